From an optimization exercise on the open Yosys and OpenROAD flow, aimed at small area, a short achievable clock period and few clock cycles; shortcuts taken in it are not production practice. Where RTL was checked, it was by simulation tests only, not by an equivalence proof against the original. The runs stand in the order in which they began. Some may have run side by side, so a run need not build on the results above it, and the first need not be the original design. Not every run is shown, and edits may drop behaviour that the tests do not exercise. No functional check of the RTL was part of runs 5 to 8 and 16 to 20. Power and IR drop assume default switching activity.

<file path="flow/run.sh">
#!/bin/bash
# synth_recipe.tcl (not shown) runs the flow's synth.tcl, then flattens the netlist and writes it again
# the make line also repeats each setting of config.mk as NAME=value (left out here)
make -C /OpenROAD-flow-scripts/flow DESIGN_CONFIG=/design/flow/config.mk WORK_HOME=/design/flow/orfs CLKGATE_MAP_FILE= SYNTH_SCRIPT=/design/flow/synth_recipe.tcl finish
</file>
<file path="flow/config.mk">
export PLATFORM = sky130hd
export DESIGN_NAME = bezier_middle_control_solver
export DESIGN_NICKNAME = bezier_middle_control_solver
export VERILOG_FILES = /design/flow/design.v
export SDC_FILE = /design/flow/constraint.sdc
export NUM_CORES = 8
export LEC_CHECK = 0
export CAP_MARGIN = 40
export CORE_MARGIN = 2
export CORE_UTILIZATION = 40
export SLEW_MARGIN = 40
</file>
<file path="flow/constraint.sdc">
create_clock -name core_clock -period 15.0 [get_ports {clock}]
set_input_delay 3.0000 -clock core_clock [delete_from_list [all_inputs] [get_ports {clock}]]
set_output_delay 3.0000 -clock core_clock [all_outputs]
set_load 0.01 [all_outputs]
</file>
<file path="flow/design.v">
package bmcs_pkg;
   localparam int HALVINGS   = 14;
   localparam int ROUND_W    = $clog2(HALVINGS);
   localparam int T_W        = 17;
   localparam logic [T_W-1:0] ONE_T = 17'h10000;
   localparam int COORD_W    = 32;
   localparam int DIFF_W     = COORD_W + 1;
   localparam int WIDE_W     = 128;
   localparam int CHUNK_W    = 32;
   localparam int MUL_W      = 34;
   localparam int PROD_W     = 2 * MUL_W;
   localparam int NUM_W      = 68;
   localparam int DVSR_W     = 33;
   localparam int DIV_STEPS  = NUM_W;
   localparam int DSTEP_W    = $clog2(DIV_STEPS);
   localparam int REQ_DATA_W = 6 * COORD_W;
   localparam int RSP_DATA_W = 88;
   localparam logic [3:0] OP_NOP    = 4'd0;
   localparam logic [3:0] OP_LOAD   = 4'd1;
   localparam logic [3:0] OP_MUL    = 4'd2;
   localparam logic [3:0] OP_ACC    = 4'd3;
   localparam logic [3:0] OP_COEF   = 4'd4;
   localparam logic [3:0] OP_HLOAD  = 4'd5;
   localparam logic [3:0] OP_MAC    = 4'd6;
   localparam logic [3:0] OP_DECIDE = 4'd7;
   localparam logic [3:0] OP_FINAL  = 4'd8;
   localparam logic [3:0] OP_MINIT  = 4'd9;
   localparam logic [3:0] OP_DPREP  = 4'd10;
   localparam logic [3:0] OP_DIV    = 4'd11;
   localparam logic [3:0] OP_EMIT   = 4'd12;
   localparam logic [3:0] SEL_UXUX = 4'd0;
   localparam logic [3:0] SEL_UYUY = 4'd1;
   localparam logic [3:0] SEL_UXVX = 4'd2;
   localparam logic [3:0] SEL_UYVY = 4'd3;
   localparam logic [3:0] SEL_VXVX = 4'd4;
   localparam logic [3:0] SEL_VYVY = 4'd5;
   localparam logic [3:0] SEL_SS   = 4'd6;
   localparam logic [3:0] SEL_KK   = 4'd7;
   localparam logic [3:0] SEL_KS   = 4'd8;
   localparam logic [3:0] SEL_SXSS = 4'd9;
   localparam logic [3:0] SEL_EXKK = 4'd10;
   localparam logic [3:0] SEL_SYSS = 4'd11;
   localparam logic [3:0] SEL_EYKK = 4'd12;
   localparam logic [1:0] LAST_CHUNK  = 2'd3;
   localparam logic [1:0] LAST_HSTAGE = 2'd2;
   typedef struct packed {
      logic [3:0] op;
      logic [3:0] sel;
      logic [1:0] chunk;
      logic [1:0] hstage;
   } bmcs_cmd_type;
   typedef struct packed {
      logic zero_hit;
   } bmcs_stat_type;
   typedef struct packed {
      logic               saturated;
      logic               exact_root;
      logic [COORD_W-1:0] middle_y;
      logic [COORD_W-1:0] middle_x;
      logic [T_W-1:0]     param_t;
   } bmcs_result_type;
endpackage
import bmcs_pkg::*;
module bmcs_ctrl (
   input  logic                    clock,
   input  logic                    reset,
   input  logic                    req_tvalid,
   output logic                    req_tready,
   input  logic                    slot_free,
   input  bmcs_pkg::bmcs_stat_type stat,
   output bmcs_pkg::bmcs_cmd_type  cmd
);
   localparam logic [3:0] S_IDLE   = 4'd0;
   localparam logic [3:0] S_MUL    = 4'd1;
   localparam logic [3:0] S_ACC    = 4'd2;
   localparam logic [3:0] S_COEF   = 4'd3;
   localparam logic [3:0] S_HLOAD  = 4'd4;
   localparam logic [3:0] S_MAC    = 4'd5;
   localparam logic [3:0] S_DECIDE = 4'd6;
   localparam logic [3:0] S_FINAL  = 4'd7;
   localparam logic [3:0] S_MINIT  = 4'd8;
   localparam logic [3:0] S_DPREP  = 4'd9;
   localparam logic [3:0] S_DIV    = 4'd10;
   localparam logic [3:0] S_EMIT   = 4'd11;
   logic [3:0]         state_ff, state_in;
   logic [3:0]         sel_ff, sel_in;
   logic [1:0]         chunk_ff, chunk_in, hstage_ff, hstage_in;
   logic [ROUND_W-1:0] round_ff, round_in;
   logic [DSTEP_W-1:0] dcnt_ff, dcnt_in;
   assign req_tready = (state_ff == S_IDLE);
   always_comb begin
      state_in   = state_ff;
      sel_in     = sel_ff;
      chunk_in   = chunk_ff;
      hstage_in  = hstage_ff;
      round_in   = round_ff;
      dcnt_in    = dcnt_ff;
      cmd.op     = OP_NOP;
      cmd.sel    = sel_ff;
      cmd.chunk  = chunk_ff;
      cmd.hstage = hstage_ff;
      unique case (state_ff)
         S_IDLE: begin
            if (req_tvalid) begin
               cmd.op   = OP_LOAD;
               sel_in   = SEL_UXUX;
               state_in = S_MUL;
            end
         end
         S_MUL: begin
            cmd.op   = OP_MUL;
            state_in = S_ACC;
         end
         S_ACC: begin
            cmd.op = OP_ACC;
            if (sel_ff == SEL_VYVY) begin
               state_in = S_COEF;
            end else if (sel_ff == SEL_EYKK) begin
               state_in = S_DPREP;
            end else begin
               sel_in   = sel_ff + 4'd1;
               state_in = S_MUL;
            end
         end
         S_COEF: begin
            cmd.op    = OP_COEF;
            round_in  = '0;
            hstage_in = '0;
            state_in  = S_HLOAD;
         end
         S_HLOAD: begin
            cmd.op   = OP_HLOAD;
            chunk_in = '0;
            state_in = S_MAC;
         end
         S_MAC: begin
            cmd.op = OP_MAC;
            if (chunk_ff == LAST_CHUNK) begin
               if (hstage_ff == LAST_HSTAGE) begin
                  state_in = S_DECIDE;
               end else begin
                  hstage_in = hstage_ff + 2'd1;
                  state_in  = S_HLOAD;
               end
            end else begin
               chunk_in = chunk_ff + 2'd1;
            end
         end
         S_DECIDE: begin
            cmd.op = OP_DECIDE;
            if (stat.zero_hit) begin
               state_in = S_MINIT;
            end else if (round_ff == ROUND_W'(HALVINGS - 1)) begin
               state_in = S_FINAL;
            end else begin
               round_in  = round_ff + 1'b1;
               hstage_in = '0;
               state_in  = S_HLOAD;
            end
         end
         S_FINAL: begin
            cmd.op   = OP_FINAL;
            state_in = S_MINIT;
         end
         S_MINIT: begin
            cmd.op   = OP_MINIT;
            sel_in   = SEL_SS;
            state_in = S_MUL;
         end
         S_DPREP: begin
            cmd.op   = OP_DPREP;
            dcnt_in  = '0;
            state_in = S_DIV;
         end
         S_DIV: begin
            cmd.op = OP_DIV;
            if (dcnt_ff == DSTEP_W'(DIV_STEPS - 1))
               state_in = S_EMIT;
            else
               dcnt_in = dcnt_ff + 1'b1;
         end
         S_EMIT: begin
            if (slot_free) begin
               cmd.op   = OP_EMIT;
               state_in = S_IDLE;
            end
         end
         default: state_in = S_IDLE;
      endcase
   end
   always_ff @(posedge clock) begin
      if (reset) begin
         state_ff  <= S_IDLE;
         sel_ff    <= '0;
         chunk_ff  <= '0;
         hstage_ff <= '0;
         round_ff  <= '0;
         dcnt_ff   <= '0;
      end else begin
         state_ff  <= state_in;
         sel_ff    <= sel_in;
         chunk_ff  <= chunk_in;
         hstage_ff <= hstage_in;
         round_ff  <= round_in;
         dcnt_ff   <= dcnt_in;
      end
   end
endmodule
import bmcs_pkg::*;
module bmcs_datapath (
   input  logic                          clock,
   input  bmcs_pkg::bmcs_cmd_type        cmd,
   input  logic [bmcs_pkg::REQ_DATA_W-1:0] req_data,
   output bmcs_pkg::bmcs_stat_type       stat,
   output bmcs_pkg::bmcs_result_type     result
);
   logic signed [COORD_W-1:0] sx_ff, sy_ff, ex_ff, ey_ff, qx_ff, qy_ff;
   logic signed [DIFF_W-1:0]  ux_ff, uy_ff, vx_ff, vy_ff;
   logic signed [PROD_W-1:0]  prod_ff;
   logic [WIDE_W-1:0] uu_ff, uv_ff, vv_ff, ca_ff, cb_ff, cc_ff, cd_ff;
   logic [WIDE_W-1:0] cur_ff, acc_ff, f0_ff;
   logic [T_W-1:0]    k_ff, t0_ff, t1_ff, t_ff;
   logic              exact_ff;
   logic [32:0]       ss_ff, kk_ff;
   logic [31:0]       ks_ff;
   logic [NUM_W-1:0]  nx_ff, ny_ff, dvx_ff, dvy_ff, qox_ff, qoy_ff;
   logic [DVSR_W:0]   rmx_ff, rmy_ff;
   logic [DVSR_W-1:0] dvsr_ff;
   logic              negx_ff, negy_ff;
   logic signed [MUL_W-1:0] ma, mb;
   logic [WIDE_W-1:0]  prod_wide, part_wide, neg_vv;
   logic [CHUNK_W-1:0] chunk_val;
   logic [CHUNK_W+T_W-1:0] chunk_prod;
   logic [T_W:0]       tsum;
   logic [T_W-1:0]     s_val;
   logic [31:0]        d_val;
   logic [NUM_W-1:0]   magx, magy;
   logic [DVSR_W:0]    rx2, ry2;
   logic               gex, gey;
   assign s_val     = ONE_T - t_ff;
   assign tsum      = {1'b0, t0_ff} + {1'b0, t1_ff};
   assign prod_wide = {{(WIDE_W-PROD_W){prod_ff[PROD_W-1]}}, prod_ff};
   assign neg_vv    = -vv_ff;
   assign chunk_val = cur_ff[cmd.chunk*CHUNK_W +: CHUNK_W];
   assign chunk_prod = chunk_val * k_ff;
   assign part_wide = {{(WIDE_W-CHUNK_W-T_W){1'b0}}, chunk_prod} << (CHUNK_W * cmd.chunk);
   assign d_val     = (ks_ff == '0) ? 32'd1 : {ks_ff[30:0], 1'b0};
   assign magx      = nx_ff[NUM_W-1] ? -nx_ff : nx_ff;
   assign magy      = ny_ff[NUM_W-1] ? -ny_ff : ny_ff;
   assign rx2       = {rmx_ff[DVSR_W-1:0], dvx_ff[NUM_W-1]};
   assign ry2       = {rmy_ff[DVSR_W-1:0], dvy_ff[NUM_W-1]};
   assign gex       = rx2 >= {1'b0, dvsr_ff};
   assign gey       = ry2 >= {1'b0, dvsr_ff};
   assign stat.zero_hit = (acc_ff == '0) || (f0_ff == '0);
   always_comb begin
      ma = '0;
      mb = '0;
      unique case (cmd.sel)
         SEL_UXUX: begin ma = MUL_W'(ux_ff); mb = MUL_W'(ux_ff); end
         SEL_UYUY: begin ma = MUL_W'(uy_ff); mb = MUL_W'(uy_ff); end
         SEL_UXVX: begin ma = MUL_W'(ux_ff); mb = MUL_W'(vx_ff); end
         SEL_UYVY: begin ma = MUL_W'(uy_ff); mb = MUL_W'(vy_ff); end
         SEL_VXVX: begin ma = MUL_W'(vx_ff); mb = MUL_W'(vx_ff); end
         SEL_VYVY: begin ma = MUL_W'(vy_ff); mb = MUL_W'(vy_ff); end
         SEL_SS:   begin ma = {17'd0, s_val}; mb = {17'd0, s_val}; end
         SEL_KK:   begin ma = {17'd0, t_ff}; mb = {17'd0, t_ff}; end
         SEL_KS:   begin ma = {17'd0, t_ff}; mb = {17'd0, s_val}; end
         SEL_SXSS: begin ma = MUL_W'(sx_ff); mb = {1'b0, ss_ff}; end
         SEL_EXKK: begin ma = MUL_W'(ex_ff); mb = {1'b0, kk_ff}; end
         SEL_SYSS: begin ma = MUL_W'(sy_ff); mb = {1'b0, ss_ff}; end
         SEL_EYKK: begin ma = MUL_W'(ey_ff); mb = {1'b0, kk_ff}; end
         default:  begin ma = '0; mb = '0; end
      endcase
   end
   always_ff @(posedge clock) begin
      case (cmd.op)
         OP_LOAD: begin
            sx_ff <= req_data[0*COORD_W +: COORD_W];
            sy_ff <= req_data[1*COORD_W +: COORD_W];
            ex_ff <= req_data[2*COORD_W +: COORD_W];
            ey_ff <= req_data[3*COORD_W +: COORD_W];
            qx_ff <= req_data[4*COORD_W +: COORD_W];
            qy_ff <= req_data[5*COORD_W +: COORD_W];
            ux_ff <= DIFF_W'($signed(req_data[2*COORD_W +: COORD_W]))
                   - DIFF_W'($signed(req_data[0*COORD_W +: COORD_W]));
            uy_ff <= DIFF_W'($signed(req_data[3*COORD_W +: COORD_W]))
                   - DIFF_W'($signed(req_data[1*COORD_W +: COORD_W]));
            vx_ff <= DIFF_W'($signed(req_data[0*COORD_W +: COORD_W]))
                   - DIFF_W'($signed(req_data[4*COORD_W +: COORD_W]));
            vy_ff <= DIFF_W'($signed(req_data[1*COORD_W +: COORD_W]))
                   - DIFF_W'($signed(req_data[5*COORD_W +: COORD_W]));
            uu_ff <= '0;
            uv_ff <= '0;
            vv_ff <= '0;
            exact_ff <= 1'b0;
         end
         OP_MUL: prod_ff <= ma * mb;
         OP_ACC: begin
            case (cmd.sel)
               SEL_UXUX, SEL_UYUY: uu_ff <= uu_ff + prod_wide;
               SEL_UXVX, SEL_UYVY: uv_ff <= uv_ff + prod_wide;
               SEL_VXVX, SEL_VYVY: vv_ff <= vv_ff + prod_wide;
               SEL_SS:             ss_ff <= prod_ff[32:0];
               SEL_KK:             kk_ff <= prod_ff[32:0];
               SEL_KS:             ks_ff <= prod_ff[31:0];
               SEL_SXSS, SEL_EXKK: nx_ff <= nx_ff - NUM_W'(prod_ff);
               SEL_SYSS, SEL_EYKK: ny_ff <= ny_ff - NUM_W'(prod_ff);
               default: ;
            endcase
         end
         OP_COEF: begin
            ca_ff <= uu_ff;
            cb_ff <= uv_ff + (uv_ff << 1);
            cc_ff <= (vv_ff << 1) - uv_ff;
            cd_ff <= neg_vv;
            f0_ff <= neg_vv << 48;
            t0_ff <= '0;
            t1_ff <= ONE_T;
         end
         OP_HLOAD: begin
            case (cmd.hstage)
               2'd0: begin
                  k_ff   <= tsum[T_W:1];
                  cur_ff <= ca_ff;
                  acc_ff <= cb_ff << 16;
               end
               2'd1: begin
                  cur_ff <= acc_ff;
                  acc_ff <= cc_ff << 32;
               end
               default: begin
                  cur_ff <= acc_ff;
                  acc_ff <= cd_ff << 48;
               end
            endcase
         end
         OP_MAC: acc_ff <= acc_ff + part_wide;
         OP_DECIDE: begin
            if (acc_ff == '0) begin
               t_ff     <= k_ff;
               exact_ff <= 1'b1;
            end else if (f0_ff == '0) begin
               t_ff     <= t0_ff;
               exact_ff <= 1'b1;
            end else if (acc_ff[WIDE_W-1] != f0_ff[WIDE_W-1]) begin
               t1_ff <= k_ff;
            end else begin
               t0_ff <= k_ff;
               f0_ff <= acc_ff;
            end
         end
         OP_FINAL: t_ff <= tsum[T_W:1];
         OP_MINIT: begin
            nx_ff <= {{(NUM_W-64){qx_ff[COORD_W-1]}}, qx_ff, 32'd0};
            ny_ff <= {{(NUM_W-64){qy_ff[COORD_W-1]}}, qy_ff, 32'd0};
         end
         OP_DPREP: begin
            negx_ff <= nx_ff[NUM_W-1];
            negy_ff <= ny_ff[NUM_W-1];
            dvx_ff  <= {magx[NUM_W-2:0], 1'b0} + NUM_W'(d_val);
            dvy_ff  <= {magy[NUM_W-2:0], 1'b0} + NUM_W'(d_val);
            dvsr_ff <= {d_val, 1'b0};
            rmx_ff  <= '0;
            rmy_ff  <= '0;
            qox_ff  <= '0;
            qoy_ff  <= '0;
         end
         OP_DIV: begin
            dvx_ff <= {dvx_ff[NUM_W-2:0], 1'b0};
            dvy_ff <= {dvy_ff[NUM_W-2:0], 1'b0};
            rmx_ff <= gex ? rx2 - {1'b0, dvsr_ff} : rx2;
            rmy_ff <= gey ? ry2 - {1'b0, dvsr_ff} : ry2;
            qox_ff <= {qox_ff[NUM_W-2:0], gex};
            qoy_ff <= {qoy_ff[NUM_W-2:0], gey};
         end
         default: ;
      endcase
   end
   logic satx, saty;
   always_comb begin
      satx = negx_ff ? ((|qox_ff[NUM_W-1:32]) || (qox_ff[31] && (|qox_ff[30:0])))
                     : (|qox_ff[NUM_W-1:31]);
      saty = negy_ff ? ((|qoy_ff[NUM_W-1:32]) || (qoy_ff[31] && (|qoy_ff[30:0])))
                     : (|qoy_ff[NUM_W-1:31]);
      result.param_t    = t_ff;
      result.exact_root = exact_ff;
      result.saturated  = satx || saty;
      if (satx)
         result.middle_x = negx_ff ? 32'h8000_0000 : 32'h7fff_ffff;
      else
         result.middle_x = negx_ff ? -qox_ff[31:0] : qox_ff[31:0];
      if (saty)
         result.middle_y = negy_ff ? 32'h8000_0000 : 32'h7fff_ffff;
      else
         result.middle_y = negy_ff ? -qoy_ff[31:0] : qoy_ff[31:0];
   end
endmodule
import bmcs_pkg::*;
module bezier_middle_control_solver (
   input  logic                            clock,
   input  logic                            reset,
   input  logic                            req_tvalid,
   output logic                            req_tready,
   input  logic [bmcs_pkg::REQ_DATA_W-1:0] req_tdata,
   output logic                            rsp_tvalid,
   input  logic                            rsp_tready,
   output logic [bmcs_pkg::RSP_DATA_W-1:0] rsp_tdata
);
   bmcs_pkg::bmcs_cmd_type    cmd;
   bmcs_pkg::bmcs_stat_type   stat;
   bmcs_pkg::bmcs_result_type result;
   logic            rsp_valid_ff;
   logic [RSP_DATA_W-1:0] rsp_data_ff;
   logic            slot_free;
   assign slot_free  = !rsp_valid_ff || rsp_tready;
   assign rsp_tvalid = rsp_valid_ff;
   assign rsp_tdata  = rsp_data_ff;
   bmcs_ctrl u_ctrl (
      .clock      (clock),
      .reset      (reset),
      .req_tvalid (req_tvalid),
      .req_tready (req_tready),
      .slot_free  (slot_free),
      .stat       (stat),
      .cmd        (cmd)
   );
   bmcs_datapath u_datapath (
      .clock    (clock),
      .cmd      (cmd),
      .req_data (req_tdata),
      .stat     (stat),
      .result   (result)
   );
   always_ff @(posedge clock) begin
      if (reset) begin
         rsp_valid_ff <= 1'b0;
      end else if (cmd.op == OP_EMIT) begin
         rsp_valid_ff <= 1'b1;
      end else if (rsp_tready) begin
         rsp_valid_ff <= 1'b0;
      end
   end
   always_ff @(posedge clock) begin
      if (cmd.op == OP_EMIT) begin
         rsp_data_ff <= {{(RSP_DATA_W - $bits(result)){1'b0}}, result};
      end
   end
endmodule
</file>
==> flow_summary.json, run 1 <==
{
  "status": "no timing/DRC/antenna violations",
  "syn_avg_cell_area_um2": 9.592,
  "fp.coreArea_um2": 523900,
  "synth_area_leaders": "edfxtp_1 (33%), fa_1 (16%), ha_1 (8.4%), nand2_1 (4.3%), inv_1 (4.3%)",
  "die_area_um2": 530700,
  "synth_top_area_cell": "edfxtp_1",
  "ys_ff_latch": 2307,
  "cts_setup_buffers": 0,
  "finClkSkew_ns": 0.07816,
  "max_cap_violations": 0,
  "crit_path_max_incr_delay_ns": 0.66,
  "dp_hpwl_um": 636500,
  "fp.dieH_um": 728.5,
  "drt-total-wl_um": 807800,
  "cts_root_buffer": "clkbuf_16",
  "arrival_ns": 14.30,
  "syn_inst": 21890,
  "async_flop_share_pct": 0,
  "drc_errors": 0,
  "h-tree-depth": 5,
  "area_delta_synth_final_pct": 10.26,
  "nNetsFinal": 25130,
  "hold_depth": 0,
  "worstPathRequired_ns": 15.66,
  "drv_slew": 0,
  "cp-end-kind": "flop",
  "grt_max_degree": 137,
  "clock_sinks": 2307,
  "fin_crit_ns": 13.64,
  "grt_pass1_vias": 164100,
  "path_buf_inv": 7,
  "drtIter0Drc": 19820,
  "holdWs_ns": 0.4466,
  "synthDistinctLibCells": 104,
  "cts_buffers": 278,
  "gr-total-overflow": 0,
  "chipWidth_um": 728.5,
  "rows": 266,
  "min_to": "u_datapath.ca_ff[36]",
  "crit_fanout": 26,
  "start_kind": "flop",
  "ant_nets": 0,
  "fin_tns_setup_ns": 0,
  "ys.warnings.count": 3,
  "mostFrequentLayoutCells": "inv_1 (2376), nand2_1 (2370), edfxtp_1 (2283)",
  "vias": 171900,
  "yosysSeqAreaShare_pct": 32.88,
  "synth-edff-count": 2283,
  "min_period_over_period_pct": 90.94,
  "rsz0062_at_grt": "false",
  "clock_latency_ns": 0.99,
  "fmax_ghz": 0.07331,
  "slowest_stage": "a2111oi_0",
  "synthFlopType": "edfxtp_1",
  "slew_headroom_pct": 32.95,
  "syn-cell-area_um2": 210000,
  "io_pins": 286,
  "final_common_cell": "inv_1",
  "cp_top_family": "compound AO/OA/AOI/OAI gates",
  "routedWlPerCell_um": 27.77,
  "ctsHoldBuffers": 0,
  "reg2reg_depth": 43,
  "hold_start": "u_datapath.uu_ff[36]",
  "portBuffers": 280,
  "first_pass_iters": 9,
  "finalHoldViolCount": 0,
  "grt_pass1_wl_um": 1156000,
  "start_util_pct": 40.08,
  "drive_gt1_share_pct": 5.973,
  "ctsResizeCount": 0,
  "clock_path_buffers": 4,
  "critical_path_class": "flop to flop",
  "rr_endpoint": "u_datapath.acc_ff[121]",
  "antenna_found_initial": 102,
  "place_congestion": 1.015,
  "clk_pin_slew_ns": 0.06,
  "r2r-start": "u_ctrl.chunk_ff[1]",
  "routed_via_density": 5.907,
  "min_path_type": "flop to flop",
  "r2r_slack_ns": 1.36,
  "track_usage_pct": 29.59,
  "worst_pin_slew_ns": 1.006,
  "synth_top_area_share_pct": 32.65,
  "setup-violations-final": 0,
  "cts_tree": "done"
}
==> cell usage after synthesis, drive strengths merged (98+ instances only) <==
cell type     n
nand2b      182
nor3        285
a21oi      1686
ha         1410
nand3       288
nand4       312
o21a        133
xor2        557
a31oi       168
fa         1684
o21bai      225
clkbuf      998
a211oi      184
inv        2380
a22o        162
or3         133
nor2b       182
and3        321
mux2        171
o21ai       850
and2        316
nor2       1697
nand2      2387
nor4        193
xnor2       820
a21o        677
edfxtp     2283
o31ai        98
==> worst register-to-register path: cells and delay by family (launching register included) <==
family / cells / cell delay (ns)
buffers and inverters: 7 / 1.39
XOR/XNOR: 2 / 0.38
multiplexers: 1 / 0.62
flip-flops: 1 / 0.63
AO/OA/AOI/OAI: 22 / 6.01
AND/OR/NAND/NOR: 3 / 0.43
adder cells (fa/ha/maj): 8 / 3.91
==> kinds of logic (layout without fill, tap and decap cells) <==
| family | count (synthesis) | after routing | share of synthesized area, % |
|---|---|---|---|
| adders and majority gates | 3094 | 3094 | 24.46 |
| and+or+nand+nor | 6549 | 6549 | 14.52 |
| buffers and inverters | 3420 | 3591 | 6.132 |
| AOI/OAI and AO/OA | 4899 | 4899 | 14.81 |
| muxes | 244 | 244 | 1.456 |
| other | 1 | 66 | 0.001786 |
| DFF | 2307 | 2307 | 32.88 |
| xor gates and xnor gates | 1377 | 1377 | 5.744 |
==> metrics by stage <==
step / util [%] / setup slack (ns) / std cells / instance area, um2
3_5_place_dp: 42.36 / 1.694 / 28510 / 221900
6_report: 44.20 / 1.360 / 29100 / 231500
3_3_place_gp: 42.20 / 1.703 / 28480 / 221100
4_1_cts: 44.11 / 1.625 / 29020 / 231100
2_1_floorplan: - / 3.046 / 21900 / 210000
5_1_grt: 44.17 / 0.7405 / 29040 / 231400
==> sequential cells by signal, summed over array words and instances, names as in the netlist, 67 cells and up <==
register and count:
rsp_data_ff 83, u_datapath.acc_ff 128, u_datapath.ca_ff 128, u_datapath.cb_ff 111
u_datapath.cc_ff 96, u_datapath.cd_ff 80, u_datapath.cur_ff 128, u_datapath.dvx_ff 67
u_datapath.dvy_ff 68, u_datapath.f0_ff 128, u_datapath.nx_ff 68, u_datapath.ny_ff 68
u_datapath.prod_ff 68, u_datapath.qox_ff 68, u_datapath.qoy_ff 68, u_datapath.uu_ff 128
u_datapath.uv_ff 112, u_datapath.vv_ff 95
==> routing by layer <==
metal	vias to the layer above	global-route usage, %	share of wire [%]
met1	85600	40.98	41
li1	76100	-	-
met2	8543	43.48	42
met5	-	0	0.040
met4	48	14.74	5.7
met3	1560	6.737	10
==> cell type report <==
class / count / area [um2]
clock inverter: 182 / 1943
clock buffer: 325 / 7249
multi-input combinational: 16170 / 129100
timing repair buffer: 701 / 6366
inverter: 2383 / 8965
fill: 50370 / 292300
tap: 6968 / 8718
sequential: 2307 / 69040
antenna: 61 / 152.6
==> worst max-delay path by stage <==
| stage | from | endpoint | slack (ns) | depth (start not counted) |
|---|---|---|---|---|
| 6_report | u_ctrl.chunk_ff[1] | u_datapath.acc_ff[121] | 1.36 | 43 |
| 3_5_place_dp | u_ctrl.chunk_ff[1] | u_datapath.acc_ff[121] | 1.69 | 43 |
| 5_1_grt | u_ctrl.chunk_ff[1] | u_datapath.acc_ff[121] | 0.74 | 43 |
| 3_3_place_gp | u_ctrl.chunk_ff[0] | u_datapath.acc_ff[121] | 1.70 | 42 |
| 4_1_cts | u_ctrl.chunk_ff[1] | u_datapath.acc_ff[121] | 1.62 | 43 |
| 2_1_floorplan | u_ctrl.state_ff[2] | u_datapath.f0_ff[0] | 3.05 | 5 |
Testbench counts, summed over its fixed seeds: cycles 124,424.
Power of run 1 is left out: the tool's default activity adds up to more than one toggle a clock period on the data nets, which glitch-free logic cannot reach.
==> run 2, diff against run 1 <==
==> flow/design.v (replaced) <==
package bmcs_pkg;
   localparam int COORD_W    = 32;
   localparam int REQ_DATA_W = 6 * COORD_W;
   localparam int RSP_DATA_W = 88;
   localparam int T_W        = 17;
   localparam int ACC_W      = 70;
endpackage
import bmcs_pkg::*;
module bmcs_setup (
   input  logic                    clock,
   input  logic                    reset,
   input  logic                    req_tvalid,
   output logic                    req_tready,
   input  logic [REQ_DATA_W-1:0]   req_tdata,
   input  logic                    take,
   output logic                    full,
   output logic [64:0]             o_e3,
   output logic signed [ACC_W-1:0] o_e2,
   output logic signed [ACC_W-1:0] o_e1,
   output logic signed [ACC_W-1:0] o_e0,
   output logic [31:0]             o_p0x,
   output logic [31:0]             o_p0y,
   output logic [31:0]             o_p2x,
   output logic [31:0]             o_p2y,
   output logic [31:0]             o_qx,
   output logic [31:0]             o_qy,
   output logic                    o_z0
);
   logic        busy;
   logic [3:0]  cnt;
   logic [31:0] p0x, p0y, p2x, p2y, qx, qy;
   logic [31:0] op;
   logic [64:0] r1;
   logic signed [ACC_W-1:0] r2, r3, r4;
   logic        z0;
   assign req_tready = !busy && !full;
   wire accept = req_tvalid && req_tready;
   logic [31:0] da, db;
   logic signed [32:0] diff;
   logic [31:0] mag;
   always_comb begin
      unique case (cnt[2:1])
         2'd0:    begin da = cnt[0] ? p2y : p2x; db = cnt[0] ? p0y : p0x; end
         2'd1:    begin da = cnt[0] ? p0y : p0x; db = cnt[0] ? qy  : qx;  end
         default: begin da = cnt[0] ? p2y : p2x; db = cnt[0] ? qy  : qx;  end
      endcase
      diff = $signed({da[31], da}) - $signed({db[31], db});
      mag  = diff[32] ? 32'(-diff) : diff[31:0];
   end
   logic [63:0] sq;
   always_comb begin
      sq = '0;
      for (int i = 0; i < 32; i++) begin
         sq = sq + (op[i] ? (64'({op[31:0] >> (i + 1), 2'b01}) << (2 * i)) : 64'd0);
      end
   end
   logic signed [ACC_W-1:0] xv, yv, sum;
   logic sq_en, xneg, yneg;
   always_comb begin
      sq_en = 1'b0; xv = '0; yv = '0; xneg = 1'b0; yneg = 1'b0;
      unique case (cnt)
         4'd1:  begin sq_en = 1'b1; end
         4'd2:  begin sq_en = 1'b1; xv = ACC_W'(r1); end
         4'd3:  begin sq_en = 1'b1; end
         4'd4:  begin sq_en = 1'b1; xv = r2; end
         4'd5:  begin sq_en = 1'b1; yv = ACC_W'(r1); yneg = 1'b1; end
         4'd6:  begin sq_en = 1'b1; xv = r3; end
         4'd7:  begin xv = r3; yv = r2; yneg = 1'b1; end
         4'd8:  begin xv = r2 <<< 3; yv = r3 <<< 1; yneg = 1'b1; end
         4'd9:  begin xv = r3; yv = r3 <<< 1; end
         4'd10: begin xv = r2 <<< 3; xneg = 1'b1; end
         default: ;
      endcase
      sum = (sq_en ? ACC_W'(sq) : ACC_W'(0)) + (xv ^ {ACC_W{xneg}}) + (yv ^ {ACC_W{yneg}})
          + ACC_W'(xneg) + ACC_W'(yneg);
   end
   always_ff @(posedge clock) begin
      if (reset) begin
         busy <= 1'b0;
         full <= 1'b0;
         cnt  <= '0;
      end else begin
         if (accept) begin
            busy <= 1'b1;
            cnt  <= '0;
         end else if (busy) begin
            cnt <= cnt + 4'd1;
            if (cnt == 4'd10) begin
               busy <= 1'b0;
               full <= 1'b1;
            end
         end
         if (take) full <= 1'b0;
      end
   end
   always_ff @(posedge clock) begin
      if (accept) begin
         p0x <= req_tdata[0*32 +: 32];
         p0y <= req_tdata[1*32 +: 32];
         p2x <= req_tdata[2*32 +: 32];
         p2y <= req_tdata[3*32 +: 32];
         qx  <= req_tdata[4*32 +: 32];
         qy  <= req_tdata[5*32 +: 32];
      end
      if (busy) begin
         op <= mag;
         if (cnt == 4'd0) z0 <= (p0x == qx) && (p0y == qy);
         unique case (cnt)
            4'd1, 4'd2:        r1 <= sum[64:0];
            4'd3, 4'd4, 4'd10: r2 <= sum;
            4'd5, 4'd6, 4'd7, 4'd9: r3 <= sum;
            4'd8:              r4 <= sum;
            default: ;
         endcase
      end
   end
   assign o_e3  = r1;
   assign o_e2  = r3;
   assign o_e1  = r4;
   assign o_e0  = r2;
   assign o_p0x = p0x;
   assign o_p0y = p0y;
   assign o_p2x = p2x;
   assign o_p2y = p2y;
   assign o_qx  = qx;
   assign o_qy  = qy;
   assign o_z0  = z0;
endmodule
import bmcs_pkg::*;
module bmcs_bisect (
   input  logic                    clock,
   input  logic                    reset,
   input  logic                    s_full,
   output logic                    s_take,
   input  logic [64:0]             i_e3,
   input  logic signed [ACC_W-1:0] i_e2,
   input  logic signed [ACC_W-1:0] i_e1,
   input  logic signed [ACC_W-1:0] i_e0,
   input  logic [31:0]             i_p0x,
   input  logic [31:0]             i_p0y,
   input  logic [31:0]             i_p2x,
   input  logic [31:0]             i_p2y,
   input  logic [31:0]             i_qx,
   input  logic [31:0]             i_qy,
   input  logic                    i_z0,
   input  logic                    v_idle,
   output logic                    h_valid,
   output logic [64:0]             h_nx,
   output logic [64:0]             h_ny,
   output logic [31:0]             h_d,
   output logic [T_W-1:0]          h_t,
   output logic                    h_exact
);
   logic         busy, exact, z0;
   logic [3:0]   j;
   logic [15:2]  t0;
   logic [107:0] e0r;
   logic [114:0] e1r;
   logic [110:0] e2r;
   logic [103:0] e3r;
   logic [62:0]  nx0, ny0;
   logic [63:0]  nx1, ny1;
   logic [61:0]  nx2, ny2;
   logic [28:0]  d0;
   logic [30:0]  d1;
   wire is_round = busy && (j >= 4'd2);
   wire is_final = busy && (j == 4'd1);
   wire is_wait  = busy && (j == 4'd0);
   wire mask     = exact || is_wait;
   assign h_valid = busy && (j <= 4'd1) && v_idle;
   assign s_take  = s_full && (!busy || h_valid);
   logic [116:0] E0, E1, E2, E3, fm, s4, s5;
   assign E0 = {e0r, 9'd0};
   assign E1 = {e1r, 2'd0};
   assign E2 = {{2{e2r[110]}}, e2r, 4'd0};
   assign E3 = {7'd0, e3r, 6'd0};
   assign fm = E0 + E1 + E2 + E3;
   assign s4 = E1 + (E2 << 1) + (E3 << 1) + E3;
   assign s5 = E2 + (E3 << 1) + E3;
   wire fz   = (fm == '0);
   wire same = (fm[116] == E0[116]);
   logic mv;
   always_comb begin
      if (is_round)      mv = !exact && (fz || (!z0 && same));
      else if (is_final) mv = !exact;
      else               mv = 1'b0;
   end
   logic [65:0] NX0, NX1, NX2, NY0, NY1, NY2, ncx, ncy, nx1h, ny1h, nx1m, ny1m;
   assign NX0 = {{1{nx0[62]}}, nx0, 2'd0};
   assign NX1 = {nx1, 2'd0};
   assign NX2 = {{2{nx2[61]}}, nx2, 2'd0};
   assign NY0 = {{1{ny0[62]}}, ny0, 2'd0};
   assign NY1 = {ny1, 2'd0};
   assign NY2 = {{2{ny2[61]}}, ny2, 2'd0};
   assign ncx = NX0 + (mask ? 66'd0 : NX1) + (mask ? 66'd0 : NX2);
   assign ncy = NY0 + (mask ? 66'd0 : NY1) + (mask ? 66'd0 : NY2);
   assign nx1h = {NX1[65], NX1[65:1]};
   assign ny1h = {NY1[65], NY1[65:1]};
   assign nx1m = nx1h + NX2;
   assign ny1m = ny1h + NY2;
   logic [33:0] D0, D1, D2, dc, d1h, d1m;
   assign D0  = {2'd0, d0, 3'd0};
   assign D1  = {d1, 3'd0};
   assign D2  = -(34'd2 << (2 * j));
   assign dc  = D0 + (mask ? 34'd0 : D1) + (mask ? 34'd0 : D2);
   assign d1h = {D1[33], D1[33:1]};
   assign d1m = d1h + D2;
   assign h_nx    = ncx[64:0];
   assign h_ny    = ncy[64:0];
   assign h_d     = dc[31:0];
   assign h_t     = {1'b0, t0, !exact, 1'b0};
   assign h_exact = exact;
   wire [32:0] dqx = {i_qx[31], i_qx} - {i_p0x[31], i_p0x};
   wire [32:0] dqy = {i_qy[31], i_qy} - {i_p0y[31], i_p0y};
   wire [33:0] spx = 34'd0 - ({{2{i_p0x[31]}}, i_p0x} + {{2{i_p2x[31]}}, i_p2x});
   wire [33:0] spy = 34'd0 - ({{2{i_p0y[31]}}, i_p0y} + {{2{i_p2y[31]}}, i_p2y});
   always_ff @(posedge clock) begin
      if (reset) begin
         busy <= 1'b0;
      end else if (s_take) begin
         busy <= 1'b1;
      end else if (h_valid) begin
         busy <= 1'b0;
      end
   end
   always_ff @(posedge clock) begin
      if (s_take) begin
         j     <= 4'd15;
         exact <= 1'b0;
         z0    <= i_z0;
         t0    <= '0;
         e3r   <= {i_e3, 39'd0};
         e2r   <= {i_e2, 41'd0};
         e1r   <= {{2{i_e1[ACC_W-1]}}, i_e1, 43'd0};
         e0r   <= {{2{i_e0[ACC_W-1]}}, i_e0, 36'd0};
         nx0   <= {dqx, 30'd0};
         ny0   <= {dqy, 30'd0};
         nx1   <= {{2{i_p0x[31]}}, i_p0x, 30'd0};
         ny1   <= {{2{i_p0y[31]}}, i_p0y, 30'd0};
         nx2   <= {spx, 28'd0};
         ny2   <= {spy, 28'd0};
         d0    <= '0;
         d1    <= 31'h2000_0000;
      end else begin
         if (is_round) begin
            j <= j - 4'd1;
            if (fz || z0) exact <= 1'b1;
            if (mv) t0[j] <= 1'b1;
         end else if (is_final) begin
            j <= 4'd0;
         end
         e0r <= mv ? fm[116:9] : e0r;
         e1r <= mv ? {s4[116], s4[116:3]} : {e1r[114], e1r[114:1]};
         e2r <= mv ? s5[116:6] : {{2{e2r[110]}}, e2r[110:2]};
         e3r <= {3'd0, e3r[103:3]};
         nx0 <= mv ? ncx[64:2] : nx0;
         ny0 <= mv ? ncy[64:2] : ny0;
         nx1 <= mv ? nx1m[65:2] : nx1h[65:2];
         ny1 <= mv ? ny1m[65:2] : ny1h[65:2];
         nx2 <= NX2[65:4];
         ny2 <= NY2[65:4];
         d0  <= mv ? dc[31:3] : d0;
         d1  <= mv ? d1m[33:3] : d1h[33:3];
      end
   end
endmodule
module bmcs_divide (
   input  logic                  clock,
   input  logic                  reset,
   input  logic                  h_valid,
   input  logic [64:0]           h_nx,
   input  logic [64:0]           h_ny,
   input  logic [31:0]           h_d,
   input  logic [T_W-1:0]        h_t,
   input  logic                  h_exact,
   output logic                  v_idle,
   output logic                  rsp_tvalid,
   input  logic                  rsp_tready,
   output logic [RSP_DATA_W-1:0] rsp_tdata
);
   localparam logic [2:0] V_IDLE = 3'd0, V_PREP = 3'd1, V_STEP = 3'd2, V_FMT = 3'd3,
                          V_OUT = 3'd4;
   logic [2:0]  st;
   logic [3:0]  cnt;
   logic [32:0] rx, ry, sx, sy;
   logic        negx, negy, ovfx, ovfy, satx, saty;
   logic [28:0] dv;
   logic        dz;
   logic [T_W-1:0] t;
   logic        exact;
   assign v_idle     = (st == V_IDLE);
   assign rsp_tvalid = (st == V_OUT);
   assign rsp_tdata  = {5'd0, satx | saty, exact, sy[31:0], sx[31:0], t};
   wire [32:0] Y  = dz ? 33'd2 : {dv, 4'd0};
   wire [31:0] Dp = dz ? 32'd1 : {dv, 3'd0};
   wire [65:0] Nx = {rx, sx};
   wire [65:0] Ny = {ry, sy};
   wire [65:0] Xx = {(Nx[64:0] ^ {65{Nx[65]}}), 1'b0} + {64'd0, Nx[65], 1'b0} + {34'd0, Dp};
   wire [65:0] Xy = {(Ny[64:0] ^ {65{Ny[65]}}), 1'b0} + {64'd0, Ny[65], 1'b0} + {34'd0, Dp};
   function automatic logic [65:0] step3(input logic [32:0] r, input logic [32:0] s,
                                         input logic [32:0] y);
      logic [32:0] rr, ss, r2;
      rr = r;
      ss = s;
      for (int k = 0; k < 3; k++) begin
         r2 = {rr[31:0], ss[32]};
         ss = {ss[31:0], 1'b0};
         if (r2 >= y) begin
            rr = r2 - y;
            ss[0] = 1'b1;
         end else begin
            rr = r2;
         end
      end
      step3 = {rr, ss};
   endfunction
   wire [65:0] stx = step3(rx, sx, Y);
   wire [65:0] sty = step3(ry, sy, Y);
   function automatic logic [32:0] fmt(input logic [32:0] q, input logic neg, input logic ovf);
      logic [31:0] m;
      logic        sat;
      if (ovf || q[32]) begin
         sat = 1'b1;
         m   = neg ? 32'h8000_0000 : 32'h7fff_ffff;
      end else if (neg) begin
         sat = q[31] && (|q[30:0]);
         m   = q[31] ? 32'h8000_0000 : 32'(-q[31:0]);
      end else begin
         sat = q[31];
         m   = q[31] ? 32'h7fff_ffff : q[31:0];
      end
      fmt = {sat, m};
   endfunction
   wire [32:0] fx = fmt(sx, negx, ovfx);
   wire [32:0] fy = fmt(sy, negy, ovfy);
   always_ff @(posedge clock) begin
      if (reset) begin
         st <= V_IDLE;
      end else begin
         unique case (st)
            V_IDLE: if (h_valid) st <= V_PREP;
            V_PREP: st <= V_STEP;
            V_STEP: if (cnt == 4'd10) st <= V_FMT;
            V_FMT:  st <= V_OUT;
            V_OUT:  if (rsp_tready) st <= V_IDLE;
            default: st <= V_IDLE;
         endcase
      end
   end
   always_ff @(posedge clock) begin
      unique case (st)
         V_IDLE: begin
            if (h_valid) begin
               {rx, sx} <= {h_nx[64], h_nx};
               {ry, sy} <= {h_ny[64], h_ny};
               dv       <= h_d[31:3];
               dz       <= (h_d == 32'd0);
               t        <= h_t;
               exact    <= h_exact;
            end
         end
         V_PREP: begin
            negx     <= Nx[65];
            negy     <= Ny[65];
            {rx, sx} <= Xx;
            {ry, sy} <= Xy;
            cnt      <= '0;
         end
         V_STEP: begin
            if (cnt == 4'd0) begin
               ovfx <= (rx >= Y);
               ovfy <= (ry >= Y);
            end
            {rx, sx} <= stx;
            {ry, sy} <= sty;
            cnt      <= cnt + 4'd1;
         end
         V_FMT: begin
            satx     <= fx[32];
            sx[31:0] <= fx[31:0];
            saty     <= fy[32];
            sy[31:0] <= fy[31:0];
         end
         default: ;
      endcase
   end
endmodule
import bmcs_pkg::*;
module bezier_middle_control_solver (
   input  logic                  clock,
   input  logic                  reset,
   input  logic                  req_tvalid,
   output logic                  req_tready,
   input  logic [REQ_DATA_W-1:0] req_tdata,
   output logic                  rsp_tvalid,
   input  logic                  rsp_tready,
   output logic [RSP_DATA_W-1:0] rsp_tdata
);
   logic                    s_full, s_take, z0;
   logic [64:0]             e3;
   logic signed [ACC_W-1:0] e2, e1, e0;
   logic [31:0]             p0x, p0y, p2x, p2y, qx, qy;
   logic                    v_idle, h_valid, h_exact;
   logic [64:0]             h_nx, h_ny;
   logic [31:0]             h_d;
   logic [T_W-1:0]          h_t;
   bmcs_setup u_setup (
      .clock      (clock),
      .reset      (reset),
      .req_tvalid (req_tvalid),
      .req_tready (req_tready),
      .req_tdata  (req_tdata),
      .take       (s_take),
      .full       (s_full),
      .o_e3       (e3),
      .o_e2       (e2),
      .o_e1       (e1),
      .o_e0       (e0),
      .o_p0x      (p0x),
      .o_p0y      (p0y),
      .o_p2x      (p2x),
      .o_p2y      (p2y),
      .o_qx       (qx),
      .o_qy       (qy),
      .o_z0       (z0)
   );
   bmcs_bisect u_bisect (
      .clock   (clock),
      .reset   (reset),
      .s_full  (s_full),
      .s_take  (s_take),
      .i_e3    (e3),
      .i_e2    (e2),
      .i_e1    (e1),
      .i_e0    (e0),
      .i_p0x   (p0x),
      .i_p0y   (p0y),
      .i_p2x   (p2x),
      .i_p2y   (p2y),
      .i_qx    (qx),
      .i_qy    (qy),
      .i_z0    (z0),
      .v_idle  (v_idle),
      .h_valid (h_valid),
      .h_nx    (h_nx),
      .h_ny    (h_ny),
      .h_d     (h_d),
      .h_t     (h_t),
      .h_exact (h_exact)
   );
   bmcs_divide u_divide (
      .clock      (clock),
      .reset      (reset),
      .h_valid    (h_valid),
      .h_nx       (h_nx),
      .h_ny       (h_ny),
      .h_d        (h_d),
      .h_t        (h_t),
      .h_exact    (h_exact),
      .v_idle     (v_idle),
      .rsp_tvalid (rsp_tvalid),
      .rsp_tready (rsp_tready),
      .rsp_tdata  (rsp_tdata)
   );
endmodule
==> run 2 against run 1 <==
  * Synthesized cell count shrank 9.1%
  * Count of clock-buffer cells in the layout shrank 59
  * Final cell count shrank 12%
  * Synthesized area shrank 19%
  * Hold slack lost 0.018 ns
  * Worst setup slack gained 2.3 ns
  * Critical path type unchanged
  * Maximum frequency grew 20%
  * Highest routed layer unchanged
  * Core utilization shrank 0.36 points
  * Sequential cell count shrank 713
  * Via count shrank 13%
  * Critical path depth shrank 3
  * Largest cell class unchanged
  * Die area shrank 19%
==> flow_summary.json, run 2 <==
{
  "status": "no timing/DRC/antenna violations",
  "top_regs": "u_bisect.e1r (115), u_bisect.e2r (111), u_bisect.e0r (108)",
  "first_pass_iters": 11,
  "holdWs_ns": 0.4289,
  "yosys.area_share.adder_pct": 23.72,
  "yosys.cell_count.top_type": "nand2_1",
  "cts_tree": "done",
  "finalHoldViolCount": 0,
  "wl_met2_um": 247900,
  "chipWidth_um": 654.3,
  "regMostFlops": "u_bisect.e1r",
  "synth-edff-count": 833,
  "fp.coreArea_um2": 420800,
  "regArea_um2": 40250,
  "power.density_nw_per_um2": 211.7,
  "synthDistinctLibCells": 102,
  "ys_ff_latch": 1594,
  "routedWlPerCell_um": 23.19,
  "start_util_pct": 40.20,
  "synthMuxAreaShare_pct": 1.912,
  "setup-violations-final": 0,
  "fmax_ghz": 0.08782,
  "portBuffers": 278,
  "min_path_type": "flop to flop",
  "cp-end-kind": "flop",
  "design_area_um2": 184400,
  "drt-total-wl_um": 591000,
  "fin_tns_setup_ns": 0,
  "ctsResizeCount": 0,
  "slowest_stage": "edfxtp_1",
  "place_area_um2": 177400,
  "drtIter0Drc": 15430,
  "synthFlopType": "edfxtp_1",
  "clock_sinks": 1594,
  "vias": 148700,
  "clock_path_buffers": 4,
  "h-tree-depth": 4,
  "arrival_ns": 12.12,
  "largest_reg_flops": 115,
  "clock_latency_ns": 1.00,
  "worstPathRequired_ns": 15.73,
  "yosysSeqAreaShare_pct": 23.79,
  "min_period_over_period_pct": 75.92,
  "grt_pass1_wl_um": 892500,
  "max_cap_violations": 0,
  "ys.warnings.count": 3,
  "synth_top_area_cell": "edfxtp_1",
  "fp.dieH_um": 654.3,
  "critical_path_class": "flop to flop",
  "synthSimpleGateAreaFrac_pct": 16.82,
  "fillCellCount": 41750,
  "p_leak_nw": 82.36,
  "routed-wl-met3_um": 50690,
  "final_common_cell": "nand2_1",
  "fin_util_pct": 43.83,
  "die_area_um2": 428100,
  "worst_pin_slew_ns": 0.9774,
  "synth_top_area_share_pct": 14.79,
  "fin_crit_ns": 11.39,
  "multi_input_area_um2": 119900,
  "synth_comb_area_leader": "adder cells",
  "track_usage_pct": 26.89,
  "drc_errors": 0,
  "antenna_found_initial": 29,
  "syn_inst": 19890,
  "dr.max_layer_used": "met5",
  "place_congestion": 0.9940,
  "syn_avg_cell_area_um2": 8.505,
  "crit_path_max_incr_delay_ns": 0.70,
  "synth_common_cells": "nand2_1 (2650), a21oi_1 (1793), ha_1 (1564), inv_1 (1441), nor2_1 (1178)",
  "wl_met1_um": 271300,
  "drive_gt1_share_pct": 4.421,
  "start_kind": "flop",
  "slew_headroom_pct": 34.84,
  "rsz0062_at_grt": "false",
  "grt_max_degree": 187,
  "io_pins": 286,
  "place_ws_ns": 3.782,
  "ir_worst_vdd_uv": 834.5,
  "synth_compound_area_share_pct": 20.85,
  "area_delta_synth_final_pct": 9.031,
  "async_flop_share_pct": 0,
  "rows": 238,
  "synth_area_leaders": "edfxtp_1 (15%), fa_1 (12%), ha_1 (12%), dfxtp_1 (9.0%), nand2_1 (5.9%)",
  "ant_nets": 0,
  "clk_pin_slew_ns": 0.06,
  "synth_xor_area_share_pct": 7.316,
  "crit_fanout": 19,
  "finClkSkew_ns": 0.1574,
  "cts_buffers": 202,
  "drv_slew": 0,
  "routed_via_density": 5.835,
  "path_common_cell": "ha_1",
  "syn-cell-area_um2": 169200,
  "ctsHoldBuffers": 0,
  "nNetsFinal": 22450,
  "finalWorstSetupSlack_ns": 3.613,
  "cts_setup_buffers": 0,
  "gr-total-overflow": 0,
  "grt_pass1_vias": 142600,
  "mostFrequentLayoutCells": "nand2_1 (2644), a21oi_1 (1789), ha_1 (1564)",
  "dp_hpwl_um": 467500,
  "cts_root_buffer": "clkbuf_16"
}
==> run 2: worst paths after layout <==
check	from	end	slack (ns)	cells after the start
worst min-delay path	u_setup.z0	u_bisect.z0	0.43	0
worst min register to register	u_setup.z0	u_bisect.z0	0.43	0
worst max register to register	u_setup.op[6]	u_setup.r4[67]	3.61	40
worst max-delay path	u_setup.op[6]	u_setup.r4[67]	3.61	40
==> run 2: cell families after synthesis <==
kind of cell | count (synthesis)
AOI/OAI and AO/OA | 5502
xor gates and xnor gates | 1413
adders and majority gates | 2591
buffers and inverters | 2398
DFF | 1594
muxes | 239
other | 1
and+or+nand+nor | 6151
==> run 2: stage by stage <==
step / cells / total power, mW
2_1_floorplan: 19900 / 26.13
3_3_place_gp: 25080 / 33.34
3_5_place_dp: 25090 / 33.57
4_1_cts: 25470 / 39.04
5_1_grt: 25480 / 42.87
6_report: 25480 / 39.04
==> run 2: where the power goes <==
group / internal (mW) / leakage (nW) / switching (mW) / total (mW)
Clock: 3.00 / 3.33 / 2.19 / 5.19
Sequential: 5.33 / 14.0 / 0.313 / 5.65
Combinational: 11.5 / 65.0 / 16.7 / 28.2
Total: 19.8 / 82.4 / 19.2 / 39.0
==> run 2: routing by layer <==
| metal | GRT usage, % | vias up |
|---|---|---|
| met5 | 0 | - |
| met4 | 8.600 | 14 |
| met3 | 4.326 | 792 |
| met2 | 39.98 | 5808 |
| met1 | 39.53 | 72150 |
| li1 | - | 69940 |
==> run 2: cell type report <==
cell class	count	share of cell area, %
Clock buffer	266	3.022
Tap cell	5640	3.826
Clock inverter	111	0.7191
Inverter	1445	2.946
Timing Repair Buffer	517	2.635
Sequential cell	1594	21.82
Antenna cell	8	0.01085
Multi-Input combinational cell	15900	65.02
==> run 2: worst max-delay path: cells and delay by family, from the launching register on <==
family          cells  cell delay [ns]
xor+xnor            2             0.37
flops               1             0.70
simple gates        6             0.89
buf+inv             4             0.76
fa+ha+maj           9             3.36
compound gates     19             5.08
Testbench counts for the RTL of run 2, summed over its fixed seeds: cycles 5,976.
==> run 3, diff against run 2 <==
==> flow/design.v (replaced) <==
package bmcs_pkg;
   localparam int COORD_W    = 32;
   localparam int REQ_DATA_W = 6 * COORD_W;
   localparam int RSP_DATA_W = 88;
   localparam int T_W        = 17;
   localparam int ACC_W      = 71;
endpackage
import bmcs_pkg::*;
module bmcs_setup (
   input  logic                    clock,
   input  logic                    reset,
   input  logic                    req_tvalid,
   output logic                    req_tready,
   input  logic [REQ_DATA_W-1:0]   req_tdata,
   input  logic                    take,
   output logic                    full,
   output logic [64:0]             o_uu,
   output logic signed [65:0]      o_g,
   output logic signed [ACC_W-1:0] o_c1,
   output logic signed [68:0]      o_c2,
   output logic [32:0]             o_dpx,
   output logic [32:0]             o_dpy,
   output logic [32:0]             o_spx,
   output logic [32:0]             o_spy,
   output logic [36:0]             o_nqx,
   output logic [36:0]             o_nqy,
   output logic                    o_z0
);
   logic        busy;
   logic [3:0]  cnt;
   logic signed [32:0] a0x, a0y, a2x, a2y;
   logic signed [36:0] aqx, aqy;
   logic [31:0] op;
   logic [64:0] r1;
   logic signed [65:0] r2;
   logic signed [ACC_W-1:0] r3;
   logic signed [68:0] r4;
   logic        z0;
   assign req_tready = !busy && (!full || take);
   wire accept = req_tvalid && req_tready;
   wire yc = cnt[0];
   logic signed [37:0] da, db, dsum;
   logic dsub;
   always_comb begin
      dsub = 1'b1;
      unique case (cnt[3:1])
         3'd0: begin da = yc ? a2y : a2x; db = yc ? a0y : a0x; end
         3'd1: begin da = yc ? a2y : a2x; db = yc ? aqy : aqx; end
         3'd2: begin da = yc ? a0y : a0x; db = yc ? aqy : aqx; end
         3'd3: begin da = yc ? a0y : a0x; db = yc ? a2y : a2x; dsub = 1'b0; end
         3'd4: begin da = (yc ? a0y : a0x) <<< 1; db = yc ? a2y : a2x; end
         default: begin da = (yc ? aqy : aqx) <<< 4; db = (yc ? a2y : a2x) <<< 2; end
      endcase
      dsum = dsub ? da - db : da + db;
   end
   wire [31:0] mag = dsum[37] ? 32'(-dsum) : dsum[31:0];
   wire sq_en = (cnt >= 4'd1) && (cnt <= 4'd6);
   logic [63:0] sqs_n, sqc_n, sqs, sqc;
   bmcs_sqtree u_sq (
      .x (op & {32{sq_en}}),
      .s (sqs_n),
      .c (sqc_n)
   );
   logic signed [ACC_W-1:0] xv, yv, sum;
   logic yneg;
   always_comb begin
      xv = '0; yv = '0; yneg = 1'b0;
      unique case (cnt)
         4'd3:  xv = ACC_W'(r1);
         4'd5:  xv = ACC_W'(r2);
         4'd6:  xv = ACC_W'(r2);
         4'd7:  xv = r3;
         4'd8:  begin xv = ACC_W'(r2) <<< 1; yv = r3; yneg = 1'b1; end
         4'd9:  begin xv = r3 <<< 4; yv = ACC_W'(r1) <<< 2; yneg = 1'b1; end
         4'd10: begin xv = ACC_W'(r2) <<< 2; yv = ACC_W'(r2) <<< 1; end
         default: ;
      endcase
      sum = ACC_W'(sqs) + ACC_W'(sqc) + xv + (yv ^ {ACC_W{yneg}}) + ACC_W'(yneg);
   end
   always_ff @(posedge clock) begin
      if (reset) begin
         busy <= 1'b0;
         full <= 1'b0;
         cnt  <= '0;
      end else begin
         if (accept) begin
            busy <= 1'b1;
            cnt  <= '0;
         end else if (busy) begin
            cnt <= cnt + 4'd1;
            if (cnt == 4'd11) begin
               busy <= 1'b0;
               full <= 1'b1;
            end
         end
         if (take && !(busy && cnt == 4'd11)) full <= 1'b0;
      end
   end
   always_ff @(posedge clock) begin
      if (accept) begin
         a0x <= {req_tdata[0*32+31], req_tdata[0*32 +: 32]};
         a0y <= {req_tdata[1*32+31], req_tdata[1*32 +: 32]};
         a2x <= {req_tdata[2*32+31], req_tdata[2*32 +: 32]};
         a2y <= {req_tdata[3*32+31], req_tdata[3*32 +: 32]};
         aqx <= {{5{req_tdata[4*32+31]}}, req_tdata[4*32 +: 32]};
         aqy <= {{5{req_tdata[5*32+31]}}, req_tdata[5*32 +: 32]};
      end else if (busy) begin
         unique case (cnt)
            4'd6:  a2x <= dsum[32:0];
            4'd7:  a2y <= dsum[32:0];
            4'd8:  a0x <= dsum[32:0];
            4'd9:  a0y <= dsum[32:0];
            4'd10: aqx <= dsum[36:0];
            4'd11: aqy <= dsum[36:0];
            default: ;
         endcase
      end
      sqs <= sqs_n;
      sqc <= sqc_n;
      if (busy) begin
         op <= mag;
         if (cnt == 4'd1) z0 <= (a0x == aqx[32:0]) && (a0y == aqy[32:0]);
         unique case (cnt)
            4'd2, 4'd3:       r1 <= sum[64:0];
            4'd4, 4'd5, 4'd8: r2 <= sum[65:0];
            4'd6, 4'd7, 4'd9: r3 <= sum;
            4'd10:            r4 <= sum[68:0];
            default: ;
         endcase
      end
   end
   assign o_uu  = r1;
   assign o_g   = r2;
   assign o_c1  = r3;
   assign o_c2  = r4;
   assign o_dpx = a0x;
   assign o_dpy = a0y;
   assign o_spx = a2x;
   assign o_spy = a2y;
   assign o_nqx = aqx;
   assign o_nqy = aqy;
   assign o_z0  = z0;
endmodule
module bmcs_sqtree (
   input  logic [31:0] x,
   output logic [63:0] s,
   output logic [63:0] c
);
   wire s1 = (x[0] & x[25]) ^ (x[1] & x[24]);
   wire c2 = (x[0] & x[25]) & (x[1] & x[24]);
   wire s3 = (x[0] & x[26]) ^ (x[1] & x[25]);
   wire c4 = (x[0] & x[26]) & (x[1] & x[25]);
   wire s5 = (x[0] & x[27]) ^ (x[1] & x[26]) ^ (x[2] & x[25]);
   wire c6 = ((x[0] & x[27]) & (x[1] & x[26])) | ((x[0] & x[27]) & (x[2] & x[25])) | ((x[1] & x[26]) & (x[2] & x[25]));
   wire s7 = (x[3] & x[24]) ^ (x[4] & x[23]);
   wire c8 = (x[3] & x[24]) & (x[4] & x[23]);
   wire s9 = (x[0] & x[28]) ^ (x[1] & x[27]) ^ (x[2] & x[26]);
   wire c10 = ((x[0] & x[28]) & (x[1] & x[27])) | ((x[0] & x[28]) & (x[2] & x[26])) | ((x[1] & x[27]) & (x[2] & x[26]));
   wire s11 = (x[3] & x[25]) ^ (x[4] & x[24]);
   wire c12 = (x[3] & x[25]) & (x[4] & x[24]);
   wire s13 = (x[0] & x[29]) ^ (x[1] & x[28]) ^ (x[2] & x[27]);
   wire c14 = ((x[0] & x[29]) & (x[1] & x[28])) | ((x[0] & x[29]) & (x[2] & x[27])) | ((x[1] & x[28]) & (x[2] & x[27]));
   wire s15 = (x[3] & x[26]) ^ (x[4] & x[25]) ^ (x[5] & x[24]);
   wire c16 = ((x[3] & x[26]) & (x[4] & x[25])) | ((x[3] & x[26]) & (x[5] & x[24])) | ((x[4] & x[25]) & (x[5] & x[24]));
   wire s17 = (x[6] & x[23]) ^ (x[7] & x[22]);
   wire c18 = (x[6] & x[23]) & (x[7] & x[22]);
   wire s19 = (x[0] & x[30]) ^ (x[1] & x[29]) ^ (x[2] & x[28]);
   wire c20 = ((x[0] & x[30]) & (x[1] & x[29])) | ((x[0] & x[30]) & (x[2] & x[28])) | ((x[1] & x[29]) & (x[2] & x[28]));
   wire s21 = (x[3] & x[27]) ^ (x[4] & x[26]) ^ (x[5] & x[25]);
   wire c22 = ((x[3] & x[27]) & (x[4] & x[26])) | ((x[3] & x[27]) & (x[5] & x[25])) | ((x[4] & x[26]) & (x[5] & x[25]));
   wire s23 = (x[6] & x[24]) ^ (x[7] & x[23]);
   wire c24 = (x[6] & x[24]) & (x[7] & x[23]);
   wire s25 = (x[0] & x[31]) ^ (x[1] & x[30]) ^ (x[2] & x[29]);
   wire c26 = ((x[0] & x[31]) & (x[1] & x[30])) | ((x[0] & x[31]) & (x[2] & x[29])) | ((x[1] & x[30]) & (x[2] & x[29]));
   wire s27 = (x[3] & x[28]) ^ (x[4] & x[27]) ^ (x[5] & x[26]);
   wire c28 = ((x[3] & x[28]) & (x[4] & x[27])) | ((x[3] & x[28]) & (x[5] & x[26])) | ((x[4] & x[27]) & (x[5] & x[26]));
   wire s29 = (x[6] & x[25]) ^ (x[7] & x[24]) ^ (x[8] & x[23]);
   wire c30 = ((x[6] & x[25]) & (x[7] & x[24])) | ((x[6] & x[25]) & (x[8] & x[23])) | ((x[7] & x[24]) & (x[8] & x[23]));
   wire s31 = (x[9] & x[22]) ^ (x[10] & x[21]);
   wire c32 = (x[9] & x[22]) & (x[10] & x[21]);
   wire s33 = (x[1] & x[31]) ^ (x[2] & x[30]) ^ (x[3] & x[29]);
   wire c34 = ((x[1] & x[31]) & (x[2] & x[30])) | ((x[1] & x[31]) & (x[3] & x[29])) | ((x[2] & x[30]) & (x[3] & x[29]));
   wire s35 = (x[4] & x[28]) ^ (x[5] & x[27]) ^ (x[6] & x[26]);
   wire c36 = ((x[4] & x[28]) & (x[5] & x[27])) | ((x[4] & x[28]) & (x[6] & x[26])) | ((x[5] & x[27]) & (x[6] & x[26]));
   wire s37 = (x[7] & x[25]) ^ (x[8] & x[24]) ^ (x[9] & x[23]);
   wire c38 = ((x[7] & x[25]) & (x[8] & x[24])) | ((x[7] & x[25]) & (x[9] & x[23])) | ((x[8] & x[24]) & (x[9] & x[23]));
   wire s39 = (x[2] & x[31]) ^ (x[3] & x[30]) ^ (x[4] & x[29]);
   wire c40 = ((x[2] & x[31]) & (x[3] & x[30])) | ((x[2] & x[31]) & (x[4] & x[29])) | ((x[3] & x[30]) & (x[4] & x[29]));
   wire s41 = (x[5] & x[28]) ^ (x[6] & x[27]) ^ (x[7] & x[26]);
   wire c42 = ((x[5] & x[28]) & (x[6] & x[27])) | ((x[5] & x[28]) & (x[7] & x[26])) | ((x[6] & x[27]) & (x[7] & x[26]));
   wire s43 = (x[8] & x[25]) ^ (x[9] & x[24]) ^ (x[10] & x[23]);
   wire c44 = ((x[8] & x[25]) & (x[9] & x[24])) | ((x[8] & x[25]) & (x[10] & x[23])) | ((x[9] & x[24]) & (x[10] & x[23]));
   wire s45 = (x[3] & x[31]) ^ (x[4] & x[30]) ^ (x[5] & x[29]);
   wire c46 = ((x[3] & x[31]) & (x[4] & x[30])) | ((x[3] & x[31]) & (x[5] & x[29])) | ((x[4] & x[30]) & (x[5] & x[29]));
   wire s47 = (x[6] & x[28]) ^ (x[7] & x[27]) ^ (x[8] & x[26]);
   wire c48 = ((x[6] & x[28]) & (x[7] & x[27])) | ((x[6] & x[28]) & (x[8] & x[26])) | ((x[7] & x[27]) & (x[8] & x[26]));
   wire s49 = (x[4] & x[31]) ^ (x[5] & x[30]) ^ (x[6] & x[29]);
   wire c50 = ((x[4] & x[31]) & (x[5] & x[30])) | ((x[4] & x[31]) & (x[6] & x[29])) | ((x[5] & x[30]) & (x[6] & x[29]));
   wire s51 = (x[7] & x[28]) ^ (x[8] & x[27]) ^ (x[9] & x[26]);
   wire c52 = ((x[7] & x[28]) & (x[8] & x[27])) | ((x[7] & x[28]) & (x[9] & x[26])) | ((x[8] & x[27]) & (x[9] & x[26]));
   wire s53 = (x[5] & x[31]) ^ (x[6] & x[30]) ^ (x[7] & x[29]);
   wire c54 = ((x[5] & x[31]) & (x[6] & x[30])) | ((x[5] & x[31]) & (x[7] & x[29])) | ((x[6] & x[30]) & (x[7] & x[29]));
   wire s55 = (x[6] & x[31]) ^ (x[7] & x[30]) ^ (x[8] & x[29]);
   wire c56 = ((x[6] & x[31]) & (x[7] & x[30])) | ((x[6] & x[31]) & (x[8] & x[29])) | ((x[7] & x[30]) & (x[8] & x[29]));
   wire s57 = (x[0] & x[17]) ^ (x[1] & x[16]);
   wire c58 = (x[0] & x[17]) & (x[1] & x[16]);
   wire s59 = (x[0] & x[18]) ^ (x[1] & x[17]);
   wire c60 = (x[0] & x[18]) & (x[1] & x[17]);
   wire s61 = (x[0] & x[19]) ^ (x[1] & x[18]) ^ (x[2] & x[17]);
   wire c62 = ((x[0] & x[19]) & (x[1] & x[18])) | ((x[0] & x[19]) & (x[2] & x[17])) | ((x[1] & x[18]) & (x[2] & x[17]));
   wire s63 = (x[3] & x[16]) ^ (x[4] & x[15]);
   wire c64 = (x[3] & x[16]) & (x[4] & x[15]);
   wire s65 = (x[0] & x[20]) ^ (x[1] & x[19]) ^ (x[2] & x[18]);
   wire c66 = ((x[0] & x[20]) & (x[1] & x[19])) | ((x[0] & x[20]) & (x[2] & x[18])) | ((x[1] & x[19]) & (x[2] & x[18]));
   wire s67 = (x[3] & x[17]) ^ (x[4] & x[16]);
   wire c68 = (x[3] & x[17]) & (x[4] & x[16]);
   wire s69 = (x[0] & x[21]) ^ (x[1] & x[20]) ^ (x[2] & x[19]);
   wire c70 = ((x[0] & x[21]) & (x[1] & x[20])) | ((x[0] & x[21]) & (x[2] & x[19])) | ((x[1] & x[20]) & (x[2] & x[19]));
   wire s71 = (x[3] & x[18]) ^ (x[4] & x[17]) ^ (x[5] & x[16]);
   wire c72 = ((x[3] & x[18]) & (x[4] & x[17])) | ((x[3] & x[18]) & (x[5] & x[16])) | ((x[4] & x[17]) & (x[5] & x[16]));
   wire s73 = (x[6] & x[15]) ^ (x[7] & x[14]);
   wire c74 = (x[6] & x[15]) & (x[7] & x[14]);
   wire s75 = (x[0] & x[22]) ^ (x[1] & x[21]) ^ (x[2] & x[20]);
   wire c76 = ((x[0] & x[22]) & (x[1] & x[21])) | ((x[0] & x[22]) & (x[2] & x[20])) | ((x[1] & x[21]) & (x[2] & x[20]));
   wire s77 = (x[3] & x[19]) ^ (x[4] & x[18]) ^ (x[5] & x[17]);
   wire c78 = ((x[3] & x[19]) & (x[4] & x[18])) | ((x[3] & x[19]) & (x[5] & x[17])) | ((x[4] & x[18]) & (x[5] & x[17]));
   wire s79 = (x[6] & x[16]) ^ (x[7] & x[15]);
   wire c80 = (x[6] & x[16]) & (x[7] & x[15]);
   wire s81 = (x[0] & x[23]) ^ (x[1] & x[22]) ^ (x[2] & x[21]);
   wire c82 = ((x[0] & x[23]) & (x[1] & x[22])) | ((x[0] & x[23]) & (x[2] & x[21])) | ((x[1] & x[22]) & (x[2] & x[21]));
   wire s83 = (x[3] & x[20]) ^ (x[4] & x[19]) ^ (x[5] & x[18]);
   wire c84 = ((x[3] & x[20]) & (x[4] & x[19])) | ((x[3] & x[20]) & (x[5] & x[18])) | ((x[4] & x[19]) & (x[5] & x[18]));
   wire s85 = (x[6] & x[17]) ^ (x[7] & x[16]) ^ (x[8] & x[15]);
   wire c86 = ((x[6] & x[17]) & (x[7] & x[16])) | ((x[6] & x[17]) & (x[8] & x[15])) | ((x[7] & x[16]) & (x[8] & x[15]));
   wire s87 = (x[9] & x[14]) ^ (x[10] & x[13]);
   wire c88 = (x[9] & x[14]) & (x[10] & x[13]);
   wire s89 = (x[0] & x[24]) ^ (x[1] & x[23]) ^ (x[2] & x[22]);
   wire c90 = ((x[0] & x[24]) & (x[1] & x[23])) | ((x[0] & x[24]) & (x[2] & x[22])) | ((x[1] & x[23]) & (x[2] & x[22]));
   wire s91 = (x[3] & x[21]) ^ (x[4] & x[20]) ^ (x[5] & x[19]);
   wire c92 = ((x[3] & x[21]) & (x[4] & x[20])) | ((x[3] & x[21]) & (x[5] & x[19])) | ((x[4] & x[20]) & (x[5] & x[19]));
   wire s93 = (x[6] & x[18]) ^ (x[7] & x[17]) ^ (x[8] & x[16]);
   wire c94 = ((x[6] & x[18]) & (x[7] & x[17])) | ((x[6] & x[18]) & (x[8] & x[16])) | ((x[7] & x[17]) & (x[8] & x[16]));
   wire s95 = (x[9] & x[15]) ^ (x[10] & x[14]);
   wire c96 = (x[9] & x[15]) & (x[10] & x[14]);
   wire s97 = (x[2] & x[23]) ^ (x[3] & x[22]) ^ (x[4] & x[21]);
   wire c98 = ((x[2] & x[23]) & (x[3] & x[22])) | ((x[2] & x[23]) & (x[4] & x[21])) | ((x[3] & x[22]) & (x[4] & x[21]));
   wire s99 = (x[5] & x[20]) ^ (x[6] & x[19]) ^ (x[7] & x[18]);
   wire c100 = ((x[5] & x[20]) & (x[6] & x[19])) | ((x[5] & x[20]) & (x[7] & x[18])) | ((x[6] & x[19]) & (x[7] & x[18]));
   wire s101 = (x[8] & x[17]) ^ (x[9] & x[16]) ^ (x[10] & x[15]);
   wire c102 = ((x[8] & x[17]) & (x[9] & x[16])) | ((x[8] & x[17]) & (x[10] & x[15])) | ((x[9] & x[16]) & (x[10] & x[15]));
   wire s103 = (x[11] & x[14]) ^ (x[12] & x[13]) ^ x[13];
   wire c104 = ((x[11] & x[14]) & (x[12] & x[13])) | ((x[11] & x[14]) & x[13]) | ((x[12] & x[13]) & x[13]);
   wire s105 = (x[2] & x[24]) ^ (x[3] & x[23]) ^ (x[4] & x[22]);
   wire c106 = ((x[2] & x[24]) & (x[3] & x[23])) | ((x[2] & x[24]) & (x[4] & x[22])) | ((x[3] & x[23]) & (x[4] & x[22]));
   wire s107 = (x[5] & x[21]) ^ (x[6] & x[20]) ^ (x[7] & x[19]);
   wire c108 = ((x[5] & x[21]) & (x[6] & x[20])) | ((x[5] & x[21]) & (x[7] & x[19])) | ((x[6] & x[20]) & (x[7] & x[19]));
   wire s109 = (x[8] & x[18]) ^ (x[9] & x[17]) ^ (x[10] & x[16]);
   wire c110 = ((x[8] & x[18]) & (x[9] & x[17])) | ((x[8] & x[18]) & (x[10] & x[16])) | ((x[9] & x[17]) & (x[10] & x[16]));
   wire s111 = (x[11] & x[15]) ^ (x[12] & x[14]) ^ c2;
   wire c112 = ((x[11] & x[15]) & (x[12] & x[14])) | ((x[11] & x[15]) & c2) | ((x[12] & x[14]) & c2);
   wire s113 = (x[5] & x[22]) ^ (x[6] & x[21]) ^ (x[7] & x[20]);
   wire c114 = ((x[5] & x[22]) & (x[6] & x[21])) | ((x[5] & x[22]) & (x[7] & x[20])) | ((x[6] & x[21]) & (x[7] & x[20]));
   wire s115 = (x[8] & x[19]) ^ (x[9] & x[18]) ^ (x[10] & x[17]);
   wire c116 = ((x[8] & x[19]) & (x[9] & x[18])) | ((x[8] & x[19]) & (x[10] & x[17])) | ((x[9] & x[18]) & (x[10] & x[17]));
   wire s117 = (x[11] & x[16]) ^ (x[12] & x[15]) ^ (x[13] & x[14]);
   wire c118 = ((x[11] & x[16]) & (x[12] & x[15])) | ((x[11] & x[16]) & (x[13] & x[14])) | ((x[12] & x[15]) & (x[13] & x[14]));
   wire s119 = x[14] ^ c4 ^ s5;
   wire c120 = (x[14] & c4) | (x[14] & s5) | (c4 & s5);
   wire s121 = (x[5] & x[23]) ^ (x[6] & x[22]) ^ (x[7] & x[21]);
   wire c122 = ((x[5] & x[23]) & (x[6] & x[22])) | ((x[5] & x[23]) & (x[7] & x[21])) | ((x[6] & x[22]) & (x[7] & x[21]));
   wire s123 = (x[8] & x[20]) ^ (x[9] & x[19]) ^ (x[10] & x[18]);
   wire c124 = ((x[8] & x[20]) & (x[9] & x[19])) | ((x[8] & x[20]) & (x[10] & x[18])) | ((x[9] & x[19]) & (x[10] & x[18]));
   wire s125 = (x[11] & x[17]) ^ (x[12] & x[16]) ^ (x[13] & x[15]);
   wire c126 = ((x[11] & x[17]) & (x[12] & x[16])) | ((x[11] & x[17]) & (x[13] & x[15])) | ((x[12] & x[16]) & (x[13] & x[15]));
   wire s127 = c6 ^ c8 ^ s9;
   wire c128 = (c6 & c8) | (c6 & s9) | (c8 & s9);
   wire s129 = (x[8] & x[21]) ^ (x[9] & x[20]) ^ (x[10] & x[19]);
   wire c130 = ((x[8] & x[21]) & (x[9] & x[20])) | ((x[8] & x[21]) & (x[10] & x[19])) | ((x[9] & x[20]) & (x[10] & x[19]));
   wire s131 = (x[11] & x[18]) ^ (x[12] & x[17]) ^ (x[13] & x[16]);
   wire c132 = ((x[11] & x[18]) & (x[12] & x[17])) | ((x[11] & x[18]) & (x[13] & x[16])) | ((x[12] & x[17]) & (x[13] & x[16]));
   wire s133 = (x[14] & x[15]) ^ x[15] ^ c10;
   wire c134 = ((x[14] & x[15]) & x[15]) | ((x[14] & x[15]) & c10) | (x[15] & c10);
   wire s135 = c12 ^ s13 ^ s15;
   wire c136 = (c12 & s13) | (c12 & s15) | (s13 & s15);
   wire s137 = (x[8] & x[22]) ^ (x[9] & x[21]) ^ (x[10] & x[20]);
   wire c138 = ((x[8] & x[22]) & (x[9] & x[21])) | ((x[8] & x[22]) & (x[10] & x[20])) | ((x[9] & x[21]) & (x[10] & x[20]));
   wire s139 = (x[11] & x[19]) ^ (x[12] & x[18]) ^ (x[13] & x[17]);
   wire c140 = ((x[11] & x[19]) & (x[12] & x[18])) | ((x[11] & x[19]) & (x[13] & x[17])) | ((x[12] & x[18]) & (x[13] & x[17]));
   wire s141 = (x[14] & x[16]) ^ c14 ^ c16;
   wire c142 = ((x[14] & x[16]) & c14) | ((x[14] & x[16]) & c16) | (c14 & c16);
   wire s143 = c18 ^ s19 ^ s21;
   wire c144 = (c18 & s19) | (c18 & s21) | (s19 & s21);
   wire s145 = (x[11] & x[20]) ^ (x[12] & x[19]) ^ (x[13] & x[18]);
   wire c146 = ((x[11] & x[20]) & (x[12] & x[19])) | ((x[11] & x[20]) & (x[13] & x[18])) | ((x[12] & x[19]) & (x[13] & x[18]));
   wire s147 = (x[14] & x[17]) ^ (x[15] & x[16]) ^ x[16];
   wire c148 = ((x[14] & x[17]) & (x[15] & x[16])) | ((x[14] & x[17]) & x[16]) | ((x[15] & x[16]) & x[16]);
   wire s149 = c20 ^ c22 ^ c24;
   wire c150 = (c20 & c22) | (c20 & c24) | (c22 & c24);
   wire s151 = s25 ^ s27 ^ s29;
   wire c152 = (s25 & s27) | (s25 & s29) | (s27 & s29);
   wire s153 = (x[10] & x[22]) ^ (x[11] & x[21]) ^ (x[12] & x[20]);
   wire c154 = ((x[10] & x[22]) & (x[11] & x[21])) | ((x[10] & x[22]) & (x[12] & x[20])) | ((x[11] & x[21]) & (x[12] & x[20]));
   wire s155 = (x[13] & x[19]) ^ (x[14] & x[18]) ^ (x[15] & x[17]);
   wire c156 = ((x[13] & x[19]) & (x[14] & x[18])) | ((x[13] & x[19]) & (x[15] & x[17])) | ((x[14] & x[18]) & (x[15] & x[17]));
   wire s157 = c26 ^ c28 ^ c30;
   wire c158 = (c26 & c28) | (c26 & c30) | (c28 & c30);
   wire s159 = c32 ^ s33 ^ s35;
   wire c160 = (c32 & s33) | (c32 & s35) | (s33 & s35);
   wire s161 = (x[11] & x[22]) ^ (x[12] & x[21]) ^ (x[13] & x[20]);
   wire c162 = ((x[11] & x[22]) & (x[12] & x[21])) | ((x[11] & x[22]) & (x[13] & x[20])) | ((x[12] & x[21]) & (x[13] & x[20]));
   wire s163 = (x[14] & x[19]) ^ (x[15] & x[18]) ^ (x[16] & x[17]);
   wire c164 = ((x[14] & x[19]) & (x[15] & x[18])) | ((x[14] & x[19]) & (x[16] & x[17])) | ((x[15] & x[18]) & (x[16] & x[17]));
   wire s165 = x[17] ^ c34 ^ c36;
   wire c166 = (x[17] & c34) | (x[17] & c36) | (c34 & c36);
   wire s167 = c38 ^ s39 ^ s41;
   wire c168 = (c38 & s39) | (c38 & s41) | (s39 & s41);
   wire s169 = (x[9] & x[25]) ^ (x[10] & x[24]) ^ (x[11] & x[23]);
   wire c170 = ((x[9] & x[25]) & (x[10] & x[24])) | ((x[9] & x[25]) & (x[11] & x[23])) | ((x[10] & x[24]) & (x[11] & x[23]));
   wire s171 = (x[12] & x[22]) ^ (x[13] & x[21]) ^ (x[14] & x[20]);
   wire c172 = ((x[12] & x[22]) & (x[13] & x[21])) | ((x[12] & x[22]) & (x[14] & x[20])) | ((x[13] & x[21]) & (x[14] & x[20]));
   wire s173 = (x[15] & x[19]) ^ (x[16] & x[18]) ^ c40;
   wire c174 = ((x[15] & x[19]) & (x[16] & x[18])) | ((x[15] & x[19]) & c40) | ((x[16] & x[18]) & c40);
   wire s175 = c42 ^ c44 ^ s45;
   wire c176 = (c42 & c44) | (c42 & s45) | (c44 & s45);
   wire s177 = (x[10] & x[25]) ^ (x[11] & x[24]) ^ (x[12] & x[23]);
   wire c178 = ((x[10] & x[25]) & (x[11] & x[24])) | ((x[10] & x[25]) & (x[12] & x[23])) | ((x[11] & x[24]) & (x[12] & x[23]));
   wire s179 = (x[13] & x[22]) ^ (x[14] & x[21]) ^ (x[15] & x[20]);
   wire c180 = ((x[13] & x[22]) & (x[14] & x[21])) | ((x[13] & x[22]) & (x[15] & x[20])) | ((x[14] & x[21]) & (x[15] & x[20]));
   wire s181 = (x[16] & x[19]) ^ (x[17] & x[18]) ^ x[18];
   wire c182 = ((x[16] & x[19]) & (x[17] & x[18])) | ((x[16] & x[19]) & x[18]) | ((x[17] & x[18]) & x[18]);
   wire s183 = c46 ^ c48 ^ s49;
   wire c184 = (c46 & c48) | (c46 & s49) | (c48 & s49);
   wire s185 = (x[8] & x[28]) ^ (x[9] & x[27]) ^ (x[10] & x[26]);
   wire c186 = ((x[8] & x[28]) & (x[9] & x[27])) | ((x[8] & x[28]) & (x[10] & x[26])) | ((x[9] & x[27]) & (x[10] & x[26]));
   wire s187 = (x[11] & x[25]) ^ (x[12] & x[24]) ^ (x[13] & x[23]);
   wire c188 = ((x[11] & x[25]) & (x[12] & x[24])) | ((x[11] & x[25]) & (x[13] & x[23])) | ((x[12] & x[24]) & (x[13] & x[23]));
   wire s189 = (x[14] & x[22]) ^ (x[15] & x[21]) ^ (x[16] & x[20]);
   wire c190 = ((x[14] & x[22]) & (x[15] & x[21])) | ((x[14] & x[22]) & (x[16] & x[20])) | ((x[15] & x[21]) & (x[16] & x[20]));
   wire s191 = (x[17] & x[19]) ^ c50 ^ c52;
   wire c192 = ((x[17] & x[19]) & c50) | ((x[17] & x[19]) & c52) | (c50 & c52);
   wire s193 = (x[9] & x[28]) ^ (x[10] & x[27]) ^ (x[11] & x[26]);
   wire c194 = ((x[9] & x[28]) & (x[10] & x[27])) | ((x[9] & x[28]) & (x[11] & x[26])) | ((x[10] & x[27]) & (x[11] & x[26]));
   wire s195 = (x[12] & x[25]) ^ (x[13] & x[24]) ^ (x[14] & x[23]);
   wire c196 = ((x[12] & x[25]) & (x[13] & x[24])) | ((x[12] & x[25]) & (x[14] & x[23])) | ((x[13] & x[24]) & (x[14] & x[23]));
   wire s197 = (x[15] & x[22]) ^ (x[16] & x[21]) ^ (x[17] & x[20]);
   wire c198 = ((x[15] & x[22]) & (x[16] & x[21])) | ((x[15] & x[22]) & (x[17] & x[20])) | ((x[16] & x[21]) & (x[17] & x[20]));
   wire s199 = (x[18] & x[19]) ^ x[19] ^ c54;
   wire c200 = ((x[18] & x[19]) & x[19]) | ((x[18] & x[19]) & c54) | (x[19] & c54);
   wire s201 = (x[7] & x[31]) ^ (x[8] & x[30]) ^ (x[9] & x[29]);
   wire c202 = ((x[7] & x[31]) & (x[8] & x[30])) | ((x[7] & x[31]) & (x[9] & x[29])) | ((x[8] & x[30]) & (x[9] & x[29]));
   wire s203 = (x[10] & x[28]) ^ (x[11] & x[27]) ^ (x[12] & x[26]);
   wire c204 = ((x[10] & x[28]) & (x[11] & x[27])) | ((x[10] & x[28]) & (x[12] & x[26])) | ((x[11] & x[27]) & (x[12] & x[26]));
   wire s205 = (x[13] & x[25]) ^ (x[14] & x[24]) ^ (x[15] & x[23]);
   wire c206 = ((x[13] & x[25]) & (x[14] & x[24])) | ((x[13] & x[25]) & (x[15] & x[23])) | ((x[14] & x[24]) & (x[15] & x[23]));
   wire s207 = (x[16] & x[22]) ^ (x[17] & x[21]) ^ (x[18] & x[20]);
   wire c208 = ((x[16] & x[22]) & (x[17] & x[21])) | ((x[16] & x[22]) & (x[18] & x[20])) | ((x[17] & x[21]) & (x[18] & x[20]));
   wire s209 = (x[8] & x[31]) ^ (x[9] & x[30]) ^ (x[10] & x[29]);
   wire c210 = ((x[8] & x[31]) & (x[9] & x[30])) | ((x[8] & x[31]) & (x[10] & x[29])) | ((x[9] & x[30]) & (x[10] & x[29]));
   wire s211 = (x[11] & x[28]) ^ (x[12] & x[27]) ^ (x[13] & x[26]);
   wire c212 = ((x[11] & x[28]) & (x[12] & x[27])) | ((x[11] & x[28]) & (x[13] & x[26])) | ((x[12] & x[27]) & (x[13] & x[26]));
   wire s213 = (x[14] & x[25]) ^ (x[15] & x[24]) ^ (x[16] & x[23]);
   wire c214 = ((x[14] & x[25]) & (x[15] & x[24])) | ((x[14] & x[25]) & (x[16] & x[23])) | ((x[15] & x[24]) & (x[16] & x[23]));
   wire s215 = (x[17] & x[22]) ^ (x[18] & x[21]) ^ (x[19] & x[20]);
   wire c216 = ((x[17] & x[22]) & (x[18] & x[21])) | ((x[17] & x[22]) & (x[19] & x[20])) | ((x[18] & x[21]) & (x[19] & x[20]));
   wire s217 = (x[9] & x[31]) ^ (x[10] & x[30]) ^ (x[11] & x[29]);
   wire c218 = ((x[9] & x[31]) & (x[10] & x[30])) | ((x[9] & x[31]) & (x[11] & x[29])) | ((x[10] & x[30]) & (x[11] & x[29]));
   wire s219 = (x[12] & x[28]) ^ (x[13] & x[27]) ^ (x[14] & x[26]);
   wire c220 = ((x[12] & x[28]) & (x[13] & x[27])) | ((x[12] & x[28]) & (x[14] & x[26])) | ((x[13] & x[27]) & (x[14] & x[26]));
   wire s221 = (x[15] & x[25]) ^ (x[16] & x[24]) ^ (x[17] & x[23]);
   wire c222 = ((x[15] & x[25]) & (x[16] & x[24])) | ((x[15] & x[25]) & (x[17] & x[23])) | ((x[16] & x[24]) & (x[17] & x[23]));
   wire s223 = (x[10] & x[31]) ^ (x[11] & x[30]) ^ (x[12] & x[29]);
   wire c224 = ((x[10] & x[31]) & (x[11] & x[30])) | ((x[10] & x[31]) & (x[12] & x[29])) | ((x[11] & x[30]) & (x[12] & x[29]));
   wire s225 = (x[13] & x[28]) ^ (x[14] & x[27]) ^ (x[15] & x[26]);
   wire c226 = ((x[13] & x[28]) & (x[14] & x[27])) | ((x[13] & x[28]) & (x[15] & x[26])) | ((x[14] & x[27]) & (x[15] & x[26]));
   wire s227 = (x[16] & x[25]) ^ (x[17] & x[24]) ^ (x[18] & x[23]);
   wire c228 = ((x[16] & x[25]) & (x[17] & x[24])) | ((x[16] & x[25]) & (x[18] & x[23])) | ((x[17] & x[24]) & (x[18] & x[23]));
   wire s229 = (x[11] & x[31]) ^ (x[12] & x[30]) ^ (x[13] & x[29]);
   wire c230 = ((x[11] & x[31]) & (x[12] & x[30])) | ((x[11] & x[31]) & (x[13] & x[29])) | ((x[12] & x[30]) & (x[13] & x[29]));
   wire s231 = (x[14] & x[28]) ^ (x[15] & x[27]) ^ (x[16] & x[26]);
   wire c232 = ((x[14] & x[28]) & (x[15] & x[27])) | ((x[14] & x[28]) & (x[16] & x[26])) | ((x[15] & x[27]) & (x[16] & x[26]));
   wire s233 = (x[12] & x[31]) ^ (x[13] & x[30]) ^ (x[14] & x[29]);
   wire c234 = ((x[12] & x[31]) & (x[13] & x[30])) | ((x[12] & x[31]) & (x[14] & x[29])) | ((x[13] & x[30]) & (x[14] & x[29]));
   wire s235 = (x[15] & x[28]) ^ (x[16] & x[27]) ^ (x[17] & x[26]);
   wire c236 = ((x[15] & x[28]) & (x[16] & x[27])) | ((x[15] & x[28]) & (x[17] & x[26])) | ((x[16] & x[27]) & (x[17] & x[26]));
   wire s237 = (x[13] & x[31]) ^ (x[14] & x[30]) ^ (x[15] & x[29]);
   wire c238 = ((x[13] & x[31]) & (x[14] & x[30])) | ((x[13] & x[31]) & (x[15] & x[29])) | ((x[14] & x[30]) & (x[15] & x[29]));
   wire s239 = (x[14] & x[31]) ^ (x[15] & x[30]) ^ (x[16] & x[29]);
   wire c240 = ((x[14] & x[31]) & (x[15] & x[30])) | ((x[14] & x[31]) & (x[16] & x[29])) | ((x[15] & x[30]) & (x[16] & x[29]));
   wire s241 = (x[0] & x[11]) ^ (x[1] & x[10]);
   wire c242 = (x[0] & x[11]) & (x[1] & x[10]);
   wire s243 = (x[0] & x[12]) ^ (x[1] & x[11]);
   wire c244 = (x[0] & x[12]) & (x[1] & x[11]);
   wire s245 = (x[0] & x[13]) ^ (x[1] & x[12]) ^ (x[2] & x[11]);
   wire c246 = ((x[0] & x[13]) & (x[1] & x[12])) | ((x[0] & x[13]) & (x[2] & x[11])) | ((x[1] & x[12]) & (x[2] & x[11]));
   wire s247 = (x[3] & x[10]) ^ (x[4] & x[9]);
   wire c248 = (x[3] & x[10]) & (x[4] & x[9]);
   wire s249 = (x[0] & x[14]) ^ (x[1] & x[13]) ^ (x[2] & x[12]);
   wire c250 = ((x[0] & x[14]) & (x[1] & x[13])) | ((x[0] & x[14]) & (x[2] & x[12])) | ((x[1] & x[13]) & (x[2] & x[12]));
   wire s251 = (x[3] & x[11]) ^ (x[4] & x[10]);
   wire c252 = (x[3] & x[11]) & (x[4] & x[10]);
   wire s253 = (x[0] & x[15]) ^ (x[1] & x[14]) ^ (x[2] & x[13]);
   wire c254 = ((x[0] & x[15]) & (x[1] & x[14])) | ((x[0] & x[15]) & (x[2] & x[13])) | ((x[1] & x[14]) & (x[2] & x[13]));
   wire s255 = (x[3] & x[12]) ^ (x[4] & x[11]) ^ (x[5] & x[10]);
   wire c256 = ((x[3] & x[12]) & (x[4] & x[11])) | ((x[3] & x[12]) & (x[5] & x[10])) | ((x[4] & x[11]) & (x[5] & x[10]));
   wire s257 = (x[6] & x[9]) ^ (x[7] & x[8]);
   wire c258 = (x[6] & x[9]) & (x[7] & x[8]);
   wire s259 = (x[0] & x[16]) ^ (x[1] & x[15]) ^ (x[2] & x[14]);
   wire c260 = ((x[0] & x[16]) & (x[1] & x[15])) | ((x[0] & x[16]) & (x[2] & x[14])) | ((x[1] & x[15]) & (x[2] & x[14]));
   wire s261 = (x[3] & x[13]) ^ (x[4] & x[12]) ^ (x[5] & x[11]);
   wire c262 = ((x[3] & x[13]) & (x[4] & x[12])) | ((x[3] & x[13]) & (x[5] & x[11])) | ((x[4] & x[12]) & (x[5] & x[11]));
   wire s263 = (x[6] & x[10]) ^ (x[7] & x[9]);
   wire c264 = (x[6] & x[10]) & (x[7] & x[9]);
   wire s265 = (x[2] & x[15]) ^ (x[3] & x[14]) ^ (x[4] & x[13]);
   wire c266 = ((x[2] & x[15]) & (x[3] & x[14])) | ((x[2] & x[15]) & (x[4] & x[13])) | ((x[3] & x[14]) & (x[4] & x[13]));
   wire s267 = (x[5] & x[12]) ^ (x[6] & x[11]) ^ (x[7] & x[10]);
   wire c268 = ((x[5] & x[12]) & (x[6] & x[11])) | ((x[5] & x[12]) & (x[7] & x[10])) | ((x[6] & x[11]) & (x[7] & x[10]));
   wire s269 = (x[8] & x[9]) ^ x[9] ^ s57;
   wire c270 = ((x[8] & x[9]) & x[9]) | ((x[8] & x[9]) & s57) | (x[9] & s57);
   wire s271 = (x[2] & x[16]) ^ (x[3] & x[15]) ^ (x[4] & x[14]);
   wire c272 = ((x[2] & x[16]) & (x[3] & x[15])) | ((x[2] & x[16]) & (x[4] & x[14])) | ((x[3] & x[15]) & (x[4] & x[14]));
   wire s273 = (x[5] & x[13]) ^ (x[6] & x[12]) ^ (x[7] & x[11]);
   wire c274 = ((x[5] & x[13]) & (x[6] & x[12])) | ((x[5] & x[13]) & (x[7] & x[11])) | ((x[6] & x[12]) & (x[7] & x[11]));
   wire s275 = (x[8] & x[10]) ^ c58 ^ s59;
   wire c276 = ((x[8] & x[10]) & c58) | ((x[8] & x[10]) & s59) | (c58 & s59);
   wire s277 = (x[5] & x[14]) ^ (x[6] & x[13]) ^ (x[7] & x[12]);
   wire c278 = ((x[5] & x[14]) & (x[6] & x[13])) | ((x[5] & x[14]) & (x[7] & x[12])) | ((x[6] & x[13]) & (x[7] & x[12]));
   wire s279 = (x[8] & x[11]) ^ (x[9] & x[10]) ^ x[10];
   wire c280 = ((x[8] & x[11]) & (x[9] & x[10])) | ((x[8] & x[11]) & x[10]) | ((x[9] & x[10]) & x[10]);
   wire s281 = c60 ^ s61 ^ s63;
   wire c282 = (c60 & s61) | (c60 & s63) | (s61 & s63);
   wire s283 = (x[5] & x[15]) ^ (x[6] & x[14]) ^ (x[7] & x[13]);
   wire c284 = ((x[5] & x[15]) & (x[6] & x[14])) | ((x[5] & x[15]) & (x[7] & x[13])) | ((x[6] & x[14]) & (x[7] & x[13]));
   wire s285 = (x[8] & x[12]) ^ (x[9] & x[11]) ^ c62;
   wire c286 = ((x[8] & x[12]) & (x[9] & x[11])) | ((x[8] & x[12]) & c62) | ((x[9] & x[11]) & c62);
   wire s287 = c64 ^ s65 ^ s67;
   wire c288 = (c64 & s65) | (c64 & s67) | (s65 & s67);
   wire s289 = (x[8] & x[13]) ^ (x[9] & x[12]) ^ (x[10] & x[11]);
   wire c290 = ((x[8] & x[13]) & (x[9] & x[12])) | ((x[8] & x[13]) & (x[10] & x[11])) | ((x[9] & x[12]) & (x[10] & x[11]));
   wire s291 = x[11] ^ c66 ^ c68;
   wire c292 = (x[11] & c66) | (x[11] & c68) | (c66 & c68);
   wire s293 = s69 ^ s71 ^ s73;
   wire c294 = (s69 & s71) | (s69 & s73) | (s71 & s73);
   wire s295 = (x[8] & x[14]) ^ (x[9] & x[13]) ^ (x[10] & x[12]);
   wire c296 = ((x[8] & x[14]) & (x[9] & x[13])) | ((x[8] & x[14]) & (x[10] & x[12])) | ((x[9] & x[13]) & (x[10] & x[12]));
   wire s297 = c70 ^ c72 ^ c74;
   wire c298 = (c70 & c72) | (c70 & c74) | (c72 & c74);
   wire s299 = s75 ^ s77 ^ s79;
   wire c300 = (s75 & s77) | (s75 & s79) | (s77 & s79);
   wire s301 = (x[11] & x[12]) ^ x[12] ^ c76;
   wire c302 = ((x[11] & x[12]) & x[12]) | ((x[11] & x[12]) & c76) | (x[12] & c76);
   wire s303 = c78 ^ c80 ^ s81;
   wire c304 = (c78 & c80) | (c78 & s81) | (c80 & s81);
   wire s305 = s83 ^ s85 ^ s87;
   wire c306 = (s83 & s85) | (s83 & s87) | (s85 & s87);
   wire s307 = (x[11] & x[13]) ^ c82 ^ c84;
   wire c308 = ((x[11] & x[13]) & c82) | ((x[11] & x[13]) & c84) | (c82 & c84);
   wire s309 = c86 ^ c88 ^ s89;
   wire c310 = (c86 & c88) | (c86 & s89) | (c88 & s89);
   wire s311 = s91 ^ s93 ^ s95;
   wire c312 = (s91 & s93) | (s91 & s95) | (s93 & s95);
   wire s313 = s1 ^ c90 ^ c92;
   wire c314 = (s1 & c90) | (s1 & c92) | (c90 & c92);
   wire s315 = c94 ^ c96 ^ s97;
   wire c316 = (c94 & c96) | (c94 & s97) | (c96 & s97);
   wire s317 = s99 ^ s101 ^ s103;
   wire c318 = (s99 & s101) | (s99 & s103) | (s101 & s103);
   wire s319 = s3 ^ c98 ^ c100;
   wire c320 = (s3 & c98) | (s3 & c100) | (c98 & c100);
   wire s321 = c102 ^ c104 ^ s105;
   wire c322 = (c102 & c104) | (c102 & s105) | (c104 & s105);
   wire s323 = s107 ^ s109 ^ s111;
   wire c324 = (s107 & s109) | (s107 & s111) | (s109 & s111);
   wire s325 = s7 ^ c106 ^ c108;
   wire c326 = (s7 & c106) | (s7 & c108) | (c106 & c108);
   wire s327 = c110 ^ c112 ^ s113;
   wire c328 = (c110 & c112) | (c110 & s113) | (c112 & s113);
   wire s329 = s115 ^ s117 ^ s119;
   wire c330 = (s115 & s117) | (s115 & s119) | (s117 & s119);
   wire s331 = s11 ^ c114 ^ c116;
   wire c332 = (s11 & c114) | (s11 & c116) | (c114 & c116);
   wire s333 = c118 ^ c120 ^ s121;
   wire c334 = (c118 & c120) | (c118 & s121) | (c120 & s121);
   wire s335 = s123 ^ s125 ^ s127;
   wire c336 = (s123 & s125) | (s123 & s127) | (s125 & s127);
   wire s337 = s17 ^ c122 ^ c124;
   wire c338 = (s17 & c122) | (s17 & c124) | (c122 & c124);
   wire s339 = c126 ^ c128 ^ s129;
   wire c340 = (c126 & c128) | (c126 & s129) | (c128 & s129);
   wire s341 = s131 ^ s133 ^ s135;
   wire c342 = (s131 & s133) | (s131 & s135) | (s133 & s135);
   wire s343 = s23 ^ c130 ^ c132;
   wire c344 = (s23 & c130) | (s23 & c132) | (c130 & c132);
   wire s345 = c134 ^ c136 ^ s137;
   wire c346 = (c134 & c136) | (c134 & s137) | (c136 & s137);
   wire s347 = s139 ^ s141 ^ s143;
   wire c348 = (s139 & s141) | (s139 & s143) | (s141 & s143);
   wire s349 = s31 ^ c138 ^ c140;
   wire c350 = (s31 & c138) | (s31 & c140) | (c138 & c140);
   wire s351 = c142 ^ c144 ^ s145;
   wire c352 = (c142 & c144) | (c142 & s145) | (c144 & s145);
   wire s353 = s147 ^ s149 ^ s151;
   wire c354 = (s147 & s149) | (s147 & s151) | (s149 & s151);
   wire s355 = s37 ^ c146 ^ c148;
   wire c356 = (s37 & c146) | (s37 & c148) | (c146 & c148);
   wire s357 = c150 ^ c152 ^ s153;
   wire c358 = (c150 & c152) | (c150 & s153) | (c152 & s153);
   wire s359 = s155 ^ s157 ^ s159;
   wire c360 = (s155 & s157) | (s155 & s159) | (s157 & s159);
   wire s361 = s43 ^ c154 ^ c156;
   wire c362 = (s43 & c154) | (s43 & c156) | (c154 & c156);
   wire s363 = c158 ^ c160 ^ s161;
   wire c364 = (c158 & c160) | (c158 & s161) | (c160 & s161);
   wire s365 = s163 ^ s165 ^ s167;
   wire c366 = (s163 & s165) | (s163 & s167) | (s165 & s167);
   wire s367 = s47 ^ c162 ^ c164;
   wire c368 = (s47 & c162) | (s47 & c164) | (c162 & c164);
   wire s369 = c166 ^ c168 ^ s169;
   wire c370 = (c166 & c168) | (c166 & s169) | (c168 & s169);
   wire s371 = s171 ^ s173 ^ s175;
   wire c372 = (s171 & s173) | (s171 & s175) | (s173 & s175);
   wire s373 = s51 ^ c170 ^ c172;
   wire c374 = (s51 & c170) | (s51 & c172) | (c170 & c172);
   wire s375 = c174 ^ c176 ^ s177;
   wire c376 = (c174 & c176) | (c174 & s177) | (c176 & s177);
   wire s377 = s179 ^ s181 ^ s183;
   wire c378 = (s179 & s181) | (s179 & s183) | (s181 & s183);
   wire s379 = s53 ^ c178 ^ c180;
   wire c380 = (s53 & c178) | (s53 & c180) | (c178 & c180);
   wire s381 = c182 ^ c184 ^ s185;
   wire c382 = (c182 & c184) | (c182 & s185) | (c184 & s185);
   wire s383 = s187 ^ s189 ^ s191;
   wire c384 = (s187 & s189) | (s187 & s191) | (s189 & s191);
   wire s385 = s55 ^ c186 ^ c188;
   wire c386 = (s55 & c186) | (s55 & c188) | (c186 & c188);
   wire s387 = c190 ^ c192 ^ s193;
   wire c388 = (c190 & c192) | (c190 & s193) | (c192 & s193);
   wire s389 = s195 ^ s197 ^ s199;
   wire c390 = (s195 & s197) | (s195 & s199) | (s197 & s199);
   wire s391 = c56 ^ c194 ^ c196;
   wire c392 = (c56 & c194) | (c56 & c196) | (c194 & c196);
   wire s393 = c198 ^ c200 ^ s201;
   wire c394 = (c198 & c200) | (c198 & s201) | (c200 & s201);
   wire s395 = s203 ^ s205 ^ s207;
   wire c396 = (s203 & s205) | (s203 & s207) | (s205 & s207);
   wire s397 = x[20] ^ c202 ^ c204;
   wire c398 = (x[20] & c202) | (x[20] & c204) | (c202 & c204);
   wire s399 = c206 ^ c208 ^ s209;
   wire c400 = (c206 & c208) | (c206 & s209) | (c208 & s209);
   wire s401 = s211 ^ s213 ^ s215;
   wire c402 = (s211 & s213) | (s211 & s215) | (s213 & s215);
   wire s403 = (x[18] & x[22]) ^ (x[19] & x[21]) ^ c210;
   wire c404 = ((x[18] & x[22]) & (x[19] & x[21])) | ((x[18] & x[22]) & c210) | ((x[19] & x[21]) & c210);
   wire s405 = c212 ^ c214 ^ c216;
   wire c406 = (c212 & c214) | (c212 & c216) | (c214 & c216);
   wire s407 = s217 ^ s219 ^ s221;
   wire c408 = (s217 & s219) | (s217 & s221) | (s219 & s221);
   wire s409 = (x[19] & x[22]) ^ (x[20] & x[21]) ^ x[21];
   wire c410 = ((x[19] & x[22]) & (x[20] & x[21])) | ((x[19] & x[22]) & x[21]) | ((x[20] & x[21]) & x[21]);
   wire s411 = c218 ^ c220 ^ c222;
   wire c412 = (c218 & c220) | (c218 & c222) | (c220 & c222);
   wire s413 = s223 ^ s225 ^ s227;
   wire c414 = (s223 & s225) | (s223 & s227) | (s225 & s227);
   wire s415 = (x[17] & x[25]) ^ (x[18] & x[24]) ^ (x[19] & x[23]);
   wire c416 = ((x[17] & x[25]) & (x[18] & x[24])) | ((x[17] & x[25]) & (x[19] & x[23])) | ((x[18] & x[24]) & (x[19] & x[23]));
   wire s417 = (x[20] & x[22]) ^ c224 ^ c226;
   wire c418 = ((x[20] & x[22]) & c224) | ((x[20] & x[22]) & c226) | (c224 & c226);
   wire s419 = c228 ^ s229 ^ s231;
   wire c420 = (c228 & s229) | (c228 & s231) | (s229 & s231);
   wire s421 = (x[18] & x[25]) ^ (x[19] & x[24]) ^ (x[20] & x[23]);
   wire c422 = ((x[18] & x[25]) & (x[19] & x[24])) | ((x[18] & x[25]) & (x[20] & x[23])) | ((x[19] & x[24]) & (x[20] & x[23]));
   wire s423 = (x[21] & x[22]) ^ x[22] ^ c230;
   wire c424 = ((x[21] & x[22]) & x[22]) | ((x[21] & x[22]) & c230) | (x[22] & c230);
   wire s425 = c232 ^ s233 ^ s235;
   wire c426 = (c232 & s233) | (c232 & s235) | (s233 & s235);
   wire s427 = (x[16] & x[28]) ^ (x[17] & x[27]) ^ (x[18] & x[26]);
   wire c428 = ((x[16] & x[28]) & (x[17] & x[27])) | ((x[16] & x[28]) & (x[18] & x[26])) | ((x[17] & x[27]) & (x[18] & x[26]));
   wire s429 = (x[19] & x[25]) ^ (x[20] & x[24]) ^ (x[21] & x[23]);
   wire c430 = ((x[19] & x[25]) & (x[20] & x[24])) | ((x[19] & x[25]) & (x[21] & x[23])) | ((x[20] & x[24]) & (x[21] & x[23]));
   wire s431 = c234 ^ c236 ^ s237;
   wire c432 = (c234 & c236) | (c234 & s237) | (c236 & s237);
   wire s433 = (x[17] & x[28]) ^ (x[18] & x[27]) ^ (x[19] & x[26]);
   wire c434 = ((x[17] & x[28]) & (x[18] & x[27])) | ((x[17] & x[28]) & (x[19] & x[26])) | ((x[18] & x[27]) & (x[19] & x[26]));
   wire s435 = (x[20] & x[25]) ^ (x[21] & x[24]) ^ (x[22] & x[23]);
   wire c436 = ((x[20] & x[25]) & (x[21] & x[24])) | ((x[20] & x[25]) & (x[22] & x[23])) | ((x[21] & x[24]) & (x[22] & x[23]));
   wire s437 = x[23] ^ c238 ^ s239;
   wire c438 = (x[23] & c238) | (x[23] & s239) | (c238 & s239);
   wire s439 = (x[15] & x[31]) ^ (x[16] & x[30]) ^ (x[17] & x[29]);
   wire c440 = ((x[15] & x[31]) & (x[16] & x[30])) | ((x[15] & x[31]) & (x[17] & x[29])) | ((x[16] & x[30]) & (x[17] & x[29]));
   wire s441 = (x[18] & x[28]) ^ (x[19] & x[27]) ^ (x[20] & x[26]);
   wire c442 = ((x[18] & x[28]) & (x[19] & x[27])) | ((x[18] & x[28]) & (x[20] & x[26])) | ((x[19] & x[27]) & (x[20] & x[26]));
   wire s443 = (x[21] & x[25]) ^ (x[22] & x[24]) ^ c240;
   wire c444 = ((x[21] & x[25]) & (x[22] & x[24])) | ((x[21] & x[25]) & c240) | ((x[22] & x[24]) & c240);
   wire s445 = (x[16] & x[31]) ^ (x[17] & x[30]) ^ (x[18] & x[29]);
   wire c446 = ((x[16] & x[31]) & (x[17] & x[30])) | ((x[16] & x[31]) & (x[18] & x[29])) | ((x[17] & x[30]) & (x[18] & x[29]));
   wire s447 = (x[19] & x[28]) ^ (x[20] & x[27]) ^ (x[21] & x[26]);
   wire c448 = ((x[19] & x[28]) & (x[20] & x[27])) | ((x[19] & x[28]) & (x[21] & x[26])) | ((x[20] & x[27]) & (x[21] & x[26]));
   wire s449 = (x[22] & x[25]) ^ (x[23] & x[24]) ^ x[24];
   wire c450 = ((x[22] & x[25]) & (x[23] & x[24])) | ((x[22] & x[25]) & x[24]) | ((x[23] & x[24]) & x[24]);
   wire s451 = (x[17] & x[31]) ^ (x[18] & x[30]) ^ (x[19] & x[29]);
   wire c452 = ((x[17] & x[31]) & (x[18] & x[30])) | ((x[17] & x[31]) & (x[19] & x[29])) | ((x[18] & x[30]) & (x[19] & x[29]));
   wire s453 = (x[20] & x[28]) ^ (x[21] & x[27]) ^ (x[22] & x[26]);
   wire c454 = ((x[20] & x[28]) & (x[21] & x[27])) | ((x[20] & x[28]) & (x[22] & x[26])) | ((x[21] & x[27]) & (x[22] & x[26]));
   wire s455 = (x[18] & x[31]) ^ (x[19] & x[30]) ^ (x[20] & x[29]);
   wire c456 = ((x[18] & x[31]) & (x[19] & x[30])) | ((x[18] & x[31]) & (x[20] & x[29])) | ((x[19] & x[30]) & (x[20] & x[29]));
   wire s457 = (x[21] & x[28]) ^ (x[22] & x[27]) ^ (x[23] & x[26]);
   wire c458 = ((x[21] & x[28]) & (x[22] & x[27])) | ((x[21] & x[28]) & (x[23] & x[26])) | ((x[22] & x[27]) & (x[23] & x[26]));
   wire s459 = (x[19] & x[31]) ^ (x[20] & x[30]) ^ (x[21] & x[29]);
   wire c460 = ((x[19] & x[31]) & (x[20] & x[30])) | ((x[19] & x[31]) & (x[21] & x[29])) | ((x[20] & x[30]) & (x[21] & x[29]));
   wire s461 = (x[20] & x[31]) ^ (x[21] & x[30]) ^ (x[22] & x[29]);
   wire c462 = ((x[20] & x[31]) & (x[21] & x[30])) | ((x[20] & x[31]) & (x[22] & x[29])) | ((x[21] & x[30]) & (x[22] & x[29]));
   wire s463 = (x[0] & x[7]) ^ (x[1] & x[6]);
   wire c464 = (x[0] & x[7]) & (x[1] & x[6]);
   wire s465 = (x[0] & x[8]) ^ (x[1] & x[7]);
   wire c466 = (x[0] & x[8]) & (x[1] & x[7]);
   wire s467 = (x[0] & x[9]) ^ (x[1] & x[8]) ^ (x[2] & x[7]);
   wire c468 = ((x[0] & x[9]) & (x[1] & x[8])) | ((x[0] & x[9]) & (x[2] & x[7])) | ((x[1] & x[8]) & (x[2] & x[7]));
   wire s469 = (x[3] & x[6]) ^ (x[4] & x[5]);
   wire c470 = (x[3] & x[6]) & (x[4] & x[5]);
   wire s471 = (x[0] & x[10]) ^ (x[1] & x[9]) ^ (x[2] & x[8]);
   wire c472 = ((x[0] & x[10]) & (x[1] & x[9])) | ((x[0] & x[10]) & (x[2] & x[8])) | ((x[1] & x[9]) & (x[2] & x[8]));
   wire s473 = (x[3] & x[7]) ^ (x[4] & x[6]);
   wire c474 = (x[3] & x[7]) & (x[4] & x[6]);
   wire s475 = (x[2] & x[9]) ^ (x[3] & x[8]) ^ (x[4] & x[7]);
   wire c476 = ((x[2] & x[9]) & (x[3] & x[8])) | ((x[2] & x[9]) & (x[4] & x[7])) | ((x[3] & x[8]) & (x[4] & x[7]));
   wire s477 = (x[5] & x[6]) ^ x[6] ^ s241;
   wire c478 = ((x[5] & x[6]) & x[6]) | ((x[5] & x[6]) & s241) | (x[6] & s241);
   wire s479 = (x[2] & x[10]) ^ (x[3] & x[9]) ^ (x[4] & x[8]);
   wire c480 = ((x[2] & x[10]) & (x[3] & x[9])) | ((x[2] & x[10]) & (x[4] & x[8])) | ((x[3] & x[9]) & (x[4] & x[8]));
   wire s481 = (x[5] & x[7]) ^ c242 ^ s243;
   wire c482 = ((x[5] & x[7]) & c242) | ((x[5] & x[7]) & s243) | (c242 & s243);
   wire s483 = (x[5] & x[8]) ^ (x[6] & x[7]) ^ x[7];
   wire c484 = ((x[5] & x[8]) & (x[6] & x[7])) | ((x[5] & x[8]) & x[7]) | ((x[6] & x[7]) & x[7]);
   wire s485 = c244 ^ s245 ^ s247;
   wire c486 = (c244 & s245) | (c244 & s247) | (s245 & s247);
   wire s487 = (x[5] & x[9]) ^ (x[6] & x[8]) ^ c246;
   wire c488 = ((x[5] & x[9]) & (x[6] & x[8])) | ((x[5] & x[9]) & c246) | ((x[6] & x[8]) & c246);
   wire s489 = c248 ^ s249 ^ s251;
   wire c490 = (c248 & s249) | (c248 & s251) | (s249 & s251);
   wire s491 = x[8] ^ c250 ^ c252;
   wire c492 = (x[8] & c250) | (x[8] & c252) | (c250 & c252);
   wire s493 = s253 ^ s255 ^ s257;
   wire c494 = (s253 & s255) | (s253 & s257) | (s255 & s257);
   wire s495 = c254 ^ c256 ^ c258;
   wire c496 = (c254 & c256) | (c254 & c258) | (c256 & c258);
   wire s497 = s259 ^ s261 ^ s263;
   wire c498 = (s259 & s261) | (s259 & s263) | (s261 & s263);
   wire s499 = c260 ^ c262 ^ c264;
   wire c500 = (c260 & c262) | (c260 & c264) | (c262 & c264);
   wire s501 = s265 ^ s267 ^ s269;
   wire c502 = (s265 & s267) | (s265 & s269) | (s267 & s269);
   wire s503 = c266 ^ c268 ^ c270;
   wire c504 = (c266 & c268) | (c266 & c270) | (c268 & c270);
   wire s505 = s271 ^ s273 ^ s275;
   wire c506 = (s271 & s273) | (s271 & s275) | (s273 & s275);
   wire s507 = c272 ^ c274 ^ c276;
   wire c508 = (c272 & c274) | (c272 & c276) | (c274 & c276);
   wire s509 = s277 ^ s279 ^ s281;
   wire c510 = (s277 & s279) | (s277 & s281) | (s279 & s281);
   wire s511 = c278 ^ c280 ^ c282;
   wire c512 = (c278 & c280) | (c278 & c282) | (c280 & c282);
   wire s513 = s283 ^ s285 ^ s287;
   wire c514 = (s283 & s285) | (s283 & s287) | (s285 & s287);
   wire s515 = c284 ^ c286 ^ c288;
   wire c516 = (c284 & c286) | (c284 & c288) | (c286 & c288);
   wire s517 = s289 ^ s291 ^ s293;
   wire c518 = (s289 & s291) | (s289 & s293) | (s291 & s293);
   wire s519 = c290 ^ c292 ^ c294;
   wire c520 = (c290 & c292) | (c290 & c294) | (c292 & c294);
   wire s521 = s295 ^ s297 ^ s299;
   wire c522 = (s295 & s297) | (s295 & s299) | (s297 & s299);
   wire s523 = c296 ^ c298 ^ c300;
   wire c524 = (c296 & c298) | (c296 & c300) | (c298 & c300);
   wire s525 = s301 ^ s303 ^ s305;
   wire c526 = (s301 & s303) | (s301 & s305) | (s303 & s305);
   wire s527 = c302 ^ c304 ^ c306;
   wire c528 = (c302 & c304) | (c302 & c306) | (c304 & c306);
   wire s529 = s307 ^ s309 ^ s311;
   wire c530 = (s307 & s309) | (s307 & s311) | (s309 & s311);
   wire s531 = c308 ^ c310 ^ c312;
   wire c532 = (c308 & c310) | (c308 & c312) | (c310 & c312);
   wire s533 = s313 ^ s315 ^ s317;
   wire c534 = (s313 & s315) | (s313 & s317) | (s315 & s317);
   wire s535 = c314 ^ c316 ^ c318;
   wire c536 = (c314 & c316) | (c314 & c318) | (c316 & c318);
   wire s537 = s319 ^ s321 ^ s323;
   wire c538 = (s319 & s321) | (s319 & s323) | (s321 & s323);
   wire s539 = c320 ^ c322 ^ c324;
   wire c540 = (c320 & c322) | (c320 & c324) | (c322 & c324);
   wire s541 = s325 ^ s327 ^ s329;
   wire c542 = (s325 & s327) | (s325 & s329) | (s327 & s329);
   wire s543 = c326 ^ c328 ^ c330;
   wire c544 = (c326 & c328) | (c326 & c330) | (c328 & c330);
   wire s545 = s331 ^ s333 ^ s335;
   wire c546 = (s331 & s333) | (s331 & s335) | (s333 & s335);
   wire s547 = c332 ^ c334 ^ c336;
   wire c548 = (c332 & c334) | (c332 & c336) | (c334 & c336);
   wire s549 = s337 ^ s339 ^ s341;
   wire c550 = (s337 & s339) | (s337 & s341) | (s339 & s341);
   wire s551 = c338 ^ c340 ^ c342;
   wire c552 = (c338 & c340) | (c338 & c342) | (c340 & c342);
   wire s553 = s343 ^ s345 ^ s347;
   wire c554 = (s343 & s345) | (s343 & s347) | (s345 & s347);
   wire s555 = c344 ^ c346 ^ c348;
   wire c556 = (c344 & c346) | (c344 & c348) | (c346 & c348);
   wire s557 = s349 ^ s351 ^ s353;
   wire c558 = (s349 & s351) | (s349 & s353) | (s351 & s353);
   wire s559 = c350 ^ c352 ^ c354;
   wire c560 = (c350 & c352) | (c350 & c354) | (c352 & c354);
   wire s561 = s355 ^ s357 ^ s359;
   wire c562 = (s355 & s357) | (s355 & s359) | (s357 & s359);
   wire s563 = c356 ^ c358 ^ c360;
   wire c564 = (c356 & c358) | (c356 & c360) | (c358 & c360);
   wire s565 = s361 ^ s363 ^ s365;
   wire c566 = (s361 & s363) | (s361 & s365) | (s363 & s365);
   wire s567 = c362 ^ c364 ^ c366;
   wire c568 = (c362 & c364) | (c362 & c366) | (c364 & c366);
   wire s569 = s367 ^ s369 ^ s371;
   wire c570 = (s367 & s369) | (s367 & s371) | (s369 & s371);
   wire s571 = c368 ^ c370 ^ c372;
   wire c572 = (c368 & c370) | (c368 & c372) | (c370 & c372);
   wire s573 = s373 ^ s375 ^ s377;
   wire c574 = (s373 & s375) | (s373 & s377) | (s375 & s377);
   wire s575 = c374 ^ c376 ^ c378;
   wire c576 = (c374 & c376) | (c374 & c378) | (c376 & c378);
   wire s577 = s379 ^ s381 ^ s383;
   wire c578 = (s379 & s381) | (s379 & s383) | (s381 & s383);
   wire s579 = c380 ^ c382 ^ c384;
   wire c580 = (c380 & c382) | (c380 & c384) | (c382 & c384);
   wire s581 = s385 ^ s387 ^ s389;
   wire c582 = (s385 & s387) | (s385 & s389) | (s387 & s389);
   wire s583 = c386 ^ c388 ^ c390;
   wire c584 = (c386 & c388) | (c386 & c390) | (c388 & c390);
   wire s585 = s391 ^ s393 ^ s395;
   wire c586 = (s391 & s393) | (s391 & s395) | (s393 & s395);
   wire s587 = c392 ^ c394 ^ c396;
   wire c588 = (c392 & c394) | (c392 & c396) | (c394 & c396);
   wire s589 = s397 ^ s399 ^ s401;
   wire c590 = (s397 & s399) | (s397 & s401) | (s399 & s401);
   wire s591 = c398 ^ c400 ^ c402;
   wire c592 = (c398 & c400) | (c398 & c402) | (c400 & c402);
   wire s593 = s403 ^ s405 ^ s407;
   wire c594 = (s403 & s405) | (s403 & s407) | (s405 & s407);
   wire s595 = c404 ^ c406 ^ c408;
   wire c596 = (c404 & c406) | (c404 & c408) | (c406 & c408);
   wire s597 = s409 ^ s411 ^ s413;
   wire c598 = (s409 & s411) | (s409 & s413) | (s411 & s413);
   wire s599 = c410 ^ c412 ^ c414;
   wire c600 = (c410 & c412) | (c410 & c414) | (c412 & c414);
   wire s601 = s415 ^ s417 ^ s419;
   wire c602 = (s415 & s417) | (s415 & s419) | (s417 & s419);
   wire s603 = c416 ^ c418 ^ c420;
   wire c604 = (c416 & c418) | (c416 & c420) | (c418 & c420);
   wire s605 = s421 ^ s423 ^ s425;
   wire c606 = (s421 & s423) | (s421 & s425) | (s423 & s425);
   wire s607 = c422 ^ c424 ^ c426;
   wire c608 = (c422 & c424) | (c422 & c426) | (c424 & c426);
   wire s609 = s427 ^ s429 ^ s431;
   wire c610 = (s427 & s429) | (s427 & s431) | (s429 & s431);
   wire s611 = c428 ^ c430 ^ c432;
   wire c612 = (c428 & c430) | (c428 & c432) | (c430 & c432);
   wire s613 = s433 ^ s435 ^ s437;
   wire c614 = (s433 & s435) | (s433 & s437) | (s435 & s437);
   wire s615 = c434 ^ c436 ^ c438;
   wire c616 = (c434 & c436) | (c434 & c438) | (c436 & c438);
   wire s617 = s439 ^ s441 ^ s443;
   wire c618 = (s439 & s441) | (s439 & s443) | (s441 & s443);
   wire s619 = c440 ^ c442 ^ c444;
   wire c620 = (c440 & c442) | (c440 & c444) | (c442 & c444);
   wire s621 = s445 ^ s447 ^ s449;
   wire c622 = (s445 & s447) | (s445 & s449) | (s447 & s449);
   wire s623 = (x[23] & x[25]) ^ c446 ^ c448;
   wire c624 = ((x[23] & x[25]) & c446) | ((x[23] & x[25]) & c448) | (c446 & c448);
   wire s625 = c450 ^ s451 ^ s453;
   wire c626 = (c450 & s451) | (c450 & s453) | (s451 & s453);
   wire s627 = (x[24] & x[25]) ^ x[25] ^ c452;
   wire c628 = ((x[24] & x[25]) & x[25]) | ((x[24] & x[25]) & c452) | (x[25] & c452);
   wire s629 = c454 ^ s455 ^ s457;
   wire c630 = (c454 & s455) | (c454 & s457) | (s455 & s457);
   wire s631 = (x[22] & x[28]) ^ (x[23] & x[27]) ^ (x[24] & x[26]);
   wire c632 = ((x[22] & x[28]) & (x[23] & x[27])) | ((x[22] & x[28]) & (x[24] & x[26])) | ((x[23] & x[27]) & (x[24] & x[26]));
   wire s633 = c456 ^ c458 ^ s459;
   wire c634 = (c456 & c458) | (c456 & s459) | (c458 & s459);
   wire s635 = (x[23] & x[28]) ^ (x[24] & x[27]) ^ (x[25] & x[26]);
   wire c636 = ((x[23] & x[28]) & (x[24] & x[27])) | ((x[23] & x[28]) & (x[25] & x[26])) | ((x[24] & x[27]) & (x[25] & x[26]));
   wire s637 = x[26] ^ c460 ^ s461;
   wire c638 = (x[26] & c460) | (x[26] & s461) | (c460 & s461);
   wire s639 = (x[21] & x[31]) ^ (x[22] & x[30]) ^ (x[23] & x[29]);
   wire c640 = ((x[21] & x[31]) & (x[22] & x[30])) | ((x[21] & x[31]) & (x[23] & x[29])) | ((x[22] & x[30]) & (x[23] & x[29]));
   wire s641 = (x[24] & x[28]) ^ (x[25] & x[27]) ^ c462;
   wire c642 = ((x[24] & x[28]) & (x[25] & x[27])) | ((x[24] & x[28]) & c462) | ((x[25] & x[27]) & c462);
   wire s643 = (x[22] & x[31]) ^ (x[23] & x[30]) ^ (x[24] & x[29]);
   wire c644 = ((x[22] & x[31]) & (x[23] & x[30])) | ((x[22] & x[31]) & (x[24] & x[29])) | ((x[23] & x[30]) & (x[24] & x[29]));
   wire s645 = (x[25] & x[28]) ^ (x[26] & x[27]) ^ x[27];
   wire c646 = ((x[25] & x[28]) & (x[26] & x[27])) | ((x[25] & x[28]) & x[27]) | ((x[26] & x[27]) & x[27]);
   wire s647 = (x[23] & x[31]) ^ (x[24] & x[30]) ^ (x[25] & x[29]);
   wire c648 = ((x[23] & x[31]) & (x[24] & x[30])) | ((x[23] & x[31]) & (x[25] & x[29])) | ((x[24] & x[30]) & (x[25] & x[29]));
   wire s649 = (x[24] & x[31]) ^ (x[25] & x[30]) ^ (x[26] & x[29]);
   wire c650 = ((x[24] & x[31]) & (x[25] & x[30])) | ((x[24] & x[31]) & (x[26] & x[29])) | ((x[25] & x[30]) & (x[26] & x[29]));
   wire s651 = (x[0] & x[5]) ^ (x[1] & x[4]);
   wire c652 = (x[0] & x[5]) & (x[1] & x[4]);
   wire s653 = (x[0] & x[6]) ^ (x[1] & x[5]);
   wire c654 = (x[0] & x[6]) & (x[1] & x[5]);
   wire s655 = (x[2] & x[5]) ^ (x[3] & x[4]) ^ x[4];
   wire c656 = ((x[2] & x[5]) & (x[3] & x[4])) | ((x[2] & x[5]) & x[4]) | ((x[3] & x[4]) & x[4]);
   wire s657 = (x[2] & x[6]) ^ (x[3] & x[5]) ^ c464;
   wire c658 = ((x[2] & x[6]) & (x[3] & x[5])) | ((x[2] & x[6]) & c464) | ((x[3] & x[5]) & c464);
   wire s659 = x[5] ^ c466 ^ s467;
   wire c660 = (x[5] & c466) | (x[5] & s467) | (c466 & s467);
   wire s661 = c468 ^ c470 ^ s471;
   wire c662 = (c468 & c470) | (c468 & s471) | (c470 & s471);
   wire s663 = c472 ^ c474 ^ s475;
   wire c664 = (c472 & c474) | (c472 & s475) | (c474 & s475);
   wire s665 = c476 ^ c478 ^ s479;
   wire c666 = (c476 & c478) | (c476 & s479) | (c478 & s479);
   wire s667 = c480 ^ c482 ^ s483;
   wire c668 = (c480 & c482) | (c480 & s483) | (c482 & s483);
   wire s669 = c484 ^ c486 ^ s487;
   wire c670 = (c484 & c486) | (c484 & s487) | (c486 & s487);
   wire s671 = c488 ^ c490 ^ s491;
   wire c672 = (c488 & c490) | (c488 & s491) | (c490 & s491);
   wire s673 = c492 ^ c494 ^ s495;
   wire c674 = (c492 & c494) | (c492 & s495) | (c494 & s495);
   wire s675 = c496 ^ c498 ^ s499;
   wire c676 = (c496 & c498) | (c496 & s499) | (c498 & s499);
   wire s677 = c500 ^ c502 ^ s503;
   wire c678 = (c500 & c502) | (c500 & s503) | (c502 & s503);
   wire s679 = c504 ^ c506 ^ s507;
   wire c680 = (c504 & c506) | (c504 & s507) | (c506 & s507);
   wire s681 = c508 ^ c510 ^ s511;
   wire c682 = (c508 & c510) | (c508 & s511) | (c510 & s511);
   wire s683 = c512 ^ c514 ^ s515;
   wire c684 = (c512 & c514) | (c512 & s515) | (c514 & s515);
   wire s685 = c516 ^ c518 ^ s519;
   wire c686 = (c516 & c518) | (c516 & s519) | (c518 & s519);
   wire s687 = c520 ^ c522 ^ s523;
   wire c688 = (c520 & c522) | (c520 & s523) | (c522 & s523);
   wire s689 = c524 ^ c526 ^ s527;
   wire c690 = (c524 & c526) | (c524 & s527) | (c526 & s527);
   wire s691 = c528 ^ c530 ^ s531;
   wire c692 = (c528 & c530) | (c528 & s531) | (c530 & s531);
   wire s693 = c532 ^ c534 ^ s535;
   wire c694 = (c532 & c534) | (c532 & s535) | (c534 & s535);
   wire s695 = c536 ^ c538 ^ s539;
   wire c696 = (c536 & c538) | (c536 & s539) | (c538 & s539);
   wire s697 = c540 ^ c542 ^ s543;
   wire c698 = (c540 & c542) | (c540 & s543) | (c542 & s543);
   wire s699 = c544 ^ c546 ^ s547;
   wire c700 = (c544 & c546) | (c544 & s547) | (c546 & s547);
   wire s701 = c548 ^ c550 ^ s551;
   wire c702 = (c548 & c550) | (c548 & s551) | (c550 & s551);
   wire s703 = c552 ^ c554 ^ s555;
   wire c704 = (c552 & c554) | (c552 & s555) | (c554 & s555);
   wire s705 = c556 ^ c558 ^ s559;
   wire c706 = (c556 & c558) | (c556 & s559) | (c558 & s559);
   wire s707 = c560 ^ c562 ^ s563;
   wire c708 = (c560 & c562) | (c560 & s563) | (c562 & s563);
   wire s709 = c564 ^ c566 ^ s567;
   wire c710 = (c564 & c566) | (c564 & s567) | (c566 & s567);
   wire s711 = c568 ^ c570 ^ s571;
   wire c712 = (c568 & c570) | (c568 & s571) | (c570 & s571);
   wire s713 = c572 ^ c574 ^ s575;
   wire c714 = (c572 & c574) | (c572 & s575) | (c574 & s575);
   wire s715 = c576 ^ c578 ^ s579;
   wire c716 = (c576 & c578) | (c576 & s579) | (c578 & s579);
   wire s717 = c580 ^ c582 ^ s583;
   wire c718 = (c580 & c582) | (c580 & s583) | (c582 & s583);
   wire s719 = c584 ^ c586 ^ s587;
   wire c720 = (c584 & c586) | (c584 & s587) | (c586 & s587);
   wire s721 = c588 ^ c590 ^ s591;
   wire c722 = (c588 & c590) | (c588 & s591) | (c590 & s591);
   wire s723 = c592 ^ c594 ^ s595;
   wire c724 = (c592 & c594) | (c592 & s595) | (c594 & s595);
   wire s725 = c596 ^ c598 ^ s599;
   wire c726 = (c596 & c598) | (c596 & s599) | (c598 & s599);
   wire s727 = c600 ^ c602 ^ s603;
   wire c728 = (c600 & c602) | (c600 & s603) | (c602 & s603);
   wire s729 = c604 ^ c606 ^ s607;
   wire c730 = (c604 & c606) | (c604 & s607) | (c606 & s607);
   wire s731 = c608 ^ c610 ^ s611;
   wire c732 = (c608 & c610) | (c608 & s611) | (c610 & s611);
   wire s733 = c612 ^ c614 ^ s615;
   wire c734 = (c612 & c614) | (c612 & s615) | (c614 & s615);
   wire s735 = c616 ^ c618 ^ s619;
   wire c736 = (c616 & c618) | (c616 & s619) | (c618 & s619);
   wire s737 = c620 ^ c622 ^ s623;
   wire c738 = (c620 & c622) | (c620 & s623) | (c622 & s623);
   wire s739 = c624 ^ c626 ^ s627;
   wire c740 = (c624 & c626) | (c624 & s627) | (c626 & s627);
   wire s741 = c628 ^ c630 ^ s631;
   wire c742 = (c628 & c630) | (c628 & s631) | (c630 & s631);
   wire s743 = c632 ^ c634 ^ s635;
   wire c744 = (c632 & c634) | (c632 & s635) | (c634 & s635);
   wire s745 = c636 ^ c638 ^ s639;
   wire c746 = (c636 & c638) | (c636 & s639) | (c638 & s639);
   wire s747 = c640 ^ c642 ^ s643;
   wire c748 = (c640 & c642) | (c640 & s643) | (c642 & s643);
   wire s749 = (x[26] & x[28]) ^ c644 ^ c646;
   wire c750 = ((x[26] & x[28]) & c644) | ((x[26] & x[28]) & c646) | (c644 & c646);
   wire s751 = (x[27] & x[28]) ^ x[28] ^ c648;
   wire c752 = ((x[27] & x[28]) & x[28]) | ((x[27] & x[28]) & c648) | (x[28] & c648);
   wire s753 = (x[25] & x[31]) ^ (x[26] & x[30]) ^ (x[27] & x[29]);
   wire c754 = ((x[25] & x[31]) & (x[26] & x[30])) | ((x[25] & x[31]) & (x[27] & x[29])) | ((x[26] & x[30]) & (x[27] & x[29]));
   wire s755 = (x[26] & x[31]) ^ (x[27] & x[30]) ^ (x[28] & x[29]);
   wire c756 = ((x[26] & x[31]) & (x[27] & x[30])) | ((x[26] & x[31]) & (x[28] & x[29])) | ((x[27] & x[30]) & (x[28] & x[29]));
   wire s757 = (x[0] & x[3]) ^ (x[1] & x[2]);
   wire c758 = (x[0] & x[3]) & (x[1] & x[2]);
   wire s759 = (x[0] & x[4]) ^ (x[1] & x[3]);
   wire c760 = (x[0] & x[4]) & (x[1] & x[3]);
   wire s761 = (x[2] & x[3]) ^ x[3] ^ s651;
   wire c762 = ((x[2] & x[3]) & x[3]) | ((x[2] & x[3]) & s651) | (x[3] & s651);
   wire s763 = (x[2] & x[4]) ^ c652 ^ s653;
   wire c764 = ((x[2] & x[4]) & c652) | ((x[2] & x[4]) & s653) | (c652 & s653);
   wire s765 = s463 ^ c654 ^ s655;
   wire c766 = (s463 & c654) | (s463 & s655) | (c654 & s655);
   wire s767 = s465 ^ c656 ^ s657;
   wire c768 = (s465 & c656) | (s465 & s657) | (c656 & s657);
   wire s769 = s469 ^ c658 ^ s659;
   wire c770 = (s469 & c658) | (s469 & s659) | (c658 & s659);
   wire s771 = s473 ^ c660 ^ s661;
   wire c772 = (s473 & c660) | (s473 & s661) | (c660 & s661);
   wire s773 = s477 ^ c662 ^ s663;
   wire c774 = (s477 & c662) | (s477 & s663) | (c662 & s663);
   wire s775 = s481 ^ c664 ^ s665;
   wire c776 = (s481 & c664) | (s481 & s665) | (c664 & s665);
   wire s777 = s485 ^ c666 ^ s667;
   wire c778 = (s485 & c666) | (s485 & s667) | (c666 & s667);
   wire s779 = s489 ^ c668 ^ s669;
   wire c780 = (s489 & c668) | (s489 & s669) | (c668 & s669);
   wire s781 = s493 ^ c670 ^ s671;
   wire c782 = (s493 & c670) | (s493 & s671) | (c670 & s671);
   wire s783 = s497 ^ c672 ^ s673;
   wire c784 = (s497 & c672) | (s497 & s673) | (c672 & s673);
   wire s785 = s501 ^ c674 ^ s675;
   wire c786 = (s501 & c674) | (s501 & s675) | (c674 & s675);
   wire s787 = s505 ^ c676 ^ s677;
   wire c788 = (s505 & c676) | (s505 & s677) | (c676 & s677);
   wire s789 = s509 ^ c678 ^ s679;
   wire c790 = (s509 & c678) | (s509 & s679) | (c678 & s679);
   wire s791 = s513 ^ c680 ^ s681;
   wire c792 = (s513 & c680) | (s513 & s681) | (c680 & s681);
   wire s793 = s517 ^ c682 ^ s683;
   wire c794 = (s517 & c682) | (s517 & s683) | (c682 & s683);
   wire s795 = s521 ^ c684 ^ s685;
   wire c796 = (s521 & c684) | (s521 & s685) | (c684 & s685);
   wire s797 = s525 ^ c686 ^ s687;
   wire c798 = (s525 & c686) | (s525 & s687) | (c686 & s687);
   wire s799 = s529 ^ c688 ^ s689;
   wire c800 = (s529 & c688) | (s529 & s689) | (c688 & s689);
   wire s801 = s533 ^ c690 ^ s691;
   wire c802 = (s533 & c690) | (s533 & s691) | (c690 & s691);
   wire s803 = s537 ^ c692 ^ s693;
   wire c804 = (s537 & c692) | (s537 & s693) | (c692 & s693);
   wire s805 = s541 ^ c694 ^ s695;
   wire c806 = (s541 & c694) | (s541 & s695) | (c694 & s695);
   wire s807 = s545 ^ c696 ^ s697;
   wire c808 = (s545 & c696) | (s545 & s697) | (c696 & s697);
   wire s809 = s549 ^ c698 ^ s699;
   wire c810 = (s549 & c698) | (s549 & s699) | (c698 & s699);
   wire s811 = s553 ^ c700 ^ s701;
   wire c812 = (s553 & c700) | (s553 & s701) | (c700 & s701);
   wire s813 = s557 ^ c702 ^ s703;
   wire c814 = (s557 & c702) | (s557 & s703) | (c702 & s703);
   wire s815 = s561 ^ c704 ^ s705;
   wire c816 = (s561 & c704) | (s561 & s705) | (c704 & s705);
   wire s817 = s565 ^ c706 ^ s707;
   wire c818 = (s565 & c706) | (s565 & s707) | (c706 & s707);
   wire s819 = s569 ^ c708 ^ s709;
   wire c820 = (s569 & c708) | (s569 & s709) | (c708 & s709);
   wire s821 = s573 ^ c710 ^ s711;
   wire c822 = (s573 & c710) | (s573 & s711) | (c710 & s711);
   wire s823 = s577 ^ c712 ^ s713;
   wire c824 = (s577 & c712) | (s577 & s713) | (c712 & s713);
   wire s825 = s581 ^ c714 ^ s715;
   wire c826 = (s581 & c714) | (s581 & s715) | (c714 & s715);
   wire s827 = s585 ^ c716 ^ s717;
   wire c828 = (s585 & c716) | (s585 & s717) | (c716 & s717);
   wire s829 = s589 ^ c718 ^ s719;
   wire c830 = (s589 & c718) | (s589 & s719) | (c718 & s719);
   wire s831 = s593 ^ c720 ^ s721;
   wire c832 = (s593 & c720) | (s593 & s721) | (c720 & s721);
   wire s833 = s597 ^ c722 ^ s723;
   wire c834 = (s597 & c722) | (s597 & s723) | (c722 & s723);
   wire s835 = s601 ^ c724 ^ s725;
   wire c836 = (s601 & c724) | (s601 & s725) | (c724 & s725);
   wire s837 = s605 ^ c726 ^ s727;
   wire c838 = (s605 & c726) | (s605 & s727) | (c726 & s727);
   wire s839 = s609 ^ c728 ^ s729;
   wire c840 = (s609 & c728) | (s609 & s729) | (c728 & s729);
   wire s841 = s613 ^ c730 ^ s731;
   wire c842 = (s613 & c730) | (s613 & s731) | (c730 & s731);
   wire s843 = s617 ^ c732 ^ s733;
   wire c844 = (s617 & c732) | (s617 & s733) | (c732 & s733);
   wire s845 = s621 ^ c734 ^ s735;
   wire c846 = (s621 & c734) | (s621 & s735) | (c734 & s735);
   wire s847 = s625 ^ c736 ^ s737;
   wire c848 = (s625 & c736) | (s625 & s737) | (c736 & s737);
   wire s849 = s629 ^ c738 ^ s739;
   wire c850 = (s629 & c738) | (s629 & s739) | (c738 & s739);
   wire s851 = s633 ^ c740 ^ s741;
   wire c852 = (s633 & c740) | (s633 & s741) | (c740 & s741);
   wire s853 = s637 ^ c742 ^ s743;
   wire c854 = (s637 & c742) | (s637 & s743) | (c742 & s743);
   wire s855 = s641 ^ c744 ^ s745;
   wire c856 = (s641 & c744) | (s641 & s745) | (c744 & s745);
   wire s857 = s645 ^ c746 ^ s747;
   wire c858 = (s645 & c746) | (s645 & s747) | (c746 & s747);
   wire s859 = s647 ^ c748 ^ s749;
   wire c860 = (s647 & c748) | (s647 & s749) | (c748 & s749);
   wire s861 = s649 ^ c750 ^ s751;
   wire c862 = (s649 & c750) | (s649 & s751) | (c750 & s751);
   wire s863 = c650 ^ c752 ^ s753;
   wire c864 = (c650 & c752) | (c650 & s753) | (c752 & s753);
   wire s865 = x[29] ^ c754 ^ s755;
   wire c866 = (x[29] & c754) | (x[29] & s755) | (c754 & s755);
   wire s867 = (x[27] & x[31]) ^ (x[28] & x[30]) ^ c756;
   wire c868 = ((x[27] & x[31]) & (x[28] & x[30])) | ((x[27] & x[31]) & c756) | ((x[28] & x[30]) & c756);
   wire s869 = (x[28] & x[31]) ^ (x[29] & x[30]) ^ x[30];
   wire c870 = ((x[28] & x[31]) & (x[29] & x[30])) | ((x[28] & x[31]) & x[30]) | ((x[29] & x[30]) & x[30]);
   assign s[0] = x[0];
   assign c[0] = 1'b0;
   assign s[1] = 1'b0;
   assign c[1] = 1'b0;
   assign s[2] = (x[0] & x[1]);
   assign c[2] = x[1];
   assign s[3] = (x[0] & x[2]);
   assign c[3] = 1'b0;
   assign s[4] = x[2];
   assign c[4] = s757;
   assign s[5] = c758;
   assign c[5] = s759;
   assign s[6] = c760;
   assign c[6] = s761;
   assign s[7] = c762;
   assign c[7] = s763;
   assign s[8] = c764;
   assign c[8] = s765;
   assign s[9] = c766;
   assign c[9] = s767;
   assign s[10] = c768;
   assign c[10] = s769;
   assign s[11] = c770;
   assign c[11] = s771;
   assign s[12] = c772;
   assign c[12] = s773;
   assign s[13] = c774;
   assign c[13] = s775;
   assign s[14] = c776;
   assign c[14] = s777;
   assign s[15] = c778;
   assign c[15] = s779;
   assign s[16] = c780;
   assign c[16] = s781;
   assign s[17] = c782;
   assign c[17] = s783;
   assign s[18] = c784;
   assign c[18] = s785;
   assign s[19] = c786;
   assign c[19] = s787;
   assign s[20] = c788;
   assign c[20] = s789;
   assign s[21] = c790;
   assign c[21] = s791;
   assign s[22] = c792;
   assign c[22] = s793;
   assign s[23] = c794;
   assign c[23] = s795;
   assign s[24] = c796;
   assign c[24] = s797;
   assign s[25] = c798;
   assign c[25] = s799;
   assign s[26] = c800;
   assign c[26] = s801;
   assign s[27] = c802;
   assign c[27] = s803;
   assign s[28] = c804;
   assign c[28] = s805;
   assign s[29] = c806;
   assign c[29] = s807;
   assign s[30] = c808;
   assign c[30] = s809;
   assign s[31] = c810;
   assign c[31] = s811;
   assign s[32] = c812;
   assign c[32] = s813;
   assign s[33] = c814;
   assign c[33] = s815;
   assign s[34] = c816;
   assign c[34] = s817;
   assign s[35] = c818;
   assign c[35] = s819;
   assign s[36] = c820;
   assign c[36] = s821;
   assign s[37] = c822;
   assign c[37] = s823;
   assign s[38] = c824;
   assign c[38] = s825;
   assign s[39] = c826;
   assign c[39] = s827;
   assign s[40] = c828;
   assign c[40] = s829;
   assign s[41] = c830;
   assign c[41] = s831;
   assign s[42] = c832;
   assign c[42] = s833;
   assign s[43] = c834;
   assign c[43] = s835;
   assign s[44] = c836;
   assign c[44] = s837;
   assign s[45] = c838;
   assign c[45] = s839;
   assign s[46] = c840;
   assign c[46] = s841;
   assign s[47] = c842;
   assign c[47] = s843;
   assign s[48] = c844;
   assign c[48] = s845;
   assign s[49] = c846;
   assign c[49] = s847;
   assign s[50] = c848;
   assign c[50] = s849;
   assign s[51] = c850;
   assign c[51] = s851;
   assign s[52] = c852;
   assign c[52] = s853;
   assign s[53] = c854;
   assign c[53] = s855;
   assign s[54] = c856;
   assign c[54] = s857;
   assign s[55] = c858;
   assign c[55] = s859;
   assign s[56] = c860;
   assign c[56] = s861;
   assign s[57] = c862;
   assign c[57] = s863;
   assign s[58] = c864;
   assign c[58] = s865;
   assign s[59] = c866;
   assign c[59] = s867;
   assign s[60] = c868;
   assign c[60] = s869;
   assign s[61] = (x[29] & x[31]);
   assign c[61] = c870;
   assign s[62] = (x[30] & x[31]);
   assign c[62] = x[31];
   assign s[63] = 1'b0;
   assign c[63] = 1'b0;
endmodule
import bmcs_pkg::*;
module bmcs_bisect (
   input  logic                    clock,
   input  logic                    reset,
   input  logic                    s_full,
   output logic                    s_take,
   input  logic [64:0]             i_uu,
   input  logic signed [65:0]      i_g,
   input  logic signed [ACC_W-1:0] i_c1,
   input  logic signed [68:0]      i_c2,
   input  logic [32:0]             i_dpx,
   input  logic [32:0]             i_dpy,
   input  logic [32:0]             i_spx,
   input  logic [32:0]             i_spy,
   input  logic [36:0]             i_nqx,
   input  logic [36:0]             i_nqy,
   input  logic                    i_z0,
   input  logic                    v_idle,
   output logic                    h_valid,
   output logic [64:0]             h_nx,
   output logic [64:0]             h_ny,
   output logic [31:0]             h_d,
   output logic [T_W-1:0]          h_t,
   output logic                    h_exact,
   output logic                    h_zt
);
   logic         busy, waiting, exact, zt, z0, zcr;
   logic [3:0]   rnd;
   logic [15:2]  t0;
   logic [110:0] c0r;
   logic [113:0] c1r;
   logic [108:0] c2r;
   logic [100:0] c3r;
   logic [62:0]  nx0, ny0, nx1, ny1;
   logic [59:0]  sx2, sy2;
   logic [28:0]  d0;
   logic [29:0]  d1;
   wire [3:0] j      = 4'd14 - rnd;
   wire last         = (rnd == 4'd13);
   wire frozen       = exact || zt || waiting;
   wire sn           = !c0r[110];        
   wire en           = !frozen && !zcr && !z0;
   wire hit          = !frozen && zcr;   
   wire hit0         = !frozen && !zcr && z0;   
   assign h_valid = busy && (last || waiting) && v_idle;
   assign s_take  = s_full && (!busy || h_valid);
   logic [116:0] C0, C1, C2, C3, X1, X2, X3, c0n, c1n, c2n;
   assign C0 = {c0r, 6'd0};
   assign C1 = {c1r[113], c1r, 2'd0};
   assign C2 = {{4{c2r[108]}}, c2r, 4'd0};
   assign C3 = {10'd0, c3r, 6'd0};
   assign X1 = {c1r[113] ^ sn, c1r ^ {114{sn}}, 2'd0};
   assign X2 = {{4{c2r[108] ^ sn}}, c2r ^ {109{sn}}, 4'd0};
   assign X3 = {{10{sn}}, c3r ^ {101{sn}}, 6'd0};
   logic [116:0] O1, O4, s1, y1, S0, Y0;
   assign O1 = C0 | (117'(sn) << 2) | 117'(sn);
   assign O4 = C3 ^ {117{sn}};
   assign s1 = O1 ^ X1 ^ C2;
   assign y1 = ((O1 & X1) | (O1 & C2) | (X1 & C2)) << 1;
   assign S0 = s1 ^ y1 ^ O4;
   assign Y0 = ((s1 & y1) | (s1 & O4) | (y1 & O4)) << 1;
   assign c0n = S0 + Y0;
   wire zcn = ((S0 ^ Y0) == ((S0 | Y0) << 1));
   assign c1n = C1 + (X2 << 1) + (C3 << 1) + C3 + (117'(sn) << 5);
   assign c2n = C2 + (X3 << 1) + X3 + (117'(sn) << 7) + (117'(sn) << 6);
   logic [64:0] NX0, NX1, NY0, NY1, SX2, SY2, nx0n, ny0n, nx1n, ny1n;
   assign NX0 = {nx0, 2'd0};
   assign NY0 = {ny0, 2'd0};
   assign NX1 = {nx1, 2'd0};
   assign NY1 = {ny1, 2'd0};
   assign SX2 = {{3{sx2[59]}}, sx2, 2'd0};
   assign SY2 = {{3{sy2[59]}}, sy2, 2'd0};
   assign nx0n = NX0 + ((NX1 ^ {65{sn}}) & {65{en}}) + (~SX2 & {65{en}})
               + 65'(en && sn) + 65'(en);
   assign ny0n = NY0 + ((NY1 ^ {65{sn}}) & {65{en}}) + (~SY2 & {65{en}})
               + 65'(en && sn) + 65'(en);
   assign nx1n = {NX1[64], NX1[64:1]} + (SX2 ^ {65{!sn}}) + 65'(!sn);
   assign ny1n = {NY1[64], NY1[64:1]} + (SY2 ^ {65{!sn}}) + 65'(!sn);
   logic [33:0] D0, D1, P2, d0n, d1n;
   assign D0  = {2'd0, d0, 3'd0};
   assign D1  = {d1[29], d1, 3'd0};
   assign P2  = 34'd2 << (2 * j);
   assign d0n = D0 + ((D1 ^ {34{sn}}) & {34{en}}) + 34'(en && sn) + ((~P2) & {34{en}})
              + 34'(en);
   assign d1n = {D1[33], D1[33:1]} + (sn ? P2 : ~P2) + 34'(!sn);
   logic [15:2] t0n;
   always_comb begin
      t0n = t0;
      if ((en && !sn) || hit) t0n[j + 1] = 1'b1;
   end
   wire exn = exact || hit;
   wire ztn = zt || hit0;
   assign h_nx    = nx0n;
   assign h_ny    = ny0n;
   assign h_d     = d0n[31:0];
   assign h_t     = ztn ? '0 : {1'b0, t0n, !exn, 1'b0};
   assign h_exact = exn || ztn;
   assign h_zt    = ztn;
   always_ff @(posedge clock) begin
      if (reset) begin
         busy <= 1'b0;
      end else if (s_take) begin
         busy <= 1'b1;
      end else if (h_valid) begin
         busy <= 1'b0;
      end
   end
   always_ff @(posedge clock) begin
      if (s_take) begin
         rnd     <= '0;
         waiting <= 1'b0;
         exact   <= 1'b0;
         zt      <= 1'b0;
         z0      <= i_z0;
         zcr     <= (i_g == '0);
         t0      <= '0;
         c0r     <= {{6{i_g[65]}}, i_g, 39'd0};
         c1r     <= {{3{i_c1[ACC_W-1]}}, i_c1, 40'd0};
         c2r     <= {{2{i_c2[68]}}, i_c2, 38'd0};
         c3r     <= {i_uu, 36'd0};
         nx0     <= {i_nqx, 26'd0};
         ny0     <= {i_nqy, 26'd0};
         nx1     <= {{2{i_dpx[32]}}, i_dpx, 28'd0};
         ny1     <= {{2{i_dpy[32]}}, i_dpy, 28'd0};
         sx2     <= {i_spx[32], i_spx, 26'd0};
         sy2     <= {i_spy[32], i_spy, 26'd0};
         d0      <= 29'h1000_0000;
         d1      <= '0;
      end else begin
         if (!waiting) rnd <= rnd + 4'd1;
         if (last) waiting <= 1'b1;
         exact <= exn;
         zt    <= ztn;
         t0    <= t0n;
         c0r   <= c0n[116:6];
         zcr   <= zcn;
         c1r   <= c1n[116:3];
         c2r   <= c2n[114:6];
         c3r   <= {3'd0, c3r[100:3]};
         nx0   <= nx0n[64:2];
         ny0   <= ny0n[64:2];
         nx1   <= nx1n[64:2];
         ny1   <= ny1n[64:2];
         sx2   <= {{2{sx2[59]}}, sx2[59:2]};
         sy2   <= {{2{sy2[59]}}, sy2[59:2]};
         d0    <= d0n[31:3];
         d1    <= d1n[32:3];
      end
   end
endmodule
function automatic logic [33:0] bmcs_nstep(input logic [33:0] r, input logic b,
                                           input logic [33:0] d);
   bmcs_nstep = {r[32:0], b} + (d ^ {34{!r[33]}}) + 34'(!r[33]);
endfunction
module bmcs_divide1 (
   input  logic           clock,
   input  logic           reset,
   input  logic           h_valid,
   input  logic [64:0]    h_nx,
   input  logic [64:0]    h_ny,
   input  logic [31:0]    h_d,
   input  logic [T_W-1:0] h_t,
   input  logic           h_exact,
   input  logic           h_zt,
   output logic           v_idle,
   input  logic           w_idle,
   output logic           w_valid,
   output logic [33:0]    w_rx,
   output logic [33:0]    w_ry,
   output logic [33:0]    w_sx,
   output logic [33:0]    w_sy,
   output logic [28:0]    w_dv,
   output logic [T_W+5:0] w_flags
);
   logic        busy;
   logic [3:0]  cnt;
   logic [33:0] rx, ry, sx, sy;
   logic        negx, negy, ovfx, ovfy;
   logic [28:0] dv;
   logic [T_W-1:0] t;
   logic        exact, zt;
   wire last = (cnt == 4'd8);
   assign v_idle  = !busy;
   assign w_valid = busy && last && w_idle;
   wire [33:0] Dv = {2'd0, dv, 3'd0};
   wire [33:0] rx1 = bmcs_nstep(rx,  sx[33], Dv);
   wire [33:0] rx2 = bmcs_nstep(rx1, sx[32], Dv);
   wire [33:0] ry1 = bmcs_nstep(ry,  sy[33], Dv);
   wire [33:0] ry2 = bmcs_nstep(ry1, sy[32], Dv);
   wire [33:0] ox = rx + (Dv ^ {34{!rx[33]}}) + 34'(!rx[33]);
   wire [33:0] oy = ry + (Dv ^ {34{!ry[33]}}) + 34'(!ry[33]);
   wire ovfxn = (cnt == 4'd0) ? (ox[33] == rx[33]) : ovfx;
   wire ovfyn = (cnt == 4'd0) ? (oy[33] == ry[33]) : ovfy;
   assign w_rx    = rx2;
   assign w_ry    = ry2;
   assign w_sx    = {sx[31:0], !rx1[33], !rx2[33]};
   assign w_sy    = {sy[31:0], !ry1[33], !ry2[33]};
   assign w_dv    = dv;
   assign w_flags = {negx, negy, ovfxn, ovfyn, exact, zt, t};
   always_ff @(posedge clock) begin
      if (reset) begin
         busy <= 1'b0;
      end else if (h_valid) begin
         busy <= 1'b1;
      end else if (w_valid) begin
         busy <= 1'b0;
      end
   end
   always_ff @(posedge clock) begin
      if (h_valid) begin
         cnt   <= '0;
         rx    <= {{2{h_nx[64]}}, h_nx[64:33]};
         ry    <= {{2{h_ny[64]}}, h_ny[64:33]};
         sx    <= {h_nx[32:0], 1'b0};
         sy    <= {h_ny[32:0], 1'b0};
         negx  <= h_nx[64];
         negy  <= h_ny[64];
         dv    <= h_d[31:3];
         t     <= h_t;
         exact <= h_exact;
         zt    <= h_zt;
      end else if (busy && !last) begin
         cnt  <= cnt + 4'd1;
         ovfx <= ovfxn;
         ovfy <= ovfyn;
         rx   <= rx2;
         ry   <= ry2;
         sx   <= w_sx;
         sy   <= w_sy;
      end
   end
endmodule
module bmcs_divide2 (
   input  logic                  clock,
   input  logic                  reset,
   input  logic                  w_valid,
   input  logic [33:0]           w_rx,
   input  logic [33:0]           w_ry,
   input  logic [33:0]           w_sx,
   input  logic [33:0]           w_sy,
   input  logic [28:0]           w_dv,
   input  logic [T_W+5:0]        w_flags,
   output logic                  w_idle,
   output logic                  rsp_tvalid,
   input  logic                  rsp_tready,
   output logic [RSP_DATA_W-1:0] rsp_tdata
);
   localparam logic [1:0] V_IDLE = 2'd0, V_STEP = 2'd1, V_FMT = 2'd2, V_OUT = 2'd3;
   logic [1:0]  st;
   logic [2:0]  cnt;
   logic [33:0] rx, ry, sx, sy;
   logic        negx, negy, ovfx, ovfy, sat;
   logic [28:0] dv;
   logic [T_W-1:0] t;
   logic        exact, zt;
   assign w_idle     = (st == V_IDLE);
   assign rsp_tvalid = (st == V_OUT);
   assign rsp_tdata  = {5'd0, sat, exact, sy[31:0], sx[31:0], t};
   wire [33:0] Dv = {2'd0, dv, 3'd0};
   wire [33:0] rx1 = bmcs_nstep(rx,  sx[33], Dv);
   wire [33:0] rx2 = bmcs_nstep(rx1, sx[32], Dv);
   wire [33:0] ry1 = bmcs_nstep(ry,  sy[33], Dv);
   wire [33:0] ry2 = bmcs_nstep(ry1, sy[32], Dv);
   function automatic logic [32:0] fmt(input logic [33:0] s, input logic [33:0] r,
                                       input logic neg, input logic ovf);
      logic        inc, sat1;
      logic [33:0] mid;
      inc  = s[0] && (!neg || (r != '0));
      mid  = {neg, s[33:1]} + 34'(inc);
      sat1 = ovf || !((mid[33:31] == 3'b000) || (mid[33:31] == 3'b111));
      fmt  = {sat1, sat1 ? (neg ? 32'h8000_0000 : 32'h7fff_ffff) : mid[31:0]};
   endfunction
   wire [32:0] fx = fmt(sx, rx, negx, ovfx);
   wire [32:0] fy = fmt(sy, ry, negy, ovfy);
   always_ff @(posedge clock) begin
      if (reset) begin
         st <= V_IDLE;
      end else begin
         unique case (st)
            V_IDLE: if (w_valid) st <= V_STEP;
            V_STEP: if (cnt == 3'd7) st <= V_FMT;
            V_FMT:  st <= V_OUT;
            default: if (rsp_tready) st <= V_IDLE;
         endcase
      end
   end
   always_ff @(posedge clock) begin
      unique case (st)
         V_IDLE: begin
            cnt <= '0;
            if (w_valid) begin
               rx <= w_rx;
               ry <= w_ry;
               sx <= w_sx;
               sy <= w_sy;
               dv <= w_dv;
               {negx, negy, ovfx, ovfy, exact, zt, t} <= w_flags;
            end
         end
         V_STEP: begin
            rx  <= rx2;
            ry  <= ry2;
            sx  <= {sx[31:0], !rx1[33], !rx2[33]};
            sy  <= {sy[31:0], !ry1[33], !ry2[33]};
            cnt <= cnt + 3'd1;
         end
         V_FMT: begin
            sx[31:0] <= zt ? 32'd0 : fx[31:0];
            sy[31:0] <= zt ? 32'd0 : fy[31:0];
            sat      <= !zt && (fx[32] || fy[32]);
         end
         default: ;
      endcase
   end
endmodule
import bmcs_pkg::*;
module bezier_middle_control_solver (
   input  logic                  clock,
   input  logic                  reset,
   input  logic                  req_tvalid,
   output logic                  req_tready,
   input  logic [REQ_DATA_W-1:0] req_tdata,
   output logic                  rsp_tvalid,
   input  logic                  rsp_tready,
   output logic [RSP_DATA_W-1:0] rsp_tdata
);
   logic                    s_full, s_take, z0;
   logic [64:0]             uu;
   logic signed [65:0]      g;
   logic signed [ACC_W-1:0] c1;
   logic signed [68:0]      c2;
   logic [32:0]             dpx, dpy, spx, spy;
   logic [36:0]             nqx, nqy;
   logic                    v_idle, h_valid, h_exact, h_zt;
   logic [64:0]             h_nx, h_ny;
   logic [31:0]             h_d;
   logic [T_W-1:0]          h_t;
   logic                    w_idle, w_valid;
   logic [33:0]             w_rx, w_ry, w_sx, w_sy;
   logic [28:0]             w_dv;
   logic [T_W+5:0]          w_flags;
   bmcs_setup u_setup (
      .clock      (clock),
      .reset      (reset),
      .req_tvalid (req_tvalid),
      .req_tready (req_tready),
      .req_tdata  (req_tdata),
      .take       (s_take),
      .full       (s_full),
      .o_uu       (uu),
      .o_g        (g),
      .o_c1       (c1),
      .o_c2       (c2),
      .o_dpx      (dpx),
      .o_dpy      (dpy),
      .o_spx      (spx),
      .o_spy      (spy),
      .o_nqx      (nqx),
      .o_nqy      (nqy),
      .o_z0       (z0)
   );
   bmcs_bisect u_bisect (
      .clock   (clock),
      .reset   (reset),
      .s_full  (s_full),
      .s_take  (s_take),
      .i_uu    (uu),
      .i_g     (g),
      .i_c1    (c1),
      .i_c2    (c2),
      .i_dpx   (dpx),
      .i_dpy   (dpy),
      .i_spx   (spx),
      .i_spy   (spy),
      .i_nqx   (nqx),
      .i_nqy   (nqy),
      .i_z0    (z0),
      .v_idle  (v_idle),
      .h_valid (h_valid),
      .h_nx    (h_nx),
      .h_ny    (h_ny),
      .h_d     (h_d),
      .h_t     (h_t),
      .h_exact (h_exact),
      .h_zt    (h_zt)
   );
   bmcs_divide1 u_divide1 (
      .clock   (clock),
      .reset   (reset),
      .h_valid (h_valid),
      .h_nx    (h_nx),
      .h_ny    (h_ny),
      .h_d     (h_d),
      .h_t     (h_t),
      .h_exact (h_exact),
      .h_zt    (h_zt),
      .v_idle  (v_idle),
      .w_idle  (w_idle),
      .w_valid (w_valid),
      .w_rx    (w_rx),
      .w_ry    (w_ry),
      .w_sx    (w_sx),
      .w_sy    (w_sy),
      .w_dv    (w_dv),
      .w_flags (w_flags)
   );
   bmcs_divide2 u_divide2 (
      .clock      (clock),
      .reset      (reset),
      .w_valid    (w_valid),
      .w_rx       (w_rx),
      .w_ry       (w_ry),
      .w_sx       (w_sx),
      .w_sy       (w_sy),
      .w_dv       (w_dv),
      .w_flags    (w_flags),
      .w_idle     (w_idle),
      .rsp_tvalid (rsp_tvalid),
      .rsp_tready (rsp_tready),
      .rsp_tdata  (rsp_tdata)
   );
endmodule
==> flow/flow/run.sh (new file) <==
#!/bin/bash
# Standard layout with a tighter setup target for timing repair.
set -e
echo "export SETUP_SLACK_MARGIN = 9" >> config.mk
bash standard.sh > standard.log 2>&1
==> flow/standard.sh (new file) <==
#!/bin/bash
# synth_recipe.tcl (not shown) runs the flow's synth.tcl, then flattens the netlist and writes it again
# the make line also repeats each setting of config.mk as NAME=value (left out here)
make -C /OpenROAD-flow-scripts/flow DESIGN_CONFIG=/design/flow/config.mk WORK_HOME=/design/flow/orfs CLKGATE_MAP_FILE= SYNTH_SCRIPT=/design/flow/synth_recipe.tcl "${@:-finish}"
--- a/flow/config.mk
+++ b/flow/config.mk
@@ -11 +11,2 @@
 export SLEW_MARGIN = 40
+export SETUP_SLACK_MARGIN = 9
removed: flow/run.sh
==> run 3 against run 2 <==
  * Clock skew fell by 0.035 ns
  * Core utilization is 4.2 points higher
  * Non-clock buffer count is 730 higher
  * Final cell count rose by 7.0%
  * Synthesized area increased by 6.9%
  * Count of clock-buffer cells in the layout is 34 higher
  * Sequential cell count up 317
  * Hold slack worse by 0.013 ns
  * Sequential share of layout area hardly changed
  * Worst setup slack gained 4.7 ns
  * Via count grew 7.7%
==> flow_summary.json, run 3 <==
{
  "yosysSeqAreaShare_pct": 26.06,
  "ys_ff_latch": 1911,
  "clk_pin_slew_ns": 0.06,
  "setup-violations-final": 0,
  "synth-edff-count": 887,
  "grt_pass1_vias": 155400,
  "synth_area_leaders": "edfxtp_1 (15%), fa_1 (12%), dfxtp_1 (11%), ha_1 (11%), xnor2_1 (5.7%)",
  "grt_pass1_wl_um": 1087000,
  "top_regs": "u_bisect.c1r (114), u_bisect.c0r (111), u_bisect.c2r (109)",
  "worst_pin_slew_ns": 1.100,
  "first_pass_iters": 10,
  "holdWs_ns": 0.4164,
  "min_period_over_period_pct": 44.78,
  "clock_sinks": 1911,
  "area_delta_synth_final_pct": 19.36,
  "rr_endpoint": "u_divide2.rx[30]",
  "grt_max_degree": 155,
  "start_util_pct": 40.22,
  "hold_start": "u_divide1.t[1]",
  "antenna_found_initial": 81,
  "die_area_um2": 457600,
  "drv_slew": 0,
  "crit_fanout": 17,
  "min_path_type": "flop to flop",
  "clock_path_buffers": 4,
  "syn_avg_cell_area_um2": 8.751,
  "finalWorstSetupSlack_ns": 8.283,
  "dp_hpwl_um": 588400,
  "path_common_cell": "buf_6",
  "drc_errors": 0,
  "ant_nets": 0,
  "syn_inst": 20670,
  "ys.warnings.count": 4,
  "fp.dieH_um": 676.5,
  "portBuffers": 278,
  "cts_root_buffer": "clkbuf_16",
  "drtIter0Drc": 16380,
  "gr-total-overflow": 0,
  "cts_buffers": 238,
  "place_ws_ns": 6.722,
  "synthDistinctLibCells": 111,
  "start_kind": "flop",
  "fin_tns_setup_ns": 0,
  "multi_input_area_um2": 131100,
  "fmax_ghz": 0.1489,
  "synthFlopType": "dfxtp_1",
  "syn-cell-area_um2": 180900,
  "regMostFlops": "u_bisect.c1r",
  "synth_top_area_cell": "edfxtp_1",
  "final_common_cell": "inv_1",
  "min_to": "u_divide2.t[1]",
  "async_flop_share_pct": 0,
  "finalHoldViolCount": 0,
  "track_usage_pct": 32.06,
  "max_cap_violations": 0,
  "io_pins": 286,
  "hold_depth": 0,
  "chipWidth_um": 676.5,
  "crit_path_max_incr_delay_ns": 0.45,
  "h-tree-depth": 4,
  "synth_top_area_share_pct": 14.73,
  "largest_reg_flops": 114,
  "path_buf_inv": 6,
  "critical_path_class": "flop to flop",
  "cp-end-kind": "flop",
  "status": "no timing/DRC/antenna violations",
  "reg2reg_depth": 27,
  "routedWlPerCell_um": 28.17,
  "clock_latency_ns": 1.04,
  "mostFrequentLayoutCells": "inv_1 (2024), nand2_1 (1752), a21oi_1 (1564)",
  "nNetsFinal": 23950,
  "rsz0062_at_grt": "true",
  "cp_top_family": "compound AO/OA/AOI/OAI gates",
  "worstPathRequired_ns": 15.64,
  "rows": 246,
  "yosys.cell_count.top_type": "inv_1",
  "r2r_slack_ns": 8.28,
  "synth_common_cells": "inv_1 (2049), nand2_1 (1800), a21oi_1 (1749), ha_1 (1598), nor2_1 (1379)",
  "finClkSkew_ns": 0.1226,
  "place_congestion": 1.107,
  "arrival_ns": 7.36,
  "fillCellCount": 42310,
  "regArea_um2": 47190,
  "slew_headroom_pct": 26.69,
  "fp.coreArea_um2": 449700,
  "vias": 160100,
  "cts_tree": "done",
  "ctsHoldBuffers": 0,
  "drive_gt1_share_pct": 13.76,
  "fin_crit_ns": 6.717,
  "r2r-start": "u_divide1.rx[33]",
  "path_depth": 27,
  "drt-total-wl_um": 768300,
  "slowest_stage": "a2111o_1",
  "routed_via_density": 5.872
}
## run 3: layout make-up
| class | instances | share of cell area (%) |
|---|---|---|
| clock buffers | 300 | 3.050 |
| well taps | 5952 | 3.450 |
| repair buffers | 1247 | 6.228 |
| inverters | 2053 | 3.604 |
| diodes | 74 | 0.08577 |
| multi-input cells | 15580 | 60.71 |
| clock inverters | 151 | 1.013 |
| flip-flops and latches | 1911 | 21.86 |
## run 3: worst reg2reg max path, stage by stage, from the launching register on
cell        delay (ns)
edfxtp_1          0.44
clkinvlp_4        0.28
ha_4              0.24
or2_4             0.24
a221o_1           0.36
a2111o_1          0.45
a31oi_4           0.25
o22ai_4           0.12
nor3_4            0.16
o41a_1            0.28
xnor2_4           0.17
buf_6             0.16
buf_4             0.13
buf_16            0.20
xnor2_1           0.10
ha_1              0.43
o21ai_0           0.19
a21oi_2           0.33
nand2_1           0.16
o21ai_4           0.22
a41oi_2           0.18
a211oi_2          0.29
a41o_1            0.29
buf_6             0.12
nor2_2            0.04
xnor2_2           0.15
buf_6             0.15
mux2_2            0.26
## run 3: metal layers
layer | GRT usage, % | up-vias | wire [um]
li1 | - | 72050 | -
met1 | 40.80 | 78810 | 303300
met2 | 49.83 | 7435 | 336200
met3 | 6.395 | 1806 | 67110
met4 | 20.29 | 44 | 61480
met5 | 0 | - | 292
## run 3: worst max path at each step
stage	end	start	slack [ns]
3_3_place_gp	u_bisect.c0r[110]	u_bisect.c0r[110]	5.97
4_1_cts	u_divide2.rx[32]	u_divide1.rx[33]	8.39
5_1_grt	u_divide2.rx[30]	u_divide1.rx[33]	8.03
3_5_place_dp	u_divide1.rx[31]	u_bisect.waiting	6.72
2_1_floorplan	u_divide1.ry[32]	u_divide1.ry[33]	8.84
6_report	u_divide2.rx[30]	u_divide1.rx[33]	8.28
## run 3: logic make-up (layout without fill, tap and decap cells)
logic type | after synthesis | in the layout | share of synthesized area [%]
other cells | 1 | 81 | 0.002073
simple gates | 5420 | 5425 | 14.20
xor+xnor | 2120 | 2123 | 10.31
buf+inv | 3190 | 3751 | 6.850
compound gates | 5107 | 5107 | 17.82
flops | 1911 | 1911 | 26.06
mux | 197 | 197 | 1.247
fa+ha+maj | 2724 | 2724 | 23.52
## run 3: stage by stage
stage               cells  utilization, %  area (um2)
floorplan           20680               -      181600
CTS                 26940           46.49      209100
finish              27270           48.01      215900
global placement    26020           42.08      189200
detailed placement  26030           42.24      190000
global route        27240           47.99      215800
## run 3: repair_timing
item                                     CTS  global route
pin swaps                                335           411
endpoints found under the hold margin      0             0
setup buffers                            411           236
cloned                                    47            19
resized for setup                       1122           828
endpoints found under the setup margin  1021           509
Testbench counts for the RTL of run 3, summed over its fixed seeds: cycles 5,640.
Power of run 3 is not shown: default switching activity piles up to over one toggle a cycle in this logic, so the estimate is an artifact.
==> run 4, diff against run 3 <==
--- a/flow/config.mk
+++ b/flow/config.mk
@@ -9,3 +9,3 @@
 export CORE_MARGIN = 2
-export CORE_UTILIZATION = 40
+export CORE_UTILIZATION = 60
 export SLEW_MARGIN = 40
==> run 4 against run 3 <==
  * Core utilization is 21 points higher
  * Cell area is 4.1% lower
  * Die area is 33% lower
  * Register-to-register slack better by 0.23 ns
  * Wire length is 16% lower
  * Sequential share of layout area is 0.93 points higher
  * Clock skew is 0.068 ns lower
  * Hold slack better by 0.0021 ns
  * Count of clock-buffer cells in the layout is 1 higher
  * Critical path type unchanged
  * Critical endpoint is now u_divide1.ry[6]
  * Largest cell class unchanged
==> flow_summary.json, run 4 <==
{
  "largest_reg_flops": 114,
  "endpoint": "u_divide1.ry[6]",
  "finClkSkew_ns": 0.05454,
  "fp.coreArea_um2": 299800,
  "hold_start": "u_divide1.t[5]",
  "syn-cell-area_um2": 180900,
  "final_common_cell": "inv_1",
  "arrival_ns": 7.30,
  "fp.dieH_um": 553.1,
  "rows": 201,
  "clock_sinks": 1911,
  "ys_ff_latch": 1911,
  "vias": 159000,
  "cp-end-kind": "flop",
  "nNetsFinal": 23700,
  "finalHoldViolCount": 0,
  "gr-total-overflow": 0,
  "crit_start": "u_divide1.ry[33]",
  "ant_nets": 0,
  "grt_pass1_vias": 150300,
  "rsz0062_at_grt": "true",
  "path_common_cell": "buf_6",
  "routedWlPerCell_um": 25.83,
  "dp_hpwl_um": 472400,
  "place_congestion": 1.035,
  "clock_path_buffers": 4,
  "synth-edff-count": 887,
  "wl_met2_um": 262200,
  "max_cap_violations": 0,
  "synth_top_area_cell": "edfxtp_1",
  "place_area_um2": 186400,
  "yosysSeqAreaShare_pct": 26.06,
  "design_area_um2": 207100,
  "cts_tree": "done",
  "worst_pin_slew_ns": 1.103,
  "drtIter0Drc": 19910,
  "routed-wl-met3_um": 82340,
  "r2r_slack_ns": 8.52,
  "min_path_type": "flop to flop",
  "mostFrequentLayoutCells": "inv_1 (2032), nand2_1 (1765), a21oi_1 (1605)",
  "dr.max_layer_used": "met5",
  "area_delta_synth_final_pct": 14.49,
  "setup-violations-final": 0,
  "regArea_um2": 47180,
  "slew_headroom_pct": 25.78,
  "synthDistinctLibCells": 111,
  "drc_errors": 0,
  "syn_inst": 20670,
  "crit_path_max_incr_delay_ns": 0.41,
  "drv_slew": 0,
  "portBuffers": 278,
  "wl_met1_um": 271600,
  "routed_via_density": 6.374,
  "syn_avg_cell_area_um2": 8.751,
  "async_flop_share_pct": 0,
  "cts_buffers": 227,
  "first_pass_iters": 12,
  "grt_pass1_wl_um": 940600,
  "chipWidth_um": 553.1,
  "fmax_ghz": 0.1542,
  "worstPathRequired_ns": 15.81,
  "slowest_stage": "edfxtp_1",
  "yosys.cell_count.top_type": "inv_1",
  "die_area_um2": 305900,
  "reg2reg_depth": 41,
  "ys.warnings.count": 4,
  "h-tree-depth": 4,
  "drive_gt1_share_pct": 11.22,
  "crit_fanout": 7,
  "synthFlopType": "dfxtp_1",
  "clock_latency_ns": 0.97,
  "status": "no timing/DRC/antenna violations",
  "critical_path_class": "flop to flop",
  "multi_input_area_um2": 129100,
  "track_usage_pct": 40.05,
  "synth_area_leaders": "edfxtp_1 (15%), fa_1 (12%), dfxtp_1 (11%), ha_1 (11%), xnor2_1 (5.7%)",
  "regMostFlops": "u_bisect.c1r",
  "fin_crit_ns": 6.484,
  "synth_top_area_share_pct": 14.73,
  "io_pins": 286,
  "start_util_pct": 60.34,
  "rr_endpoint": "u_divide1.ry[6]",
  "clk_pin_slew_ns": 0.07,
  "cts_root_buffer": "clkbuf_16",
  "antenna_found_initial": 34,
  "top_regs": "u_bisect.c1r (114), u_bisect.c0r (111), u_bisect.c2r (109)",
  "fin_tns_setup_ns": 0,
  "start_kind": "flop",
  "synth_common_cells": "inv_1 (2049), nand2_1 (1800), a21oi_1 (1749), ha_1 (1598), nor2_1 (1379)",
  "min_period_over_period_pct": 43.23,
  "r2r-start": "u_divide1.ry[33]",
  "ctsHoldBuffers": 0,
  "fillCellCount": 24070,
  "drt-total-wl_um": 644100,
  "grt_max_degree": 168
}
==> run 4: worst min path at each step <==
stage / endpoint / depth (start not counted)
6_report: u_divide2.t[5] / 0
3_3_place_gp: u_divide2.t[2] / 0
4_1_cts: u_divide2.t[11] / 0
2_1_floorplan: u_bisect.z0 / 0
5_1_grt: u_divide2.t[1] / 0
3_5_place_dp: u_divide2.t[10] / 0
==> run 4: cell type report <==
cell class,count,share of cell area [%]
diodes,9,0.01088
clock buffers,301,3.040
flip-flops and latches,1911,22.78
clock inverters,123,0.6253
multi-input cells,15590,62.35
inverters,2053,3.756
well taps,3958,2.391
repair buffers,998,5.041
==> run 4: through the flow <==
stage | util (%) | hold WS, ns | setup slack [ns] | cells
CTS | 66.95 | 0.4203 | 8.686 | 24690
detailed placement | 62.17 | 0.4045 | 7.020 | 23960
global placement | 62.09 | 0.4007 | 7.052 | 23960
floorplan | - | 0.4003 | 8.842 | 20680
global route | 69.07 | 0.4288 | 8.288 | 24930
finish | 69.08 | 0.4185 | 8.516 | 24940
==> run 4: kinds of logic after synthesis <==
logic type / count (synthesis) / share of synthesized area [%]
fa+ha+maj: 2724 / 23.52
simple gates: 5420 / 14.20
mux: 197 / 1.247
flops: 1911 / 26.06
xor+xnor: 2120 / 10.31
compound gates: 5107 / 17.82
buf+inv: 3190 / 6.850
other cells: 1 / 0.002073
==> run 4: per-layer routing <==
layer	global-route usage, %	vias to the layer above
li1	-	71460
met1	58.84	77060
met2	57.09	8942
met3	9.896	1487
met4	13.61	22
met5	0	-
==> run 4: worst max-delay path: cells and delay by family, from the launching register on <==
family                     cells  cell delay [ns]
and+or+nand+nor                7             0.75
xor gates and xnor gates       2             0.29
buffers and inverters         21             2.54
adders and majority gates      3             0.67
DFF                            1             0.41
AOI/OAI and AO/OA              8             1.68
==> run 4: timing repair <==
action                     4_1_cts  5_1_grt
setup endpoints to repair      984      452
setup buffers                  269      216
pin swaps                      260      382
cloned                          42       18
gates resized for setup        703      791
Power of run 4 is left out for the same reason.
--- run 5: outline of the changes from run 4 ---
flow/design.v: 1569 -> 1742 lines; modules unchanged: 1
  bmcs_ks: new, 29 lines
  bmcs_csa: new, 12 lines
  bmcs_setup: edited, 135 -> 139 lines
  bmcs_sqtree: edited, 1004 -> 1127 lines, shown in part
  bmcs_bisect: edited, 149 -> 156 lines
  bmcs_divide1: edited, 78 -> 79 lines
  bmcs_divide2: edited, 83 -> 84 lines
  code outside the modules changed too, not shown
==> module bmcs_ks as of run 5 <==
module bmcs_ks #(parameter int W = 34) (
   input  logic [W-1:0] a,
   input  logic [W-1:0] b,
   input  logic         ci,
   output logic [W-1:0] s
);
   localparam int L = $clog2(W);
   logic [W-1:0] g [0:L];
   logic [W-1:0] p [0:L];
   logic [W-1:0] h;
   assign h    = a ^ b;
   assign g[0] = (a & b) | {{(W-1){1'b0}}, h[0] & ci};
   assign p[0] = h;
   genvar k, i;
   generate
      for (k = 0; k < L; k++) begin : lv
         for (i = 0; i < W; i++) begin : bt
            if (i >= (1 << k)) begin : n
               assign g[k+1][i] = g[k][i] | (p[k][i] & g[k][i - (1 << k)]);
               assign p[k+1][i] = p[k][i] & p[k][i - (1 << k)];
            end else begin : w
               assign g[k+1][i] = g[k][i];
               assign p[k+1][i] = p[k][i];
            end
         end
      end
   endgenerate
   assign s = h ^ {g[L][W-2:0], ci};
endmodule
==> module bmcs_csa as of run 5 <==
module bmcs_csa #(parameter int W = 34) (
   input  logic [W-1:0] a,
   input  logic [W-1:0] b,
   input  logic [W-1:0] d,
   output logic [W-1:0] s,
   output logic [W-1:0] c
);
   logic [W-1:0] m;
   assign m = (a & b) | (a & d) | (b & d);
   assign s = a ^ b ^ d;
   assign c = {m[W-2:0], 1'b0};
endmodule
==> module bmcs_setup, changes in run 5 <==
@@ -25,2 +25,3 @@
    logic [31:0] op;
+   logic        ope;
    logic [64:0] r1;
@@ -30,3 +31,3 @@
    logic        z0;
-   assign req_tready = !busy && (!full || take);
+   assign req_tready = !busy && !full;
    wire accept = req_tvalid && req_tready;
@@ -45,5 +46,4 @@
       endcase
-      dsum = dsub ? da - db : da + db;
    end
-   wire [31:0] mag = dsum[37] ? 32'(-dsum) : dsum[31:0];
+   bmcs_ks #(38) u_dadd (.a(da), .b(db ^ {38{dsub}}), .ci(dsub), .s(dsum));
    wire sq_en = (cnt >= 4'd1) && (cnt <= 4'd6);
@@ -52,2 +52,3 @@
       .x (op & {32{sq_en}}),
+      .e (ope & sq_en),
       .s (sqs_n),
@@ -55,3 +56,3 @@
    );
-   logic signed [ACC_W-1:0] xv, yv, sum;
+   logic [ACC_W-1:0] xv, yv, sum, as1, ac1, as2, ac2;
    logic yneg;
@@ -64,9 +65,11 @@
          4'd7:  xv = r3;
-         4'd8:  begin xv = ACC_W'(r2) <<< 1; yv = r3; yneg = 1'b1; end
-         4'd9:  begin xv = r3 <<< 4; yv = ACC_W'(r1) <<< 2; yneg = 1'b1; end
-         4'd10: begin xv = ACC_W'(r2) <<< 2; yv = ACC_W'(r2) <<< 1; end
+         4'd8:  begin xv = (ACC_W'(r2) << 1) | ACC_W'(1); yv = ~r3; yneg = 1'b1; end
+         4'd9:  begin xv = (r3 << 4) | ACC_W'(1); yv = ~(ACC_W'(r1) << 2); yneg = 1'b1; end
+         4'd10: begin xv = ACC_W'(r2) << 2; yv = ACC_W'(r2) << 1; end
          default: ;
       endcase
-      sum = ACC_W'(sqs) + ACC_W'(sqc) + xv + (yv ^ {ACC_W{yneg}}) + ACC_W'(yneg);
    end
+   bmcs_csa #(ACC_W) u_acs1 (.a(ACC_W'(sqs)), .b(ACC_W'(sqc)), .d(xv), .s(as1), .c(ac1));
+   bmcs_csa #(ACC_W) u_acs2 (.a(as1), .b(ac1), .d(yv), .s(as2), .c(ac2));
+   bmcs_ks #(ACC_W) u_aadd (.a(as2), .b(ac2), .ci(1'b0), .s(sum));
    always_ff @(posedge clock) begin
@@ -87,3 +90,3 @@
          end
-         if (take && !(busy && cnt == 4'd11)) full <= 1'b0;
+         if (take) full <= 1'b0;
       end
@@ -112,3 +115,4 @@
       if (busy) begin
-         op <= mag;
+         op  <= dsum[31:0] ^ {32{dsum[37]}};
+         ope <= dsum[37];
          if (cnt == 4'd1) z0 <= (a0x == aqx[32:0]) && (a0y == aqy[32:0]);
==> module bmcs_sqtree as of run 5, first 30 of 1127 lines <==
module bmcs_sqtree (
   input  logic [31:0] x,
   input  logic        e,
   output logic [63:0] s,
   output logic [63:0] c
);
   wire s1 = (e & x[23]) ^ (x[0] & x[23]);
   wire c2 = (e & x[23]) & (x[0] & x[23]);
   wire s3 = (e & x[24]) ^ (x[0] & x[24]);
   wire c4 = (e & x[24]) & (x[0] & x[24]);
   wire s5 = (e & x[25]) ^ (x[0] & x[25]) ^ (x[1] & x[24]);
   wire c6 = ((e & x[25]) & (x[0] & x[25])) | ((e & x[25]) & (x[1] & x[24])) | ((x[0] & x[25]) & (x[1] & x[24]));
   wire s7 = (x[2] & x[23]) ^ (x[3] & x[22]);
   wire c8 = (x[2] & x[23]) & (x[3] & x[22]);
   wire s9 = (e & x[26]) ^ (x[0] & x[26]) ^ (x[1] & x[25]);
   wire c10 = ((e & x[26]) & (x[0] & x[26])) | ((e & x[26]) & (x[1] & x[25])) | ((x[0] & x[26]) & (x[1] & x[25]));
   wire s11 = (x[2] & x[24]) ^ (x[3] & x[23]);
   wire c12 = (x[2] & x[24]) & (x[3] & x[23]);
   wire s13 = (e & x[27]) ^ (x[0] & x[27]) ^ (x[1] & x[26]);
   wire c14 = ((e & x[27]) & (x[0] & x[27])) | ((e & x[27]) & (x[1] & x[26])) | ((x[0] & x[27]) & (x[1] & x[26]));
   wire s15 = (x[2] & x[25]) ^ (x[3] & x[24]) ^ (x[4] & x[23]);
   wire c16 = ((x[2] & x[25]) & (x[3] & x[24])) | ((x[2] & x[25]) & (x[4] & x[23])) | ((x[3] & x[24]) & (x[4] & x[23]));
   wire s17 = (x[5] & x[22]) ^ (x[6] & x[21]);
   wire c18 = (x[5] & x[22]) & (x[6] & x[21]);
   wire s19 = (e & x[28]) ^ (x[0] & x[28]) ^ (x[1] & x[27]);
   wire c20 = ((e & x[28]) & (x[0] & x[28])) | ((e & x[28]) & (x[1] & x[27])) | ((x[0] & x[28]) & (x[1] & x[27]));
   wire s21 = (x[2] & x[26]) ^ (x[3] & x[25]) ^ (x[4] & x[24]);
   wire c22 = ((x[2] & x[26]) & (x[3] & x[25])) | ((x[2] & x[26]) & (x[4] & x[24])) | ((x[3] & x[25]) & (x[4] & x[24]));
   wire s23 = (x[5] & x[23]) ^ (x[6] & x[22]);
   wire c24 = (x[5] & x[23]) & (x[6] & x[22]);
==> module bmcs_bisect, changes in run 5 <==
@@ -53,13 +53,15 @@
    assign X3 = {{10{sn}}, c3r ^ {101{sn}}, 6'd0};
-   logic [116:0] O1, O4, s1, y1, S0, Y0;
-   assign O1 = C0 | (117'(sn) << 2) | 117'(sn);
-   assign O4 = C3 ^ {117{sn}};
-   assign s1 = O1 ^ X1 ^ C2;
-   assign y1 = ((O1 & X1) | (O1 & C2) | (X1 & C2)) << 1;
-   assign S0 = s1 ^ y1 ^ O4;
-   assign Y0 = ((s1 & y1) | (s1 & O4) | (y1 & O4)) << 1;
-   assign c0n = S0 + Y0;
+   logic [116:0] s1, y1, S0, Y0;
+   bmcs_csa #(117) u_c0a (.a(C0 | (117'(sn) << 2) | 117'(sn)), .b(X1), .d(C2), .s(s1), .c(y1));
+   bmcs_csa #(117) u_c0b (.a(s1), .b(y1), .d(C3 ^ {117{sn}}), .s(S0), .c(Y0));
+   bmcs_ks #(117) u_c0 (.a(S0), .b(Y0), .ci(1'b0), .s(c0n));
    wire zcn = ((S0 ^ Y0) == ((S0 | Y0) << 1));
-   assign c1n = C1 + (X2 << 1) + (C3 << 1) + C3 + (117'(sn) << 5);
-   assign c2n = C2 + (X3 << 1) + X3 + (117'(sn) << 7) + (117'(sn) << 6);
+   logic [116:0] s2, y2, S1, Y1;
+   bmcs_csa #(117) u_c1a (.a(C1), .b(X2 << 1), .d((C3 << 1) | (117'(sn) << 5)), .s(s2), .c(y2));
+   bmcs_csa #(117) u_c1b (.a(s2), .b(y2), .d(C3), .s(S1), .c(Y1));
+   bmcs_ks #(117) u_c1 (.a(S1), .b(Y1), .ci(1'b0), .s(c1n));
+   logic [116:0] S2, Y2;
+   bmcs_csa #(117) u_c2a (.a(C2 | (117'(sn) << 1)), .b((C3 << 1) ^ {117{sn}}), .d(C3 ^ {117{sn}}),
+                          .s(S2), .c(Y2));
+   bmcs_ks #(117) u_c2 (.a(S2), .b(Y2), .ci(1'b0), .s(c2n));
    logic [64:0] NX0, NX1, NY0, NY1, SX2, SY2, nx0n, ny0n, nx1n, ny1n;
@@ -71,9 +73,13 @@
    assign SY2 = {{3{sy2[59]}}, sy2, 2'd0};
-   assign nx0n = NX0 + ((NX1 ^ {65{sn}}) & {65{en}}) + (~SX2 & {65{en}})
-               + 65'(en && sn) + 65'(en);
-   assign ny0n = NY0 + ((NY1 ^ {65{sn}}) & {65{en}}) + (~SY2 & {65{en}})
-               + 65'(en && sn) + 65'(en);
-   assign nx1n = {NX1[64], NX1[64:1]} + (SX2 ^ {65{!sn}}) + 65'(!sn);
-   assign ny1n = {NY1[64], NY1[64:1]} + (SY2 ^ {65{!sn}}) + 65'(!sn);
-   logic [33:0] D0, D1, P2, d0n, d1n;
+   wire [64:0] nk = {63'd0, en && sn, en && !sn};
+   logic [64:0] sx0, yx0, sy0, yy0;
+   bmcs_csa #(65) u_nx0a (.a(NX0 | nk), .b((NX1 ^ {65{sn}}) & {65{en}}), .d(~SX2 & {65{en}}),
+                          .s(sx0), .c(yx0));
+   bmcs_csa #(65) u_ny0a (.a(NY0 | nk), .b((NY1 ^ {65{sn}}) & {65{en}}), .d(~SY2 & {65{en}}),
+                          .s(sy0), .c(yy0));
+   bmcs_ks #(65) u_nx0 (.a(sx0), .b(yx0), .ci(1'b0), .s(nx0n));
+   bmcs_ks #(65) u_ny0 (.a(sy0), .b(yy0), .ci(1'b0), .s(ny0n));
+   bmcs_ks #(65) u_nx1 (.a({NX1[64], NX1[64:1]}), .b(SX2 ^ {65{!sn}}), .ci(!sn), .s(nx1n));
+   bmcs_ks #(65) u_ny1 (.a({NY1[64], NY1[64:1]}), .b(SY2 ^ {65{!sn}}), .ci(!sn), .s(ny1n));
+   logic [33:0] D0, D1, P2, d0n, d1n, sd0, yd0;
    assign D0  = {2'd0, d0, 3'd0};
@@ -81,5 +87,6 @@
    assign P2  = 34'd2 << (2 * j);
-   assign d0n = D0 + ((D1 ^ {34{sn}}) & {34{en}}) + 34'(en && sn) + ((~P2) & {34{en}})
-              + 34'(en);
-   assign d1n = {D1[33], D1[33:1]} + (sn ? P2 : ~P2) + 34'(!sn);
+   bmcs_csa #(34) u_d0a (.a(D0 | {32'd0, en && sn, en && !sn}), .b((D1 ^ {34{sn}}) & {34{en}}),
+                         .d((~P2) & {34{en}}), .s(sd0), .c(yd0));
+   bmcs_ks #(34) u_d0 (.a(sd0), .b(yd0), .ci(1'b0), .s(d0n));
+   bmcs_ks #(34) u_d1 (.a({D1[33], D1[33:1]}), .b(sn ? P2 : ~P2), .ci(!sn), .s(d1n));
    logic [15:2] t0n;
==> module bmcs_divide1, changes in run 5 <==
@@ -31,6 +31,7 @@
    wire [33:0] Dv = {2'd0, dv, 3'd0};
-   wire [33:0] rx1 = bmcs_nstep(rx,  sx[33], Dv);
-   wire [33:0] rx2 = bmcs_nstep(rx1, sx[32], Dv);
-   wire [33:0] ry1 = bmcs_nstep(ry,  sy[33], Dv);
-   wire [33:0] ry2 = bmcs_nstep(ry1, sy[32], Dv);
+   logic [33:0] rx1, rx2, ry1, ry2;
+   bmcs_ks #(34) u_x1 (.a({rx[32:0], sx[33]}),  .b(Dv ^ {34{!rx[33]}}),  .ci(!rx[33]),  .s(rx1));
+   bmcs_ks #(34) u_x2 (.a({rx1[32:0], sx[32]}), .b(Dv ^ {34{!rx1[33]}}), .ci(!rx1[33]), .s(rx2));
+   bmcs_ks #(34) u_y1 (.a({ry[32:0], sy[33]}),  .b(Dv ^ {34{!ry[33]}}),  .ci(!ry[33]),  .s(ry1));
+   bmcs_ks #(34) u_y2 (.a({ry1[32:0], sy[32]}), .b(Dv ^ {34{!ry1[33]}}), .ci(!ry1[33]), .s(ry2));
    wire [33:0] ox = rx + (Dv ^ {34{!rx[33]}}) + 34'(!rx[33]);
==> module bmcs_divide2, changes in run 5 <==
@@ -27,6 +27,7 @@
    wire [33:0] Dv = {2'd0, dv, 3'd0};
-   wire [33:0] rx1 = bmcs_nstep(rx,  sx[33], Dv);
-   wire [33:0] rx2 = bmcs_nstep(rx1, sx[32], Dv);
-   wire [33:0] ry1 = bmcs_nstep(ry,  sy[33], Dv);
-   wire [33:0] ry2 = bmcs_nstep(ry1, sy[32], Dv);
+   logic [33:0] rx1, rx2, ry1, ry2;
+   bmcs_ks #(34) u_x1 (.a({rx[32:0], sx[33]}),  .b(Dv ^ {34{!rx[33]}}),  .ci(!rx[33]),  .s(rx1));
+   bmcs_ks #(34) u_x2 (.a({rx1[32:0], sx[32]}), .b(Dv ^ {34{!rx1[33]}}), .ci(!rx1[33]), .s(rx2));
+   bmcs_ks #(34) u_y1 (.a({ry[32:0], sy[33]}),  .b(Dv ^ {34{!ry[33]}}),  .ci(!ry[33]),  .s(ry1));
+   bmcs_ks #(34) u_y2 (.a({ry1[32:0], sy[32]}), .b(Dv ^ {34{!ry1[33]}}), .ci(!ry1[33]), .s(ry2));
    function automatic logic [32:0] fmt(input logic [33:0] s, input logic [33:0] r,
--- a/flow/config.mk
+++ b/flow/config.mk
@@ -9,3 +9,3 @@
 export CORE_MARGIN = 2
-export CORE_UTILIZATION = 60
+export CORE_UTILIZATION = 40
 export SLEW_MARGIN = 40
==> run 5 against run 4 <==
  * Non-clock buffer count grew 18
  * Via count is 6.8% lower
  * Count of clock-buffer cells in the layout grew 4
  * First-iteration DRC count down 18%
  * Global-route usage is 12 points lower
  * Core utilization down 22 points
  * Worst setup slack got worse by 0.96 ns
  * Cell area fell by 1.3%
  * Die area rose by 44%
==> flow_summary.json, run 5 <==
{
  "synth_top_area_share_pct": 15.30,
  "synth_common_cells": "inv_1 (1805), nand2_1 (1686), nor2_1 (1515), a21oi_1 (1501), ha_1 (1325)",
  "setup-violations-final": 0,
  "min_path_type": "flop to flop",
  "chipWidth_um": 664.1,
  "ys.warnings.count": 19,
  "grt_pass1_vias": 141700,
  "async_flop_share_pct": 0,
  "design_area_um2": 204300,
  "hold_depth": 0,
  "critical_path_class": "flop to flop",
  "portBuffers": 278,
  "cts_buffers": 238,
  "nNetsFinal": 22520,
  "syn_inst": 19600,
  "dp_hpwl_um": 486500,
  "synth_top_area_cell": "edfxtp_1",
  "stdcell_count": 25730,
  "max_cap_violations": 0,
  "drv_slew": 0,
  "cts_tree": "done",
  "ant_nets": 0,
  "grt_max_degree": 187,
  "endpoint": "u_divide1.rx[32]",
  "arrival_ns": 8.17,
  "clock_path_buffers": 4,
  "finClkSkew_ns": 0.1510,
  "slew_headroom_pct": 32.46,
  "yosys.cell_count.top_type": "inv_1",
  "drc_errors": 0,
  "area_delta_synth_final_pct": 17.23,
  "yosysSeqAreaShare_pct": 27.11,
  "synth-edff-count": 888,
  "routedWlPerCell_um": 25.02,
  "h-tree-depth": 4,
  "synth_area_leaders": "edfxtp_1 (15%), fa_1 (14%), dfxtp_1 (12%), ha_1 (9.5%), xnor2_1 (5.4%)",
  "syn-cell-area_um2": 174300,
  "path_common_cell": "a221o_1",
  "synthDistinctLibCells": 105,
  "r2r_slack_ns": 7.55,
  "cts_root_buffer": "clkbuf_16",
  "clock_sinks": 1916,
  "gr-total-overflow": 0,
  "final_common_cell": "inv_1",
  "crit_fanout": 5,
  "ys_ff_latch": 1916,
  "fin_tns_setup_ns": 0,
  "hold_start": "u_divide1.t[12]",
  "fin_crit_ns": 7.449,
  "fp.dieH_um": 664.1,
  "status": "no timing/DRC/antenna violations",
  "mostFrequentLayoutCells": "inv_1 (1780), nand2_1 (1652), nor2_1 (1416)",
  "finalHoldViolCount": 0,
  "r2r-start": "u_divide1.rx[33]",
  "largest_reg_flops": 114,
  "drive_gt1_share_pct": 11.86,
  "track_usage_pct": 27.88,
  "rr_endpoint": "u_divide1.rx[32]",
  "top_regs": "u_bisect.c1r (114), u_bisect.c0r (111), u_bisect.c2r (109)",
  "clk_pin_slew_ns": 0.07,
  "reg2reg_depth": 34,
  "die_area_um2": 441000,
  "place_area_um2": 182400,
  "start_kind": "flop",
  "start_util_pct": 40.14,
  "crit_path_max_incr_delay_ns": 0.51,
  "fillCellCount": 41260,
  "first_pass_iters": 8,
  "antenna_found_initial": 32,
  "syn_avg_cell_area_um2": 8.891,
  "drtIter0Drc": 16330,
  "worst_pin_slew_ns": 1.013,
  "slowest_stage": "edfxtp_1",
  "dpl.cell_count": 24700,
  "cp-end-kind": "flop",
  "routed_via_density": 5.761,
  "clock_latency_ns": 1.02,
  "drt-total-wl_um": 643700,
  "worstPathRequired_ns": 15.72,
  "place_congestion": 0.9799,
  "io_pins": 286,
  "grt_pass1_wl_um": 936600,
  "rsz0062_at_grt": "true",
  "min_period_over_period_pct": 49.66,
  "crit_start": "u_divide1.rx[33]",
  "fmax_ghz": 0.1342,
  "regMostFlops": "u_bisect.c1r",
  "fp.coreArea_um2": 434200,
  "rows": 242,
  "vias": 148200,
  "synthFlopType": "dfxtp_1"
}
## run 5: how the worst min path moves through the flow
stage                                 end  slack, ns
final                     u_divide2.t[12]       0.42
after global routing      u_divide2.t[15]       0.43
after CTS                 u_divide2.t[14]       0.42
after detailed placement   u_divide2.negy       0.41
after global placement     u_divide2.negy       0.40
after floorplan               u_bisect.z0       0.40
## run 5: routing by layer
| metal | vias to the layer above | global-route usage [%] | routed length [um] |
|---|---|---|---|
| met5 | - | 0 | 55 |
| met4 | 8 | 8.733 | 23720 |
| met3 | 1006 | 4.763 | 58860 |
| met2 | 6526 | 40.96 | 270000 |
| met1 | 73220 | 41.40 | 291000 |
| li1 | 67460 | - | - |
## run 5: final cells by class
type	instances	area (um2)	area share (%)
clock buffer	305	6586	3.224
tap	5734	7174	3.511
timing repair buffer	1016	11060	5.415
clock inverter	140	1454	0.7116
multi-input combinational	14800	123900	60.62
inverter	1807	6867	3.361
sequential	1916	47270	23.14
antenna	14	35.03	0.01715
## run 5: repair_timing
item                                    in CTS  in global routing
hold buffers                                 0                  0
setup buffers                              296                213
endpoints found under the setup margin     836                456
pin swaps                                  312                369
gates resized for setup                    913                640
gates cloned                                42                 17
## run 5: cells by family (layout without fill, tap and decap cells)
family / after synthesis / count (layout) / share of synthesized area [%]
AO/OA/AOI/OAI: 4618 / 4621 / 16.86
XOR/XNOR: 2100 / 2100 / 10.58
adder cells (fa/ha/maj): 2544 / 2544 / 23.51
buffers and inverters: 2902 / 3268 / 6.434
flip-flops: 1916 / 1916 / 27.11
multiplexers: 177 / 177 / 1.080
other: 1 / 21 / 0.002152
AND/OR/NAND/NOR: 5345 / 5348 / 14.43
## run 5: critical path, delay by kind of cell (launching register included)
family / cells / cell delay (ns)
flops: 1 / 0.51
buf+inv: 5 / 0.81
xor+xnor: 3 / 0.55
mux: 1 / 0.10
compound gates: 14 / 2.87
simple gates: 8 / 1.60
fa+ha+maj: 3 / 0.70
## run 5: stage by stage
stage / worst slack, ns / hold slack (ns) / utilization, %
2_1_floorplan: 8.040 / 0.4003 / -
3_3_place_gp: 6.118 / 0.4008 / 41.93
3_5_place_dp: 6.114 / 0.4052 / 42.02
4_1_cts: 7.597 / 0.4191 / 45.84
5_1_grt: 7.325 / 0.4338 / 47.05
6_report: 7.551 / 0.4175 / 47.06
Power of run 5 is left out for the same reason.
==> run 6, diff against run 5 <==
--- a/flow/design.v
+++ b/flow/design.v
@@ -7,43 +7,2 @@
 endpackage
-module bmcs_ks #(parameter int W = 34) (
-   input  logic [W-1:0] a,
-   input  logic [W-1:0] b,
-   input  logic         ci,
-   output logic [W-1:0] s
-);
-   localparam int L = $clog2(W);
-   logic [W-1:0] g [0:L];
-   logic [W-1:0] p [0:L];
-   logic [W-1:0] h;
-   assign h    = a ^ b;
-   assign g[0] = (a & b) | {{(W-1){1'b0}}, h[0] & ci};
-   assign p[0] = h;
-   genvar k, i;
-   generate
-      for (k = 0; k < L; k++) begin : lv
-         for (i = 0; i < W; i++) begin : bt
-            if (i >= (1 << k)) begin : n
-               assign g[k+1][i] = g[k][i] | (p[k][i] & g[k][i - (1 << k)]);
-               assign p[k+1][i] = p[k][i] & p[k][i - (1 << k)];
-            end else begin : w
-               assign g[k+1][i] = g[k][i];
-               assign p[k+1][i] = p[k][i];
-            end
-         end
-      end
-   endgenerate
-   assign s = h ^ {g[L][W-2:0], ci};
-endmodule
-module bmcs_csa #(parameter int W = 34) (
-   input  logic [W-1:0] a,
-   input  logic [W-1:0] b,
-   input  logic [W-1:0] d,
-   output logic [W-1:0] s,
-   output logic [W-1:0] c
-);
-   logic [W-1:0] m;
-   assign m = (a & b) | (a & d) | (b & d);
-   assign s = a ^ b ^ d;
-   assign c = {m[W-2:0], 1'b0};
-endmodule
 import bmcs_pkg::*;
@@ -95,4 +54,4 @@
       endcase
+      dsum = dsub ? da - db : da + db;
    end
-   bmcs_ks #(38) u_dadd (.a(da), .b(db ^ {38{dsub}}), .ci(dsub), .s(dsum));
    wire sq_en = (cnt >= 4'd1) && (cnt <= 4'd6);
@@ -105,6 +64,5 @@
    );
-   logic [ACC_W-1:0] xv, yv, sum, as1, ac1, as2, ac2;
-   logic yneg;
+   logic [ACC_W-1:0] xv, yv, sum;
    always_comb begin
-      xv = '0; yv = '0; yneg = 1'b0;
+      xv = '0; yv = '0;
       unique case (cnt)
@@ -114,4 +72,4 @@
          4'd7:  xv = r3;
-         4'd8:  begin xv = (ACC_W'(r2) << 1) | ACC_W'(1); yv = ~r3; yneg = 1'b1; end
-         4'd9:  begin xv = (r3 << 4) | ACC_W'(1); yv = ~(ACC_W'(r1) << 2); yneg = 1'b1; end
+         4'd8:  begin xv = (ACC_W'(r2) << 1) | ACC_W'(1); yv = ~r3; end
+         4'd9:  begin xv = (r3 << 4) | ACC_W'(1); yv = ~(ACC_W'(r1) << 2); end
          4'd10: begin xv = ACC_W'(r2) << 2; yv = ACC_W'(r2) << 1; end
@@ -120,5 +78,3 @@
    end
-   bmcs_csa #(ACC_W) u_acs1 (.a(ACC_W'(sqs)), .b(ACC_W'(sqc)), .d(xv), .s(as1), .c(ac1));
-   bmcs_csa #(ACC_W) u_acs2 (.a(as1), .b(ac1), .d(yv), .s(as2), .c(ac2));
-   bmcs_ks #(ACC_W) u_aadd (.a(as2), .b(ac2), .ci(1'b0), .s(sum));
+   assign sum = ACC_W'(sqs) + ACC_W'(sqc) + xv + yv;
    always_ff @(posedge clock) begin
@@ -1369,15 +1325,13 @@
    assign X3 = {{10{sn}}, c3r ^ {101{sn}}, 6'd0};
-   logic [116:0] s1, y1, S0, Y0;
-   bmcs_csa #(117) u_c0a (.a(C0 | (117'(sn) << 2) | 117'(sn)), .b(X1), .d(C2), .s(s1), .c(y1));
-   bmcs_csa #(117) u_c0b (.a(s1), .b(y1), .d(C3 ^ {117{sn}}), .s(S0), .c(Y0));
-   bmcs_ks #(117) u_c0 (.a(S0), .b(Y0), .ci(1'b0), .s(c0n));
+   logic [116:0] O1, O4, s1, y1, S0, Y0;
+   assign O1 = C0 | (117'(sn) << 2) | 117'(sn);
+   assign O4 = C3 ^ {117{sn}};
+   assign s1 = O1 ^ X1 ^ C2;
+   assign y1 = ((O1 & X1) | (O1 & C2) | (X1 & C2)) << 1;
+   assign S0 = s1 ^ y1 ^ O4;
+   assign Y0 = ((s1 & y1) | (s1 & O4) | (y1 & O4)) << 1;
+   assign c0n = S0 + Y0;
    wire zcn = ((S0 ^ Y0) == ((S0 | Y0) << 1));
-   logic [116:0] s2, y2, S1, Y1;
-   bmcs_csa #(117) u_c1a (.a(C1), .b(X2 << 1), .d((C3 << 1) | (117'(sn) << 5)), .s(s2), .c(y2));
-   bmcs_csa #(117) u_c1b (.a(s2), .b(y2), .d(C3), .s(S1), .c(Y1));
-   bmcs_ks #(117) u_c1 (.a(S1), .b(Y1), .ci(1'b0), .s(c1n));
-   logic [116:0] S2, Y2;
-   bmcs_csa #(117) u_c2a (.a(C2 | (117'(sn) << 1)), .b((C3 << 1) ^ {117{sn}}), .d(C3 ^ {117{sn}}),
-                          .s(S2), .c(Y2));
-   bmcs_ks #(117) u_c2 (.a(S2), .b(Y2), .ci(1'b0), .s(c2n));
+   assign c1n = C1 + (X2 << 1) + (C3 << 1) + C3 + (117'(sn) << 5);
+   assign c2n = C2 + (X3 << 1) + X3 + (117'(sn) << 7) + (117'(sn) << 6);
    logic [64:0] NX0, NX1, NY0, NY1, SX2, SY2, nx0n, ny0n, nx1n, ny1n;
@@ -1389,13 +1343,9 @@
    assign SY2 = {{3{sy2[59]}}, sy2, 2'd0};
-   wire [64:0] nk = {63'd0, en && sn, en && !sn};
-   logic [64:0] sx0, yx0, sy0, yy0;
-   bmcs_csa #(65) u_nx0a (.a(NX0 | nk), .b((NX1 ^ {65{sn}}) & {65{en}}), .d(~SX2 & {65{en}}),
-                          .s(sx0), .c(yx0));
-   bmcs_csa #(65) u_ny0a (.a(NY0 | nk), .b((NY1 ^ {65{sn}}) & {65{en}}), .d(~SY2 & {65{en}}),
-                          .s(sy0), .c(yy0));
-   bmcs_ks #(65) u_nx0 (.a(sx0), .b(yx0), .ci(1'b0), .s(nx0n));
-   bmcs_ks #(65) u_ny0 (.a(sy0), .b(yy0), .ci(1'b0), .s(ny0n));
-   bmcs_ks #(65) u_nx1 (.a({NX1[64], NX1[64:1]}), .b(SX2 ^ {65{!sn}}), .ci(!sn), .s(nx1n));
-   bmcs_ks #(65) u_ny1 (.a({NY1[64], NY1[64:1]}), .b(SY2 ^ {65{!sn}}), .ci(!sn), .s(ny1n));
-   logic [33:0] D0, D1, P2, d0n, d1n, sd0, yd0;
+   assign nx0n = NX0 + ((NX1 ^ {65{sn}}) & {65{en}}) + (~SX2 & {65{en}})
+               + 65'(en && sn) + 65'(en);
+   assign ny0n = NY0 + ((NY1 ^ {65{sn}}) & {65{en}}) + (~SY2 & {65{en}})
+               + 65'(en && sn) + 65'(en);
+   assign nx1n = {NX1[64], NX1[64:1]} + (SX2 ^ {65{!sn}}) + 65'(!sn);
+   assign ny1n = {NY1[64], NY1[64:1]} + (SY2 ^ {65{!sn}}) + 65'(!sn);
+   logic [33:0] D0, D1, P2, d0n, d1n;
    assign D0  = {2'd0, d0, 3'd0};
@@ -1403,6 +1353,5 @@
    assign P2  = 34'd2 << (2 * j);
-   bmcs_csa #(34) u_d0a (.a(D0 | {32'd0, en && sn, en && !sn}), .b((D1 ^ {34{sn}}) & {34{en}}),
-                         .d((~P2) & {34{en}}), .s(sd0), .c(yd0));
-   bmcs_ks #(34) u_d0 (.a(sd0), .b(yd0), .ci(1'b0), .s(d0n));
-   bmcs_ks #(34) u_d1 (.a({D1[33], D1[33:1]}), .b(sn ? P2 : ~P2), .ci(!sn), .s(d1n));
+   assign d0n = D0 + ((D1 ^ {34{sn}}) & {34{en}}) + 34'(en && sn) + ((~P2) & {34{en}})
+              + 34'(en);
+   assign d1n = {D1[33], D1[33:1]} + (sn ? P2 : ~P2) + 34'(!sn);
    logic [15:2] t0n;
@@ -1472,2 +1421,6 @@
 endmodule
+function automatic logic [33:0] bmcs_nstep(input logic [33:0] r, input logic b,
+                                           input logic [33:0] d);
+   bmcs_nstep = {r[32:0], b} + (d ^ {34{!r[33]}}) + 34'(!r[33]);
+endfunction
 module bmcs_divide1 (
@@ -1503,7 +1456,6 @@
    wire [33:0] Dv = {2'd0, dv, 3'd0};
-   logic [33:0] rx1, rx2, ry1, ry2;
-   bmcs_ks #(34) u_x1 (.a({rx[32:0], sx[33]}),  .b(Dv ^ {34{!rx[33]}}),  .ci(!rx[33]),  .s(rx1));
-   bmcs_ks #(34) u_x2 (.a({rx1[32:0], sx[32]}), .b(Dv ^ {34{!rx1[33]}}), .ci(!rx1[33]), .s(rx2));
-   bmcs_ks #(34) u_y1 (.a({ry[32:0], sy[33]}),  .b(Dv ^ {34{!ry[33]}}),  .ci(!ry[33]),  .s(ry1));
-   bmcs_ks #(34) u_y2 (.a({ry1[32:0], sy[32]}), .b(Dv ^ {34{!ry1[33]}}), .ci(!ry1[33]), .s(ry2));
+   wire [33:0] rx1 = bmcs_nstep(rx,  sx[33], Dv);
+   wire [33:0] rx2 = bmcs_nstep(rx1, sx[32], Dv);
+   wire [33:0] ry1 = bmcs_nstep(ry,  sy[33], Dv);
+   wire [33:0] ry2 = bmcs_nstep(ry1, sy[32], Dv);
    wire [33:0] ox = rx + (Dv ^ {34{!rx[33]}}) + 34'(!rx[33]);
@@ -1578,7 +1530,6 @@
    wire [33:0] Dv = {2'd0, dv, 3'd0};
-   logic [33:0] rx1, rx2, ry1, ry2;
-   bmcs_ks #(34) u_x1 (.a({rx[32:0], sx[33]}),  .b(Dv ^ {34{!rx[33]}}),  .ci(!rx[33]),  .s(rx1));
-   bmcs_ks #(34) u_x2 (.a({rx1[32:0], sx[32]}), .b(Dv ^ {34{!rx1[33]}}), .ci(!rx1[33]), .s(rx2));
-   bmcs_ks #(34) u_y1 (.a({ry[32:0], sy[33]}),  .b(Dv ^ {34{!ry[33]}}),  .ci(!ry[33]),  .s(ry1));
-   bmcs_ks #(34) u_y2 (.a({ry1[32:0], sy[32]}), .b(Dv ^ {34{!ry1[33]}}), .ci(!ry1[33]), .s(ry2));
+   wire [33:0] rx1 = bmcs_nstep(rx,  sx[33], Dv);
+   wire [33:0] rx2 = bmcs_nstep(rx1, sx[32], Dv);
+   wire [33:0] ry1 = bmcs_nstep(ry,  sy[33], Dv);
+   wire [33:0] ry2 = bmcs_nstep(ry1, sy[32], Dv);
    function automatic logic [32:0] fmt(input logic [33:0] s, input logic [33:0] r,
--- a/flow/config.mk
+++ b/flow/config.mk
@@ -9,3 +9,3 @@
 export CORE_MARGIN = 2
-export CORE_UTILIZATION = 40
+export CORE_UTILIZATION = 60
 export SLEW_MARGIN = 40
==> run 6 against run 5 <==
  * First-iteration DRC count grew 7.8%
  * Hold slack gained 0.00082 ns
  * Wire length grew 3.0%
  * Critical path depth shrank 6
  * Sequential cell count is the same
  * Critical endpoint is now u_divide2.rx[32]
  * Die area shrank 31%
  * Count of clock-buffer cells in the layout grew 10
  * Maximum frequency grew 4.2%
  * Synthesized cell count grew 4.7%
  * Core utilization grew 23 points
  * Non-clock buffer count grew 92
  * Cell area grew 2.8%
==> flow_summary.json, run 6 <==
{
  "start_util_pct": 60.35,
  "finClkSkew_ns": 0.08186,
  "syn_avg_cell_area_um2": 8.833,
  "place_area_um2": 186900,
  "vias": 158500,
  "fillCellCount": 23630,
  "min_to": "u_divide2.t[5]",
  "arrival_ns": 7.80,
  "top_regs": "u_bisect.c1r (114), u_bisect.c0r (111), u_bisect.c2r (109)",
  "fin_crit_ns": 7.147,
  "drtIter0Drc": 17610,
  "cp-end-kind": "flop",
  "place_ws_ns": 6.480,
  "chipWidth_um": 553.6,
  "min_path_type": "flop to flop",
  "regArea_um2": 47270,
  "cp_top_family": "compound AO/OA/AOI/OAI gates",
  "grt_pass1_vias": 153100,
  "drv_slew": 0,
  "crit_path_max_incr_delay_ns": 0.56,
  "start_kind": "flop",
  "worst_pin_slew_ns": 1.175,
  "synth_top_area_share_pct": 14.72,
  "clock_sinks": 1916,
  "yosysSeqAreaShare_pct": 26.07,
  "hold_start": "u_divide1.t[5]",
  "status": "no timing/DRC/antenna violations",
  "place_congestion": 1.046,
  "synth_common_cells": "inv_1 (2170), nand2_1 (1723), ha_1 (1622), a21oi_1 (1546), nor2_1 (1279)",
  "nNetsFinal": 23780,
  "io_pins": 286,
  "clock_latency_ns": 0.97,
  "finalHoldViolCount": 0,
  "routed_via_density": 6.349,
  "cts_tree": "done",
  "finalWorstSetupSlack_ns": 7.853,
  "design_area_um2": 210000,
  "rows": 201,
  "drive_gt1_share_pct": 12.03,
  "drt-total-wl_um": 662700,
  "slowest_stage": "ha_1",
  "top_usage_layer": "met2",
  "grt_max_degree": 165,
  "track_usage_pct": 41.48,
  "synth_area_leaders": "edfxtp_1 (15%), fa_1 (13%), dfxtp_1 (11%), ha_1 (11%), xnor2_1 (5.5%)",
  "max_cap_violations": 0,
  "ys.warnings.count": 4,
  "min_period_over_period_pct": 47.65,
  "fp.coreArea_um2": 300300,
  "slew_headroom_pct": 21.41,
  "rr_endpoint": "u_divide2.rx[32]",
  "ant_nets": 0,
  "final_common_cell": "inv_1",
  "fmax_ghz": 0.1399,
  "cts_buffers": 227,
  "fin_util_pct": 69.93,
  "antenna_found_initial": 32,
  "syn-cell-area_um2": 181200,
  "ys_ff_latch": 1916,
  "hold_depth": 0,
  "clk_pin_slew_ns": 0.06,
  "crit_fanout": 17,
  "r2r-start": "u_divide1.rx[33]",
  "setup-violations-final": 0,
  "area_delta_synth_final_pct": 15.88,
  "rsz0062_at_grt": "true",
  "h-tree-depth": 4,
  "synth_top_area_cell": "edfxtp_1",
  "fin_tns_setup_ns": 0,
  "multi_input_area_um2": 130300,
  "mostFrequentLayoutCells": "inv_1 (2143), nand2_1 (1695), ha_1 (1473)",
  "grtUsageMet1_pct": 53.74,
  "r2r_slack_ns": 7.85,
  "synthDistinctLibCells": 103,
  "cts_root_buffer": "clkbuf_16",
  "reg2reg_depth": 28,
  "path_buf_inv": 5,
  "syn_inst": 20520,
  "synthFlopType": "dfxtp_1",
  "grt_pass1_wl_um": 970900,
  "met2_usage_pct": 64.84,
  "gr-total-overflow": 0,
  "first_pass_iters": 9,
  "fp.dieH_um": 553.6,
  "portBuffers": 278,
  "worstPathRequired_ns": 15.66,
  "regMostFlops": "u_bisect.c1r",
  "drc_errors": 0,
  "synth-edff-count": 888,
  "clock_path_buffers": 4,
  "async_flop_share_pct": 0,
  "largest_reg_flops": 114,
  "die_area_um2": 306400,
  "critical_path_class": "flop to flop",
  "routedWlPerCell_um": 26.54,
  "grtUsageMet3_pct": 7.943,
  "yosys.cell_count.top_type": "inv_1",
  "dp_hpwl_um": 493400
}
-- run 6: cell count changes in the layout (fill, tap and decap cells not counted), moves of 46 or more --
cell and delta:
o22ai_1 +75, buf_4 +68, a221oi_1 +46, a21o_1 +163, nand4_1 -68, o221ai_1 -59, nand2b_1 +134, ha_1 +336
nor2_1 -195, inv_1 +363, ha_4 -47, fa_1 -53, xor2_1 -129
-- run 6: how the worst max path moves through the flow --
stage	slack, ns	depth (start not counted)	from	to
final	7.85	28	u_divide1.rx[33]	u_divide2.rx[32]
after global routing	7.70	29	u_divide1.rx[33]	u_divide1.rx[32]
after CTS	8.22	31	u_divide1.rx[33]	u_divide2.rx[32]
after detailed placement	6.48	23	u_bisect.c0r[110]	u_divide1.rx[29]
after global placement	6.51	23	u_bisect.c0r[110]	u_divide1.rx[29]
after floorplan	8.65	30	u_divide1.rx[33]	u_divide2.sx[0]
-- run 6: final cells by class --
class                           count  area share, %
Antenna cell                       15        0.01788
Clock buffer                      315          3.054
Clock inverter                    112         0.5303
Inverter                         2172          3.909
Multi-Input combinational cell  15370          62.04
Sequential cell                  1916          22.51
Tap cell                         3958          2.358
Timing Repair Buffer             1108          5.575
-- run 6: layer usage --
metal	wire length [um]	part of all wire, %
met1	256300	39
met3	64540	9.7
met4	49390	7.5
met5	246	0.037
met2	292300	44
-- run 6: worst register-to-register path: cells and delay by family (launching register included) --
kind	cells	cell delay, ns
and+or+nand+nor	5	1.04
DFF	1	0.40
adders and majority gates	2	0.74
buffers and inverters	5	0.88
xor gates and xnor gates	3	0.48
AOI/OAI and AO/OA	12	3.01
muxes	1	0.30
-- run 6: kinds of logic after synthesis --
kind of cell               after synthesis  synth area share [%]
AOI/OAI and AO/OA                     4966                 17.58
xor gates and xnor gates              2070                 10.02
adders and majority gates             2782                 24.01
buffers and inverters                 3233                 6.896
DFF                                   1916                 26.07
muxes                                  210                 1.350
other                                    1              0.002069
and+or+nand+nor                       5337                 14.07
-- run 6: repair_timing --
action                      CTS  global route
hold buffers                  0             0
setup endpoints to repair  1058           572
gates resized for setup     917           832
pin swaps                   323           439
cloned                       37            12
setup buffers               344           259
-- run 6: per-stage QoR --
stage | std cells | hold slack, ns
after detailed placement | 23870 | 0.4045
after global placement | 23860 | 0.4041
after floorplan | 20520 | 0.4003
final | 24970 | 0.4184
after global routing | 24960 | 0.4223
after CTS | 24680 | 0.4194
Power of run 6 is left out for the same reason.
==> run 7, diff against run 6 <==
--- a/flow/design.v
+++ b/flow/design.v
@@ -57,3 +57,4 @@
    wire sq_en = (cnt >= 4'd1) && (cnt <= 4'd6);
-   logic [63:0] sqs_n, sqc_n, sqs, sqc;
+   logic [63:0] sqs_n, sqc_n;
+   logic [ACC_W-1:0] sqs, sqc, xv, sum, ps, pc;
    bmcs_sqtree u_sq (
@@ -64,17 +65,18 @@
    );
-   logic [ACC_W-1:0] xv, yv, sum;
    always_comb begin
-      xv = '0; yv = '0;
       unique case (cnt)
-         4'd3:  xv = ACC_W'(r1);
-         4'd5:  xv = ACC_W'(r2);
-         4'd6:  xv = ACC_W'(r2);
-         4'd7:  xv = r3;
-         4'd8:  begin xv = (ACC_W'(r2) << 1) | ACC_W'(1); yv = ~r3; end
-         4'd9:  begin xv = (r3 << 4) | ACC_W'(1); yv = ~(ACC_W'(r1) << 2); end
-         4'd10: begin xv = ACC_W'(r2) << 2; yv = ACC_W'(r2) << 1; end
-         default: ;
+         4'd8:    begin ps = ACC_W'(r2) << 1; pc = ~r3; end
+         4'd9:    begin ps = r3 << 4;         pc = ~(ACC_W'(r1) << 2); end
+         4'd10:   begin ps = ACC_W'(r2) << 2; pc = ACC_W'(r2) << 1; end
+         default: begin ps = ACC_W'(sqs_n);   pc = ACC_W'(sqc_n); end
+      endcase
+      unique case (cnt)
+         4'd3:          xv = ACC_W'(r1);
+         4'd5, 4'd6:    xv = ACC_W'(r2);
+         4'd7:          xv = r3;
+         4'd9, 4'd10:   xv = ACC_W'(1);
+         default:       xv = '0;
       endcase
    end
-   assign sum = ACC_W'(sqs) + ACC_W'(sqc) + xv + yv;
+   assign sum = sqs + sqc + xv;
    always_ff @(posedge clock) begin
@@ -117,4 +119,4 @@
       end
-      sqs <= sqs_n;
-      sqc <= sqc_n;
+      sqs <= ps;
+      sqc <= pc;
       if (busy) begin
@@ -124,6 +126,6 @@
          unique case (cnt)
-            4'd2, 4'd3:       r1 <= sum[64:0];
-            4'd4, 4'd5, 4'd8: r2 <= sum[65:0];
-            4'd6, 4'd7, 4'd9: r3 <= sum;
-            4'd10:            r4 <= sum[68:0];
+            4'd2, 4'd3:        r1 <= sum[64:0];
+            4'd4, 4'd5, 4'd9:  r2 <= sum[65:0];
+            4'd6, 4'd7, 4'd10: r3 <= sum;
+            4'd11:             r4 <= sum[68:0];
             default: ;
@@ -1421,6 +1423,19 @@
 endmodule
-function automatic logic [33:0] bmcs_nstep(input logic [33:0] r, input logic b,
-                                           input logic [33:0] d);
-   bmcs_nstep = {r[32:0], b} + (d ^ {34{!r[33]}}) + 34'(!r[33]);
-endfunction
+module bmcs_dstep2 (
+   input  logic [33:0] r,
+   input  logic        b1,
+   input  logic        b2,
+   input  logic [33:0] d,
+   input  logic [33:0] d3,
+   output logic [33:0] r2,
+   output logic [1:0]  q
+);
+   wire         sg = r[33];
+   wire [33:0]  c  = {r[31:0], b1, b2};
+   wire [33:0]  r1 = {r[32:0], b1} + (sg ? d : ~d) + 34'(!sg);
+   wire [33:0]  ca = c + (sg ? d3 : ~d) + 34'(!sg);
+   wire [33:0]  cb = c + (sg ? d : ~d3) + 34'(!sg);
+   assign r2 = r1[33] ? ca : cb;
+   assign q  = {!r1[33], !r2[33]};
+endmodule
 module bmcs_divide1 (
@@ -1443,2 +1458,3 @@
    output logic [28:0]    w_dv,
+   output logic [33:0]    w_d3,
    output logic [T_W+5:0] w_flags
@@ -1447,3 +1463,3 @@
    logic [3:0]  cnt;
-   logic [33:0] rx, ry, sx, sy;
+   logic [33:0] rx, ry, sx, sy, d3;
    logic        negx, negy, ovfx, ovfy;
@@ -1452,3 +1468,4 @@
    logic        exact, zt;
-   wire last = (cnt == 4'd8);
+   wire first = (cnt == 4'd0);
+   wire last  = (cnt == 4'd9);
    assign v_idle  = !busy;
@@ -1456,16 +1473,15 @@
    wire [33:0] Dv = {2'd0, dv, 3'd0};
-   wire [33:0] rx1 = bmcs_nstep(rx,  sx[33], Dv);
-   wire [33:0] rx2 = bmcs_nstep(rx1, sx[32], Dv);
-   wire [33:0] ry1 = bmcs_nstep(ry,  sy[33], Dv);
-   wire [33:0] ry2 = bmcs_nstep(ry1, sy[32], Dv);
+   logic [33:0] rx2, ry2;
+   logic [1:0]  qx, qy;
+   bmcs_dstep2 u_sx (.r(rx), .b1(sx[33]), .b2(sx[32]), .d(Dv), .d3(d3), .r2(rx2), .q(qx));
+   bmcs_dstep2 u_sy (.r(ry), .b1(sy[33]), .b2(sy[32]), .d(Dv), .d3(d3), .r2(ry2), .q(qy));
    wire [33:0] ox = rx + (Dv ^ {34{!rx[33]}}) + 34'(!rx[33]);
    wire [33:0] oy = ry + (Dv ^ {34{!ry[33]}}) + 34'(!ry[33]);
-   wire ovfxn = (cnt == 4'd0) ? (ox[33] == rx[33]) : ovfx;
-   wire ovfyn = (cnt == 4'd0) ? (oy[33] == ry[33]) : ovfy;
    assign w_rx    = rx2;
    assign w_ry    = ry2;
-   assign w_sx    = {sx[31:0], !rx1[33], !rx2[33]};
-   assign w_sy    = {sy[31:0], !ry1[33], !ry2[33]};
+   assign w_sx    = {sx[31:0], qx};
+   assign w_sy    = {sy[31:0], qy};
    assign w_dv    = dv;
-   assign w_flags = {negx, negy, ovfxn, ovfyn, exact, zt, t};
+   assign w_d3    = d3;
+   assign w_flags = {negx, negy, ovfx, ovfy, exact, zt, t};
    always_ff @(posedge clock) begin
@@ -1492,10 +1508,13 @@
          zt    <= h_zt;
+      end else if (busy && first) begin
+         cnt  <= 4'd1;
+         d3   <= Dv + {Dv[32:0], 1'b0};
+         ovfx <= (ox[33] == rx[33]);
+         ovfy <= (oy[33] == ry[33]);
       end else if (busy && !last) begin
-         cnt  <= cnt + 4'd1;
-         ovfx <= ovfxn;
-         ovfy <= ovfyn;
-         rx   <= rx2;
-         ry   <= ry2;
-         sx   <= w_sx;
-         sy   <= w_sy;
+         cnt <= cnt + 4'd1;
+         rx  <= rx2;
+         ry  <= ry2;
+         sx  <= w_sx;
+         sy  <= w_sy;
       end
@@ -1512,2 +1531,3 @@
    input  logic [28:0]           w_dv,
+   input  logic [33:0]           w_d3,
    input  logic [T_W+5:0]        w_flags,
@@ -1521,3 +1541,3 @@
    logic [2:0]  cnt;
-   logic [33:0] rx, ry, sx, sy;
+   logic [33:0] rx, ry, sx, sy, d3;
    logic        negx, negy, ovfx, ovfy, sat;
@@ -1530,6 +1550,6 @@
    wire [33:0] Dv = {2'd0, dv, 3'd0};
-   wire [33:0] rx1 = bmcs_nstep(rx,  sx[33], Dv);
-   wire [33:0] rx2 = bmcs_nstep(rx1, sx[32], Dv);
-   wire [33:0] ry1 = bmcs_nstep(ry,  sy[33], Dv);
-   wire [33:0] ry2 = bmcs_nstep(ry1, sy[32], Dv);
+   logic [33:0] rx2, ry2;
+   logic [1:0]  qx, qy;
+   bmcs_dstep2 u_sx (.r(rx), .b1(sx[33]), .b2(sx[32]), .d(Dv), .d3(d3), .r2(rx2), .q(qx));
+   bmcs_dstep2 u_sy (.r(ry), .b1(sy[33]), .b2(sy[32]), .d(Dv), .d3(d3), .r2(ry2), .q(qy));
    function automatic logic [32:0] fmt(input logic [33:0] s, input logic [33:0] r,
@@ -1567,2 +1587,3 @@
                dv <= w_dv;
+               d3 <= w_d3;
                {negx, negy, ovfx, ovfy, exact, zt, t} <= w_flags;
@@ -1573,4 +1594,4 @@
             ry  <= ry2;
-            sx  <= {sx[31:0], !rx1[33], !rx2[33]};
-            sy  <= {sy[31:0], !ry1[33], !ry2[33]};
+            sx  <= {sx[31:0], qx};
+            sy  <= {sy[31:0], qy};
             cnt <= cnt + 3'd1;
@@ -1611,2 +1632,3 @@
    logic [28:0]             w_dv;
+   logic [33:0]             w_d3;
    logic [T_W+5:0]          w_flags;
@@ -1675,2 +1697,3 @@
       .w_dv    (w_dv),
+      .w_d3    (w_d3),
       .w_flags (w_flags)
@@ -1686,2 +1709,3 @@
       .w_dv       (w_dv),
+      .w_d3       (w_d3),
       .w_flags    (w_flags),
==> run 7 against run 6 <==
  * Synthesized cell count rose by 3.9%
  * Worst setup slack improved by 1.1 ns
  * Critical path depth decreased by 8
  * Largest cell class unchanged
  * Die area rose by 3.4%
  * Sequential cell count is 78 higher
  * Maximum frequency up 18%
  * Still clean
  * Via count rose by 7.9%
  * Highest routed layer unchanged
==> flow_summary.json, run 7 <==
{
  "status": "no timing/DRC/antenna violations",
  "syn-cell-area_um2": 187400,
  "rows": 205,
  "routed_via_density": 6.677,
  "cts_root_buffer": "clkbuf_16",
  "synth_top_area_share_pct": 15.22,
  "fillCellCount": 25020,
  "start_util_pct": 60.19,
  "holdWs_ns": 0.4250,
  "max_cap_violations": 0,
  "critical_path_class": "flop to flop",
  "syn_avg_cell_area_um2": 8.795,
  "stdcell_count": 25610,
  "top_regs": "u_bisect.c1r (114), u_bisect.c0r (111), u_bisect.c2r (109)",
  "regMostFlops": "u_bisect.c1r",
  "nNetsFinal": 24270,
  "dp_hpwl_um": 630500,
  "cts_buffers": 229,
  "slowest_stage": "a221o_1",
  "fp.dieH_um": 562.9,
  "synth_area_leaders": "edfxtp_1 (15%), fa_1 (12%), ha_1 (11%), dfxtp_1 (11%), xnor2_1 (5.0%)",
  "vias": 171000,
  "io_pins": 286,
  "place_congestion": 1.193,
  "final_common_cell": "inv_1",
  "slew_headroom_pct": 28.26,
  "finalHoldViolCount": 0,
  "drive_gt1_share_pct": 7.593,
  "track_usage_pct": 48.66,
  "ant_nets": 0,
  "min_period_over_period_pct": 40.27,
  "fmax_ghz": 0.1656,
  "worst_pin_slew_ns": 1.072,
  "path_cells": "buf_12 > buf_16 > buf_4 > buf_12 > xnor2_4 > fa_1 > ha_1 > ha_1 > a21oi_1 > o21ai_0 > a21oi_1 > o21ai_1 > a221o_1 > or2_2 > a21oi_1 > o21bai_1 > a21o_1 > a211oi_1 > xnor2_1 > a21oi_1",
  "die_area_um2": 316800,
  "clock_sinks": 1994,
  "first_pass_iters": 10,
  "mostFrequentLayoutCells": "inv_1 (2122), nand2_1 (1858), a21oi_1 (1683)",
  "portBuffers": 278,
  "drc_errors": 0,
  "cp-end-kind": "flop",
  "fin_crit_ns": 6.040,
  "setup-violations-final": 0,
  "synthDistinctLibCells": 95,
  "largest_reg_flops": 114,
  "drt-total-wl_um": 801800,
  "cp_top_family": "compound AO/OA/AOI/OAI gates",
  "h-tree-depth": 4,
  "grt_pass1_wl_um": 1117000,
  "synth_common_cells": "inv_1 (2129), nand2_1 (1870), a21oi_1 (1733), ha_1 (1701), nor2_1 (1502)",
  "chipWidth_um": 562.9,
  "clk_pin_slew_ns": 0.07,
  "crit_path_max_incr_delay_ns": 0.54,
  "drv_slew": 0,
  "fin_tns_setup_ns": 0,
  "yosysSeqAreaShare_pct": 26.37,
  "area_delta_synth_final_pct": 11.54,
  "path_buf_inv": 4,
  "place_ws_ns": 6.710,
  "synthFlopType": "dfxtp_1",
  "yosys.cell_count.top_type": "inv_1",
  "clock_latency_ns": 1.01,
  "rsz0062_at_grt": "true",
  "finalWorstSetupSlack_ns": 8.960,
  "min_path_type": "flop to flop",
  "arrival_ns": 6.89,
  "grt_max_degree": 125,
  "worstPathRequired_ns": 15.85,
  "ys_ff_latch": 1994,
  "synth_top_area_cell": "edfxtp_1",
  "syn_inst": 21310,
  "dpl.cell_count": 24900,
  "gr-total-overflow": 0,
  "grt_pass1_vias": 158200,
  "routedWlPerCell_um": 31.31,
  "crit_fanout": 15,
  "drtIter0Drc": 25760,
  "finClkSkew_ns": 0.1048,
  "ys.warnings.count": 4,
  "clock_path_buffers": 4,
  "async_flop_share_pct": 0,
  "cts_tree": "done",
  "path_common_cell": "a21oi_1",
  "synth-edff-count": 950,
  "start_kind": "flop",
  "antenna_found_initial": 83,
  "fp.coreArea_um2": 311400
}
[run 7: final timing paths]
path,slack [ns],cells past startpoint,start,to
setup reg to reg,8.96,20,u_bisect.c0r[110],u_bisect.c2r[71]
setup / recovery,8.96,20,u_bisect.c0r[110],u_bisect.c2r[71]
hold reg to reg,0.43,0,u_divide1.t[13],u_divide2.t[13]
hold / removal,0.43,0,u_divide1.t[13],u_divide2.t[13]
[run 7: area by class of cell]
type	count	area (um2)	share of cell area (%)
clock inverters	130	1629	0.7793
well taps	4140	5180	2.478
flip-flops and latches	1994	49450	23.66
inverters	2137	8051	3.852
diodes	53	132.6	0.06345
multi-input cells	16100	129800	62.11
clock buffers	301	6524	3.121
repair buffers	749	8230	3.937
[run 7: stage by stage]
step / utilization, % / cell area, um2
6_report: 67.13 / 209000
2_1_floorplan: - / 187600
3_3_place_gp: 62.17 / 193600
4_1_cts: 65.96 / 205400
5_1_grt: 67.10 / 208900
3_5_place_dp: 62.32 / 194100
[run 7: routing by layer]
| layer | vias to the layer above | global-route usage [%] | share of wire [%] |
|---|---|---|---|
| li1 | 73560 | - | - |
| met1 | 82930 | 64.35 | 37 |
| met2 | 12020 | 64.85 | 38 |
| met3 | 2420 | 18.34 | 15 |
| met4 | 54 | 34.29 | 8.9 |
| met5 | - | 0.5873 | 0.13 |
[run 7: cells by family (layout without fill, tap and decap cells)]
kind of cell / count (synthesis) / count (layout) / synth area share [%]
AO/OA/AOI/OAI: 5285 / 5286 / 17.90
XOR/XNOR: 1938 / 1938 / 9.067
adder cells (fa/ha/maj): 2863 / 2863 / 23.77
buffers and inverters: 3218 / 3317 / 6.493
flip-flops: 1994 / 1994 / 26.37
multiplexers: 357 / 357 / 2.177
other: 1 / 60 / 0.002001
AND/OR/NAND/NOR: 5653 / 5653 / 14.22
[run 7: what timing repair did]
item | in CTS | in global routing
hold buffers | 0 | 0
pin swaps | 54 | 103
hold endpoints to repair | 0 | 0
setup buffers | 93 | 78
setup endpoints to repair | 931 | 431
gates cloned | 22 | 24
resized for setup | 359 | 381
Power of run 7 is left out for the same reason.
==> run 8, diff against run 7 <==
--- a/flow/design.v
+++ b/flow/design.v
@@ -1299,3 +1299,3 @@
 );
-   logic         busy, waiting, exact, zt, z0, zcr;
+   logic         busy, waiting, exact, zt, z0, zcr, enr, mx, px;
    logic [3:0]   rnd;
@@ -1314,3 +1314,2 @@
    wire sn           = !c0r[110];        
-   wire en           = !frozen && !zcr && !z0;
    wire hit          = !frozen && zcr;   
@@ -1345,8 +1344,8 @@
    assign SY2 = {{3{sy2[59]}}, sy2, 2'd0};
-   assign nx0n = NX0 + ((NX1 ^ {65{sn}}) & {65{en}}) + (~SX2 & {65{en}})
-               + 65'(en && sn) + 65'(en);
-   assign ny0n = NY0 + ((NY1 ^ {65{sn}}) & {65{en}}) + (~SY2 & {65{en}})
-               + 65'(en && sn) + 65'(en);
-   assign nx1n = {NX1[64], NX1[64:1]} + (SX2 ^ {65{!sn}}) + 65'(!sn);
-   assign ny1n = {NY1[64], NY1[64:1]} + (SY2 ^ {65{!sn}}) + 65'(!sn);
+   assign nx0n = NX0 + ((NX1 & {65{px}}) | (~NX1 & {65{mx}})) + (~SX2 & {65{enr}})
+               + {63'd0, mx, px};
+   assign ny0n = NY0 + ((NY1 & {65{px}}) | (~NY1 & {65{mx}})) + (~SY2 & {65{enr}})
+               + {63'd0, mx, px};
+   assign nx1n = {NX1[64], NX1[64:1]} + ((SX2 & {65{mx}}) | (~SX2 & {65{px}})) + 65'(px);
+   assign ny1n = {NY1[64], NY1[64:1]} + ((SY2 & {65{mx}}) | (~SY2 & {65{px}})) + 65'(px);
    logic [33:0] D0, D1, P2, d0n, d1n;
@@ -1355,5 +1354,5 @@
    assign P2  = 34'd2 << (2 * j);
-   assign d0n = D0 + ((D1 ^ {34{sn}}) & {34{en}}) + 34'(en && sn) + ((~P2) & {34{en}})
-              + 34'(en);
-   assign d1n = {D1[33], D1[33:1]} + (sn ? P2 : ~P2) + 34'(!sn);
+   assign d0n = D0 + ((D1 & {34{px}}) | (~D1 & {34{mx}})) + ((~P2) & {34{enr}})
+              + {32'd0, mx, px};
+   assign d1n = {D1[33], D1[33:1]} + ((P2 & {34{mx}}) | (~P2 & {34{px}})) + 34'(px);
    logic [15:2] t0n;
@@ -1361,3 +1360,3 @@
       t0n = t0;
-      if ((en && !sn) || hit) t0n[j + 1] = 1'b1;
+      if (px || hit) t0n[j + 1] = 1'b1;
    end
@@ -1365,2 +1364,3 @@
    wire ztn = zt || hit0;
+   wire enn = !(exn || ztn || waiting || last) && !zcn && !z0;
    assign h_nx    = nx0n;
@@ -1388,2 +1388,5 @@
          zcr     <= (i_g == '0);
+         enr     <= (i_g != '0) && !i_z0;
+         mx      <= (i_g != '0) && !i_z0 && !i_g[65];
+         px      <= (i_g != '0) && !i_z0 && i_g[65];
          t0      <= '0;
@@ -1409,2 +1412,5 @@
          zcr   <= zcn;
+         enr   <= enn;
+         mx    <= enn && !c0n[116];
+         px    <= enn && c0n[116];
          c1r   <= c1n[116:3];
@@ -1475,6 +1481,6 @@
    logic [1:0]  qx, qy;
-   bmcs_dstep2 u_sx (.r(rx), .b1(sx[33]), .b2(sx[32]), .d(Dv), .d3(d3), .r2(rx2), .q(qx));
-   bmcs_dstep2 u_sy (.r(ry), .b1(sy[33]), .b2(sy[32]), .d(Dv), .d3(d3), .r2(ry2), .q(qy));
-   wire [33:0] ox = rx + (Dv ^ {34{!rx[33]}}) + 34'(!rx[33]);
-   wire [33:0] oy = ry + (Dv ^ {34{!ry[33]}}) + 34'(!ry[33]);
+   bmcs_dstep2 u_sx (.r(first ? {rx[33], rx[33:1]} : rx), .b1(first ? rx[0] : sx[33]),
+                     .b2(sx[32]), .d(Dv), .d3(d3), .r2(rx2), .q(qx));
+   bmcs_dstep2 u_sy (.r(first ? {ry[33], ry[33:1]} : ry), .b1(first ? ry[0] : sy[33]),
+                     .b2(sy[32]), .d(Dv), .d3(d3), .r2(ry2), .q(qy));
    assign w_rx    = rx2;
@@ -1511,4 +1517,4 @@
          d3   <= Dv + {Dv[32:0], 1'b0};
-         ovfx <= (ox[33] == rx[33]);
-         ovfy <= (oy[33] == ry[33]);
+         ovfx <= (qx[1] != rx[33]);
+         ovfy <= (qy[1] != ry[33]);
       end else if (busy && !last) begin
==> flow/flow/run.sh (replaced) <==
#!/bin/bash
# Standard layout with a tighter setup target for timing repair.
set -e
echo "export SETUP_SLACK_MARGIN = 10" >> config.mk
bash standard.sh > standard.log 2>&1
--- a/flow/config.mk
+++ b/flow/config.mk
@@ -11,2 +11,2 @@
 export SLEW_MARGIN = 40
-export SETUP_SLACK_MARGIN = 9
+export SETUP_SLACK_MARGIN = 10
==> run 8 against run 7 <==
  * Synthesized cell count shrank 1.9%
  * Non-clock buffer count grew 948
  * Via count shrank 0.15%
  * Maximum frequency shrank 3.3%
  * Worst setup slack lost 0.21 ns
  * Sequential cell count grew 3
  * Still clean on timing, DRC and antenna
==> flow_summary.json, run 8 <==
{
  "status": "no timing/DRC/antenna violations",
  "arrival_ns": 6.92,
  "synth_top_area_cell": "edfxtp_1",
  "start_util_pct": 60.29,
  "cp_top_family": "compound AO/OA/AOI/OAI gates",
  "syn_avg_cell_area_um2": 8.813,
  "cts_tree": "done",
  "drt-total-wl_um": 718100,
  "yosys.cell_count.top_type": "nand2_1",
  "mostFrequentLayoutCells": "inv_1 (1742), nand2_1 (1738), nor2_1 (1425)",
  "cp-end-kind": "flop",
  "routed_via_density": 6.539,
  "slew_headroom_pct": 33.90,
  "io_pins": 286,
  "synthDistinctLibCells": 105,
  "drtIter0Drc": 22330,
  "setup-violations-final": 0,
  "fp.dieH_um": 558.1,
  "top_usage_layer": "met2",
  "top_regs": "u_bisect.c1r (114), u_bisect.c0r (111), u_bisect.c2r (109)",
  "clk_pin_slew_ns": 0.06,
  "met2_usage_pct": 60.97,
  "worstPathRequired_ns": 15.67,
  "clock_sinks": 1997,
  "portBuffers": 278,
  "ant_nets": 0,
  "synth-edff-count": 950,
  "routedWlPerCell_um": 27.50,
  "ys_ff_latch": 1997,
  "largest_reg_flops": 114,
  "first_pass_iters": 9,
  "syn-cell-area_um2": 184200,
  "drv_slew": 0,
  "drc_errors": 0,
  "critical_path_class": "flop to flop",
  "grt_pass1_wl_um": 1009000,
  "fmax_ghz": 0.1601,
  "dpl.cell_count": 24410,
  "nNetsFinal": 24810,
  "max_cap_violations": 0,
  "rsz0062_at_grt": "true",
  "fin_crit_ns": 6.247,
  "grt_pass1_vias": 158900,
  "fp.coreArea_um2": 305600,
  "chipWidth_um": 558.1,
  "grtUsageMet3_pct": 11.71,
  "min_period_over_period_pct": 41.65,
  "min_path_type": "flop to flop",
  "crit_fanout": 6,
  "grt_max_degree": 177,
  "cts_root_buffer": "clkbuf_16",
  "drive_gt1_share_pct": 20.62,
  "syn_inst": 20900,
  "clock_path_buffers": 4,
  "yosysSeqAreaShare_pct": 26.87,
  "path_buf_inv": 8,
  "final_common_cell": "inv_1",
  "worst_pin_slew_ns": 0.9845,
  "finClkSkew_ns": 0.06698,
  "place_congestion": 1.045,
  "rows": 203,
  "vias": 170700,
  "synthFlopType": "dfxtp_1",
  "clock_latency_ns": 0.97,
  "h-tree-depth": 4,
  "gr-total-overflow": 0,
  "async_flop_share_pct": 0,
  "die_area_um2": 311500,
  "synth_area_leaders": "edfxtp_1 (15%), ha_1 (12%), fa_1 (12%), dfxtp_1 (11%), xnor2_1 (4.8%)",
  "antenna_found_initial": 35,
  "ys.warnings.count": 4,
  "regMostFlops": "u_bisect.c1r",
  "stdcell_count": 26110,
  "slowest_stage": "fa_1",
  "synth_common_cells": "nand2_1 (1848), inv_1 (1840), ha_1 (1744), a21oi_1 (1686), nor2_1 (1556)",
  "finalHoldViolCount": 0,
  "area_delta_synth_final_pct": 24.73,
  "grtUsageMet1_pct": 60.84,
  "crit_path_max_incr_delay_ns": 0.49,
  "dp_hpwl_um": 490200,
  "track_usage_pct": 42.74,
  "synth_top_area_share_pct": 15.49,
  "start_kind": "flop",
  "cts_buffers": 229,
  "fin_tns_setup_ns": 0
}
[run 8: cell count changes in the layout (fill, tap and decap cells not counted), moves of 177 or more]
cell,previous run,this run
xor2_1,854,677
ha_1,1614,1384
fa_1,1158,872
inv_1,2122,1742
a21oi_2,38,249
fa_2,4,206
xnor2_1,971,785
a21oi_1,1683,1354
ha_4,38,243
buf_6,29,347
buf_4,335,800
[run 8: area by class of cell]
class	count	area, um2
clock buffer	277	6052
inverter	1846	7034
timing repair inverter	4	45.04
sequential	1997	49540
clock inverter	155	1810
fill	21400	75800
timing repair buffer	1697	19130
tap	4100	5130
multi-input combinational	16020	141000
antenna	16	40.04
[run 8: routing by layer]
metal	wire length, um	vias to the layer above
li1	-	74530
met1	286400	82960
met2	295800	11080
met3	97430	2129
met4	37900	38
met5	489	-
[run 8: stage by stage]
step	cell area (um2)	worst slack [ns]	hold WS (ns)	util, %
2_1_floorplan	186800	9.213	0.4003	-
3_3_place_gp	191200	7.240	0.4010	62.59
3_5_place_dp	191700	7.151	0.4052	62.73
4_1_cts	218200	8.812	0.4167	71.42
5_1_grt	229700	8.600	0.4203	75.18
6_report	229800	8.753	0.4166	75.19
[run 8: worst paths after layout]
kind | start | to | slack (ns) | depth (start not counted)
min reg2reg | u_divide1.t[1] | u_divide2.t[1] | 0.42 | 0
max reg2reg | u_setup.cnt[1] | u_setup.r4[68] | 8.75 | 25
max | u_setup.cnt[1] | u_setup.r4[68] | 8.75 | 25
min | u_divide1.t[1] | u_divide2.t[1] | 0.42 | 0
[run 8: worst reg2reg max path, cell delays in order (launching register included)]
cell	delay [ns]
dfxtp_4	0.36
buf_12	0.14
buf_12	0.11
clkinvlp_4	0.12
ha_4	0.20
o21a_4	0.28
buf_12	0.17
buf_6	0.11
buf_6	0.11
a222oi_1	0.32
inv_1	0.11
fa_1	0.49
ha_4	0.30
nand4_1	0.21
nor3_4	0.31
nand4_1	0.19
o22ai_4	0.36
buf_6	0.16
nor2_4	0.05
o21ai_4	0.32
a31oi_4	0.18
a211o_1	0.39
a211o_1	0.36
a31o_4	0.30
mux2i_1	0.16
nand3_1	0.15
[run 8: what timing repair did]
| action | CTS | global route |
|---|---|---|
| resized for setup | 2142 | 1516 |
| setup endpoints to repair | 1403 | 961 |
| setup buffers | 701 | 415 |
| pin swaps | 707 | 882 |
| cloned | 103 | 27 |
| hold buffers | 0 | 0 |
[run 8: logic make-up after synthesis]
logic type | after synthesis | share of synthesized area (%)
AOI/OAI and AO/OA | 5364 | 18.29
adders and majority gates | 2822 | 23.56
xor gates and xnor gates | 1796 | 8.554
buffers and inverters | 2903 | 5.988
and+or+nand+nor | 5586 | 14.19
other | 1 | 0.002036
muxes | 432 | 2.553
DFF | 1997 | 26.87
Power of run 8 is left out for the same reason.
==> run 9, diff against run 8 <==
--- a/flow/design.v
+++ b/flow/design.v
@@ -32,4 +32,3 @@
    logic signed [36:0] aqx, aqy;
-   logic [31:0] op;
-   logic        ope;
+   logic [32:0] op;
    logic [64:0] r1;
@@ -60,4 +59,4 @@
    bmcs_sqtree u_sq (
-      .x (op & {32{sq_en}}),
-      .e (ope & sq_en),
+      .x ((op[31:0] ^ {32{op[32]}}) & {32{sq_en}}),
+      .e (op[32] & sq_en),
       .s (sqs_n),
@@ -122,4 +121,3 @@
       if (busy) begin
-         op  <= dsum[31:0] ^ {32{dsum[37]}};
-         ope <= dsum[37];
+         op  <= dsum[32:0];
          if (cnt == 4'd1) z0 <= (a0x == aqx[32:0]) && (a0y == aqy[32:0]);
@@ -1335,3 +1333,8 @@
    wire zcn = ((S0 ^ Y0) == ((S0 | Y0) << 1));
-   assign c1n = C1 + (X2 << 1) + (C3 << 1) + C3 + (117'(sn) << 5);
+   logic [116:0] s3, y3, S3, Y3;
+   assign s3  = C1 ^ (C3 << 1) ^ C3;
+   assign y3  = ((C1 & (C3 << 1)) | (C1 & C3) | ((C3 << 1) & C3)) << 1;
+   assign S3  = s3 ^ (y3 | (117'(sn) << 5)) ^ (X2 << 1);
+   assign Y3  = ((s3 & (y3 | (117'(sn) << 5))) | (s3 & (X2 << 1)) | ((y3 | (117'(sn) << 5)) & (X2 << 1))) << 1;
+   assign c1n = S3 + Y3;
    assign c2n = C2 + (X3 << 1) + X3 + (117'(sn) << 7) + (117'(sn) << 6);
==> flow/flow/run.sh (replaced) <==
#!/bin/bash
# Standard layout with a tighter setup target for timing repair.
set -e
echo "export SETUP_SLACK_MARGIN = 9" >> config.mk
bash standard.sh > standard.log 2>&1
--- a/flow/config.mk
+++ b/flow/config.mk
@@ -11,2 +11,2 @@
 export SLEW_MARGIN = 40
-export SETUP_SLACK_MARGIN = 10
+export SETUP_SLACK_MARGIN = 9
==> run 9 against run 8 <==
  * Global-route usage shrank 1.2 points
  * Sequential share of layout area rose by 3.0 points
  * Cell area fell by 12%
  * Sequential cell count unchanged
  * Still clean
  * Die area barely moved
  * Non-clock buffer count shrank 1141
  * Largest cell class unchanged
  * Highest routed layer unchanged
  * Core utilization down 9.4 points
  * Critical endpoint is now u_setup.r4[60]
  * Clock skew grew 0.060 ns
  * First-iteration DRC count is 5.2% lower
  * Worst setup slack better by 0.050 ns
  * Register-to-register slack better by 0.05 ns
==> flow_summary.json, run 9 <==
{
  "clk_pin_slew_ns": 0.07,
  "first_pass_iters": 8,
  "ys.warnings.count": 4,
  "synth_common_cells": "nand2_1 (2045), nor2_1 (1940), ha_1 (1836), a21oi_1 (1772), inv_1 (1485)",
  "path_depth": 16,
  "yosys.cell_count.top_type": "nand2_1",
  "crit_path_max_incr_delay_ns": 0.64,
  "drive_gt1_share_pct": 6.058,
  "synth_area_leaders": "edfxtp_1 (15%), ha_1 (12%), fa_1 (12%), dfxtp_1 (11%), xnor2_1 (4.9%)",
  "drc_errors": 0,
  "clock_path_buffers": 4,
  "grt_max_degree": 151,
  "synth_top_area_share_pct": 15.48,
  "drtIter0Drc": 21160,
  "antenna_found_initial": 41,
  "fin_tns_setup_ns": 0,
  "critical_path_class": "flop to flop",
  "synth_top_area_cell": "edfxtp_1",
  "fp.dieH_um": 558.3,
  "h-tree-depth": 4,
  "gr-total-overflow": 0,
  "chipWidth_um": 558.3,
  "cp-end-kind": "flop",
  "min_path_type": "flop to flop",
  "synthDistinctLibCells": 117,
  "path_cells": "buf_4 > ha_1 > and2_2 > buf_12 > a222oi_1 > inv_1 > fa_1 > ha_1 > a21oi_1 > o21bai_1 > a21oi_1 > nand2_1 > o21ai_0 > a21o_1 > o21ai_0 > a211oi_1",
  "syn-cell-area_um2": 184300,
  "rows": 203,
  "largest_reg_flops": 114,
  "io_pins": 286,
  "drv_slew": 0,
  "portBuffers": 278,
  "drt-total-wl_um": 665900,
  "final_common_cell": "nand2_1",
  "area_delta_synth_final_pct": 9.149,
  "fmax_ghz": 0.1614,
  "top_regs": "u_bisect.c1r (114), u_bisect.c0r (111), u_bisect.c2r (109)",
  "yosysSeqAreaShare_pct": 26.85,
  "cts_buffers": 230,
  "fin_util_pct": 65.79,
  "fin_crit_ns": 6.197,
  "syn_avg_cell_area_um2": 8.821,
  "mostFrequentLayoutCells": "nand2_1 (2025), nor2_1 (1912), ha_1 (1824)",
  "synthFlopType": "dfxtp_1",
  "routedWlPerCell_um": 26.67,
  "arrival_ns": 6.84,
  "path_buf_inv": 3,
  "rsz0062_at_grt": "true",
  "finClkSkew_ns": 0.1269,
  "crit_start": "u_setup.cnt[0]",
  "worstPathRequired_ns": 15.65,
  "max_cap_violations": 0,
  "dp_hpwl_um": 521600,
  "async_flop_share_pct": 0,
  "slowest_stage": "a21oi_1",
  "worst_pin_slew_ns": 1.029,
  "ys_ff_latch": 1997,
  "rr_endpoint": "u_setup.r4[60]",
  "start_kind": "flop",
  "synth-edff-count": 950,
  "slew_headroom_pct": 31.14,
  "cts_tree": "done",
  "regMostFlops": "u_bisect.c1r",
  "syn_inst": 20900,
  "reg2reg_depth": 16,
  "status": "no timing/DRC/antenna violations",
  "grt_pass1_wl_um": 976600,
  "dpl.cell_count": 24450,
  "place_congestion": 1.046,
  "vias": 161800,
  "cts_root_buffer": "clkbuf_16",
  "min_period_over_period_pct": 41.31,
  "track_usage_pct": 41.53,
  "grt_pass1_vias": 151000,
  "clock_latency_ns": 0.99,
  "nNetsFinal": 23760,
  "setup-violations-final": 0,
  "fp.coreArea_um2": 305800,
  "crit_fanout": 65,
  "endpoint": "u_setup.r4[60]",
  "start_util_pct": 60.27,
  "design_area_um2": 201200,
  "routed_via_density": 6.481,
  "cp_top_family": "compound AO/OA/AOI/OAI gates",
  "r2r_slack_ns": 8.80,
  "ant_nets": 0,
  "r2r-start": "u_setup.cnt[0]",
  "finalHoldViolCount": 0,
  "stdcell_count": 24970,
  "place_area_um2": 190600,
  "clock_sinks": 1997,
  "die_area_um2": 311700
}
==> run 9: cell types whose count changed after synthesis, sizes merged, moves of 24 or more <==
| cell | previous run | this run |
|---|---|---|
| nand2b | 155 | 122 |
| nor2 | 1557 | 1942 |
| ha | 1744 | 1836 |
| a21oi | 1688 | 1774 |
| xor2 | 779 | 704 |
| inv | 1844 | 1488 |
| xnor2 | 1017 | 1042 |
| nand4 | 260 | 306 |
| a21o | 958 | 904 |
| and3 | 541 | 155 |
| nor4 | 109 | 85 |
| nor3 | 216 | 190 |
| nand2 | 1849 | 2045 |
==> run 9: logic make-up after synthesis <==
group	Yosys count	share of synthesized area [%]
adders and majority gates	2914	24.17
xor gates and xnor gates	1746	8.300
AOI/OAI and AO/OA	5514	18.89
buffers and inverters	2534	5.240
and+or+nand+nor	5750	13.97
other	1	0.002034
DFF	1997	26.85
muxes	441	2.576
==> run 9: what timing repair did <==
action,CTS,global route
gates resized for setup,144,184
setup buffers,14,37
pin swaps,7,37
hold buffers,0,0
gates cloned,8,8
setup endpoints to repair,850,401
==> run 9: cell type report <==
cell class | count | area (um2)
antenna | 19 | 47.55
clock buffer | 280 | 6105
clock inverter | 148 | 1808
fill | 26010 | 104600
inverter | 1494 | 5677
multi-input combinational | 16370 | 127100
sequential | 1997 | 49510
tap | 4100 | 5130
timing repair buffer | 556 | 5791
==> run 9: stage by stage <==
stage / hold WS (ns) / setup WS, ns
after floorplan: 0.4003 / 8.981
after global placement: 0.4019 / 6.661
after detailed placement: 0.4045 / 6.690
after CTS: 0.4190 / 8.993
after global routing: 0.4214 / 8.860
final: 0.4200 / 8.803
==> run 9: routing by layer <==
metal | wire [um] | global-route usage, % | vias to the layer above | part of all wire (%)
met4 | 28920 | 15.25 | 41 | 4.3
met1 | 283100 | 60.80 | 78340 | 43
met5 | 821 | 1.868 | - | 0.12
met3 | 89860 | 12.15 | 1453 | 13
met2 | 263200 | 57.26 | 9439 | 40
li1 | - | - | 72530 | -
==> run 9: worst min-delay path by stage <==
stage	startpoint	endpoint	slack (ns)	cells after the start
after CTS	u_divide1.t[3]	u_divide2.t[3]	0.42	0
after detailed placement	u_divide1.t[11]	u_divide2.t[11]	0.40	0
final	u_divide1.t[14]	u_divide2.t[14]	0.42	0
after global placement	u_divide1.ovfy	u_divide2.ovfy	0.40	0
after global routing	u_divide1.t[5]	u_divide2.t[5]	0.42	0
after floorplan	u_divide1.exact	u_divide2.exact	0.40	0
Testbench counts for the RTL of run 9, summed over its fixed seeds: cycles 5,648.
Power of run 9 is left out for the same reason.
==> run 10, diff against run 9 <==
==> flow/flow/run.sh (replaced) <==
#!/bin/bash
# Standard layout with a tighter setup target for timing repair.
set -e
echo "export SETUP_SLACK_MARGIN = 8" >> config.mk
bash standard.sh > standard.log 2>&1
--- a/flow/config.mk
+++ b/flow/config.mk
@@ -11,2 +11,2 @@
 export SLEW_MARGIN = 40
-export SETUP_SLACK_MARGIN = 9
+export SETUP_SLACK_MARGIN = 8
==> run 10 against run 9 <==
  * Still clean
  * Wire length fell by 1.9%
  * Critical path type unchanged
  * Maximum frequency fell by 10%
  * Non-clock buffer count fell by 66
  * Critical path depth rose by 7
  * Register-to-register slack got worse by 0.71 ns
  * Worst setup slack got worse by 0.71 ns
  * Largest cell class unchanged
  * Final cell count fell by 0.28%
  * First-iteration DRC count rose by 3.8%
  * Core utilization fell by 0.67 points
  * Die area did not move
  * Count of clock-buffer cells in the layout fell by 7
==> flow_summary.json, run 10 <==
{
  "status": "no timing/DRC/antenna violations",
  "fillCellCount": 25990,
  "place_congestion": 1.034,
  "area_delta_synth_final_pct": 8.034,
  "worst_pin_slew_ns": 1.125,
  "grt_pass1_wl_um": 963100,
  "top_regs": "u_bisect.c1r (114), u_bisect.c0r (111), u_bisect.c2r (109)",
  "io_pins": 286,
  "gr-total-overflow": 0,
  "drive_gt1_share_pct": 5.140,
  "h-tree-depth": 4,
  "arrival_ns": 7.58,
  "async_flop_share_pct": 0,
  "largest_reg_flops": 114,
  "routed_via_density": 6.433,
  "synth_area_leaders": "edfxtp_1 (15%), ha_1 (12%), fa_1 (12%), dfxtp_1 (11%), xnor2_1 (4.9%)",
  "min_path_type": "flop to flop",
  "min_period_over_period_pct": 46.04,
  "stdcell_count": 24900,
  "die_area_um2": 311700,
  "start_kind": "flop",
  "chipWidth_um": 558.3,
  "portBuffers": 278,
  "synthFlopType": "dfxtp_1",
  "yosys.cell_count.top_type": "nand2_1",
  "ys_ff_latch": 1997,
  "syn_inst": 20900,
  "crit_start": "u_setup.cnt[0]",
  "ys.warnings.count": 4,
  "synth_top_area_cell": "edfxtp_1",
  "final_common_cell": "nand2_1",
  "vias": 160200,
  "regMostFlops": "u_bisect.c1r",
  "clk_pin_slew_ns": 0.06,
  "dpl.cell_count": 24440,
  "cts_tree": "done",
  "fin_tns_setup_ns": 0,
  "finClkSkew_ns": 0.1015,
  "setup-violations-final": 0,
  "drtIter0Drc": 21980,
  "first_pass_iters": 10,
  "start_util_pct": 60.27,
  "r2r-start": "u_setup.cnt[0]",
  "cts_buffers": 229,
  "ant_nets": 0,
  "slew_headroom_pct": 24.69,
  "syn_avg_cell_area_um2": 8.821,
  "finalWorstSetupSlack_ns": 8.094,
  "hold_start": "u_divide1.t[9]",
  "fmax_ghz": 0.1448,
  "nNetsFinal": 23690,
  "synth_top_area_share_pct": 15.48,
  "synthDistinctLibCells": 117,
  "rsz0062_at_grt": "true",
  "syn-cell-area_um2": 184300,
  "clock_latency_ns": 0.98,
  "drc_errors": 0,
  "synth-edff-count": 950,
  "place_ws_ns": 7.287,
  "antenna_found_initial": 30,
  "clock_path_buffers": 4,
  "finalHoldViolCount": 0,
  "cp-end-kind": "flop",
  "cts_root_buffer": "clkbuf_16",
  "clock_sinks": 1997,
  "max_cap_violations": 0,
  "critical_path_class": "flop to flop",
  "rows": 203,
  "grt_max_degree": 192,
  "drt-total-wl_um": 653100,
  "crit_fanout": 66,
  "routedWlPerCell_um": 26.23,
  "grt_pass1_vias": 149800,
  "fin_crit_ns": 6.906,
  "track_usage_pct": 40.83,
  "dp_hpwl_um": 519200,
  "synth_common_cells": "nand2_1 (2045), nor2_1 (1940), ha_1 (1836), a21oi_1 (1772), inv_1 (1485)",
  "worstPathRequired_ns": 15.67,
  "drv_slew": 0,
  "yosysSeqAreaShare_pct": 26.85,
  "fp.coreArea_um2": 305800,
  "fp.dieH_um": 558.3,
  "mostFrequentLayoutCells": "nand2_1 (2035), nor2_1 (1915), ha_1 (1834)"
}
## run 10: changes by cell type in the layout (fill, tap and decap cells not counted), moves of 10 or more
cell | previous run | this run
clkinv_2 | 24 | 34
buf_4 | 200 | 168
ha_1 | 1824 | 1834
fa_2 | 18 | 0
buf_16 | 14 | 2
fa_1 | 1060 | 1078
mux2i_1 | 249 | 261
clkbuf_16 | 239 | 229
nand2_1 | 2025 | 2035
o21ai_0 | 1151 | 1168
## run 10: worst paths after layout
kind,end,slack (ns),cells past startpoint
max,u_setup.r4[51],8.09,23
min,u_divide2.t[9],0.42,0
max reg2reg,u_setup.r4[51],8.09,23
min reg2reg,u_divide2.t[9],0.42,0
## run 10: what timing repair did
item | in CTS | in global routing
pin swaps | 1 | 1
hold buffers | 0 | 0
setup buffers | 2 | 1
setup endpoints to repair | 89 | 110
gates resized for setup | 19 | 31
## run 10: per-stage QoR
stage	hold slack, ns	util, %	cell area [um2]
2_1_floorplan	0.4003	-	184400
3_3_place_gp	0.4018	62.18	190100
3_5_place_dp	0.4056	62.31	190500
4_1_cts	0.4170	64.95	198600
5_1_grt	0.4266	65.11	199100
6_report	0.4164	65.12	199100
## run 10: critical path: stages (launching register included)
cell      delay [ns]
dfxtp_4         0.59
inv_1           0.15
ha_1            0.30
nor2_1          0.22
nor2_4          0.04
clkbuf_8        0.30
a222oi_1        0.39
inv_1           0.09
fa_1            0.49
ha_1            0.17
inv_1           0.07
fa_1            0.46
nor2b_1         0.16
o31a_1          0.18
o21ai_0         0.15
a21oi_1         0.31
a21oi_1         0.18
o31a_1          0.31
o21ai_1         0.34
a41o_1          0.42
a41oi_1         0.46
nand3_1         0.25
a41oi_1         0.16
xnor2_1         0.42
## run 10: layout make-up
class	count	area (um2)	area share, %
Multi-Input combinational cell	16370	126100	63.34
Clock buffer	273	6056	3.041
Sequential cell	1997	49510	24.86
Tap cell	4100	5130	2.576
Inverter	1494	5635	2.830
Timing Repair Buffer	490	4700	2.360
Antenna cell	18	45.04	0.02262
Clock inverter	154	1929	0.9689
## run 10: metal layers
layer  track usage, %  vias to the layer above  share of wire [%]
met3            12.21                     1147                 14
li1                 -                    72320                  -
met4            13.01                       22                3.7
met2            54.55                     9369                 38
met1            61.87                    77310                 44
met5            1.729                        -               0.16
## run 10: cell families after synthesis
group	synth area share, %
AO/OA/AOI/OAI	18.89
XOR/XNOR	8.300
adder cells (fa/ha/maj)	24.17
buffers and inverters	5.240
flip-flops	26.85
multiplexers	2.576
other	0.002034
AND/OR/NAND/NOR	13.97
Power of run 10 is left out for the same reason.
==> run 11, diff against run 10 <==
==> flow/flow/run.sh (replaced) <==
#!/bin/bash
# Standard layout with a tighter setup target for timing repair.
set -e
echo "export SETUP_SLACK_MARGIN = 9" >> config.mk
bash standard.sh > standard.log 2>&1
--- a/flow/config.mk
+++ b/flow/config.mk
@@ -7,6 +7,7 @@
 export LEC_CHECK = 0
-export CAP_MARGIN = 40
+export CAP_MARGIN = 20
 export CORE_MARGIN = 2
 export CORE_UTILIZATION = 60
-export SLEW_MARGIN = 40
-export SETUP_SLACK_MARGIN = 8
+export CTS_BUF_LIST = sky130_fd_sc_hd__clkbuf_8
+export SLEW_MARGIN = 20
+export SETUP_SLACK_MARGIN = 9
==> run 11 against run 10 <==
  * Non-clock buffer count is 54 higher
  * Critical path depth decreased by 7
  * Clock skew increased by 0.012 ns
  * Final cell count increased by 1.2%
  * Critical path type unchanged
==> flow_summary.json, run 11 <==
{
  "ctsHoldBuffers": 0,
  "mostFrequentLayoutCells": "nand2_1 (2027), nor2_1 (1923), ha_1 (1827)",
  "grt_pass1_wl_um": 978100,
  "cts_root_buffer": "clkbuf_8",
  "cts_tree": "done",
  "start_util_pct": 60.27,
  "min_period_over_period_pct": 41.26,
  "routed_via_density": 6.460,
  "die_area_um2": 311700,
  "place_area_um2": 190300,
  "dp_hpwl_um": 521400,
  "clock_sinks": 1997,
  "track_usage_pct": 41.56,
  "fin_tns_setup_ns": 0,
  "critical_path_class": "flop to flop",
  "design_area_um2": 200400,
  "crit_fanout": 65,
  "gr-total-overflow": 0,
  "synth_top_area_cell": "edfxtp_1",
  "setup-violations-final": 0,
  "yosys.area_share.adder_pct": 24.17,
  "fillCellCount": 26160,
  "fin_crit_ns": 6.188,
  "area_delta_synth_final_pct": 8.704,
  "multi_input_area_um2": 126900,
  "vias": 162800,
  "syn-cell-area_um2": 184300,
  "async_flop_share_pct": 0,
  "synthSimpleGateAreaFrac_pct": 13.97,
  "portBuffers": 278,
  "ant_nets": 0,
  "clock_latency_ns": 1.13,
  "cts_buffers": 358,
  "path_cells": "buf_8 > ha_1 > and2_2 > buf_12 > a222oi_1 > inv_1 > fa_1 > ha_1 > a21oi_1 > o21bai_1 > a21oi_1 > nand2_1 > o21ai_0 > a21o_1 > o21ai_0 > a211oi_1",
  "drive_gt1_share_pct": 6.449,
  "worst_pin_slew_ns": 1.324,
  "fp.dieH_um": 558.3,
  "clock_path_buffers": 4,
  "antenna_found_initial": 43,
  "fp.coreArea_um2": 305800,
  "largest_reg_flops": 114,
  "worstPathRequired_ns": 15.81,
  "min_path_type": "flop to flop",
  "drc_errors": 0,
  "rsz0062_at_grt": "true",
  "synth-edff-count": 950,
  "grt_pass1_vias": 152000,
  "regArea_um2": 49510,
  "synth_top_area_share_pct": 15.48,
  "slew_headroom_pct": 11.41,
  "ys_ff_latch": 1997,
  "synth_comb_area_leader": "adder cells",
  "holdWs_ns": 0.4023,
  "max_cap_violations": 0,
  "synth_xor_area_share_pct": 8.300,
  "drt-total-wl_um": 668600,
  "synth_common_cells": "nand2_1 (2045), nor2_1 (1940), ha_1 (1836), a21oi_1 (1772), inv_1 (1485)",
  "clk_pin_slew_ns": 0.06,
  "ys.warnings.count": 4,
  "fmax_ghz": 0.1616,
  "r2r_slack_ns": 8.81,
  "synth_compound_area_share_pct": 18.89,
  "start_kind": "flop",
  "crit_path_max_incr_delay_ns": 0.70,
  "chipWidth_um": 558.3,
  "finalHoldViolCount": 0,
  "top_regs": "u_bisect.c1r (114), u_bisect.c0r (111), u_bisect.c2r (109)",
  "syn_inst": 20900,
  "io_pins": 286,
  "drtIter0Drc": 21650,
  "finalWorstSetupSlack_ns": 8.812,
  "nNetsFinal": 23880,
  "place_congestion": 1.046,
  "arrival_ns": 7.00,
  "regMostFlops": "u_bisect.c1r",
  "grt_max_degree": 151,
  "status": "no timing/DRC/antenna violations",
  "cp-end-kind": "flop",
  "syn_avg_cell_area_um2": 8.821,
  "h-tree-depth": 5,
  "rows": 203,
  "synthDistinctLibCells": 117,
  "slowest_stage": "a21oi_1",
  "drv_slew": 0,
  "yosysSeqAreaShare_pct": 26.85,
  "yosys.cell_count.top_type": "nand2_1",
  "synthFlopType": "dfxtp_1",
  "first_pass_iters": 12,
  "synth_area_leaders": "edfxtp_1 (15%), ha_1 (12%), fa_1 (12%), dfxtp_1 (11%), xnor2_1 (4.9%)",
  "routedWlPerCell_um": 26.53,
  "finClkSkew_ns": 0.1135,
  "final_common_cell": "nand2_1",
  "place_ws_ns": 6.703,
  "synthMuxAreaShare_pct": 2.576
}
## run 11: cell types whose count changed in the layout (fill, tap and decap cells not counted), sizes merged
cell      before   now
diode         18    32
clkinv        88   102
bufbuf         0     3
clkbuf       275   421
buf          210   250
bufinv        32    20
clkinvlp      23    12
nand2b       122   123
o21a         149   150
inv         1505  1616
## run 11: cell families after synthesis
family / count (synthesis)
buffers and inverters: 2534
other: 1
DFF: 1997
and+or+nand+nor: 5750
xor gates and xnor gates: 1746
adders and majority gates: 2914
AOI/OAI and AO/OA: 5514
muxes: 441
## run 11: layer usage
metal	part of all wire, %	wire [um]	GRT usage, %	vias to the layer above
met1	43	284800	60.99	78880
met5	0.098	652	1.605	-
met3	14	90610	11.99	1445
met4	4.1	27750	14.88	30
li1	-	-	-	72790
met2	40	264800	57.46	9678
## run 11: worst paths after layout
check / cells after the start / end / from
worst max-delay path: 16 / u_setup.r1[60] / u_setup.cnt[1]
worst min register to register: 2 / u_bisect.sy2[41] / u_bisect.sy2[43]
worst min-delay path: 2 / u_bisect.sy2[41] / u_bisect.sy2[43]
worst max register to register: 16 / u_setup.r1[60] / u_setup.cnt[1]
## run 11: timing repair
| item | 4_1_cts | 5_1_grt |
|---|---|---|
| pin swaps | 9 | 34 |
| setup buffers | 17 | 29 |
| resized for setup | 154 | 178 |
| endpoints found under the setup margin | 862 | 439 |
| cloned | 6 | 11 |
## run 11: worst max-delay path, delay by kind of cell, from the launching register on
family	cells	cell delay (ns)
AOI/OAI and AO/OA	8	3.32
adders and majority gates	3	1.25
buffers and inverters	3	0.48
DFF	1	0.35
and+or+nand+nor	2	0.31
## run 11: layout make-up
class | count | area share (%)
Clock buffer | 408 | 2.803
Tap cell | 4100 | 2.560
Inverter | 1494 | 2.833
Antenna cell | 32 | 0.03997
Sequential cell | 1997 | 24.71
Timing Repair Buffer | 544 | 2.811
Clock inverter | 256 | 0.9186
Multi-Input combinational cell | 16370 | 63.32
## run 11: per-stage QoR
stage	instances	utilization, %
floorplan	20900	-
global placement	24450	62.23
detailed placement	24450	62.24
CTS	25130	65.04
global route	25180	65.50
finish	25210	65.52
Power of run 11 is left out for the same reason.
==> run 12, diff against run 11 <==
--- a/flow/config.mk
+++ b/flow/config.mk
@@ -7,3 +7,3 @@
 export LEC_CHECK = 0
-export CAP_MARGIN = 20
+export CAP_MARGIN = 40
 export CORE_MARGIN = 2
@@ -11,3 +11,3 @@
 export CTS_BUF_LIST = sky130_fd_sc_hd__clkbuf_8
-export SLEW_MARGIN = 20
+export SLEW_MARGIN = 40
 export SETUP_SLACK_MARGIN = 9
==> run 12 against run 11 <==
  * Sequential share of layout area about the same
  * Critical path depth unchanged
  * Count of clock-buffer cells in the layout shrank 2
  * Via count down 0.16%
  * Synthesized cell count unchanged
  * Core utilization increased by 0.13 points
  * Global-route usage about the same
  * Register-to-register slack improved by 0.02 ns
  * Die area stayed put
  * Hold slack gained 0.015 ns
  * Worst setup slack better by 0.021 ns
  * Sequential cell count did not move
==> flow_summary.json, run 12 <==
{
  "yosys.area_share.adder_pct": 24.17,
  "synth_area_leaders": "edfxtp_1 (15%), ha_1 (12%), fa_1 (12%), dfxtp_1 (11%), xnor2_1 (4.9%)",
  "rr_endpoint": "u_setup.r4[60]",
  "die_area_um2": 311700,
  "yosysSeqAreaShare_pct": 26.85,
  "fillCellCount": 26200,
  "min_path_type": "flop to flop",
  "synth_xor_area_share_pct": 8.300,
  "crit_start": "u_setup.cnt[1]",
  "drv_slew": 0,
  "drt-total-wl_um": 668100,
  "cp-end-kind": "flop",
  "synth_common_cells": "nand2_1 (2045), nor2_1 (1940), ha_1 (1836), a21oi_1 (1772), inv_1 (1485)",
  "crit_path_max_incr_delay_ns": 0.68,
  "yosys.cell_count.top_type": "nand2_1",
  "track_usage_pct": 41.61,
  "mostFrequentLayoutCells": "nand2_1 (2025), nor2_1 (1914), ha_1 (1822)",
  "max_cap_violations": 0,
  "ys.warnings.count": 4,
  "cts_buffers": 360,
  "nNetsFinal": 23900,
  "fp.coreArea_um2": 305800,
  "clock_path_buffers": 4,
  "drc_errors": 0,
  "routedWlPerCell_um": 26.49,
  "synth_compound_area_share_pct": 18.89,
  "start_kind": "flop",
  "synth_top_area_share_pct": 15.48,
  "arrival_ns": 7.00,
  "ctsHoldBuffers": 0,
  "top_regs": "u_bisect.c1r (114), u_bisect.c0r (111), u_bisect.c2r (109)",
  "slowest_stage": "a21oi_1",
  "synth_top_area_cell": "edfxtp_1",
  "ys_ff_latch": 1997,
  "dp_hpwl_um": 521600,
  "path_cells": "buf_12 > ha_2 > and2_2 > buf_12 > a222oi_1 > inv_1 > fa_1 > ha_1 > a21oi_1 > o21bai_1 > a21oi_1 > nand2_1 > o21ai_0 > a21o_1 > o21ai_0 > a211oi_1",
  "async_flop_share_pct": 0,
  "antenna_found_initial": 45,
  "place_congestion": 1.046,
  "syn-cell-area_um2": 184300,
  "worst_pin_slew_ns": 1.117,
  "start_util_pct": 60.27,
  "worstPathRequired_ns": 15.83,
  "grt_pass1_vias": 152100,
  "clk_pin_slew_ns": 0.08,
  "finClkSkew_ns": 0.1502,
  "syn_inst": 20900,
  "synth_comb_area_leader": "adder cells",
  "synthFlopType": "dfxtp_1",
  "grt_max_degree": 151,
  "final_common_cell": "nand2_1",
  "drive_gt1_share_pct": 6.712,
  "r2r_slack_ns": 8.83,
  "cts_tree": "done",
  "synthDistinctLibCells": 117,
  "ant_nets": 0,
  "finalHoldViolCount": 0,
  "area_delta_synth_final_pct": 8.916,
  "slew_headroom_pct": 25.25,
  "syn_avg_cell_area_um2": 8.821,
  "setup-violations-final": 0,
  "synth-edff-count": 950,
  "fin_crit_ns": 6.168,
  "grt_pass1_wl_um": 978900,
  "clock_sinks": 1997,
  "min_period_over_period_pct": 41.12,
  "synthSimpleGateAreaFrac_pct": 13.97,
  "first_pass_iters": 9,
  "largest_reg_flops": 114,
  "fp.dieH_um": 558.3,
  "reg2reg_depth": 16,
  "portBuffers": 278,
  "rsz0062_at_grt": "true",
  "fmax_ghz": 0.1621,
  "critical_path_class": "flop to flop",
  "routed_via_density": 6.445,
  "status": "no timing/DRC/antenna violations",
  "vias": 162600,
  "crit_fanout": 65,
  "chipWidth_um": 558.3,
  "drtIter0Drc": 20390,
  "fin_tns_setup_ns": 0,
  "r2r-start": "u_setup.cnt[1]",
  "endpoint": "u_setup.r4[60]",
  "cts_root_buffer": "clkbuf_8",
  "clock_latency_ns": 1.22,
  "synthMuxAreaShare_pct": 2.576,
  "h-tree-depth": 5,
  "io_pins": 286,
  "gr-total-overflow": 0,
  "regMostFlops": "u_bisect.c1r",
  "rows": 203
}
==> run 12: cell counts after synthesis <==
Identical to the previous run, type by type.
==> run 12: per-layer routing <==
| metal | wire length [um] | share of wire, % | GRT usage (%) |
|---|---|---|---|
| met5 | 1162 | 0.17 | 2.115 |
| met4 | 29310 | 4.4 | 15.79 |
| met3 | 92750 | 14 | 12.87 |
| met2 | 263700 | 39 | 57.18 |
| met1 | 281200 | 42 | 60.40 |
==> run 12: worst min-delay path by stage <==
| stage | from | endpoint | slack, ns | cells past startpoint |
|---|---|---|---|---|
| finish | u_divide1.t[1] | u_divide2.t[1] | 0.42 | 0 |
| global route | u_divide1.t[8] | u_divide2.t[8] | 0.43 | 0 |
| CTS | u_divide1.t[8] | u_divide2.t[8] | 0.42 | 0 |
| global placement | u_divide1.ovfy | u_divide2.ovfy | 0.40 | 0 |
| detailed placement | u_divide1.t[11] | u_divide2.t[11] | 0.40 | 0 |
| floorplan | u_divide1.exact | u_divide2.exact | 0.40 | 0 |
==> run 12: layout make-up <==
type / count / area [um2] / share of cell area, %
diodes: 25 / 62.56 / 0.03116
flip-flops and latches: 1997 / 49510 / 24.66
inverters: 1494 / 5677 / 2.828
clock buffers: 406 / 5588 / 2.783
repair buffers: 565 / 5913 / 2.945
multi-input cells: 16370 / 127100 / 63.31
clock inverters: 261 / 1769 / 0.8813
well taps: 4100 / 5130 / 2.555
==> run 12: logic make-up (layout without fill, tap and decap cells) <==
family,after synthesis,after routing
buffers and inverters,2534,2726
AND/OR/NAND/NOR,5750,5751
other,1,32
AO/OA/AOI/OAI,5514,5515
adder cells (fa/ha/maj),2914,2914
multiplexers,441,441
XOR/XNOR,1746,1746
flip-flops,1997,1997
==> run 12: per-stage QoR <==
stage                     instances  utilization [%]  setup WS [ns]  area [um2]  hold WS, ns
after floorplan               20900                -          8.981      184600       0.4003
after global placement        24450            62.23          6.661      190300       0.4019
after detailed placement      24450            62.34          6.690      190600       0.4045
after CTS                     25140            65.13          8.957      199200       0.4174
after global routing          25210            65.64          8.894      200700       0.4262
final                         25220            65.65          8.832      200800       0.4178
==> run 12: repair_timing <==
action                     4_1_cts  5_1_grt
setup endpoints to repair      849      374
resized for setup              155      180
setup buffers                   16       43
hold endpoints to repair         0        0
pin swaps                        8       36
cloned                           9        9
==> run 12: critical path: cells and delay by family (launching register included) <==
| family | cells | cell delay [ns] |
|---|---|---|
| adder cells (fa/ha/maj) | 3 | 1.30 |
| buffers and inverters | 3 | 0.46 |
| AO/OA/AOI/OAI | 8 | 3.22 |
| AND/OR/NAND/NOR | 2 | 0.27 |
| flip-flops | 1 | 0.36 |
Power of run 12 is left out for the same reason.
==> run 13, diff against run 12 <==
--- a/flow/design.v
+++ b/flow/design.v
@@ -35,5 +35,4 @@
    logic signed [65:0] r2;
-   logic signed [ACC_W-1:0] r3;
-   logic signed [68:0] r4;
-   logic        z0;
+   logic signed [ACC_W-1:0] r3, acc;
+   logic        z0, xa, x1;
    assign req_tready = !busy && !full;
@@ -66,15 +65,9 @@
       unique case (cnt)
-         4'd8:    begin ps = ACC_W'(r2) << 1; pc = ~r3; end
+         4'd8:    begin ps = ACC_W'(r2) << 1; pc = ~acc; end
          4'd9:    begin ps = r3 << 4;         pc = ~(ACC_W'(r1) << 2); end
-         4'd10:   begin ps = ACC_W'(r2) << 2; pc = ACC_W'(r2) << 1; end
+         4'd10:   begin ps = acc << 2;        pc = acc << 1; end
          default: begin ps = ACC_W'(sqs_n);   pc = ACC_W'(sqc_n); end
       endcase
-      unique case (cnt)
-         4'd3:          xv = ACC_W'(r1);
-         4'd5, 4'd6:    xv = ACC_W'(r2);
-         4'd7:          xv = r3;
-         4'd9, 4'd10:   xv = ACC_W'(1);
-         default:       xv = '0;
-      endcase
    end
+   assign xv  = (acc & {ACC_W{xa}}) | ACC_W'(x1);
    assign sum = sqs + sqc + xv;
@@ -120,10 +113,17 @@
       sqc <= pc;
+      if (accept) begin
+         xa <= 1'b0;
+         x1 <= 1'b0;
+      end else if (busy) begin
+         xa <= (cnt == 4'd2) || (cnt == 4'd4) || (cnt == 4'd5) || (cnt == 4'd6);
+         x1 <= (cnt == 4'd8) || (cnt == 4'd9);
+      end
       if (busy) begin
          op  <= dsum[32:0];
+         acc <= sum;
          if (cnt == 4'd1) z0 <= (a0x == aqx[32:0]) && (a0y == aqy[32:0]);
          unique case (cnt)
-            4'd2, 4'd3:        r1 <= sum[64:0];
-            4'd4, 4'd5, 4'd9:  r2 <= sum[65:0];
-            4'd6, 4'd7, 4'd10: r3 <= sum;
-            4'd11:             r4 <= sum[68:0];
+            4'd4:         r1 <= acc[64:0];
+            4'd6, 4'd10:  r2 <= acc[65:0];
+            4'd8, 4'd11:  r3 <= acc;
             default: ;
@@ -135,3 +135,3 @@
    assign o_c1  = r3;
-   assign o_c2  = r4;
+   assign o_c2  = acc[68:0];
    assign o_dpx = a0x;
@@ -1443,6 +1443,7 @@
    wire [33:0]  c  = {r[31:0], b1, b2};
-   wire [33:0]  r1 = {r[32:0], b1} + (sg ? d : ~d) + 34'(!sg);
-   wire [33:0]  ca = c + (sg ? d3 : ~d) + 34'(!sg);
-   wire [33:0]  cb = c + (sg ? d : ~d3) + 34'(!sg);
-   assign r2 = r1[33] ? ca : cb;
+   wire [33:0]  dd = d ^ {34{!sg}};
+   wire [33:0]  r1 = {r[32:0], b1} + dd + 34'(!sg);
+   wire [33:0]  c3 = c + (d3 ^ {34{!sg}}) + 34'(!sg);
+   wire [33:0]  c1 = c + dd + 34'(!sg);
+   assign r2 = (r1[33] == sg) ? c3 : c1;
    assign q  = {!r1[33], !r2[33]};
==> run 13 against run 12 <==
  * Still clean
  * Count of clock-buffer cells in the layout is 1 higher
  * Sequential cell count rose by 4
  * Worst setup slack improved by 0.22 ns
  * Sequential share of layout area grew 0.33 points
  * Maximum frequency is 3.7% higher
  * Hold slack worse by 0.031 ns
  * Synthesized cell count shrank 1.7%
  * Via count fell by 2.6%
  * Die area is 0.80% lower
  * Largest cell class unchanged
  * Highest routed layer unchanged
==> flow_summary.json, run 13 <==
{
  "status": "no timing/DRC/antenna violations",
  "nNetsFinal": 23560,
  "mostFrequentLayoutCells": "nor2_1 (1962), nand2_1 (1897), ha_1 (1831)",
  "synth_top_area_share_pct": 15.64,
  "area_delta_synth_final_pct": 8.592,
  "ys_ff_latch": 2001,
  "routed_via_density": 6.396,
  "grt_pass1_wl_um": 960900,
  "synth_compound_area_share_pct": 18.39,
  "gr-total-overflow": 0,
  "drv_slew": 0,
  "arrival_ns": 6.86,
  "rows": 202,
  "routedWlPerCell_um": 26.36,
  "max_cap_violations": 0,
  "grt_pass1_vias": 149600,
  "fin_tns_setup_ns": 0,
  "synthMuxAreaShare_pct": 2.166,
  "worstPathRequired_ns": 15.92,
  "io_pins": 286,
  "synth_xor_area_share_pct": 8.855,
  "synth_top_area_cell": "edfxtp_1",
  "clock_path_buffers": 4,
  "antenna_found_initial": 38,
  "clk_pin_slew_ns": 0.06,
  "largest_reg_flops": 114,
  "crit_fanout": 29,
  "worst_pin_slew_ns": 1.016,
  "fin_util_pct": 65.52,
  "vias": 158400,
  "first_pass_iters": 9,
  "place_congestion": 1.049,
  "chipWidth_um": 556.0,
  "synthDistinctLibCells": 128,
  "slowest_stage": "a211oi_1",
  "ant_nets": 0,
  "path_common_cell": "a21oi_1",
  "critical_path_class": "flop to flop",
  "fmax_ghz": 0.1681,
  "dp_hpwl_um": 514300,
  "rsz0062_at_grt": "true",
  "fillCellCount": 25730,
  "min_period_over_period_pct": 39.66,
  "track_usage_pct": 41.07,
  "h-tree-depth": 5,
  "drtIter0Drc": 19370,
  "die_area_um2": 309100,
  "drt-total-wl_um": 652700,
  "synthSimpleGateAreaFrac_pct": 14.09,
  "synth_comb_area_leader": "adder cells",
  "slew_headroom_pct": 32.28,
  "place_ws_ns": 7.265,
  "synth_common_cells": "nor2_1 (1992), nand2_1 (1916), ha_1 (1836), a21oi_1 (1786), inv_1 (1381)",
  "fin_crit_ns": 5.948,
  "regMostFlops": "u_bisect.c1r",
  "async_flop_share_pct": 0,
  "syn_inst": 20550,
  "yosys.cell_count.top_type": "nor2_1",
  "syn_avg_cell_area_um2": 8.899,
  "drive_gt1_share_pct": 6.651,
  "synth-edff-count": 952,
  "cts_tree": "done",
  "fp.coreArea_um2": 303000,
  "clock_latency_ns": 1.12,
  "drc_errors": 0,
  "synth_area_leaders": "edfxtp_1 (16%), ha_1 (13%), fa_1 (12%), dfxtp_1 (11%), xnor2_1 (5.9%)",
  "cts_buffers": 363,
  "finClkSkew_ns": 0.09619,
  "setup-violations-final": 0,
  "final_common_cell": "nor2_1",
  "finalHoldViolCount": 0,
  "start_util_pct": 60.33,
  "fp.dieH_um": 556.0,
  "grt_max_degree": 189,
  "synthFlopType": "dfxtp_1",
  "syn-cell-area_um2": 182800,
  "cp-end-kind": "flop",
  "clock_sinks": 2001,
  "top_regs": "u_bisect.c1r (114), u_bisect.c0r (111), u_bisect.c2r (109)",
  "ys.warnings.count": 4,
  "path_cells": "buf_16 > buf_16 > xnor2_1 > fa_1 > ha_1 > a21oi_1 > o21bai_1 > a21oi_1 > o2111ai_1 > a211oi_1 > a21oi_2 > o211ai_1 > a311oi_1 > buf_4 > nor2_1 > o21ai_0 > xnor2_1 > a21oi_1",
  "yosysSeqAreaShare_pct": 27.12,
  "portBuffers": 278,
  "finalWorstSetupSlack_ns": 9.052,
  "cts_root_buffer": "clkbuf_8",
  "yosys.area_share.adder_pct": 24.37,
  "crit_path_max_incr_delay_ns": 0.59,
  "min_path_type": "flop to flop",
  "start_kind": "flop"
}
==> run 13: worst max-delay path, delay by kind of cell (launching register included) <==
family	cells	cell delay, ns
XOR/XNOR	2	0.33
adder cells (fa/ha/maj)	2	0.83
buffers and inverters	3	0.82
AO/OA/AOI/OAI	10	2.93
AND/OR/NAND/NOR	1	0.35
flip-flops	1	0.48
==> run 13: through the flow <==
step           area (um2)  hold WS, ns  instances
6_report           198500       0.3866      24760
5_1_grt            198500       0.4181      24730
4_1_cts            197300       0.4050      24700
3_5_place_dp       189000       0.4045      24000
3_3_place_gp       188500       0.4012      24000
2_1_floorplan      183000       0.4003      20550
==> run 13: final timing paths <==
| kind | startpoint | to | slack [ns] | cells after the start |
|---|---|---|---|---|
| worst max-delay path | u_bisect.c0r[110] | u_bisect.c1r[102] | 9.05 | 18 |
| worst min-delay path | u_divide1.t[11] | u_divide2.t[11] | 0.39 | 0 |
| worst min register to register | u_divide1.t[11] | u_divide2.t[11] | 0.39 | 0 |
| worst max register to register | u_bisect.c0r[110] | u_bisect.c1r[102] | 9.05 | 18 |
==> run 13: cells by family after synthesis <==
family / count (synthesis)
compound gates: 5334
xor+xnor: 1847
fa+ha+maj: 2914
buf+inv: 2386
flops: 2001
mux: 346
other cells: 1
simple gates: 5716
==> run 13: timing repair <==
item                                    in CTS  in global routing
endpoints found under the setup margin     544                263
setup buffers                               25                 21
resized for setup                          104                126
pin swaps                                    9                 14
cloned                                       3                  7
hold buffers                                 0                  0
==> run 13: routing by layer <==
metal / share of wire [%] / track usage, % / up-vias
li1: - / - / 71420
met1: 43 / 60.62 / 76790
met2: 40 / 56.59 / 8829
met3: 13 / 11.71 / 1300
met4: 4.1 / 14.75 / 28
met5: 0.028 / 0 / -
==> run 13: area by class of cell <==
| type | count | area, um2 | area share, % |
|---|---|---|---|
| clock buffer | 407 | 5602 | 2.821 |
| inverter | 1389 | 5283 | 2.661 |
| tap | 3978 | 4977 | 2.507 |
| sequential | 2001 | 49620 | 24.99 |
| multi-input combinational | 16170 | 125700 | 63.31 |
| antenna | 31 | 77.57 | 0.03907 |
| timing repair buffer | 525 | 5439 | 2.739 |
| clock inverter | 263 | 1856 | 0.9346 |
Testbench counts for the RTL of run 13, summed over its fixed seeds: cycles 5,648.
Power of run 13 is left out for the same reason.
==> run 14, diff against run 13 <==
--- a/flow/config.mk
+++ b/flow/config.mk
@@ -12,2 +12,3 @@
 export SLEW_MARGIN = 40
+export TNS_END_PERCENT = 10
 export SETUP_SLACK_MARGIN = 9
==> run 14 against run 13 <==
  * Maximum frequency down 3.4%
  * Count of clock-buffer cells in the layout down 2
  * First-iteration DRC count up 5.9%
  * Non-clock buffer count up 10
  * Clock skew up 0.014 ns
  * Hold slack better by 0.033 ns
  * Largest cell class unchanged
  * Register-to-register slack worse by 0.21 ns
  * Synthesized cell count unchanged
==> flow_summary.json, run 14 <==
{
  "status": "no timing/DRC/antenna violations",
  "drtIter0Drc": 20520,
  "fp.dieH_um": 556.0,
  "mostFrequentLayoutCells": "nor2_1 (1966), nand2_1 (1902), ha_1 (1831)",
  "antenna_found_initial": 41,
  "vias": 158800,
  "setup-violations-final": 0,
  "synth_area_leaders": "edfxtp_1 (16%), ha_1 (13%), fa_1 (12%), dfxtp_1 (11%), xnor2_1 (5.9%)",
  "start_kind": "flop",
  "final_common_cell": "nor2_1",
  "cp_top_family": "compound AO/OA/AOI/OAI gates",
  "ctsHoldBuffers": 0,
  "fillCellCount": 25740,
  "die_area_um2": 309100,
  "gr-total-overflow": 0,
  "multi_input_area_um2": 125400,
  "place_area_um2": 189000,
  "yosysSeqAreaShare_pct": 27.12,
  "rsz0062_at_grt": "true",
  "clk_pin_slew_ns": 0.07,
  "crit_fanout": 71,
  "async_flop_share_pct": 0,
  "area_delta_synth_final_pct": 8.562,
  "largest_reg_flops": 114,
  "cts_root_buffer": "clkbuf_8",
  "ys_ff_latch": 2001,
  "max_cap_violations": 0,
  "slew_headroom_pct": 30.49,
  "worst_pin_slew_ns": 1.035,
  "path_common_cell": "a21oi_1",
  "fin_tns_setup_ns": 0,
  "track_usage_pct": 41.07,
  "synthFlopType": "dfxtp_1",
  "cts_buffers": 364,
  "min_period_over_period_pct": 41.04,
  "synthDistinctLibCells": 128,
  "first_pass_iters": 8,
  "synth-edff-count": 952,
  "arrival_ns": 7.01,
  "syn-cell-area_um2": 182800,
  "cts_tree": "done",
  "path_buf_inv": 1,
  "synth_top_area_cell": "edfxtp_1",
  "chipWidth_um": 556.0,
  "clock_latency_ns": 1.16,
  "yosys.cell_count.top_type": "nor2_1",
  "grt_pass1_wl_um": 961900,
  "syn_avg_cell_area_um2": 8.899,
  "cp-end-kind": "flop",
  "drv_slew": 0,
  "io_pins": 286,
  "critical_path_class": "flop to flop",
  "drt-total-wl_um": 651000,
  "clock_path_buffers": 4,
  "path_cells": "buf_6 > and2_1 > fa_1 > ha_1 > nand3_1 > nor4_1 > nand4_1 > nor3_1 > o211ai_1 > a21oi_1 > a41o_1 > o41ai_4 > o21ai_1 > a21oi_1 > xnor2_1",
  "h-tree-depth": 5,
  "min_path_type": "flop to flop",
  "place_congestion": 1.064,
  "routedWlPerCell_um": 26.29,
  "fp.coreArea_um2": 303000,
  "synth_top_area_share_pct": 15.64,
  "nNetsFinal": 23570,
  "rows": 202,
  "ant_nets": 0,
  "clock_sinks": 2001,
  "drive_gt1_share_pct": 6.575,
  "regArea_um2": 49620,
  "synth_common_cells": "nor2_1 (1992), nand2_1 (1916), ha_1 (1836), a21oi_1 (1786), inv_1 (1381)",
  "portBuffers": 278,
  "grt_pass1_vias": 150600,
  "top_regs": "u_bisect.c1r (114), u_bisect.c0r (111), u_bisect.c2r (109)",
  "worstPathRequired_ns": 15.85,
  "syn_inst": 20550,
  "start_util_pct": 60.33,
  "fin_crit_ns": 6.157,
  "fmax_ghz": 0.1624,
  "finClkSkew_ns": 0.1099,
  "design_area_um2": 198500,
  "slowest_stage": "nor3_1",
  "crit_path_max_incr_delay_ns": 0.70,
  "regMostFlops": "u_bisect.c1r",
  "grt_max_degree": 174,
  "routed_via_density": 6.412,
  "dp_hpwl_um": 513300,
  "drc_errors": 0,
  "ys.warnings.count": 4,
  "finalHoldViolCount": 0
}
-- run 14: layout make-up --
type | instances | share of cell area [%]
diodes | 26 | 0.03278
clock inverters | 265 | 1.053
flip-flops and latches | 2001 | 25.00
clock buffers | 405 | 2.808
well taps | 3978 | 2.508
multi-input cells | 16160 | 63.18
repair buffers | 535 | 2.759
inverters | 1389 | 2.663
-- run 14: cells by family after synthesis --
logic type | Yosys count | synth area share (%)
XOR/XNOR | 1847 | 8.855
multiplexers | 346 | 2.166
buffers and inverters | 2386 | 5.009
AND/OR/NAND/NOR | 5716 | 14.09
adder cells (fa/ha/maj) | 2914 | 24.37
AO/OA/AOI/OAI | 5334 | 18.39
other | 1 | 0.002051
flip-flops | 2001 | 27.12
-- run 14: metrics by stage --
step / cells / hold WS, ns / utilization [%] / setup WS, ns
floorplan: 20550 / 0.4003 / - / 8.916
global placement: 24000 / 0.4008 / 62.21 / 7.448
detailed placement: 24010 / 0.4066 / 62.36 / 7.745
CTS: 24700 / 0.4210 / 65.16 / 8.855
global route: 24740 / 0.4207 / 65.48 / 8.761
finish: 24760 / 0.4195 / 65.50 / 8.843
-- run 14: repair_timing --
item,CTS,global route
pin swaps,5,12
gates cloned,4,4
gates resized for setup,96,86
setup endpoints to repair,561,311
setup buffers,21,24
-- run 14: per-layer routing --
layer	share of wire [%]	GRT usage, %
met1	43	60.49
met2	40	57.41
met3	13	11.31
met4	3.8	13.90
met5	0.033	0
-- run 14: worst paths after layout --
kind         slack [ns]            from  depth (start not counted)         endpoint
max                8.84      u_setup.xa                         15  u_setup.acc[69]
min                0.42  u_divide1.t[8]                          0   u_divide2.t[8]
max reg2reg        8.84      u_setup.xa                         15  u_setup.acc[69]
min reg2reg        0.42  u_divide1.t[8]                          0   u_divide2.t[8]
Power of run 14 is left out for the same reason.
==> run 15, diff against run 14 <==
--- a/flow/config.mk
+++ b/flow/config.mk
@@ -11,4 +11,4 @@
 export CTS_BUF_LIST = sky130_fd_sc_hd__clkbuf_8
+export PLACE_DENSITY = 0.72
 export SLEW_MARGIN = 40
-export TNS_END_PERCENT = 10
 export SETUP_SLACK_MARGIN = 9
==> run 15 against run 14 <==
  * Still clean on timing, DRC and antenna
  * Maximum frequency rose by 1.2%
  * Sequential share of layout area fell by 0.090 points
  * Synthesized area did not move
  * Worst setup slack improved by 0.075 ns
  * Hold slack got worse by 0.0080 ns
  * Critical endpoint is now u_bisect.c2r[102]
==> flow_summary.json, run 15 <==
{
  "status": "no timing/DRC/antenna violations",
  "io_pins": 286,
  "cts_root_buffer": "clkbuf_8",
  "drv_slew": 0,
  "drive_gt1_share_pct": 6.880,
  "yosys.area_share.adder_pct": 24.37,
  "ys_ff_latch": 2001,
  "routed_via_density": 6.427,
  "min_period_over_period_pct": 40.54,
  "synth_comb_area_leader": "adder cells",
  "rows": 202,
  "final_common_cell": "nor2_1",
  "fp.coreArea_um2": 303000,
  "start_kind": "flop",
  "grt_pass1_vias": 150300,
  "worstPathRequired_ns": 16.02,
  "portBuffers": 278,
  "critical_path_class": "flop to flop",
  "synthDistinctLibCells": 128,
  "yosysSeqAreaShare_pct": 27.12,
  "start_util_pct": 60.33,
  "track_usage_pct": 41.27,
  "drt-total-wl_um": 655000,
  "place_congestion": 1.047,
  "grt_max_degree": 206,
  "syn_inst": 20550,
  "crit_fanout": 44,
  "async_flop_share_pct": 0,
  "largest_reg_flops": 114,
  "synth_top_area_cell": "edfxtp_1",
  "drtIter0Drc": 21550,
  "cts_tree": "done",
  "cts_buffers": 367,
  "synthMuxAreaShare_pct": 2.166,
  "chipWidth_um": 556.0,
  "clock_latency_ns": 1.15,
  "worst_pin_slew_ns": 1.016,
  "gr-total-overflow": 0,
  "vias": 159200,
  "fin_util_pct": 65.74,
  "area_delta_synth_final_pct": 8.956,
  "syn-cell-area_um2": 182800,
  "finalHoldViolCount": 0,
  "routedWlPerCell_um": 26.44,
  "finClkSkew_ns": 0.1126,
  "synthSimpleGateAreaFrac_pct": 14.09,
  "synthFlopType": "dfxtp_1",
  "dp_hpwl_um": 513200,
  "fin_tns_setup_ns": 0,
  "drc_errors": 0,
  "cp-end-kind": "flop",
  "first_pass_iters": 8,
  "die_area_um2": 309100,
  "synth_compound_area_share_pct": 18.39,
  "synth_area_leaders": "edfxtp_1 (16%), ha_1 (13%), fa_1 (12%), dfxtp_1 (11%), xnor2_1 (5.9%)",
  "clock_sinks": 2001,
  "synth_common_cells": "nor2_1 (1992), nand2_1 (1916), ha_1 (1836), a21oi_1 (1786), inv_1 (1381)",
  "ys.warnings.count": 4,
  "rsz0062_at_grt": "true",
  "mostFrequentLayoutCells": "nor2_1 (1957), nand2_1 (1898), ha_1 (1826)",
  "ctsHoldBuffers": 0,
  "arrival_ns": 7.10,
  "h-tree-depth": 5,
  "fp.dieH_um": 556.0,
  "min_path_type": "flop to flop",
  "syn_avg_cell_area_um2": 8.899,
  "setup-violations-final": 0,
  "regMostFlops": "u_bisect.c1r",
  "nNetsFinal": 23570,
  "grt_pass1_wl_um": 964900,
  "synth-edff-count": 952,
  "clock_path_buffers": 4,
  "max_cap_violations": 0,
  "antenna_found_initial": 47,
  "ant_nets": 0,
  "synth_top_area_share_pct": 15.64,
  "yosys.cell_count.top_type": "nor2_1",
  "slew_headroom_pct": 32.29,
  "clk_pin_slew_ns": 0.07,
  "top_regs": "u_bisect.c1r (114), u_bisect.c0r (111), u_bisect.c2r (109)",
  "fin_crit_ns": 6.081,
  "synth_xor_area_share_pct": 8.855,
  "fmax_ghz": 0.1644
}
-- run 15: cell counts after synthesis --
No cell type changed its count.
-- run 15: worst paths after layout --
path                      from           endpoint  slack [ns]  cells after the start
min reg2reg     u_divide1.t[7]     u_divide2.t[7]        0.41                      0
max          u_bisect.c0r[110]  u_bisect.c2r[102]        8.92                     21
max reg2reg  u_bisect.c0r[110]  u_bisect.c2r[102]        8.92                     21
min             u_divide1.t[7]     u_divide2.t[7]        0.41                      0
-- run 15: area by class of cell --
| type | instances | area [um2] |
|---|---|---|
| diodes | 23 | 57.56 |
| clock buffers | 416 | 5725 |
| clock inverters | 259 | 2085 |
| fillers | 25480 | 103800 |
| inverters | 1389 | 5279 |
| multi-input cells | 16170 | 125900 |
| flip-flops and latches | 2001 | 49620 |
| well taps | 3978 | 4977 |
| repair buffers | 540 | 5565 |
-- run 15: metrics by stage --
stage	hold WS, ns	std cells	setup slack, ns	cell area [um2]
finish	0.4114	24770	8.919	199200
global route	0.4193	24760	8.821	199200
CTS	0.4123	24710	8.906	197800
detailed placement	0.4045	24010	6.981	189000
global placement	0.4041	24000	6.720	188600
floorplan	0.4003	20550	9.014	183000
-- run 15: routing by layer --
metal	wire length [um]	global-route usage (%)	vias to the layer above
li1	-	-	71440
met4	27050	14.45	38
met5	718	1.782	-
met2	258000	56.73	9308
met1	282200	61.67	77060
met3	87050	10.75	1364
-- run 15: repair_timing --
| item | CTS | global route |
|---|---|---|
| cloned | 4 | 7 |
| gates resized for setup | 118 | 170 |
| pin swaps | 9 | 20 |
| setup buffers | 26 | 26 |
| hold endpoints to repair | 0 | 0 |
| setup endpoints to repair | 585 | 310 |
-- run 15: worst max-delay path: stages (launching register included) --
cell        delay (ns)
dfxtp_4           0.45
buf_16            0.24
buf_16            0.29
clkinvlp_4        0.19
xnor2_1           0.15
ha_1              0.30
ha_1              0.22
fa_1              0.43
a211o_1           0.32
a21oi_2           0.22
a21oi_1           0.10
buf_4             0.17
a221o_1           0.45
a31oi_4           0.24
buf_12            0.15
o2111a_2          0.34
o21ai_1           0.24
a21oi_2           0.32
o21ai_2           0.24
a21boi_2          0.24
mux2_2            0.35
a21oi_1           0.15
-- run 15: kinds of logic (layout without fill, tap and decap cells) --
group / after synthesis / after routing
DFF: 2001 / 2001
AOI/OAI and AO/OA: 5334 / 5334
and+or+nand+nor: 5716 / 5717
adders and majority gates: 2914 / 2914
other: 1 / 30
muxes: 346 / 346
xor gates and xnor gates: 1847 / 1847
buffers and inverters: 2386 / 2604
Power of run 15 is left out for the same reason.
==> run 16, diff against run 15 <==
--- a/flow/design.v
+++ b/flow/design.v
@@ -1300,5 +1300,5 @@
    logic [15:2]  t0;
-   logic [110:0] c0r;
-   logic [113:0] c1r;
-   logic [108:0] c2r;
+   logic [107:0] c0r;
+   logic [111:0] c1r;
+   logic [107:0] c2r;
    logic [100:0] c3r;
@@ -1311,3 +1311,3 @@
    wire frozen       = exact || zt || waiting;
-   wire sn           = !c0r[110];        
+   wire sn           = !c0r[107];        
    wire hit          = !frozen && zcr;   
@@ -1316,13 +1316,13 @@
    assign s_take  = s_full && (!busy || h_valid);
-   logic [116:0] C0, C1, C2, C3, X1, X2, X3, c0n, c1n, c2n;
+   logic [113:0] C0, C1, C2, C3, X1, X2, X3, c0n, c1n, c2n;
    assign C0 = {c0r, 6'd0};
-   assign C1 = {c1r[113], c1r, 2'd0};
-   assign C2 = {{4{c2r[108]}}, c2r, 4'd0};
-   assign C3 = {10'd0, c3r, 6'd0};
-   assign X1 = {c1r[113] ^ sn, c1r ^ {114{sn}}, 2'd0};
-   assign X2 = {{4{c2r[108] ^ sn}}, c2r ^ {109{sn}}, 4'd0};
-   assign X3 = {{10{sn}}, c3r ^ {101{sn}}, 6'd0};
-   logic [116:0] O1, O4, s1, y1, S0, Y0;
-   assign O1 = C0 | (117'(sn) << 2) | 117'(sn);
-   assign O4 = C3 ^ {117{sn}};
+   assign C1 = {c1r, 2'd0};
+   assign C2 = {{2{c2r[107]}}, c2r, 4'd0};
+   assign C3 = {7'd0, c3r, 6'd0};
+   assign X1 = {c1r ^ {112{sn}}, 2'd0};
+   assign X2 = {{2{c2r[107] ^ sn}}, c2r ^ {108{sn}}, 4'd0};
+   assign X3 = {{7{sn}}, c3r ^ {101{sn}}, 6'd0};
+   logic [113:0] O1, O4, s1, y1, S0, Y0;
+   assign O1 = C0 | (114'(sn) << 2) | 114'(sn);
+   assign O4 = C3 ^ {114{sn}};
    assign s1 = O1 ^ X1 ^ C2;
@@ -1333,9 +1333,9 @@
    wire zcn = ((S0 ^ Y0) == ((S0 | Y0) << 1));
-   logic [116:0] s3, y3, S3, Y3;
+   logic [113:0] s3, y3, S3, Y3;
    assign s3  = C1 ^ (C3 << 1) ^ C3;
    assign y3  = ((C1 & (C3 << 1)) | (C1 & C3) | ((C3 << 1) & C3)) << 1;
-   assign S3  = s3 ^ (y3 | (117'(sn) << 5)) ^ (X2 << 1);
-   assign Y3  = ((s3 & (y3 | (117'(sn) << 5))) | (s3 & (X2 << 1)) | ((y3 | (117'(sn) << 5)) & (X2 << 1))) << 1;
+   assign S3  = s3 ^ (y3 | (114'(sn) << 5)) ^ (X2 << 1);
+   assign Y3  = ((s3 & (y3 | (114'(sn) << 5))) | (s3 & (X2 << 1)) | ((y3 | (114'(sn) << 5)) & (X2 << 1))) << 1;
    assign c1n = S3 + Y3;
-   assign c2n = C2 + (X3 << 1) + X3 + (117'(sn) << 7) + (117'(sn) << 6);
+   assign c2n = C2 + (X3 << 1) + X3 + (114'(sn) << 7) + (114'(sn) << 6);
    logic [64:0] NX0, NX1, NY0, NY1, SX2, SY2, nx0n, ny0n, nx1n, ny1n;
@@ -1395,5 +1395,5 @@
          t0      <= '0;
-         c0r     <= {{6{i_g[65]}}, i_g, 39'd0};
-         c1r     <= {{3{i_c1[ACC_W-1]}}, i_c1, 40'd0};
-         c2r     <= {{2{i_c2[68]}}, i_c2, 38'd0};
+         c0r     <= {{3{i_g[65]}}, i_g, 39'd0};
+         c1r     <= {i_c1[ACC_W-1], i_c1, 40'd0};
+         c2r     <= {i_c2[68], i_c2, 38'd0};
          c3r     <= {i_uu, 36'd0};
@@ -1413,9 +1413,9 @@
          t0    <= t0n;
-         c0r   <= c0n[116:6];
+         c0r   <= c0n[113:6];
          zcr   <= zcn;
          enr   <= enn;
-         mx    <= enn && !c0n[116];
-         px    <= enn && c0n[116];
-         c1r   <= c1n[116:3];
-         c2r   <= c2n[114:6];
+         mx    <= enn && !c0n[113];
+         px    <= enn && c0n[113];
+         c1r   <= {c1n[113], c1n[113:3]};
+         c2r   <= c2n[113:6];
          c3r   <= {3'd0, c3r[100:3]};
--- a/flow/config.mk
+++ b/flow/config.mk
@@ -11,3 +11,2 @@
 export CTS_BUF_LIST = sky130_fd_sc_hd__clkbuf_8
-export PLACE_DENSITY = 0.72
 export SLEW_MARGIN = 40
==> run 16 against run 15 <==
  * Sequential share of layout area increased by 0.24 points
  * Count of clock-buffer cells in the layout decreased by 2
  * Via count decreased by 1.2%
  * First-iteration DRC count decreased by 7.4%
  * Critical path depth decreased by 6
  * Still clean on timing, DRC and antenna
  * Clock skew decreased by 0.025 ns
  * Global-route usage increased by 0.22 points
  * Final cell count decreased by 0.66%
  * Hold slack improved by 0.0077 ns
  * Die area decreased by 1.4%
  * Maximum frequency decreased by 0.90%
  * Register-to-register slack got worse by 0.05 ns
  * Critical endpoint is now u_setup.acc[67]
==> flow_summary.json, run 16 <==
{
  "stdcell_count": 24610,
  "worst_pin_slew_ns": 1.107,
  "fp.coreArea_um2": 299300,
  "start_kind": "flop",
  "synth-edff-count": 952,
  "antenna_found_initial": 42,
  "r2r_slack_ns": 8.86,
  "setup-violations-final": 0,
  "regMostFlops": "u_bisect.c1r",
  "hold_depth": 0,
  "synth_top_area_cell": "edfxtp_1",
  "ctsHoldBuffers": 0,
  "rsz0062_at_grt": "true",
  "routed_via_density": 6.395,
  "fmax_ghz": 0.1630,
  "worstPathRequired_ns": 15.86,
  "crit_fanout": 66,
  "synth_area_leaders": "edfxtp_1 (16%), ha_1 (13%), fa_1 (12%), dfxtp_1 (12%), xnor2_1 (6.2%)",
  "nNetsFinal": 23400,
  "syn_avg_cell_area_um2": 8.848,
  "min_period_over_period_pct": 40.91,
  "rr_endpoint": "u_setup.acc[67]",
  "synth_top_area_share_pct": 15.87,
  "cp-end-kind": "flop",
  "fin_crit_ns": 6.136,
  "top_regs": "u_bisect.c1r (111), u_bisect.c0r (108), u_bisect.c2r (108)",
  "finClkSkew_ns": 0.08730,
  "drive_gt1_share_pct": 6.627,
  "min_to": "u_divide2.t[11]",
  "cts_root_buffer": "clkbuf_8",
  "syn-cell-area_um2": 180200,
  "ys.warnings.count": 4,
  "ant_nets": 0,
  "synth_common_cells": "nand2_1 (2027), nor2_1 (1931), ha_1 (1820), a21oi_1 (1782), inv_1 (1378)",
  "min_path_type": "flop to flop",
  "cts_tree": "done",
  "clock_sinks": 1994,
  "status": "no timing/DRC/antenna violations",
  "clk_pin_slew_ns": 0.07,
  "design_area_um2": 196700,
  "finalHoldViolCount": 0,
  "drt-total-wl_um": 652500,
  "largest_reg_flops": 111,
  "final_common_cell": "nand2_1",
  "critical_path_class": "flop to flop",
  "dpl.cell_count": 23820,
  "max_cap_violations": 0,
  "yosys.cell_count.top_type": "nand2_1",
  "chipWidth_um": 552.0,
  "start_util_pct": 60.21,
  "reg2reg_depth": 15,
  "h-tree-depth": 5,
  "drc_errors": 0,
  "grt_max_degree": 191,
  "drtIter0Drc": 19950,
  "fin_util_pct": 65.74,
  "grt_pass1_wl_um": 957000,
  "clock_path_buffers": 4,
  "synthFlopType": "dfxtp_1",
  "place_area_um2": 186400,
  "synthDistinctLibCells": 106,
  "routedWlPerCell_um": 26.52,
  "yosysSeqAreaShare_pct": 27.44,
  "place_congestion": 1.038,
  "cts_buffers": 363,
  "r2r-start": "u_setup.xa",
  "grt_pass1_vias": 148200,
  "clock_latency_ns": 1.15,
  "dp_hpwl_um": 511600,
  "track_usage_pct": 41.48,
  "ys_ff_latch": 1994,
  "hold_start": "u_divide1.t[11]",
  "arrival_ns": 7.00,
  "gr-total-overflow": 0,
  "portBuffers": 278,
  "first_pass_iters": 9,
  "fp.dieH_um": 552.0,
  "vias": 157400,
  "drv_slew": 0,
  "slew_headroom_pct": 25.92,
  "mostFrequentLayoutCells": "nand2_1 (2012), nor2_1 (1901), ha_1 (1809)",
  "syn_inst": 20360,
  "async_flop_share_pct": 0,
  "die_area_um2": 304700,
  "area_delta_synth_final_pct": 9.181,
  "io_pins": 286,
  "fin_tns_setup_ns": 0,
  "rows": 201
}
run 16: what timing repair did:
item / 4_1_cts / 5_1_grt
endpoints found under the setup margin: 724 / 358
cloned: 4 / 7
setup buffers: 40 / 31
pin swaps: 7 / 24
resized for setup: 159 / 173
run 16: per-layer routing:
layer	vias up	part of all wire [%]	routed length, um	GRT usage [%]
met1	76300	43	277800	60.72
met2	8874	39	254200	56.40
li1	70730	-	-	-
met5	-	0.12	770	0.8439
met3	1438	14	89280	12.89
met4	16	4.7	30390	16.20
run 16: metrics by stage:
step / hold WS (ns) / setup WS [ns]
final: 0.4191 / 8.864
after global routing: 0.4215 / 8.882
after CTS: 0.4182 / 9.002
after detailed placement: 0.4045 / 7.031
after global placement: 0.4016 / 6.853
after floorplan: 0.4003 / 8.987
run 16: worst max-delay path by stage:
stage          cells past startpoint              start  slack, ns                 to
6_report                          15         u_setup.xa       8.86    u_setup.acc[67]
5_1_grt                           19  u_bisect.c0r[107]       8.88  u_bisect.c0r[105]
4_1_cts                           17    u_bisect.c3r[4]       9.00  u_bisect.c1r[103]
3_5_place_dp                      19  u_bisect.c0r[107]       7.03  u_bisect.c0r[105]
3_3_place_gp                      19  u_bisect.c0r[107]       6.85  u_bisect.c2r[100]
2_1_floorplan                     25     u_setup.cnt[0]       8.99    u_setup.sqc[28]
run 16: logic make-up (layout without fill, tap and decap cells):
logic type	after synthesis	count (layout)	share of synthesized area (%)
compound gates	5176	5176	17.80
xor+xnor	1860	1860	9.053
fa+ha+maj	2892	2892	24.55
buf+inv	2367	2611	4.987
flops	1994	1994	27.44
mux	295	295	1.787
other cells	1	42	0.002081
simple gates	5779	5779	14.38
run 16: area by class of cell:
type                            count  area, um2
Antenna cell                       35      87.58
Clock buffer                      414       5698
Clock inverter                    252       1862
Fill cell                       25640     102500
Inverter                         1381       5246
Multi-Input combinational cell  16010     123600
Sequential cell                  1994      49480
Tap cell                         3958       4952
Timing Repair Buffer              564       5821
run 16: worst max-delay path: stages, from the launching register on:
cell and delay, ns:
dfxtp_2 0.41, clkbuf_8 0.43, and2_1 0.22, fa_1 0.41, ha_1 0.40, a21oi_1 0.18, o21ai_0 0.14, a31oi_1 0.48
o32ai_1 0.21, o31a_1 0.29, o21ai_1 0.67, a41oi_2 0.41, or4b_2 0.72, a31oi_2 0.39, o21ai_0 0.21, xor2_1 0.19
Power of run 16 is left out for the same reason.
==> run 17, diff against run 16 <==
==> flow/flow/run.sh (replaced) <==
#!/bin/bash
# Standard layout with a tighter setup target for timing repair.
set -e
echo "export SETUP_SLACK_MARGIN = 10" >> config.mk
bash standard.sh > standard.log 2>&1
--- a/flow/config.mk
+++ b/flow/config.mk
@@ -12,2 +12,2 @@
 export SLEW_MARGIN = 40
-export SETUP_SLACK_MARGIN = 9
+export SETUP_SLACK_MARGIN = 10
==> run 17 against run 16 <==
  * Still clean on timing, DRC and antenna
  * Critical endpoint is now u_setup.aqy[36]
  * Cell area grew 9.9%
  * Non-clock buffer count grew 731
  * Largest cell class unchanged
  * Maximum frequency grew 7.3%
  * Count of clock-buffer cells in the layout shrank 12
  * Sequential cell count is the same
  * Core utilization grew 6.5 points
  * Die area is the same
==> flow_summary.json, run 17 <==
{
  "synthDistinctLibCells": 106,
  "fp.dieH_um": 552.0,
  "dr.max_layer_used": "met5",
  "largest_reg_flops": 111,
  "start_util_pct": 60.21,
  "regMostFlops": "u_bisect.c1r",
  "routed_via_density": 6.541,
  "fin_crit_ns": 5.719,
  "cts_root_buffer": "clkbuf_8",
  "final_common_cell": "nand2_1",
  "critical_path_class": "flop to flop",
  "first_pass_iters": 15,
  "fmax_ghz": 0.1749,
  "dp_hpwl_um": 518500,
  "min_period_over_period_pct": 38.13,
  "ant_nets": 0,
  "ys_ff_latch": 1994,
  "arrival_ns": 6.57,
  "top_regs": "u_bisect.c1r (111), u_bisect.c0r (108), u_bisect.c2r (108)",
  "rsz0062_at_grt": "true",
  "portBuffers": 278,
  "worstPathRequired_ns": 15.85,
  "fin_util_pct": 72.27,
  "synth_area_leaders": "edfxtp_1 (16%), ha_1 (13%), fa_1 (12%), dfxtp_1 (12%), xnor2_1 (6.2%)",
  "setup-violations-final": 0,
  "crit_fanout": 15,
  "wl_met2_um": 278100,
  "drive_gt1_share_pct": 17.72,
  "async_flop_share_pct": 0,
  "ys.warnings.count": 4,
  "min_path_type": "flop to flop",
  "drv_slew": 0,
  "grt_max_degree": 166,
  "cts_buffers": 359,
  "routedWlPerCell_um": 28.29,
  "synthFlopType": "dfxtp_1",
  "vias": 165800,
  "drt-total-wl_um": 717000,
  "fin_tns_setup_ns": 0,
  "yosys.cell_count.top_type": "nand2_1",
  "synth_common_cells": "nand2_1 (2027), nor2_1 (1931), ha_1 (1820), a21oi_1 (1782), inv_1 (1378)",
  "h-tree-depth": 5,
  "chipWidth_um": 552.0,
  "cts_tree": "done",
  "ctsHoldBuffers": 0,
  "syn_inst": 20360,
  "synth-edff-count": 952,
  "clk_pin_slew_ns": 0.07,
  "antenna_found_initial": 50,
  "wl_met1_um": 287100,
  "status": "no timing/DRC/antenna violations",
  "track_usage_pct": 43.88,
  "cp-end-kind": "flop",
  "clock_sinks": 1994,
  "drtIter0Drc": 23160,
  "drc_errors": 0,
  "die_area_um2": 304700,
  "yosysSeqAreaShare_pct": 27.44,
  "finalHoldViolCount": 0,
  "syn-cell-area_um2": 180200,
  "gr-total-overflow": 0,
  "synth_top_area_cell": "edfxtp_1",
  "grt_pass1_vias": 154100,
  "grt_pass1_wl_um": 1009000,
  "synth_top_area_share_pct": 15.87,
  "worst_pin_slew_ns": 1.208,
  "clock_path_buffers": 4,
  "max_cap_violations": 0,
  "rows": 201,
  "nNetsFinal": 24140,
  "routed-wl-met3_um": 108700,
  "area_delta_synth_final_pct": 20.04,
  "io_pins": 286,
  "finClkSkew_ns": 0.08652,
  "syn_avg_cell_area_um2": 8.848,
  "place_congestion": 1.070,
  "clock_latency_ns": 1.16,
  "slew_headroom_pct": 19.41,
  "fp.coreArea_um2": 299300,
  "mostFrequentLayoutCells": "nand2_1 (1961), nor2_1 (1680), a21oi_1 (1534)",
  "start_kind": "flop"
}
[run 17: cell counts after synthesis]
No cell type changed its count.
[run 17: path summary, 6_finish.rpt]
path	from	to	slack, ns	cells after the start
worst min-delay path	u_divide1.t[2]	u_divide2.t[2]	0.41	0
worst max-delay path	u_setup.cnt[2]	u_setup.aqy[36]	9.28	23
worst max register to register	u_setup.cnt[2]	u_setup.aqy[36]	9.28	23
worst min register to register	u_divide1.t[2]	u_divide2.t[2]	0.41	0
[run 17: metal layers]
metal	vias to the layer above	GRT usage (%)
li1	72190	-
met1	80140	62.89
met2	11100	58.97
met3	2306	15.34
met4	37	19.38
met5	-	0.6251
[run 17: logic make-up after synthesis]
family	share of synthesized area, %
flops	27.44
fa+ha+maj	24.55
buf+inv	4.987
simple gates	14.38
mux	1.787
other cells	0.002081
compound gates	17.80
xor+xnor	9.053
[run 17: worst max-delay path, cell delays in order (launching register included)]
cell and delay (ns):
dfxtp_4 0.35, buf_12 0.16, o21ai_4 0.50, o21ai_1 0.17, o32ai_2 0.31, nand4_1 0.21
nor4b_2 0.35, and2_4 0.22, or3b_4 0.43, or3b_4 0.39, or3_4 0.38, nand2_4 0.08
xnor2_2 0.06, ha_1 0.35, a21oi_2 0.13, o21ai_1 0.07, a21o_1 0.21, a21oi_4 0.18
o21ai_2 0.10, a311oi_2 0.32, o31ai_1 0.13, xnor2_1 0.14, nand2_1 0.12, nand2_1 0.06
[run 17: final cells by class]
| type | count | area, um2 |
|---|---|---|
| clock inverters | 260 | 1853 |
| well taps | 3958 | 4952 |
| repair buffers | 1295 | 14070 |
| multi-input cells | 16020 | 134900 |
| repair inverters | 1 | 8.758 |
| clock buffers | 402 | 5533 |
| inverters | 1381 | 5346 |
| flip-flops and latches | 1994 | 49560 |
| diodes | 34 | 85.08 |
| fillers | 22430 | 82990 |
[run 17: what timing repair did]
item | CTS | global route
gates resized for setup | 1447 | 1619
pin swaps | 262 | 725
setup buffers | 351 | 374
setup endpoints to repair | 1123 | 663
endpoints found under the hold margin | 0 | 0
gates cloned | 51 | 38
[run 17: per-stage QoR]
stage	std cells	cell area, um2	hold slack, ns	setup WS [ns]
3_3_place_gp	23820	186600	0.4009	6.804
2_1_floorplan	20370	181200	0.4003	9.157
5_1_grt	25320	216200	0.4193	9.095
4_1_cts	24890	205100	0.4147	9.409
3_5_place_dp	23830	187200	0.4051	7.527
6_report	25340	216300	0.4122	9.281
Power of run 17 is left out for the same reason.
==> run 18, diff against run 17 <==
==> flow/flow/run.sh (replaced) <==
#!/bin/bash
# Standard layout with a tighter setup target for timing repair.
set -e
echo "export SETUP_SLACK_MARGIN = 9.75" >> config.mk
bash standard.sh > standard.log 2>&1
--- a/flow/config.mk
+++ b/flow/config.mk
@@ -12,2 +12,2 @@
 export SLEW_MARGIN = 40
-export SETUP_SLACK_MARGIN = 10
+export SETUP_SLACK_MARGIN = 9.75
==> run 18 against run 17 <==
  * Die area unchanged
  * Via count decreased by 3.3%
  * Synthesized cell count unchanged
  * Register-to-register slack about the same
  * Synthesized area unchanged
  * Wire length decreased by 7.5%
  * Count of clock-buffer cells in the layout decreased by 6
  * Cell area decreased by 4.9%
  * First-iteration DRC count decreased by 8.0%
  * Critical path depth increased by 2
  * Final cell count decreased by 1.7%
  * Largest cell class unchanged
  * Highest routed layer unchanged
==> flow_summary.json, run 18 <==
{
  "crit_fanout": 9,
  "ant_nets": 0,
  "finalHoldViolCount": 0,
  "yosys.cell_count.top_type": "nand2_1",
  "synth_top_area_share_pct": 15.87,
  "fin_crit_ns": 5.707,
  "min_path_type": "flop to flop",
  "fmax_ghz": 0.1752,
  "drtIter0Drc": 21310,
  "arrival_ns": 6.58,
  "clk_pin_slew_ns": 0.07,
  "ys_ff_latch": 1994,
  "worstPathRequired_ns": 15.88,
  "io_pins": 286,
  "synth-edff-count": 952,
  "routed_via_density": 6.437,
  "top_regs": "u_bisect.c1r (111), u_bisect.c0r (108), u_bisect.c2r (108)",
  "synth_area_leaders": "edfxtp_1 (16%), ha_1 (13%), fa_1 (12%), dfxtp_1 (12%), xnor2_1 (6.2%)",
  "cp-end-kind": "flop",
  "place_congestion": 1.042,
  "rsz0062_at_grt": "true",
  "r2r_slack_ns": 9.29,
  "drc_errors": 0,
  "nNetsFinal": 23700,
  "synth_common_cells": "nand2_1 (2027), nor2_1 (1931), ha_1 (1820), a21oi_1 (1782), inv_1 (1378)",
  "setup-violations-final": 0,
  "clock_path_buffers": 4,
  "critical_path_class": "flop to flop",
  "final_common_cell": "nand2_1",
  "chipWidth_um": 552.0,
  "grt_max_degree": 187,
  "fp.dieH_um": 552.0,
  "drive_gt1_share_pct": 11.99,
  "hold_start": "u_divide1.t[14]",
  "routedWlPerCell_um": 26.64,
  "min_to": "u_divide2.t[14]",
  "vias": 160300,
  "fin_tns_setup_ns": 0,
  "drv_slew": 0,
  "fillCellCount": 24190,
  "grt_pass1_wl_um": 964600,
  "regMostFlops": "u_bisect.c1r",
  "rr_endpoint": "u_setup.a2x[26]",
  "r2r-start": "u_setup.cnt[1]",
  "antenna_found_initial": 49,
  "cts_buffers": 361,
  "cts_root_buffer": "clkbuf_8",
  "synthDistinctLibCells": 106,
  "min_period_over_period_pct": 38.05,
  "slew_headroom_pct": 25.36,
  "max_cap_violations": 0,
  "first_pass_iters": 8,
  "fp.coreArea_um2": 299300,
  "status": "no timing/DRC/antenna violations",
  "hold_depth": 0,
  "track_usage_pct": 41.62,
  "h-tree-depth": 5,
  "worst_pin_slew_ns": 1.116,
  "clock_latency_ns": 1.16,
  "ys.warnings.count": 4,
  "area_delta_synth_final_pct": 14.15,
  "async_flop_share_pct": 0,
  "syn-cell-area_um2": 180200,
  "syn_avg_cell_area_um2": 8.848,
  "portBuffers": 278,
  "finClkSkew_ns": 0.09697,
  "die_area_um2": 304700,
  "rows": 201,
  "clock_sinks": 1994,
  "drt-total-wl_um": 663400,
  "reg2reg_depth": 25,
  "synth_top_area_cell": "edfxtp_1",
  "yosysSeqAreaShare_pct": 27.44,
  "syn_inst": 20360,
  "largest_reg_flops": 111,
  "dp_hpwl_um": 504500,
  "ctsHoldBuffers": 0,
  "grt_pass1_vias": 150400,
  "synthFlopType": "dfxtp_1",
  "gr-total-overflow": 0,
  "start_util_pct": 60.21,
  "cts_tree": "done",
  "mostFrequentLayoutCells": "nand2_1 (1978), nor2_1 (1795), a21oi_1 (1680)",
  "start_kind": "flop"
}
[run 18: cell counts after synthesis]
Identical to the previous run, type by type.
[run 18: timing repair]
item,CTS,global route
cloned,32,22
setup buffers,140,189
pin swaps,94,235
gates resized for setup,663,808
endpoints found under the setup margin,951,561
[run 18: critical path: stages (launching register included)]
cell     delay, ns
dfxtp_4       0.36
buf_12        0.12
buf_6         0.16
buf_4         0.16
nor3_4        0.56
nand2_1       0.15
a31oi_2       0.41
nor4b_4       0.10
and2_4        0.19
buf_4         0.13
buf_4         0.12
a41oi_2       0.13
xnor2_1       0.14
ha_1          0.28
a21o_1        0.21
a21o_1        0.16
a21o_1        0.16
a21oi_2       0.17
o21ai_2       0.09
o31a_1        0.33
a221o_1       0.38
a211o_1       0.27
a31oi_1       0.19
xnor2_1       0.13
and2_4        0.18
a21o_1        0.16
[run 18: per-layer routing]
| metal | share of wire (%) | GRT usage (%) |
|---|---|---|
| met2 | 40 | 57.04 |
| met1 | 42 | 61.77 |
| met4 | 4.3 | 14.79 |
| met3 | 14 | 12.07 |
| met5 | 0.049 | 0 |
[run 18: cells by family after synthesis]
group / synth area share [%]
AND/OR/NAND/NOR: 14.38
AO/OA/AOI/OAI: 17.80
adder cells (fa/ha/maj): 24.55
buffers and inverters: 4.987
flip-flops: 27.44
XOR/XNOR: 9.053
multiplexers: 1.787
other: 0.002081
[run 18: cell type report]
cell class              count  area (um2)  share of cell area, %
multi-input cells       16010      129100                  62.76
flip-flops and latches   1994       49540                  24.08
repair buffers            859        9281                  4.513
clock buffers             396        5450                  2.650
inverters                1381        5290                  2.572
well taps                3958        4952                  2.408
clock inverters           272        1989                 0.9672
diodes                     28       70.07                0.03407
repair inverters            2       16.27               0.007908
[run 18: metrics by stage]
stage                     hold slack (ns)  setup WS, ns  utilization [%]  cells  area [um2]
after floorplan                    0.4003         9.097                -  20370      181300
after global placement             0.4029         6.993            62.39  23820      186700
after detailed placement           0.4068         7.455            62.55  23820      187200
after CTS                          0.4188         9.418            66.75  24660      199800
after global routing               0.4065         9.119            68.71  24880      205600
final                              0.4200         9.293            68.73  24900      205700
[run 18: worst max-delay path by stage]
stage	start	endpoint	slack (ns)
5_1_grt	u_setup.cnt[0]	u_setup.aqx[36]	9.12
2_1_floorplan	u_setup.cnt[0]	u_setup.sqc[35]	9.10
3_5_place_dp	u_bisect.px	u_divide1.ry[33]	7.46
3_3_place_gp	u_bisect.c0r[107]	u_bisect.c1r[110]	6.99
6_report	u_setup.cnt[1]	u_setup.a2x[26]	9.29
4_1_cts	u_setup.cnt[0]	u_setup.aqx[30]	9.42
Power of run 18 is left out for the same reason.
==> run 19, diff against run 18 <==
==> flow/flow/run.sh (replaced) <==
#!/bin/bash
# Standard layout with a tighter setup target for timing repair.
set -e
echo "export SETUP_SLACK_MARGIN = 9.5" >> config.mk
bash standard.sh > standard.log 2>&1
--- a/flow/config.mk
+++ b/flow/config.mk
@@ -12,2 +12,2 @@
 export SLEW_MARGIN = 40
-export SETUP_SLACK_MARGIN = 9.75
+export SETUP_SLACK_MARGIN = 9.5
==> run 19 against run 18 <==
  * Still clean on timing, DRC and antenna
  * Wire length down 0.64%
  * Count of clock-buffer cells in the layout up 42
  * Worst setup slack worse by 0.073 ns
  * First-iteration DRC count down 4.1%
  * Via count down 1.2%
  * Synthesized cell count unchanged
  * Critical path depth down 1
  * Critical endpoint is now u_setup.aqy[35]
==> flow_summary.json, run 19 <==
{
  "status": "no timing/DRC/antenna violations",
  "gr-total-overflow": 0,
  "ys.warnings.count": 4,
  "drv_slew": 0,
  "min_to": "u_divide2.ovfx",
  "rr_endpoint": "u_setup.aqy[35]",
  "synth_top_area_share_pct": 15.87,
  "drt-total-wl_um": 659100,
  "finClkSkew_ns": 0.08761,
  "worstPathRequired_ns": 15.85,
  "cts_buffers": 362,
  "ys_ff_latch": 1994,
  "slew_headroom_pct": 19.79,
  "ctsHoldBuffers": 0,
  "finalHoldViolCount": 0,
  "async_flop_share_pct": 0,
  "fmax_ghz": 0.1730,
  "crit_start": "u_setup.cnt[0]",
  "routed_via_density": 6.397,
  "fp.coreArea_um2": 299300,
  "synthDistinctLibCells": 106,
  "io_pins": 286,
  "first_pass_iters": 8,
  "drtIter0Drc": 20430,
  "clock_latency_ns": 1.14,
  "synth_area_leaders": "edfxtp_1 (16%), ha_1 (13%), fa_1 (12%), dfxtp_1 (12%), xnor2_1 (6.2%)",
  "start_kind": "flop",
  "arrival_ns": 6.63,
  "place_congestion": 1.024,
  "nNetsFinal": 23560,
  "track_usage_pct": 41.64,
  "dp_hpwl_um": 507700,
  "largest_reg_flops": 111,
  "fp.dieH_um": 552.0,
  "hold_depth": 0,
  "chipWidth_um": 552.0,
  "drive_gt1_share_pct": 9.636,
  "syn_inst": 20360,
  "grt_pass1_wl_um": 963900,
  "synth_common_cells": "nand2_1 (2027), nor2_1 (1931), ha_1 (1820), a21oi_1 (1782), inv_1 (1378)",
  "clock_path_buffers": 4,
  "area_delta_synth_final_pct": 12.01,
  "regMostFlops": "u_bisect.c1r",
  "r2r_slack_ns": 9.22,
  "final_common_cell": "nand2_1",
  "clk_pin_slew_ns": 0.07,
  "fin_tns_setup_ns": 0,
  "rows": 201,
  "synth_top_area_cell": "edfxtp_1",
  "start_util_pct": 60.21,
  "antenna_found_initial": 46,
  "grt_pass1_vias": 149600,
  "cp-end-kind": "flop",
  "mostFrequentLayoutCells": "nand2_1 (1994), nor2_1 (1823), ha_1 (1743)",
  "vias": 158400,
  "cts_root_buffer": "clkbuf_8",
  "min_path_type": "flop to flop",
  "die_area_um2": 304700,
  "syn-cell-area_um2": 180200,
  "cts_tree": "done",
  "r2r-start": "u_setup.cnt[0]",
  "hold_start": "u_divide1.ovfx",
  "h-tree-depth": 5,
  "holdWs_ns": 0.4182,
  "ant_nets": 0,
  "synth-edff-count": 952,
  "syn_avg_cell_area_um2": 8.848,
  "reg2reg_depth": 24,
  "yosys.cell_count.top_type": "nand2_1",
  "worst_pin_slew_ns": 1.199,
  "drc_errors": 0,
  "synthFlopType": "dfxtp_1",
  "setup-violations-final": 0,
  "portBuffers": 278,
  "fin_crit_ns": 5.781,
  "crit_fanout": 12,
  "critical_path_class": "flop to flop",
  "top_regs": "u_bisect.c1r (111), u_bisect.c0r (108), u_bisect.c2r (108)",
  "yosysSeqAreaShare_pct": 27.44,
  "grt_max_degree": 196,
  "min_period_over_period_pct": 38.54,
  "max_cap_violations": 0,
  "routedWlPerCell_um": 26.62,
  "clock_sinks": 1994,
  "rsz0062_at_grt": "true"
}
-- run 19: critical path: stages, from the launching register on --
cell and delay [ns]:
dfxtp_4 0.36, buf_12 0.16, buf_12 0.13, buf_16 0.16, mux2i_1 0.40, o21ai_0 0.18, o21ai_2 0.29, nand4_1 0.21
or3_4 0.41, or3b_4 0.42, or3b_4 0.43, or3_4 0.43, o21ai_2 0.16, xor2_1 0.09, ha_2 0.23, a21o_1 0.19
nand2_1 0.07, nand2_1 0.07, a21o_1 0.20, a21oi_2 0.16, o31ai_2 0.13, o41ai_2 0.35, xnor2_1 0.12, nand2_1 0.11
nand2_1 0.06
-- run 19: final cells by class --
class	instances	area, um2
repair buffers	716	7771
well taps	3958	4952
clock buffers	438	6028
inverters	1381	5309
fillers	24640	97460
flip-flops and latches	1994	49500
diodes	26	65.06
multi-input cells	16010	126400
repair inverters	1	11.26
clock inverters	233	1745
-- run 19: how the worst max path moves through the flow --
| stage | slack, ns | cells past startpoint | endpoint |
|---|---|---|---|
| finish | 9.22 | 24 | u_setup.aqy[35] |
| global route | 9.13 | 25 | u_setup.aqy[36] |
| CTS | 9.30 | 16 | u_bisect.nx1[60] |
| detailed placement | 7.00 | 21 | u_bisect.c1r[110] |
| global placement | 6.64 | 18 | u_bisect.c2r[104] |
| floorplan | 9.14 | 27 | u_setup.sqc[35] |
-- run 19: cells by family (layout without fill, tap and decap cells) --
family                   Yosys count  count (layout)  share of synthesized area, %
multiplexers                     295             295                         1.787
XOR/XNOR                        1860            1860                         9.053
buffers and inverters           2367            2769                         4.987
other                              1              33                      0.002081
AND/OR/NAND/NOR                 5779            5782                         14.38
AO/OA/AOI/OAI                   5176            5177                         17.80
flip-flops                      1994            1994                         27.44
adder cells (fa/ha/maj)         2892            2892                         24.55
-- run 19: routing by layer --
metal	track usage, %	vias to the layer above	wire length, um
li1	-	71030	-
met1	61.37	76470	278200
met2	55.29	9368	252600
met3	14.39	1489	97530
met4	15.67	22	30700
met5	0.8908	-	135
-- run 19: timing repair --
action                     4_1_cts  5_1_grt
pin swaps                       59      134
resized for setup              399      515
hold endpoints to repair         0        0
setup buffers                   86      112
gates cloned                    22       19
setup endpoints to repair      841      505
-- run 19: stage by stage --
step	std cells	setup slack, ns	util (%)	area [um2]
after floorplan	20370	9.138	-	180900
after global placement	23810	6.642	62.30	186400
after detailed placement	23820	6.997	62.48	187000
after CTS	24600	9.296	66.15	198000
after global routing	24750	9.130	67.43	201800
final	24760	9.219	67.44	201800
Power of run 19 is left out for the same reason.
==> run 20, diff against run 19 <==
--- a/flow/design.v
+++ b/flow/design.v
@@ -36,3 +36,3 @@
    logic signed [ACC_W-1:0] r3, acc;
-   logic        z0, xa, x1;
+   logic        z0;
    assign req_tready = !busy && !full;
@@ -56,3 +56,3 @@
    logic [63:0] sqs_n, sqc_n;
-   logic [ACC_W-1:0] sqs, sqc, xv, sum, ps, pc;
+   logic [ACC_W-1:0] sqs, sqc, sum, ps, pc;
    bmcs_sqtree u_sq (
@@ -65,10 +65,10 @@
       unique case (cnt)
-         4'd8:    begin ps = ACC_W'(r2) << 1; pc = ~acc; end
-         4'd9:    begin ps = r3 << 4;         pc = ~(ACC_W'(r1) << 2); end
-         4'd10:   begin ps = acc << 2;        pc = acc << 1; end
-         default: begin ps = ACC_W'(sqs_n);   pc = ACC_W'(sqc_n); end
+         4'd8:    begin ps = (ACC_W'(r2) << 1) | ACC_W'(1); pc = ~r3; end
+         4'd9:    begin ps = (r3 << 4) | ACC_W'(1);         pc = ~(ACC_W'(r1) << 2); end
+         4'd10:   begin ps = ACC_W'(r2) << 2;               pc = ACC_W'(r2) << 1; end
+         default: begin ps = ACC_W'(sqs_n);                 pc = ACC_W'(sqc_n); end
       endcase
    end
-   assign xv  = (acc & {ACC_W{xa}}) | ACC_W'(x1);
-   assign sum = sqs + sqc + xv;
+   assign sum = sqs + sqc + acc;
+   wire clr = (cnt <= 4'd1) || (cnt == 4'd3) || ((cnt >= 4'd7) && (cnt <= 4'd10));
    always_ff @(posedge clock) begin
@@ -113,17 +113,10 @@
       sqc <= pc;
-      if (accept) begin
-         xa <= 1'b0;
-         x1 <= 1'b0;
-      end else if (busy) begin
-         xa <= (cnt == 4'd2) || (cnt == 4'd4) || (cnt == 4'd5) || (cnt == 4'd6);
-         x1 <= (cnt == 4'd8) || (cnt == 4'd9);
-      end
       if (busy) begin
          op  <= dsum[32:0];
-         acc <= sum;
+         acc <= sum & {ACC_W{!clr}};
          if (cnt == 4'd1) z0 <= (a0x == aqx[32:0]) && (a0y == aqy[32:0]);
          unique case (cnt)
-            4'd4:         r1 <= acc[64:0];
-            4'd6, 4'd10:  r2 <= acc[65:0];
-            4'd8, 4'd11:  r3 <= acc;
+            4'd3:         r1 <= sum[64:0];
+            4'd5, 4'd9:   r2 <= sum[65:0];
+            4'd7, 4'd10:  r3 <= sum;
             default: ;
==> run 20 against run 19 <==
  * Cell area rose by 0.96%
  * Count of clock-buffer cells in the layout fell by 32
  * Register-to-register slack got worse by 0.04 ns
  * Synthesized cell count decreased by 0.93%
  * Worst setup slack got worse by 0.035 ns
  * Via count about the same
  * Sequential cell count fell by 2
  * Global-route usage rose by 0.16 points
  * Wire length about the same
  * Critical path type unchanged
  * Critical endpoint is now u_setup.aqy[33]
==> flow_summary.json, run 20 <==
{
  "async_flop_share_pct": 0,
  "syn_inst": 20180,
  "first_pass_iters": 8,
  "r2r-start": "u_setup.cnt[3]",
  "die_area_um2": 304300,
  "portBuffers": 278,
  "final_common_cell": "nand2_1",
  "crit_fanout": 10,
  "synthSimpleGateAreaFrac_pct": 14.07,
  "grt_pass1_wl_um": 956600,
  "worst_pin_slew_ns": 0.9844,
  "synthMuxAreaShare_pct": 1.993,
  "yosys.cell_count.top_type": "nand2_1",
  "io_pins": 286,
  "synth-edff-count": 952,
  "setup-violations-final": 0,
  "reg2reg_depth": 21,
  "grt_max_degree": 190,
  "syn_avg_cell_area_um2": 8.920,
  "fmax_ghz": 0.1719,
  "track_usage_pct": 41.80,
  "rr_endpoint": "u_setup.aqy[33]",
  "synth_area_leaders": "edfxtp_1 (16%), ha_1 (13%), fa_1 (12%), dfxtp_1 (12%), xnor2_1 (6.0%)",
  "rows": 201,
  "start_kind": "flop",
  "crit_start": "u_setup.cnt[3]",
  "status": "no timing/DRC/antenna violations",
  "clock_path_buffers": 4,
  "synth_top_area_share_pct": 15.89,
  "r2r_slack_ns": 9.18,
  "clk_pin_slew_ns": 0.06,
  "grt_pass1_vias": 148600,
  "fp.coreArea_um2": 299000,
  "h-tree-depth": 5,
  "fin_tns_setup_ns": 0,
  "min_to": "u_divide2.t[4]",
  "clock_latency_ns": 1.13,
  "cp-end-kind": "flop",
  "drive_gt1_share_pct": 10.97,
  "critical_path_class": "flop to flop",
  "ys_ff_latch": 1992,
  "synth_top_area_cell": "edfxtp_1",
  "syn-cell-area_um2": 180000,
  "gr-total-overflow": 0,
  "area_delta_synth_final_pct": 13.23,
  "hold_start": "u_divide1.t[4]",
  "yosysSeqAreaShare_pct": 27.46,
  "clock_sinks": 1992,
  "min_period_over_period_pct": 38.77,
  "fp.dieH_um": 551.7,
  "largest_reg_flops": 111,
  "synth_comb_area_leader": "adder cells",
  "cts_tree": "done",
  "worstPathRequired_ns": 15.82,
  "drtIter0Drc": 20460,
  "max_cap_violations": 0,
  "chipWidth_um": 551.7,
  "finalHoldViolCount": 0,
  "synth_xor_area_share_pct": 8.999,
  "cts_root_buffer": "clkbuf_8",
  "synth_common_cells": "nand2_1 (1955), nor2_1 (1915), ha_1 (1820), a21oi_1 (1627), inv_1 (1348)",
  "nNetsFinal": 23520,
  "mostFrequentLayoutCells": "nand2_1 (1911), nor2_1 (1765), ha_1 (1728)",
  "fillCellCount": 24560,
  "antenna_found_initial": 28,
  "stdcell_count": 24710,
  "synthDistinctLibCells": 106,
  "ys.warnings.count": 4,
  "cts_buffers": 363,
  "synth_compound_area_share_pct": 17.99,
  "arrival_ns": 6.64,
  "fin_crit_ns": 5.816,
  "finClkSkew_ns": 0.1138,
  "drc_errors": 0,
  "dpl.cell_count": 23650,
  "routed_via_density": 6.406,
  "min_path_type": "flop to flop",
  "vias": 158300,
  "place_congestion": 1.058,
  "dp_hpwl_um": 500500,
  "slew_headroom_pct": 34.38,
  "yosys.area_share.adder_pct": 24.58,
  "routedWlPerCell_um": 26.70,
  "regMostFlops": "u_bisect.c1r",
  "hold_depth": 0,
  "synthFlopType": "dfxtp_1",
  "drv_slew": 0,
  "start_util_pct": 60.18,
  "ant_nets": 0,
  "top_regs": "u_bisect.c1r (111), u_bisect.c0r (108), u_bisect.c2r (108)",
  "drt-total-wl_um": 659600,
  "rsz0062_at_grt": "true"
}
==> run 20: cell count changes after synthesis, sizes merged, moves of 28 or more <==
cell | previous run | this run
nand2 | 2028 | 1955
inv | 1379 | 1351
and2 | 347 | 274
nor2b | 128 | 199
o21bai | 202 | 166
a21oi | 1782 | 1629
or3 | 83 | 48
clkbuf | 859 | 822
a21o | 838 | 969
nand2b | 105 | 135
xnor2 | 1273 | 1239
nand4 | 287 | 218
==> run 20: kinds of logic (layout without fill, tap and decap cells) <==
logic type	Yosys count	after routing
xor gates and xnor gates	1848	1848
other	1	21
adders and majority gates	2892	2892
buffers and inverters	2325	2873
and+or+nand+nor	5641	5646
AOI/OAI and AO/OA	5158	5160
muxes	318	318
DFF	1992	1992
==> run 20: worst max-delay path, cell delays in order (launching register included) <==
cell and delay [ns]:
dfxtp_4 0.39, buf_16 0.16, nand3b_1 0.19, buf_12 0.17, nand2_2 0.11, a222oi_1 0.37
o22ai_2 0.17, nor4b_4 0.36, nand2_1 0.09, or3b_4 0.44, o21ai_0 0.31, xnor2_1 0.13
ha_2 0.41, nand3_1 0.09, o41a_1 0.47, o31a_1 0.36, o211a_1 0.25, a21oi_2 0.22
a41o_1 0.30, o31ai_2 0.10, xor2_1 0.30, o21ai_1 0.11
==> run 20: cell type report <==
cell class	count	area, um2	area share, %
multi-input cells	15870	127400	62.51
flip-flops and latches	1992	49450	24.27
repair buffers	852	9404	4.615
clock buffers	406	5588	2.742
inverters	1355	5218	2.561
well taps	3958	4952	2.431
clock inverters	259	1727	0.8474
diodes	14	35.03	0.01719
repair inverters	1	8.758	0.004299
==> run 20: worst max-delay path by stage <==
stage | end | cells after the start | slack [ns]
floorplan | u_setup.sqc[30] | 25 | 9.14
global placement | u_bisect.c1r[106] | 16 | 7.19
detailed placement | u_bisect.c1r[109] | 18 | 7.47
CTS | u_setup.sqc[30] | 23 | 9.31
global route | u_setup.aqy[33] | 28 | 9.07
finish | u_setup.aqy[33] | 21 | 9.18
==> run 20: through the flow <==
stage / setup WS (ns) / hold WS [ns] / utilization, % / area, um2
floorplan: 9.138 / 0.4003 / - / 180800
global placement: 7.189 / 0.4021 / 62.34 / 186400
detailed placement: 7.467 / 0.4045 / 62.46 / 186800
CTS: 9.305 / 0.4186 / 66.53 / 198900
global route: 9.074 / 0.4288 / 68.13 / 203700
finish: 9.184 / 0.4181 / 68.14 / 203800
==> run 20: timing repair <==
item / in CTS / in global routing
hold buffers: 0 / 0
gates resized for setup: 520 / 660
setup buffers: 153 / 166
endpoints found under the setup margin: 852 / 496
pin swaps: 95 / 246
endpoints found under the hold margin: 0 / 0
gates cloned: 44 / 13
==> run 20: routing by layer <==
layer	track usage [%]	share of wire (%)	wire length, um	vias to the layer above
li1	-	-	-	70670
met1	60.94	42	276300	76640
met2	56.75	39	258800	9394
met3	12.79	14	91630	1565
met4	17.59	4.9	32450	22
met5	0.6098	0.070	460	-
Power of run 20 is left out for the same reason.
==> run 21, diff against run 20 <==
==> flow/design.v: back to that of run 13 <==
==> flow/flow/run.sh (replaced) <==
#!/bin/bash
# Standard layout with a tighter setup target for timing repair.
set -e
echo "export SETUP_SLACK_MARGIN = 9.75" >> config.mk
bash standard.sh > standard.log 2>&1
--- a/flow/config.mk
+++ b/flow/config.mk
@@ -12,2 +12,2 @@
 export SLEW_MARGIN = 40
-export SETUP_SLACK_MARGIN = 9.5
+export SETUP_SLACK_MARGIN = 9.75
==> run 21 against run 20 <==
  * Still clean on timing, DRC and antenna
  * Critical path depth stayed put
  * Critical path type unchanged
  * Core utilization is 1.5 points higher
  * First-iteration DRC count is 2.1% higher
  * Clock skew is 0.018 ns lower
  * Via count is 2.7% higher
==> flow_summary.json, run 21 <==
{
  "fmax_ghz": 0.1822,
  "mostFrequentLayoutCells": "nand2_1 (1865), nor2_1 (1823), a21oi_1 (1664)",
  "arrival_ns": 6.35,
  "finalHoldViolCount": 0,
  "syn_inst": 20550,
  "max_cap_violations": 0,
  "h-tree-depth": 5,
  "synth_top_area_cell": "edfxtp_1",
  "fin_tns_setup_ns": 0,
  "multi_input_area_um2": 132500,
  "yosys.cell_count.top_type": "nor2_1",
  "min_path_type": "flop to flop",
  "start_kind": "flop",
  "cts_buffers": 364,
  "first_pass_iters": 8,
  "dp_hpwl_um": 516100,
  "finClkSkew_ns": 0.09577,
  "portBuffers": 278,
  "drv_slew": 0,
  "synth_top_area_share_pct": 15.64,
  "yosys.area_share.adder_pct": 24.37,
  "ctsHoldBuffers": 0,
  "die_area_um2": 309100,
  "largest_reg_flops": 114,
  "fin_crit_ns": 5.489,
  "grt_pass1_vias": 151800,
  "path_common_cell": "buf_4",
  "grt_max_degree": 152,
  "drive_gt1_share_pct": 13.37,
  "ys_ff_latch": 2001,
  "r2r_slack_ns": 9.51,
  "async_flop_share_pct": 0,
  "track_usage_pct": 42.35,
  "place_congestion": 1.049,
  "clock_path_buffers": 4,
  "drt-total-wl_um": 684700,
  "slew_headroom_pct": 26.41,
  "cts_root_buffer": "clkbuf_8",
  "rows": 202,
  "worstPathRequired_ns": 15.86,
  "ant_nets": 0,
  "synth_compound_area_share_pct": 18.39,
  "syn_avg_cell_area_um2": 8.899,
  "grt_pass1_wl_um": 985800,
  "rr_endpoint": "u_setup.aqx[35]",
  "critical_path_class": "flop to flop",
  "setup-violations-final": 0,
  "rsz0062_at_grt": "true",
  "reg2reg_depth": 21,
  "start_util_pct": 60.33,
  "synth-edff-count": 952,
  "final_common_cell": "nand2_1",
  "slowest_stage": "dfxtp_4",
  "crit_start": "u_setup.cnt[2]",
  "synthSimpleGateAreaFrac_pct": 14.09,
  "synth_xor_area_share_pct": 8.855,
  "nNetsFinal": 24030,
  "top_regs": "u_bisect.c1r (114), u_bisect.c0r (111), u_bisect.c2r (109)",
  "r2r-start": "u_setup.cnt[2]",
  "drtIter0Drc": 20900,
  "regMostFlops": "u_bisect.c1r",
  "fp.coreArea_um2": 303000,
  "crit_path_max_incr_delay_ns": 0.42,
  "area_delta_synth_final_pct": 15.45,
  "clk_pin_slew_ns": 0.06,
  "cts_tree": "done",
  "cp-end-kind": "flop",
  "synthDistinctLibCells": 128,
  "synth_comb_area_leader": "adder cells",
  "fillCellCount": 24080,
  "synthMuxAreaShare_pct": 2.166,
  "chipWidth_um": 556.0,
  "clock_sinks": 2001,
  "synth_common_cells": "nor2_1 (1992), nand2_1 (1916), ha_1 (1836), a21oi_1 (1786), inv_1 (1381)",
  "clock_latency_ns": 1.13,
  "worst_pin_slew_ns": 1.100,
  "synth_area_leaders": "edfxtp_1 (16%), ha_1 (13%), fa_1 (12%), dfxtp_1 (11%), xnor2_1 (5.9%)",
  "path_cells": "buf_4 > nand3b_1 > buf_4 > nand2_2 > a211oi_4 > nand4_1 > nand4bb_4 > nor3b_4 > nor2_1 > xor2_1 > ha_4 > buf_4 > nand3_4 > nor4_2 > a22o_1 > o21bai_2 > a31oi_4 > a2111oi_4 > or3_4 > mux2i_2 > or3b_1",
  "drc_errors": 0,
  "antenna_found_initial": 30,
  "ys.warnings.count": 4,
  "routedWlPerCell_um": 27.12,
  "syn-cell-area_um2": 182800,
  "fp.dieH_um": 556.0,
  "endpoint": "u_setup.aqx[35]",
  "synthFlopType": "dfxtp_1",
  "vias": 162500,
  "regArea_um2": 49670,
  "crit_fanout": 21,
  "gr-total-overflow": 0,
  "min_period_over_period_pct": 36.59,
  "yosysSeqAreaShare_pct": 27.12,
  "io_pins": 286,
  "routed_via_density": 6.436,
  "status": "no timing/DRC/antenna violations"
}
-- run 21: repair_timing --
| action | 4_1_cts | 5_1_grt |
|---|---|---|
| setup endpoints to repair | 994 | 584 |
| pin swaps | 149 | 339 |
| hold endpoints to repair | 0 | 0 |
| cloned | 41 | 20 |
| resized for setup | 765 | 958 |
| setup buffers | 216 | 251 |
-- run 21: layer usage --
| metal | global-route usage [%] | wire, um | vias up |
|---|---|---|---|
| met3 | 13.71 | 96080 | 1525 |
| met1 | 60.98 | 284200 | 78920 |
| met5 | 0 | 124 | - |
| met4 | 16.32 | 32450 | 16 |
| met2 | 58.42 | 271900 | 9647 |
| li1 | - | - | 72380 |
-- run 21: how the worst min path moves through the flow --
stage / from / end / slack, ns / cells after the start
2_1_floorplan: u_divide1.exact / u_divide2.exact / 0.40 / 0
3_3_place_gp: u_divide1.t[14] / u_divide2.t[14] / 0.40 / 0
3_5_place_dp: u_divide1.t[5] / u_divide2.t[5] / 0.41 / 0
4_1_cts: u_divide1.t[11] / u_divide2.t[11] / 0.42 / 0
5_1_grt: u_divide1.t[9] / u_divide2.t[9] / 0.42 / 0
6_report: u_divide1.t[11] / u_divide2.t[11] / 0.42 / 0
-- run 21: final cells by class --
type                    count  share of cell area (%)
repair inverters            4                 0.01897
flip-flops and latches   2001                   23.53
multi-input cells       16170                   62.78
clock buffers             406                   2.647
well taps                3978                   2.358
clock inverters           271                   1.036
repair buffers            986                   5.046
diodes                     41                 0.04861
inverters                1389                   2.535
-- run 21: worst max-delay path: cells and delay by family (launching register included) --
kind                       cells  cell delay, ns
AOI/OAI and AO/OA              5            1.10
xor gates and xnor gates       1            0.18
adders and majority gates      1            0.32
buffers and inverters          3            0.64
DFF                            1            0.42
muxes                          1            0.16
and+or+nand+nor               10            2.36
-- run 21: through the flow --
stage	utilization, %	instances	cell area (um2)	hold slack [ns]	worst slack, ns
after global placement	62.36	23990	189000	0.4002	7.154
after floorplan	-	20550	183800	0.4003	9.243
after detailed placement	62.49	24000	189400	0.4054	7.275
after global routing	69.62	25210	211000	0.4206	9.425
final	69.65	25250	211100	0.4201	9.511
after CTS	67.26	24930	203800	0.4204	9.542
-- run 21: kinds of logic after synthesis --
kind of cell / count (synthesis)
AOI/OAI and AO/OA: 5334
xor gates and xnor gates: 1847
adders and majority gates: 2914
buffers and inverters: 2386
DFF: 2001
muxes: 346
other: 1
and+or+nand+nor: 5716
Testbench counts for the RTL of run 21, summed over its fixed seeds: cycles 5,648.
Power of run 21 is left out for the same reason.
==> run 22, diff against run 21 <==
==> flow/flow/run.sh (replaced) <==
#!/bin/bash
# Standard layout with a tighter setup target for timing repair.
set -e
echo "export SETUP_SLACK_MARGIN = 9.5" >> config.mk
bash standard.sh > standard.log 2>&1
--- a/flow/config.mk
+++ b/flow/config.mk
@@ -12,2 +12,2 @@
 export SLEW_MARGIN = 40
-export SETUP_SLACK_MARGIN = 9.75
+export SETUP_SLACK_MARGIN = 9.5
==> run 22 against run 21 <==
  * Hold slack worse by 0.0044 ns
  * Highest routed layer unchanged
  * Clock skew up 0.029 ns
  * Via count down 0.97%
  * Still clean on timing, DRC and antenna
  * Core utilization down 2.2 points
  * Wire length down 2.3%
  * Sequential share of layout area up 0.74 points
  * Global-route usage down 0.74 points
  * Register-to-register slack worse by 0.16 ns
  * First-iteration DRC count down 0.96%
  * Sequential cell count unchanged
  * Critical path depth down 8
  * Non-clock buffer count down 241
==> flow_summary.json, run 22 <==
{
  "finalHoldViolCount": 0,
  "hold_start": "u_divide1.t[7]",
  "routed-wl-met3_um": 93030,
  "slew_headroom_pct": 16.02,
  "drive_gt1_share_pct": 9.948,
  "slowest_stage": "xor2_1",
  "fin_util_pct": 67.48,
  "status": "no timing/DRC/antenna violations",
  "cts_tree": "done",
  "async_flop_share_pct": 0,
  "design_area_um2": 204500,
  "stdcell_count": 24980,
  "routed_via_density": 6.441,
  "place_congestion": 1.052,
  "synth-edff-count": 952,
  "cts_buffers": 361,
  "reg2reg_depth": 13,
  "vias": 160900,
  "track_usage_pct": 41.61,
  "hold_depth": 0,
  "largest_reg_flops": 114,
  "fp.dieH_um": 556.0,
  "synth_top_area_share_pct": 15.64,
  "clock_sinks": 2001,
  "finClkSkew_ns": 0.1249,
  "top_regs": "u_bisect.c1r (114), u_bisect.c0r (111), u_bisect.c2r (109)",
  "synthFlopType": "dfxtp_1",
  "portBuffers": 278,
  "fp.coreArea_um2": 303000,
  "synth_common_cells": "nor2_1 (1992), nand2_1 (1916), ha_1 (1836), a21oi_1 (1786), inv_1 (1381)",
  "regMostFlops": "u_bisect.c1r",
  "clock_path_buffers": 4,
  "rsz0062_at_grt": "true",
  "io_pins": 286,
  "grt_pass1_vias": 150100,
  "place_area_um2": 189500,
  "die_area_um2": 309100,
  "grt_pass1_wl_um": 972500,
  "crit_fanout": 20,
  "drtIter0Drc": 20700,
  "clk_pin_slew_ns": 0.06,
  "synth_top_area_cell": "edfxtp_1",
  "antenna_found_initial": 29,
  "dr.max_layer_used": "met5",
  "drt-total-wl_um": 668800,
  "fin_crit_ns": 5.653,
  "crit_path_max_incr_delay_ns": 1.01,
  "arrival_ns": 6.54,
  "fmax_ghz": 0.1769,
  "ant_nets": 0,
  "dpl.cell_count": 23990,
  "cp_top_family": "adder cells",
  "routedWlPerCell_um": 26.77,
  "min_to": "u_divide2.t[7]",
  "nNetsFinal": 23780,
  "drv_slew": 0,
  "path_buf_inv": 3,
  "mostFrequentLayoutCells": "nor2_1 (1900), nand2_1 (1882), ha_1 (1757)",
  "ctsHoldBuffers": 0,
  "critical_path_class": "flop to flop",
  "min_path_type": "flop to flop",
  "ys.warnings.count": 4,
  "r2r-start": "u_setup.op[32]",
  "area_delta_synth_final_pct": 11.85,
  "fin_tns_setup_ns": 0,
  "min_period_over_period_pct": 37.69,
  "rr_endpoint": "u_setup.sqs[32]",
  "cp-end-kind": "flop",
  "start_kind": "flop",
  "drc_errors": 0,
  "final_common_cell": "nor2_1",
  "start_util_pct": 60.33,
  "first_pass_iters": 7,
  "syn_inst": 20550,
  "h-tree-depth": 5,
  "yosys.cell_count.top_type": "nor2_1",
  "path_cells": "clkbuf_8 > buf_16 > xor2_1 > nand2_1 > fa_1 > fa_1 > fa_2 > inv_1 > fa_2 > fa_2 > fa_1 > nor2_1 > a31oi_1",
  "synthDistinctLibCells": 128,
  "grt_max_degree": 187,
  "ys_ff_latch": 2001,
  "r2r_slack_ns": 9.35,
  "syn-cell-area_um2": 182800,
  "chipWidth_um": 556.0,
  "wl_met2_um": 264600,
  "worstPathRequired_ns": 15.89,
  "rows": 202,
  "gr-total-overflow": 0,
  "dp_hpwl_um": 513800,
  "worst_pin_slew_ns": 1.255,
  "wl_met1_um": 282600,
  "cts_root_buffer": "clkbuf_8",
  "clock_latency_ns": 1.16,
  "setup-violations-final": 0,
  "yosysSeqAreaShare_pct": 27.12,
  "synth_area_leaders": "edfxtp_1 (16%), ha_1 (13%), fa_1 (12%), dfxtp_1 (11%), xnor2_1 (5.9%)",
  "max_cap_violations": 0,
  "syn_avg_cell_area_um2": 8.899
}
run 22: metal layers:
| layer | up-vias | global-route usage, % |
|---|---|---|
| met2 | 9492 | 56.93 |
| met1 | 78170 | 61.69 |
| met3 | 1385 | 12.39 |
| li1 | 71840 | - |
| met4 | 24 | 14.15 |
| met5 | - | 0.4376 |
run 22: how the worst max path moves through the flow:
stage / cells after the start / from / endpoint / slack [ns]
3_3_place_gp: 22 / u_setup.cnt[0] / u_setup.aqx[35] / 7.42
2_1_floorplan: 25 / u_setup.cnt[0] / u_setup.sqc[30] / 9.26
6_report: 13 / u_setup.op[32] / u_setup.sqs[32] / 9.35
3_5_place_dp: 22 / u_setup.cnt[0] / u_setup.aqx[35] / 7.43
5_1_grt: 26 / u_setup.cnt[0] / u_setup.aqy[35] / 9.26
4_1_cts: 24 / u_setup.cnt[0] / u_setup.aqx[35] / 9.48
run 22: through the flow:
| step | hold slack [ns] | setup WS (ns) |
|---|---|---|
| after floorplan | 0.4003 | 9.257 |
| after global placement | 0.4004 | 7.423 |
| after detailed placement | 0.4045 | 7.431 |
| after CTS | 0.4176 | 9.476 |
| after global routing | 0.4259 | 9.258 |
| final | 0.4156 | 9.347 |
run 22: layout make-up:
class / count / area [um2]
diodes: 33 / 82.58
clock buffers: 393 / 5409
clock inverters: 271 / 1941
fillers: 24840 / 98550
inverters: 1389 / 5334
multi-input cells: 16170 / 128900
flip-flops and latches: 2001 / 49630
well taps: 3978 / 4977
repair buffers: 745 / 8192
run 22: logic make-up after synthesis:
family	Yosys count	share of synthesized area [%]
fa+ha+maj	2914	24.37
simple gates	5716	14.09
buf+inv	2386	5.009
other cells	1	0.002051
flops	2001	27.12
mux	346	2.166
xor+xnor	1847	8.855
compound gates	5334	18.39
run 22: what timing repair did:
item                                    in CTS  in global routing
pin swaps                                   65                143
endpoints found under the setup margin     852                490
setup buffers                               88                154
gates cloned                                26                 20
gates resized for setup                    397                474
Power of run 22 is left out for the same reason.
==> run 23, diff against run 22 <==
--- a/flow/config.mk
+++ b/flow/config.mk
@@ -9,3 +9,3 @@
 export CORE_MARGIN = 2
-export CORE_UTILIZATION = 60
+export CORE_UTILIZATION = 65
 export CTS_BUF_LIST = sky130_fd_sc_hd__clkbuf_8
==> run 23 against run 22 <==
  * Critical endpoint is now u_setup.aqy[35]
  * Final cell count fell by 1.1%
  * Still clean on timing, DRC and antenna
  * Non-clock buffer count fell by 14
  * Synthesized cell count did not move
  * Hold slack improved by 0.0052 ns
  * Global-route usage rose by 2.5 points
  * Maximum frequency fell by 0.39%
==> flow_summary.json, run 23 <==
{
  "vias": 162300,
  "start_util_pct": 65.38,
  "routedWlPerCell_um": 26.65,
  "path_common_cell": "buf_4",
  "clock_sinks": 2001,
  "cp-end-kind": "flop",
  "synth_area_leaders": "edfxtp_1 (16%), ha_1 (13%), fa_1 (12%), dfxtp_1 (11%), xnor2_1 (5.9%)",
  "cts_buffers": 357,
  "place_congestion": 1.066,
  "min_period_over_period_pct": 37.84,
  "antenna_found_initial": 44,
  "min_path_type": "flop to flop",
  "first_pass_iters": 9,
  "rows": 194,
  "routed_via_density": 6.568,
  "final_common_cell": "nor2_1",
  "cts_tree": "done",
  "regMostFlops": "u_bisect.c1r",
  "grt_max_degree": 189,
  "fillCellCount": 21240,
  "max_cap_violations": 0,
  "syn_avg_cell_area_um2": 8.899,
  "h-tree-depth": 5,
  "place_ws_ns": 7.689,
  "grt_pass1_vias": 152500,
  "dp_hpwl_um": 500100,
  "ant_nets": 0,
  "fin_tns_setup_ns": 0,
  "yosysSeqAreaShare_pct": 27.12,
  "portBuffers": 278,
  "drt-total-wl_um": 658200,
  "rsz0062_at_grt": "true",
  "chipWidth_um": 534.4,
  "fin_crit_ns": 5.675,
  "crit_path_max_incr_delay_ns": 0.42,
  "syn_inst": 20550,
  "start_kind": "flop",
  "nNetsFinal": 23770,
  "slowest_stage": "or3_4",
  "mostFrequentLayoutCells": "nor2_1 (1902), nand2_1 (1883), ha_1 (1748)",
  "synth_top_area_share_pct": 15.64,
  "fp.coreArea_um2": 279600,
  "crit_fanout": 9,
  "grt_pass1_wl_um": 958300,
  "yosys.cell_count.top_type": "nor2_1",
  "fin_util_pct": 72.66,
  "synthDistinctLibCells": 128,
  "synth-edff-count": 952,
  "multi_input_area_um2": 128600,
  "finalWorstSetupSlack_ns": 9.325,
  "async_flop_share_pct": 0,
  "largest_reg_flops": 114,
  "finClkSkew_ns": 0.07732,
  "synth_top_area_cell": "edfxtp_1",
  "setup-violations-final": 0,
  "clock_latency_ns": 1.13,
  "io_pins": 286,
  "drtIter0Drc": 21080,
  "ys.warnings.count": 4,
  "slew_headroom_pct": 30.29,
  "fmax_ghz": 0.1762,
  "arrival_ns": 6.53,
  "clock_path_buffers": 4,
  "worstPathRequired_ns": 15.85,
  "synthFlopType": "dfxtp_1",
  "worst_pin_slew_ns": 1.038,
  "synth_common_cells": "nor2_1 (1992), nand2_1 (1916), ha_1 (1836), a21oi_1 (1786), inv_1 (1381)",
  "regArea_um2": 49640,
  "gr-total-overflow": 0,
  "ys_ff_latch": 2001,
  "top_regs": "u_bisect.c1r (114), u_bisect.c0r (111), u_bisect.c2r (109)",
  "drive_gt1_share_pct": 9.567,
  "status": "no timing/DRC/antenna violations",
  "track_usage_pct": 44.09,
  "fp.dieH_um": 534.4,
  "drv_slew": 0,
  "cts_root_buffer": "clkbuf_8",
  "drc_errors": 0,
  "finalHoldViolCount": 0,
  "syn-cell-area_um2": 182800,
  "clk_pin_slew_ns": 0.07,
  "critical_path_class": "flop to flop",
  "die_area_um2": 285500,
  "area_delta_synth_final_pct": 11.13
}
[run 23: path summary, 6_finish.rpt]
kind | from | to | slack, ns | cells after the start
setup reg to reg | u_setup.cnt[1] | u_setup.aqy[35] | 9.32 | 27
setup / recovery | u_setup.cnt[1] | u_setup.aqy[35] | 9.32 | 27
hold reg to reg | u_divide1.t[9] | u_divide2.t[9] | 0.42 | 0
hold / removal | u_divide1.t[9] | u_divide2.t[9] | 0.42 | 0
[run 23: final cells by class]
| class | instances | share of cell area (%) |
|---|---|---|
| clock inverter | 259 | 0.7932 |
| antenna | 32 | 0.03941 |
| clock buffer | 393 | 2.662 |
| inverter | 1389 | 2.626 |
| multi-input combinational | 16170 | 63.28 |
| timing repair buffer | 731 | 3.867 |
| sequential | 2001 | 24.43 |
| timing repair inverter | 2 | 0.01108 |
| tap | 3724 | 2.293 |
[run 23: critical path: cells and delay by family, from the launching register on]
family,cells,cell delay (ns)
and+or+nand+nor,7,1.61
muxes,1,0.16
xor gates and xnor gates,1,0.12
DFF,1,0.39
buffers and inverters,7,1.04
AOI/OAI and AO/OA,10,1.70
adders and majority gates,1,0.36
[run 23: what timing repair did]
action | CTS | global route
setup buffers | 81 | 150
gates cloned | 21 | 24
hold endpoints to repair | 0 | 0
setup endpoints to repair | 817 | 452
gates resized for setup | 324 | 524
pin swaps | 39 | 137
hold buffers | 0 | 0
[run 23: stage by stage]
stage	cells	hold slack, ns	instance area, um2
2_1_floorplan	20550	0.4003	183500
3_3_place_gp	23740	0.4013	188500
3_5_place_dp	23740	0.4070	189000
4_1_cts	24490	0.4196	198800
5_1_grt	24680	0.4296	203100
6_report	24700	0.4208	203200
[run 23: logic make-up after synthesis]
| group | count (synthesis) | share of synthesized area, % |
|---|---|---|
| AND/OR/NAND/NOR | 5716 | 14.09 |
| multiplexers | 346 | 2.166 |
| XOR/XNOR | 1847 | 8.855 |
| flip-flops | 2001 | 27.12 |
| AO/OA/AOI/OAI | 5334 | 18.39 |
| adder cells (fa/ha/maj) | 2914 | 24.37 |
| other | 1 | 0.002051 |
| buffers and inverters | 2386 | 5.009 |
[run 23: per-layer routing]
layer  up-vias  wire, um  track usage, %
met3      1789    102100           15.37
met5         -       413               0
met1     77970    264200           63.10
li1      71840         -               -
met2     10620    259200           60.60
met4        40     32330           17.39
Power of run 23 is left out for the same reason.
==> run 24, diff against run 23 <==
--- a/flow/config.mk
+++ b/flow/config.mk
@@ -9,3 +9,3 @@
 export CORE_MARGIN = 2
-export CORE_UTILIZATION = 65
+export CORE_UTILIZATION = 55
 export CTS_BUF_LIST = sky130_fd_sc_hd__clkbuf_8
==> run 24 against run 23 <==
  * Die area is 18% higher
  * First-iteration DRC count is 11% lower
  * Cell area is 1.2% higher
  * Final cell count is 2.7% higher
  * Synthesized cell count stayed put
  * Sequential share of layout area is 0.28 points lower
  * Critical path type unchanged
==> flow_summary.json, run 24 <==
{
  "fp.dieH_um": 580.6,
  "drt-total-wl_um": 682600,
  "portBuffers": 278,
  "fmax_ghz": 0.1770,
  "chipWidth_um": 580.6,
  "routed_via_density": 6.270,
  "ys_ff_latch": 2001,
  "grt_max_degree": 181,
  "setup-violations-final": 0,
  "top_regs": "u_bisect.c1r (114), u_bisect.c0r (111), u_bisect.c2r (109)",
  "largest_reg_flops": 114,
  "cts_buffers": 373,
  "max_cap_violations": 0,
  "cp-end-kind": "flop",
  "regMostFlops": "u_bisect.c1r",
  "clock_sinks": 2001,
  "hold_start": "u_divide1.ovfy",
  "synth_area_leaders": "edfxtp_1 (16%), ha_1 (13%), fa_1 (12%), dfxtp_1 (11%), xnor2_1 (5.9%)",
  "synth-edff-count": 952,
  "synthDistinctLibCells": 128,
  "ctsHoldBuffers": 0,
  "synth_common_cells": "nor2_1 (1992), nand2_1 (1916), ha_1 (1836), a21oi_1 (1786), inv_1 (1381)",
  "min_to": "u_divide2.ovfy",
  "routedWlPerCell_um": 26.91,
  "drive_gt1_share_pct": 10.05,
  "drtIter0Drc": 18720,
  "cts_root_buffer": "clkbuf_8",
  "critical_path_class": "flop to flop",
  "drc_errors": 0,
  "start_kind": "flop",
  "h-tree-depth": 5,
  "place_congestion": 1.035,
  "clk_pin_slew_ns": 0.06,
  "fin_crit_ns": 5.648,
  "ant_nets": 0,
  "crit_fanout": 12,
  "grt_pass1_wl_um": 994900,
  "syn-cell-area_um2": 182800,
  "reg2reg_depth": 24,
  "fin_tns_setup_ns": 0,
  "first_pass_iters": 8,
  "synthFlopType": "dfxtp_1",
  "start_util_pct": 55.31,
  "die_area_um2": 337000,
  "clock_path_buffers": 4,
  "arrival_ns": 6.55,
  "yosys.cell_count.top_type": "nor2_1",
  "dp_hpwl_um": 525100,
  "min_period_over_period_pct": 37.66,
  "antenna_found_initial": 40,
  "gr-total-overflow": 0,
  "rows": 211,
  "finClkSkew_ns": 0.09091,
  "rr_endpoint": "u_setup.aqx[35]",
  "mostFrequentLayoutCells": "nor2_1 (1889), nand2_1 (1880), ha_1 (1744)",
  "async_flop_share_pct": 0,
  "worstPathRequired_ns": 15.90,
  "r2r_slack_ns": 9.35,
  "fp.coreArea_um2": 330500,
  "min_path_type": "flop to flop",
  "hold_depth": 0,
  "synth_top_area_share_pct": 15.64,
  "rsz0062_at_grt": "true",
  "slew_headroom_pct": 32.93,
  "vias": 159100,
  "r2r-start": "u_setup.cnt[1]",
  "finalHoldViolCount": 0,
  "io_pins": 286,
  "status": "no timing/DRC/antenna violations",
  "cts_tree": "done",
  "ys.warnings.count": 4,
  "synth_top_area_cell": "edfxtp_1",
  "drv_slew": 0,
  "track_usage_pct": 39.01,
  "nNetsFinal": 23780,
  "syn_avg_cell_area_um2": 8.899,
  "grt_pass1_vias": 151200,
  "worst_pin_slew_ns": 0.9989,
  "clock_latency_ns": 1.16,
  "final_common_cell": "nor2_1",
  "syn_inst": 20550,
  "area_delta_synth_final_pct": 12.42,
  "yosysSeqAreaShare_pct": 27.12
}
run 24: kinds of logic after synthesis:
kind of cell / synth area share, %
mux: 2.166
compound gates: 18.39
flops: 27.12
simple gates: 14.09
xor+xnor: 8.855
fa+ha+maj: 24.37
other cells: 0.002051
buf+inv: 5.009
run 24: layer usage:
metal  share of wire (%)  vias to the layer above  routed length [um]  GRT usage, %
met5               0.037                        -                 253             0
met4                 3.9                       38               26790         12.81
met3                  12                     1231               79200         9.480
li1                    -                    71890                   -             -
met2                  40                     8143              275800         55.02
met1                  44                    77760              300500         57.97
run 24: repair_timing:
item | CTS | global route
setup endpoints to repair | 911 | 522
gates resized for setup | 424 | 488
gates cloned | 29 | 14
pin swaps | 65 | 126
setup buffers | 121 | 107
run 24: area by class of cell:
| cell class | instances | area, um2 |
|---|---|---|
| Clock buffer | 412 | 5670 |
| Timing Repair Buffer | 737 | 8035 |
| Fill cell | 28930 | 125000 |
| Inverter | 1389 | 5353 |
| Timing Repair inverter | 1 | 11.26 |
| Clock inverter | 279 | 2243 |
| Antenna cell | 16 | 40.04 |
| Multi-Input combinational cell | 16170 | 129100 |
| Tap cell | 4366 | 5463 |
| Sequential cell | 2001 | 49650 |
run 24: how the worst max path moves through the flow:
stage | end | from
floorplan | u_setup.sqc[30] | u_setup.cnt[0]
global placement | u_bisect.c1r[100] | u_bisect.c0r[110]
detailed placement | u_bisect.c2r[106] | u_bisect.c0r[110]
CTS | u_divide1.ry[32] | u_bisect.enr
global route | u_setup.aqy[35] | u_setup.cnt[0]
finish | u_setup.aqx[35] | u_setup.cnt[1]
run 24: worst max-delay path, stage by stage, from the launching register on:
cell and delay (ns):
dfxtp_4 0.37, buf_12 0.17, buf_12 0.14, xnor2_4 0.41
o32ai_1 0.18, o22ai_1 0.27, and2_4 0.21, nand3_4 0.10
nor4_4 0.42, buf_4 0.20, a21oi_2 0.05, xnor2_1 0.13
ha_1 0.36, inv_1 0.12, o21bai_1 0.09, a21o_1 0.19
a21o_1 0.18, a21oi_2 0.19, o31ai_2 0.10, o21bai_2 0.25
a31oi_4 0.15, a2111oi_0 0.38, or3_1 0.24, mux2i_1 0.10
or3b_1 0.36
run 24: stage by stage:
stage	utilization (%)	hold slack, ns	setup WS (ns)	instance area (um2)	std cells
3_3_place_gp	57.31	0.4034	6.670	189400	24380
3_5_place_dp	57.50	0.4045	7.174	190100	24390
4_1_cts	61.10	0.4133	9.412	201900	25230
2_1_floorplan	-	0.4003	9.257	183500	20550
6_report	62.18	0.4133	9.352	205500	25370
5_1_grt	62.17	0.4246	9.307	205500	25360
Power of run 24 is left out for the same reason.
==> run 25, diff against run 24 <==
--- a/flow/design.v
+++ b/flow/design.v
@@ -36,3 +36,3 @@
    logic signed [ACC_W-1:0] r3, acc;
-   logic        z0, xa, x1;
+   logic        z0;
    assign req_tready = !busy && !full;
@@ -56,3 +56,3 @@
    logic [63:0] sqs_n, sqc_n;
-   logic [ACC_W-1:0] sqs, sqc, xv, sum, ps, pc;
+   logic [ACC_W-1:0] sqs, sqc, sum, ps, pc;
    bmcs_sqtree u_sq (
@@ -65,10 +65,10 @@
       unique case (cnt)
-         4'd8:    begin ps = ACC_W'(r2) << 1; pc = ~acc; end
-         4'd9:    begin ps = r3 << 4;         pc = ~(ACC_W'(r1) << 2); end
-         4'd10:   begin ps = acc << 2;        pc = acc << 1; end
-         default: begin ps = ACC_W'(sqs_n);   pc = ACC_W'(sqc_n); end
+         4'd8:    begin ps = (ACC_W'(r2) << 1) | ACC_W'(1); pc = ~r3; end
+         4'd9:    begin ps = (r3 << 4) | ACC_W'(1);         pc = ~(ACC_W'(r1) << 2); end
+         4'd10:   begin ps = ACC_W'(r2) << 2;               pc = ACC_W'(r2) << 1; end
+         default: begin ps = ACC_W'(sqs_n);                 pc = ACC_W'(sqc_n); end
       endcase
    end
-   assign xv  = (acc & {ACC_W{xa}}) | ACC_W'(x1);
-   assign sum = sqs + sqc + xv;
+   assign sum = sqs + sqc + acc;
+   wire clr = (cnt <= 4'd1) || (cnt == 4'd3) || ((cnt >= 4'd7) && (cnt <= 4'd10));
    always_ff @(posedge clock) begin
@@ -113,17 +113,10 @@
       sqc <= pc;
-      if (accept) begin
-         xa <= 1'b0;
-         x1 <= 1'b0;
-      end else if (busy) begin
-         xa <= (cnt == 4'd2) || (cnt == 4'd4) || (cnt == 4'd5) || (cnt == 4'd6);
-         x1 <= (cnt == 4'd8) || (cnt == 4'd9);
-      end
       if (busy) begin
          op  <= dsum[32:0];
-         acc <= sum;
+         acc <= sum & {ACC_W{!clr}};
          if (cnt == 4'd1) z0 <= (a0x == aqx[32:0]) && (a0y == aqy[32:0]);
          unique case (cnt)
-            4'd4:         r1 <= acc[64:0];
-            4'd6, 4'd10:  r2 <= acc[65:0];
-            4'd8, 4'd11:  r3 <= acc;
+            4'd3:         r1 <= sum[64:0];
+            4'd5, 4'd9:   r2 <= sum[65:0];
+            4'd7, 4'd10:  r3 <= sum;
             default: ;
@@ -1300,5 +1293,5 @@
    logic [15:2]  t0;
-   logic [110:0] c0r;
-   logic [113:0] c1r;
-   logic [108:0] c2r;
+   logic [107:0] c0r;
+   logic [111:0] c1r;
+   logic [107:0] c2r;
    logic [100:0] c3r;
@@ -1311,3 +1304,3 @@
    wire frozen       = exact || zt || waiting;
-   wire sn           = !c0r[110];        
+   wire sn           = !c0r[107];        
    wire hit          = !frozen && zcr;   
@@ -1316,13 +1309,13 @@
    assign s_take  = s_full && (!busy || h_valid);
-   logic [116:0] C0, C1, C2, C3, X1, X2, X3, c0n, c1n, c2n;
+   logic [113:0] C0, C1, C2, C3, X1, X2, X3, c0n, c1n, c2n;
    assign C0 = {c0r, 6'd0};
-   assign C1 = {c1r[113], c1r, 2'd0};
-   assign C2 = {{4{c2r[108]}}, c2r, 4'd0};
-   assign C3 = {10'd0, c3r, 6'd0};
-   assign X1 = {c1r[113] ^ sn, c1r ^ {114{sn}}, 2'd0};
-   assign X2 = {{4{c2r[108] ^ sn}}, c2r ^ {109{sn}}, 4'd0};
-   assign X3 = {{10{sn}}, c3r ^ {101{sn}}, 6'd0};
-   logic [116:0] O1, O4, s1, y1, S0, Y0;
-   assign O1 = C0 | (117'(sn) << 2) | 117'(sn);
-   assign O4 = C3 ^ {117{sn}};
+   assign C1 = {c1r, 2'd0};
+   assign C2 = {{2{c2r[107]}}, c2r, 4'd0};
+   assign C3 = {7'd0, c3r, 6'd0};
+   assign X1 = {c1r ^ {112{sn}}, 2'd0};
+   assign X2 = {{2{c2r[107] ^ sn}}, c2r ^ {108{sn}}, 4'd0};
+   assign X3 = {{7{sn}}, c3r ^ {101{sn}}, 6'd0};
+   logic [113:0] O1, O4, s1, y1, S0, Y0;
+   assign O1 = C0 | (114'(sn) << 2) | 114'(sn);
+   assign O4 = C3 ^ {114{sn}};
    assign s1 = O1 ^ X1 ^ C2;
@@ -1333,9 +1326,9 @@
    wire zcn = ((S0 ^ Y0) == ((S0 | Y0) << 1));
-   logic [116:0] s3, y3, S3, Y3;
+   logic [113:0] s3, y3, S3, Y3;
    assign s3  = C1 ^ (C3 << 1) ^ C3;
    assign y3  = ((C1 & (C3 << 1)) | (C1 & C3) | ((C3 << 1) & C3)) << 1;
-   assign S3  = s3 ^ (y3 | (117'(sn) << 5)) ^ (X2 << 1);
-   assign Y3  = ((s3 & (y3 | (117'(sn) << 5))) | (s3 & (X2 << 1)) | ((y3 | (117'(sn) << 5)) & (X2 << 1))) << 1;
+   assign S3  = s3 ^ (y3 | (114'(sn) << 5)) ^ (X2 << 1);
+   assign Y3  = ((s3 & (y3 | (114'(sn) << 5))) | (s3 & (X2 << 1)) | ((y3 | (114'(sn) << 5)) & (X2 << 1))) << 1;
    assign c1n = S3 + Y3;
-   assign c2n = C2 + (X3 << 1) + X3 + (117'(sn) << 7) + (117'(sn) << 6);
+   assign c2n = C2 + (X3 << 1) + X3 + (114'(sn) << 7) + (114'(sn) << 6);
    logic [64:0] NX0, NX1, NY0, NY1, SX2, SY2, nx0n, ny0n, nx1n, ny1n;
@@ -1395,5 +1388,5 @@
          t0      <= '0;
-         c0r     <= {{6{i_g[65]}}, i_g, 39'd0};
-         c1r     <= {{3{i_c1[ACC_W-1]}}, i_c1, 40'd0};
-         c2r     <= {{2{i_c2[68]}}, i_c2, 38'd0};
+         c0r     <= {{3{i_g[65]}}, i_g, 39'd0};
+         c1r     <= {i_c1[ACC_W-1], i_c1, 40'd0};
+         c2r     <= {i_c2[68], i_c2, 38'd0};
          c3r     <= {i_uu, 36'd0};
@@ -1413,9 +1406,9 @@
          t0    <= t0n;
-         c0r   <= c0n[116:6];
+         c0r   <= c0n[113:6];
          zcr   <= zcn;
          enr   <= enn;
-         mx    <= enn && !c0n[116];
-         px    <= enn && c0n[116];
-         c1r   <= c1n[116:3];
-         c2r   <= c2n[114:6];
+         mx    <= enn && !c0n[113];
+         px    <= enn && c0n[113];
+         c1r   <= {c1n[113], c1n[113:3]};
+         c2r   <= c2n[113:6];
          c3r   <= {3'd0, c3r[100:3]};
@@ -1443,6 +1436,6 @@
    wire [33:0]  c  = {r[31:0], b1, b2};
-   wire [33:0]  dd = d ^ {34{!sg}};
-   wire [33:0]  r1 = {r[32:0], b1} + dd + 34'(!sg);
-   wire [33:0]  c3 = c + (d3 ^ {34{!sg}}) + 34'(!sg);
-   wire [33:0]  c1 = c + dd + 34'(!sg);
+   wire [30:0]  dd = d[33:3] ^ {31{!sg}};
+   wire [33:0]  r1 = {r[32:2] + dd + 31'(!sg), r[1:0], b1};
+   wire [33:0]  c3 = {c[33:3] + (d3[33:3] ^ {31{!sg}}) + 31'(!sg), c[2:0]};
+   wire [33:0]  c1 = {c[33:3] + dd + 31'(!sg), c[2:0]};
    assign r2 = (r1[33] == sg) ? c3 : c1;
==> flow/flow/run.sh (replaced) <==
#!/bin/bash
# Standard layout with a tighter setup target for timing repair.
set -e
echo "export SETUP_SLACK_MARGIN = 9.75" >> config.mk
bash standard.sh > standard.log 2>&1
--- a/flow/config.mk
+++ b/flow/config.mk
@@ -9,5 +9,5 @@
 export CORE_MARGIN = 2
-export CORE_UTILIZATION = 55
+export CORE_UTILIZATION = 60
 export CTS_BUF_LIST = sky130_fd_sc_hd__clkbuf_8
 export SLEW_MARGIN = 40
-export SETUP_SLACK_MARGIN = 9.5
+export SETUP_SLACK_MARGIN = 9.75
==> run 25 against run 24 <==
  * Critical path depth decreased by 1
  * First-iteration DRC count increased by 11%
  * Cell area increased by 0.81%
  * Highest routed layer unchanged
  * Still clean on timing, DRC and antenna
==> flow_summary.json, run 25 <==
{
  "status": "no timing/DRC/antenna violations",
  "wl_met2_um": 266600,
  "cts_tree": "done",
  "place_area_um2": 186600,
  "synth_top_area_share_pct": 15.91,
  "io_pins": 286,
  "syn-cell-area_um2": 179700,
  "drive_gt1_share_pct": 13.20,
  "hold_start": "u_setup.r1[38]",
  "largest_reg_flops": 111,
  "track_usage_pct": 42.75,
  "routed_via_density": 6.431,
  "regMostFlops": "u_bisect.c1r",
  "synth_area_leaders": "edfxtp_1 (16%), ha_1 (12%), fa_1 (12%), dfxtp_1 (12%), xnor2_1 (5.9%)",
  "portBuffers": 278,
  "ys.warnings.count": 4,
  "fin_tns_setup_ns": 0,
  "min_path_type": "flop to flop",
  "async_flop_share_pct": 0,
  "nNetsFinal": 23660,
  "max_cap_violations": 0,
  "yosysSeqAreaShare_pct": 27.50,
  "drtIter0Drc": 20710,
  "multi_input_area_um2": 128900,
  "chipWidth_um": 551.2,
  "synthDistinctLibCells": 115,
  "design_area_um2": 207200,
  "fin_crit_ns": 5.597,
  "synthFlopType": "dfxtp_1",
  "mostFrequentLayoutCells": "nand2_1 (1931), nor2_1 (1815), ha_1 (1611)",
  "place_congestion": 1.060,
  "regArea_um2": 49490,
  "drv_slew": 0,
  "clock_sinks": 1992,
  "die_area_um2": 303800,
  "cts_root_buffer": "clkbuf_8",
  "setup-violations-final": 0,
  "h-tree-depth": 5,
  "cts_buffers": 365,
  "rows": 200,
  "top_regs": "u_bisect.c1r (111), u_bisect.c0r (108), u_bisect.c2r (108)",
  "grt_pass1_vias": 150300,
  "slew_headroom_pct": 34.57,
  "clock_latency_ns": 1.19,
  "ctsHoldBuffers": 0,
  "fp.dieH_um": 551.2,
  "clk_pin_slew_ns": 0.06,
  "ant_nets": 0,
  "start_util_pct": 60.44,
  "first_pass_iters": 9,
  "antenna_found_initial": 34,
  "gr-total-overflow": 0,
  "rsz0062_at_grt": "true",
  "dp_hpwl_um": 504400,
  "arrival_ns": 6.57,
  "dr.max_layer_used": "met5",
  "synth_common_cells": "nand2_1 (1993), nor2_1 (1978), ha_1 (1786), a21oi_1 (1541), inv_1 (1399)",
  "r2r-start": "u_bisect.c0r[107]",
  "grt_max_degree": 153,
  "vias": 159900,
  "finClkSkew_ns": 0.1254,
  "routed-wl-met3_um": 99660,
  "crit_start": "u_bisect.c0r[107]",
  "yosys.cell_count.top_type": "nand2_1",
  "drt-total-wl_um": 675000,
  "critical_path_class": "flop to flop",
  "start_kind": "flop",
  "fp.coreArea_um2": 297300,
  "wl_met1_um": 277800,
  "routedWlPerCell_um": 27.14,
  "area_delta_synth_final_pct": 15.33,
  "synth-edff-count": 952,
  "final_common_cell": "nand2_1",
  "syn_avg_cell_area_um2": 8.891,
  "syn_inst": 20210,
  "cp-end-kind": "flop",
  "clock_path_buffers": 4,
  "worst_pin_slew_ns": 0.9725,
  "fmax_ghz": 0.1787,
  "min_period_over_period_pct": 37.31,
  "worstPathRequired_ns": 15.97,
  "finalHoldViolCount": 0,
  "fillCellCount": 23850,
  "drc_errors": 0,
  "crit_fanout": 9,
  "grt_pass1_wl_um": 974100,
  "synth_top_area_cell": "edfxtp_1",
  "ys_ff_latch": 1992
}
==> run 25: final timing paths <==
path	end	slack, ns	cells after the start
setup / recovery	u_bisect.c1r[104]	9.40	23
hold / removal	u_bisect.c3r[74]	0.40	2
setup reg to reg	u_bisect.c1r[104]	9.40	23
hold reg to reg	u_bisect.c3r[74]	0.40	2
==> run 25: cell type report <==
cell class                      count  area share, %
Sequential cell                  1992          23.88
Tap cell                         3939          2.379
Clock buffer                      416          2.763
Inverter                         1405          2.604
Antenna cell                       24        0.02898
Clock inverter                    260         0.8840
Timing Repair Buffer              999          5.250
Multi-Input combinational cell  15830          62.19
Timing Repair inverter              3        0.01751
==> run 25: repair_timing <==
item                                    CTS  global route
pin swaps                               191           364
setup buffers                           245           216
endpoints found under the hold margin     0             0
endpoints found under the setup margin  997           624
gates resized for setup                 781           854
gates cloned                             43            18
==> run 25: metal layers <==
layer | global-route usage [%] | up-vias
met2 | 58.48 | 9892
met3 | 14.91 | 1657
met1 | 61.52 | 77410
met4 | 16.13 | 36
li1 | - | 70940
met5 | 0.1876 | -
==> run 25: through the flow <==
stage	util, %	setup WS (ns)	hold slack [ns]	std cells
global route	69.68	9.314	0.4202	24850
CTS	67.65	9.594	0.3961	24610
detailed placement	62.75	7.139	0.4056	23650
global placement	62.60	7.172	0.4001	23640
floorplan	-	9.332	0.4003	20210
finish	69.70	9.403	0.3953	24870
==> run 25: cell families after synthesis <==
group | count (synthesis) | share of synthesized area, %
AO/OA/AOI/OAI | 5035 | 17.68
adder cells (fa/ha/maj) | 2863 | 24.43
multiplexers | 302 | 1.890
other | 1 | 0.002087
buffers and inverters | 2388 | 5.079
flip-flops | 1992 | 27.50
XOR/XNOR | 1829 | 8.920
AND/OR/NAND/NOR | 5797 | 14.49
==> run 25: critical path, cell delays in order, from the launching register on <==
cell and delay (ns):
dfxtp_4 0.37, buf_16 0.18, buf_16 0.19, buf_12 0.16, xnor2_2 0.13, fa_1 0.55
ha_4 0.22, and2_4 0.18, a221o_1 0.35, a211oi_2 0.17, buf_4 0.17, o21ai_4 0.10
a21oi_4 0.36, nand4b_1 0.24, a31oi_4 0.12, buf_12 0.16, a221o_2 0.47, a211o_4 0.42
a2111oi_4 0.31, buf_4 0.19, buf_4 0.12, nor4b_2 0.05, mux2i_1 0.18, nor2_1 0.06
Testbench counts for the RTL of run 25, summed over its fixed seeds: cycles 5,648.
Power of run 25 is left out for the same reason.
==> run 26, diff against run 25 <==
==> flow/flow/run.sh (replaced) <==
#!/bin/bash
# Standard layout with a tighter setup target for timing repair.
set -e
echo "export SETUP_SLACK_MARGIN = 9.25" >> config.mk
bash standard.sh > standard.log 2>&1
--- a/flow/config.mk
+++ b/flow/config.mk
@@ -12,2 +12,2 @@
 export SLEW_MARGIN = 40
-export SETUP_SLACK_MARGIN = 9.75
+export SETUP_SLACK_MARGIN = 9.25
==> run 26 against run 25 <==
  * Die area did not move
  * Register-to-register slack got worse by 0.21 ns
  * Sequential share of layout area rose by 1.2 points
  * Sequential cell count did not move
  * Maximum frequency fell by 3.7%
  * Cell area fell by 4.8%
  * Synthesized cell count did not move
  * Critical endpoint is now u_bisect.px
  * Worst setup slack got worse by 0.21 ns
  * Still clean on timing, DRC and antenna
  * Via count fell by 2.5%
  * Critical path depth fell by 8
  * Critical path type unchanged
==> flow_summary.json, run 26 <==
{
  "status": "no timing/DRC/antenna violations",
  "slew_headroom_pct": 30.77,
  "critical_path_class": "flop to flop",
  "cp-end-kind": "flop",
  "synth_area_leaders": "edfxtp_1 (16%), ha_1 (12%), fa_1 (12%), dfxtp_1 (12%), xnor2_1 (5.9%)",
  "cts_root_buffer": "clkbuf_8",
  "routedWlPerCell_um": 26.65,
  "synth_common_cells": "nand2_1 (1993), nor2_1 (1978), ha_1 (1786), a21oi_1 (1541), inv_1 (1399)",
  "clock_path_buffers": 4,
  "clk_pin_slew_ns": 0.06,
  "track_usage_pct": 41.63,
  "crit_path_max_incr_delay_ns": 0.57,
  "fillCellCount": 25010,
  "path_common_cell": "buf_6",
  "vias": 155900,
  "max_cap_violations": 0,
  "min_period_over_period_pct": 38.73,
  "dp_hpwl_um": 507900,
  "fin_crit_ns": 5.810,
  "finalHoldViolCount": 0,
  "top_usage_layer": "met1",
  "fin_util_pct": 66.38,
  "slowest_stage": "nor4_1",
  "r2r-start": "u_bisect.c0r[107]",
  "synthDistinctLibCells": 115,
  "worst_pin_slew_ns": 1.031,
  "fp.coreArea_um2": 297300,
  "gr-total-overflow": 0,
  "design_area_um2": 197300,
  "synth_top_area_share_pct": 15.91,
  "drtIter0Drc": 19720,
  "min_path_type": "flop to flop",
  "drive_gt1_share_pct": 7.537,
  "clock_latency_ns": 1.13,
  "place_congestion": 1.067,
  "yosysSeqAreaShare_pct": 27.50,
  "syn_inst": 20210,
  "drv_slew": 0,
  "top_regs": "u_bisect.c1r (111), u_bisect.c0r (108), u_bisect.c2r (108)",
  "drt-total-wl_um": 651800,
  "die_area_um2": 303800,
  "syn_avg_cell_area_um2": 8.891,
  "grt_pass1_wl_um": 951600,
  "crit_fanout": 40,
  "portBuffers": 278,
  "async_flop_share_pct": 0,
  "place_area_um2": 186200,
  "grt_max_degree": 144,
  "syn-cell-area_um2": 179700,
  "ys_ff_latch": 1992,
  "start_util_pct": 60.44,
  "antenna_found_initial": 26,
  "hold_start": "u_divide1.exact",
  "h-tree-depth": 5,
  "finClkSkew_ns": 0.08593,
  "rsz0062_at_grt": "true",
  "chipWidth_um": 551.2,
  "arrival_ns": 6.78,
  "routed_via_density": 6.376,
  "cts_buffers": 357,
  "synth_top_area_cell": "edfxtp_1",
  "start_kind": "flop",
  "worstPathRequired_ns": 15.97,
  "crit_start": "u_bisect.c0r[107]",
  "synthFlopType": "dfxtp_1",
  "grt_pass1_vias": 148300,
  "met2_usage_pct": 57.24,
  "final_common_cell": "nand2_1",
  "fmax_ghz": 0.1721,
  "io_pins": 286,
  "setup-violations-final": 0,
  "path_cells": "buf_6 > buf_6 > buf_6 > xor2_1 > fa_1 > inv_1 > fa_1 > ha_1 > xnor2_1 > nor4_1 > nand4_1 > nor4_1 > a31oi_1 > and3_1 > a22o_1",
  "area_delta_synth_final_pct": 9.831,
  "grtUsageMet1_pct": 60.08,
  "ant_nets": 0,
  "ctsHoldBuffers": 0,
  "synth-edff-count": 952,
  "clock_sinks": 1992,
  "drc_errors": 0,
  "cts_tree": "done",
  "fin_tns_setup_ns": 0,
  "ys.warnings.count": 4,
  "grtUsageMet3_pct": 14.28,
  "regMostFlops": "u_bisect.c1r",
  "mostFrequentLayoutCells": "nand2_1 (1969), nor2_1 (1908), ha_1 (1761)",
  "rows": 200,
  "fp.dieH_um": 551.2,
  "first_pass_iters": 9,
  "largest_reg_flops": 111,
  "yosys.cell_count.top_type": "nand2_1",
  "nNetsFinal": 23260
}
## run 26: cell counts after synthesis
Identical to the previous run, type by type.
## run 26: final cells by class
type                       count  area [um2]  share of cell area [%]
multi-input combinational  15830      123700                   62.69
tap                         3939        4928                   2.498
clock inverter               250        1684                  0.8534
clock buffer                 411        5657                   2.867
sequential                  1992       49460                   25.06
antenna                       13       32.53                 0.01649
timing repair buffer         609        6480                   3.284
inverter                    1405        5379                   2.726
## run 26: path summary, 6_finish.rpt
path	end	slack [ns]	cells after the start
max	u_bisect.px	9.19	15
min	u_divide2.exact	0.42	0
max reg2reg	u_bisect.px	9.19	15
min reg2reg	u_divide2.exact	0.42	0
## run 26: repair_timing
item | in CTS | in global routing
gates resized for setup | 200 | 255
pin swaps | 22 | 67
setup buffers | 42 | 61
endpoints found under the hold margin | 0 | 0
cloned | 11 | 11
endpoints found under the setup margin | 760 | 418
## run 26: metal layers
layer / vias up / routed length (um) / part of all wire (%)
li1: 70120 / - / -
met4: 24 / 27140 / 4.2
met5: - / 371 / 0.057
met2: 8958 / 257700 / 40
met3: 1356 / 92460 / 14
met1: 75450 / 274100 / 42
## run 26: worst max-delay path, delay by kind of cell (launching register included)
family	cells	cell delay, ns
flip-flops	1	0.43
XOR/XNOR	2	0.31
AND/OR/NAND/NOR	4	1.57
buffers and inverters	4	1.35
adder cells (fa/ha/maj)	3	1.56
AO/OA/AOI/OAI	2	0.47
## run 26: logic make-up after synthesis
family	after synthesis	synth area share (%)
multiplexers	302	1.890
flip-flops	1992	27.50
XOR/XNOR	1829	8.920
buffers and inverters	2388	5.079
AO/OA/AOI/OAI	5035	17.68
adder cells (fa/ha/maj)	2863	24.43
AND/OR/NAND/NOR	5797	14.49
other	1	0.002087
## run 26: stage by stage
stage               setup slack [ns]  hold slack, ns  std cells
global route                   9.147          0.4204      24440
finish                         9.190          0.4151      24450
CTS                            9.226          0.4175      24360
detailed placement             7.119          0.4057      23650
global placement               6.906          0.4018      23650
floorplan                      9.166          0.4003      20210
Power of run 26 is left out for the same reason.
==> run 27, diff against run 26 <==
==> flow/flow/run.sh (replaced) <==
#!/bin/bash
# Standard layout with a tighter setup target for timing repair.
set -e
echo "export SETUP_SLACK_MARGIN = 9.5" >> config.mk
bash standard.sh > standard.log 2>&1
--- a/flow/config.mk
+++ b/flow/config.mk
@@ -12,2 +12,2 @@
 export SLEW_MARGIN = 40
-export SETUP_SLACK_MARGIN = 9.25
+export SETUP_SLACK_MARGIN = 9.5
==> run 27 against run 26 <==
  * Non-clock buffer count up 165
  * Via count rose by 0.90%
  * Sequential share of layout area is 0.60 points lower
  * Die area did not move
  * Global-route usage down 0.33 points
  * Still clean
  * Register-to-register slack improved by 0.23 ns
  * Critical endpoint is now u_bisect.c2r[103]
  * Worst setup slack improved by 0.23 ns
==> flow_summary.json, run 27 <==
{
  "place_ws_ns": 7.373,
  "finalWorstSetupSlack_ns": 9.425,
  "drive_gt1_share_pct": 10.19,
  "drt-total-wl_um": 652000,
  "slew_headroom_pct": 29.40,
  "fin_crit_ns": 5.575,
  "ant_nets": 0,
  "track_usage_pct": 41.30,
  "place_area_um2": 186400,
  "crit_fanout": 10,
  "vias": 157300,
  "fmax_ghz": 0.1794,
  "drtIter0Drc": 19540,
  "synthSimpleGateAreaFrac_pct": 14.49,
  "regMostFlops": "u_bisect.c1r",
  "synthMuxAreaShare_pct": 1.890,
  "finClkSkew_ns": 0.1201,
  "dpl.cell_count": 23630,
  "h-tree-depth": 5,
  "cts_tree": "done",
  "routed_via_density": 6.380,
  "endpoint": "u_bisect.c2r[103]",
  "start_kind": "flop",
  "wl_met1_um": 270400,
  "fp.dieH_um": 551.2,
  "ys.warnings.count": 4,
  "wl_met2_um": 261400,
  "arrival_ns": 6.53,
  "mostFrequentLayoutCells": "nand2_1 (1958), nor2_1 (1869), ha_1 (1694)",
  "yosys.cell_count.top_type": "nand2_1",
  "worst_pin_slew_ns": 1.049,
  "grt_pass1_wl_um": 947500,
  "fp.coreArea_um2": 297300,
  "syn-cell-area_um2": 179700,
  "cp-end-kind": "flop",
  "clock_path_buffers": 4,
  "dr.max_layer_used": "met5",
  "rsz0062_at_grt": "true",
  "status": "no timing/DRC/antenna violations",
  "synth_common_cells": "nand2_1 (1993), nor2_1 (1978), ha_1 (1786), a21oi_1 (1541), inv_1 (1399)",
  "ys_ff_latch": 1992,
  "start_util_pct": 60.44,
  "yosys.area_share.adder_pct": 24.43,
  "drv_slew": 0,
  "io_pins": 286,
  "clk_pin_slew_ns": 0.07,
  "fin_tns_setup_ns": 0,
  "routed-wl-met3_um": 90550,
  "stdcell_count": 24660,
  "synthFlopType": "dfxtp_1",
  "clock_latency_ns": 1.16,
  "synth_area_leaders": "edfxtp_1 (16%), ha_1 (12%), fa_1 (12%), dfxtp_1 (12%), xnor2_1 (5.9%)",
  "reg2reg_depth": 21,
  "nNetsFinal": 23430,
  "grt_max_degree": 189,
  "portBuffers": 278,
  "area_delta_synth_final_pct": 12.53,
  "largest_reg_flops": 111,
  "synth_compound_area_share_pct": 17.68,
  "grt_pass1_vias": 148800,
  "setup-violations-final": 0,
  "synth_top_area_cell": "edfxtp_1",
  "final_common_cell": "nand2_1",
  "synth_comb_area_leader": "adder cells",
  "rows": 200,
  "dp_hpwl_um": 494200,
  "min_period_over_period_pct": 37.17,
  "r2r_slack_ns": 9.43,
  "async_flop_share_pct": 0,
  "cts_root_buffer": "clkbuf_8",
  "max_cap_violations": 0,
  "synth_top_area_share_pct": 15.91,
  "syn_inst": 20210,
  "routedWlPerCell_um": 26.44,
  "design_area_um2": 202200,
  "crit_start": "u_bisect.c0r[107]",
  "top_regs": "u_bisect.c1r (111), u_bisect.c0r (108), u_bisect.c2r (108)",
  "place_congestion": 1.042,
  "clock_sinks": 1992,
  "drc_errors": 0,
  "gr-total-overflow": 0,
  "die_area_um2": 303800,
  "first_pass_iters": 7,
  "syn_avg_cell_area_um2": 8.891,
  "cts_buffers": 361,
  "critical_path_class": "flop to flop",
  "antenna_found_initial": 33,
  "fillCellCount": 24650,
  "synth-edff-count": 952,
  "worstPathRequired_ns": 15.95,
  "rr_endpoint": "u_bisect.c2r[103]",
  "synthDistinctLibCells": 115,
  "min_path_type": "flop to flop",
  "chipWidth_um": 551.2,
  "synth_xor_area_share_pct": 8.920,
  "r2r-start": "u_bisect.c0r[107]",
  "finalHoldViolCount": 0,
  "yosysSeqAreaShare_pct": 27.50
}
[run 27: cell types whose count changed in the layout (fill, tap and decap cells not counted), moves of 28 or more]
cell,change
a21oi_1,-53
a21oi_2,+46
buf_4,+107
clkinv_2,+28
ha_1,-67
ha_2,+41
inv_1,-33
nor2_1,-39
nor2_4,+28
o21ai_0,-32
xnor2_1,-34
[run 27: worst min-delay path by stage]
stage | slack, ns | start | endpoint | cells after the start
after floorplan | 0.40 | u_divide1.exact | u_divide2.exact | 0
after global placement | 0.40 | u_divide1.t[13] | u_divide2.t[13] | 0
after detailed placement | 0.41 | u_divide1.t[6] | u_divide2.t[6] | 0
after CTS | 0.41 | u_divide1.t[15] | u_divide2.t[15] | 0
after global routing | 0.42 | u_divide1.t[15] | u_divide2.t[15] | 0
final | 0.40 | u_divide1.t[15] | u_divide2.t[15] | 0
[run 27: worst max-delay path, cell delays in order, from the launching register on]
cell and delay [ns]:
dfxtp_4 0.41, buf_4 0.18, clkbuf_16 0.18, buf_4 0.15
clkbuf_16 0.18, xnor2_1 0.38, a21o_1 0.18, ha_1 0.23
ha_1 0.41, a21oi_1 0.23, o21ai_0 0.28, a221oi_1 0.52
o21ai_0 0.20, a31oi_1 0.28, o21ai_0 0.14, a21oi_1 0.29
a21oi_2 0.18, o21ai_2 0.30, nand3_1 0.20, a31oi_1 0.24
xor2_1 0.16, a21oi_1 0.08
[run 27: logic make-up (layout without fill, tap and decap cells)]
logic type               after synthesis  after routing
AND/OR/NAND/NOR                     5797           5798
flip-flops                          1992           1992
other                                  1             41
buffers and inverters               2388           2857
XOR/XNOR                            1829           1829
adder cells (fa/ha/maj)             2863           2863
AO/OA/AOI/OAI                       5035           5037
multiplexers                         302            302
[run 27: final cells by class]
| type | instances | area, um2 | share of cell area, % |
|---|---|---|---|
| Antenna cell | 34 | 85.08 | 0.04208 |
| Clock buffer | 404 | 5560 | 2.750 |
| Clock inverter | 271 | 2009 | 0.9939 |
| Inverter | 1405 | 5403 | 2.672 |
| Multi-Input combinational cell | 15840 | 126200 | 62.42 |
| Sequential cell | 1992 | 49460 | 24.46 |
| Tap cell | 3939 | 4928 | 2.438 |
| Timing Repair Buffer | 774 | 8506 | 4.207 |
| Timing Repair inverter | 3 | 26.28 | 0.01300 |
[run 27: metal layers]
layer,global-route usage [%],up-vias
met1,58.94,76150
met3,13.80,1499
met4,15.07,38
li1,-,70530
met2,57.62,9086
met5,1.313,-
[run 27: what timing repair did]
action                     4_1_cts  5_1_grt
gates cloned                    20       32
gates resized for setup        398      563
setup buffers                  110      153
hold buffers                     0        0
pin swaps                       74      164
setup endpoints to repair      791      536
[run 27: per-stage QoR]
| stage | util (%) | hold slack [ns] |
|---|---|---|
| 6_report | 68.01 | 0.3996 |
| 3_3_place_gp | 62.55 | 0.4012 |
| 5_1_grt | 67.98 | 0.4157 |
| 3_5_place_dp | 62.71 | 0.4061 |
| 2_1_floorplan | - | 0.4003 |
| 4_1_cts | 66.43 | 0.4060 |
Power of run 27 is left out for the same reason.
==> run 28, diff against run 27 <==
--- a/flow/design.v
+++ b/flow/design.v
@@ -40,15 +40,19 @@
    wire yc = cnt[0];
+   logic [5:0] grp;
    logic signed [37:0] da, db, dsum;
-   logic dsub;
+   logic signed [32:0] x0, x2;
+   logic signed [36:0] xq;
    always_comb begin
-      dsub = 1'b1;
-      unique case (cnt[3:1])
-         3'd0: begin da = yc ? a2y : a2x; db = yc ? a0y : a0x; end
-         3'd1: begin da = yc ? a2y : a2x; db = yc ? aqy : aqx; end
-         3'd2: begin da = yc ? a0y : a0x; db = yc ? aqy : aqx; end
-         3'd3: begin da = yc ? a0y : a0x; db = yc ? a2y : a2x; dsub = 1'b0; end
-         3'd4: begin da = (yc ? a0y : a0x) <<< 1; db = yc ? a2y : a2x; end
-         default: begin da = (yc ? aqy : aqx) <<< 4; db = (yc ? a2y : a2x) <<< 2; end
-      endcase
-      dsum = dsub ? da - db : da + db;
+      x0 = yc ? a0y : a0x;
+      x2 = yc ? a2y : a2x;
+      xq = yc ? aqy : aqx;
+      da = ({38{grp[0] | grp[1]}} & 38'(x2))
+         | ({38{grp[2] | grp[3]}} & 38'(x0))
+         | ({38{grp[4]}}          & (38'(x0) <<< 1))
+         | ({38{grp[5]}}          & (38'(xq) <<< 4));
+      db = ({38{grp[0]}}          & 38'(x0))
+         | ({38{grp[1] | grp[2]}} & 38'(xq))
+         | ({38{grp[3] | grp[4]}} & 38'(x2))
+         | ({38{grp[5]}}          & (38'(x2) <<< 2));
+      dsum = grp[3] ? da + db : da - db;
    end
@@ -113,2 +117,7 @@
       sqc <= pc;
+      if (accept) begin
+         grp <= 6'b000001;
+      end else if (busy) begin
+         grp <= 6'b000001 << ((cnt + 4'd1) >> 1);
+      end
       if (busy) begin
==> run 28 against run 27 <==
  * Still clean
  * Core utilization fell by 0.61 points
  * Worst setup slack got worse by 0.024 ns
  * Die area fell by 0.17%
  * Global-route usage fell by 0.55 points
  * Non-clock buffer count fell by 67
  * First-iteration DRC count fell by 1.6%
  * Synthesized area fell by 0.17%
  * Cell area fell by 0.98%
  * Count of clock-buffer cells in the layout rose by 14
  * Final cell count fell by 0.84%
  * Register-to-register slack got worse by 0.02 ns
==> flow_summary.json, run 28 <==
{
  "async_flop_share_pct": 0,
  "largest_reg_flops": 111,
  "synth_area_leaders": "edfxtp_1 (16%), ha_1 (12%), fa_1 (12%), dfxtp_1 (12%), xnor2_1 (5.8%)",
  "fin_crit_ns": 5.599,
  "grt_pass1_vias": 146100,
  "rows": 200,
  "start_kind": "flop",
  "setup-violations-final": 0,
  "grt_max_degree": 181,
  "portBuffers": 278,
  "fp.coreArea_um2": 297000,
  "syn_avg_cell_area_um2": 8.929,
  "critical_path_class": "flop to flop",
  "regArea_um2": 49560,
  "synth_top_area_share_pct": 15.94,
  "antenna_found_initial": 29,
  "fmax_ghz": 0.1786,
  "clock_sinks": 1998,
  "cts_buffers": 362,
  "vias": 156500,
  "fin_tns_setup_ns": 0,
  "synth_top_area_cell": "edfxtp_1",
  "drc_errors": 0,
  "fp.dieH_um": 550.8,
  "fin_util_pct": 67.40,
  "fillCellCount": 24600,
  "clock_latency_ns": 1.13,
  "multi_input_area_um2": 125400,
  "final_common_cell": "nand2_1",
  "worst_pin_slew_ns": 1.057,
  "crit_start": "u_bisect.c0r[107]",
  "clock_path_buffers": 4,
  "min_period_over_period_pct": 37.32,
  "track_usage_pct": 40.74,
  "area_delta_synth_final_pct": 11.62,
  "synthFlopType": "dfxtp_1",
  "place_congestion": 1.036,
  "r2r-start": "u_bisect.c0r[107]",
  "nNetsFinal": 23240,
  "routedWlPerCell_um": 26.28,
  "drv_slew": 0,
  "worstPathRequired_ns": 15.94,
  "ys.warnings.count": 4,
  "grt_pass1_wl_um": 933300,
  "yosys.cell_count.top_type": "nand2_1",
  "arrival_ns": 6.54,
  "finClkSkew_ns": 0.1137,
  "r2r_slack_ns": 9.40,
  "h-tree-depth": 5,
  "first_pass_iters": 10,
  "ant_nets": 0,
  "max_cap_violations": 0,
  "routed_via_density": 6.401,
  "slew_headroom_pct": 29.24,
  "gr-total-overflow": 0,
  "reg2reg_depth": 19,
  "ctsHoldBuffers": 0,
  "cts_tree": "done",
  "min_path_type": "flop to flop",
  "ys_ff_latch": 1998,
  "synthDistinctLibCells": 113,
  "crit_fanout": 8,
  "endpoint": "u_bisect.mx",
  "cts_root_buffer": "clkbuf_8",
  "syn_inst": 20090,
  "mostFrequentLayoutCells": "nand2_1 (1906), nor2_1 (1804), ha_1 (1711)",
  "regMostFlops": "u_bisect.c1r",
  "die_area_um2": 303300,
  "start_util_pct": 60.38,
  "chipWidth_um": 550.8,
  "rsz0062_at_grt": "true",
  "finalHoldViolCount": 0,
  "drtIter0Drc": 19230,
  "drive_gt1_share_pct": 9.585,
  "cp-end-kind": "flop",
  "top_regs": "u_bisect.c1r (111), u_bisect.c0r (108), u_bisect.c2r (108)",
  "status": "no timing/DRC/antenna violations",
  "synth_common_cells": "nand2_1 (1941), nor2_1 (1878), ha_1 (1787), a21oi_1 (1662), inv_1 (1381)",
  "yosysSeqAreaShare_pct": 27.61,
  "drt-total-wl_um": 642600,
  "io_pins": 286,
  "syn-cell-area_um2": 179400,
  "synth-edff-count": 952,
  "clk_pin_slew_ns": 0.06,
  "dp_hpwl_um": 497000,
  "rr_endpoint": "u_bisect.mx"
}
## run 28: per-stage QoR
stage	hold WS (ns)	setup WS (ns)	cell area [um2]	std cells
after floorplan	0.4003	9.417	179900	20090
after global placement	0.4005	6.779	185500	23520
after detailed placement	0.4045	7.251	186000	23530
after CTS	0.4060	9.441	196400	24290
after global routing	0.4129	9.361	200100	24430
final	0.4087	9.401	200200	24450
## run 28: repair_timing
action | 4_1_cts | 5_1_grt
setup buffers | 73 | 125
cloned | 18 | 13
pin swaps | 68 | 186
gates resized for setup | 340 | 474
endpoints found under the setup margin | 748 | 518
## run 28: logic make-up (layout without fill, tap and decap cells)
group                    count (synthesis)  count (layout)  synth area share, %
buffers and inverters                 2369            2764                5.044
other                                    1              27             0.002091
multiplexers                           283             283                1.707
AND/OR/NAND/NOR                       5596            5597                14.08
flip-flops                            1998            1998                27.61
adder cells (fa/ha/maj)               2863            2863                24.48
AO/OA/AOI/OAI                         5132            5132                18.06
XOR/XNOR                              1846            1847                9.018
## run 28: worst max-delay path, cell delays in order (launching register included)
cell     delay, ns
dfxtp_4       0.38
buf_12        0.16
buf_16        0.16
buf_16        0.16
buf_12        0.14
xor2_1        0.17
fa_1          0.55
inv_1         0.06
fa_1          0.57
ha_4          0.24
buf_4         0.14
buf_4         0.14
xnor2_1       0.12
nor4_1        0.81
nand4_1       0.20
nor4_2        0.64
a31oi_1       0.37
nand3_1       0.23
inv_1         0.06
a22o_1        0.17
## run 28: worst min path at each step
stage,from,to,slack [ns],cells past startpoint
finish,u_divide1.exact,u_divide2.exact,0.41,0
global route,u_divide1.exact,u_divide2.exact,0.41,0
CTS,u_divide1.exact,u_divide2.exact,0.41,0
detailed placement,u_divide1.t[14],u_divide2.t[14],0.40,0
global placement,u_divide1.exact,u_divide2.exact,0.40,0
floorplan,u_divide1.exact,u_divide2.exact,0.40,0
## run 28: final cells by class
| type | count | share of cell area (%) |
|---|---|---|
| Multi-Input combinational cell | 15730 | 62.64 |
| Sequential cell | 1998 | 24.76 |
| Timing Repair Buffer | 707 | 3.708 |
| Clock buffer | 418 | 2.874 |
| Inverter | 1386 | 2.634 |
| Tap cell | 3939 | 2.462 |
| Clock inverter | 253 | 0.9056 |
| Antenna cell | 20 | 0.02500 |
## run 28: per-layer routing
| layer | vias up | wire length (um) | global-route usage, % | part of all wire [%] |
|---|---|---|---|---|
| li1 | 70150 | - | - | - |
| met1 | 76270 | 273500 | 59.95 | 43 |
| met2 | 8812 | 259900 | 57.56 | 40 |
| met3 | 1250 | 84260 | 11.11 | 13 |
| met4 | 14 | 24640 | 13.14 | 3.8 |
| met5 | - | 356 | 0 | 0.055 |
Testbench counts for the RTL of run 28, summed over its fixed seeds: cycles 5,648.
Power of run 28 is left out for the same reason.

[port drivers added, routing unchanged]
The flow's constraints put no driver on any port. The routed layouts listed below were extracted and timed again, unchanged, in two steps. Step 1 (the two cells are an assumption about what drives the block):
set clk [get_ports {clock}]
set_driving_cell -lib_cell sky130_fd_sc_hd__clkbuf_16 $clk
set_driving_cell -lib_cell sky130_fd_sc_hd__buf_2 [delete_from_list [all_inputs] $clk]
Step 2, shift: input delay + t, output delay - t, t = (earliest + latest rising clock arrival at the registers) / 2. This alone moves slack from input paths to output paths. a / b / c = no drivers / after step 1 / after step 2; a / b = the first two.
run | t, ns | setup WS [ns] | hold WS [ns] | cell pins on the clock port's net
run 1 | 1.060 | 1.360 / 1.360 / 1.360 | 0.447 / 0.447 / 0.447 | 1
run 2 | 1.034 | 3.613 / 3.613 / 3.613 | 0.429 / 0.429 / 0.429 | 1
run 3 | 1.079 | 8.283 / 8.283 / 8.283 | 0.416 / 0.416 / 0.416 | 1
run 4 | 1.057 | 8.516 / 8.516 / 8.516 | 0.418 / 0.418 / 0.418 | 1
run 5 | 1.060 | 7.551 / 7.551 / 7.551 | 0.418 / 0.418 / 0.418 | 1
run 6 | 1.050 | 7.853 / 7.853 / 7.853 | 0.418 / 0.418 / 0.418 | 1
run 7 | 1.089 | 8.960 / 8.960 / 8.960 | 0.425 / 0.425 / 0.425 | 1
run 8 | 1.058 | 8.753 / 8.753 / 8.753 | 0.417 / 0.417 / 0.417 | 1
run 9 | 1.042 | 8.803 / 8.803 / 8.803 | 0.420 / 0.420 / 0.420 | 1
run 10 | 1.051 | 8.094 / 8.094 / 8.094 | 0.416 / 0.416 / 0.416 | 1
run 11 | 1.192 | 8.812 / 8.812 / 8.812 | 0.402 / 0.402 / 0.402 | 1
run 12 | 1.246 | 8.832 / 8.832 / 8.832 | 0.418 / 0.418 / 0.418 | 1
run 13 | 1.174 | 9.052 / 9.052 / 9.052 | 0.387 / 0.387 / 0.387 | 1
run 14 | 1.214 | 8.843 / 8.843 / 8.715 | 0.419 / 0.419 / 0.419 | 1
run 15 | 1.206 | 8.919 / 8.919 / 8.919 | 0.411 / 0.411 / 0.411 | 1
run 16 | 1.221 | 8.864 / 8.864 / 8.864 | 0.419 / 0.419 / 0.419 | 1
run 17 | 1.240 | 9.281 / 9.281 / 9.281 | 0.412 / 0.412 / 0.412 | 1
run 18 | 1.224 | 9.293 / 9.293 / 9.035 | 0.420 / 0.420 / 0.420 | 1
run 19 | 1.216 | 9.219 / 9.219 / 9.219 | 0.418 / 0.418 / 0.418 | 1
run 20 | 1.197 | 9.184 / 9.184 / 9.184 | 0.418 / 0.418 / 0.418 | 1
run 21 | 1.198 | 9.511 / 9.511 / 9.511 | 0.420 / 0.420 / 0.420 | 1
run 22 | 1.215 | 9.347 / 9.347 / 9.015 | 0.416 / 0.416 / 0.416 | 1
run 23 | 1.201 | 9.325 / 9.325 / 9.162 | 0.421 / 0.421 / 0.421 | 1
run 24 | 1.247 | 9.352 / 9.352 / 9.171 | 0.413 / 0.413 / 0.413 | 1
run 25 | 1.221 | 9.403 / 9.403 / 9.212 | 0.395 / 0.395 / 0.395 | 1
run 26 | 1.199 | 9.190 / 9.190 / 8.744 | 0.415 / 0.415 / 0.415 | 1
run 27 | 1.214 | 9.425 / 9.425 / 9.425 | 0.400 / 0.400 / 0.400 | 1
run 28 | 1.193 | 9.401 / 9.401 / 9.401 | 0.409 / 0.409 / 0.409 | 1
After both steps every run listed still meets setup and hold. The setup slack of run 26, which loses most, moves by 0.000 ns with the drivers and by -0.446 ns with both steps.
